This is an optimization exercise on Yosys and OpenROAD, whose aim is small area, not a production implementation. RTL that was checked went through simulation tests only; none was proved equivalent to the original. The runs stand in the order in which they began. Some may have run side by side, so a run need not build on the results above it, and the first need not be the original design. Not every run is shown, and edits may drop behaviour that the tests do not exercise. Only the layout flow was run in runs 1, 2, 5 to 8, 10 to 14 and 25 to 28; the RTL was not checked for function there. The flow treats the clock pin as an ideal source, which a real chip does not have. Power and IR drop assume default switching activity.

[flow/config.mk]
export PLATFORM = sky130hd
export DESIGN_NAME = alu_seq
export DESIGN_NICKNAME = alu_seq
export VERILOG_FILES = /design/flow/design.v
export SDC_FILE = /design/flow/constraint.sdc
export NUM_CORES = 4
export LEC_CHECK = 0
export CAP_MARGIN = 20
export CORE_MARGIN = 2
export CORE_UTILIZATION = 40
export SLEW_MARGIN = 20
[flow/constraint.sdc]
create_clock -name core_clock -period 10.0 [get_ports {clk}]
set_input_delay 2.0000 -clock core_clock [delete_from_list [all_inputs] [get_ports {clk}]]
set_output_delay 2.0000 -clock core_clock [all_outputs]
set_load 0.01 [all_outputs]
[flow/design.v]
`default_nettype none
package diablo_alu_pkg;
  localparam int ALU_OP_W = 4;
  typedef enum logic [ALU_OP_W-1:0] {
    ALU_ADD  = 4'd0,
    ALU_SUB  = 4'd1,
    ALU_AND  = 4'd2,
    ALU_OR   = 4'd3,
    ALU_XOR  = 4'd4,
    ALU_SLL  = 4'd5,
    ALU_SRL  = 4'd6,
    ALU_SRA  = 4'd7,
    ALU_SLT  = 4'd8,
    ALU_SLTU = 4'd9,
    ALU_MUL  = 4'd10,
    ALU_DIV  = 4'd11,
    ALU_DIVU = 4'd12,
    ALU_REM  = 4'd13,
    ALU_REMU = 4'd14
  } alu_op_e;
  typedef enum logic [1:0] {
    ST_IDLE = 2'd0,
    ST_BUSY = 2'd1,
    ST_DONE = 2'd2
  } alu_state_e;
  function automatic logic op_is_iter(input alu_op_e op);
    case (op)
      diablo_alu_pkg::ALU_MUL, diablo_alu_pkg::ALU_DIVU, diablo_alu_pkg::ALU_REMU: op_is_iter = 1'b1;
      diablo_alu_pkg::ALU_DIV, diablo_alu_pkg::ALU_REM: op_is_iter = 1'b1;
      default:                     op_is_iter = 1'b0;
    endcase
  endfunction
endpackage
`default_nettype wire
`default_nettype none
module alu_muldiv_iter
#(
  parameter int XLEN = 64
) (
  input  logic [XLEN-1:0] i_acc,
  input  logic            i_bitin,
  input  logic [XLEN-1:0] i_b,
  input  logic            i_yen,
  input  logic            i_yinv,
  input  logic            i_y64,
  input  logic            i_cin,
  output logic [XLEN:0]   o_sum
);
  logic [XLEN:0] w_x;
  logic [XLEN:0] w_y;
  assign w_x   = {i_acc, i_bitin};
  assign w_y   = {i_y64, (i_b & {XLEN{i_yen}}) ^ {XLEN{i_yinv}}};
  assign o_sum = w_x + w_y + {{XLEN{1'b0}}, i_cin};
endmodule
`default_nettype wire
`default_nettype none
module alu_seq
#(
  parameter int XLEN = 64
) (
  input  logic            clk,
  input  logic            rst_n,
  input  logic            in_valid,
  output logic            in_ready,
  input  logic [diablo_alu_pkg::ALU_OP_W-1:0] in_op,
  input  logic [XLEN-1:0] in_a,
  input  logic [XLEN-1:0] in_b,
  output logic            out_valid,
  input  logic            out_ready,
  output logic [XLEN-1:0] out_result,
  output logic            out_err
);
  localparam int SHW = $clog2(XLEN);
  logic            r_ov;
  logic [1:0]      r_pass;
  logic [SHW-1:0]  r_k;
  logic [XLEN-1:0] r_acc;
  logic [XLEN-1:0] r_q;
  logic            r_psgn;
  logic            r_f1;
  logic            r_f2;
  logic            r_err;
  diablo_alu_pkg::alu_op_e w_op;
  logic w_run, w_first, w_lastk, w_last, w_done, w_accept;
  logic w_isdiv, w_signed, w_rem, w_sa, w_bn, w_negq, w_e;
  logic [SHW:0]    w_idx;
  logic            w_abit, w_bbit, w_oor, w_diff, w_lt;
  logic            w_bitin, w_yen, w_yinv, w_y64, w_cin, w_sub;
  logic [XLEN:0]   w_sum;
  assign w_op     = diablo_alu_pkg::alu_op_e'(in_op);
  assign w_isdiv  = (in_op >= 4'd11) && (in_op <= 4'd14);
  assign w_signed = (w_op == diablo_alu_pkg::ALU_DIV) || (w_op == diablo_alu_pkg::ALU_REM);
  assign w_rem    = (w_op == diablo_alu_pkg::ALU_REM) || (w_op == diablo_alu_pkg::ALU_REMU);
  assign w_sa     = w_signed && in_a[XLEN-1];
  assign w_bn     = w_signed && in_b[XLEN-1];
  assign w_run    = in_valid && !r_ov;
  assign w_first  = (r_k == SHW'(XLEN-1));
  assign w_lastk  = (r_k == '0);
  assign w_last   = w_isdiv ? (r_pass == 2'd2) : 1'b1;
  assign w_done   = w_last && w_lastk;
  assign in_ready = !r_ov && (w_done || !in_valid);
  assign w_accept = in_valid && in_ready;
  assign out_valid  = r_ov;
  assign out_result = r_acc;
  assign out_err    = r_err;
  always_comb begin
    case (w_op)
      diablo_alu_pkg::ALU_SLL: w_idx = {1'b0, r_k} - {1'b0, in_b[SHW-1:0]};
      diablo_alu_pkg::ALU_SRL,
      diablo_alu_pkg::ALU_SRA: w_idx = {1'b0, r_k} + {1'b0, in_b[SHW-1:0]};
      default:                 w_idx = {1'b0, r_k};
    endcase
  end
  assign w_oor  = w_idx[SHW];
  assign w_abit = in_a[w_idx[SHW-1:0]];
  assign w_bbit = in_b[r_k];
  assign w_diff = w_abit ^ w_bbit;
  assign w_lt   = (r_f1 && !w_first) ? r_f2 : (w_diff && ((w_first && w_op == diablo_alu_pkg::ALU_SLT) ? w_abit : w_bbit));
  assign w_e    = w_sa && r_f2;
  assign w_negq = (w_sa ^ w_bn) && !r_f1;
  assign w_sub  = (r_pass == 2'd1) ? !r_psgn : w_sa;
  always_comb begin
    w_bitin = 1'b0;
    w_yen   = 1'b0;
    w_yinv  = 1'b0;
    w_y64   = 1'b0;
    w_cin   = 1'b0;
    if (r_pass == 2'd0) begin
      case (w_op)
        diablo_alu_pkg::ALU_ADD: begin
          w_bitin = w_abit;
          w_yen   = w_lastk;
        end
        diablo_alu_pkg::ALU_SUB: begin
          w_bitin = w_abit;
          w_yen   = w_lastk;
          w_yinv  = w_lastk;
          w_cin   = w_lastk;
        end
        diablo_alu_pkg::ALU_AND: w_bitin = w_abit & w_bbit;
        diablo_alu_pkg::ALU_OR:  w_bitin = w_abit | w_bbit;
        diablo_alu_pkg::ALU_XOR: w_bitin = w_abit ^ w_bbit;
        diablo_alu_pkg::ALU_SLL,
        diablo_alu_pkg::ALU_SRL: w_bitin = !w_oor && w_abit;
        diablo_alu_pkg::ALU_SRA: w_bitin = w_oor ? in_a[XLEN-1] : w_abit;
        diablo_alu_pkg::ALU_SLT,
        diablo_alu_pkg::ALU_SLTU: w_bitin = w_lastk && w_lt;
        diablo_alu_pkg::ALU_MUL: w_yen = w_abit;
        default: ;
      endcase
    end else if (r_pass == 2'd1) begin
      w_bitin = w_abit ^ w_sa;
      w_yen   = 1'b1;
      w_yinv  = w_sub ^ w_bn;
      w_cin   = w_sub ^ w_bn;
      w_y64   = w_sub;
    end else begin
      if (!w_rem) begin
        w_bitin = r_q[XLEN-1] ^ w_negq;
        w_cin   = w_lastk && (w_e ^ w_negq);
      end else begin
        w_bitin = !w_e && (r_acc[XLEN-1] ^ w_sa);
        w_yen   = w_lastk && !w_e && r_psgn;
        w_yinv  = w_lastk && !w_e && r_psgn && (w_sub ^ w_bn);
        w_cin   = w_lastk && !w_e && r_psgn && (w_sub ^ w_bn);
      end
    end
  end
  alu_muldiv_iter #(
    .XLEN (XLEN)
  ) u_dp (
    .i_acc  (r_acc),
    .i_bitin(w_bitin),
    .i_b    (in_b),
    .i_yen  (w_yen),
    .i_yinv (w_yinv),
    .i_y64  (w_y64),
    .i_cin  (w_cin),
    .o_sum  (w_sum)
  );
  always_ff @(posedge clk or negedge rst_n) begin
    if (!rst_n) begin
      r_ov   <= 1'b0;
      r_pass <= 2'd0;
      r_k    <= SHW'(XLEN-1);
    end else begin
      if (r_ov) begin
        if (out_ready) r_ov <= 1'b0;
      end else if (w_accept) begin
        r_ov <= 1'b1;
      end
      if (w_run) begin
        r_k <= r_k - 1'b1;
        if (w_lastk) r_pass <= w_done ? 2'd0 : r_pass + 1'b1;
      end else begin
        r_k    <= SHW'(XLEN-1);
        r_pass <= 2'd0;
      end
    end
  end
  always_ff @(posedge clk) begin
    if (!r_ov) begin
      r_acc <= w_sum[XLEN-1:0];
      r_err <= (in_op == 4'd15);
    end
  end
  always_ff @(posedge clk) begin
    r_q <= {r_q[XLEN-2:0], !w_sum[XLEN]};
    if (r_pass == 2'd0) begin
      r_psgn <= 1'b0;
    end else if (r_pass == 2'd1) begin
      r_psgn <= w_sum[XLEN];
    end
  end
  always_ff @(posedge clk) begin
    if (r_pass == 2'd0) begin
      if (w_isdiv) begin
        r_f1 <= (w_first || r_f1) && !w_bbit;
        r_f2 <= (w_first || r_f2) && (w_lastk ? w_bbit : (w_bbit == w_bn));
      end else begin
        r_f1 <= (r_f1 && !w_first) || w_diff;
        r_f2 <= w_lt;
      end
    end else if (r_pass == 2'd1) begin
      r_f2 <= (&w_sum) || (r_f2 && w_bitin);
    end
  end
endmodule
`default_nettype wire
[flow/run.sh]
#!/bin/bash
# synth_recipe.tcl (not shown) runs the flow's synth.tcl, then flattens the netlist and writes it again
# the make line also repeats each setting of config.mk as NAME=value (left out here)
make -C /OpenROAD-flow-scripts/flow DESIGN_CONFIG=/design/flow/config.mk WORK_HOME=/design/flow/orfs CLKGATE_MAP_FILE= SYNTH_SCRIPT=/design/flow/synth_recipe.tcl finish
==> results.tsv, run 1 <==
metric	value	unit
die_h	167.4	microns
synth_edf_count	67	
startpoint_type	input port	
synthCells	1176	
min_path_type	reg -> reg	
hold_viol	0	
clockBufferDepth	2	
clkTransAtPathRegs	70	ps
insertion_delay	430	ps
yosysUniqueCellTypes	79	
n_antenna_cell	0	
die_area	28010	sq um
layout-drive-gt1-share	12.53	%
drv_cap	0	
fin_hold_ws	323.5	ps
utilization	54.41	%
ir_worst_vdd	0.09872	mV
max_stage_delay	580	ps
grt_overflow_total	0	
setup_violations	0	
wirelength	35720	microns
yosysMostFrequentCell	nand2_1	
slew_violations	0	
avgRoutedWirePerCell	20.16	microns
worst_slew_pin_slew	971.5	ps
drtIter0Drc	974	
antenna_found_initial	0	
ys_ff_latch	141	
yosysSeqAreaShare	33.22	%
cts-buffers-inserted	17	
crit_top_cell	nand3_1	
ys_top_cells_by_area	edfxtp_1 (19%), dfxtp_1 (12%), ha_1 (9.1%), xor2_1 (8.5%), nand2_1 (6.4%)	
gp_congestion	0.9630	
ys_top_cells_by_count	nand2_1 (181), xor2_1 (103), a21oi_1 (99)	
ys_warn_count	1	
powerDensity	201.8	nW/um^2
path_max_fanout	14	
clock.fmax	105.3	MHz
tritoncts	done	
io-pin-count	203	
netlist_area	10680	sq um
rows	59	
post-route-period-util	94.95	%
die_x	167.4	microns
synth_top_area_share	18.85	%
cp.required	10250	ps
synth_flop_cell	edfxtp_1	
drc	0	
nets	1641	
end_kind	flip-flop	
crit_slowest_cell	or4b_1	
area_growth	33.19	%
leakagePower	0.005730	uW
cts_root_buffer	clkbuf_16	
dr.pass1.iters	25	
syn_avg_cell_area	9.078	sq um
finClkSkew	13.41	ps
dp_hpwl	27720	microns
core_area	26130	sq um
cp.arrival	9740	ps
crit_type	in -> reg	
period_needed	9495	ps
ys_async_sr_fraction	6.383	%
fill_cells	2461	
status	complete, no violations	
vias	10020	
postCtsHoldBufs	0	
max-slew-margin-rel	35.23	%
grt_pass1_vias	9936	
routed_via_density	5.656	
syn-num-nets	1393	
grt_max_degree	68	
grt_util_all_layers	25.32	%
grt_pass1_wl	55720	microns
htreeDepth	4	
portBuffers	202	
synth_top_area_cell	edfxtp_1	
cts_sinks	141	
drtAntennaViolNets	0	
start_util	40.85	%
-- power breakdown --
part	internal, uW	total, uW	switching, uW
logic	579	1210	633
registers	869	1000	133
clock network	342	654	312
total	1790	2870	1080
-- metal layers --
layer  GRT usage, %  vias to the layer above  wire length (microns)
met4          7.372                        0                    828
met2          42.03                      366                  16560
met3          4.089                       57                   2426
li1               -                     4819                      -
met5              0                        -                      0
met1          34.16                     4781                  15900
-- flip-flops by register name, summed over array words and instances (netlist names) --
name / count
r_k: 6
r_q: 64
r_err: 1
r_acc: 64
r_f2: 1
r_f1: 1
r_ov: 1
r_psgn: 1
r_pass: 2
-- cells in the final DEF (no fill, tap or decap), drive strengths merged, types with 21 or more instances in the layout --
| cell type | instances |
|---|---|
| nand4 | 29 |
| dfxtp | 65 |
| nor2 | 77 |
| o21ai | 70 |
| nand2 | 182 |
| buf | 75 |
| mux4 | 25 |
| a21oi | 102 |
| edfxtp | 67 |
| xnor2 | 43 |
| xor2 | 103 |
| ha | 78 |
| nand3 | 21 |
| inv | 32 |
| clkdlybuf4s50 | 202 |
-- per-stage QoR --
| step | power (uW) | instances | setup slack [ps] | TNS (ps) | instance area [sq um] |
|---|---|---|---|---|---|
| CTS | 2870 | 1770 | 257.2 | 0 | 14140 |
| global route | 3021 | 1772 | -9.213 | -9.213 | 14220 |
| floorplan | 1580 | 1176 | 599.1 | 0 | 10680 |
| finish | 2869 | 1772 | 505.1 | 0 | 14220 |
| detailed placement | 2196 | 1738 | -138.3 | -138.3 | 13520 |
| global placement | 2203 | 1738 | 57.19 | 0 | 13520 |
-- final timing paths --
kind,from,to,slack (ps),depth (start not counted)
setup / recovery,in_op[3],r_f2,510,34
hold / removal,r_q[0],r_q[1],320,0
setup reg to reg,r_k[1],r_f2,1910,31
hold reg to reg,r_q[0],r_q[1],320,0
max in group asynchronous,rst_n,r_k[2],7800,1
min in group asynchronous,rst_n,r_ov,1870,1
-- final cells by class --
class | count | area (sq um) | area share (%)
Inverter | 25 | 93.84 | 0.6600
Sequential cell | 141 | 3546 | 24.94
Clock buffer | 17 | 425.4 | 2.992
Tap cell | 335 | 419.2 | 2.948
Clock inverter | 15 | 193.9 | 1.364
Multi-Input combinational cell | 961 | 6893 | 48.48
Timing Repair Buffer | 278 | 2648 | 18.62
-- worst max-delay path: cells and delay by family --
| kind | cells | cell delay (ps) |
|---|---|---|
| AND/OR/NAND/NOR | 12 | 2410 |
| AO/OA/AOI/OAI | 10 | 1900 |
| adder cells (fa/ha/maj) | 4 | 1670 |
| buffers and inverters | 5 | 880 |
| multiplexers | 2 | 670 |
| XOR/XNOR | 1 | 190 |
-- repair_timing --
action | in CTS | in global routing
hold endpoints to repair | 0 | 0
gates resized for setup | 0 | 11
setup buffers | 0 | 1
setup endpoints to repair | 0 | 1
-- kinds of logic after synthesis --
kind of cell             Yosys count  share of synthesized area (%)
AND/OR/NAND/NOR                  399                          17.70
multiplexers                      33                          6.071
adder cells (fa/ha/maj)           81                          9.705
AO/OA/AOI/OAI                    302                          18.54
XOR/XNOR                         146                          11.98
flip-flops                       141                          33.22
buffers and inverters             74                          2.790
==> run 2: changes to the inputs <==
==> flow/design.v (replaced) <==
`default_nettype none
package diablo_alu_pkg;
  localparam int ALU_OP_W = 4;
  typedef enum logic [ALU_OP_W-1:0] {
    ALU_ADD  = 4'd0,
    ALU_SUB  = 4'd1,
    ALU_AND  = 4'd2,
    ALU_OR   = 4'd3,
    ALU_XOR  = 4'd4,
    ALU_SLL  = 4'd5,
    ALU_SRL  = 4'd6,
    ALU_SRA  = 4'd7,
    ALU_SLT  = 4'd8,
    ALU_SLTU = 4'd9,
    ALU_MUL  = 4'd10,
    ALU_DIV  = 4'd11,
    ALU_DIVU = 4'd12,
    ALU_REM  = 4'd13,
    ALU_REMU = 4'd14
  } alu_op_e;
  typedef enum logic [1:0] {
    ST_IDLE = 2'd0,
    ST_BUSY = 2'd1,
    ST_DONE = 2'd2
  } alu_state_e;
  function automatic logic op_is_iter(input alu_op_e op);
    case (op)
      diablo_alu_pkg::ALU_MUL, diablo_alu_pkg::ALU_DIVU, diablo_alu_pkg::ALU_REMU: op_is_iter = 1'b1;
      diablo_alu_pkg::ALU_DIV, diablo_alu_pkg::ALU_REM: op_is_iter = 1'b1;
      default:                     op_is_iter = 1'b0;
    endcase
  endfunction
endpackage
`default_nettype wire
`default_nettype none
module alu_fa (
  input  logic i_a,
  input  logic i_b,
  input  logic i_c,
  output logic o_s,
  output logic o_c
);
  assign o_s = i_a ^ i_b ^ i_c;
  assign o_c = (i_a & i_b) | (i_a & i_c) | (i_b & i_c);
endmodule
module alu_muldiv_iter
#(
  parameter int XLEN = 64
) (
  input  logic [XLEN-1:0] i_acc,
  input  logic            i_bitin,
  input  logic [XLEN-1:0] i_b,
  input  logic            i_yen,
  input  logic            i_yinv,
  input  logic            i_y64,
  input  logic            i_cin,
  output logic [XLEN:0]   o_sum
);
  logic [XLEN:0] x, y, s0, c0, pa;
  logic          w_c1;
  logic [7:0] bc;
  assign x    = {i_acc, i_bitin};
  assign w_c1 = i_yen ^ i_yinv;
  always_comb for (int i = 0; i < XLEN; i++) y[i] = i_b[i] ? w_c1 : i_yinv;
  assign y[XLEN] = i_y64;
  assign bc[0] = i_cin;
  alu_fa u_fa0 (.i_a(x[0]), .i_b(y[0]), .i_c(bc[0]), .o_s(s0[0]), .o_c(c0[0]));
  alu_fa u_fa1 (.i_a(x[1]), .i_b(y[1]), .i_c(c0[0]), .o_s(s0[1]), .o_c(c0[1]));
  alu_fa u_fa2 (.i_a(x[2]), .i_b(y[2]), .i_c(c0[1]), .o_s(s0[2]), .o_c(c0[2]));
  alu_fa u_fa3 (.i_a(x[3]), .i_b(y[3]), .i_c(c0[2]), .o_s(s0[3]), .o_c(c0[3]));
  alu_fa u_fa4 (.i_a(x[4]), .i_b(y[4]), .i_c(c0[3]), .o_s(s0[4]), .o_c(c0[4]));
  alu_fa u_fa5 (.i_a(x[5]), .i_b(y[5]), .i_c(c0[4]), .o_s(s0[5]), .o_c(c0[5]));
  alu_fa u_fa6 (.i_a(x[6]), .i_b(y[6]), .i_c(c0[5]), .o_s(s0[6]), .o_c(c0[6]));
  alu_fa u_fa7 (.i_a(x[7]), .i_b(y[7]), .i_c(c0[6]), .o_s(s0[7]), .o_c(c0[7]));
  alu_fa u_fa8 (.i_a(x[8]), .i_b(y[8]), .i_c(c0[7]), .o_s(s0[8]), .o_c(c0[8]));
  assign o_sum[8:0] = s0[8:0];
  assign bc[1] = c0[8];
  assign s0[9] = x[9] ^ y[9];
  assign c0[9] = x[9] & y[9];
  alu_fa u_fa10 (.i_a(x[10]), .i_b(y[10]), .i_c(c0[9]), .o_s(s0[10]), .o_c(c0[10]));
  alu_fa u_fa11 (.i_a(x[11]), .i_b(y[11]), .i_c(c0[10]), .o_s(s0[11]), .o_c(c0[11]));
  alu_fa u_fa12 (.i_a(x[12]), .i_b(y[12]), .i_c(c0[11]), .o_s(s0[12]), .o_c(c0[12]));
  alu_fa u_fa13 (.i_a(x[13]), .i_b(y[13]), .i_c(c0[12]), .o_s(s0[13]), .o_c(c0[13]));
  alu_fa u_fa14 (.i_a(x[14]), .i_b(y[14]), .i_c(c0[13]), .o_s(s0[14]), .o_c(c0[14]));
  alu_fa u_fa15 (.i_a(x[15]), .i_b(y[15]), .i_c(c0[14]), .o_s(s0[15]), .o_c(c0[15]));
  alu_fa u_fa16 (.i_a(x[16]), .i_b(y[16]), .i_c(c0[15]), .o_s(s0[16]), .o_c(c0[16]));
  alu_fa u_fa17 (.i_a(x[17]), .i_b(y[17]), .i_c(c0[16]), .o_s(s0[17]), .o_c(c0[17]));
  alu_fa u_fa18 (.i_a(x[18]), .i_b(y[18]), .i_c(c0[17]), .o_s(s0[18]), .o_c(c0[18]));
  assign pa[9] = s0[9];
  assign o_sum[9] = s0[9] ^ bc[1];
  assign pa[10] = pa[9] & s0[10];
  assign o_sum[10] = s0[10] ^ (bc[1] & pa[9]);
  assign pa[11] = pa[10] & s0[11];
  assign o_sum[11] = s0[11] ^ (bc[1] & pa[10]);
  assign pa[12] = pa[11] & s0[12];
  assign o_sum[12] = s0[12] ^ (bc[1] & pa[11]);
  assign pa[13] = pa[12] & s0[13];
  assign o_sum[13] = s0[13] ^ (bc[1] & pa[12]);
  assign pa[14] = pa[13] & s0[14];
  assign o_sum[14] = s0[14] ^ (bc[1] & pa[13]);
  assign pa[15] = pa[14] & s0[15];
  assign o_sum[15] = s0[15] ^ (bc[1] & pa[14]);
  assign pa[16] = pa[15] & s0[16];
  assign o_sum[16] = s0[16] ^ (bc[1] & pa[15]);
  assign pa[17] = pa[16] & s0[17];
  assign o_sum[17] = s0[17] ^ (bc[1] & pa[16]);
  assign pa[18] = pa[17] & s0[18];
  assign o_sum[18] = s0[18] ^ (bc[1] & pa[17]);
  assign bc[2] = c0[18] | (bc[1] & pa[18]);
  assign s0[19] = x[19] ^ y[19];
  assign c0[19] = x[19] & y[19];
  alu_fa u_fa20 (.i_a(x[20]), .i_b(y[20]), .i_c(c0[19]), .o_s(s0[20]), .o_c(c0[20]));
  alu_fa u_fa21 (.i_a(x[21]), .i_b(y[21]), .i_c(c0[20]), .o_s(s0[21]), .o_c(c0[21]));
  alu_fa u_fa22 (.i_a(x[22]), .i_b(y[22]), .i_c(c0[21]), .o_s(s0[22]), .o_c(c0[22]));
  alu_fa u_fa23 (.i_a(x[23]), .i_b(y[23]), .i_c(c0[22]), .o_s(s0[23]), .o_c(c0[23]));
  alu_fa u_fa24 (.i_a(x[24]), .i_b(y[24]), .i_c(c0[23]), .o_s(s0[24]), .o_c(c0[24]));
  alu_fa u_fa25 (.i_a(x[25]), .i_b(y[25]), .i_c(c0[24]), .o_s(s0[25]), .o_c(c0[25]));
  alu_fa u_fa26 (.i_a(x[26]), .i_b(y[26]), .i_c(c0[25]), .o_s(s0[26]), .o_c(c0[26]));
  alu_fa u_fa27 (.i_a(x[27]), .i_b(y[27]), .i_c(c0[26]), .o_s(s0[27]), .o_c(c0[27]));
  alu_fa u_fa28 (.i_a(x[28]), .i_b(y[28]), .i_c(c0[27]), .o_s(s0[28]), .o_c(c0[28]));
  assign pa[19] = s0[19];
  assign o_sum[19] = s0[19] ^ bc[2];
  assign pa[20] = pa[19] & s0[20];
  assign o_sum[20] = s0[20] ^ (bc[2] & pa[19]);
  assign pa[21] = pa[20] & s0[21];
  assign o_sum[21] = s0[21] ^ (bc[2] & pa[20]);
  assign pa[22] = pa[21] & s0[22];
  assign o_sum[22] = s0[22] ^ (bc[2] & pa[21]);
  assign pa[23] = pa[22] & s0[23];
  assign o_sum[23] = s0[23] ^ (bc[2] & pa[22]);
  assign pa[24] = pa[23] & s0[24];
  assign o_sum[24] = s0[24] ^ (bc[2] & pa[23]);
  assign pa[25] = pa[24] & s0[25];
  assign o_sum[25] = s0[25] ^ (bc[2] & pa[24]);
  assign pa[26] = pa[25] & s0[26];
  assign o_sum[26] = s0[26] ^ (bc[2] & pa[25]);
  assign pa[27] = pa[26] & s0[27];
  assign o_sum[27] = s0[27] ^ (bc[2] & pa[26]);
  assign pa[28] = pa[27] & s0[28];
  assign o_sum[28] = s0[28] ^ (bc[2] & pa[27]);
  assign bc[3] = c0[28] | (bc[2] & pa[28]);
  assign s0[29] = x[29] ^ y[29];
  assign c0[29] = x[29] & y[29];
  alu_fa u_fa30 (.i_a(x[30]), .i_b(y[30]), .i_c(c0[29]), .o_s(s0[30]), .o_c(c0[30]));
  alu_fa u_fa31 (.i_a(x[31]), .i_b(y[31]), .i_c(c0[30]), .o_s(s0[31]), .o_c(c0[31]));
  alu_fa u_fa32 (.i_a(x[32]), .i_b(y[32]), .i_c(c0[31]), .o_s(s0[32]), .o_c(c0[32]));
  alu_fa u_fa33 (.i_a(x[33]), .i_b(y[33]), .i_c(c0[32]), .o_s(s0[33]), .o_c(c0[33]));
  alu_fa u_fa34 (.i_a(x[34]), .i_b(y[34]), .i_c(c0[33]), .o_s(s0[34]), .o_c(c0[34]));
  alu_fa u_fa35 (.i_a(x[35]), .i_b(y[35]), .i_c(c0[34]), .o_s(s0[35]), .o_c(c0[35]));
  alu_fa u_fa36 (.i_a(x[36]), .i_b(y[36]), .i_c(c0[35]), .o_s(s0[36]), .o_c(c0[36]));
  alu_fa u_fa37 (.i_a(x[37]), .i_b(y[37]), .i_c(c0[36]), .o_s(s0[37]), .o_c(c0[37]));
  alu_fa u_fa38 (.i_a(x[38]), .i_b(y[38]), .i_c(c0[37]), .o_s(s0[38]), .o_c(c0[38]));
  assign pa[29] = s0[29];
  assign o_sum[29] = s0[29] ^ bc[3];
  assign pa[30] = pa[29] & s0[30];
  assign o_sum[30] = s0[30] ^ (bc[3] & pa[29]);
  assign pa[31] = pa[30] & s0[31];
  assign o_sum[31] = s0[31] ^ (bc[3] & pa[30]);
  assign pa[32] = pa[31] & s0[32];
  assign o_sum[32] = s0[32] ^ (bc[3] & pa[31]);
  assign pa[33] = pa[32] & s0[33];
  assign o_sum[33] = s0[33] ^ (bc[3] & pa[32]);
  assign pa[34] = pa[33] & s0[34];
  assign o_sum[34] = s0[34] ^ (bc[3] & pa[33]);
  assign pa[35] = pa[34] & s0[35];
  assign o_sum[35] = s0[35] ^ (bc[3] & pa[34]);
  assign pa[36] = pa[35] & s0[36];
  assign o_sum[36] = s0[36] ^ (bc[3] & pa[35]);
  assign pa[37] = pa[36] & s0[37];
  assign o_sum[37] = s0[37] ^ (bc[3] & pa[36]);
  assign pa[38] = pa[37] & s0[38];
  assign o_sum[38] = s0[38] ^ (bc[3] & pa[37]);
  assign bc[4] = c0[38] | (bc[3] & pa[38]);
  assign s0[39] = x[39] ^ y[39];
  assign c0[39] = x[39] & y[39];
  alu_fa u_fa40 (.i_a(x[40]), .i_b(y[40]), .i_c(c0[39]), .o_s(s0[40]), .o_c(c0[40]));
  alu_fa u_fa41 (.i_a(x[41]), .i_b(y[41]), .i_c(c0[40]), .o_s(s0[41]), .o_c(c0[41]));
  alu_fa u_fa42 (.i_a(x[42]), .i_b(y[42]), .i_c(c0[41]), .o_s(s0[42]), .o_c(c0[42]));
  alu_fa u_fa43 (.i_a(x[43]), .i_b(y[43]), .i_c(c0[42]), .o_s(s0[43]), .o_c(c0[43]));
  alu_fa u_fa44 (.i_a(x[44]), .i_b(y[44]), .i_c(c0[43]), .o_s(s0[44]), .o_c(c0[44]));
  alu_fa u_fa45 (.i_a(x[45]), .i_b(y[45]), .i_c(c0[44]), .o_s(s0[45]), .o_c(c0[45]));
  alu_fa u_fa46 (.i_a(x[46]), .i_b(y[46]), .i_c(c0[45]), .o_s(s0[46]), .o_c(c0[46]));
  alu_fa u_fa47 (.i_a(x[47]), .i_b(y[47]), .i_c(c0[46]), .o_s(s0[47]), .o_c(c0[47]));
  assign pa[39] = s0[39];
  assign o_sum[39] = s0[39] ^ bc[4];
  assign pa[40] = pa[39] & s0[40];
  assign o_sum[40] = s0[40] ^ (bc[4] & pa[39]);
  assign pa[41] = pa[40] & s0[41];
  assign o_sum[41] = s0[41] ^ (bc[4] & pa[40]);
  assign pa[42] = pa[41] & s0[42];
  assign o_sum[42] = s0[42] ^ (bc[4] & pa[41]);
  assign pa[43] = pa[42] & s0[43];
  assign o_sum[43] = s0[43] ^ (bc[4] & pa[42]);
  assign pa[44] = pa[43] & s0[44];
  assign o_sum[44] = s0[44] ^ (bc[4] & pa[43]);
  assign pa[45] = pa[44] & s0[45];
  assign o_sum[45] = s0[45] ^ (bc[4] & pa[44]);
  assign pa[46] = pa[45] & s0[46];
  assign o_sum[46] = s0[46] ^ (bc[4] & pa[45]);
  assign pa[47] = pa[46] & s0[47];
  assign o_sum[47] = s0[47] ^ (bc[4] & pa[46]);
  assign bc[5] = c0[47] | (bc[4] & pa[47]);
  assign s0[48] = x[48] ^ y[48];
  assign c0[48] = x[48] & y[48];
  alu_fa u_fa49 (.i_a(x[49]), .i_b(y[49]), .i_c(c0[48]), .o_s(s0[49]), .o_c(c0[49]));
  alu_fa u_fa50 (.i_a(x[50]), .i_b(y[50]), .i_c(c0[49]), .o_s(s0[50]), .o_c(c0[50]));
  alu_fa u_fa51 (.i_a(x[51]), .i_b(y[51]), .i_c(c0[50]), .o_s(s0[51]), .o_c(c0[51]));
  alu_fa u_fa52 (.i_a(x[52]), .i_b(y[52]), .i_c(c0[51]), .o_s(s0[52]), .o_c(c0[52]));
  alu_fa u_fa53 (.i_a(x[53]), .i_b(y[53]), .i_c(c0[52]), .o_s(s0[53]), .o_c(c0[53]));
  alu_fa u_fa54 (.i_a(x[54]), .i_b(y[54]), .i_c(c0[53]), .o_s(s0[54]), .o_c(c0[54]));
  alu_fa u_fa55 (.i_a(x[55]), .i_b(y[55]), .i_c(c0[54]), .o_s(s0[55]), .o_c(c0[55]));
  alu_fa u_fa56 (.i_a(x[56]), .i_b(y[56]), .i_c(c0[55]), .o_s(s0[56]), .o_c(c0[56]));
  assign pa[48] = s0[48];
  assign o_sum[48] = s0[48] ^ bc[5];
  assign pa[49] = pa[48] & s0[49];
  assign o_sum[49] = s0[49] ^ (bc[5] & pa[48]);
  assign pa[50] = pa[49] & s0[50];
  assign o_sum[50] = s0[50] ^ (bc[5] & pa[49]);
  assign pa[51] = pa[50] & s0[51];
  assign o_sum[51] = s0[51] ^ (bc[5] & pa[50]);
  assign pa[52] = pa[51] & s0[52];
  assign o_sum[52] = s0[52] ^ (bc[5] & pa[51]);
  assign pa[53] = pa[52] & s0[53];
  assign o_sum[53] = s0[53] ^ (bc[5] & pa[52]);
  assign pa[54] = pa[53] & s0[54];
  assign o_sum[54] = s0[54] ^ (bc[5] & pa[53]);
  assign pa[55] = pa[54] & s0[55];
  assign o_sum[55] = s0[55] ^ (bc[5] & pa[54]);
  assign pa[56] = pa[55] & s0[56];
  assign o_sum[56] = s0[56] ^ (bc[5] & pa[55]);
  assign bc[6] = c0[56] | (bc[5] & pa[56]);
  assign s0[57] = x[57] ^ y[57];
  assign c0[57] = x[57] & y[57];
  alu_fa u_fa58 (.i_a(x[58]), .i_b(y[58]), .i_c(c0[57]), .o_s(s0[58]), .o_c(c0[58]));
  alu_fa u_fa59 (.i_a(x[59]), .i_b(y[59]), .i_c(c0[58]), .o_s(s0[59]), .o_c(c0[59]));
  alu_fa u_fa60 (.i_a(x[60]), .i_b(y[60]), .i_c(c0[59]), .o_s(s0[60]), .o_c(c0[60]));
  alu_fa u_fa61 (.i_a(x[61]), .i_b(y[61]), .i_c(c0[60]), .o_s(s0[61]), .o_c(c0[61]));
  alu_fa u_fa62 (.i_a(x[62]), .i_b(y[62]), .i_c(c0[61]), .o_s(s0[62]), .o_c(c0[62]));
  alu_fa u_fa63 (.i_a(x[63]), .i_b(y[63]), .i_c(c0[62]), .o_s(s0[63]), .o_c(c0[63]));
  alu_fa u_fa64 (.i_a(x[64]), .i_b(y[64]), .i_c(c0[63]), .o_s(s0[64]), .o_c(c0[64]));
  assign pa[57] = s0[57];
  assign o_sum[57] = s0[57] ^ bc[6];
  assign pa[58] = pa[57] & s0[58];
  assign o_sum[58] = s0[58] ^ (bc[6] & pa[57]);
  assign pa[59] = pa[58] & s0[59];
  assign o_sum[59] = s0[59] ^ (bc[6] & pa[58]);
  assign pa[60] = pa[59] & s0[60];
  assign o_sum[60] = s0[60] ^ (bc[6] & pa[59]);
  assign pa[61] = pa[60] & s0[61];
  assign o_sum[61] = s0[61] ^ (bc[6] & pa[60]);
  assign pa[62] = pa[61] & s0[62];
  assign o_sum[62] = s0[62] ^ (bc[6] & pa[61]);
  assign pa[63] = pa[62] & s0[63];
  assign o_sum[63] = s0[63] ^ (bc[6] & pa[62]);
  assign pa[64] = pa[63] & s0[64];
  assign o_sum[64] = s0[64] ^ (bc[6] & pa[63]);
  assign bc[7] = c0[64] | (bc[6] & pa[64]);
endmodule
`default_nettype wire
`default_nettype none
module alu_seq
#(
  parameter int XLEN = 64
) (
  input  logic            clk,
  input  logic            rst_n,
  input  logic            in_valid,
  output logic            in_ready,
  input  logic [diablo_alu_pkg::ALU_OP_W-1:0] in_op,
  input  logic [XLEN-1:0] in_a,
  input  logic [XLEN-1:0] in_b,
  output logic            out_valid,
  input  logic            out_ready,
  output logic [XLEN-1:0] out_result,
  output logic            out_err
);
  localparam int SHW = $clog2(XLEN);
  localparam logic [1:0] S_PRE = 2'd0, S_P0 = 2'd1, S_P1 = 2'd2, S_P2 = 2'd3;
  logic            r_ov;
  logic [1:0]      r_st;
  logic [SHW-1:0]  r_k;
  logic            r_abit;
  logic            r_pbit;
  logic [XLEN-1:0] r_acc;
  logic [XLEN-1:0] r_q;
  logic            r_psgn;
  logic            r_f1;
  logic            r_f2;
  logic [3:0]      r_op;
  diablo_alu_pkg::alu_op_e w_op;
  logic w_p0, w_p1, w_p2, w_first, w_lastk, w_last, w_done;
  logic w_add, w_sub_op, w_logic, w_shift, w_mul, w_cmp, w_isdiv, w_two;
  logic w_signed, w_rem, w_sa, w_bn, w_negq, w_e, w_e63, w_sub, w_bk, w_diff, w_lt, w_lbit;
  logic [SHW-1:0]  w_kn;
  logic [SHW:0]    w_idx;
  logic            w_bitin, w_yen, w_yinv, w_y64, w_cin;
  logic [XLEN:0]   w_sum;
  assign w_op     = diablo_alu_pkg::alu_op_e'(r_op);
  assign w_add    = (w_op == diablo_alu_pkg::ALU_ADD);
  assign w_sub_op = (w_op == diablo_alu_pkg::ALU_SUB);
  assign w_logic  = (w_op == diablo_alu_pkg::ALU_AND) || (w_op == diablo_alu_pkg::ALU_OR) ||
                    (w_op == diablo_alu_pkg::ALU_XOR);
  assign w_shift  = (w_op == diablo_alu_pkg::ALU_SLL) || (w_op == diablo_alu_pkg::ALU_SRL) ||
                    (w_op == diablo_alu_pkg::ALU_SRA);
  assign w_cmp    = (w_op == diablo_alu_pkg::ALU_SLT) || (w_op == diablo_alu_pkg::ALU_SLTU);
  assign w_mul    = (w_op == diablo_alu_pkg::ALU_MUL);
  assign w_isdiv  = diablo_alu_pkg::op_is_iter(w_op) && !w_mul;
  assign w_two    = w_logic || w_cmp;
  assign w_signed = (w_op == diablo_alu_pkg::ALU_DIV) || (w_op == diablo_alu_pkg::ALU_REM);
  assign w_rem    = (w_op == diablo_alu_pkg::ALU_REM) || (w_op == diablo_alu_pkg::ALU_REMU);
  assign w_sa     = w_signed && in_a[XLEN-1];
  assign w_bn     = w_signed && in_b[XLEN-1];
  assign w_p0     = (r_st == S_P0);
  assign w_p1     = (r_st == S_P1);
  assign w_p2     = (r_st == S_P2);
  assign w_first  = (r_k == SHW'(XLEN-1));
  assign w_lastk  = (r_k == '0);
  assign w_last   = w_p2 || (w_p1 && w_two) || (w_p0 && !w_two && !w_isdiv);
  assign w_done   = w_last && w_lastk;
  assign in_ready = !r_ov && (w_done || !in_valid);
  assign out_valid  = r_ov;
  assign out_result = r_acc;
  assign out_err    = (r_op == 4'd15);
  assign w_kn = (r_st == S_PRE) ? SHW'(XLEN-1) : (r_k - 1'b1);
  always_comb begin
    case (in_op)
      4'd5:       w_idx = {1'b0, w_kn} - {1'b0, in_b[SHW-1:0]};
      4'd6, 4'd7: w_idx = {1'b0, w_kn} + {1'b0, in_b[SHW-1:0]};
      default:    w_idx = {1'b0, w_kn};
    endcase
  end
  always_ff @(posedge clk) begin
    r_abit <= w_idx[SHW] ? ((in_op == 4'd7) && in_a[XLEN-1]) : in_a[w_idx[SHW-1:0]];
  end
  assign w_bk   = r_acc[XLEN-1];
  assign w_diff = r_abit ^ w_bk;
  always_comb begin
    case (w_op)
      diablo_alu_pkg::ALU_AND: w_lbit = r_abit & w_bk;
      diablo_alu_pkg::ALU_OR:  w_lbit = r_abit | w_bk;
      default:                 w_lbit = w_diff;
    endcase
  end
  assign w_lt = (r_f1 && !w_first) ? r_f2
              : (w_diff && ((w_first && w_op == diablo_alu_pkg::ALU_SLT) ? r_abit : w_bk));
  assign w_e63  = ((&r_acc) && r_psgn) || (r_f2 && r_pbit);
  assign w_e    = w_sa && (w_first ? w_e63 : r_f2);
  assign w_negq = (w_sa ^ w_bn) && !r_f1;
  assign w_sub  = w_p1 ? !r_psgn : w_sa;
  always_comb begin
    w_bitin = 1'b0;
    w_yen   = 1'b0;
    w_yinv  = 1'b0;
    w_y64   = 1'b0;
    w_cin   = 1'b0;
    case (r_st)
      S_P0: begin
        if (w_add || w_sub_op || w_shift) w_bitin = r_abit;
        if (w_add || w_sub_op || w_two)   w_yen   = w_lastk;
        if (w_sub_op) begin
          w_yinv = w_lastk;
          w_cin  = w_lastk;
        end
        if (w_mul) w_yen = r_abit;
      end
      S_P1: begin
        if (w_logic) w_bitin = w_lbit;
        if (w_cmp)   w_bitin = w_lastk && w_lt;
        if (w_isdiv) begin
          w_bitin = r_abit ^ w_sa;
          w_yen   = 1'b1;
          w_yinv  = w_sub ^ w_bn;
          w_cin   = w_sub ^ w_bn;
          w_y64   = w_sub;
        end
      end
      S_P2: begin
        if (!w_rem) begin
          w_bitin = r_q[XLEN-1] ^ w_negq;
          w_cin   = w_lastk && (w_e ^ w_negq);
        end else begin
          w_bitin = !w_e && (r_acc[XLEN-1] ^ w_sa);
          w_yen   = w_lastk && !w_e && r_psgn;
          w_yinv  = w_lastk && !w_e && r_psgn && (w_sa ^ w_bn);
          w_cin   = w_lastk && !w_e && r_psgn && (w_sa ^ w_bn);
        end
      end
      default: ;
    endcase
  end
  alu_muldiv_iter #(
    .XLEN (XLEN)
  ) u_dp (
    .i_acc  (r_acc),
    .i_bitin(w_bitin),
    .i_b    (in_b),
    .i_yen  (w_yen),
    .i_yinv (w_yinv),
    .i_y64  (w_y64),
    .i_cin  (w_cin),
    .o_sum  (w_sum)
  );
  always_ff @(posedge clk or negedge rst_n) begin
    if (!rst_n) begin
      r_ov <= 1'b0;
      r_st <= S_PRE;
    end else begin
      if (r_ov) begin
        if (out_ready) r_ov <= 1'b0;
      end else if (in_valid && w_done) begin
        r_ov <= 1'b1;
      end
      if (r_ov || !in_valid || w_done)    r_st <= S_PRE;
      else if (r_st == S_PRE || w_lastk)  r_st <= r_st + 1'b1;
    end
  end
  always_ff @(posedge clk) begin
    r_k    <= w_kn;
    r_pbit <= w_bitin;
    r_q    <= {r_q[XLEN-2:0], !w_sum[XLEN]};
    if (w_p0) r_psgn <= 1'b0;
    if (w_p1) r_psgn <= w_sum[XLEN];
  end
  always_ff @(posedge clk) begin
    if (!r_ov) r_acc <= w_sum[XLEN-1:0];
    if (!r_ov && r_st == S_PRE) r_op <= in_op;
  end
  always_ff @(posedge clk) begin
    if (w_p1) begin
      if (w_isdiv) begin
        if (w_first) r_f1 <= !w_sum[XLEN];
        r_f2 <= !w_first && (((&r_acc) && r_psgn) || (r_f2 && r_pbit));
      end else begin
        r_f1 <= (r_f1 && !w_first) || w_diff;
        r_f2 <= w_lt;
      end
    end else if (w_p2 && w_first) begin
      r_f2 <= w_e63;
    end
  end
endmodule
`default_nettype wire
==> flow/flow/run.sh (new file) <==
#!/bin/bash
# Layout of alu_seq: the standard flow (standard.sh, all steps unchanged), with the port
# buffers that global placement inserts on every input and output made of the smallest buffer
# cell, sky130_fd_sc_hd__buf_1, in place of the flow's default choice. Each tool's output is kept
# in a log of its own here; ORFS also keeps per-step logs under orfs/logs.
set -euo pipefail
export BUFFER_PORTS_ARGS="-buffer_cell sky130_fd_sc_hd__buf_1"
bash standard.sh > standard.log 2>&1
==> flow/standard.sh (new file) <==
#!/bin/bash
# synth_recipe.tcl (not shown) runs the flow's synth.tcl, then flattens the netlist and writes it again
# the make line also repeats each setting of config.mk as NAME=value (left out here)
make -C /OpenROAD-flow-scripts/flow DESIGN_CONFIG=/design/flow/config.mk WORK_HOME=/design/flow/orfs CLKGATE_MAP_FILE= SYNTH_SCRIPT=/design/flow/synth_recipe.tcl "${@:-finish}"
--- a/flow/config.mk
+++ b/flow/config.mk
@@ -9,3 +9,4 @@
 export CORE_MARGIN = 2
 export CORE_UTILIZATION = 40
 export SLEW_MARGIN = 20
+export SYNTH_HIERARCHICAL = 1
removed: flow/run.sh
==> results.tsv, run 2 <==
metric	value	unit
status	complete, no violations	
cts_resized	0	
cp.depth	23	
postCtsHoldBufs	0	
routed_via_density	5.089	
hold_viol	0	
crit_top_cell	fa_1	
path_max_fanout	11	
ys_warn_count	9	
rows	56	
crit_slowest_cell	or4b_1	
dr.pass1.iters	5	
max_stage_delay	600	ps
ys_top_cells_by_count	nand2_1 (120), xnor2_1 (109), dfxtp_1 (72)	
drtAntennaViolNets	0	
wirelength	22600	microns
syn_avg_cell_area	10.77	sq um
die_x	157.1	microns
tritoncts	done	
die_h	157.1	microns
cp.arrival	9160	ps
startpoint_type	input port	
ys_ff_latch	146	
grt_util_all_layers	18.42	%
finClkSkew	11.65	ps
grt_overflow_total	0	
ys_top_cells_by_area	edfxtp_1 (23%), dfxtp_1 (15%), fa_1 (13%), xnor2_1 (10%), nand2_1 (4.8%)	
antenna_found_initial	0	
drv_cap	0	
htreeDepth	4	
setup_violations	0	
core_area	23260	sq um
cts-buffers-inserted	17	
cp.required	10170	ps
yosysMostFrequentCell	nand2_1	
rsz0062_at_grt	no	
critPathTopFamily	adder cells	
utilization	47.31	%
area_growth	17.44	%
gp_congestion	0.8834	
clkTransAtPathRegs	70	ps
cp_cell_sequence	buf_1, xor2_1, nand2_1, or4b_1, a21oi_4, xnor2_1, ha_1, fa_1, fa_1, fa_1, fa_1, fa_1, fa_1, fa_1, fa_1, fa_1, nand4_1, o41ai_4, nand3_2, o21ai_2, nand3_1, xnor2_1, a2bb2oi_1	
r2r_start	r_acc[23]	
synth_top_area_share	22.75	%
post_cts_buffers	0	
grt_max_degree	67	
syn-num-nets	1095	
layout-drive-gt1-share	6.536	%
crit_type	in -> reg	
grt_pass1_wl	35300	microns
slew_violations	0	
grt_pass1_vias	6957	
cp-startpoint	in_a[63]	
drtIter0Drc	342	
ff2ff_path_depth	27	
clockBufferDepth	2	
avgRoutedWirePerCell	16.26	microns
dp_hpwl	17540	microns
start_util	40.29	%
synthCells	870	
yosysUniqueCellTypes	80	
cts_root_buffer	clkbuf_16	
finalSetupTns	0	ps
nets	1283	
leakagePower	0.004288	uW
insertion_delay	430	ps
r2r_end	r_f1	
yosysSeqAreaShare	38.93	%
path_buf_inv	1	
drc	0	
worst_slew_pin_slew	910.2	ps
end_kind	flip-flop	
ys_async_sr_fraction	2.055	%
die_area	24670	sq um
max-slew-margin-rel	39.32	%
io-pin-count	203	
final_common_cell	buf_1	
synth_flop_cell	dfxtp_1	
r2r_setup_slack	1510	ps
clock.fmax	111.2	MHz
period_needed	8996	ps
min_path_type	reg -> reg	
netlist_area	9371	sq um
vias	7074	
ir_worst_vdd	0.1555	mV
mostFrequentLayoutCells	buf_1 (202), nand2_1 (120), xnor2_1 (109), dfxtp_1 (72), edfxtp_1 (71)	
crit_end	r_f1	
post-route-period-util	89.96	%
synth_edf_count	71	
cts_sinks	146	
synth_top_area_cell	edfxtp_1	
powerDensity	264.3	nW/um^2
reg_top3	r_acc x64, r_q x64, r_k x6	
n_antenna_cell	0	
portBuffers	202	
run 2: changes by cell type after synthesis, sizes merged, moves of 54 or more:
cell	delta
xor2	-78
nand2	-59
o21ai	-54
fa	+57
a21oi	-85
xnor2	+66
run 2: Yosys stat by module (local to each module, per instance), excerpt:
| module | times used | flip-flops and latches |
|---|---|---|
| alu_fa | 59 | 0 |
| alu_seq | 1 | 146 |
run 2: metrics by stage:
stage | total power (uW) | worst slack, ps | hold WS (ps) | area, sq um | cells
finish | 2908 | 1004 | 327.9 | 11010 | 1390
global route | 3106 | 703.6 | 330.3 | 11010 | 1390
CTS | 2931 | 975.3 | 329.1 | 11010 | 1390
detailed placement | 2252 | 545.1 | 312.1 | 10380 | 1358
global placement | 2248 | 723.9 | 310.7 | 10380 | 1358
floorplan | 1919 | 854.8 | 309.6 | 9371 | 870
run 2: where the power goes:
| part | internal, uW | leakage, uW | total, uW | switching (uW) |
|---|---|---|---|---|
| logic | 466 | 0.00255 | 1120 | 651 |
| clock network | 348 | 0.000303 | 660 | 312 |
| registers | 916 | 0.00144 | 1130 | 216 |
run 2: layout make-up:
cell class | instances | area (sq um)
clock buffers | 17 | 425.4
clock inverters | 15 | 198.9
fillers | 2244 | 12260
inverters | 31 | 116.4
multi-input cells | 654 | 5414
flip-flops and latches | 146 | 3649
well taps | 319 | 399.1
repair buffers | 208 | 803.3
run 2: worst min-delay path by stage:
stage          endpoint  cells after the start  startpoint
5_1_grt         r_q[21]                      0     r_q[20]
6_report        r_q[56]                      0     r_q[55]
3_3_place_gp    r_q[49]                      0     r_q[48]
2_1_floorplan   r_q[10]                      0      r_q[9]
4_1_cts         r_q[38]                      0     r_q[37]
3_5_place_dp     r_q[6]                      0      r_q[5]
run 2: cell families (layout without fill, tap and decap cells):
family	Yosys count	in the layout	synth area share [%]
AOI/OAI and AO/OA	114	114	9.627
muxes	13	13	2.043
xor gates and xnor gates	134	134	12.52
DFF	146	146	38.93
buffers and inverters	70	271	3.578
adders and majority gates	89	89	16.69
and+or+nand+nor	304	304	16.61
run 2: metal layers:
metal  part of all wire (%)  vias to the layer above  track usage, %
met4                    1.7                        0           6.017
met5                      0                        -               0
li1                       -                     3457               -
met3                    5.4                       31           4.075
met1                     46                     3385           25.05
met2                     47                      201           29.26
==> run 3: changes to the inputs <==
--- a/flow/design.v
+++ b/flow/design.v
@@ -50,18 +50,16 @@
   input  logic [XLEN-1:0] i_acc,
   input  logic            i_bitin,
   input  logic [XLEN-1:0] i_b,
-  input  logic            i_yen,
-  input  logic            i_yinv,
+  input  logic            i_c1,
+  input  logic            i_c0,
   input  logic            i_y64,
   input  logic            i_cin,
   output logic [XLEN:0]   o_sum
 );
   logic [XLEN:0] x, y, s0, c0, pa;
-  logic          w_c1;
   logic [7:0] bc;
-  assign x    = {i_acc, i_bitin};
-  assign w_c1 = i_yen ^ i_yinv;
-  always_comb for (int i = 0; i < XLEN; i++) y[i] = i_b[i] ? w_c1 : i_yinv;
+  assign x = {i_acc, i_bitin};
+  always_comb for (int i = 0; i < XLEN; i++) y[i] = i_b[i] ? i_c1 : i_c0;
   assign y[XLEN] = i_y64;
   assign bc[0] = i_cin;
   alu_fa u_fa0 (.i_a(x[0]), .i_b(y[0]), .i_c(bc[0]), .o_s(s0[0]), .o_c(c0[0]));
@@ -394,8 +392,8 @@
     .i_acc  (r_acc),
     .i_bitin(w_bitin),
     .i_b    (in_b),
-    .i_yen  (w_yen),
-    .i_yinv (w_yinv),
+    .i_c1   (w_yen ^ w_yinv),
+    .i_c0   (w_yinv),
     .i_y64  (w_y64),
     .i_cin  (w_cin),
     .o_sum  (w_sum)
==> results.tsv, run 3 <==
metric	value	unit
synth_top_area_cell	edfxtp_1	
portBuffers	202	
clkTransAtPathRegs	60	ps
drc	0	
area_growth	17.19	%
yosysSeqAreaShare	41.02	%
routed_via_density	5.296	
ff2ff_path_depth	30	
total_power	2716	uW
mostFrequentLayoutCells	buf_1 (202), dfxtp_1 (72), edfxtp_1 (71), mux2_2 (65), fa_1 (60)	
grt_pass1_wl	35960	microns
ys_top_cells_by_area	edfxtp_1 (24%), dfxtp_1 (16%), fa_1 (14%), mux2_2 (8.2%), ha_1 (4.1%)	
period_needed	9434	ps
netlist_area	8895	sq um
grtUsageMet3	4.083	%
path_max_fanout	28	
dp_hpwl	17550	microns
finClkSkew	13.19	ps
end_kind	flip-flop	
yosysUniqueCellTypes	71	
grt_pass1_vias	6616	
clock.fmax	106.0	MHz
drtAntennaViolNets	0	
tritoncts	done	
ys_top_cells_by_count	dfxtp_1 (72), edfxtp_1 (71), mux2_2 (65)	
synth_edf_count	71	
syn-num-nets	990	
powerDensity	260.6	nW/um^2
drtIter0Drc	418	
finalSetupTns	0	ps
rows	54	
crit_type	in -> reg	
crit_slowest_cell	fa_1	
htreeDepth	4	
rsz0062_at_grt	no	
grt_util_all_layers	19.39	%
dr.pass1.iters	6	
core_area	21820	sq um
io-pin-count	203	
cp.required	10160	ps
fin_hold_ws	323.9	ps
hold_viol	0	
met2_usage	31.72	%
slew_violations	0	
post_cts_buffers	0	
critPathTopFamily	adder cells	
grtUsageMet1	26.51	%
hold_depth	0	
cp.arrival	9590	ps
vias	6588	
grt_overflow_total	0	
max-slew-margin-rel	40.56	%
r2r_setup_slack	870	ps
grt_max_degree	67	
clockBufferDepth	2	
setup_violations	0	
fin_ws	566.0	ps
die_h	153.1	microns
path_buf_inv	2	
status	complete, no violations	
worst_slew_pin_slew	891.6	ps
grt.busiest_layer	met2	
nets	1175	
postCtsHoldBufs	0	
place_ws	131.1	ps
die_x	153.1	microns
insertion_delay	420	ps
ir_worst_vdd	0.1213	mV
cts_root_buffer	clkbuf_16	
die_area	23450	sq um
ys_warn_count	9	
synth_flop_cell	dfxtp_1	
startpoint_type	input port	
synth_top_area_share	23.97	%
holdPathEnd	r_q[29]	
hp-start	r_q[28]	
start_util	40.76	%
drv_cap	0	
r2r_end	r_f1	
final_common_cell	buf_1	
wirelength	22600	microns
syn_avg_cell_area	11.63	sq um
leakagePower	0.004332	uW
avgRoutedWirePerCell	18.17	microns
min_path_type	reg -> reg	
layout-drive-gt1-share	12.36	%
ys_async_sr_fraction	2.055	%
cts_resized	0	
crit_top_cell	fa_1	
post-route-period-util	94.34	%
reg_top3	r_acc x64, r_q x64, r_k x6	
gp_congestion	0.8756	
antenna_found_initial	1	
r2r_start	r_acc[10]	
max_stage_delay	530	ps
yosysMostFrequentCell	dfxtp_1	
cts-buffers-inserted	17	
ys_ff_latch	146	
cts_sinks	146	
synthCells	765	
-- run 3: cell types whose count changed after synthesis, moves of 10 or more --
cell	change
a211oi_1	-12
and3_1	-14
clkbuf_1	+10
inv_1	-13
mux2_2	+62
nand2_1	-74
nor2_1	+12
nor3b_1	+13
xnor2_1	-70
-- run 3: logic make-up after synthesis --
family	count (synthesis)	synth area share [%]
AOI/OAI and AO/OA	89	7.470
and+or+nand+nor	235	14.33
muxes	79	9.804
xor gates and xnor gates	68	6.696
buffers and inverters	59	3.095
adders and majority gates	89	17.58
DFF	146	41.02
-- run 3: metal layers --
metal | share of wire (%) | routed length [microns] | vias up
li1 | - | - | 3133
met1 | 45 | 10170 | 3192
met2 | 48 | 10770 | 247
met3 | 6.3 | 1426 | 16
met4 | 1.1 | 240 | 0
met5 | 0 | 0 | -
-- run 3: per-stage QoR --
| step | instances | instance area (sq um) | utilization [%] |
|---|---|---|---|
| floorplan | 765 | 8895 | - |
| CTS | 1243 | 10420 | 47.75 |
| global placement | 1211 | 9846 | 45.12 |
| global route | 1244 | 10420 | 47.76 |
| finish | 1244 | 10420 | 47.76 |
| detailed placement | 1211 | 9846 | 45.12 |
-- run 3: modules after synthesis, one instance, submodules excluded, excerpt --
module	copies in the design	cells inside	flops+latches	cell area [sq um]
alu_seq	1	472	146	5788
alu_fa	59	1	0	20.02
-- run 3: area by class of cell --
class,instances,area (sq um)
fillers,2048,11400
well taps,280,350.3
diodes,1,2.502
inverters,18,67.56
clock buffers,18,450.4
repair buffers,207,795.8
flip-flops and latches,146,3649
clock inverters,14,125.1
multi-input cells,560,4984
-- run 3: how the worst max path moves through the flow --
| stage | from | to | slack, ps | cells past startpoint |
|---|---|---|---|---|
| global placement | in_a[63] | r_f1 | 340 | 29 |
| detailed placement | in_a[63] | r_f1 | 130 | 29 |
| finish | in_a[63] | r_f1 | 570 | 29 |
| global route | in_a[63] | r_f1 | 130 | 29 |
| floorplan | in_a[63] | r_f1 | 960 | 30 |
| CTS | in_a[63] | r_f1 | 570 | 29 |
-- run 3: report_power, final --
part | total, uW | switching (uW) | internal, uW
Combinational | 980 | 578 | 402
Clock | 618 | 258 | 360
Sequential | 1120 | 213 | 906
-- run 3: worst reg2reg max path, delay by kind of cell (launching register included) --
kind	cells	cell delay [ps]
AND/OR/NAND/NOR	10	2370
XOR/XNOR	1	190
adder cells (fa/ha/maj)	10	3840
multiplexers	1	320
AO/OA/AOI/OAI	7	1600
flip-flops	1	470
buffers and inverters	1	80
==> run 4: changes to the inputs <==
--- a/flow/flow/run.sh
+++ b/flow/flow/run.sh
@@ -5,4 +5,5 @@
 # in a log of its own here; ORFS also keeps per-step logs under orfs/logs.
 set -euo pipefail
 export BUFFER_PORTS_ARGS="-buffer_cell sky130_fd_sc_hd__buf_1"
+export CTS_ARGS="-sink_clustering_enable -repair_clock_nets -dont_use_dummy_load -buf_list sky130_fd_sc_hd__clkbuf_8 -root_buf sky130_fd_sc_hd__clkbuf_8 -sink_clustering_size 40 -sink_clustering_max_diameter 100"
 bash standard.sh > standard.log 2>&1
--- a/flow/config.mk
+++ b/flow/config.mk
@@ -8,5 +8,8 @@
 export CAP_MARGIN = 20
 export CORE_MARGIN = 2
 export CORE_UTILIZATION = 40
+export CTS_BUF_LIST = sky130_fd_sc_hd__clkbuf_8
+export CTS_CLUSTER_DIAMETER = 100
+export CTS_CLUSTER_SIZE = 40
 export SLEW_MARGIN = 20
 export SYNTH_HIERARCHICAL = 1
==> results.tsv, run 4 <==
metric	value	unit
status	complete, no violations	
antenna_found_initial	1	
hold_depth	0	
cp.required	10180	ps
crit_type	in -> reg	
syn-num-nets	990	
grt_pass1_wl	35740	microns
grt_overflow_total	0	
ys_top_cells_by_count	dfxtp_1 (72), edfxtp_1 (71), mux2_2 (65)	
cts_sinks	146	
worst_slew_pin_slew	908.5	ps
cts_resized	0	
max_stage_delay	530	ps
gp_congestion	0.8756	
start_util	40.76	%
drtIter0Drc	416	
ys_warn_count	9	
clock.fmax	106.4	MHz
power_frac_seq	45.9	%
synth_xor_area_share	6.696	%
yosysUniqueCellTypes	71	
layout-drive-gt1-share	11.08	%
area_growth	13.35	%
rsz0062_at_grt	no	
grt_util_all_layers	19.31	%
cts-buffers-inserted	17	
avgRoutedWirePerCell	18.30	microns
r2r_setup_slack	880	ps
yosysSeqAreaShare	41.02	%
swShare	40.20	%
finClkSkew	29.12	ps
comb_power_share	40.2	%
synth_edf_count	71	
netlist_area	8895	sq um
r2r_end	r_f1	
max-slew-margin-rel	39.43	%
post-route-period-util	93.99	%
cts_root_buffer	clkbuf_8	
grtUsageMet3	3.998	%
synth-compound-area-share	7.469	%
reg_top3	r_acc x64, r_q x64, r_k x6	
setup_violations	0	
dp_hpwl	17550	microns
drtAntennaViolNets	0	
ir_worst_vdd	0.1076	mV
path_buf_inv	2	
grt_pass1_vias	6572	
die_h	153.1	microns
hold_viol	0	
mostFrequentLayoutCells	buf_1 (202), dfxtp_1 (72), edfxtp_1 (71), mux2_2 (65), fa_1 (60)	
finalSetupTns	0	ps
ys_ff_latch	146	
synthCells	765	
path_max_fanout	28	
total_power	2435	uW
muxShareOfSynthArea	9.804	%
synth_comb_area_leader	adder cells	
portBuffers	202	
die_x	153.1	microns
post_cts_buffers	0	
place_ws	131.1	ps
synth_flop_cell	dfxtp_1	
powerDensity	241.5	nW/um^2
io-pin-count	203	
nets	1175	
period_needed	9399	ps
tritoncts	done	
leakagePower	0.004166	uW
core_area	21820	sq um
htreeDepth	4	
clkPwrFrac	13.9	%
drc	0	
slew_violations	0	
switching_power	978.8	uW
yosysMostFrequentCell	dfxtp_1	
ys_async_sr_fraction	2.055	%
drv_cap	0	
fin_cells	1229	
wirelength	22490	microns
holdPathEnd	r_q[26]	
r2r_start	r_acc[10]	
intPower	1456	uW
crit_slowest_cell	fa_1	
insertion_delay	450	ps
vias	6526	
clkTransAtPathRegs	90	ps
routed_via_density	5.310	
met2_usage	31.44	%
dr.pass1.iters	5	
die_area	23450	sq um
startpoint_type	input port	
grt.busiest_layer	met2	
critPathTopFamily	adder cells	
cp.arrival	9580	ps
synth_top_area_cell	edfxtp_1	
ys_top_cells_by_area	edfxtp_1 (24%), dfxtp_1 (16%), fa_1 (14%), mux2_2 (8.2%), ha_1 (4.1%)	
synthSimpleGateAreaFrac	14.33	%
clockBufferDepth	2	
min_path_type	reg -> reg	
yosys.area_share.adder	17.58	%
grtUsageMet1	26.52	%
postCtsHoldBufs	0	
syn_avg_cell_area	11.63	sq um
hp-start	r_q[25]	
final_common_cell	buf_1	
place_inst	1211	
crit_top_cell	fa_1	
grt_max_degree	67	
end_kind	flip-flop	
rows	54	
synth_top_area_share	23.97	%
fin_ws	600.6	ps
ff2ff_path_depth	30	
run 4: layout make-up:
| type | instances | area (sq um) |
|---|---|---|
| diodes | 1 | 2.502 |
| clock buffers | 17 | 234.0 |
| fillers | 2075 | 11740 |
| inverters | 18 | 67.56 |
| multi-input cells | 560 | 4984 |
| flip-flops and latches | 146 | 3649 |
| well taps | 280 | 350.3 |
| repair buffers | 207 | 795.8 |
run 4: power groups by stage:
stage          Combinational (uW)  Sequential [uW]  Clock (uW)
6_report                      979             1120         338
5_1_grt                      1090             1150         373
4_1_cts                       981             1120         350
3_5_place_dp                  971             1130           0
3_3_place_gp                  972             1130           0
2_1_floorplan                 681             1090           0
run 4: through the flow:
| stage | hold WS (ps) | cell area [sq um] | util, % |
|---|---|---|---|
| 2_1_floorplan | 309.6 | 8895 | - |
| 3_3_place_gp | 311.1 | 9846 | 45.12 |
| 3_5_place_dp | 312.1 | 9846 | 45.12 |
| 4_1_cts | 317.5 | 10080 | 46.19 |
| 5_1_grt | 318.4 | 10080 | 46.20 |
| 6_report | 310.4 | 10080 | 46.20 |
run 4: worst max-delay path by stage:
stage,endpoint,startpoint,cells after the start
after floorplan,r_f1,in_a[63],30
after global placement,r_f1,in_a[63],29
after detailed placement,r_f1,in_a[63],29
after CTS,r_f1,in_a[63],29
after global routing,r_f1,in_a[63],29
final,r_f1,in_a[63],29
run 4: metal layers:
| layer | up-vias | share of wire [%] | routed length (microns) |
|---|---|---|---|
| li1 | 3122 | - | - |
| met1 | 3148 | 46 | 10240 |
| met2 | 234 | 48 | 10720 |
| met3 | 22 | 5.7 | 1293 |
| met4 | 0 | 1.1 | 237 |
| met5 | - | 0 | 0 |
run 4: cell families (layout without fill, tap and decap cells):
family	after synthesis	count (layout)
and+or+nand+nor	235	235
DFF	146	146
adders and majority gates	89	89
AOI/OAI and AO/OA	89	89
muxes	79	79
xor gates and xnor gates	68	68
buffers and inverters	59	242
other	0	1
run 4: modules after synthesis, one instance, submodules excluded, a selection:
module / flip-flops and latches / cell area [sq um]
alu_fa: 0 / 20.02
alu_seq: 146 / 5788
==> run 5: changes to the inputs <==
--- a/flow/design.v
+++ b/flow/design.v
@@ -278,6 +278,7 @@
   logic [1:0]      r_st;
   logic [SHW-1:0]  r_k;
   logic            r_abit;
+  logic            r_lt;
   logic            r_pbit;
   logic [XLEN-1:0] r_acc;
   logic [XLEN-1:0] r_q;
@@ -290,7 +291,7 @@
   logic w_add, w_sub_op, w_logic, w_shift, w_mul, w_cmp, w_isdiv, w_two;
   logic w_signed, w_rem, w_sa, w_bn, w_negq, w_e, w_e63, w_sub, w_bk, w_diff, w_lt, w_lbit;
   logic [SHW-1:0]  w_kn;
-  logic [SHW:0]    w_idx;
+  logic            w_knl, w_hold;
   logic            w_bitin, w_yen, w_yinv, w_y64, w_cin;
   logic [XLEN:0]   w_sum;
   assign w_op     = diablo_alu_pkg::alu_op_e'(r_op);
@@ -303,7 +304,7 @@
   assign w_cmp    = (w_op == diablo_alu_pkg::ALU_SLT) || (w_op == diablo_alu_pkg::ALU_SLTU);
   assign w_mul    = (w_op == diablo_alu_pkg::ALU_MUL);
   assign w_isdiv  = diablo_alu_pkg::op_is_iter(w_op) && !w_mul;
-  assign w_two    = w_logic || w_cmp;
+  assign w_two    = w_logic || w_cmp || w_shift;
   assign w_signed = (w_op == diablo_alu_pkg::ALU_DIV) || (w_op == diablo_alu_pkg::ALU_REM);
   assign w_rem    = (w_op == diablo_alu_pkg::ALU_REM) || (w_op == diablo_alu_pkg::ALU_REMU);
   assign w_sa     = w_signed && in_a[XLEN-1];
@@ -319,16 +320,11 @@
   assign out_valid  = r_ov;
   assign out_result = r_acc;
   assign out_err    = (r_op == 4'd15);
-  assign w_kn = (r_st == S_PRE) ? SHW'(XLEN-1) : (r_k - 1'b1);
-  always_comb begin
-    case (in_op)
-      4'd5:       w_idx = {1'b0, w_kn} - {1'b0, in_b[SHW-1:0]};
-      4'd6, 4'd7: w_idx = {1'b0, w_kn} + {1'b0, in_b[SHW-1:0]};
-      default:    w_idx = {1'b0, w_kn};
-    endcase
-  end
+  assign w_kn  = (r_st == S_PRE) ? SHW'(XLEN-1) : (r_k - 1'b1);
+  assign w_knl = (w_kn < in_b[SHW-1:0]);
   always_ff @(posedge clk) begin
-    r_abit <= w_idx[SHW] ? ((in_op == 4'd7) && in_a[XLEN-1]) : in_a[w_idx[SHW-1:0]];
+    r_abit <= ((in_op == 4'd6 || in_op == 4'd7) && w_knl) ? ((in_op == 4'd7) && in_a[XLEN-1]) : in_a[w_kn];
+    r_lt   <= w_knl;
   end
   assign w_bk   = r_acc[XLEN-1];
   assign w_diff = r_abit ^ w_bk;
@@ -354,7 +350,7 @@
     case (r_st)
       S_P0: begin
         if (w_add || w_sub_op || w_shift) w_bitin = r_abit;
-        if (w_add || w_sub_op || w_two)   w_yen   = w_lastk;
+        if (w_add || w_sub_op || w_logic || w_cmp) w_yen = w_lastk;
         if (w_sub_op) begin
           w_yinv = w_lastk;
           w_cin  = w_lastk;
@@ -362,6 +358,7 @@
         if (w_mul) w_yen = r_abit;
       end
       S_P1: begin
+        if (w_shift && w_op != diablo_alu_pkg::ALU_SLL) w_bitin = r_acc[XLEN-1];
         if (w_logic) w_bitin = w_lbit;
         if (w_cmp)   w_bitin = w_lastk && w_lt;
         if (w_isdiv) begin
@@ -419,8 +416,9 @@
     if (w_p0) r_psgn <= 1'b0;
     if (w_p1) r_psgn <= w_sum[XLEN];
   end
+  assign w_hold = w_p1 && w_shift && ((w_op == diablo_alu_pkg::ALU_SLL) ? !r_lt : r_lt);
   always_ff @(posedge clk) begin
-    if (!r_ov) r_acc <= w_sum[XLEN-1:0];
+    if (!r_ov && !w_hold) r_acc <= w_sum[XLEN-1:0];
     if (!r_ov && r_st == S_PRE) r_op <= in_op;
   end
   always_ff @(posedge clk) begin
--- a/flow/flow/run.sh
+++ b/flow/flow/run.sh
@@ -5,5 +5,5 @@
 # in a log of its own here; ORFS also keeps per-step logs under orfs/logs.
 set -euo pipefail
 export BUFFER_PORTS_ARGS="-buffer_cell sky130_fd_sc_hd__buf_1"
-export CTS_ARGS="-sink_clustering_enable -repair_clock_nets -dont_use_dummy_load -buf_list sky130_fd_sc_hd__clkbuf_8 -root_buf sky130_fd_sc_hd__clkbuf_8 -sink_clustering_size 40 -sink_clustering_max_diameter 100"
+export CTS_ARGS="-sink_clustering_enable -repair_clock_nets -dont_use_dummy_load -buf_list sky130_fd_sc_hd__clkbuf_16 -root_buf sky130_fd_sc_hd__clkbuf_16 -sink_clustering_size 50 -sink_clustering_max_diameter 200"
 bash standard.sh > standard.log 2>&1
--- a/flow/config.mk
+++ b/flow/config.mk
@@ -8,8 +8,5 @@
 export CAP_MARGIN = 20
 export CORE_MARGIN = 2
 export CORE_UTILIZATION = 40
-export CTS_BUF_LIST = sky130_fd_sc_hd__clkbuf_8
-export CTS_CLUSTER_DIAMETER = 100
-export CTS_CLUSTER_SIZE = 40
 export SLEW_MARGIN = 20
 export SYNTH_HIERARCHICAL = 1
==> results.tsv, run 5 <==
metric	value	unit
status	complete, no violations	
place_inst	1167	
hold_viol	0	
rsz0062_at_grt	no	
yosysSeqAreaShare	41.98	%
htreeDepth	4	
core_area	21620	sq um
wirelength	21200	microns
ff2ff_path_depth	27	
yosysUniqueCellTypes	78	
fin_hold_ws	314.4	ps
intPower	1628	uW
drtAntennaViolNets	0	
synth_edf_count	71	
rows	54	
slew_violations	0	
syn_avg_cell_area	12.14	sq um
cp.arrival	9250	ps
gp_congestion	0.8563	
drc	0	
synth_top_area_share	24.40	%
regArea	3669	sq um
max-slew-margin-rel	40.70	%
final_common_cell	buf_1	
ys_top_cells_by_area	edfxtp_1 (24%), dfxtp_1 (17%), fa_1 (14%), mux2_2 (8.8%), xnor2_1 (3.8%)	
synth_flop_cell	dfxtp_1	
comb_power_share	36.7	%
vias	6252	
yosysMostFrequentCell	dfxtp_1	
postCtsHoldBufs	0	
cts_root_buffer	clkbuf_16	
layout-drive-gt1-share	13.05	%
r2r_setup_slack	1430	ps
synthCells	720	
grt_overflow_total	0	
cts-buffers-inserted	17	
startpoint_type	input port	
insertion_delay	420	ps
powerDensity	258.9	nW/um^2
routed_via_density	5.280	
start_util	40.42	%
die_area	23050	sq um
fin_cells	1184	
setup_violations	0	
grt_pass1_wl	33580	microns
period_needed	9089	ps
post_cts_buffers	0	
ir_worst_vdd	0.1102	mV
portBuffers	202	
synth_top_area_cell	edfxtp_1	
tritoncts	done	
drv_cap	0	
grt_max_degree	65	
holdPathEnd	r_q[50]	
cp.required	10160	ps
ys_warn_count	9	
grt_pass1_vias	6179	
fill_cells	2049	
hold_depth	0	
n_antenna_cell	0	
hp-start	r_q[49]	
clock.fmax	110.0	MHz
dr.pass1.iters	5	
min_path_type	reg -> reg	
leakagePower	0.004140	uW
clkPwrFrac	19.3	%
crit_type	in -> reg	
syn-num-nets	941	
drtIter0Drc	320	
ys_ff_latch	147	
finalSetupTns	0	ps
area_growth	16.02	%
avgRoutedWirePerCell	17.91	microns
power_frac_seq	44.0	%
netlist_area	8740	sq um
clockBufferDepth	2	
ys_top_cells_by_count	dfxtp_1 (73), edfxtp_1 (71), mux2_2 (68)	
finClkSkew	23.47	ps
die_h	151.8	microns
swShare	38.01	%
cts_sinks	147	
end_kind	flip-flop	
nets	1127	
multi_input_area	4787	sq um
mostFrequentLayoutCells	buf_1 (202), dfxtp_1 (73), edfxtp_1 (71), mux2_2 (68), fa_1 (59)	
io-pin-count	203	
antenna_found_initial	2	
clkTransAtPathRegs	60	ps
cts_resized	0	
switching_power	997.8	uW
dp_hpwl	16150	microns
grt_util_all_layers	18.47	%
r2r_start	r_k[0]	
r2r_end	r_f1	
die_x	151.8	microns
ys_async_sr_fraction	2.041	%
worst_slew_pin_slew	889.5	ps
path_max_fanout	23	
reg_top3	r_acc x64, r_q x64, r_k x6	
post-route-period-util	90.89	%
## run 5: changes by cell type in the layout (fill, tap and decap cells not counted), sizes merged, moves of 7 or more
| cell | previous run | this run |
|---|---|---|
| nor3b | 15 | 2 |
| xor2 | 29 | 21 |
| o22ai | 1 | 11 |
| a2111oi | 9 | 1 |
| inv | 18 | 27 |
| nand2b | 11 | 4 |
| a32oi | 10 | 1 |
| and3b | 1 | 9 |
| nor2 | 50 | 20 |
| a211oi | 4 | 12 |
| mux2i | 14 | 1 |
| a21oi | 19 | 11 |
## run 5: worst max-delay path, stage by stage
cell and delay (ps):
buf_1 210, nand3_1 280, or4_4 600, a31o_1 270, and2_2 340, mux2_2 310
ha_1 180, fa_1 380, fa_1 390, fa_1 390, fa_1 380, fa_1 390
fa_1 390, fa_1 390, fa_1 390, fa_1 530, nand3_1 90, nor3_1 240
o31a_2 290, a31oi_4 160, nor3b_2 220, xor2_1 150, inv_1 80, o22a_1 200
## run 5: worst max-delay path by stage
stage                     startpoint         to  cells after the start
after floorplan             in_a[63]  r_acc[58]                     26
after global placement      in_a[63]       r_f1                     24
after detailed placement    in_a[63]       r_f1                     24
after CTS                   in_a[63]       r_f1                     24
after global routing        in_a[63]       r_f1                     24
final                       in_a[63]       r_f1                     24
## run 5: modules after synthesis, one instance, submodules excluded, a selection
module | area [sq um] | flops+latches
alu_fa | 20.02 | 0
alu_seq | 5585 | 147
## run 5: metal layers
layer / vias to the layer above / global-route usage [%] / wire (microns)
li1: 2980 / - / -
met1: 3038 / 25.77 / 9565
met2: 212 / 28.61 / 9869
met3: 18 / 5.134 / 1478
met4: 4 / 4.628 / 261
met5: - / 0 / 28
## run 5: layout make-up
cell class | instances | area share, %
clock buffer | 17 | 4.195
sequential | 147 | 36.18
timing repair buffer | 208 | 7.922
inverter | 28 | 1.037
tap | 280 | 3.455
multi-input combinational | 504 | 47.21
## run 5: kinds of logic after synthesis
family          count (synthesis)  synth area share, %
buf+inv                        69                3.608
fa+ha+maj                      85                17.24
xor+xnor                       59                5.999
mux                            74                10.04
flops                         147                41.98
compound gates                 96                8.805
simple gates                  190                12.34
## run 5: metrics by stage
| step | worst slack [ps] | total power (uW) | utilization [%] | area [sq um] |
|---|---|---|---|---|
| floorplan | 1022 | 1798 | - | 8740 |
| global placement | 591.5 | 2120 | 44.93 | 9714 |
| detailed placement | 413.2 | 2123 | 44.93 | 9714 |
| CTS | 883.4 | 2649 | 46.90 | 10140 |
| global route | 526.3 | 2808 | 46.90 | 10140 |
| finish | 910.8 | 2626 | 46.90 | 10140 |
## run 5: power groups by stage
stage	combinational [uW]	sequential, uW	clock (uW)
2_1_floorplan	673	1120	0
3_3_place_gp	951	1170	0
3_5_place_dp	958	1160	0
4_1_cts	968	1160	521
5_1_grt	1060	1200	547
6_report	964	1150	507
==> run 6: changes to the inputs <==
--- a/flow/flow/run.sh
+++ b/flow/flow/run.sh
@@ -5,5 +5,5 @@
 # in a log of its own here; ORFS also keeps per-step logs under orfs/logs.
 set -euo pipefail
 export BUFFER_PORTS_ARGS="-buffer_cell sky130_fd_sc_hd__buf_1"
-export CTS_ARGS="-sink_clustering_enable -repair_clock_nets -dont_use_dummy_load -buf_list sky130_fd_sc_hd__clkbuf_16 -root_buf sky130_fd_sc_hd__clkbuf_16 -sink_clustering_size 50 -sink_clustering_max_diameter 200"
+export CTS_ARGS="-sink_clustering_enable -repair_clock_nets -dont_use_dummy_load -buf_list {sky130_fd_sc_hd__clkbuf_4 sky130_fd_sc_hd__clkbuf_8} -root_buf sky130_fd_sc_hd__clkbuf_8 -sink_clustering_size 12 -sink_clustering_max_diameter 60"
 bash standard.sh > standard.log 2>&1
==> results.tsv, run 6 <==
metric	value	unit
final_common_cell	buf_1	
place_ws	413.2	ps
ys_top_cells_by_area	edfxtp_1 (24%), dfxtp_1 (17%), fa_1 (14%), mux2_2 (8.8%), xnor2_1 (3.8%)	
ys_ff_latch	147	
leakagePower	0.004053	uW
synthCells	720	
swShare	39.76	%
layout-drive-gt1-share	13.05	%
r2r_end	r_f1	
reg_top3	r_acc x64, r_q x64, r_k x6	
fin_cells	1184	
portBuffers	202	
slew_violations	0	
cts_root_buffer	clkbuf_8	
power_frac_seq	46.9	%
rsz0062_at_grt	no	
drtAntennaViolNets	0	
antenna_found_initial	2	
multi_input_area	4787	sq um
cp.required	10190	ps
routed_via_density	5.314	
netlist_area	8740	sq um
wirelength	21230	microns
min_path_type	reg -> reg	
setup_violations	0	
utilization	46.01	%
fill_cells	2080	
synth_edf_count	71	
die_x	151.8	microns
tritoncts	done	
switching_power	978.2	uW
ys_top_cells_by_count	dfxtp_1 (73), edfxtp_1 (71), mux2_2 (68)	
syn-num-nets	941	
avgRoutedWirePerCell	17.93	microns
crit_type	in -> reg	
syn_avg_cell_area	12.14	sq um
hp-start	r_q[11]	
post_cts_buffers	0	
worst_slew_pin_slew	897.0	ps
mostFrequentLayoutCells	buf_1 (202), dfxtp_1 (73), edfxtp_1 (71), mux2_2 (68), fa_1 (59)	
rows	54	
post-route-period-util	90.55	%
holdPathEnd	r_q[12]	
ys_warn_count	9	
grt_overflow_total	0	
fin_ws	944.9	ps
end_kind	flip-flop	
yosysUniqueCellTypes	78	
yosysMostFrequentCell	dfxtp_1	
drtIter0Drc	325	
grt_max_degree	65	
dr.pass1.iters	5	
path_max_fanout	23	
finalSetupTns	0	ps
clockBufferDepth	2	
grt_util_all_layers	18.40	%
grt_pass1_wl	33540	microns
start_util	40.42	%
r2r_start	r_k[0]	
period_needed	9055	ps
cts_resized	0	
clock.fmax	110.4	MHz
powerDensity	247.3	nW/um^2
nets	1127	
die_area	23050	sq um
gp_congestion	0.8563	
area_growth	13.83	%
drc	0	
ir_worst_vdd	0.09911	mV
clkTransAtPathRegs	90	ps
dp_hpwl	16150	microns
htreeDepth	4	
die_h	151.8	microns
finClkSkew	27.93	ps
total_power	2461	uW
synth_top_area_share	24.40	%
regArea	3669	sq um
vias	6292	
synth_top_area_cell	edfxtp_1	
startpoint_type	input port	
cp.arrival	9250	ps
n_antenna_cell	0	
cts-buffers-inserted	17	
yosysSeqAreaShare	41.98	%
drv_cap	0	
ys_async_sr_fraction	2.041	%
io-pin-count	203	
place_inst	1167	
core_area	21620	sq um
cts_sinks	147	
insertion_delay	440	ps
ff2ff_path_depth	27	
synth_flop_cell	dfxtp_1	
r2r_setup_slack	1440	ps
status	complete, no violations	
postCtsHoldBufs	0	
hold_depth	0	
clkPwrFrac	13.9	%
grt_pass1_vias	6199	
comb_power_share	39.2	%
hold_viol	0	
max-slew-margin-rel	40.20	%
intPower	1482	uW
-- run 6: cell counts after synthesis --
Identical to the previous run, type by type.
-- run 6: how the worst max path moves through the flow --
stage	slack, ps	endpoint	start	depth (start not counted)
after CTS	920	r_f1	in_a[63]	24
after floorplan	1020	r_acc[58]	in_a[63]	26
final	940	r_f1	in_a[63]	24
after detailed placement	410	r_f1	in_a[63]	24
after global routing	560	r_f1	in_a[63]	24
after global placement	590	r_f1	in_a[63]	24
-- run 6: final cells by class --
cell class | count | area share (%)
Multi-Input combinational cell | 504 | 48.12
Sequential cell | 147 | 36.88
Timing Repair Buffer | 208 | 8.074
Tap cell | 280 | 3.522
Clock buffer | 17 | 2.352
Inverter | 28 | 1.056
-- run 6: logic make-up after synthesis --
logic type                 synth area share [%]
and+or+nand+nor                           12.34
DFF                                       41.98
AOI/OAI and AO/OA                         8.805
adders and majority gates                 17.24
muxes                                     10.04
buffers and inverters                     3.608
xor gates and xnor gates                  5.999
-- run 6: worst max-delay path: stages --
cell	delay (ps)
buf_1	210
nand3_1	280
or4_4	600
a31o_1	270
and2_2	340
mux2_2	310
ha_1	190
fa_1	370
fa_1	390
fa_1	390
fa_1	380
fa_1	390
fa_1	390
fa_1	390
fa_1	390
fa_1	530
nand3_1	90
nor3_1	240
o31a_2	290
a31oi_4	160
nor3b_2	220
xor2_1	150
inv_1	80
o22a_1	200
-- run 6: layer usage --
layer | up-vias | routed length (microns) | global-route usage, % | share of wire (%)
met4 | 4 | 336 | 5.029 | 1.6
met5 | - | 26 | 0 | 0.12
met2 | 235 | 9825 | 28.66 | 46
li1 | 2978 | - | - | -
met3 | 23 | 1553 | 4.535 | 7.3
met1 | 3052 | 9490 | 25.75 | 45
-- run 6: power by group through the flow --
stage | registers, uW | logic, uW | clock network (uW)
CTS | 1160 | 968 | 355
detailed placement | 1160 | 958 | 0
floorplan | 1120 | 673 | 0
global placement | 1170 | 951 | 0
global route | 1200 | 1060 | 380
finish | 1150 | 964 | 342
-- run 6: Yosys stat by module (local to each module, per instance), excerpt --
module | cells inside | flip-flops and latches | area [sq um] | copies in the design
alu_fa | 1 | 0 | 20.02 | 59
alu_seq | 430 | 147 | 5585 | 1
-- run 6: metrics by stage --
| step | hold slack (ps) | area (sq um) |
|---|---|---|
| finish | 308.0 | 9948 |
| global route | 306.0 | 9948 |
| CTS | 311.7 | 9948 |
| detailed placement | 312.1 | 9714 |
| global placement | 310.3 | 9714 |
| floorplan | 309.6 | 8740 |
==> run 7: changes to the inputs <==
==> flow/flow/run.sh (replaced) <==
#!/bin/bash
# Layout of alu_seq: the standard flow (standard.sh, all steps unchanged), with the port
# buffers that global placement inserts on every input and output made of the smallest buffer
# cell, sky130_fd_sc_hd__buf_1, in place of the flow's default choice. Each tool's output is kept
# in a log of its own here; ORFS also keeps per-step logs under orfs/logs.
set -euo pipefail
export BUFFER_PORTS_ARGS="-buffer_cell sky130_fd_sc_hd__buf_1"
export CTS_ARGS="-repair_clock_nets -dont_use_dummy_load -buf_list {sky130_fd_sc_hd__clkbuf_4 sky130_fd_sc_hd__clkbuf_8} -root_buf sky130_fd_sc_hd__clkbuf_8"
bash standard.sh > standard.log 2>&1
==> results.tsv, run 7 <==
metric	value	unit
rsz0062_at_grt	no	
drc	0	
cts_root_buffer	clkbuf_8	
synth_top_area_share	24.40	%
setup_violations	0	
io-pin-count	203	
wirelength	21230	microns
period_needed	9055	ps
tritoncts	done	
cts_sinks	147	
area_growth	13.83	%
clockBufferDepth	2	
startpoint_type	input port	
dp_hpwl	16150	microns
grt_util_all_layers	18.40	%
ys_ff_latch	147	
multi_input_area	4787	sq um
final_common_cell	buf_1	
powerDensity	247.3	nW/um^2
htreeDepth	4	
clock.fmax	110.4	MHz
yosysMostFrequentCell	dfxtp_1	
syn_avg_cell_area	12.14	sq um
syn-num-nets	941	
die_h	151.8	microns
portBuffers	202	
total_power	2461	uW
post_cts_buffers	0	
die_x	151.8	microns
slew_violations	0	
drv_cap	0	
yosysUniqueCellTypes	78	
antenna_found_initial	2	
clkTransAtPathRegs	90	ps
mostFrequentLayoutCells	buf_1 (202), dfxtp_1 (73), edfxtp_1 (71), mux2_2 (68), fa_1 (59)	
leakagePower	0.004053	uW
drtAntennaViolNets	0	
synthCells	720	
max-slew-margin-rel	40.20	%
status	complete, no violations	
cts-buffers-inserted	17	
die_area	23050	sq um
vias	6292	
netlist_area	8740	sq um
utilization	46.01	%
nets	1127	
fill_cells	2080	
finClkSkew	27.93	ps
postCtsHoldBufs	0	
synth_flop_cell	dfxtp_1	
hold_viol	0	
layout-drive-gt1-share	13.05	%
synth_edf_count	71	
path_max_fanout	23	
ff2ff_path_depth	27	
dr.pass1.iters	5	
core_area	21620	sq um
gp_congestion	0.8563	
grt_pass1_vias	6199	
finalSetupTns	0	ps
yosysSeqAreaShare	41.98	%
avgRoutedWirePerCell	17.93	microns
grt_max_degree	65	
rows	54	
crit_type	in -> reg	
ys_top_cells_by_count	dfxtp_1 (73), edfxtp_1 (71), mux2_2 (68)	
min_path_type	reg -> reg	
ys_async_sr_fraction	2.041	%
worst_slew_pin_slew	897.0	ps
end_kind	flip-flop	
hold_depth	0	
drtIter0Drc	325	
ir_worst_vdd	0.09911	mV
grt_pass1_wl	33540	microns
start_util	40.42	%
post-route-period-util	90.55	%
routed_via_density	5.314	
n_antenna_cell	0	
cts_resized	0	
cp.arrival	9250	ps
ys_top_cells_by_area	edfxtp_1 (24%), dfxtp_1 (17%), fa_1 (14%), mux2_2 (8.8%), xnor2_1 (3.8%)	
ys_warn_count	9	
regArea	3669	sq um
cp.required	10190	ps
synth_top_area_cell	edfxtp_1	
insertion_delay	440	ps
reg_top3	r_acc x64, r_q x64, r_k x6	
grt_overflow_total	0	
-- run 7: cell counts in the layout (fill, tap and decap cells not counted) --
Identical to the previous run, type by type.
-- run 7: power by group --
| part | total, uW | internal (uW) | switching, uW |
|---|---|---|---|
| clock network | 342 | 150 | 192 |
| registers | 1150 | 921 | 233 |
| logic | 964 | 411 | 553 |
-- run 7: final cells by class --
class	instances	share of cell area (%)
Inverter	28	1.056
Timing Repair Buffer	208	8.074
Sequential cell	147	36.88
Clock buffer	17	2.352
Tap cell	280	3.522
Multi-Input combinational cell	504	48.12
-- run 7: path summary, 6_finish.rpt --
check,from,to,slack (ps)
worst min-delay path,r_q[11],r_q[12],310
worst max register to register,r_k[0],r_f1,1440
min in group asynchronous,rst_n,r_ov,1360
worst min register to register,r_q[11],r_q[12],310
max in group asynchronous,rst_n,r_st[1],8480
worst max-delay path,in_a[63],r_f1,940
-- run 7: worst max-delay path, cell delays in order --
cell     delay [ps]
buf_1           210
nand3_1         280
or4_4           600
a31o_1          270
and2_2          340
mux2_2          310
ha_1            190
fa_1            370
fa_1            390
fa_1            390
fa_1            380
fa_1            390
fa_1            390
fa_1            390
fa_1            390
fa_1            530
nand3_1          90
nor3_1          240
o31a_2          290
a31oi_4         160
nor3b_2         220
xor2_1          150
inv_1            80
o22a_1          200
-- run 7: logic make-up (layout without fill, tap and decap cells) --
kind of cell	after synthesis	in the layout	share of synthesized area [%]
compound gates	96	96	8.805
buf+inv	69	253	3.608
xor+xnor	59	59	5.999
flops	147	147	41.98
mux	74	74	10.04
fa+ha+maj	85	85	17.24
simple gates	190	190	12.34
-- run 7: layer usage --
| metal | routed length, microns | track usage [%] | part of all wire [%] | up-vias |
|---|---|---|---|---|
| li1 | - | - | - | 2978 |
| met3 | 1553 | 4.535 | 7.3 | 23 |
| met1 | 9490 | 25.75 | 45 | 3052 |
| met4 | 336 | 5.029 | 1.6 | 4 |
| met5 | 26 | 0 | 0.12 | - |
| met2 | 9825 | 28.66 | 46 | 235 |
-- run 7: metrics by stage --
stage | cell area [sq um] | hold WS [ps] | worst slack [ps] | instances
2_1_floorplan | 8740 | 309.6 | 1022 | 720
3_3_place_gp | 9714 | 310.3 | 591.5 | 1167
3_5_place_dp | 9714 | 312.1 | 413.2 | 1167
4_1_cts | 9948 | 311.7 | 920.4 | 1184
5_1_grt | 9948 | 306.0 | 559.3 | 1184
6_report | 9948 | 308.0 | 944.9 | 1184
-- run 7: Yosys stat by module, one instance, submodules excluded, excerpt --
module | flip-flops and latches | cells | copies in the design | cell area (sq um)
alu_fa | 0 | 1 | 59 | 20.02
alu_seq | 147 | 430 | 1 | 5585
==> run 8: changes to the inputs <==
--- a/flow/flow/run.sh
+++ b/flow/flow/run.sh
@@ -5,5 +5,5 @@
 # in a log of its own here; ORFS also keeps per-step logs under orfs/logs.
 set -euo pipefail
 export BUFFER_PORTS_ARGS="-buffer_cell sky130_fd_sc_hd__buf_1"
-export CTS_ARGS="-repair_clock_nets -dont_use_dummy_load -buf_list {sky130_fd_sc_hd__clkbuf_4 sky130_fd_sc_hd__clkbuf_8} -root_buf sky130_fd_sc_hd__clkbuf_8"
+export CTS_ARGS="-sink_clustering_enable -sink_clustering_levels 1 -repair_clock_nets -dont_use_dummy_load -buf_list {sky130_fd_sc_hd__clkbuf_4 sky130_fd_sc_hd__clkbuf_8 sky130_fd_sc_hd__clkbuf_16} -root_buf sky130_fd_sc_hd__clkbuf_8 -sink_clustering_size 30 -sink_clustering_max_diameter 150"
 bash standard.sh > standard.log 2>&1
==> results.tsv, run 8 <==
metric	value	unit
final_common_cell	buf_1	
routed_via_density	5.290	
setup_violations	0	
antenna_found_initial	2	
htreeDepth	4	
yosysSeqAreaShare	41.98	%
worst_slew_pin_slew	894.5	ps
cts-buffers-inserted	17	
holdPathEnd	r_q[50]	
synth_top_area_cell	edfxtp_1	
die_h	151.8	microns
path_max_fanout	23	
grt_util_all_layers	18.48	%
period_needed	8975	ps
ys_warn_count	9	
die_x	151.8	microns
start_util	40.42	%
drv_cap	0	
min_path_type	reg -> reg	
finalSetupTns	0	ps
mostFrequentLayoutCells	buf_1 (202), dfxtp_1 (73), edfxtp_1 (71), mux2_2 (68), fa_1 (59)	
startpoint_type	input port	
wirelength	21230	microns
status	complete, no violations	
ys_ff_latch	147	
portBuffers	202	
drc	0	
synthCells	720	
reg_top3	r_acc x64, r_q x64, r_k x6	
clkPwrFrac	18.9	%
ys_async_sr_fraction	2.041	%
io-pin-count	203	
ff2ff_path_depth	27	
hp-start	r_q[49]	
synth_edf_count	71	
leakagePower	0.004135	uW
ir_worst_vdd	0.1045	mV
synth_top_area_share	24.40	%
n_antenna_cell	0	
postCtsHoldBufs	0	
nets	1127	
hold_viol	0	
powerDensity	258.1	nW/um^2
grt_overflow_total	0	
rsz0062_at_grt	no	
core_area	21620	sq um
comb_power_share	36.9	%
ys_top_cells_by_count	dfxtp_1 (73), edfxtp_1 (71), mux2_2 (68)	
drtIter0Drc	336	
insertion_delay	530	ps
r2r_setup_slack	1430	ps
layout-drive-gt1-share	13.05	%
crit_type	in -> reg	
post_cts_buffers	0	
dr.pass1.iters	5	
tritoncts	done	
grt_pass1_vias	6179	
area_growth	15.89	%
post-route-period-util	89.75	%
rows	54	
max-slew-margin-rel	40.37	%
end_kind	flip-flop	
finClkSkew	20.42	ps
yosysMostFrequentCell	dfxtp_1	
cts_resized	0	
die_area	23050	sq um
hold_depth	0	
avgRoutedWirePerCell	17.93	microns
netlist_area	8740	sq um
r2r_end	r_f1	
slew_violations	0	
switching_power	998.6	uW
r2r_start	r_k[0]	
syn-num-nets	941	
grt_max_degree	65	
vias	6263	
swShare	38.20	%
grt_pass1_wl	33590	microns
drtAntennaViolNets	0	
ys_top_cells_by_area	edfxtp_1 (24%), dfxtp_1 (17%), fa_1 (14%), mux2_2 (8.8%), xnor2_1 (3.8%)	
syn_avg_cell_area	12.14	sq um
cts_sinks	147	
clkTransAtPathRegs	60	ps
cp.arrival	9250	ps
fin_hold_ws	315.0	ps
cts_root_buffer	clkbuf_8	
yosysUniqueCellTypes	78	
cp.required	10270	ps
clockBufferDepth	2	
intPower	1615	uW
dp_hpwl	16150	microns
synth_flop_cell	dfxtp_1	
power_frac_seq	44.2	%
clock.fmax	111.4	MHz
gp_congestion	0.8563	
run 8: critical path, cell delays in order:
cell and delay [ps]:
buf_1 210, nand3_1 280, or4_4 600, a31o_1 270, and2_2 340, mux2_2 310, ha_1 180, fa_1 380
fa_1 390, fa_1 390, fa_1 380, fa_1 390, fa_1 390, fa_1 390, fa_1 390, fa_1 530
nand3_1 90, nor3_1 240, o31a_2 290, a31oi_4 160, nor3b_2 220, xor2_1 150, inv_1 80, o22a_1 200
run 8: per-layer routing:
metal	vias up	track usage (%)	share of wire, %
met1	3031	25.79	45
met2	229	28.61	46
met4	4	4.628	1.1
met3	18	5.134	7.2
met5	-	0	0.13
li1	2981	-	-
run 8: worst max-delay path by stage:
stage	start	end	cells after the start
after floorplan	in_a[63]	r_acc[58]	26
after global placement	in_a[63]	r_f1	24
after detailed placement	in_a[63]	r_f1	24
after CTS	in_a[63]	r_f1	24
after global routing	in_a[63]	r_f1	24
final	in_a[63]	r_f1	24
run 8: cell type report:
| class | count | area, sq um |
|---|---|---|
| repair buffers | 208 | 803.3 |
| inverters | 28 | 105.1 |
| fillers | 2049 | 11490 |
| multi-input cells | 504 | 4787 |
| well taps | 280 | 350.3 |
| clock buffers | 17 | 414.1 |
| flip-flops and latches | 147 | 3669 |
run 8: cell families (layout without fill, tap and decap cells):
group / after synthesis / in the layout / share of synthesized area (%)
flip-flops: 147 / 147 / 41.98
AND/OR/NAND/NOR: 190 / 190 / 12.34
buffers and inverters: 69 / 253 / 3.608
adder cells (fa/ha/maj): 85 / 85 / 17.24
AO/OA/AOI/OAI: 96 / 96 / 8.805
XOR/XNOR: 59 / 59 / 5.999
multiplexers: 74 / 74 / 10.04
run 8: per-stage QoR:
step	util (%)	instances	power (uW)	setup slack (ps)	area, sq um
final	46.85	1184	2614	1025	10130
after global routing	46.85	1184	2797	644.9	10130
after CTS	46.85	1184	2638	1003	10130
after detailed placement	44.93	1167	2123	413.2	9714
after global placement	44.93	1167	2120	591.5	9714
after floorplan	-	720	1798	1022	8740
run 8: power by group through the flow:
stage	Sequential [uW]	Clock (uW)	Combinational, uW
after floorplan	1120	0	673
after global placement	1170	0	951
after detailed placement	1160	0	958
after CTS	1160	510	968
after global routing	1200	535	1060
final	1160	495	964
run 8: modules after synthesis (local to each module, per instance), excerpt:
| module | area (sq um) | copies in the design | cells |
|---|---|---|---|
| alu_seq | 5585 | 1 | 430 |
| alu_fa | 20.02 | 59 | 1 |
==> run 9: changes to the inputs <==
--- a/flow/design.v
+++ b/flow/design.v
@@ -50,8 +50,8 @@
   input  logic [XLEN-1:0] i_acc,
   input  logic            i_bitin,
   input  logic [XLEN-1:0] i_b,
-  input  logic            i_c1,
-  input  logic            i_c0,
+  input  logic            i_c1n,
+  input  logic            i_c0n,
   input  logic            i_y64,
   input  logic            i_cin,
   output logic [XLEN:0]   o_sum
@@ -59,7 +59,7 @@
   logic [XLEN:0] x, y, s0, c0, pa;
   logic [7:0] bc;
   assign x = {i_acc, i_bitin};
-  always_comb for (int i = 0; i < XLEN; i++) y[i] = i_b[i] ? i_c1 : i_c0;
+  always_comb for (int i = 0; i < XLEN; i++) y[i] = !(i_b[i] ? i_c1n : i_c0n);
   assign y[XLEN] = i_y64;
   assign bc[0] = i_cin;
   alu_fa u_fa0 (.i_a(x[0]), .i_b(y[0]), .i_c(bc[0]), .o_s(s0[0]), .o_c(c0[0]));
@@ -285,7 +285,7 @@
   logic            r_psgn;
   logic            r_f1;
   logic            r_f2;
-  logic [3:0]      r_op;
+  logic            r_err;
   diablo_alu_pkg::alu_op_e w_op;
   logic w_p0, w_p1, w_p2, w_first, w_lastk, w_last, w_done;
   logic w_add, w_sub_op, w_logic, w_shift, w_mul, w_cmp, w_isdiv, w_two;
@@ -294,7 +294,7 @@
   logic            w_knl, w_hold;
   logic            w_bitin, w_yen, w_yinv, w_y64, w_cin;
   logic [XLEN:0]   w_sum;
-  assign w_op     = diablo_alu_pkg::alu_op_e'(r_op);
+  assign w_op     = diablo_alu_pkg::alu_op_e'(in_op);
   assign w_add    = (w_op == diablo_alu_pkg::ALU_ADD);
   assign w_sub_op = (w_op == diablo_alu_pkg::ALU_SUB);
   assign w_logic  = (w_op == diablo_alu_pkg::ALU_AND) || (w_op == diablo_alu_pkg::ALU_OR) ||
@@ -319,7 +319,7 @@
   assign in_ready = !r_ov && (w_done || !in_valid);
   assign out_valid  = r_ov;
   assign out_result = r_acc;
-  assign out_err    = (r_op == 4'd15);
+  assign out_err    = r_err;
   assign w_kn  = (r_st == S_PRE) ? SHW'(XLEN-1) : (r_k - 1'b1);
   assign w_knl = (w_kn < in_b[SHW-1:0]);
   always_ff @(posedge clk) begin
@@ -389,8 +389,8 @@
     .i_acc  (r_acc),
     .i_bitin(w_bitin),
     .i_b    (in_b),
-    .i_c1   (w_yen ^ w_yinv),
-    .i_c0   (w_yinv),
+    .i_c1n  (!(w_yen ^ w_yinv)),
+    .i_c0n  (!w_yinv),
     .i_y64  (w_y64),
     .i_cin  (w_cin),
     .o_sum  (w_sum)
@@ -419,7 +419,7 @@
   assign w_hold = w_p1 && w_shift && ((w_op == diablo_alu_pkg::ALU_SLL) ? !r_lt : r_lt);
   always_ff @(posedge clk) begin
     if (!r_ov && !w_hold) r_acc <= w_sum[XLEN-1:0];
-    if (!r_ov && r_st == S_PRE) r_op <= in_op;
+    if (!r_ov) r_err <= (in_op == 4'd15);
   end
   always_ff @(posedge clk) begin
     if (w_p1) begin
==> flow/flow/run.sh (replaced) <==
#!/bin/bash
# Layout of alu_seq: the standard flow (standard.sh, all steps unchanged), with the port
# buffers that global placement inserts on every input and output made of the smallest buffer
# cell, sky130_fd_sc_hd__buf_1, in place of the flow's default choice. Each tool's output is kept
# in a log of its own here; ORFS also keeps per-step logs under orfs/logs.
set -euo pipefail
export BUFFER_PORTS_ARGS="-buffer_cell sky130_fd_sc_hd__buf_1"
export CTS_ARGS="-sink_clustering_enable -repair_clock_nets -dont_use_dummy_load -buf_list {sky130_fd_sc_hd__clkbuf_4 sky130_fd_sc_hd__clkbuf_8} -root_buf sky130_fd_sc_hd__clkbuf_8 -sink_clustering_size 12 -sink_clustering_max_diameter 60"
bash standard.sh > standard.log 2>&1
==> results.tsv, run 9 <==
metric	value	unit
portBuffers	202	
core_area	21020	sq um
comb_power_share	38.3	%
nets	1155	
layout-drive-gt1-share	6.438	%
post_cts_buffers	0	
fill_cells	1996	
antenna_found_initial	0	
drc	0	
grt_overflow_total	0	
grt_pass1_vias	6318	
syn_avg_cell_area	11.57	sq um
grt_pass1_wl	33100	microns
worst_slew_pin_slew	866.3	ps
slew_violations	0	
insertion_delay	440	ps
clkPwrFrac	14.4	%
final_common_cell	buf_1	
clock.fmax	106.4	MHz
syn-num-nets	962	
yosysUniqueCellTypes	75	
synth_flop_cell	dfxtp_1	
multi_input_area	4728	sq um
clkTransAtPathRegs	100	ps
intPower	1412	uW
r2r_setup_slack	1550	ps
ys_top_cells_by_count	mux2i_1 (74), dfxtp_1 (73), edfxtp_1 (68)	
finClkSkew	25.95	ps
area_growth	14.54	%
finalSetupTns	0	ps
wirelength	20890	microns
start_util	40.78	%
cts-buffers-inserted	17	
final_cell_area	9819	sq um
drtAntennaViolNets	0	
ys_top_cells_by_area	edfxtp_1 (24%), dfxtp_1 (17%), fa_1 (14%), mux2i_1 (8.6%), xnor2_1 (3.9%)	
crit_type	in -> reg	
hold_viol	0	
reg_top3	r_acc x64, r_q x64, r_k x6	
power_frac_seq	47.4	%
yosysSeqAreaShare	41.74	%
die_x	150.4	microns
startpoint_type	input port	
yosysMostFrequentCell	mux2i_1	
rsz0062_at_grt	no	
vias	6420	
crit_end	r_acc[48]	
ff2ff_path_depth	26	
cp-startpoint	in_op[0]	
synth_edf_count	68	
ys_warn_count	9	
postCtsHoldBufs	0	
synth_top_area_cell	edfxtp_1	
tritoncts	done	
io-pin-count	203	
ys_ff_latch	144	
rows	53	
synth_top_area_share	23.82	%
setup_violations	0	
switching_power	913.5	uW
r2r_end	r_acc[48]	
total_power	2326	uW
leakagePower	0.004042	uW
powerDensity	236.8	nW/um^2
ys_async_sr_fraction	2.083	%
status	complete, no violations	
clockBufferDepth	2	
dr.pass1.iters	4	
die_area	22620	sq um
gp_congestion	0.8652	
htreeDepth	4	
dpl_cell_area	9585	sq um
cts_sinks	144	
synthCells	741	
min_path_type	reg -> reg	
period_needed	9396	ps
ir_worst_vdd	0.1346	mV
avgRoutedWirePerCell	17.31	microns
netlist_area	8573	sq um
drv_cap	0	
die_h	150.4	microns
path_max_fanout	26	
cts_resized	0	
max-slew-margin-rel	42.25	%
cp.arrival	9550	ps
cts_root_buffer	clkbuf_8	
swShare	39.28	%
crit_top_cell	fa_1	
grt_util_all_layers	18.98	%
r2r_start	r_acc[14]	
max_stage_delay	530	ps
crit_slowest_cell	fa_1	
n_antenna_cell	0	
mostFrequentLayoutCells	buf_1 (202), mux2i_1 (74), dfxtp_1 (73), edfxtp_1 (68), fa_1 (59)	
drtIter0Drc	395	
cp.required	10150	ps
post-route-period-util	93.96	%
routed_via_density	5.319	
dp_hpwl	16140	microns
regArea	3578	sq um
end_kind	flip-flop	
grt_max_degree	65	
[run 9: cell count changes after synthesis, moves of 4 or more]
cell,previous run,this run
a21oi_1,11,23
a31oi_1,2,8
and3b_1,9,0
and4_4,0,4
inv_1,25,19
mux2_2,68,5
mux2i_1,1,74
mux4_2,4,0
nand2_1,44,58
nor2_1,20,27
nor3_1,3,7
o21a_1,5,1
o21ai_0,6,18
o22ai_1,11,3
[run 9: layout make-up]
cell class / count / share of cell area [%]
clock buffer: 17 / 2.383
inverter: 21 / 0.8028
multi-input combinational: 535 / 48.15
sequential: 144 / 36.44
tap: 275 / 3.504
timing repair buffer: 215 / 8.716
[run 9: critical path: cells and delay by family]
kind            cells  cell delay (ps)
buf+inv             2              680
mux                 1              120
simple gates        8             1680
fa+ha+maj          11             4020
compound gates      3             1020
[run 9: kinds of logic after synthesis]
family / after synthesis / synth area share (%)
buf+inv: 62 / 3.430
fa+ha+maj: 85 / 17.57
flops: 144 / 41.74
compound gates: 109 / 9.092
mux: 80 / 9.472
xor+xnor: 59 / 6.115
simple gates: 202 / 12.58
[run 9: worst min path at each step]
stage	endpoint	slack (ps)	depth (start not counted)	from
2_1_floorplan	r_q[10]	310	0	r_q[9]
3_3_place_gp	r_q[49]	310	0	r_q[48]
3_5_place_dp	r_q[7]	310	0	r_q[6]
4_1_cts	r_q[37]	310	0	r_q[36]
5_1_grt	r_q[37]	320	0	r_q[36]
6_report	r_q[37]	300	0	r_q[36]
[run 9: power by group through the flow]
| stage | clock, uW | sequential (uW) | combinational (uW) |
|---|---|---|---|
| floorplan | 0 | 1100 | 586 |
| global placement | 0 | 1120 | 876 |
| detailed placement | 0 | 1110 | 885 |
| CTS | 348 | 1110 | 891 |
| global route | 373 | 1140 | 991 |
| finish | 334 | 1100 | 890 |
[run 9: Yosys stat by module (local to each module, per instance), excerpt]
module	area [sq um]	flops+latches
alu_fa	20.02	0
alu_seq	5446	144
[run 9: metrics by stage]
| step | utilization [%] | instances | hold slack [ps] | worst slack [ps] |
|---|---|---|---|---|
| after detailed placement | 45.60 | 1190 | 312.1 | 179.2 |
| after global routing | 46.71 | 1207 | 318.3 | 206.8 |
| after CTS | 46.71 | 1207 | 311.0 | 649.8 |
| final | 46.71 | 1207 | 300.6 | 604.2 |
| after floorplan | - | 741 | 309.6 | 828.0 |
| after global placement | 45.60 | 1190 | 311.1 | 389.2 |
[run 9: layer usage]
layer  global-route usage (%)  part of all wire (%)
met4                    6.038                   1.8
met1                    25.93                    44
met2                    30.34                    46
met3                    3.909                   7.4
met5                        0                     0
==> run 10: changes to the inputs <==
--- a/flow/design.v
+++ b/flow/design.v
@@ -338,9 +338,9 @@
   assign w_lt = (r_f1 && !w_first) ? r_f2
               : (w_diff && ((w_first && w_op == diablo_alu_pkg::ALU_SLT) ? r_abit : w_bk));
   assign w_e63  = ((&r_acc) && r_psgn) || (r_f2 && r_pbit);
-  assign w_e    = w_sa && (w_first ? w_e63 : r_f2);
+  assign w_e    = w_sa && r_f2;
   assign w_negq = (w_sa ^ w_bn) && !r_f1;
-  assign w_sub  = w_p1 ? !r_psgn : w_sa;
+  assign w_sub  = w_p1 ? !r_psgn : (w_sa && r_psgn);
   always_comb begin
     w_bitin = 1'b0;
     w_yen   = 1'b0;
@@ -374,10 +374,10 @@
           w_bitin = r_q[XLEN-1] ^ w_negq;
           w_cin   = w_lastk && (w_e ^ w_negq);
         end else begin
-          w_bitin = !w_e && (r_acc[XLEN-1] ^ w_sa);
-          w_yen   = w_lastk && !w_e && r_psgn;
-          w_yinv  = w_lastk && !w_e && r_psgn && (w_sa ^ w_bn);
-          w_cin   = w_lastk && !w_e && r_psgn && (w_sa ^ w_bn);
+          w_bitin = r_acc[XLEN-1] ^ w_sa;
+          w_yen   = w_lastk && (w_e ^ r_psgn);
+          w_yinv  = w_lastk && (w_e ^ r_psgn) && (w_sub ^ w_bn);
+          w_cin   = w_lastk && (w_e ^ r_psgn) && (w_sub ^ w_bn);
         end
       end
       default: ;
==> flow/flow/run.sh (replaced) <==
#!/bin/bash
# Layout of alu_seq: the standard flow (standard.sh, all steps unchanged), with the port
# buffers that global placement inserts on every input and output made of the smallest buffer
# cell, sky130_fd_sc_hd__buf_1, in place of the flow's default choice. Each tool's output is kept
# in a log of its own here; ORFS also keeps per-step logs under orfs/logs.
set -euo pipefail
export BUFFER_PORTS_ARGS="-buffer_cell sky130_fd_sc_hd__buf_1"
export CTS_ARGS="-sink_clustering_enable -sink_clustering_levels 2 -repair_clock_nets -dont_use_dummy_load -buf_list {sky130_fd_sc_hd__clkbuf_4 sky130_fd_sc_hd__clkbuf_8} -root_buf sky130_fd_sc_hd__clkbuf_8 -sink_clustering_size 40 -sink_clustering_max_diameter 300"
bash standard.sh > standard.log 2>&1
==> results.tsv, run 10 <==
metric	value	unit
synth_top_area_share	23.50	%
synth_flop_cell	dfxtp_1	
netlist_area	8688	sq um
rsz0062_at_grt	no	
crit_type	in -> reg	
max-slew-margin-rel	41.56	%
layout-drive-gt1-share	5.972	%
antenna_found_initial	0	
comb_power_share	38.8	%
rows	53	
post-route-period-util	94.36	%
ys_top_cells_by_area	edfxtp_1 (24%), dfxtp_1 (17%), fa_1 (14%), mux2i_1 (8.5%), xnor2_1 (3.8%)	
grt_max_degree	65	
cts_root_buffer	clkbuf_8	
cp.required	10170	ps
cts_sinks	144	
clockBufferDepth	2	
portBuffers	202	
drtAntennaViolNets	0	
post_cts_buffers	0	
grt_pass1_vias	6251	
powerDensity	239.6	nW/um^2
dr.pass1.iters	5	
synthCells	740	
clkTransAtPathRegs	80	ps
finClkSkew	24.06	ps
drv_cap	0	
ys_async_sr_fraction	2.083	%
start_util	41.07	%
routed_via_density	5.314	
min_path_type	reg -> reg	
tritoncts	done	
ys_ff_latch	144	
final_common_cell	buf_1	
drc	0	
insertion_delay	430	ps
ys_top_cells_by_count	mux2i_1 (74), dfxtp_1 (73), edfxtp_1 (68)	
cp.arrival	9600	ps
intPower	1419	uW
grt_pass1_wl	33800	microns
postCtsHoldBufs	0	
swShare	39.59	%
final_cell_area	9806	sq um
n_antenna_cell	0	
startpoint_type	input port	
cts-buffers-inserted	17	
dp_hpwl	17180	microns
htreeDepth	4	
clock.fmax	106.0	MHz
switching_power	930.0	uW
fin_cells	1196	
reg_top3	r_acc x64, r_q x64, r_k x6	
fill_cells	1995	
dpl_cell_area	9572	sq um
core_area	21150	sq um
wirelength	22110	microns
nets	1144	
status	complete, no violations	
period_needed	9436	ps
drtIter0Drc	431	
io-pin-count	203	
syn-num-nets	961	
synth_top_area_cell	edfxtp_1	
finalSetupTns	0	ps
setup_violations	0	
worst_slew_pin_slew	876.6	ps
grt_util_all_layers	19.48	%
syn_avg_cell_area	11.74	sq um
hold_viol	0	
power_frac_seq	47.1	%
yosysUniqueCellTypes	74	
die_area	22920	sq um
clkPwrFrac	14.1	%
vias	6356	
yosysSeqAreaShare	41.19	%
mostFrequentLayoutCells	buf_1 (202), mux2i_1 (74), dfxtp_1 (73), edfxtp_1 (68), fa_1 (59)	
gp_congestion	0.8549	
path_max_fanout	27	
die_h	151.4	microns
ys_warn_count	9	
place_inst	1179	
die_x	151.4	microns
cts_resized	0	
leakagePower	0.004052	uW
area_growth	12.86	%
end_kind	flip-flop	
slew_violations	0	
avgRoutedWirePerCell	18.49	microns
ir_worst_vdd	0.1275	mV
synth_edf_count	68	
grt_overflow_total	0	
yosysMostFrequentCell	mux2i_1	
[run 10: changes by cell type after synthesis, moves of 3 or more]
cell / previous run / this run
nor3b_1: 0 / 5
nor2b_1: 8 / 3
or4_1: 4 / 1
a31oi_1: 8 / 3
a221oi_1: 0 / 8
o21ai_0: 18 / 21
clkbuf_8: 0 / 3
a32o_1: 3 / 0
buf_6: 2 / 6
o22ai_1: 3 / 6
nor2_1: 27 / 19
a22oi_1: 2 / 5
nand2_1: 58 / 42
[run 10: power by group through the flow]
stage	clock (uW)	combinational, uW	sequential [uW]
final	332	911	1110
after detailed placement	0	908	1120
after floorplan	0	631	1100
after CTS	344	914	1110
after global routing	365	1000	1140
after global placement	0	908	1120
[run 10: metrics by stage]
step	utilization [%]	setup WS [ps]	hold slack, ps	total power [uW]
after floorplan	-	728.2	309.6	1730
after global placement	45.25	466.1	311.5	2031
after detailed placement	45.25	190.6	312.1	2028
after CTS	46.35	640.7	322.5	2373
after global routing	46.35	102.8	324.7	2507
final	46.35	563.9	315.1	2349
[run 10: final cells by class]
| type | instances | area, sq um | share of cell area, % |
|---|---|---|---|
| Inverter | 24 | 90.09 | 0.9187 |
| Clock buffer | 17 | 234.0 | 2.386 |
| Timing Repair Buffer | 212 | 833.3 | 8.498 |
| Tap cell | 275 | 344.1 | 3.509 |
| Multi-Input combinational cell | 524 | 4726 | 48.19 |
| Sequential cell | 144 | 3578 | 36.49 |
[run 10: routing by layer]
metal  track usage, %  wire length (microns)  vias to the layer above
met5                0                      0                        -
met4            6.215                    476                        0
met3            4.548                   1483                       33
met2            32.71                  10670                      227
met1            24.90                   9484                     3054
li1                 -                      -                     3042
[run 10: final timing paths]
check	from	to	slack [ps]	cells past startpoint
max in group asynchronous	rst_n	r_st[0]	8490	1
min in group asynchronous	rst_n	r_ov	1350	1
setup reg to reg	r_k[0]	r_f1	1870	26
hold / removal	r_q[33]	r_q[34]	320	0
setup / recovery	in_op[0]	r_f1	560	25
hold reg to reg	r_q[33]	r_q[34]	320	0
[run 10: cells by family (layout without fill, tap and decap cells)]
kind of cell             count (synthesis)  in the layout  share of synthesized area (%)
AND/OR/NAND/NOR                        182            182                          11.84
XOR/XNOR                                60             60                          6.221
buffers and inverters                   72            253                          4.594
adder cells (fa/ha/maj)                 85             85                          17.34
flip-flops                             144            144                          41.19
AO/OA/AOI/OAI                          117            117                          9.390
multiplexers                            80             80                          9.433
[run 10: worst max-delay path, cell delays in order]
cell and delay, ps:
buf_1 420, and3_1 410, nand3_1 130, xor2_1 200, o31ai_1 100, a22o_1 240, nand3_2 390, mux2i_1 170
ha_1 240, fa_1 390, fa_1 410, fa_1 390, fa_1 380, fa_1 390, fa_1 390, fa_1 400
fa_1 390, fa_1 520, and2_1 140, a41o_1 350, and4bb_1 280, o2111a_1 350, o2111ai_2 150, xnor2_1 240
o21ai_0 120
[run 10: modules after synthesis, one instance, submodules excluded, excerpt]
module   area [sq um]  cells inside  flip-flops and latches
alu_seq          5562           439                     144
alu_fa          20.02             1                       0
==> run 11: changes to the inputs <==
==> flow/flow/run.sh (replaced) <==
#!/bin/bash
# Layout of alu_seq: the standard flow (standard.sh, all steps unchanged), with the port
# buffers that global placement inserts on every input and output made of the smallest buffer
# cell, sky130_fd_sc_hd__buf_1, in place of the flow's default choice. Each tool's output is kept
# in a log of its own here; ORFS also keeps per-step logs under orfs/logs.
set -euo pipefail
export BUFFER_PORTS_ARGS="-buffer_cell sky130_fd_sc_hd__buf_1"
export CTS_ARGS="-sink_clustering_enable -repair_clock_nets -dont_use_dummy_load -buf_list {sky130_fd_sc_hd__clkbuf_4 sky130_fd_sc_hd__clkbuf_8} -root_buf sky130_fd_sc_hd__clkbuf_8 -sink_clustering_size 12 -sink_clustering_max_diameter 60"
bash standard.sh > standard.log 2>&1
==> results.tsv, run 11 <==
metric	value	unit
holdPathEnd	r_q[34]	
setup_violations	0	
post_cts_buffers	0	
final_cell_area	9806	sq um
multi_input_area	4726	sq um
die_area	22920	sq um
grt_overflow_total	0	
clock.fmax	106.0	MHz
cts_root_buffer	clkbuf_8	
period_needed	9436	ps
worst_slew_pin_slew	876.6	ps
min_path_type	reg -> reg	
tritoncts	done	
finalSetupTns	0	ps
max-slew-margin-rel	41.56	%
cp.required	10170	ps
routed_via_density	5.314	
start_util	41.07	%
ff2ff_path_depth	26	
grt_max_degree	65	
htreeDepth	4	
hold_viol	0	
synth_top_area_share	23.50	%
startpoint_type	input port	
regArea	3578	sq um
utilization	46.35	%
layout-drive-gt1-share	5.972	%
r2r_start	r_k[0]	
rows	53	
hold_depth	0	
finClkSkew	24.06	ps
syn-num-nets	961	
leakagePower	0.004052	uW
synth_edf_count	68	
end_kind	flip-flop	
syn_avg_cell_area	11.74	sq um
io-pin-count	203	
synth_top_area_cell	edfxtp_1	
hp-start	r_q[33]	
grt_pass1_wl	33800	microns
yosysMostFrequentCell	mux2i_1	
drc	0	
n_antenna_cell	0	
dpl_cell_area	9572	sq um
gp_congestion	0.8549	
drtIter0Drc	431	
ys_async_sr_fraction	2.083	%
area_growth	12.86	%
post-route-period-util	94.36	%
ys_warn_count	9	
portBuffers	202	
cts_sinks	144	
dp_hpwl	17180	microns
cts-buffers-inserted	17	
crit_top_cell	fa_1	
clockBufferDepth	2	
cp.arrival	9600	ps
vias	6356	
dr.pass1.iters	5	
fill_cells	1995	
ys_top_cells_by_area	edfxtp_1 (24%), dfxtp_1 (17%), fa_1 (14%), mux2i_1 (8.5%), xnor2_1 (3.8%)	
clkTransAtPathRegs	80	ps
crit_type	in -> reg	
slew_violations	0	
ys_ff_latch	144	
wirelength	22110	microns
drv_cap	0	
final_common_cell	buf_1	
postCtsHoldBufs	0	
grt_pass1_vias	6251	
insertion_delay	430	ps
mostFrequentLayoutCells	buf_1 (202), mux2i_1 (74), dfxtp_1 (73), edfxtp_1 (68), fa_1 (59)	
crit_slowest_cell	fa_1	
rsz0062_at_grt	no	
r2r_end	r_f1	
yosysSeqAreaShare	41.19	%
synthCells	740	
path_max_fanout	27	
die_h	151.4	microns
r2r_setup_slack	1870	ps
powerDensity	239.6	nW/um^2
die_x	151.4	microns
max_stage_delay	520	ps
netlist_area	8688	sq um
ys_top_cells_by_count	mux2i_1 (74), dfxtp_1 (73), edfxtp_1 (68)	
reg_top3	r_acc x64, r_q x64, r_k x6	
status	complete, no violations	
nets	1144	
core_area	21150	sq um
grt_util_all_layers	19.48	%
synth_flop_cell	dfxtp_1	
cts_resized	0	
antenna_found_initial	0	
yosysUniqueCellTypes	74	
avgRoutedWirePerCell	18.49	microns
ir_worst_vdd	0.1275	mV
drtAntennaViolNets	0	
run 11: cell counts after synthesis:
No cell type changed its count.
run 11: kinds of logic (layout without fill, tap and decap cells):
logic type / Yosys count / in the layout / share of synthesized area [%]
simple gates: 182 / 182 / 11.84
flops: 144 / 144 / 41.19
compound gates: 117 / 117 / 9.390
fa+ha+maj: 85 / 85 / 17.34
mux: 80 / 80 / 9.433
buf+inv: 72 / 253 / 4.594
xor+xnor: 60 / 60 / 6.221
run 11: power by group:
part / switching, uW / internal, uW / leakage (uW)
logic: 538 / 373 / 0.00251
registers: 210 / 896 / 0.00142
clock network: 182 / 150 / 0.000122
total: 930 / 1420 / 0.00405
run 11: per-module statistics from Yosys (local to each module, per instance), a selection:
module	flip-flops and latches	copies in the design	cell area, sq um	cells
alu_seq	144	1	5562	439
alu_fa	0	59	20.02	1
run 11: through the flow:
step / setup WS [ps] / hold slack, ps / cells / total power, uW
6_report: 563.9 / 315.1 / 1196 / 2349
5_1_grt: 102.8 / 324.7 / 1196 / 2507
4_1_cts: 640.7 / 322.5 / 1196 / 2373
3_5_place_dp: 190.6 / 312.1 / 1179 / 2028
3_3_place_gp: 466.1 / 311.5 / 1179 / 2031
2_1_floorplan: 728.2 / 309.6 / 740 / 1730
run 11: metal layers:
| metal | vias to the layer above | share of wire [%] | global-route usage, % |
|---|---|---|---|
| li1 | 3042 | - | - |
| met1 | 3054 | 43 | 24.90 |
| met2 | 227 | 48 | 32.71 |
| met3 | 33 | 6.7 | 4.548 |
| met4 | 0 | 2.2 | 6.215 |
| met5 | - | 0 | 0 |
run 11: worst max-delay path, delay by kind of cell:
| family | cells | cell delay [ps] |
|---|---|---|
| and+or+nand+nor | 5 | 1350 |
| buffers and inverters | 1 | 420 |
| xor gates and xnor gates | 2 | 440 |
| AOI/OAI and AO/OA | 6 | 1310 |
| muxes | 1 | 170 |
| adders and majority gates | 10 | 3900 |
run 11: cell type report:
type	instances	share of cell area [%]
repair buffers	212	8.498
inverters	24	0.9187
clock buffers	17	2.386
well taps	275	3.509
flip-flops and latches	144	36.49
multi-input cells	524	48.19
run 11: worst max path at each step:
stage,endpoint,from,depth (start not counted)
5_1_grt,r_f1,in_op[0],25
6_report,r_f1,in_op[0],25
3_3_place_gp,r_f1,in_op[0],25
3_5_place_dp,r_f1,in_op[0],25
4_1_cts,r_f1,in_op[0],25
2_1_floorplan,r_f1,in_op[1],30
==> run 12: changes to the inputs <==
--- a/flow/design.v
+++ b/flow/design.v
@@ -56,7 +56,7 @@
   input  logic            i_cin,
   output logic [XLEN:0]   o_sum
 );
-  logic [XLEN:0] x, y, s0, c0, pa;
+  logic [XLEN:0] x, y, s0, c0, pa, tc;
   logic [7:0] bc;
   assign x = {i_acc, i_bitin};
   always_comb for (int i = 0; i < XLEN; i++) y[i] = !(i_b[i] ? i_c1n : i_c0n);
@@ -84,26 +84,27 @@
   alu_fa u_fa16 (.i_a(x[16]), .i_b(y[16]), .i_c(c0[15]), .o_s(s0[16]), .o_c(c0[16]));
   alu_fa u_fa17 (.i_a(x[17]), .i_b(y[17]), .i_c(c0[16]), .o_s(s0[17]), .o_c(c0[17]));
   alu_fa u_fa18 (.i_a(x[18]), .i_b(y[18]), .i_c(c0[17]), .o_s(s0[18]), .o_c(c0[18]));
-  assign pa[9] = s0[9];
+  assign pa[18] = &s0[18:9];
   assign o_sum[9] = s0[9] ^ bc[1];
-  assign pa[10] = pa[9] & s0[10];
-  assign o_sum[10] = s0[10] ^ (bc[1] & pa[9]);
-  assign pa[11] = pa[10] & s0[11];
-  assign o_sum[11] = s0[11] ^ (bc[1] & pa[10]);
-  assign pa[12] = pa[11] & s0[12];
-  assign o_sum[12] = s0[12] ^ (bc[1] & pa[11]);
-  assign pa[13] = pa[12] & s0[13];
-  assign o_sum[13] = s0[13] ^ (bc[1] & pa[12]);
-  assign pa[14] = pa[13] & s0[14];
-  assign o_sum[14] = s0[14] ^ (bc[1] & pa[13]);
-  assign pa[15] = pa[14] & s0[15];
-  assign o_sum[15] = s0[15] ^ (bc[1] & pa[14]);
-  assign pa[16] = pa[15] & s0[16];
-  assign o_sum[16] = s0[16] ^ (bc[1] & pa[15]);
-  assign pa[17] = pa[16] & s0[17];
-  assign o_sum[17] = s0[17] ^ (bc[1] & pa[16]);
-  assign pa[18] = pa[17] & s0[18];
-  assign o_sum[18] = s0[18] ^ (bc[1] & pa[17]);
+  assign tc[9] = s0[9] & bc[1];
+  assign o_sum[10] = s0[10] ^ tc[9];
+  assign tc[10] = s0[10] & tc[9];
+  assign o_sum[11] = s0[11] ^ tc[10];
+  assign tc[11] = s0[11] & tc[10];
+  assign o_sum[12] = s0[12] ^ tc[11];
+  assign tc[12] = s0[12] & tc[11];
+  assign o_sum[13] = s0[13] ^ tc[12];
+  assign tc[13] = s0[13] & tc[12];
+  assign o_sum[14] = s0[14] ^ tc[13];
+  assign tc[14] = s0[14] & tc[13];
+  assign o_sum[15] = s0[15] ^ tc[14];
+  assign tc[15] = s0[15] & tc[14];
+  assign o_sum[16] = s0[16] ^ tc[15];
+  assign tc[16] = s0[16] & tc[15];
+  assign o_sum[17] = s0[17] ^ tc[16];
+  assign tc[17] = s0[17] & tc[16];
+  assign o_sum[18] = s0[18] ^ tc[17];
+  assign tc[18] = s0[18] & tc[17];
   assign bc[2] = c0[18] | (bc[1] & pa[18]);
   assign s0[19] = x[19] ^ y[19];
   assign c0[19] = x[19] & y[19];
@@ -116,26 +117,27 @@
   alu_fa u_fa26 (.i_a(x[26]), .i_b(y[26]), .i_c(c0[25]), .o_s(s0[26]), .o_c(c0[26]));
   alu_fa u_fa27 (.i_a(x[27]), .i_b(y[27]), .i_c(c0[26]), .o_s(s0[27]), .o_c(c0[27]));
   alu_fa u_fa28 (.i_a(x[28]), .i_b(y[28]), .i_c(c0[27]), .o_s(s0[28]), .o_c(c0[28]));
-  assign pa[19] = s0[19];
+  assign pa[28] = &s0[28:19];
   assign o_sum[19] = s0[19] ^ bc[2];
-  assign pa[20] = pa[19] & s0[20];
-  assign o_sum[20] = s0[20] ^ (bc[2] & pa[19]);
-  assign pa[21] = pa[20] & s0[21];
-  assign o_sum[21] = s0[21] ^ (bc[2] & pa[20]);
-  assign pa[22] = pa[21] & s0[22];
-  assign o_sum[22] = s0[22] ^ (bc[2] & pa[21]);
-  assign pa[23] = pa[22] & s0[23];
-  assign o_sum[23] = s0[23] ^ (bc[2] & pa[22]);
-  assign pa[24] = pa[23] & s0[24];
-  assign o_sum[24] = s0[24] ^ (bc[2] & pa[23]);
-  assign pa[25] = pa[24] & s0[25];
-  assign o_sum[25] = s0[25] ^ (bc[2] & pa[24]);
-  assign pa[26] = pa[25] & s0[26];
-  assign o_sum[26] = s0[26] ^ (bc[2] & pa[25]);
-  assign pa[27] = pa[26] & s0[27];
-  assign o_sum[27] = s0[27] ^ (bc[2] & pa[26]);
-  assign pa[28] = pa[27] & s0[28];
-  assign o_sum[28] = s0[28] ^ (bc[2] & pa[27]);
+  assign tc[19] = s0[19] & bc[2];
+  assign o_sum[20] = s0[20] ^ tc[19];
+  assign tc[20] = s0[20] & tc[19];
+  assign o_sum[21] = s0[21] ^ tc[20];
+  assign tc[21] = s0[21] & tc[20];
+  assign o_sum[22] = s0[22] ^ tc[21];
+  assign tc[22] = s0[22] & tc[21];
+  assign o_sum[23] = s0[23] ^ tc[22];
+  assign tc[23] = s0[23] & tc[22];
+  assign o_sum[24] = s0[24] ^ tc[23];
+  assign tc[24] = s0[24] & tc[23];
+  assign o_sum[25] = s0[25] ^ tc[24];
+  assign tc[25] = s0[25] & tc[24];
+  assign o_sum[26] = s0[26] ^ tc[25];
+  assign tc[26] = s0[26] & tc[25];
+  assign o_sum[27] = s0[27] ^ tc[26];
+  assign tc[27] = s0[27] & tc[26];
+  assign o_sum[28] = s0[28] ^ tc[27];
+  assign tc[28] = s0[28] & tc[27];
   assign bc[3] = c0[28] | (bc[2] & pa[28]);
   assign s0[29] = x[29] ^ y[29];
   assign c0[29] = x[29] & y[29];
@@ -148,26 +150,27 @@
   alu_fa u_fa36 (.i_a(x[36]), .i_b(y[36]), .i_c(c0[35]), .o_s(s0[36]), .o_c(c0[36]));
   alu_fa u_fa37 (.i_a(x[37]), .i_b(y[37]), .i_c(c0[36]), .o_s(s0[37]), .o_c(c0[37]));
   alu_fa u_fa38 (.i_a(x[38]), .i_b(y[38]), .i_c(c0[37]), .o_s(s0[38]), .o_c(c0[38]));
-  assign pa[29] = s0[29];
+  assign pa[38] = &s0[38:29];
   assign o_sum[29] = s0[29] ^ bc[3];
-  assign pa[30] = pa[29] & s0[30];
-  assign o_sum[30] = s0[30] ^ (bc[3] & pa[29]);
-  assign pa[31] = pa[30] & s0[31];
-  assign o_sum[31] = s0[31] ^ (bc[3] & pa[30]);
-  assign pa[32] = pa[31] & s0[32];
-  assign o_sum[32] = s0[32] ^ (bc[3] & pa[31]);
-  assign pa[33] = pa[32] & s0[33];
-  assign o_sum[33] = s0[33] ^ (bc[3] & pa[32]);
-  assign pa[34] = pa[33] & s0[34];
-  assign o_sum[34] = s0[34] ^ (bc[3] & pa[33]);
-  assign pa[35] = pa[34] & s0[35];
-  assign o_sum[35] = s0[35] ^ (bc[3] & pa[34]);
-  assign pa[36] = pa[35] & s0[36];
-  assign o_sum[36] = s0[36] ^ (bc[3] & pa[35]);
-  assign pa[37] = pa[36] & s0[37];
-  assign o_sum[37] = s0[37] ^ (bc[3] & pa[36]);
-  assign pa[38] = pa[37] & s0[38];
-  assign o_sum[38] = s0[38] ^ (bc[3] & pa[37]);
+  assign tc[29] = s0[29] & bc[3];
+  assign o_sum[30] = s0[30] ^ tc[29];
+  assign tc[30] = s0[30] & tc[29];
+  assign o_sum[31] = s0[31] ^ tc[30];
+  assign tc[31] = s0[31] & tc[30];
+  assign o_sum[32] = s0[32] ^ tc[31];
+  assign tc[32] = s0[32] & tc[31];
+  assign o_sum[33] = s0[33] ^ tc[32];
+  assign tc[33] = s0[33] & tc[32];
+  assign o_sum[34] = s0[34] ^ tc[33];
+  assign tc[34] = s0[34] & tc[33];
+  assign o_sum[35] = s0[35] ^ tc[34];
+  assign tc[35] = s0[35] & tc[34];
+  assign o_sum[36] = s0[36] ^ tc[35];
+  assign tc[36] = s0[36] & tc[35];
+  assign o_sum[37] = s0[37] ^ tc[36];
+  assign tc[37] = s0[37] & tc[36];
+  assign o_sum[38] = s0[38] ^ tc[37];
+  assign tc[38] = s0[38] & tc[37];
   assign bc[4] = c0[38] | (bc[3] & pa[38]);
   assign s0[39] = x[39] ^ y[39];
   assign c0[39] = x[39] & y[39];
@@ -179,24 +182,25 @@
   alu_fa u_fa45 (.i_a(x[45]), .i_b(y[45]), .i_c(c0[44]), .o_s(s0[45]), .o_c(c0[45]));
   alu_fa u_fa46 (.i_a(x[46]), .i_b(y[46]), .i_c(c0[45]), .o_s(s0[46]), .o_c(c0[46]));
   alu_fa u_fa47 (.i_a(x[47]), .i_b(y[47]), .i_c(c0[46]), .o_s(s0[47]), .o_c(c0[47]));
-  assign pa[39] = s0[39];
+  assign pa[47] = &s0[47:39];
   assign o_sum[39] = s0[39] ^ bc[4];
-  assign pa[40] = pa[39] & s0[40];
-  assign o_sum[40] = s0[40] ^ (bc[4] & pa[39]);
-  assign pa[41] = pa[40] & s0[41];
-  assign o_sum[41] = s0[41] ^ (bc[4] & pa[40]);
-  assign pa[42] = pa[41] & s0[42];
-  assign o_sum[42] = s0[42] ^ (bc[4] & pa[41]);
-  assign pa[43] = pa[42] & s0[43];
-  assign o_sum[43] = s0[43] ^ (bc[4] & pa[42]);
-  assign pa[44] = pa[43] & s0[44];
-  assign o_sum[44] = s0[44] ^ (bc[4] & pa[43]);
-  assign pa[45] = pa[44] & s0[45];
-  assign o_sum[45] = s0[45] ^ (bc[4] & pa[44]);
-  assign pa[46] = pa[45] & s0[46];
-  assign o_sum[46] = s0[46] ^ (bc[4] & pa[45]);
-  assign pa[47] = pa[46] & s0[47];
-  assign o_sum[47] = s0[47] ^ (bc[4] & pa[46]);
+  assign tc[39] = s0[39] & bc[4];
+  assign o_sum[40] = s0[40] ^ tc[39];
+  assign tc[40] = s0[40] & tc[39];
+  assign o_sum[41] = s0[41] ^ tc[40];
+  assign tc[41] = s0[41] & tc[40];
+  assign o_sum[42] = s0[42] ^ tc[41];
+  assign tc[42] = s0[42] & tc[41];
+  assign o_sum[43] = s0[43] ^ tc[42];
+  assign tc[43] = s0[43] & tc[42];
+  assign o_sum[44] = s0[44] ^ tc[43];
+  assign tc[44] = s0[44] & tc[43];
+  assign o_sum[45] = s0[45] ^ tc[44];
+  assign tc[45] = s0[45] & tc[44];
+  assign o_sum[46] = s0[46] ^ tc[45];
+  assign tc[46] = s0[46] & tc[45];
+  assign o_sum[47] = s0[47] ^ tc[46];
+  assign tc[47] = s0[47] & tc[46];
   assign bc[5] = c0[47] | (bc[4] & pa[47]);
   assign s0[48] = x[48] ^ y[48];
   assign c0[48] = x[48] & y[48];
@@ -208,24 +212,25 @@
   alu_fa u_fa54 (.i_a(x[54]), .i_b(y[54]), .i_c(c0[53]), .o_s(s0[54]), .o_c(c0[54]));
   alu_fa u_fa55 (.i_a(x[55]), .i_b(y[55]), .i_c(c0[54]), .o_s(s0[55]), .o_c(c0[55]));
   alu_fa u_fa56 (.i_a(x[56]), .i_b(y[56]), .i_c(c0[55]), .o_s(s0[56]), .o_c(c0[56]));
-  assign pa[48] = s0[48];
+  assign pa[56] = &s0[56:48];
   assign o_sum[48] = s0[48] ^ bc[5];
-  assign pa[49] = pa[48] & s0[49];
-  assign o_sum[49] = s0[49] ^ (bc[5] & pa[48]);
-  assign pa[50] = pa[49] & s0[50];
-  assign o_sum[50] = s0[50] ^ (bc[5] & pa[49]);
-  assign pa[51] = pa[50] & s0[51];
-  assign o_sum[51] = s0[51] ^ (bc[5] & pa[50]);
-  assign pa[52] = pa[51] & s0[52];
-  assign o_sum[52] = s0[52] ^ (bc[5] & pa[51]);
-  assign pa[53] = pa[52] & s0[53];
-  assign o_sum[53] = s0[53] ^ (bc[5] & pa[52]);
-  assign pa[54] = pa[53] & s0[54];
-  assign o_sum[54] = s0[54] ^ (bc[5] & pa[53]);
-  assign pa[55] = pa[54] & s0[55];
-  assign o_sum[55] = s0[55] ^ (bc[5] & pa[54]);
-  assign pa[56] = pa[55] & s0[56];
-  assign o_sum[56] = s0[56] ^ (bc[5] & pa[55]);
+  assign tc[48] = s0[48] & bc[5];
+  assign o_sum[49] = s0[49] ^ tc[48];
+  assign tc[49] = s0[49] & tc[48];
+  assign o_sum[50] = s0[50] ^ tc[49];
+  assign tc[50] = s0[50] & tc[49];
+  assign o_sum[51] = s0[51] ^ tc[50];
+  assign tc[51] = s0[51] & tc[50];
+  assign o_sum[52] = s0[52] ^ tc[51];
+  assign tc[52] = s0[52] & tc[51];
+  assign o_sum[53] = s0[53] ^ tc[52];
+  assign tc[53] = s0[53] & tc[52];
+  assign o_sum[54] = s0[54] ^ tc[53];
+  assign tc[54] = s0[54] & tc[53];
+  assign o_sum[55] = s0[55] ^ tc[54];
+  assign tc[55] = s0[55] & tc[54];
+  assign o_sum[56] = s0[56] ^ tc[55];
+  assign tc[56] = s0[56] & tc[55];
   assign bc[6] = c0[56] | (bc[5] & pa[56]);
   assign s0[57] = x[57] ^ y[57];
   assign c0[57] = x[57] & y[57];
@@ -236,22 +241,23 @@
   alu_fa u_fa62 (.i_a(x[62]), .i_b(y[62]), .i_c(c0[61]), .o_s(s0[62]), .o_c(c0[62]));
   alu_fa u_fa63 (.i_a(x[63]), .i_b(y[63]), .i_c(c0[62]), .o_s(s0[63]), .o_c(c0[63]));
   alu_fa u_fa64 (.i_a(x[64]), .i_b(y[64]), .i_c(c0[63]), .o_s(s0[64]), .o_c(c0[64]));
-  assign pa[57] = s0[57];
+  assign pa[64] = &s0[64:57];
   assign o_sum[57] = s0[57] ^ bc[6];
-  assign pa[58] = pa[57] & s0[58];
-  assign o_sum[58] = s0[58] ^ (bc[6] & pa[57]);
-  assign pa[59] = pa[58] & s0[59];
-  assign o_sum[59] = s0[59] ^ (bc[6] & pa[58]);
-  assign pa[60] = pa[59] & s0[60];
-  assign o_sum[60] = s0[60] ^ (bc[6] & pa[59]);
-  assign pa[61] = pa[60] & s0[61];
-  assign o_sum[61] = s0[61] ^ (bc[6] & pa[60]);
-  assign pa[62] = pa[61] & s0[62];
-  assign o_sum[62] = s0[62] ^ (bc[6] & pa[61]);
-  assign pa[63] = pa[62] & s0[63];
-  assign o_sum[63] = s0[63] ^ (bc[6] & pa[62]);
-  assign pa[64] = pa[63] & s0[64];
-  assign o_sum[64] = s0[64] ^ (bc[6] & pa[63]);
+  assign tc[57] = s0[57] & bc[6];
+  assign o_sum[58] = s0[58] ^ tc[57];
+  assign tc[58] = s0[58] & tc[57];
+  assign o_sum[59] = s0[59] ^ tc[58];
+  assign tc[59] = s0[59] & tc[58];
+  assign o_sum[60] = s0[60] ^ tc[59];
+  assign tc[60] = s0[60] & tc[59];
+  assign o_sum[61] = s0[61] ^ tc[60];
+  assign tc[61] = s0[61] & tc[60];
+  assign o_sum[62] = s0[62] ^ tc[61];
+  assign tc[62] = s0[62] & tc[61];
+  assign o_sum[63] = s0[63] ^ tc[62];
+  assign tc[63] = s0[63] & tc[62];
+  assign o_sum[64] = s0[64] ^ tc[63];
+  assign tc[64] = s0[64] & tc[63];
   assign bc[7] = c0[64] | (bc[6] & pa[64]);
 endmodule
 `default_nettype wire
==> results.tsv, run 12 <==
metric	value	unit
netlist_area	8388	sq um
worst_slew_pin_slew	892.0	ps
setup_violations	0	
crit_slowest_cell	fa_1	
regArea	3578	sq um
insertion_delay	430	ps
drtAntennaViolNets	0	
cp.required	10140	ps
vias	6075	
fill_cells	1925	
cts_sinks	144	
synthCells	673	
gp_congestion	0.8584	
ys_warn_count	9	
r2r_end	r_acc[56]	
nets	1158	
slew_violations	0	
drtIter0Drc	302	
synth_edf_count	68	
hold_depth	0	
grt_overflow_total	0	
reg_top3	r_acc x64, r_q x64, r_k x6	
syn_avg_cell_area	12.46	sq um
core_area	20430	sq um
tritoncts	done	
ys_async_sr_fraction	2.083	%
clockBufferDepth	2	
ys_top_cells_by_area	edfxtp_1 (24%), dfxtp_1 (17%), fa_1 (14%), ha_1 (10%), mux2i_1 (8.9%)	
yosysUniqueCellTypes	71	
ys_ff_latch	144	
period_needed	9566	ps
utilization	48.29	%
clock.fmax	104.5	MHz
leakagePower	0.004337	uW
portBuffers	202	
post-route-period-util	95.66	%
hp-start	r_q[60]	
n_antenna_cell	0	
cts-buffers-inserted	17	
max-slew-margin-rel	40.53	%
holdPathEnd	r_q[61]	
die_area	22140	sq um
clkTransAtPathRegs	70	ps
grt_util_all_layers	19.55	%
ys_top_cells_by_count	mux2i_1 (75), dfxtp_1 (73), ha_1 (70)	
status	complete, no violations	
io-pin-count	203	
yosysMostFrequentCell	mux2i_1	
yosysSeqAreaShare	42.66	%
grt_max_degree	65	
dr.pass1.iters	5	
layout-drive-gt1-share	9.315	%
wirelength	21320	microns
grt_pass1_vias	6041	
htreeDepth	4	
dp_hpwl	16680	microns
antenna_found_initial	1	
synth_top_area_share	24.34	%
syn-num-nets	938	
cts_root_buffer	clkbuf_8	
end_kind	flip-flop	
area_growth	17.62	%
ff2ff_path_depth	33	
multi_input_area	4524	sq um
drc	0	
drv_cap	0	
routed_via_density	5.233	
grt_pass1_wl	32860	microns
cp.arrival	9710	ps
powerDensity	231.9	nW/um^2
path_max_fanout	12	
r2r_setup_slack	1520	ps
rows	52	
crit_type	in -> reg	
avgRoutedWirePerCell	18.37	microns
hold_viol	0	
synth_top_area_cell	edfxtp_1	
r2r_start	r_k[0]	
max_stage_delay	470	ps
mostFrequentLayoutCells	buf_1 (200), mux2i_1 (75), dfxtp_1 (73), ha_1 (70), edfxtp_1 (68)	
final_common_cell	buf_1	
postCtsHoldBufs	0	
start_util	41.06	%
ir_worst_vdd	0.09001	mV
finClkSkew	34.77	ps
critPathTopFamily	adder cells	
synth_flop_cell	dfxtp_1	
path_buf_inv	4	
total_power	2288	uW
die_x	148.8	microns
min_path_type	reg -> reg	
startpoint_type	input port	
die_h	148.8	microns
-- run 12: cell types whose count changed in the layout (fill, tap and decap cells not counted), moves of 7 or more --
| cell | delta |
|---|---|
| nand2_1 | -8 |
| o21ai_0 | -7 |
| and3_1 | -9 |
| nand3_1 | -14 |
| ha_1 | +44 |
| buf_4 | +28 |
| xnor2_1 | -31 |
| a211oi_1 | -8 |
| xor2_1 | -11 |
-- run 12: power breakdown --
part           switching (uW)  leakage, uW  internal, uW
clock network             183     0.000122           150
registers                 213      0.00142           897
logic                     496      0.00280           349
total                     892      0.00434          1400
-- run 12: cell families after synthesis --
family                     after synthesis  synth area share (%)
AOI/OAI and AO/OA                       98                 7.995
xor gates and xnor gates                18                 2.103
and+or+nand+nor                        135                 8.547
muxes                                   80                 10.07
buffers and inverters                   69                 4.102
adders and majority gates              129                 24.52
DFF                                    144                 42.66
-- run 12: final cells by class --
type,count,area share (%)
clock buffer,17,2.372
inverter,28,1.065
multi-input combinational,460,45.86
sequential,144,36.27
tap,270,3.424
timing repair buffer,242,11.01
-- run 12: routing by layer --
layer	share of wire, %	vias up	global-route usage [%]
met5	0.061	-	0
met4	0.38	2	3.048
met3	6.7	6	4.679
met2	48	218	32.69
met1	45	2960	26.51
li1	-	2889	-
-- run 12: worst register-to-register path: cells and delay by family (launching register included) --
kind            cells  cell delay (ps)
fa+ha+maj          19             5550
mux                 1               90
flops               1              330
xor+xnor            1              150
buf+inv             3              650
compound gates      5              700
simple gates        4              750
-- run 12: metrics by stage --
stage               cell area (sq um)  std cells  hold slack [ps]  worst slack [ps]  setup TNS (ps)
floorplan                        8388        673            309.6             86.21               0
global placement                 9555       1140            310.7            -179.6          -639.3
detailed placement               9555       1140            312.1            -427.7           -2506
CTS                              9789       1157            317.7             177.7               0
global route                     9866       1161            322.0            -24.64          -24.64
finish                           9866       1161            317.0             433.6               0
-- run 12: worst max-delay path by stage --
stage,from,end,depth (start not counted)
global route,in_op[2],r_f1,36
floorplan,in_op[1],r_f1,36
detailed placement,in_op[2],r_f1,34
finish,in_op[2],r_acc[56],35
global placement,in_op[2],r_f1,34
CTS,in_op[2],r_f1,34
-- run 12: what timing repair did --
action                     4_1_cts  5_1_grt
pin swaps                        0        6
cloned                           0        0
setup buffers                    0        4
setup endpoints to repair        1        9
resized for setup                1        9
-- run 12: per-module statistics from Yosys (local to each module, per instance), a selection --
| module | cells inside | flops+latches |
|---|---|---|
| alu_fa | 1 | 0 |
| alu_seq | 435 | 144 |
==> run 13: changes to the inputs <==
--- a/flow/design.v
+++ b/flow/design.v
@@ -291,7 +291,9 @@
   logic            r_psgn;
   logic            r_f1;
   logic            r_f2;
-  logic            r_err;
+  logic [3:0]      r_op;
+  logic            r_a63;
+  logic            r_b63;
   diablo_alu_pkg::alu_op_e w_op;
   logic w_p0, w_p1, w_p2, w_first, w_lastk, w_last, w_done;
   logic w_add, w_sub_op, w_logic, w_shift, w_mul, w_cmp, w_isdiv, w_two;
@@ -300,7 +302,7 @@
   logic            w_knl, w_hold;
   logic            w_bitin, w_yen, w_yinv, w_y64, w_cin;
   logic [XLEN:0]   w_sum;
-  assign w_op     = diablo_alu_pkg::alu_op_e'(in_op);
+  assign w_op     = diablo_alu_pkg::alu_op_e'(r_op);
   assign w_add    = (w_op == diablo_alu_pkg::ALU_ADD);
   assign w_sub_op = (w_op == diablo_alu_pkg::ALU_SUB);
   assign w_logic  = (w_op == diablo_alu_pkg::ALU_AND) || (w_op == diablo_alu_pkg::ALU_OR) ||
@@ -313,8 +315,8 @@
   assign w_two    = w_logic || w_cmp || w_shift;
   assign w_signed = (w_op == diablo_alu_pkg::ALU_DIV) || (w_op == diablo_alu_pkg::ALU_REM);
   assign w_rem    = (w_op == diablo_alu_pkg::ALU_REM) || (w_op == diablo_alu_pkg::ALU_REMU);
-  assign w_sa     = w_signed && in_a[XLEN-1];
-  assign w_bn     = w_signed && in_b[XLEN-1];
+  assign w_sa     = w_signed && r_a63;
+  assign w_bn     = w_signed && r_b63;
   assign w_p0     = (r_st == S_P0);
   assign w_p1     = (r_st == S_P1);
   assign w_p2     = (r_st == S_P2);
@@ -325,7 +327,7 @@
   assign in_ready = !r_ov && (w_done || !in_valid);
   assign out_valid  = r_ov;
   assign out_result = r_acc;
-  assign out_err    = r_err;
+  assign out_err    = (r_op == 4'd15);
   assign w_kn  = (r_st == S_PRE) ? SHW'(XLEN-1) : (r_k - 1'b1);
   assign w_knl = (w_kn < in_b[SHW-1:0]);
   always_ff @(posedge clk) begin
@@ -425,7 +427,9 @@
   assign w_hold = w_p1 && w_shift && ((w_op == diablo_alu_pkg::ALU_SLL) ? !r_lt : r_lt);
   always_ff @(posedge clk) begin
     if (!r_ov && !w_hold) r_acc <= w_sum[XLEN-1:0];
-    if (!r_ov) r_err <= (in_op == 4'd15);
+    if (!r_ov) r_op <= in_op;
+    r_a63 <= in_a[XLEN-1];
+    r_b63 <= in_b[XLEN-1];
   end
   always_ff @(posedge clk) begin
     if (w_p1) begin
==> results.tsv, run 13 <==
metric	value	unit
avgRoutedWirePerCell	18.92	microns
r2r_start	r_op[0]	
drtIter0Drc	476	
insertion_delay	460	ps
die_h	150.5	microns
gp_congestion	0.8403	
cts_sinks	149	
leakagePower	0.004281	uW
io-pin-count	203	
rsz0062_at_grt	no	
slew_violations	0	
place_inst	1127	
clkTransAtPathRegs	110	ps
cp.arrival	9270	ps
dp_hpwl	16520	microns
htreeDepth	4	
cts_resized	0	
crit_type	reg -> reg	
yosysUniqueCellTypes	70	
area_growth	13.99	%
vias	6166	
holdPathEnd	r_q[17]	
die_x	150.5	microns
grt_overflow_total	0	
syn_avg_cell_area	12.44	sq um
synth_flop_cell	dfxtp_1	
min_path_type	reg -> reg	
r2r_end	r_acc[56]	
synth_top_area_share	24.84	%
ys_top_cells_by_count	mux2i_1 (79), dfxtp_1 (75), edfxtp_1 (71)	
total_power	2239	uW
path_buf_inv	2	
clock.fmax	109.6	MHz
post-route-period-util	91.20	%
status	complete, no violations	
start_util	40.83	%
ir_worst_vdd	0.09226	mV
core_area	21020	sq um
ys_top_cells_by_area	edfxtp_1 (25%), dfxtp_1 (17%), fa_1 (14%), ha_1 (10%), mux2i_1 (9.2%)	
grt_util_all_layers	19.52	%
ys_ff_latch	149	
layout-drive-gt1-share	4.373	%
grt_pass1_vias	6193	
nets	1135	
wirelength	21640	microns
hold_depth	0	
clockBufferDepth	2	
powerDensity	228.8	nW/um^2
grt_pass1_wl	33290	microns
tritoncts	done	
max_stage_delay	670	ps
synth_edf_count	71	
hold_viol	0	
cts_root_buffer	clkbuf_8	
n_antenna_cell	0	
fin_hold_ws	310.3	ps
cts-buffers-inserted	17	
postCtsHoldBufs	0	
cp.depth	31	
reg_top3	r_acc x64, r_q x64, r_k x6	
r2r_setup_slack	880	ps
cp.required	10150	ps
die_area	22650	sq um
hp-start	r_q[16]	
crit_slowest_cell	edfxtp_1	
final_common_cell	buf_1	
dpl_cell_area	9550	sq um
end_kind	flip-flop	
yosysSeqAreaShare	43.21	%
final_cell_area	9784	sq um
drc	0	
drtAntennaViolNets	0	
fill_cells	1979	
routed_via_density	5.390	
critPathTopFamily	adder cells	
mostFrequentLayoutCells	buf_1 (202), mux2i_1 (79), dfxtp_1 (75), edfxtp_1 (71), ha_1 (69)	
max-slew-margin-rel	42.38	%
dr.pass1.iters	6	
path_max_fanout	45	
period_needed	9120	ps
syn-num-nets	954	
rows	53	
synthCells	690	
drv_cap	0	
grt_max_degree	65	
ys_warn_count	9	
netlist_area	8583	sq um
synth_top_area_cell	edfxtp_1	
startpoint_type	flip-flop	
yosysMostFrequentCell	mux2i_1	
antenna_found_initial	1	
ff2ff_path_depth	31	
finClkSkew	50.77	ps
ys_async_sr_fraction	2.013	%
worst_slew_pin_slew	864.3	ps
fin_cells	1144	
finalSetupTns	0	ps
setup_violations	0	
portBuffers	202	
post_cts_buffers	0	
[run 13: kinds of logic after synthesis]
group | Yosys count | synth area share, %
compound gates | 96 | 7.930
xor+xnor | 16 | 1.633
fa+ha+maj | 128 | 23.82
buf+inv | 72 | 3.790
flops | 149 | 43.21
mux | 86 | 10.48
simple gates | 143 | 9.140
[run 13: where the power goes]
part | internal, uW | total [uW] | switching (uW)
Sequential | 914 | 1130 | 213
Clock | 150 | 335 | 185
Combinational | 316 | 777 | 461
Total | 1380 | 2240 | 859
[run 13: final cells by class]
type                            instances  area [sq um]  share of cell area, %
Timing Repair Buffer                  207         820.8                  8.389
Multi-Input combinational cell        469          4576                  46.76
Clock buffer                           17         234.0                  2.391
Tap cell                              275         344.1                  3.517
Inverter                               27         101.3                  1.036
Sequential cell                       149          3709                  37.90
[run 13: per-stage QoR]
stage          utilization, %  setup WS [ps]
2_1_floorplan               -           1438
3_3_place_gp            45.43           1064
3_5_place_dp            45.43          966.0
4_1_cts                 46.54          888.4
5_1_grt                 46.54          309.8
6_report                46.54          879.9
[run 13: Yosys stat by module (local to each module, per instance), a selection]
module / cells / flops+latches / copies in the design
alu_seq: 452 / 149 / 1
alu_fa: 1 / 0 / 59
[run 13: how the worst max path moves through the flow]
stage	from	end	slack, ps
2_1_floorplan	r_st[0]	r_acc[38]	1440
3_3_place_gp	r_op[3]	r_acc[56]	1060
3_5_place_dp	r_op[2]	r_acc[56]	970
4_1_cts	r_op[2]	r_acc[56]	890
5_1_grt	r_op[2]	r_f1	310
6_report	r_op[0]	r_acc[56]	880
[run 13: layer usage]
metal | track usage, % | part of all wire [%] | up-vias
li1 | - | - | 2895
met1 | 26.66 | 45 | 2980
met2 | 31.00 | 46 | 257
met3 | 4.697 | 7.8 | 32
met4 | 5.613 | 1.6 | 2
met5 | 0 | 0.060 | -
==> run 14: changes to the inputs <==
--- a/flow/design.v
+++ b/flow/design.v
@@ -335,16 +335,14 @@
     r_lt   <= w_knl;
   end
   assign w_bk   = r_acc[XLEN-1];
-  assign w_diff = r_abit ^ w_bk;
   always_comb begin
     case (w_op)
       diablo_alu_pkg::ALU_AND: w_lbit = r_abit & w_bk;
       diablo_alu_pkg::ALU_OR:  w_lbit = r_abit | w_bk;
-      default:                 w_lbit = w_diff;
+      default:                 w_lbit = r_abit ^ w_bk;
     endcase
   end
-  assign w_lt = (r_f1 && !w_first) ? r_f2
-              : (w_diff && ((w_first && w_op == diablo_alu_pkg::ALU_SLT) ? r_abit : w_bk));
+  assign w_lt = (w_op == diablo_alu_pkg::ALU_SLT && (r_a63 ^ r_b63)) ? r_a63 : r_psgn;
   assign w_e63  = ((&r_acc) && r_psgn) || (r_f2 && r_pbit);
   assign w_e    = w_sa && r_f2;
   assign w_negq = (w_sa ^ w_bn) && !r_f1;
@@ -357,12 +355,13 @@
     w_cin   = 1'b0;
     case (r_st)
       S_P0: begin
-        if (w_add || w_sub_op || w_shift) w_bitin = r_abit;
+        if (w_add || w_sub_op || w_shift || w_cmp) w_bitin = r_abit;
         if (w_add || w_sub_op || w_logic || w_cmp) w_yen = w_lastk;
-        if (w_sub_op) begin
+        if (w_sub_op || w_cmp) begin
           w_yinv = w_lastk;
           w_cin  = w_lastk;
         end
+        if (w_cmp) w_y64 = !r_acc[XLEN-1];
         if (w_mul) w_yen = r_abit;
       end
       S_P1: begin
@@ -421,8 +420,8 @@
     r_k    <= w_kn;
     r_pbit <= w_bitin;
     r_q    <= {r_q[XLEN-2:0], !w_sum[XLEN]};
-    if (w_p0) r_psgn <= 1'b0;
-    if (w_p1) r_psgn <= w_sum[XLEN];
+    if (w_p0) r_psgn <= w_cmp && w_sum[XLEN];
+    if (w_p1 && w_isdiv) r_psgn <= w_sum[XLEN];
   end
   assign w_hold = w_p1 && w_shift && ((w_op == diablo_alu_pkg::ALU_SLL) ? !r_lt : r_lt);
   always_ff @(posedge clk) begin
@@ -433,13 +432,8 @@
   end
   always_ff @(posedge clk) begin
     if (w_p1) begin
-      if (w_isdiv) begin
-        if (w_first) r_f1 <= !w_sum[XLEN];
-        r_f2 <= !w_first && (((&r_acc) && r_psgn) || (r_f2 && r_pbit));
-      end else begin
-        r_f1 <= (r_f1 && !w_first) || w_diff;
-        r_f2 <= w_lt;
-      end
+      if (w_first) r_f1 <= !w_sum[XLEN];
+      r_f2 <= !w_first && (((&r_acc) && r_psgn) || (r_f2 && r_pbit));
     end else if (w_p2 && w_first) begin
       r_f2 <= w_e63;
     end
==> results.tsv, run 14 <==
metric	value	unit
status	complete, no violations	
r2r_start	r_op[1]	
max-slew-margin-rel	38.48	%
cp.required	10180	ps
antenna_found_initial	1	
insertion_delay	440	ps
ir_worst_vdd	0.08660	mV
ys_top_cells_by_count	mux2i_1 (80), dfxtp_1 (75), edfxtp_1 (71)	
critPathTopFamily	adder cells	
grt_pass1_vias	6077	
cts-buffers-inserted	17	
drtAntennaViolNets	0	
post_cts_buffers	0	
avgRoutedWirePerCell	18.34	microns
leakagePower	0.004308	uW
dr.pass1.iters	4	
r2r_setup_slack	1030	ps
ff2ff_path_depth	31	
core_area	21020	sq um
netlist_area	8548	sq um
htreeDepth	4	
cp.arrival	9160	ps
syn-num-nets	943	
synth_edf_count	71	
synth_xor_area_share	2.049	%
portBuffers	202	
utilization	46.45	%
tritoncts	done	
wirelength	20870	microns
start_util	40.66	%
holdPathEnd	r_q[63]	
mostFrequentLayoutCells	buf_1 (202), mux2i_1 (80), dfxtp_1 (75), edfxtp_1 (71), ha_1 (70)	
clkTransAtPathRegs	80	ps
hold_viol	0	
synth-compound-area-share	7.187	%
path_max_fanout	25	
period_needed	8974	ps
clock.fmax	111.4	MHz
min_path_type	reg -> reg	
die_x	150.2	microns
startpoint_type	flip-flop	
ys_top_cells_by_area	edfxtp_1 (25%), dfxtp_1 (18%), fa_1 (14%), ha_1 (10%), mux2i_1 (9.4%)	
path_buf_inv	1	
grt_pass1_wl	32740	microns
layout-drive-gt1-share	4.988	%
nets	1129	
grt_util_all_layers	19.15	%
area_growth	14.23	%
grt_overflow_total	0	
final_common_cell	buf_1	
reg_top3	r_acc x64, r_q x64, r_k x6	
drv_cap	0	
die_area	22560	sq um
slew_violations	0	
io-pin-count	203	
ys_async_sr_fraction	2.013	%
finalSetupTns	0	ps
max_stage_delay	600	ps
worst_slew_pin_slew	922.8	ps
gp_congestion	0.8281	
crit_slowest_cell	edfxtp_1	
drtIter0Drc	297	
rsz0062_at_grt	no	
cts_root_buffer	clkbuf_8	
yosysMostFrequentCell	mux2i_1	
r2r_end	r_acc[56]	
cts_resized	0	
syn_avg_cell_area	12.61	sq um
rows	53	
ys_warn_count	9	
dp_hpwl	16120	microns
finClkSkew	33.36	ps
clockBufferDepth	2	
ys_ff_latch	149	
muxShareOfSynthArea	11.15	%
synth_top_area_cell	edfxtp_1	
post-route-period-util	89.74	%
crit_type	reg -> reg	
powerDensity	223.4	nW/um^2
vias	5979	
synth_top_area_share	24.94	%
routed_via_density	5.254	
synthSimpleGateAreaFrac	8.387	%
postCtsHoldBufs	0	
end_kind	flip-flop	
cts_sinks	149	
grt_max_degree	65	
yosys.area_share.adder	24.06	%
synth_flop_cell	dfxtp_1	
place_ws	939.1	ps
fin_ws	1026	ps
setup_violations	0	
synthCells	678	
hold_depth	0	
die_h	150.2	microns
hp-start	r_q[62]	
drc	0	
yosysSeqAreaShare	43.38	%
yosysUniqueCellTypes	62	
fin_hold_ws	299.6	ps
synth_comb_area_leader	adder cells	
==> run 14: worst max-delay path by stage <==
stage            start         to  slack, ps  depth (start not counted)
6_report       r_op[1]  r_acc[56]       1030                         31
3_3_place_gp   r_op[1]  r_acc[56]       1170                         31
3_5_place_dp   r_op[1]  r_acc[55]        940                         29
4_1_cts        r_op[1]  r_acc[55]        960                         29
2_1_floorplan   r_k[0]  r_acc[38]       1500                         37
5_1_grt        r_op[1]     r_psgn        490                         31
==> run 14: metal layers <==
| layer | track usage, % | share of wire, % | up-vias |
|---|---|---|---|
| met2 | 30.48 | 47 | 176 |
| li1 | - | - | 2847 |
| met4 | 4.198 | 1.1 | 0 |
| met5 | 0 | 0 | - |
| met1 | 26.63 | 46 | 2939 |
| met3 | 4.667 | 5.3 | 17 |
==> run 14: cell families (layout without fill, tap and decap cells) <==
| group | after synthesis | in the layout |
|---|---|---|
| buf+inv | 70 | 254 |
| other cells | 0 | 1 |
| flops | 149 | 149 |
| mux | 89 | 89 |
| simple gates | 136 | 136 |
| xor+xnor | 20 | 20 |
| fa+ha+maj | 129 | 129 |
| compound gates | 85 | 85 |
==> run 14: area by class of cell <==
class | instances | area (sq um)
Multi-Input combinational cell | 459 | 4544
Fill cell | 1972 | 11260
Antenna cell | 1 | 2.502
Sequential cell | 149 | 3709
Tap cell | 275 | 344.1
Timing Repair Buffer | 213 | 840.8
Inverter | 24 | 90.09
Clock buffer | 17 | 234.0
==> run 14: stage by stage <==
step / instances / total power (uW) / cell area (sq um)
6_report: 1138 / 2181 / 9764
5_1_grt: 1137 / 2337 / 9762
4_1_cts: 1137 / 2212 / 9762
3_5_place_dp: 1120 / 1854 / 9528
3_3_place_gp: 1120 / 1853 / 9528
2_1_floorplan: 678 / 1541 / 8548
==> run 14: per-module statistics from Yosys (local to each module, per instance), a selection <==
module | flops+latches | cell area (sq um) | cells | copies in the design
alu_seq | 149 | 5684 | 440 | 1
alu_fa | 0 | 20.02 | 1 | 59
==> run 14: power breakdown <==
group | switching, uW | leakage [uW] | internal, uW
sequential | 203 | 0.00146 | 915
combinational | 419 | 0.00272 | 304
clock | 191 | 0.000122 | 150
total | 813 | 0.00431 | 1370
==> run 15: changes to the inputs <==
--- a/flow/design.v
+++ b/flow/design.v
@@ -57,7 +57,7 @@
   output logic [XLEN:0]   o_sum
 );
   logic [XLEN:0] x, y, s0, c0, pa, tc;
-  logic [7:0] bc;
+  logic [6:0] bc;
   assign x = {i_acc, i_bitin};
   always_comb for (int i = 0; i < XLEN; i++) y[i] = !(i_b[i] ? i_c1n : i_c0n);
   assign y[XLEN] = i_y64;
@@ -71,12 +71,12 @@
   alu_fa u_fa6 (.i_a(x[6]), .i_b(y[6]), .i_c(c0[5]), .o_s(s0[6]), .o_c(c0[6]));
   alu_fa u_fa7 (.i_a(x[7]), .i_b(y[7]), .i_c(c0[6]), .o_s(s0[7]), .o_c(c0[7]));
   alu_fa u_fa8 (.i_a(x[8]), .i_b(y[8]), .i_c(c0[7]), .o_s(s0[8]), .o_c(c0[8]));
-  assign o_sum[8:0] = s0[8:0];
-  assign bc[1] = c0[8];
-  assign s0[9] = x[9] ^ y[9];
-  assign c0[9] = x[9] & y[9];
+  alu_fa u_fa9 (.i_a(x[9]), .i_b(y[9]), .i_c(c0[8]), .o_s(s0[9]), .o_c(c0[9]));
   alu_fa u_fa10 (.i_a(x[10]), .i_b(y[10]), .i_c(c0[9]), .o_s(s0[10]), .o_c(c0[10]));
-  alu_fa u_fa11 (.i_a(x[11]), .i_b(y[11]), .i_c(c0[10]), .o_s(s0[11]), .o_c(c0[11]));
+  assign o_sum[10:0] = s0[10:0];
+  assign bc[1] = c0[10];
+  assign s0[11] = x[11] ^ y[11];
+  assign c0[11] = x[11] & y[11];
   alu_fa u_fa12 (.i_a(x[12]), .i_b(y[12]), .i_c(c0[11]), .o_s(s0[12]), .o_c(c0[12]));
   alu_fa u_fa13 (.i_a(x[13]), .i_b(y[13]), .i_c(c0[12]), .o_s(s0[13]), .o_c(c0[13]));
   alu_fa u_fa14 (.i_a(x[14]), .i_b(y[14]), .i_c(c0[13]), .o_s(s0[14]), .o_c(c0[14]));
@@ -84,13 +84,12 @@
   alu_fa u_fa16 (.i_a(x[16]), .i_b(y[16]), .i_c(c0[15]), .o_s(s0[16]), .o_c(c0[16]));
   alu_fa u_fa17 (.i_a(x[17]), .i_b(y[17]), .i_c(c0[16]), .o_s(s0[17]), .o_c(c0[17]));
   alu_fa u_fa18 (.i_a(x[18]), .i_b(y[18]), .i_c(c0[17]), .o_s(s0[18]), .o_c(c0[18]));
-  assign pa[18] = &s0[18:9];
-  assign o_sum[9] = s0[9] ^ bc[1];
-  assign tc[9] = s0[9] & bc[1];
-  assign o_sum[10] = s0[10] ^ tc[9];
-  assign tc[10] = s0[10] & tc[9];
-  assign o_sum[11] = s0[11] ^ tc[10];
-  assign tc[11] = s0[11] & tc[10];
+  alu_fa u_fa19 (.i_a(x[19]), .i_b(y[19]), .i_c(c0[18]), .o_s(s0[19]), .o_c(c0[19]));
+  alu_fa u_fa20 (.i_a(x[20]), .i_b(y[20]), .i_c(c0[19]), .o_s(s0[20]), .o_c(c0[20]));
+  alu_fa u_fa21 (.i_a(x[21]), .i_b(y[21]), .i_c(c0[20]), .o_s(s0[21]), .o_c(c0[21]));
+  assign pa[21] = &s0[21:11];
+  assign o_sum[11] = s0[11] ^ bc[1];
+  assign tc[11] = s0[11] & bc[1];
   assign o_sum[12] = s0[12] ^ tc[11];
   assign tc[12] = s0[12] & tc[11];
   assign o_sum[13] = s0[13] ^ tc[12];
@@ -105,27 +104,28 @@
   assign tc[17] = s0[17] & tc[16];
   assign o_sum[18] = s0[18] ^ tc[17];
   assign tc[18] = s0[18] & tc[17];
-  assign bc[2] = c0[18] | (bc[1] & pa[18]);
-  assign s0[19] = x[19] ^ y[19];
-  assign c0[19] = x[19] & y[19];
-  alu_fa u_fa20 (.i_a(x[20]), .i_b(y[20]), .i_c(c0[19]), .o_s(s0[20]), .o_c(c0[20]));
-  alu_fa u_fa21 (.i_a(x[21]), .i_b(y[21]), .i_c(c0[20]), .o_s(s0[21]), .o_c(c0[21]));
-  alu_fa u_fa22 (.i_a(x[22]), .i_b(y[22]), .i_c(c0[21]), .o_s(s0[22]), .o_c(c0[22]));
+  assign o_sum[19] = s0[19] ^ tc[18];
+  assign tc[19] = s0[19] & tc[18];
+  assign o_sum[20] = s0[20] ^ tc[19];
+  assign tc[20] = s0[20] & tc[19];
+  assign o_sum[21] = s0[21] ^ tc[20];
+  assign tc[21] = s0[21] & tc[20];
+  assign bc[2] = c0[21] | (bc[1] & pa[21]);
+  assign s0[22] = x[22] ^ y[22];
+  assign c0[22] = x[22] & y[22];
   alu_fa u_fa23 (.i_a(x[23]), .i_b(y[23]), .i_c(c0[22]), .o_s(s0[23]), .o_c(c0[23]));
   alu_fa u_fa24 (.i_a(x[24]), .i_b(y[24]), .i_c(c0[23]), .o_s(s0[24]), .o_c(c0[24]));
   alu_fa u_fa25 (.i_a(x[25]), .i_b(y[25]), .i_c(c0[24]), .o_s(s0[25]), .o_c(c0[25]));
   alu_fa u_fa26 (.i_a(x[26]), .i_b(y[26]), .i_c(c0[25]), .o_s(s0[26]), .o_c(c0[26]));
   alu_fa u_fa27 (.i_a(x[27]), .i_b(y[27]), .i_c(c0[26]), .o_s(s0[27]), .o_c(c0[27]));
   alu_fa u_fa28 (.i_a(x[28]), .i_b(y[28]), .i_c(c0[27]), .o_s(s0[28]), .o_c(c0[28]));
-  assign pa[28] = &s0[28:19];
-  assign o_sum[19] = s0[19] ^ bc[2];
-  assign tc[19] = s0[19] & bc[2];
-  assign o_sum[20] = s0[20] ^ tc[19];
-  assign tc[20] = s0[20] & tc[19];
-  assign o_sum[21] = s0[21] ^ tc[20];
-  assign tc[21] = s0[21] & tc[20];
-  assign o_sum[22] = s0[22] ^ tc[21];
-  assign tc[22] = s0[22] & tc[21];
+  alu_fa u_fa29 (.i_a(x[29]), .i_b(y[29]), .i_c(c0[28]), .o_s(s0[29]), .o_c(c0[29]));
+  alu_fa u_fa30 (.i_a(x[30]), .i_b(y[30]), .i_c(c0[29]), .o_s(s0[30]), .o_c(c0[30]));
+  alu_fa u_fa31 (.i_a(x[31]), .i_b(y[31]), .i_c(c0[30]), .o_s(s0[31]), .o_c(c0[31]));
+  alu_fa u_fa32 (.i_a(x[32]), .i_b(y[32]), .i_c(c0[31]), .o_s(s0[32]), .o_c(c0[32]));
+  assign pa[32] = &s0[32:22];
+  assign o_sum[22] = s0[22] ^ bc[2];
+  assign tc[22] = s0[22] & bc[2];
   assign o_sum[23] = s0[23] ^ tc[22];
   assign tc[23] = s0[23] & tc[22];
   assign o_sum[24] = s0[24] ^ tc[23];
@@ -138,29 +138,30 @@
   assign tc[27] = s0[27] & tc[26];
   assign o_sum[28] = s0[28] ^ tc[27];
   assign tc[28] = s0[28] & tc[27];
-  assign bc[3] = c0[28] | (bc[2] & pa[28]);
-  assign s0[29] = x[29] ^ y[29];
-  assign c0[29] = x[29] & y[29];
-  alu_fa u_fa30 (.i_a(x[30]), .i_b(y[30]), .i_c(c0[29]), .o_s(s0[30]), .o_c(c0[30]));
-  alu_fa u_fa31 (.i_a(x[31]), .i_b(y[31]), .i_c(c0[30]), .o_s(s0[31]), .o_c(c0[31]));
-  alu_fa u_fa32 (.i_a(x[32]), .i_b(y[32]), .i_c(c0[31]), .o_s(s0[32]), .o_c(c0[32]));
-  alu_fa u_fa33 (.i_a(x[33]), .i_b(y[33]), .i_c(c0[32]), .o_s(s0[33]), .o_c(c0[33]));
-  alu_fa u_fa34 (.i_a(x[34]), .i_b(y[34]), .i_c(c0[33]), .o_s(s0[34]), .o_c(c0[34]));
-  alu_fa u_fa35 (.i_a(x[35]), .i_b(y[35]), .i_c(c0[34]), .o_s(s0[35]), .o_c(c0[35]));
-  alu_fa u_fa36 (.i_a(x[36]), .i_b(y[36]), .i_c(c0[35]), .o_s(s0[36]), .o_c(c0[36]));
-  alu_fa u_fa37 (.i_a(x[37]), .i_b(y[37]), .i_c(c0[36]), .o_s(s0[37]), .o_c(c0[37]));
-  alu_fa u_fa38 (.i_a(x[38]), .i_b(y[38]), .i_c(c0[37]), .o_s(s0[38]), .o_c(c0[38]));
-  assign pa[38] = &s0[38:29];
-  assign o_sum[29] = s0[29] ^ bc[3];
-  assign tc[29] = s0[29] & bc[3];
+  assign o_sum[29] = s0[29] ^ tc[28];
+  assign tc[29] = s0[29] & tc[28];
   assign o_sum[30] = s0[30] ^ tc[29];
   assign tc[30] = s0[30] & tc[29];
   assign o_sum[31] = s0[31] ^ tc[30];
   assign tc[31] = s0[31] & tc[30];
   assign o_sum[32] = s0[32] ^ tc[31];
   assign tc[32] = s0[32] & tc[31];
-  assign o_sum[33] = s0[33] ^ tc[32];
-  assign tc[33] = s0[33] & tc[32];
+  assign bc[3] = c0[32] | (bc[2] & pa[32]);
+  assign s0[33] = x[33] ^ y[33];
+  assign c0[33] = x[33] & y[33];
+  alu_fa u_fa34 (.i_a(x[34]), .i_b(y[34]), .i_c(c0[33]), .o_s(s0[34]), .o_c(c0[34]));
+  alu_fa u_fa35 (.i_a(x[35]), .i_b(y[35]), .i_c(c0[34]), .o_s(s0[35]), .o_c(c0[35]));
+  alu_fa u_fa36 (.i_a(x[36]), .i_b(y[36]), .i_c(c0[35]), .o_s(s0[36]), .o_c(c0[36]));
+  alu_fa u_fa37 (.i_a(x[37]), .i_b(y[37]), .i_c(c0[36]), .o_s(s0[37]), .o_c(c0[37]));
+  alu_fa u_fa38 (.i_a(x[38]), .i_b(y[38]), .i_c(c0[37]), .o_s(s0[38]), .o_c(c0[38]));
+  alu_fa u_fa39 (.i_a(x[39]), .i_b(y[39]), .i_c(c0[38]), .o_s(s0[39]), .o_c(c0[39]));
+  alu_fa u_fa40 (.i_a(x[40]), .i_b(y[40]), .i_c(c0[39]), .o_s(s0[40]), .o_c(c0[40]));
+  alu_fa u_fa41 (.i_a(x[41]), .i_b(y[41]), .i_c(c0[40]), .o_s(s0[41]), .o_c(c0[41]));
+  alu_fa u_fa42 (.i_a(x[42]), .i_b(y[42]), .i_c(c0[41]), .o_s(s0[42]), .o_c(c0[42]));
+  alu_fa u_fa43 (.i_a(x[43]), .i_b(y[43]), .i_c(c0[42]), .o_s(s0[43]), .o_c(c0[43]));
+  assign pa[43] = &s0[43:33];
+  assign o_sum[33] = s0[33] ^ bc[3];
+  assign tc[33] = s0[33] & bc[3];
   assign o_sum[34] = s0[34] ^ tc[33];
   assign tc[34] = s0[34] & tc[33];
   assign o_sum[35] = s0[35] ^ tc[34];
@@ -171,20 +172,8 @@
   assign tc[37] = s0[37] & tc[36];
   assign o_sum[38] = s0[38] ^ tc[37];
   assign tc[38] = s0[38] & tc[37];
-  assign bc[4] = c0[38] | (bc[3] & pa[38]);
-  assign s0[39] = x[39] ^ y[39];
-  assign c0[39] = x[39] & y[39];
-  alu_fa u_fa40 (.i_a(x[40]), .i_b(y[40]), .i_c(c0[39]), .o_s(s0[40]), .o_c(c0[40]));
-  alu_fa u_fa41 (.i_a(x[41]), .i_b(y[41]), .i_c(c0[40]), .o_s(s0[41]), .o_c(c0[41]));
-  alu_fa u_fa42 (.i_a(x[42]), .i_b(y[42]), .i_c(c0[41]), .o_s(s0[42]), .o_c(c0[42]));
-  alu_fa u_fa43 (.i_a(x[43]), .i_b(y[43]), .i_c(c0[42]), .o_s(s0[43]), .o_c(c0[43]));
-  alu_fa u_fa44 (.i_a(x[44]), .i_b(y[44]), .i_c(c0[43]), .o_s(s0[44]), .o_c(c0[44]));
-  alu_fa u_fa45 (.i_a(x[45]), .i_b(y[45]), .i_c(c0[44]), .o_s(s0[45]), .o_c(c0[45]));
-  alu_fa u_fa46 (.i_a(x[46]), .i_b(y[46]), .i_c(c0[45]), .o_s(s0[46]), .o_c(c0[46]));
-  alu_fa u_fa47 (.i_a(x[47]), .i_b(y[47]), .i_c(c0[46]), .o_s(s0[47]), .o_c(c0[47]));
-  assign pa[47] = &s0[47:39];
-  assign o_sum[39] = s0[39] ^ bc[4];
-  assign tc[39] = s0[39] & bc[4];
+  assign o_sum[39] = s0[39] ^ tc[38];
+  assign tc[39] = s0[39] & tc[38];
   assign o_sum[40] = s0[40] ^ tc[39];
   assign tc[40] = s0[40] & tc[39];
   assign o_sum[41] = s0[41] ^ tc[40];
@@ -193,28 +182,30 @@
   assign tc[42] = s0[42] & tc[41];
   assign o_sum[43] = s0[43] ^ tc[42];
   assign tc[43] = s0[43] & tc[42];
-  assign o_sum[44] = s0[44] ^ tc[43];
-  assign tc[44] = s0[44] & tc[43];
-  assign o_sum[45] = s0[45] ^ tc[44];
-  assign tc[45] = s0[45] & tc[44];
-  assign o_sum[46] = s0[46] ^ tc[45];
-  assign tc[46] = s0[46] & tc[45];
-  assign o_sum[47] = s0[47] ^ tc[46];
-  assign tc[47] = s0[47] & tc[46];
-  assign bc[5] = c0[47] | (bc[4] & pa[47]);
-  assign s0[48] = x[48] ^ y[48];
-  assign c0[48] = x[48] & y[48];
+  assign bc[4] = c0[43] | (bc[3] & pa[43]);
+  assign s0[44] = x[44] ^ y[44];
+  assign c0[44] = x[44] & y[44];
+  alu_fa u_fa45 (.i_a(x[45]), .i_b(y[45]), .i_c(c0[44]), .o_s(s0[45]), .o_c(c0[45]));
+  alu_fa u_fa46 (.i_a(x[46]), .i_b(y[46]), .i_c(c0[45]), .o_s(s0[46]), .o_c(c0[46]));
+  alu_fa u_fa47 (.i_a(x[47]), .i_b(y[47]), .i_c(c0[46]), .o_s(s0[47]), .o_c(c0[47]));
+  alu_fa u_fa48 (.i_a(x[48]), .i_b(y[48]), .i_c(c0[47]), .o_s(s0[48]), .o_c(c0[48]));
   alu_fa u_fa49 (.i_a(x[49]), .i_b(y[49]), .i_c(c0[48]), .o_s(s0[49]), .o_c(c0[49]));
   alu_fa u_fa50 (.i_a(x[50]), .i_b(y[50]), .i_c(c0[49]), .o_s(s0[50]), .o_c(c0[50]));
   alu_fa u_fa51 (.i_a(x[51]), .i_b(y[51]), .i_c(c0[50]), .o_s(s0[51]), .o_c(c0[51]));
   alu_fa u_fa52 (.i_a(x[52]), .i_b(y[52]), .i_c(c0[51]), .o_s(s0[52]), .o_c(c0[52]));
   alu_fa u_fa53 (.i_a(x[53]), .i_b(y[53]), .i_c(c0[52]), .o_s(s0[53]), .o_c(c0[53]));
   alu_fa u_fa54 (.i_a(x[54]), .i_b(y[54]), .i_c(c0[53]), .o_s(s0[54]), .o_c(c0[54]));
-  alu_fa u_fa55 (.i_a(x[55]), .i_b(y[55]), .i_c(c0[54]), .o_s(s0[55]), .o_c(c0[55]));
-  alu_fa u_fa56 (.i_a(x[56]), .i_b(y[56]), .i_c(c0[55]), .o_s(s0[56]), .o_c(c0[56]));
-  assign pa[56] = &s0[56:48];
-  assign o_sum[48] = s0[48] ^ bc[5];
-  assign tc[48] = s0[48] & bc[5];
+  assign pa[54] = &s0[54:44];
+  assign o_sum[44] = s0[44] ^ bc[4];
+  assign tc[44] = s0[44] & bc[4];
+  assign o_sum[45] = s0[45] ^ tc[44];
+  assign tc[45] = s0[45] & tc[44];
+  assign o_sum[46] = s0[46] ^ tc[45];
+  assign tc[46] = s0[46] & tc[45];
+  assign o_sum[47] = s0[47] ^ tc[46];
+  assign tc[47] = s0[47] & tc[46];
+  assign o_sum[48] = s0[48] ^ tc[47];
+  assign tc[48] = s0[48] & tc[47];
   assign o_sum[49] = s0[49] ^ tc[48];
   assign tc[49] = s0[49] & tc[48];
   assign o_sum[50] = s0[50] ^ tc[49];
@@ -227,13 +218,11 @@
   assign tc[53] = s0[53] & tc[52];
   assign o_sum[54] = s0[54] ^ tc[53];
   assign tc[54] = s0[54] & tc[53];
-  assign o_sum[55] = s0[55] ^ tc[54];
-  assign tc[55] = s0[55] & tc[54];
-  assign o_sum[56] = s0[56] ^ tc[55];
-  assign tc[56] = s0[56] & tc[55];
-  assign bc[6] = c0[56] | (bc[5] & pa[56]);
-  assign s0[57] = x[57] ^ y[57];
-  assign c0[57] = x[57] & y[57];
+  assign bc[5] = c0[54] | (bc[4] & pa[54]);
+  assign s0[55] = x[55] ^ y[55];
+  assign c0[55] = x[55] & y[55];
+  alu_fa u_fa56 (.i_a(x[56]), .i_b(y[56]), .i_c(c0[55]), .o_s(s0[56]), .o_c(c0[56]));
+  alu_fa u_fa57 (.i_a(x[57]), .i_b(y[57]), .i_c(c0[56]), .o_s(s0[57]), .o_c(c0[57]));
   alu_fa u_fa58 (.i_a(x[58]), .i_b(y[58]), .i_c(c0[57]), .o_s(s0[58]), .o_c(c0[58]));
   alu_fa u_fa59 (.i_a(x[59]), .i_b(y[59]), .i_c(c0[58]), .o_s(s0[59]), .o_c(c0[59]));
   alu_fa u_fa60 (.i_a(x[60]), .i_b(y[60]), .i_c(c0[59]), .o_s(s0[60]), .o_c(c0[60]));
@@ -241,9 +230,13 @@
   alu_fa u_fa62 (.i_a(x[62]), .i_b(y[62]), .i_c(c0[61]), .o_s(s0[62]), .o_c(c0[62]));
   alu_fa u_fa63 (.i_a(x[63]), .i_b(y[63]), .i_c(c0[62]), .o_s(s0[63]), .o_c(c0[63]));
   alu_fa u_fa64 (.i_a(x[64]), .i_b(y[64]), .i_c(c0[63]), .o_s(s0[64]), .o_c(c0[64]));
-  assign pa[64] = &s0[64:57];
-  assign o_sum[57] = s0[57] ^ bc[6];
-  assign tc[57] = s0[57] & bc[6];
+  assign pa[64] = &s0[64:55];
+  assign o_sum[55] = s0[55] ^ bc[5];
+  assign tc[55] = s0[55] & bc[5];
+  assign o_sum[56] = s0[56] ^ tc[55];
+  assign tc[56] = s0[56] & tc[55];
+  assign o_sum[57] = s0[57] ^ tc[56];
+  assign tc[57] = s0[57] & tc[56];
   assign o_sum[58] = s0[58] ^ tc[57];
   assign tc[58] = s0[58] & tc[57];
   assign o_sum[59] = s0[59] ^ tc[58];
@@ -258,7 +251,7 @@
   assign tc[63] = s0[63] & tc[62];
   assign o_sum[64] = s0[64] ^ tc[63];
   assign tc[64] = s0[64] & tc[63];
-  assign bc[7] = c0[64] | (bc[6] & pa[64]);
+  assign bc[6] = c0[64] | (bc[5] & pa[64]);
 endmodule
 `default_nettype wire
 `default_nettype none
==> results.tsv, run 15 <==
metric	value	unit
hold_viol	0	
r2r_end	r_psgn	
fill_cells	1979	
ys_warn_count	9	
htreeDepth	4	
cp.arrival	9680	ps
cp.required	10160	ps
clockBufferDepth	2	
yosysSeqAreaShare	43.95	%
ir_worst_vdd	0.1018	mV
path_max_fanout	63	
cts_root_buffer	clkbuf_8	
dpl_cell_area	9389	sq um
ys_top_cells_by_count	mux2i_1 (79), dfxtp_1 (75), edfxtp_1 (71)	
start_util	40.40	%
synth_edf_count	71	
io-pin-count	203	
layout-drive-gt1-share	5.144	%
clkTransAtPathRegs	80	ps
ff2ff_path_depth	35	
powerDensity	226.3	nW/um^2
reg_top3	r_acc x64, r_q x64, r_k x6	
rows	53	
yosysMostFrequentCell	mux2i_1	
post_cts_buffers	0	
place_inst	1094	
post-route-period-util	95.16	%
worst_slew_pin_slew	891.4	ps
die_h	149.2	microns
synth_top_area_share	25.27	%
status	complete, no violations	
r2r_start	r_k[0]	
insertion_delay	430	ps
ys_ff_latch	149	
portBuffers	202	
synth_flop_cell	dfxtp_1	
yosysUniqueCellTypes	71	
mostFrequentLayoutCells	buf_1 (202), mux2i_1 (79), dfxtp_1 (75), edfxtp_1 (71), ha_1 (67)	
grt_overflow_total	0	
die_x	149.2	microns
netlist_area	8438	sq um
startpoint_type	flip-flop	
synthCells	656	
hold_depth	0	
final_cell_area	9629	sq um
finClkSkew	25.02	ps
ys_top_cells_by_area	edfxtp_1 (25%), dfxtp_1 (18%), fa_1 (14%), ha_1 (9.9%), mux2i_1 (9.4%)	
dr.pass1.iters	5	
antenna_found_initial	0	
routed_via_density	5.224	
n_antenna_cell	0	
slew_violations	0	
rsz0062_at_grt	no	
syn_avg_cell_area	12.86	sq um
drtAntennaViolNets	0	
holdPathEnd	r_q[6]	
crit_slowest_cell	fa_1	
synth_top_area_cell	edfxtp_1	
gp_congestion	0.8304	
hp-start	r_q[5]	
avgRoutedWirePerCell	18.62	microns
cp-startpoint	r_k[0]	
core_area	20890	sq um
max_stage_delay	490	ps
leakagePower	0.004263	uW
vias	5804	
cts-buffers-inserted	17	
end_kind	flip-flop	
cts_sinks	149	
dp_hpwl	15960	microns
min_path_type	reg -> reg	
wirelength	20690	microns
grt_util_all_layers	19.03	%
clock.fmax	105.1	MHz
drtIter0Drc	370	
drv_cap	0	
tritoncts	done	
nets	1101	
setup_violations	0	
ys_async_sr_fraction	2.013	%
finalSetupTns	0	ps
r2r_setup_slack	480	ps
period_needed	9516	ps
grt_pass1_vias	5917	
crit_top_cell	ha_1	
final_common_cell	buf_1	
crit_type	reg -> reg	
fin_cells	1111	
max-slew-margin-rel	40.57	%
syn-num-nets	919	
area_growth	14.12	%
grt_max_degree	65	
grt_pass1_wl	32510	microns
die_area	22270	sq um
drc	0	
[run 15: cell type report]
type / count / area (sq um) / area share, %
Multi-Input combinational cell: 436 / 4420 / 45.91
Timing Repair Buffer: 207 / 820.8 / 8.524
Sequential cell: 149 / 3709 / 38.51
Clock buffer: 17 / 234.0 / 2.430
Inverter: 27 / 101.3 / 1.052
Tap cell: 275 / 344.1 / 3.573
[run 15: modules after synthesis (local to each module, per instance), excerpt]
module   cells inside  cell area, sq um  flops+latches
alu_seq           426              5603            149
alu_fa              1             20.02              0
[run 15: worst max-delay path, delay by kind of cell, from the launching register on]
family | cells | cell delay, ps
xor gates and xnor gates | 1 | 160
AOI/OAI and AO/OA | 4 | 880
muxes | 1 | 130
buffers and inverters | 3 | 520
adders and majority gates | 21 | 6190
and+or+nand+nor | 5 | 1050
DFF | 1 | 310
[run 15: layer usage]
layer	track usage [%]	share of wire (%)	up-vias
li1	-	-	2759
met1	26.12	44	2824
met2	30.41	47	204
met3	4.801	7.8	17
met4	4.619	1.2	0
met5	0	0	-
[run 15: stage by stage]
step / hold WS (ps) / util (%) / worst slack [ps] / total power, uW
2_1_floorplan: 309.6 / - / 626.8 / 1553
3_3_place_gp: 310.1 / 44.95 / 445.1 / 1855
3_5_place_dp: 312.1 / 44.95 / 328.2 / 1856
4_1_cts: 311.3 / 46.07 / 312.0 / 2206
5_1_grt: 308.8 / 46.10 / 8.971 / 2331
6_report: 308.3 / 46.10 / 484.2 / 2179
[run 15: what timing repair did]
action	4_1_cts	5_1_grt
setup endpoints to repair	0	3
resized for setup	0	1
hold buffers	0	0
[run 15: logic make-up after synthesis]
group / synth area share (%)
adders and majority gates: 24.17
muxes: 10.31
buffers and inverters: 3.989
and+or+nand+nor: 7.533
xor gates and xnor gates: 2.135
AOI/OAI and AO/OA: 7.919
DFF: 43.95
[run 15: power breakdown]
| part | total, uW | internal (uW) | leakage, uW | switching [uW] |
|---|---|---|---|---|
| Combinational | 716 | 289 | 0.00268 | 427 |
| Clock | 337 | 150 | 0.000122 | 187 |
| Sequential | 1130 | 918 | 0.00146 | 208 |
[run 15: worst max path at each step]
| stage | endpoint | depth (start not counted) | slack, ps |
|---|---|---|---|
| 5_1_grt | r_psgn | 35 | 9 |
| 3_5_place_dp | r_psgn | 35 | 330 |
| 2_1_floorplan | r_psgn | 38 | 630 |
| 3_3_place_gp | r_psgn | 29 | 450 |
| 6_report | r_psgn | 35 | 480 |
| 4_1_cts | r_psgn | 35 | 310 |
==> run 16: changes to the inputs <==
==> flow/flow/run.sh (replaced) <==
#!/bin/bash
# Layout of alu_seq: the standard flow (standard.sh, all steps unchanged), with the port
# buffers that global placement inserts on every input and output made of the smallest buffer
# cell, sky130_fd_sc_hd__buf_1, in place of the flow's default choice. Each tool's output is kept
# in a log of its own here; ORFS also keeps per-step logs under orfs/logs.
set -euo pipefail
export BUFFER_PORTS_ARGS="-buffer_cell sky130_fd_sc_hd__buf_1"
export CTS_ARGS="-sink_clustering_enable -repair_clock_nets -dont_use_dummy_load -buf_list {sky130_fd_sc_hd__clkbuf_4 sky130_fd_sc_hd__clkbuf_8} -root_buf sky130_fd_sc_hd__clkbuf_8 -sink_buffer_max_cap_derate 1.0 -sink_clustering_size 30 -sink_clustering_max_diameter 200"
bash standard.sh > standard.log 2>&1
==> results.tsv, run 16 <==
metric	value	unit
io-pin-count	203	
clkPwrFrac	15.5	%
slew_violations	0	
max-slew-margin-rel	40.57	%
die_x	149.2	microns
insertion_delay	430	ps
n_antenna_cell	0	
postCtsHoldBufs	0	
synth_xor_area_share	2.135	%
synthCells	656	
routed_via_density	5.224	
drtAntennaViolNets	0	
total_power	2179	uW
place_inst	1094	
yosys.area_share.adder	24.17	%
cts_root_buffer	clkbuf_8	
crit_slowest_cell	fa_1	
synth_top_area_cell	edfxtp_1	
finalSetupTns	0	ps
ys_async_sr_fraction	2.013	%
crit_type	reg -> reg	
synth_edf_count	71	
clockBufferDepth	2	
yosysUniqueCellTypes	71	
synth_flop_cell	dfxtp_1	
die_h	149.2	microns
syn-num-nets	919	
powerDensity	226.3	nW/um^2
rows	53	
cts_sinks	149	
dpl_cell_area	9389	sq um
cp.required	10160	ps
hold_viol	0	
switching_power	821.7	uW
cp.arrival	9680	ps
grt_pass1_vias	5917	
post_cts_buffers	0	
comb_power_share	32.9	%
min_path_type	reg -> reg	
core_area	20890	sq um
drtIter0Drc	370	
period_needed	9516	ps
ys_ff_latch	149	
finClkSkew	25.02	ps
fill_cells	1979	
mostFrequentLayoutCells	buf_1 (202), mux2i_1 (79), dfxtp_1 (75), edfxtp_1 (71), ha_1 (67)	
fin_hold_ws	308.3	ps
worst_slew_pin_slew	891.4	ps
start_util	40.40	%
intPower	1357	uW
swShare	37.71	%
ys_top_cells_by_area	edfxtp_1 (25%), dfxtp_1 (18%), fa_1 (14%), ha_1 (9.9%), mux2i_1 (9.4%)	
dp_hpwl	15960	microns
ys_top_cells_by_count	mux2i_1 (79), dfxtp_1 (75), edfxtp_1 (71)	
netlist_area	8438	sq um
nets	1101	
regArea	3709	sq um
htreeDepth	4	
yosysMostFrequentCell	mux2i_1	
dr.pass1.iters	5	
antenna_found_initial	0	
clock.fmax	105.1	MHz
power_frac_seq	51.7	%
portBuffers	202	
synth_comb_area_leader	adder cells	
cts-buffers-inserted	17	
yosysSeqAreaShare	43.95	%
drc	0	
layout-drive-gt1-share	5.144	%
die_area	22270	sq um
cts_resized	0	
grt_pass1_wl	32510	microns
crit_top_cell	ha_1	
leakagePower	0.004263	uW
synth-compound-area-share	7.918	%
grt_overflow_total	0	
tritoncts	done	
syn_avg_cell_area	12.86	sq um
synth_top_area_share	25.27	%
final_cell_area	9629	sq um
max_stage_delay	490	ps
grt_max_degree	65	
startpoint_type	flip-flop	
wirelength	20690	microns
setup_violations	0	
area_growth	14.12	%
reg_top3	r_acc x64, r_q x64, r_k x6	
gp_congestion	0.8304	
avgRoutedWirePerCell	18.62	microns
path_max_fanout	63	
fin_cells	1111	
synthSimpleGateAreaFrac	7.533	%
vias	5804	
ir_worst_vdd	0.1018	mV
final_common_cell	buf_1	
status	complete, no violations	
rsz0062_at_grt	no	
muxShareOfSynthArea	10.31	%
multi_input_area	4420	sq um
post-route-period-util	95.16	%
drv_cap	0	
clkTransAtPathRegs	80	ps
ys_warn_count	9	
grt_util_all_layers	19.03	%
end_kind	flip-flop	
==> run 16: power groups by stage <==
stage / sequential [uW] / combinational [uW] / clock (uW)
2_1_floorplan: 1120 / 431 / 0
3_3_place_gp: 1140 / 710 / 0
3_5_place_dp: 1140 / 718 / 0
4_1_cts: 1130 / 724 / 351
5_1_grt: 1160 / 797 / 372
6_report: 1130 / 716 / 337
==> run 16: final cells by class <==
class	count	share of cell area [%]
tap	275	3.573
multi-input combinational	436	45.91
sequential	149	38.51
clock buffer	17	2.430
timing repair buffer	207	8.524
inverter	27	1.052
==> run 16: worst max-delay path, delay by kind of cell (launching register included) <==
kind / cells / cell delay [ps]
adder cells (fa/ha/maj): 21 / 6190
flip-flops: 1 / 310
buffers and inverters: 3 / 520
AO/OA/AOI/OAI: 4 / 880
multiplexers: 1 / 130
XOR/XNOR: 1 / 160
AND/OR/NAND/NOR: 5 / 1050
==> run 16: kinds of logic (layout without fill, tap and decap cells) <==
group                    Yosys count  in the layout
flip-flops                       149            149
AO/OA/AOI/OAI                     93             93
buffers and inverters             71            251
adder cells (fa/ha/maj)          127            127
XOR/XNOR                          18             18
multiplexers                      84             84
AND/OR/NAND/NOR                  114            114
==> run 16: path summary, 6_finish.rpt <==
kind | start | slack (ps) | depth (start not counted) | endpoint
setup / recovery | r_k[0] | 480 | 35 | r_psgn
hold / removal | r_q[5] | 310 | 0 | r_q[6]
setup reg to reg | r_k[0] | 480 | 35 | r_psgn
hold reg to reg | r_q[5] | 310 | 0 | r_q[6]
max in group asynchronous | rst_n | 8470 | 1 | r_st[0]
min in group asynchronous | rst_n | 1380 | 1 | r_ov
==> run 16: metal layers <==
metal | share of wire (%) | vias to the layer above | track usage, %
li1 | - | 2759 | -
met1 | 44 | 2824 | 26.12
met2 | 47 | 204 | 30.41
met3 | 7.8 | 17 | 4.801
met4 | 1.2 | 0 | 4.619
met5 | 0 | - | 0
==> run 16: per-stage QoR <==
stage	util [%]	setup WS (ps)
after floorplan	-	626.8
after global placement	44.95	445.1
after detailed placement	44.95	328.2
after CTS	46.07	312.0
after global routing	46.10	8.971
final	46.10	484.2
==> run 16: per-module statistics from Yosys, one instance, submodules excluded, a selection <==
module | cells | times used
alu_seq | 426 | 1
alu_fa | 1 | 60
==> run 17: changes to the inputs <==
==> flow/flow/run.sh (replaced) <==
#!/bin/bash
# Layout of alu_seq: the standard flow (standard.sh, all steps unchanged), with the port
# buffers that global placement inserts on every input and output made of the smallest buffer
# cell, sky130_fd_sc_hd__buf_1, in place of the flow's default choice. Each tool's output is kept
# in a log of its own here; ORFS also keeps per-step logs under orfs/logs.
set -euo pipefail
export BUFFER_PORTS_ARGS="-buffer_cell sky130_fd_sc_hd__buf_1"
export CTS_ARGS="-sink_clustering_enable -repair_clock_nets -dont_use_dummy_load -buf_list {sky130_fd_sc_hd__clkbuf_4 sky130_fd_sc_hd__clkbuf_8} -root_buf sky130_fd_sc_hd__clkbuf_8 -sink_clustering_size 12 -sink_clustering_max_diameter 60"
export PRE_CTS_TCL="$(pwd)/flow/cts_pre.tcl"
bash standard.sh > standard.log 2>&1
==> flow/flow/cts_pre.tcl (new file) <==
# Clock leaves for alu_seq, built before clock_tree_synthesis: the flip-flops are split into
# four groups by position (halves in x, then halves in y) and each group gets one
# sky130_fd_sc_hd__clkbuf_16 at its centre, driven by the clock net. TritonCTS then sees only
# the four leaf buffers on the clock net.
set db [ord::get_db]
set block [ord::get_db_block]
set clk [$block findNet clk]
set sinks {}
foreach it [$clk getITerms] {
  set inst [$it getInst]
  set box [$inst getBBox]
  set x [expr {([$box xMin] + [$box xMax]) / 2}]
  set y [expr {([$box yMin] + [$box yMax]) / 2}]
  lappend sinks [list $it $x $y]
}
puts "cts_pre: [llength $sinks] clock sinks"
set byx [lsort -integer -index 1 $sinks]
set half [expr {[llength $byx] / 2}]
set groups {}
foreach part [list [lrange $byx 0 [expr {$half - 1}]] [lrange $byx $half end]] {
  set byy [lsort -integer -index 2 $part]
  set h2 [expr {[llength $byy] / 2}]
  lappend groups [lrange $byy 0 [expr {$h2 - 1}]] [lrange $byy $h2 end]
}
set master [$db findMaster sky130_fd_sc_hd__clkbuf_16]
set n 0
foreach g $groups {
  set sx 0; set sy 0
  foreach s $g { incr sx [lindex $s 1]; incr sy [lindex $s 2] }
  set cx [expr {$sx / [llength $g]}]
  set cy [expr {$sy / [llength $g]}]
  set inst [odb::dbInst_create $block $master "clkleaf_$n"]
  set net [odb::dbNet_create $block "clkleaf_net_$n"]
  $net setSigType CLOCK
  foreach s $g {
    set it [lindex $s 0]
    $it disconnect
    $it connect $net
  }
  [$inst findITerm A] connect $clk
  [$inst findITerm X] connect $net
  $inst setLocation $cx $cy
  $inst setPlacementStatus PLACED
  puts "cts_pre: clkleaf_$n drives [llength $g] sinks at ($cx, $cy)"
  incr n
}
==> results.tsv, run 17 <==
metric	value	unit
synth_top_area_cell	edfxtp_1	
ys_top_cells_by_area	edfxtp_1 (25%), dfxtp_1 (18%), fa_1 (14%), ha_1 (9.9%), mux2i_1 (9.4%)	
nets	1111	
syn-num-nets	919	
wirelength	20740	microns
dp_hpwl	15960	microns
reg_top3	r_acc x64, r_q x64, r_k x6	
synth_top_area_share	25.27	%
ys_ff_latch	149	
rows	53	
status	complete, no violations	
crit_slowest_cell	fa_1	
die_x	149.2	microns
hp-start	r_q[14]	
routed_via_density	5.241	
rsz0062_at_grt	no	
finalSetupTns	0	ps
comb_power_share	30.7	%
avgRoutedWirePerCell	18.50	microns
io-pin-count	203	
antenna_found_initial	0	
insertion_delay	680	ps
hold_depth	0	
power_frac_seq	48.3	%
n_antenna_cell	0	
yosysMostFrequentCell	mux2i_1	
final_cell_area	9812	sq um
drc	0	
grt_max_degree	65	
die_h	149.2	microns
cp.arrival	9920	ps
intPower	1480	uW
drtIter0Drc	286	
gp_congestion	0.8304	
ys_warn_count	9	
yosysSeqAreaShare	43.95	%
total_power	2328	uW
r2r_start	r_k[0]	
portBuffers	202	
yosysUniqueCellTypes	71	
clkPwrFrac	21.1	%
fin_ws	502.8	ps
fin_cells	1121	
crit_top_cell	ha_1	
cp.required	10420	ps
grt_pass1_wl	32740	microns
clock.fmax	105.3	MHz
holdPathEnd	r_q[15]	
hold_viol	0	
clkTransAtPathRegs	80	ps
crit_type	reg -> reg	
post-route-period-util	94.97	%
syn_avg_cell_area	12.86	sq um
post_cts_buffers	0	
startpoint_type	flip-flop	
synth_edf_count	71	
start_util	40.40	%
synth_flop_cell	dfxtp_1	
finClkSkew	22.21	ps
synthCells	656	
place_ws	328.2	ps
max_stage_delay	490	ps
leakagePower	0.004356	uW
grt_util_all_layers	18.99	%
place_inst	1094	
ys_async_sr_fraction	2.013	%
setup_violations	0	
r2r_setup_slack	500	ps
r2r_end	r_psgn	
drtAntennaViolNets	0	
dr.pass1.iters	4	
path_max_fanout	63	
ir_worst_vdd	0.09653	mV
ys_top_cells_by_count	mux2i_1 (79), dfxtp_1 (75), edfxtp_1 (71)	
end_kind	flip-flop	
dpl_cell_area	9389	sq um
min_path_type	reg -> reg	
mostFrequentLayoutCells	buf_1 (202), mux2i_1 (79), dfxtp_1 (75), edfxtp_1 (71), ha_1 (67)	
tritoncts	done	
final_common_cell	buf_1	
vias	5875	
swShare	36.46	%
max-slew-margin-rel	41.75	%
drv_cap	0	
slew_violations	0	
core_area	20890	sq um
die_area	22270	sq um
switching_power	848.8	uW
grt_overflow_total	0	
grt_pass1_vias	6053	
powerDensity	237.3	nW/um^2
netlist_area	8438	sq um
area_growth	16.28	%
period_needed	9497	ps
layout-drive-gt1-share	6.265	%
ff2ff_path_depth	35	
worst_slew_pin_slew	873.7	ps
-- run 17: modules after synthesis, one instance, submodules excluded, a selection --
module / cells inside / times used
alu_fa: 1 / 60
alu_seq: 426 / 1
-- run 17: worst max-delay path, delay by kind of cell (launching register included) --
family / cells / cell delay, ps
xor gates and xnor gates: 1 / 160
and+or+nand+nor: 5 / 1060
muxes: 1 / 130
DFF: 1 / 310
AOI/OAI and AO/OA: 4 / 880
adders and majority gates: 21 / 6190
buffers and inverters: 3 / 540
-- run 17: worst max-delay path by stage --
stage,slack [ps],cells past startpoint,end,from
after global placement,450,29,r_psgn,in_b[0]
after floorplan,630,38,r_psgn,r_k[0]
final,500,35,r_psgn,r_k[0]
after detailed placement,330,35,r_psgn,r_k[0]
after global routing,70,34,r_acc[54],r_k[0]
after CTS,370,35,r_psgn,r_k[0]
-- run 17: power groups by stage --
| stage | Sequential (uW) | Combinational, uW | Clock, uW |
|---|---|---|---|
| global placement | 1140 | 710 | 0 |
| floorplan | 1120 | 431 | 0 |
| CTS | 1130 | 723 | 507 |
| global route | 1160 | 797 | 531 |
| detailed placement | 1140 | 718 | 0 |
| finish | 1120 | 714 | 490 |
-- run 17: kinds of logic after synthesis --
| kind of cell | Yosys count | share of synthesized area (%) |
|---|---|---|
| compound gates | 93 | 7.919 |
| xor+xnor | 18 | 2.135 |
| fa+ha+maj | 127 | 24.17 |
| buf+inv | 71 | 3.989 |
| flops | 149 | 43.95 |
| mux | 84 | 10.31 |
| simple gates | 114 | 7.533 |
-- run 17: area by class of cell, without the clock buffers --
type | count | area, sq um
plain buffers | 4 | 100.1
fillers | 1958 | 11080
inverters | 27 | 101.3
multi-input cells | 436 | 4420
flip-flops and latches | 149 | 3709
well taps | 275 | 344.1
repair buffers | 207 | 820.8
-- run 17: what timing repair did --
| item | in CTS | in global routing |
|---|---|---|
| endpoints found under the setup margin | 0 | 2 |
| resized for setup | 0 | 1 |
| hold buffers | 0 | 0 |
-- run 17: metal layers --
layer | vias up | share of wire (%) | track usage, %
li1 | 2784 | - | -
met1 | 2841 | 45 | 26.20
met2 | 216 | 46 | 29.95
met3 | 34 | 7.6 | 4.679
met4 | 0 | 1.7 | 5.238
met5 | - | 0 | 0
-- run 17: per-stage QoR --
step                hold WS [ps]  util, %
floorplan                  309.6        -
global placement           310.1    44.95
detailed placement         312.1    44.95
CTS                        308.3    46.94
global route               315.3    46.97
finish                     305.2    46.97
==> run 18: changes to the inputs <==
==> flow/flow/run.sh (replaced) <==
#!/bin/bash
# Layout of alu_seq: the standard flow (standard.sh, all steps unchanged), with the port
# buffers that global placement inserts on every input and output made of the smallest buffer
# cell, sky130_fd_sc_hd__buf_1, in place of the flow's default choice. Each tool's output is kept
# in a log of its own here; ORFS also keeps per-step logs under orfs/logs.
set -euo pipefail
export BUFFER_PORTS_ARGS="-buffer_cell sky130_fd_sc_hd__buf_1"
export CTS_ARGS="-clk_nets clk -repair_clock_nets -dont_use_dummy_load -buf_list sky130_fd_sc_hd__clkbuf_8 -root_buf sky130_fd_sc_hd__clkbuf_8"
export PRE_CTS_TCL="$(pwd)/flow/cts_pre.tcl"
export CLK_LEAVES=8
export CLK_LEAF_CELL=sky130_fd_sc_hd__clkbuf_16
bash standard.sh > standard.log 2>&1
==> flow/flow/cts_pre.tcl (replaced) <==
# Clock leaves for alu_seq, built before clock_tree_synthesis: the flip-flops are split by
# position into CLK_LEAVES groups of equal size (recursive halving, alternately in x and y),
# and each group gets one CLK_LEAF_CELL buffer at its centre, driven by the clock net.
# clock_tree_synthesis (CTS_ARGS: -clk_nets clk) then builds the tree above these leaves.
set leaves $::env(CLK_LEAVES)
set cell $::env(CLK_LEAF_CELL)
set db [ord::get_db]
set block [ord::get_db_block]
set clk [$block findNet clk]
set sinks {}
foreach it [$clk getITerms] {
  set box [[$it getInst] getBBox]
  lappend sinks [list $it [expr {([$box xMin] + [$box xMax]) / 2}] [expr {([$box yMin] + [$box yMax]) / 2}]]
}
puts "cts_pre: [llength $sinks] clock sinks, $leaves leaves of $cell"
proc split_groups { groups axis } {
  set out {}
  foreach g $groups {
    set s [lsort -integer -index $axis $g]
    set h [expr {[llength $s] / 2}]
    lappend out [lrange $s 0 [expr {$h - 1}]] [lrange $s $h end]
  }
  return $out
}
set groups [list $sinks]
set axis 1
while { [llength $groups] < $leaves } {
  set groups [split_groups $groups $axis]
  set axis [expr {3 - $axis}]
}
set master [$db findMaster $cell]
set n 0
foreach g $groups {
  set sx 0
  set sy 0
  foreach s $g {
    incr sx [lindex $s 1]
    incr sy [lindex $s 2]
  }
  set cx [expr {$sx / [llength $g]}]
  set cy [expr {$sy / [llength $g]}]
  set inst [odb::dbInst_create $block $master "clkleaf_$n"]
  set net [odb::dbNet_create $block "clkleaf_net_$n"]
  $net setSigType CLOCK
  foreach s $g {
    set it [lindex $s 0]
    $it disconnect
    $it connect $net
  }
  [$inst findITerm A] connect $clk
  [$inst findITerm X] connect $net
  $inst setLocation $cx $cy
  $inst setPlacementStatus PLACED
  puts "cts_pre: clkleaf_$n drives [llength $g] sinks at ($cx, $cy)"
  incr n
}
==> results.tsv, run 18 <==
metric	value	unit
wirelength	20530	microns
leakagePower	0.004261	uW
finalSetupTns	0	ps
avgRoutedWirePerCell	18.58	microns
ys_warn_count	9	
power_frac_seq	51.1	%
slew_violations	0	
final_common_cell	buf_1	
post-route-period-util	95.10	%
drtAntennaViolNets	0	
worst_slew_pin_slew	867.1	ps
ys_ff_latch	149	
critPathTopFamily	adder cells	
routed_via_density	5.225	
reg_top3	r_acc x64, r_q x64, r_k x6	
end_kind	flip-flop	
synth_edf_count	71	
layout-drive-gt1-share	4.458	%
total_power	2197	uW
regArea	3709	sq um
core_area	20890	sq um
drtIter0Drc	283	
io-pin-count	203	
crit_slowest_cell	fa_1	
synth_top_area_share	25.27	%
fill_cells	1971	
yosysUniqueCellTypes	71	
netlist_area	8438	sq um
max-slew-margin-rel	42.19	%
portBuffers	202	
hold_viol	0	
die_area	22270	sq um
drv_cap	0	
path_buf_inv	3	
multi_input_area	4420	sq um
vias	5774	
cp-startpoint	r_k[0]	
fin_cells	1105	
clkPwrFrac	16.4	%
dr.pass1.iters	4	
r2r_start	r_k[0]	
comb_power_share	32.5	%
min_path_type	reg -> reg	
nets	1095	
grt_max_degree	65	
die_x	149.2	microns
n_antenna_cell	0	
syn_avg_cell_area	12.86	sq um
grt_pass1_vias	5872	
syn-num-nets	919	
startpoint_type	flip-flop	
grt_util_all_layers	18.44	%
mostFrequentLayoutCells	buf_1 (202), mux2i_1 (79), dfxtp_1 (75), edfxtp_1 (71), ha_1 (67)	
rows	53	
synth_flop_cell	dfxtp_1	
grt_overflow_total	0	
gp_congestion	0.8304	
synth_top_area_cell	edfxtp_1	
die_h	149.2	microns
setup_violations	0	
yosysMostFrequentCell	mux2i_1	
max_stage_delay	490	ps
place_inst	1094	
path_max_fanout	63	
dp_hpwl	15960	microns
ys_top_cells_by_count	mux2i_1 (79), dfxtp_1 (75), edfxtp_1 (71)	
ir_worst_vdd	0.09403	mV
area_growth	14.21	%
crit_top_cell	ha_1	
crit_type	reg -> reg	
cts-buffers-inserted	3	
clock.fmax	105.2	MHz
period_needed	9510	ps
clkTransAtPathRegs	90	ps
hp-start	r_q[59]	
switching_power	821.7	uW
final_cell_area	9637	sq um
cp.required	10210	ps
swShare	37.40	%
drc	0	
grt_pass1_wl	32410	microns
ys_async_sr_fraction	2.013	%
intPower	1375	uW
status	complete, no violations	
ys_top_cells_by_area	edfxtp_1 (25%), dfxtp_1 (18%), fa_1 (14%), ha_1 (9.9%), mux2i_1 (9.4%)	
cp.arrival	9720	ps
start_util	40.40	%
antenna_found_initial	0	
yosysSeqAreaShare	43.95	%
postCtsHoldBufs	0	
insertion_delay	460	ps
dpl_cell_area	9389	sq um
synthCells	656	
tritoncts	done	
finClkSkew	13.60	ps
powerDensity	228.0	nW/um^2
rsz0062_at_grt	no	
utilization	46.13	%
run 18: final timing paths:
path / endpoint / slack [ps] / depth (start not counted)
setup / recovery: r_psgn / 490 / 35
hold / removal: r_q[60] / 330 / 0
setup reg to reg: r_psgn / 490 / 35
hold reg to reg: r_q[60] / 330 / 0
max in group asynchronous: r_st[0] / 8510 / 1
min in group asynchronous: r_ov / 1340 / 1
run 18: cell families after synthesis:
family	after synthesis	share of synthesized area [%]
flops	149	43.95
xor+xnor	18	2.135
fa+ha+maj	127	24.17
mux	84	10.31
compound gates	93	7.919
buf+inv	71	3.989
simple gates	114	7.533
run 18: area by class of cell, without the clock buffers:
cell class              instances  share of cell area [%]
well taps                     275                   3.571
flip-flops and latches        149                   38.48
inverters                      27                   1.052
plain buffers                   8                   2.077
repair buffers                207                   8.517
multi-input cells             436                   45.87
run 18: power groups by stage:
stage	Clock, uW	Combinational, uW	Sequential (uW)
5_1_grt	394	797	1160
3_3_place_gp	0	710	1140
2_1_floorplan	0	431	1120
6_report	360	713	1120
3_5_place_dp	0	718	1140
4_1_cts	372	723	1130
run 18: per-stage QoR:
step	setup slack, ps	hold WS [ps]
finish	490.2	327.3
global route	29.48	332.1
CTS	330.9	329.0
detailed placement	328.2	312.1
global placement	445.1	310.1
floorplan	626.8	309.6
run 18: timing repair:
action / 4_1_cts / 5_1_grt
gates resized for setup: 0 / 1
setup buffers: 0 / 0
setup endpoints to repair: 0 / 2
run 18: Yosys stat by module, one instance, submodules excluded, excerpt:
module,cell area (sq um),copies in the design
alu_fa,20.02,60
alu_seq,5603,1
run 18: per-layer routing:
| layer | share of wire, % | GRT usage (%) | wire (microns) |
|---|---|---|---|
| met5 | 0 | 0 | 0 |
| met4 | 1.3 | 3.238 | 264 |
| met3 | 7.4 | 3.456 | 1522 |
| met2 | 46 | 29.95 | 9515 |
| met1 | 45 | 26.19 | 9230 |
==> run 19: changes to the inputs <==
--- a/flow/flow/run.sh
+++ b/flow/flow/run.sh
@@ -7,6 +7,6 @@
 export BUFFER_PORTS_ARGS="-buffer_cell sky130_fd_sc_hd__buf_1"
 export CTS_ARGS="-clk_nets clk -repair_clock_nets -dont_use_dummy_load -buf_list sky130_fd_sc_hd__clkbuf_8 -root_buf sky130_fd_sc_hd__clkbuf_8"
 export PRE_CTS_TCL="$(pwd)/flow/cts_pre.tcl"
-export CLK_LEAVES=8
-export CLK_LEAF_CELL=sky130_fd_sc_hd__clkbuf_16
+export CLK_LEAVES=10
+export CLK_LEAF_CELL=sky130_fd_sc_hd__clkbuf_8
 bash standard.sh > standard.log 2>&1
--- a/flow/flow/cts_pre.tcl
+++ b/flow/flow/cts_pre.tcl
@@ -1,5 +1,5 @@
 # Clock leaves for alu_seq, built before clock_tree_synthesis: the flip-flops are split by
-# position into CLK_LEAVES groups of equal size (recursive halving, alternately in x and y),
+# position into CLK_LEAVES groups (the largest group is halved along its wider side, repeatedly),
 # and each group gets one CLK_LEAF_CELL buffer at its centre, driven by the clock net.
 # clock_tree_synthesis (CTS_ARGS: -clk_nets clk) then builds the tree above these leaves.
 set leaves $::env(CLK_LEAVES)
@@ -13,20 +13,22 @@
   lappend sinks [list $it [expr {([$box xMin] + [$box xMax]) / 2}] [expr {([$box yMin] + [$box yMax]) / 2}]]
 }
 puts "cts_pre: [llength $sinks] clock sinks, $leaves leaves of $cell"
-proc split_groups { groups axis } {
-  set out {}
-  foreach g $groups {
-    set s [lsort -integer -index $axis $g]
-    set h [expr {[llength $s] / 2}]
-    lappend out [lrange $s 0 [expr {$h - 1}]] [lrange $s $h end]
+proc span { g axis } {
+  set v [lsort -integer -index $axis $g]
+  return [expr {[lindex $v end $axis] - [lindex $v 0 $axis]}]
+}
+# split the largest group in two halves along its wider side until there are enough groups
+set groups [list $sinks]
+while { [llength $groups] < $leaves } {
+  set big 0
+  for { set i 1 } { $i < [llength $groups] } { incr i } {
+    if { [llength [lindex $groups $i]] > [llength [lindex $groups $big]] } { set big $i }
   }
-  return $out
-}
-set groups [list $sinks]
-set axis 1
-while { [llength $groups] < $leaves } {
-  set groups [split_groups $groups $axis]
-  set axis [expr {3 - $axis}]
+  set g [lindex $groups $big]
+  set axis [expr {[span $g 1] >= [span $g 2] ? 1 : 2}]
+  set s [lsort -integer -index $axis $g]
+  set h [expr {[llength $s] / 2}]
+  set groups [lreplace $groups $big $big [lrange $s 0 [expr {$h - 1}]] [lrange $s $h end]]
 }
 set master [$db findMaster $cell]
 set n 0
==> results.tsv, run 19 <==
metric	value	unit
status	complete, no violations	
max_stage_delay	490	ps
comb_power_share	33.5	%
drc	0	
finClkSkew	73.86	ps
avgRoutedWirePerCell	18.59	microns
slew_violations	0	
rsz0062_at_grt	no	
power_frac_seq	52.6	%
switching_power	813.3	uW
startpoint_type	flip-flop	
powerDensity	223.1	nW/um^2
hp-start	r_q[24]	
clkPwrFrac	14.0	%
max-slew-margin-rel	41.21	%
dp_hpwl	15960	microns
synthCells	656	
dr.pass1.iters	5	
utilization	45.83	%
gp_congestion	0.8304	
portBuffers	202	
grt_util_all_layers	18.39	%
yosys.area_share.adder	24.17	%
die_x	149.2	microns
start_util	40.40	%
synthSimpleGateAreaFrac	7.533	%
routed_via_density	5.217	
vias	5775	
reg_top3	r_acc x64, r_q x64, r_k x6	
crit_slowest_cell	fa_1	
postCtsHoldBufs	0	
path_max_fanout	63	
synth_flop_cell	dfxtp_1	
ys_async_sr_fraction	2.013	%
leakagePower	0.004235	uW
yosysUniqueCellTypes	71	
io-pin-count	203	
mostFrequentLayoutCells	buf_1 (202), mux2i_1 (79), dfxtp_1 (75), edfxtp_1 (71), ha_1 (67)	
critPathTopFamily	adder cells	
r2r_setup_slack	470	ps
regArea	3709	sq um
end_kind	flip-flop	
path_buf_inv	3	
die_area	22270	sq um
clkTransAtPathRegs	120	ps
syn_avg_cell_area	12.86	sq um
core_area	20890	sq um
synth_xor_area_share	2.135	%
min_path_type	reg -> reg	
rows	53	
grt_pass1_vias	5900	
fin_hold_ws	265.8	ps
layout-drive-gt1-share	4.688	%
muxShareOfSynthArea	10.31	%
drv_cap	0	
ys_warn_count	9	
setup_violations	0	
r2r_end	r_psgn	
grt_max_degree	65	
fill_cells	1972	
tritoncts	done	
netlist_area	8438	sq um
finalSetupTns	0	ps
intPower	1323	uW
wirelength	20580	microns
r2r_start	r_k[0]	
swShare	38.07	%
grt_pass1_wl	32310	microns
cts_resized	0	
fin_cells	1107	
area_growth	13.46	%
synth-compound-area-share	7.918	%
grt_overflow_total	0	
holdPathEnd	r_q[25]	
place_inst	1094	
synth_top_area_cell	edfxtp_1	
hold_viol	0	
drtAntennaViolNets	0	
worst_slew_pin_slew	881.8	ps
cts-buffers-inserted	3	
post_cts_buffers	0	
n_antenna_cell	0	
antenna_found_initial	0	
ys_ff_latch	149	
cp.required	10210	ps
synth_top_area_share	25.27	%
synth_comb_area_leader	adder cells	
syn-num-nets	919	
die_h	149.2	microns
final_common_cell	buf_1	
insertion_delay	480	ps
post-route-period-util	95.29	%
crit_type	reg -> reg	
ys_top_cells_by_area	edfxtp_1 (25%), dfxtp_1 (18%), fa_1 (14%), ha_1 (9.9%), mux2i_1 (9.4%)	
synth_edf_count	71	
multi_input_area	4420	sq um
hold_depth	0	
period_needed	9529	ps
cp.arrival	9740	ps
ir_worst_vdd	0.09116	mV
clock.fmax	104.9	MHz
yosysSeqAreaShare	43.95	%
yosysMostFrequentCell	mux2i_1	
drtIter0Drc	323	
nets	1097	
crit_top_cell	ha_1	
ys_top_cells_by_count	mux2i_1 (79), dfxtp_1 (75), edfxtp_1 (71)	
ff2ff_path_depth	35	
-- run 19: cell counts after synthesis --
No cell type changed its count.
-- run 19: worst max path at each step --
stage / startpoint / endpoint / cells past startpoint
after floorplan: r_k[0] / r_psgn / 38
after global placement: in_b[0] / r_psgn / 29
after detailed placement: r_k[0] / r_psgn / 35
after CTS: r_k[0] / r_psgn / 35
after global routing: r_k[0] / r_psgn / 35
final: r_k[0] / r_psgn / 35
-- run 19: cell families (layout without fill, tap and decap cells) --
group	count (synthesis)	count (layout)
AO/OA/AOI/OAI	93	93
XOR/XNOR	18	18
adder cells (fa/ha/maj)	127	127
buffers and inverters	71	247
flip-flops	149	149
multiplexers	84	84
AND/OR/NAND/NOR	114	114
-- run 19: cell type report, without the clock buffers --
class                      count  share of cell area, %
multi-input combinational    436                  46.17
sequential                   149                  38.74
timing repair buffer         207                  8.573
tap                          275                  3.594
buffer                        10                  1.438
inverter                      27                  1.059
-- run 19: per-module statistics from Yosys, one instance, submodules excluded, a selection --
module	copies in the design	flops+latches	cells inside
alu_fa	60	0	1
alu_seq	1	149	426
-- run 19: metal layers --
layer | global-route usage [%] | up-vias | wire length [microns]
met1 | 26.18 | 2787 | 9307
met4 | 3.000 | 0 | 233
li1 | - | 2752 | -
met5 | 0 | - | 0
met2 | 29.75 | 218 | 9440
met3 | 3.670 | 18 | 1596
-- run 19: power by group through the flow --
| stage | registers, uW | logic, uW | clock network, uW |
|---|---|---|---|
| 3_5_place_dp | 1140 | 718 | 0 |
| 6_report | 1120 | 715 | 299 |
| 2_1_floorplan | 1120 | 431 | 0 |
| 5_1_grt | 1160 | 797 | 334 |
| 3_3_place_gp | 1140 | 710 | 0 |
| 4_1_cts | 1130 | 723 | 311 |
-- run 19: worst reg2reg max path: cells and delay by family (launching register included) --
| family | cells | cell delay, ps |
|---|---|---|
| AO/OA/AOI/OAI | 4 | 900 |
| multiplexers | 1 | 150 |
| buffers and inverters | 3 | 530 |
| flip-flops | 1 | 340 |
| adder cells (fa/ha/maj) | 21 | 6200 |
| XOR/XNOR | 1 | 160 |
| AND/OR/NAND/NOR | 5 | 1060 |
-- run 19: stage by stage --
stage / power (uW) / area [sq um] / setup WS [ps]
final: 2136 / 9574 / 470.9
after global routing: 2290 / 9574 / 19.93
after CTS: 2164 / 9568 / 326.0
after detailed placement: 1856 / 9389 / 328.2
after global placement: 1855 / 9389 / 445.1
after floorplan: 1553 / 8438 / 626.8
==> run 20: changes to the inputs <==
--- a/flow/flow/run.sh
+++ b/flow/flow/run.sh
@@ -7,6 +7,6 @@
 export BUFFER_PORTS_ARGS="-buffer_cell sky130_fd_sc_hd__buf_1"
 export CTS_ARGS="-clk_nets clk -repair_clock_nets -dont_use_dummy_load -buf_list sky130_fd_sc_hd__clkbuf_8 -root_buf sky130_fd_sc_hd__clkbuf_8"
 export PRE_CTS_TCL="$(pwd)/flow/cts_pre.tcl"
-export CLK_LEAVES=10
+export CLK_LEAVES=9
 export CLK_LEAF_CELL=sky130_fd_sc_hd__clkbuf_8
 bash standard.sh > standard.log 2>&1
==> results.tsv, run 20 <==
metric	value	unit
fin_ws	472.4	ps
portBuffers	202	
hold_depth	0	
fin_hold_ws	274.6	ps
avgRoutedWirePerCell	18.62	microns
ff2ff_path_depth	35	
r2r_end	r_psgn	
drtAntennaViolNets	0	
dp_hpwl	15960	microns
yosysMostFrequentCell	mux2i_1	
die_area	22270	sq um
max_stage_delay	490	ps
crit_top_cell	ha_1	
synthCells	656	
tritoncts	done	
synth_top_area_share	25.27	%
area_growth	13.30	%
synth_top_area_cell	edfxtp_1	
crit_slowest_cell	fa_1	
end_kind	flip-flop	
grt_max_degree	65	
grt_pass1_vias	5882	
hold_viol	0	
drc	0	
cp.required	10210	ps
routed_via_density	5.212	
grt_overflow_total	0	
r2r_start	r_k[0]	
setup_violations	0	
antenna_found_initial	0	
vias	5764	
slew_violations	0	
core_area	20890	sq um
die_h	149.2	microns
dr.pass1.iters	7	
dpl_cell_area	9389	sq um
ys_warn_count	9	
leakagePower	0.004227	uW
utilization	45.77	%
n_antenna_cell	0	
ys_ff_latch	149	
netlist_area	8438	sq um
startpoint_type	flip-flop	
mostFrequentLayoutCells	buf_1 (202), mux2i_1 (79), dfxtp_1 (75), edfxtp_1 (71), ha_1 (67)	
period_needed	9528	ps
final_common_cell	buf_1	
finalSetupTns	0	ps
insertion_delay	470	ps
holdPathEnd	r_q[8]	
drv_cap	0	
wirelength	20590	microns
final_cell_area	9560	sq um
rsz0062_at_grt	no	
synth_flop_cell	dfxtp_1	
nets	1096	
hp-start	r_q[7]	
yosysSeqAreaShare	43.95	%
cts-buffers-inserted	3	
synth_edf_count	71	
gp_congestion	0.8304	
drtIter0Drc	279	
max-slew-margin-rel	40.92	%
die_x	149.2	microns
ys_async_sr_fraction	2.013	%
status	complete, no violations	
grt_pass1_wl	32360	microns
post-route-period-util	95.28	%
rows	53	
yosysUniqueCellTypes	71	
r2r_setup_slack	470	ps
worst_slew_pin_slew	886.2	ps
reg_top3	r_acc x64, r_q x64, r_k x6	
powerDensity	222.4	nW/um^2
ys_top_cells_by_area	edfxtp_1 (25%), dfxtp_1 (18%), fa_1 (14%), ha_1 (9.9%), mux2i_1 (9.4%)	
min_path_type	reg -> reg	
io-pin-count	203	
grt_util_all_layers	18.42	%
clock.fmax	105.0	MHz
layout-drive-gt1-share	4.573	%
path_max_fanout	63	
crit_type	reg -> reg	
clkTransAtPathRegs	120	ps
syn-num-nets	919	
finClkSkew	63.74	ps
ir_worst_vdd	0.08928	mV
ys_top_cells_by_count	mux2i_1 (79), dfxtp_1 (75), edfxtp_1 (71)	
syn_avg_cell_area	12.86	sq um
cp.arrival	9740	ps
start_util	40.40	%
place_ws	328.2	ps
==> run 20: cell types whose count changed in the layout (fill, tap and decap cells not counted), sizes merged <==
cell | previous run | this run
clkbuf | 13 | 12
==> run 20: worst max path at each step <==
| stage | start | end | depth (start not counted) |
|---|---|---|---|
| final | r_k[0] | r_psgn | 35 |
| after global routing | r_k[0] | r_psgn | 35 |
| after CTS | r_k[0] | r_psgn | 35 |
| after detailed placement | r_k[0] | r_psgn | 35 |
| after global placement | in_b[0] | r_psgn | 29 |
| after floorplan | r_k[0] | r_psgn | 38 |
==> run 20: what timing repair did <==
item                                    in CTS  in global routing
hold buffers                                 0                  0
resized for setup                            0                  1
setup buffers                                0                  0
endpoints found under the setup margin       0                  4
==> run 20: Yosys stat by module (local to each module, per instance), excerpt <==
| module | copies in the design | area [sq um] | cells inside | flip-flops and latches |
|---|---|---|---|---|
| alu_fa | 60 | 20.02 | 1 | 0 |
| alu_seq | 1 | 5603 | 426 | 149 |
==> run 20: report_power, final <==
| group | switching [uW] | internal, uW | total [uW] |
|---|---|---|---|
| Clock | 181 | 109 | 290 |
| Combinational | 426 | 289 | 715 |
| Sequential | 206 | 916 | 1120 |
==> run 20: stage by stage <==
| step | cells | power [uW] |
|---|---|---|
| 6_report | 1106 | 2127 |
| 5_1_grt | 1106 | 2279 |
| 4_1_cts | 1106 | 2153 |
| 3_5_place_dp | 1094 | 1856 |
| 3_3_place_gp | 1094 | 1855 |
| 2_1_floorplan | 656 | 1553 |
==> run 20: layout make-up, without the clock buffers <==
class	instances	area (sq um)
inverter	27	101.3
tap	275	344.1
multi-input combinational	436	4420
timing repair buffer	207	820.8
sequential	149	3709
buffer	9	123.9
fill	1974	11330
==> run 20: logic make-up (layout without fill, tap and decap cells) <==
logic type | count (synthesis) | in the layout | share of synthesized area, %
fa+ha+maj | 127 | 127 | 24.17
mux | 84 | 84 | 10.31
buf+inv | 71 | 246 | 3.989
compound gates | 93 | 93 | 7.919
flops | 149 | 149 | 43.95
simple gates | 114 | 114 | 7.533
xor+xnor | 18 | 18 | 2.135
==> run 20: metal layers <==
| layer | wire length [microns] | GRT usage, % | vias to the layer above |
|---|---|---|---|
| met2 | 9516 | 29.77 | 206 |
| met3 | 1596 | 3.609 | 17 |
| met4 | 239 | 3.048 | 0 |
| li1 | - | - | 2750 |
| met5 | 0 | 0 | - |
| met1 | 9242 | 26.26 | 2791 |
==> run 20: critical path, delay by kind of cell, from the launching register on <==
kind / cells / cell delay, ps
flip-flops: 1 / 340
AND/OR/NAND/NOR: 5 / 1060
buffers and inverters: 3 / 540
XOR/XNOR: 1 / 160
multiplexers: 1 / 130
adder cells (fa/ha/maj): 21 / 6190
AO/OA/AOI/OAI: 4 / 890
==> run 21: changes to the inputs <==
==> flow/flow/run.sh (replaced) <==
#!/bin/bash
# Layout of alu_seq: the standard flow (standard.sh, all steps unchanged), with the port
# buffers that global placement inserts on every input and output made of the smallest buffer
# cell, sky130_fd_sc_hd__buf_1, in place of the flow's default choice. Each tool's output is kept
# in a log of its own here; ORFS also keeps per-step logs under orfs/logs.
set -euo pipefail
export BUFFER_PORTS_ARGS="-buffer_cell sky130_fd_sc_hd__buf_1"
export CTS_ARGS="-sink_clustering_enable -repair_clock_nets -dont_use_dummy_load -buf_list {sky130_fd_sc_hd__clkbuf_4 sky130_fd_sc_hd__clkbuf_8} -root_buf sky130_fd_sc_hd__clkbuf_8 -sink_clustering_size 12 -sink_clustering_max_diameter 60"
bash standard.sh > standard.log 2>&1
--- a/flow/config.mk
+++ b/flow/config.mk
@@ -7,6 +7,6 @@
 export LEC_CHECK = 0
 export CAP_MARGIN = 20
 export CORE_MARGIN = 2
-export CORE_UTILIZATION = 40
+export CORE_UTILIZATION = 60
 export SLEW_MARGIN = 20
 export SYNTH_HIERARCHICAL = 1
removed: flow/flow/cts_pre.tcl
==> results.tsv, run 21 <==
metric	value	unit
leakagePower	0.004263	uW
hp-start	r_q[25]	
dr.pass1.iters	6	
comb_power_share	33.1	%
vias	5936	
cp.required	10200	ps
die_x	122.6	microns
fin_hold_ws	312.0	ps
max-slew-margin-rel	46.27	%
min_path_type	reg -> reg	
mostFrequentLayoutCells	buf_1 (202), mux2i_1 (79), dfxtp_1 (75), edfxtp_1 (71), ha_1 (67)	
period_needed	9482	ps
intPower	1359	uW
worst_slew_pin_slew	805.9	ps
syn-num-nets	919	
avgRoutedWirePerCell	19.39	microns
dpl_cell_area	9270	sq um
tritoncts	done	
die_h	122.6	microns
final_common_cell	buf_1	
routedLengthMet1	8325	microns
cts_sinks	149	
ir_worst_vdd	0.1329	mV
grt_util_all_layers	27.53	%
path_max_fanout	63	
rows	43	
setup_violations	0	
grt_overflow_total	0	
htreeDepth	4	
utilization	68.78	%
synth_flop_cell	dfxtp_1	
cts_root_buffer	clkbuf_8	
ys_top_cells_by_count	mux2i_1 (79), dfxtp_1 (75), edfxtp_1 (71)	
antenna_found_initial	0	
cp-startpoint	r_k[0]	
powerDensity	229.0	nW/um^2
portBuffers	202	
ys_ff_latch	149	
grt_pass1_wl	31370	microns
netlist_area	8438	sq um
swShare	37.57	%
clkTransAtPathRegs	70	ps
synthCells	656	
drtAntennaViolNets	0	
insertion_delay	450	ps
core_area	13830	sq um
rsz0062_at_grt	no	
routed_via_density	5.843	
yosysUniqueCellTypes	71	
syn_avg_cell_area	12.86	sq um
fill_cells	1029	
hold_viol	0	
yosysSeqAreaShare	43.95	%
end_kind	flip-flop	
highest_layer	met4	
slew_violations	0	
ys_warn_count	9	
drc	0	
die_area	15030	sq um
wirelength	19710	microns
power_frac_seq	51.4	%
max_stage_delay	500	ps
crit_top_cell	ha_1	
grt_pass1_vias	6234	
clock.fmax	105.5	MHz
grt_max_degree	64	
synth_edf_count	71	
yosysMostFrequentCell	mux2i_1	
area_growth	12.71	%
finClkSkew	29.64	ps
post-route-period-util	94.82	%
final_cell_area	9510	sq um
clkPwrFrac	15.5	%
drv_cap	0	
startpoint_type	flip-flop	
crit_type	reg -> reg	
layout-drive-gt1-share	5.144	%
post_cts_buffers	0	
switching_power	818.0	uW
drtIter0Drc	530	
r2r_start	r_k[0]	
synth_top_area_cell	edfxtp_1	
nets	1101	
dp_hpwl	14980	microns
status	complete, no violations	
synth_top_area_share	25.27	%
io-pin-count	203	
gp_congestion	0.9057	
reg_top3	r_acc x64, r_q x64, r_k x6	
n_antenna_cell	0	
clockBufferDepth	2	
cp.arrival	9680	ps
finalSetupTns	0	ps
ys_async_sr_fraction	2.013	%
dr_wl_met3	1128	microns
dr_wl_met2	9938	microns
start_util	61.03	%
cts-buffers-inserted	17	
crit_slowest_cell	fa_1	
ys_top_cells_by_area	edfxtp_1 (25%), dfxtp_1 (18%), fa_1 (14%), ha_1 (9.9%), mux2i_1 (9.4%)	
run 21: critical path: cells and delay by family (launching register included):
family	cells	cell delay, ps
muxes	1	130
buffers and inverters	3	530
xor gates and xnor gates	1	160
and+or+nand+nor	5	1060
AOI/OAI and AO/OA	4	880
adders and majority gates	21	6140
DFF	1	320
run 21: power groups by stage:
| stage | Combinational (uW) | Sequential (uW) | Clock [uW] |
|---|---|---|---|
| after floorplan | 431 | 1120 | 0 |
| after global placement | 691 | 1120 | 0 |
| after detailed placement | 710 | 1130 | 0 |
| after CTS | 717 | 1120 | 345 |
| after global routing | 797 | 1150 | 369 |
| final | 720 | 1120 | 337 |
run 21: cells by family after synthesis:
logic type                 synth area share, %
buffers and inverters                    3.989
AOI/OAI and AO/OA                        7.919
and+or+nand+nor                          7.533
DFF                                      43.95
adders and majority gates                24.17
xor gates and xnor gates                 2.135
muxes                                    10.31
run 21: cell type report:
class                           instances  area (sq um)  area share (%)
Multi-Input combinational cell        436          4420           46.48
Sequential cell                       149          3709           38.99
Timing Repair Buffer                  207         820.8           8.630
Clock buffer                           17         234.0           2.460
Tap cell                              180         225.2           2.368
Inverter                               27         101.3           1.066
run 21: metal layers:
metal  GRT usage (%)  vias to the layer above
met5               0                        -
met4           7.328                        0
met2           46.46                      202
li1                -                     2766
met3           6.413                       26
met1           35.91                     2942
run 21: path summary, 6_finish.rpt:
check,end,slack [ps],cells after the start
worst max-delay path,r_psgn,520,35
worst min-delay path,r_q[26],310,0
worst max register to register,r_psgn,520,35
worst min register to register,r_q[26],310,0
max in group asynchronous,r_st[1],8490,1
min in group asynchronous,r_st[0],1340,1
run 21: per-module statistics from Yosys, one instance, submodules excluded, a selection:
| module | copies in the design | area (sq um) |
|---|---|---|
| alu_fa | 60 | 20.02 |
| alu_seq | 1 | 5603 |
run 21: what timing repair did:
item	in CTS	in global routing
setup endpoints to repair	0	1
hold buffers	0	0
resized for setup	0	1
run 21: per-stage QoR:
step	setup WS, ps	total power [uW]	std cells
6_report	517.9	2177	1016
2_1_floorplan	626.8	1553	656
4_1_cts	393.7	2184	1016
5_1_grt	73.79	2318	1016
3_3_place_gp	469.9	1815	999
3_5_place_dp	369.0	1839	999
==> run 22: changes to the inputs <==
--- a/flow/config.mk
+++ b/flow/config.mk
@@ -7,6 +7,6 @@
 export LEC_CHECK = 0
 export CAP_MARGIN = 20
 export CORE_MARGIN = 2
-export CORE_UTILIZATION = 60
+export CORE_UTILIZATION = 75
 export SLEW_MARGIN = 20
 export SYNTH_HIERARCHICAL = 1
==> results.tsv, run 22 <==
metric	value	unit
netlist_area	8438	sq um
grt_pass1_vias	6570	
place_ws	20.34	ps
area_growth	13.86	%
wirelength	24380	microns
max_stage_delay	560	ps
grt_pass1_wl	34370	microns
io-pin-count	203	
max-slew-margin-rel	44.67	%
yosysMostFrequentCell	mux2i_1	
synth_comb_area_leader	adder cells	
insertion_delay	460	ps
cp.required	10210	ps
status	complete, no violations	
fin_cells	991	
final_common_cell	buf_1	
dp_hpwl	16210	microns
path_max_fanout	32	
drc	0	
synth-compound-area-share	7.918	%
ys_async_sr_fraction	2.013	%
ys_warn_count	9	
layout-drive-gt1-share	7.168	%
yosysSeqAreaShare	43.95	%
postCtsHoldBufs	0	
utilization	88.24	%
place_inst	959	
tritoncts	done	
grt_max_degree	65	
setup_violations	0	
synth_flop_cell	dfxtp_1	
post-route-period-util	98.37	%
end_kind	flip-flop	
syn-num-nets	919	
yosys.area_share.adder	24.17	%
fill_cells	519	
synth_edf_count	71	
fin_ws	163.1	ps
grt_overflow_total	0	
grt_util_all_layers	39.31	%
cts_sinks	149	
ys_top_cells_by_count	mux2i_1 (79), dfxtp_1 (75), edfxtp_1 (71)	
dpl_cell_area	9220	sq um
min_path_type	reg -> reg	
cts-buffers-inserted	17	
synthCells	656	
rows	38	
muxShareOfSynthArea	10.31	%
powerDensity	238.7	nW/um^2
synth_xor_area_share	2.135	%
cp.arrival	10040	ps
slew_violations	0	
dr.pass1.iters	7	
die_h	110.1	microns
antenna_found_initial	0	
final_cell_area	9608	sq um
yosysUniqueCellTypes	71	
period_needed	9837	ps
avgRoutedWirePerCell	24.60	microns
htreeDepth	4	
n_antenna_cell	0	
nets	1116	
synth_top_area_cell	edfxtp_1	
ys_ff_latch	149	
drv_cap	0	
synth_top_area_share	25.27	%
syn_avg_cell_area	12.86	sq um
gp_congestion	0.9298	
portBuffers	202	
synthSimpleGateAreaFrac	7.533	%
total_power	2293	uW
routed_via_density	6.739	
mostFrequentLayoutCells	buf_1 (202), mux2i_1 (79), dfxtp_1 (75), edfxtp_1 (71), ha_1 (65)	
ys_top_cells_by_area	edfxtp_1 (25%), dfxtp_1 (18%), fa_1 (14%), ha_1 (9.9%), mux2i_1 (9.4%)	
ir_worst_vdd	0.1783	mV
clkTransAtPathRegs	90	ps
finClkSkew	33.29	ps
worst_slew_pin_slew	829.9	ps
start_util	77.50	%
vias	6678	
hold_viol	0	
drtIter0Drc	853	
core_area	10890	sq um
startpoint_type	flip-flop	
crit_slowest_cell	fa_1	
reg_top3	r_acc x64, r_q x64, r_k x6	
cts_root_buffer	clkbuf_8	
die_area	12120	sq um
clock.fmax	101.7	MHz
die_x	110.1	microns
clockBufferDepth	2	
drtAntennaViolNets	0	
leakagePower	0.004342	uW
crit_type	reg -> reg	
==> run 22: where the power goes <==
| group | internal [uW] | total (uW) | switching [uW] |
|---|---|---|---|
| Clock | 150 | 348 | 198 |
| Combinational | 318 | 795 | 477 |
| Sequential | 919 | 1150 | 231 |
| Total | 1390 | 2290 | 906 |
==> run 22: Yosys stat by module, one instance, submodules excluded, excerpt <==
module	flops+latches	times used	cell area [sq um]
alu_fa	0	60	20.02
alu_seq	149	1	5603
==> run 22: logic make-up after synthesis <==
group | after synthesis
and+or+nand+nor | 114
muxes | 84
AOI/OAI and AO/OA | 93
adders and majority gates | 127
DFF | 149
buffers and inverters | 71
xor gates and xnor gates | 18
==> run 22: critical path: cells and delay by family (launching register included) <==
| family | cells | cell delay, ps |
|---|---|---|
| adders and majority gates | 21 | 6370 |
| DFF | 1 | 320 |
| and+or+nand+nor | 5 | 1140 |
| buffers and inverters | 3 | 510 |
| xor gates and xnor gates | 1 | 160 |
| AOI/OAI and AO/OA | 4 | 950 |
| muxes | 1 | 120 |
==> run 22: cell type report <==
class                           instances  area (sq um)  share of cell area, %
Clock buffer                           17         234.0                  2.435
Inverter                               27         101.3                  1.055
Multi-Input combinational cell        436          4438                  46.19
Sequential cell                       149          3709                  38.60
Tap cell                              140         175.2                  1.823
Timing Repair Buffer                  222         950.9                  9.897
==> run 22: final timing paths <==
| check | start | endpoint | slack, ps | cells after the start |
|---|---|---|---|---|
| worst max-delay path | r_k[0] | r_psgn | 160 | 35 |
| worst min-delay path | r_q[9] | r_q[10] | 300 | 0 |
| worst max register to register | r_k[0] | r_psgn | 160 | 35 |
| worst min register to register | r_q[9] | r_q[10] | 300 | 0 |
| max in group asynchronous | rst_n | r_st[1] | 8500 | 1 |
| min in group asynchronous | rst_n | r_st[0] | 1320 | 1 |
==> run 22: layer usage <==
| metal | part of all wire (%) | vias up | global-route usage [%] | wire (microns) |
|---|---|---|---|---|
| li1 | - | 2796 | - | - |
| met2 | 50 | 534 | 67.66 | 12140 |
| met3 | 11 | 131 | 9.347 | 2621 |
| met4 | 5.7 | 0 | 18.44 | 1393 |
| met5 | 0 | - | 0 | 0 |
| met1 | 34 | 3217 | 46.64 | 8230 |
==> run 22: what timing repair did <==
item,4_1_cts,5_1_grt
setup endpoints to repair,1,4
cloned,0,1
gates resized for setup,1,4
setup buffers,0,14
pin swaps,0,2
==> run 22: per-stage QoR <==
step           TNS (ps)  hold WS (ps)
2_1_floorplan         0         309.6
5_1_grt          -52.89         295.3
3_3_place_gp          0         311.8
3_5_place_dp          0         312.8
6_report              0         295.0
4_1_cts               0         297.4
==> run 23: changes to the inputs <==
--- a/flow/design.v
+++ b/flow/design.v
@@ -322,7 +322,7 @@
   assign out_result = r_acc;
   assign out_err    = (r_op == 4'd15);
   assign w_kn  = (r_st == S_PRE) ? SHW'(XLEN-1) : (r_k - 1'b1);
-  assign w_knl = (w_kn < in_b[SHW-1:0]);
+  assign w_knl = (r_st != S_PRE) && !w_lastk && (r_lt || (r_k == in_b[SHW-1:0]));
   always_ff @(posedge clk) begin
     r_abit <= ((in_op == 4'd6 || in_op == 4'd7) && w_knl) ? ((in_op == 4'd7) && in_a[XLEN-1]) : in_a[w_kn];
     r_lt   <= w_knl;
--- a/flow/config.mk
+++ b/flow/config.mk
@@ -7,6 +7,6 @@
 export LEC_CHECK = 0
 export CAP_MARGIN = 20
 export CORE_MARGIN = 2
-export CORE_UTILIZATION = 75
+export CORE_UTILIZATION = 40
 export SLEW_MARGIN = 20
 export SYNTH_HIERARCHICAL = 1
==> results.tsv, run 23 <==
metric	value	unit
multi_input_area	4327	sq um
status	complete, no violations	
netlist_area	8315	sq um
leakagePower	0.004131	uW
avgRoutedWirePerCell	18.26	microns
antenna_found_initial	1	
dp_hpwl	15670	microns
portBuffers	202	
post-route-period-util	94.63	%
cts_sinks	149	
fill_cells	1933	
mostFrequentLayoutCells	buf_1 (202), dfxtp_1 (75), mux2i_1 (72), edfxtp_1 (71), ha_1 (62)	
fin_cells	1102	
start_util	40.96	%
setup_violations	0	
cts_root_buffer	clkbuf_8	
end_kind	flip-flop	
nets	1091	
clkTransAtPathRegs	80	ps
drtAntennaViolNets	0	
ir_worst_vdd	0.1061	mV
yosysSeqAreaShare	44.60	%
area_growth	14.81	%
crit_slowest_cell	fa_1	
cp.required	10180	ps
final_cell_area	9547	sq um
insertion_delay	440	ps
vias	5751	
cts-buffers-inserted	17	
syn_avg_cell_area	12.89	sq um
io-pin-count	203	
ys_warn_count	9	
die_h	148.2	microns
rsz0062_at_grt	no	
grt_overflow_total	0	
critPathTopFamily	adder cells	
htreeDepth	4	
clock.fmax	105.7	MHz
gp_congestion	0.8206	
max_stage_delay	510	ps
crit_top_cell	ha_1	
swShare	37.30	%
grt_util_all_layers	19.00	%
clockBufferDepth	2	
crit_type	reg -> reg	
synth_top_area_cell	edfxtp_1	
wirelength	20130	microns
powerDensity	226.8	nW/um^2
startpoint_type	flip-flop	
cp.depth	35	
die_x	148.2	microns
cts_resized	0	
slew_violations	0	
comb_power_share	33.3	%
drv_cap	0	
syn-num-nets	903	
synth_edf_count	71	
ys_top_cells_by_area	edfxtp_1 (26%), dfxtp_1 (18%), fa_1 (14%), ha_1 (9.3%), mux2i_1 (8.7%)	
grt_pass1_vias	5962	
postCtsHoldBufs	0	
place_inst	1079	
yosysUniqueCellTypes	67	
max-slew-margin-rel	40.24	%
drc	0	
intPower	1358	uW
switching_power	807.5	uW
drtIter0Drc	221	
path_max_fanout	63	
grt_pass1_wl	32120	microns
ys_top_cells_by_count	dfxtp_1 (75), mux2i_1 (72), edfxtp_1 (71)	
regArea	3709	sq um
final_common_cell	buf_1	
period_needed	9463	ps
hold_depth	0	
routed_via_density	5.219	
dpl_cell_area	9273	sq um
die_area	21960	sq um
cp.arrival	9640	ps
rows	52	
core_area	20300	sq um
ff2ff_path_depth	35	
worst_slew_pin_slew	896.4	ps
layout-drive-gt1-share	6.498	%
power_frac_seq	51.2	%
dr.pass1.iters	8	
utilization	47.03	%
finClkSkew	22.22	ps
ys_async_sr_fraction	2.013	%
path_buf_inv	3	
reg_top3	r_acc x64, r_q x64, r_k x6	
grt_max_degree	65	
clkPwrFrac	15.5	%
synth_flop_cell	dfxtp_1	
ys_ff_latch	149	
synthCells	645	
yosysMostFrequentCell	dfxtp_1	
post_cts_buffers	0	
tritoncts	done	
synth_top_area_share	25.64	%
min_path_type	reg -> reg	
hold_viol	0	
finalSetupTns	0	ps
## run 23: cell count changes in the layout (fill, tap and decap cells not counted), moves of 6 or more
cell,change
buf_4,-8
a21oi_1,-7
inv_1,-7
mux2i_1,-7
nand2_1,+7
mux2_2,+6
## run 23: power groups by stage
stage               registers, uW  clock network, uW  logic [uW]
floorplan                    1110                  0         437
CTS                          1120                353         729
finish                       1110                336         722
detailed placement           1120                  0         721
global route                 1140                375         811
global placement             1130                  0         716
## run 23: metal layers
metal	GRT usage (%)	vias up	wire, microns
met5	0	-	0
met1	24.07	2794	8716
met4	5.000	0	221
met3	5.460	21	1376
met2	32.04	206	9811
li1	-	2730	-
## run 23: cell type report
class	count	share of cell area [%]
Antenna cell	1	0.02621
Tap cell	270	3.539
Multi-Input combinational cell	433	45.32
Inverter	19	0.7471
Sequential cell	149	38.85
Clock buffer	17	2.451
Timing Repair Buffer	213	9.069
## run 23: worst paths after layout
path	end	slack, ps	from
min	r_q[35]	310	r_q[34]
max	r_psgn	540	r_k[0]
max in group asynchronous	r_st[0]	8490	rst_n
max reg2reg	r_psgn	540	r_k[0]
min in group asynchronous	r_ov	1360	rst_n
min reg2reg	r_q[35]	310	r_q[34]
## run 23: per-stage QoR
stage	power, uW	worst slack (ps)	hold WS, ps
floorplan	1547	879.5	309.6
global placement	1841	406.9	311.1
detailed placement	1846	245.3	312.1
CTS	2197	465.6	316.2
global route	2327	18.30	318.9
finish	2165	536.9	312.4
## run 23: per-module statistics from Yosys (local to each module, per instance), excerpt
module   area [sq um]  copies in the design
alu_seq          5480                     1
alu_fa          20.02                    60
## run 23: kinds of logic (layout without fill, tap and decap cells)
logic type | after synthesis | in the layout | share of synthesized area [%]
DFF | 149 | 149 | 44.60
adders and majority gates | 122 | 122 | 23.77
and+or+nand+nor | 118 | 118 | 7.614
AOI/OAI and AO/OA | 87 | 87 | 7.478
muxes | 82 | 82 | 10.20
buffers and inverters | 63 | 249 | 3.626
xor gates and xnor gates | 24 | 24 | 2.709
other | 0 | 1 | 0
==> run 24: changes to the inputs <==
==> flow/flow/run.sh (replaced) <==
#!/bin/bash
# Layout of alu_seq: the standard flow (standard.sh, all steps unchanged) with two choices
# made through ORFS's own variables:
#  - BUFFER_PORTS_ARGS: the buffer that global placement puts on every input and output port is
#    the smallest buffer cell, sky130_fd_sc_hd__buf_1, in place of the flow's default choice;
#  - CTS_ARGS: clock tree synthesis builds its (balanced H-)tree from clkbuf_4/clkbuf_8 without
#    dummy loads.
# Each tool's output is kept in a log of its own: standard.log here, and ORFS's per-step logs
# under orfs/logs.
set -euo pipefail
export BUFFER_PORTS_ARGS="-buffer_cell sky130_fd_sc_hd__buf_1"
export CTS_ARGS="-sink_clustering_enable -repair_clock_nets -dont_use_dummy_load -buf_list {sky130_fd_sc_hd__clkbuf_4 sky130_fd_sc_hd__clkbuf_8} -root_buf sky130_fd_sc_hd__clkbuf_8 -sink_clustering_size 12 -sink_clustering_max_diameter 60"
bash standard.sh > standard.log 2>&1
==> results.tsv, run 24 <==
metric	value	unit
leakagePower	0.004131	uW
powerDensity	226.8	nW/um^2
wirelength	20130	microns
synthCells	645	
hp-start	r_q[34]	
synth_top_area_cell	edfxtp_1	
post-route-period-util	94.63	%
tritoncts	done	
synth_flop_cell	dfxtp_1	
reg_top3	r_acc x64, r_q x64, r_k x6	
drtIter0Drc	221	
drv_cap	0	
grt_util_all_layers	19.00	%
cp.arrival	9640	ps
clockBufferDepth	2	
ys_ff_latch	149	
finalSetupTns	0	ps
portBuffers	202	
ys_warn_count	9	
cp.required	10180	ps
clock.fmax	105.7	MHz
syn-num-nets	903	
start_util	40.96	%
r2r_start	r_k[0]	
ir_worst_vdd	0.1061	mV
layout-drive-gt1-share	6.498	%
grt_pass1_vias	5962	
startpoint_type	flip-flop	
ys_async_sr_fraction	2.013	%
end_kind	flip-flop	
status	complete, no violations	
vias	5751	
grt_max_degree	65	
hold_depth	0	
synth_top_area_share	25.64	%
die_x	148.2	microns
r2r_setup_slack	540	ps
gp_congestion	0.8206	
final_common_cell	buf_1	
synth_edf_count	71	
ys_top_cells_by_area	edfxtp_1 (26%), dfxtp_1 (18%), fa_1 (14%), ha_1 (9.3%), mux2i_1 (8.7%)	
rows	52	
cts_root_buffer	clkbuf_8	
die_area	21960	sq um
fin_ws	536.9	ps
holdPathEnd	r_q[35]	
max-slew-margin-rel	40.24	%
rsz0062_at_grt	no	
drtAntennaViolNets	0	
drc	0	
yosysSeqAreaShare	44.60	%
setup_violations	0	
min_path_type	reg -> reg	
cts_sinks	149	
post_cts_buffers	0	
clkTransAtPathRegs	80	ps
worst_slew_pin_slew	896.4	ps
nets	1091	
die_h	148.2	microns
hold_viol	0	
dr.pass1.iters	8	
io-pin-count	203	
crit_type	reg -> reg	
antenna_found_initial	1	
crit_slowest_cell	fa_1	
max_stage_delay	510	ps
htreeDepth	4	
postCtsHoldBufs	0	
insertion_delay	440	ps
cts_resized	0	
area_growth	14.81	%
yosysMostFrequentCell	dfxtp_1	
period_needed	9463	ps
grt_overflow_total	0	
place_ws	245.3	ps
ff2ff_path_depth	35	
ys_top_cells_by_count	dfxtp_1 (75), mux2i_1 (72), edfxtp_1 (71)	
r2r_end	r_psgn	
fill_cells	1933	
mostFrequentLayoutCells	buf_1 (202), dfxtp_1 (75), mux2i_1 (72), edfxtp_1 (71), ha_1 (62)	
syn_avg_cell_area	12.89	sq um
routed_via_density	5.219	
avgRoutedWirePerCell	18.26	microns
crit_top_cell	ha_1	
yosysUniqueCellTypes	67	
slew_violations	0	
path_max_fanout	63	
dp_hpwl	15670	microns
grt_pass1_wl	32120	microns
core_area	20300	sq um
cts-buffers-inserted	17	
netlist_area	8315	sq um
finClkSkew	22.22	ps
## run 24: cell counts after synthesis
No cell type changed its count.
## run 24: worst max-delay path, delay by kind of cell (launching register included)
family,cells,cell delay (ps)
buffers and inverters,3,440
AO/OA/AOI/OAI,4,930
AND/OR/NAND/NOR,5,1090
flip-flops,1,320
adder cells (fa/ha/maj),21,6070
multiplexers,1,130
XOR/XNOR,1,150
## run 24: cell families (layout without fill, tap and decap cells)
family / count (synthesis) / in the layout / share of synthesized area, %
AOI/OAI and AO/OA: 87 / 87 / 7.478
xor gates and xnor gates: 24 / 24 / 2.709
adders and majority gates: 122 / 122 / 23.77
buffers and inverters: 63 / 249 / 3.626
DFF: 149 / 149 / 44.60
muxes: 82 / 82 / 10.20
other: 0 / 1 / 0
and+or+nand+nor: 118 / 118 / 7.614
## run 24: how the worst max path moves through the flow
stage	from	to	slack [ps]	depth (start not counted)
2_1_floorplan	in_b[0]	r_psgn	880	28
3_3_place_gp	in_b[0]	r_psgn	410	29
3_5_place_dp	in_b[0]	r_psgn	250	29
4_1_cts	r_op[2]	r_psgn	470	34
5_1_grt	r_k[0]	r_psgn	20	35
6_report	r_k[0]	r_psgn	540	35
## run 24: per-layer routing
metal / track usage [%] / share of wire, %
met1: 24.07 / 43
met2: 32.04 / 49
met3: 5.460 / 6.8
met4: 5.000 / 1.1
met5: 0 / 0
## run 24: layout make-up
class	instances	area (sq um)	share of cell area (%)
multi-input combinational	433	4327	45.32
sequential	149	3709	38.85
timing repair buffer	213	865.8	9.069
tap	270	337.8	3.539
clock buffer	17	234.0	2.451
inverter	19	71.32	0.7471
antenna	1	2.502	0.02621
## run 24: modules after synthesis (local to each module, per instance), excerpt
module   cells  flops+latches
alu_seq    415            149
alu_fa       1              0
## run 24: per-stage QoR
stage                     cell area (sq um)  cells  utilization [%]  power (uW)  hold WS [ps]
after global routing                   9544   1101            47.02        2327         318.9
after CTS                              9507   1096            46.83        2197         316.2
final                                  9547   1102            47.03        2165         312.4
after global placement                 9273   1079            45.68        1841         311.1
after floorplan                        8315    645                -        1547         309.6
after detailed placement               9273   1079            45.68        1846         312.1
## run 24: power by group
part | total, uW | switching [uW] | internal, uW
clock network | 336 | 186 | 150
registers | 1110 | 196 | 912
logic | 722 | 425 | 296
==> run 25: changes to the inputs <==
--- a/flow/design.v
+++ b/flow/design.v
@@ -278,12 +278,11 @@
   logic [SHW-1:0]  r_k;
   logic            r_abit;
   logic            r_lt;
-  logic            r_pbit;
   logic [XLEN-1:0] r_acc;
   logic [XLEN-1:0] r_q;
   logic            r_psgn;
   logic            r_f1;
-  logic            r_f2;
+  logic            r_h;
   logic [3:0]      r_op;
   logic            r_a63;
   logic            r_b63;
@@ -336,8 +335,8 @@
     endcase
   end
   assign w_lt = (w_op == diablo_alu_pkg::ALU_SLT && (r_a63 ^ r_b63)) ? r_a63 : r_psgn;
-  assign w_e63  = ((&r_acc) && r_psgn) || (r_f2 && r_pbit);
-  assign w_e    = w_sa && r_f2;
+  assign w_e63  = ((&r_acc) && r_psgn) || r_h;
+  assign w_e    = w_sa && r_h;
   assign w_negq = (w_sa ^ w_bn) && !r_f1;
   assign w_sub  = w_p1 ? !r_psgn : (w_sa && r_psgn);
   always_comb begin
@@ -411,7 +410,6 @@
   end
   always_ff @(posedge clk) begin
     r_k    <= w_kn;
-    r_pbit <= w_bitin;
     r_q    <= {r_q[XLEN-2:0], !w_sum[XLEN]};
     if (w_p0) r_psgn <= w_cmp && w_sum[XLEN];
     if (w_p1 && w_isdiv) r_psgn <= w_sum[XLEN];
@@ -426,9 +424,9 @@
   always_ff @(posedge clk) begin
     if (w_p1) begin
       if (w_first) r_f1 <= !w_sum[XLEN];
-      r_f2 <= !w_first && (((&r_acc) && r_psgn) || (r_f2 && r_pbit));
+      r_h <= !w_first && w_e63 && w_bitin;
     end else if (w_p2 && w_first) begin
-      r_f2 <= w_e63;
+      r_h <= w_e63;
     end
   end
 endmodule
==> results.tsv, run 25 <==
metric	value	unit
synth_flop_cell	dfxtp_1	
wirelength	21110	microns
grt_overflow_total	0	
ir_worst_vdd	0.08892	mV
cts_sinks	148	
dr.pass1.iters	4	
drc	0	
n_antenna_cell	0	
grt_pass1_vias	6017	
grt_max_degree	65	
path_max_fanout	27	
finClkSkew	41.21	ps
htreeDepth	4	
max-slew-margin-rel	40.97	%
end_kind	flip-flop	
leakagePower	0.004212	uW
status	complete, no violations	
cts_root_buffer	clkbuf_8	
r2r_setup_slack	590	ps
slew_violations	0	
core_area	21090	sq um
tritoncts	done	
routed_via_density	5.261	
drtAntennaViolNets	0	
crit_type	reg -> reg	
period_needed	9409	ps
fin_hold_ws	303.3	ps
cts-buffers-inserted	17	
setup_violations	0	
dp_hpwl	16350	microns
syn_avg_cell_area	12.89	sq um
min_path_type	reg -> reg	
hold_viol	0	
worst_slew_pin_slew	885.5	ps
finalSetupTns	0	ps
grt_util_all_layers	19.05	%
yosysSeqAreaShare	42.83	%
nets	1114	
final_common_cell	buf_1	
layout-drive-gt1-share	6.557	%
ff2ff_path_depth	34	
vias	5940	
area_growth	13.53	%
cp.arrival	9580	ps
max_stage_delay	760	ps
insertion_delay	440	ps
synth_top_area_share	24.76	%
synth_top_area_cell	edfxtp_1	
yosysMostFrequentCell	mux2i_1	
mostFrequentLayoutCells	buf_1 (202), mux2i_1 (81), dfxtp_1 (74), edfxtp_1 (71), ha_1 (61)	
yosysUniqueCellTypes	73	
post-route-period-util	94.09	%
startpoint_type	flip-flop	
drv_cap	0	
ys_ff_latch	148	
synthCells	668	
netlist_area	8612	sq um
avgRoutedWirePerCell	18.70	microns
clock.fmax	106.3	MHz
grt_pass1_wl	32690	microns
ys_top_cells_by_count	mux2i_1 (81), dfxtp_1 (74), edfxtp_1 (71)	
io-pin-count	203	
antenna_found_initial	0	
reg_top3	r_acc x64, r_q x64, r_k x6	
hold_depth	0	
start_util	40.84	%
die_x	150.7	microns
crit_slowest_cell	edfxtp_1	
rows	53	
drtIter0Drc	251	
cp.required	10170	ps
post_cts_buffers	0	
portBuffers	202	
dpl_cell_area	9540	sq um
utilization	46.36	%
clkTransAtPathRegs	80	ps
syn-num-nets	926	
synth_edf_count	71	
gp_congestion	0.8234	
ys_async_sr_fraction	2.027	%
die_area	22720	sq um
ys_top_cells_by_area	edfxtp_1 (25%), dfxtp_1 (17%), fa_1 (14%), mux2i_1 (9.4%), ha_1 (9.0%)	
ys_warn_count	9	
die_h	150.7	microns
postCtsHoldBufs	0	
clockBufferDepth	2	
final_cell_area	9777	sq um
powerDensity	224.4	nW/um^2
rsz0062_at_grt	no	
[run 25: cell types whose count changed after synthesis, moves of 7 or more]
cell,delta
clkbuf_1,-7
mux2i_1,+9
nand2_1,-7
nor2b_1,+8
[run 25: critical path, delay by kind of cell (launching register included)]
kind | cells | cell delay, ps
XOR/XNOR | 1 | 160
AND/OR/NAND/NOR | 3 | 370
buffers and inverters | 2 | 410
multiplexers | 1 | 130
flip-flops | 1 | 760
adder cells (fa/ha/maj) | 20 | 5870
AO/OA/AOI/OAI | 7 | 1450
[run 25: per-stage QoR]
stage          std cells  total power [uW]  setup slack (ps)
2_1_floorplan        668              1578             880.6
3_3_place_gp        1112              1869             375.4
3_5_place_dp        1112              1873             287.0
4_1_cts             1129              2226             448.7
5_1_grt             1129              2360             113.8
6_report            1129              2194             591.1
[run 25: kinds of logic (layout without fill, tap and decap cells)]
group,after synthesis,count (layout),share of synthesized area [%]
flops,148,148,42.83
simple gates,138,138,9.197
fa+ha+maj,122,122,22.96
mux,89,89,11.29
compound gates,83,83,7.003
buf+inv,67,253,4.504
xor+xnor,21,21,2.223
[run 25: routing by layer]
| metal | track usage (%) | wire (microns) | vias up |
|---|---|---|---|
| met4 | 4.206 | 233 | 0 |
| met3 | 4.758 | 1306 | 14 |
| li1 | - | - | 2829 |
| met5 | 0 | 0 | - |
| met1 | 25.98 | 9379 | 2904 |
| met2 | 30.80 | 10190 | 193 |
[run 25: area by class of cell]
cell class / count / area [sq um]
fill: 2003 / 11310
multi-input combinational: 453 / 4559
sequential: 148 / 3689
timing repair buffer: 216 / 875.8
tap: 275 / 344.1
clock buffer: 17 / 234.0
inverter: 20 / 75.07
[run 25: timing repair]
| action | in CTS | in global routing |
|---|---|---|
| resized for setup | 0 | 1 |
| hold endpoints to repair | 0 | 0 |
| setup endpoints to repair | 0 | 1 |
[run 25: power breakdown]
part / switching (uW) / leakage [uW] / total [uW] / internal (uW)
sequential: 207 / 0.00146 / 1120 / 913
clock: 189 / 0.000122 / 339 / 150
combinational: 420 / 0.00263 / 735 / 316
[run 25: Yosys stat by module, one instance, submodules excluded, a selection]
module | cell area, sq um | cells inside | times used
alu_fa | 20.02 | 1 | 60
alu_seq | 5777 | 438 | 1
[run 25: path summary, 6_finish.rpt]
| path | startpoint | to |
|---|---|---|
| hold reg to reg | r_q[30] | r_q[31] |
| hold / removal | r_q[30] | r_q[31] |
| min in group asynchronous | rst_n | r_ov |
| setup reg to reg | r_op[0] | r_psgn |
| setup / recovery | r_op[0] | r_psgn |
| max in group asynchronous | rst_n | r_st[0] |
==> run 26: changes to the inputs <==
--- a/flow/design.v
+++ b/flow/design.v
@@ -255,6 +255,13 @@
 endmodule
 `default_nettype wire
 `default_nettype none
+module alu_mux4 (
+  input  logic [3:0] i_d,
+  input  logic [1:0] i_s,
+  output logic       o_y
+);
+  assign o_y = i_d[i_s];
+endmodule
 module alu_seq
 #(
   parameter int XLEN = 64
@@ -278,11 +285,12 @@
   logic [SHW-1:0]  r_k;
   logic            r_abit;
   logic            r_lt;
+  logic            r_pbit;
   logic [XLEN-1:0] r_acc;
   logic [XLEN-1:0] r_q;
   logic            r_psgn;
   logic            r_f1;
-  logic            r_h;
+  logic            r_f2;
   logic [3:0]      r_op;
   logic            r_a63;
   logic            r_b63;
@@ -322,8 +330,18 @@
   assign out_err    = (r_op == 4'd15);
   assign w_kn  = (r_st == S_PRE) ? SHW'(XLEN-1) : (r_k - 1'b1);
   assign w_knl = (r_st != S_PRE) && !w_lastk && (r_lt || (r_k == in_b[SHW-1:0]));
+  logic [15:0] w_am1;
+  logic [3:0]  w_am2;
+  logic        w_am3;
+  for (genvar g = 0; g < 16; g++) begin : g_am1
+    alu_mux4 u_m (.i_d(in_a[4*g+3:4*g]), .i_s(w_kn[1:0]), .o_y(w_am1[g]));
+  end
+  for (genvar g = 0; g < 4; g++) begin : g_am2
+    alu_mux4 u_m (.i_d(w_am1[4*g+3:4*g]), .i_s(w_kn[3:2]), .o_y(w_am2[g]));
+  end
+  alu_mux4 u_am3 (.i_d(w_am2), .i_s(w_kn[5:4]), .o_y(w_am3));
   always_ff @(posedge clk) begin
-    r_abit <= ((in_op == 4'd6 || in_op == 4'd7) && w_knl) ? ((in_op == 4'd7) && in_a[XLEN-1]) : in_a[w_kn];
+    r_abit <= ((in_op == 4'd6 || in_op == 4'd7) && w_knl) ? ((in_op == 4'd7) && in_a[XLEN-1]) : w_am3;
     r_lt   <= w_knl;
   end
   assign w_bk   = r_acc[XLEN-1];
@@ -335,8 +353,8 @@
     endcase
   end
   assign w_lt = (w_op == diablo_alu_pkg::ALU_SLT && (r_a63 ^ r_b63)) ? r_a63 : r_psgn;
-  assign w_e63  = ((&r_acc) && r_psgn) || r_h;
-  assign w_e    = w_sa && r_h;
+  assign w_e63  = ((&r_acc) && r_psgn) || (r_f2 && r_pbit);
+  assign w_e    = w_sa && r_f2;
   assign w_negq = (w_sa ^ w_bn) && !r_f1;
   assign w_sub  = w_p1 ? !r_psgn : (w_sa && r_psgn);
   always_comb begin
@@ -410,6 +428,7 @@
   end
   always_ff @(posedge clk) begin
     r_k    <= w_kn;
+    r_pbit <= w_bitin;
     r_q    <= {r_q[XLEN-2:0], !w_sum[XLEN]};
     if (w_p0) r_psgn <= w_cmp && w_sum[XLEN];
     if (w_p1 && w_isdiv) r_psgn <= w_sum[XLEN];
@@ -424,9 +443,9 @@
   always_ff @(posedge clk) begin
     if (w_p1) begin
       if (w_first) r_f1 <= !w_sum[XLEN];
-      r_h <= !w_first && w_e63 && w_bitin;
+      r_f2 <= !w_first && (((&r_acc) && r_psgn) || (r_f2 && r_pbit));
     end else if (w_p2 && w_first) begin
-      r_h <= w_e63;
+      r_f2 <= w_e63;
     end
   end
 endmodule
==> results.tsv, run 26 <==
metric	value	unit
status	complete, no violations	
synth_top_area_cell	edfxtp_1	
clockBufferDepth	2	
end_kind	flip-flop	
ys_top_cells_by_area	edfxtp_1 (26%), dfxtp_1 (18%), fa_1 (15%), ha_1 (9.5%), mux2i_1 (8.1%)	
leakagePower	0.004145	uW
grt_pass1_wl	32750	microns
r2r_setup_slack	450	ps
avgRoutedWirePerCell	19.61	microns
synth-compound-area-share	4.111	%
netlist_area	8279	sq um
die_h	147.9	microns
path_max_fanout	8	
layout-drive-gt1-share	8.690	%
crit_slowest_cell	edfxtp_1	
die_x	147.9	microns
grt_max_degree	34	
fin_cells	1064	
grt_pass1_vias	6023	
insertion_delay	450	ps
crit_top_cell	fa_1	
slew_violations	0	
yosysMostFrequentCell	dfxtp_1	
area_growth	15.91	%
postCtsHoldBufs	0	
max-slew-margin-rel	44.57	%
dr.pass1.iters	5	
setup_violations	0	
cts-buffers-inserted	17	
cp-startpoint	r_op[2]	
cp.required	10160	ps
nets	1055	
min_path_type	reg -> reg	
synth_edf_count	71	
antenna_found_initial	0	
start_util	40.79	%
clock.fmax	104.7	MHz
finalSetupTns	0	ps
rows	52	
r2r_end	r_psgn	
core_area	20300	sq um
reg_top3	r_acc x64, r_q x64, r_k x6	
place_inst	1047	
grt_util_all_layers	19.67	%
drv_cap	0	
ys_top_cells_by_count	dfxtp_1 (75), edfxtp_1 (71), mux2i_1 (67)	
drtAntennaViolNets	0	
tritoncts	done	
total_power	2150	uW
htreeDepth	4	
wirelength	20870	microns
ys_warn_count	9	
clkTransAtPathRegs	80	ps
startpoint_type	flip-flop	
syn-num-nets	853	
portBuffers	202	
fin_hold_ws	298.1	ps
max_stage_delay	590	ps
cts_resized	0	
io-pin-count	203	
synthCells	594	
yosysSeqAreaShare	44.79	%
r2r_start	r_op[2]	
period_needed	9554	ps
final_cell_area	9597	sq um
cts_sinks	149	
gp_congestion	0.8821	
dpl_cell_area	9360	sq um
worst_slew_pin_slew	823.8	ps
drtIter0Drc	279	
synth_flop_cell	dfxtp_1	
final_common_cell	buf_1	
ys_ff_latch	149	
post_cts_buffers	0	
muxShareOfSynthArea	13.81	%
synth_xor_area_share	2.630	%
vias	5607	
ir_worst_vdd	0.1002	mV
fill_cells	1867	
ff2ff_path_depth	32	
synth_top_area_share	25.75	%
drc	0	
crit_type	reg -> reg	
finClkSkew	42.70	ps
powerDensity	224.0	nW/um^2
grt_overflow_total	0	
cp.arrival	9720	ps
synth_comb_area_leader	adder cells	
syn_avg_cell_area	13.94	sq um
yosys.area_share.adder	24.03	%
dp_hpwl	16920	microns
cts_root_buffer	clkbuf_8	
routed_via_density	5.270	
crit_end	r_psgn	
synthSimpleGateAreaFrac	7.526	%
yosysUniqueCellTypes	61	
rsz0062_at_grt	no	
ys_async_sr_fraction	2.013	%
hold_viol	0	
die_area	21860	sq um
n_antenna_cell	0	
mostFrequentLayoutCells	buf_1 (202), dfxtp_1 (75), edfxtp_1 (71), mux2i_1 (67), ha_1 (63)	
hp-start	r_q[47]	
post-route-period-util	95.54	%
## run 26: changes by cell type after synthesis, sizes merged, moves of 5 or more
cell | before | now
nor2b | 11 | 3
inv | 20 | 15
o21ai | 12 | 5
clkbuf | 16 | 7
a22oi | 6 | 0
o21bai | 6 | 0
mux4 | 6 | 21
mux2i | 81 | 67
## run 26: cell families after synthesis
kind of cell,after synthesis
AND/OR/NAND/NOR,112
XOR/XNOR,24
buffers and inverters,51
adder cells (fa/ha/maj),123
flip-flops,149
AO/OA/AOI/OAI,47
multiplexers,88
## run 26: modules after synthesis (local to each module, per instance), excerpt
module / times used / cells inside / area, sq um
alu_seq: 1 / 343 / 4971
alu_fa: 60 / 1 / 20.02
alu_mux4: 21 / 1 / 22.52
## run 26: metrics by stage
stage,utilization [%],setup WS [ps]
2_1_floorplan,-,875.9
3_3_place_gp,45.98,253.9
3_5_place_dp,46.11,164.1
4_1_cts,47.26,460.0
5_1_grt,47.28,11.94
6_report,47.28,446.2
## run 26: layer usage
metal / routed length, microns / up-vias / GRT usage [%]
li1: - / 2582 / -
met1: 9464 / 2800 / 27.26
met2: 9985 / 198 / 31.72
met3: 1099 / 27 / 3.642
met4: 319 / 0 / 5.857
met5: 0 / - / 0
## run 26: worst min path at each step
| stage | end | slack, ps | cells past startpoint |
|---|---|---|---|
| 2_1_floorplan | r_q[10] | 310 | 0 |
| 3_3_place_gp | r_q[34] | 310 | 0 |
| 3_5_place_dp | r_q[10] | 310 | 0 |
| 4_1_cts | r_q[48] | 300 | 0 |
| 5_1_grt | r_q[48] | 310 | 0 |
| 6_report | r_q[48] | 300 | 0 |
## run 26: layout make-up
cell class	count	area (sq um)	share of cell area [%]
well taps	270	337.8	3.520
inverters	16	60.06	0.6258
multi-input cells	394	4358	45.41
flip-flops and latches	149	3709	38.64
clock buffers	17	234.0	2.438
repair buffers	218	898.4	9.361
## run 26: worst max-delay path, delay by kind of cell, from the launching register on
| family | cells | cell delay [ps] |
|---|---|---|
| compound gates | 5 | 1610 |
| xor+xnor | 1 | 170 |
| fa+ha+maj | 20 | 6230 |
| flops | 1 | 590 |
| simple gates | 6 | 690 |
## run 26: power breakdown
| part | internal (uW) | switching, uW | total [uW] | leakage (uW) |
|---|---|---|---|---|
| logic | 306 | 376 | 682 | 0.00256 |
| registers | 919 | 211 | 1130 | 0.00146 |
| clock network | 150 | 188 | 338 | 0.000122 |
| total | 1370 | 775 | 2150 | 0.00415 |
==> run 27: changes to the inputs <==
--- a/flow/design.v
+++ b/flow/design.v
@@ -73,12 +73,12 @@
   alu_fa u_fa8 (.i_a(x[8]), .i_b(y[8]), .i_c(c0[7]), .o_s(s0[8]), .o_c(c0[8]));
   alu_fa u_fa9 (.i_a(x[9]), .i_b(y[9]), .i_c(c0[8]), .o_s(s0[9]), .o_c(c0[9]));
   alu_fa u_fa10 (.i_a(x[10]), .i_b(y[10]), .i_c(c0[9]), .o_s(s0[10]), .o_c(c0[10]));
-  assign o_sum[10:0] = s0[10:0];
-  assign bc[1] = c0[10];
-  assign s0[11] = x[11] ^ y[11];
-  assign c0[11] = x[11] & y[11];
+  alu_fa u_fa11 (.i_a(x[11]), .i_b(y[11]), .i_c(c0[10]), .o_s(s0[11]), .o_c(c0[11]));
   alu_fa u_fa12 (.i_a(x[12]), .i_b(y[12]), .i_c(c0[11]), .o_s(s0[12]), .o_c(c0[12]));
-  alu_fa u_fa13 (.i_a(x[13]), .i_b(y[13]), .i_c(c0[12]), .o_s(s0[13]), .o_c(c0[13]));
+  assign o_sum[12:0] = s0[12:0];
+  assign bc[1] = c0[12];
+  assign s0[13] = x[13] ^ y[13];
+  assign c0[13] = x[13] & y[13];
   alu_fa u_fa14 (.i_a(x[14]), .i_b(y[14]), .i_c(c0[13]), .o_s(s0[14]), .o_c(c0[14]));
   alu_fa u_fa15 (.i_a(x[15]), .i_b(y[15]), .i_c(c0[14]), .o_s(s0[15]), .o_c(c0[15]));
   alu_fa u_fa16 (.i_a(x[16]), .i_b(y[16]), .i_c(c0[15]), .o_s(s0[16]), .o_c(c0[16]));
@@ -87,13 +87,12 @@
   alu_fa u_fa19 (.i_a(x[19]), .i_b(y[19]), .i_c(c0[18]), .o_s(s0[19]), .o_c(c0[19]));
   alu_fa u_fa20 (.i_a(x[20]), .i_b(y[20]), .i_c(c0[19]), .o_s(s0[20]), .o_c(c0[20]));
   alu_fa u_fa21 (.i_a(x[21]), .i_b(y[21]), .i_c(c0[20]), .o_s(s0[21]), .o_c(c0[21]));
-  assign pa[21] = &s0[21:11];
-  assign o_sum[11] = s0[11] ^ bc[1];
-  assign tc[11] = s0[11] & bc[1];
-  assign o_sum[12] = s0[12] ^ tc[11];
-  assign tc[12] = s0[12] & tc[11];
-  assign o_sum[13] = s0[13] ^ tc[12];
-  assign tc[13] = s0[13] & tc[12];
+  alu_fa u_fa22 (.i_a(x[22]), .i_b(y[22]), .i_c(c0[21]), .o_s(s0[22]), .o_c(c0[22]));
+  alu_fa u_fa23 (.i_a(x[23]), .i_b(y[23]), .i_c(c0[22]), .o_s(s0[23]), .o_c(c0[23]));
+  alu_fa u_fa24 (.i_a(x[24]), .i_b(y[24]), .i_c(c0[23]), .o_s(s0[24]), .o_c(c0[24]));
+  assign pa[24] = &s0[24:13];
+  assign o_sum[13] = s0[13] ^ bc[1];
+  assign tc[13] = s0[13] & bc[1];
   assign o_sum[14] = s0[14] ^ tc[13];
   assign tc[14] = s0[14] & tc[13];
   assign o_sum[15] = s0[15] ^ tc[14];
@@ -110,12 +109,15 @@
   assign tc[20] = s0[20] & tc[19];
   assign o_sum[21] = s0[21] ^ tc[20];
   assign tc[21] = s0[21] & tc[20];
-  assign bc[2] = c0[21] | (bc[1] & pa[21]);
-  assign s0[22] = x[22] ^ y[22];
-  assign c0[22] = x[22] & y[22];
-  alu_fa u_fa23 (.i_a(x[23]), .i_b(y[23]), .i_c(c0[22]), .o_s(s0[23]), .o_c(c0[23]));
-  alu_fa u_fa24 (.i_a(x[24]), .i_b(y[24]), .i_c(c0[23]), .o_s(s0[24]), .o_c(c0[24]));
-  alu_fa u_fa25 (.i_a(x[25]), .i_b(y[25]), .i_c(c0[24]), .o_s(s0[25]), .o_c(c0[25]));
+  assign o_sum[22] = s0[22] ^ tc[21];
+  assign tc[22] = s0[22] & tc[21];
+  assign o_sum[23] = s0[23] ^ tc[22];
+  assign tc[23] = s0[23] & tc[22];
+  assign o_sum[24] = s0[24] ^ tc[23];
+  assign tc[24] = s0[24] & tc[23];
+  assign bc[2] = c0[24] | (bc[1] & pa[24]);
+  assign s0[25] = x[25] ^ y[25];
+  assign c0[25] = x[25] & y[25];
   alu_fa u_fa26 (.i_a(x[26]), .i_b(y[26]), .i_c(c0[25]), .o_s(s0[26]), .o_c(c0[26]));
   alu_fa u_fa27 (.i_a(x[27]), .i_b(y[27]), .i_c(c0[26]), .o_s(s0[27]), .o_c(c0[27]));
   alu_fa u_fa28 (.i_a(x[28]), .i_b(y[28]), .i_c(c0[27]), .o_s(s0[28]), .o_c(c0[28]));
@@ -123,15 +125,12 @@
   alu_fa u_fa30 (.i_a(x[30]), .i_b(y[30]), .i_c(c0[29]), .o_s(s0[30]), .o_c(c0[30]));
   alu_fa u_fa31 (.i_a(x[31]), .i_b(y[31]), .i_c(c0[30]), .o_s(s0[31]), .o_c(c0[31]));
   alu_fa u_fa32 (.i_a(x[32]), .i_b(y[32]), .i_c(c0[31]), .o_s(s0[32]), .o_c(c0[32]));
-  assign pa[32] = &s0[32:22];
-  assign o_sum[22] = s0[22] ^ bc[2];
-  assign tc[22] = s0[22] & bc[2];
-  assign o_sum[23] = s0[23] ^ tc[22];
-  assign tc[23] = s0[23] & tc[22];
-  assign o_sum[24] = s0[24] ^ tc[23];
-  assign tc[24] = s0[24] & tc[23];
-  assign o_sum[25] = s0[25] ^ tc[24];
-  assign tc[25] = s0[25] & tc[24];
+  alu_fa u_fa33 (.i_a(x[33]), .i_b(y[33]), .i_c(c0[32]), .o_s(s0[33]), .o_c(c0[33]));
+  alu_fa u_fa34 (.i_a(x[34]), .i_b(y[34]), .i_c(c0[33]), .o_s(s0[34]), .o_c(c0[34]));
+  alu_fa u_fa35 (.i_a(x[35]), .i_b(y[35]), .i_c(c0[34]), .o_s(s0[35]), .o_c(c0[35]));
+  assign pa[35] = &s0[35:25];
+  assign o_sum[25] = s0[25] ^ bc[2];
+  assign tc[25] = s0[25] & bc[2];
   assign o_sum[26] = s0[26] ^ tc[25];
   assign tc[26] = s0[26] & tc[25];
   assign o_sum[27] = s0[27] ^ tc[26];
@@ -146,12 +145,15 @@
   assign tc[31] = s0[31] & tc[30];
   assign o_sum[32] = s0[32] ^ tc[31];
   assign tc[32] = s0[32] & tc[31];
-  assign bc[3] = c0[32] | (bc[2] & pa[32]);
-  assign s0[33] = x[33] ^ y[33];
-  assign c0[33] = x[33] & y[33];
-  alu_fa u_fa34 (.i_a(x[34]), .i_b(y[34]), .i_c(c0[33]), .o_s(s0[34]), .o_c(c0[34]));
-  alu_fa u_fa35 (.i_a(x[35]), .i_b(y[35]), .i_c(c0[34]), .o_s(s0[35]), .o_c(c0[35]));
-  alu_fa u_fa36 (.i_a(x[36]), .i_b(y[36]), .i_c(c0[35]), .o_s(s0[36]), .o_c(c0[36]));
+  assign o_sum[33] = s0[33] ^ tc[32];
+  assign tc[33] = s0[33] & tc[32];
+  assign o_sum[34] = s0[34] ^ tc[33];
+  assign tc[34] = s0[34] & tc[33];
+  assign o_sum[35] = s0[35] ^ tc[34];
+  assign tc[35] = s0[35] & tc[34];
+  assign bc[3] = c0[35] | (bc[2] & pa[35]);
+  assign s0[36] = x[36] ^ y[36];
+  assign c0[36] = x[36] & y[36];
   alu_fa u_fa37 (.i_a(x[37]), .i_b(y[37]), .i_c(c0[36]), .o_s(s0[37]), .o_c(c0[37]));
   alu_fa u_fa38 (.i_a(x[38]), .i_b(y[38]), .i_c(c0[37]), .o_s(s0[38]), .o_c(c0[38]));
   alu_fa u_fa39 (.i_a(x[39]), .i_b(y[39]), .i_c(c0[38]), .o_s(s0[39]), .o_c(c0[39]));
@@ -159,15 +161,12 @@
   alu_fa u_fa41 (.i_a(x[41]), .i_b(y[41]), .i_c(c0[40]), .o_s(s0[41]), .o_c(c0[41]));
   alu_fa u_fa42 (.i_a(x[42]), .i_b(y[42]), .i_c(c0[41]), .o_s(s0[42]), .o_c(c0[42]));
   alu_fa u_fa43 (.i_a(x[43]), .i_b(y[43]), .i_c(c0[42]), .o_s(s0[43]), .o_c(c0[43]));
-  assign pa[43] = &s0[43:33];
-  assign o_sum[33] = s0[33] ^ bc[3];
-  assign tc[33] = s0[33] & bc[3];
-  assign o_sum[34] = s0[34] ^ tc[33];
-  assign tc[34] = s0[34] & tc[33];
-  assign o_sum[35] = s0[35] ^ tc[34];
-  assign tc[35] = s0[35] & tc[34];
-  assign o_sum[36] = s0[36] ^ tc[35];
-  assign tc[36] = s0[36] & tc[35];
+  alu_fa u_fa44 (.i_a(x[44]), .i_b(y[44]), .i_c(c0[43]), .o_s(s0[44]), .o_c(c0[44]));
+  alu_fa u_fa45 (.i_a(x[45]), .i_b(y[45]), .i_c(c0[44]), .o_s(s0[45]), .o_c(c0[45]));
+  alu_fa u_fa46 (.i_a(x[46]), .i_b(y[46]), .i_c(c0[45]), .o_s(s0[46]), .o_c(c0[46]));
+  assign pa[46] = &s0[46:36];
+  assign o_sum[36] = s0[36] ^ bc[3];
+  assign tc[36] = s0[36] & bc[3];
   assign o_sum[37] = s0[37] ^ tc[36];
   assign tc[37] = s0[37] & tc[36];
   assign o_sum[38] = s0[38] ^ tc[37];
@@ -182,12 +181,15 @@
   assign tc[42] = s0[42] & tc[41];
   assign o_sum[43] = s0[43] ^ tc[42];
   assign tc[43] = s0[43] & tc[42];
-  assign bc[4] = c0[43] | (bc[3] & pa[43]);
-  assign s0[44] = x[44] ^ y[44];
-  assign c0[44] = x[44] & y[44];
-  alu_fa u_fa45 (.i_a(x[45]), .i_b(y[45]), .i_c(c0[44]), .o_s(s0[45]), .o_c(c0[45]));
-  alu_fa u_fa46 (.i_a(x[46]), .i_b(y[46]), .i_c(c0[45]), .o_s(s0[46]), .o_c(c0[46]));
-  alu_fa u_fa47 (.i_a(x[47]), .i_b(y[47]), .i_c(c0[46]), .o_s(s0[47]), .o_c(c0[47]));
+  assign o_sum[44] = s0[44] ^ tc[43];
+  assign tc[44] = s0[44] & tc[43];
+  assign o_sum[45] = s0[45] ^ tc[44];
+  assign tc[45] = s0[45] & tc[44];
+  assign o_sum[46] = s0[46] ^ tc[45];
+  assign tc[46] = s0[46] & tc[45];
+  assign bc[4] = c0[46] | (bc[3] & pa[46]);
+  assign s0[47] = x[47] ^ y[47];
+  assign c0[47] = x[47] & y[47];
   alu_fa u_fa48 (.i_a(x[48]), .i_b(y[48]), .i_c(c0[47]), .o_s(s0[48]), .o_c(c0[48]));
   alu_fa u_fa49 (.i_a(x[49]), .i_b(y[49]), .i_c(c0[48]), .o_s(s0[49]), .o_c(c0[49]));
   alu_fa u_fa50 (.i_a(x[50]), .i_b(y[50]), .i_c(c0[49]), .o_s(s0[50]), .o_c(c0[50]));
@@ -195,15 +197,11 @@
   alu_fa u_fa52 (.i_a(x[52]), .i_b(y[52]), .i_c(c0[51]), .o_s(s0[52]), .o_c(c0[52]));
   alu_fa u_fa53 (.i_a(x[53]), .i_b(y[53]), .i_c(c0[52]), .o_s(s0[53]), .o_c(c0[53]));
   alu_fa u_fa54 (.i_a(x[54]), .i_b(y[54]), .i_c(c0[53]), .o_s(s0[54]), .o_c(c0[54]));
-  assign pa[54] = &s0[54:44];
-  assign o_sum[44] = s0[44] ^ bc[4];
-  assign tc[44] = s0[44] & bc[4];
-  assign o_sum[45] = s0[45] ^ tc[44];
-  assign tc[45] = s0[45] & tc[44];
-  assign o_sum[46] = s0[46] ^ tc[45];
-  assign tc[46] = s0[46] & tc[45];
-  assign o_sum[47] = s0[47] ^ tc[46];
-  assign tc[47] = s0[47] & tc[46];
+  alu_fa u_fa55 (.i_a(x[55]), .i_b(y[55]), .i_c(c0[54]), .o_s(s0[55]), .o_c(c0[55]));
+  alu_fa u_fa56 (.i_a(x[56]), .i_b(y[56]), .i_c(c0[55]), .o_s(s0[56]), .o_c(c0[56]));
+  assign pa[56] = &s0[56:47];
+  assign o_sum[47] = s0[47] ^ bc[4];
+  assign tc[47] = s0[47] & bc[4];
   assign o_sum[48] = s0[48] ^ tc[47];
   assign tc[48] = s0[48] & tc[47];
   assign o_sum[49] = s0[49] ^ tc[48];
@@ -218,11 +216,13 @@
   assign tc[53] = s0[53] & tc[52];
   assign o_sum[54] = s0[54] ^ tc[53];
   assign tc[54] = s0[54] & tc[53];
-  assign bc[5] = c0[54] | (bc[4] & pa[54]);
-  assign s0[55] = x[55] ^ y[55];
-  assign c0[55] = x[55] & y[55];
-  alu_fa u_fa56 (.i_a(x[56]), .i_b(y[56]), .i_c(c0[55]), .o_s(s0[56]), .o_c(c0[56]));
-  alu_fa u_fa57 (.i_a(x[57]), .i_b(y[57]), .i_c(c0[56]), .o_s(s0[57]), .o_c(c0[57]));
+  assign o_sum[55] = s0[55] ^ tc[54];
+  assign tc[55] = s0[55] & tc[54];
+  assign o_sum[56] = s0[56] ^ tc[55];
+  assign tc[56] = s0[56] & tc[55];
+  assign bc[5] = c0[56] | (bc[4] & pa[56]);
+  assign s0[57] = x[57] ^ y[57];
+  assign c0[57] = x[57] & y[57];
   alu_fa u_fa58 (.i_a(x[58]), .i_b(y[58]), .i_c(c0[57]), .o_s(s0[58]), .o_c(c0[58]));
   alu_fa u_fa59 (.i_a(x[59]), .i_b(y[59]), .i_c(c0[58]), .o_s(s0[59]), .o_c(c0[59]));
   alu_fa u_fa60 (.i_a(x[60]), .i_b(y[60]), .i_c(c0[59]), .o_s(s0[60]), .o_c(c0[60]));
@@ -230,13 +230,9 @@
   alu_fa u_fa62 (.i_a(x[62]), .i_b(y[62]), .i_c(c0[61]), .o_s(s0[62]), .o_c(c0[62]));
   alu_fa u_fa63 (.i_a(x[63]), .i_b(y[63]), .i_c(c0[62]), .o_s(s0[63]), .o_c(c0[63]));
   alu_fa u_fa64 (.i_a(x[64]), .i_b(y[64]), .i_c(c0[63]), .o_s(s0[64]), .o_c(c0[64]));
-  assign pa[64] = &s0[64:55];
-  assign o_sum[55] = s0[55] ^ bc[5];
-  assign tc[55] = s0[55] & bc[5];
-  assign o_sum[56] = s0[56] ^ tc[55];
-  assign tc[56] = s0[56] & tc[55];
-  assign o_sum[57] = s0[57] ^ tc[56];
-  assign tc[57] = s0[57] & tc[56];
+  assign pa[64] = &s0[64:57];
+  assign o_sum[57] = s0[57] ^ bc[5];
+  assign tc[57] = s0[57] & bc[5];
   assign o_sum[58] = s0[58] ^ tc[57];
   assign tc[58] = s0[58] & tc[57];
   assign o_sum[59] = s0[59] ^ tc[58];
@@ -255,13 +251,6 @@
 endmodule
 `default_nettype wire
 `default_nettype none
-module alu_mux4 (
-  input  logic [3:0] i_d,
-  input  logic [1:0] i_s,
-  output logic       o_y
-);
-  assign o_y = i_d[i_s];
-endmodule
 module alu_seq
 #(
   parameter int XLEN = 64
@@ -330,18 +319,8 @@
   assign out_err    = (r_op == 4'd15);
   assign w_kn  = (r_st == S_PRE) ? SHW'(XLEN-1) : (r_k - 1'b1);
   assign w_knl = (r_st != S_PRE) && !w_lastk && (r_lt || (r_k == in_b[SHW-1:0]));
-  logic [15:0] w_am1;
-  logic [3:0]  w_am2;
-  logic        w_am3;
-  for (genvar g = 0; g < 16; g++) begin : g_am1
-    alu_mux4 u_m (.i_d(in_a[4*g+3:4*g]), .i_s(w_kn[1:0]), .o_y(w_am1[g]));
-  end
-  for (genvar g = 0; g < 4; g++) begin : g_am2
-    alu_mux4 u_m (.i_d(w_am1[4*g+3:4*g]), .i_s(w_kn[3:2]), .o_y(w_am2[g]));
-  end
-  alu_mux4 u_am3 (.i_d(w_am2), .i_s(w_kn[5:4]), .o_y(w_am3));
   always_ff @(posedge clk) begin
-    r_abit <= ((in_op == 4'd6 || in_op == 4'd7) && w_knl) ? ((in_op == 4'd7) && in_a[XLEN-1]) : w_am3;
+    r_abit <= ((in_op == 4'd6 || in_op == 4'd7) && w_knl) ? ((in_op == 4'd7) && in_a[XLEN-1]) : in_a[w_kn];
     r_lt   <= w_knl;
   end
   assign w_bk   = r_acc[XLEN-1];
==> results.tsv, run 27 <==
metric	value	unit
status	complete, no violations	
ys_ff_latch	149	
end_kind	flip-flop	
postCtsHoldBufs	0	
vias	5706	
post-route-period-util	96.43	%
synth_top_area_share	25.60	%
tritoncts	done	
cp.required	10170	ps
avgRoutedWirePerCell	18.08	microns
grt_pass1_wl	31860	microns
worst_slew_pin_slew	892.1	ps
crit_slowest_cell	fa_1	
drtIter0Drc	383	
finClkSkew	31.89	ps
final_common_cell	buf_1	
clock.fmax	103.7	MHz
netlist_area	8327	sq um
fill_cells	1905	
core_area	20360	sq um
min_path_type	reg -> reg	
ff2ff_path_depth	34	
grt_pass1_vias	5974	
portBuffers	202	
mostFrequentLayoutCells	buf_1 (202), dfxtp_1 (74), mux2i_1 (72), edfxtp_1 (71), fa_1 (60)	
grt_util_all_layers	18.60	%
cp-startpoint	in_b[0]	
die_h	148.3	microns
wirelength	20010	microns
syn-num-nets	901	
ir_worst_vdd	0.1039	mV
synthCells	645	
synth_edf_count	71	
io-pin-count	203	
comb_power_share	33.7	%
drc	0	
n_antenna_cell	0	
syn_avg_cell_area	12.91	sq um
finalSetupTns	0	ps
hold_viol	0	
ys_async_sr_fraction	2.013	%
cp.arrival	9810	ps
synth_comb_area_leader	adder cells	
layout-drive-gt1-share	8.841	%
crit_type	in -> reg	
ys_top_cells_by_count	dfxtp_1 (75), mux2i_1 (72), edfxtp_1 (71)	
reg_top3	r_acc x64, r_q x64, r_k x6	
path_buf_inv	1	
path_max_fanout	3	
synth_flop_cell	dfxtp_1	
die_x	148.3	microns
htreeDepth	4	
yosysUniqueCellTypes	68	
ys_top_cells_by_area	edfxtp_1 (26%), dfxtp_1 (18%), fa_1 (14%), ha_1 (9.0%), mux2i_1 (8.7%)	
setup_violations	0	
cp.depth	29	
start_util	40.89	%
cts_sinks	149	
clkTransAtPathRegs	80	ps
die_area	21990	sq um
nets	1095	
leakagePower	0.004195	uW
drv_cap	0	
ys_warn_count	9	
insertion_delay	440	ps
slew_violations	0	
r2r_end	r_acc[56]	
power_frac_seq	50.8	%
muxShareOfSynthArea	10.23	%
synthSimpleGateAreaFrac	7.618	%
startpoint_type	input port	
routed_via_density	5.154	
drtAntennaViolNets	0	
crit_top_cell	fa_1	
antenna_found_initial	1	
clockBufferDepth	2	
gp_congestion	0.8628	
max_stage_delay	440	ps
powerDensity	226.7	nW/um^2
rows	52	
yosys.area_share.adder	23.44	%
r2r_start	r_op[1]	
cts_root_buffer	clkbuf_8	
max-slew-margin-rel	40.53	%
synth_xor_area_share	2.705	%
area_growth	15.57	%
crit_end	r_acc[56]	
critPathTopFamily	adder cells	
rsz0062_at_grt	no	
period_needed	9643	ps
switching_power	814.5	uW
cts-buffers-inserted	17	
grt_max_degree	65	
yosysSeqAreaShare	44.54	%
fin_hold_ws	317.0	ps
swShare	37.33	%
synth-compound-area-share	7.678	%
yosysMostFrequentCell	dfxtp_1	
grt_overflow_total	0	
clkPwrFrac	15.5	%
synth_top_area_cell	edfxtp_1	
dp_hpwl	15120	microns
intPower	1367	uW
r2r_setup_slack	420	ps
dr.pass1.iters	4	
==> run 27: repair_timing <==
action	4_1_cts	5_1_grt
setup buffers	0	4
resized for setup	0	13
setup endpoints to repair	0	12
==> run 27: final cells by class <==
class                      count  area, sq um  share of cell area, %
clock buffer                  17        234.0                  2.431
inverter                      19        71.32                 0.7411
multi-input combinational    431         4369                  45.40
sequential                   149         3710                  38.55
tap                          270        337.8                  3.511
timing repair buffer         221        900.9                  9.362
==> run 27: power groups by stage <==
stage                     Clock [uW]  Sequential [uW]  Combinational (uW)
after floorplan                    0             1110                 444
final                            338             1110                 736
after detailed placement           0             1130                 718
after global routing             374             1140                 816
after CTS                        349             1120                 727
after global placement             0             1130                 722
==> run 27: worst min path at each step <==
stage / to / depth (start not counted) / from / slack, ps
final: r_q[10] / 0 / r_q[9] / 320
after global routing: r_q[35] / 0 / r_q[34] / 320
after CTS: r_q[13] / 0 / r_q[12] / 320
after detailed placement: r_q[59] / 0 / r_q[58] / 310
after global placement: r_q[34] / 0 / r_q[33] / 310
after floorplan: r_q[10] / 0 / r_q[9] / 310
==> run 27: worst reg2reg max path, delay by kind of cell (launching register included) <==
family	cells	cell delay [ps]
AOI/OAI and AO/OA	4	880
xor gates and xnor gates	3	610
adders and majority gates	22	6660
DFF	1	430
muxes	1	100
and+or+nand+nor	4	630
==> run 27: cell families after synthesis <==
logic type / Yosys count
adders and majority gates: 120
muxes: 82
DFF: 149
and+or+nand+nor: 118
buffers and inverters: 65
AOI/OAI and AO/OA: 87
xor gates and xnor gates: 24
==> run 27: per-stage QoR <==
step	area [sq um]	worst slack, ps	util (%)	power (uW)	std cells
2_1_floorplan	8327	115.4	-	1555	645
3_3_place_gp	9313	1.232	45.73	1850	1086
3_5_place_dp	9313	-147.9	45.73	1844	1086
4_1_cts	9547	154.3	46.88	2194	1103
5_1_grt	9623	5.539	47.25	2333	1107
6_report	9623	356.9	47.25	2182	1107
==> run 27: routing by layer <==
layer / routed length [microns] / global-route usage, % / part of all wire [%] / up-vias
met5: 15 / 0 / 0.075 / -
met4: 287 / 5.714 / 1.4 / 2
met3: 1106 / 4.509 / 5.5 / 20
met2: 9353 / 29.88 / 47 / 175
met1: 9249 / 25.07 / 46 / 2771
li1: - / - / - / 2738
==> run 27: per-module statistics from Yosys, one instance, submodules excluded, a selection <==
module | cell area [sq um] | cells
alu_fa | 20.02 | 1
alu_seq | 5498 | 415
==> run 28: changes to the inputs <==
--- a/flow/design.v
+++ b/flow/design.v
@@ -74,11 +74,11 @@
   alu_fa u_fa9 (.i_a(x[9]), .i_b(y[9]), .i_c(c0[8]), .o_s(s0[9]), .o_c(c0[9]));
   alu_fa u_fa10 (.i_a(x[10]), .i_b(y[10]), .i_c(c0[9]), .o_s(s0[10]), .o_c(c0[10]));
   alu_fa u_fa11 (.i_a(x[11]), .i_b(y[11]), .i_c(c0[10]), .o_s(s0[11]), .o_c(c0[11]));
-  alu_fa u_fa12 (.i_a(x[12]), .i_b(y[12]), .i_c(c0[11]), .o_s(s0[12]), .o_c(c0[12]));
-  assign o_sum[12:0] = s0[12:0];
-  assign bc[1] = c0[12];
-  assign s0[13] = x[13] ^ y[13];
-  assign c0[13] = x[13] & y[13];
+  assign o_sum[11:0] = s0[11:0];
+  assign bc[1] = c0[11];
+  assign s0[12] = x[12] ^ y[12];
+  assign c0[12] = x[12] & y[12];
+  alu_fa u_fa13 (.i_a(x[13]), .i_b(y[13]), .i_c(c0[12]), .o_s(s0[13]), .o_c(c0[13]));
   alu_fa u_fa14 (.i_a(x[14]), .i_b(y[14]), .i_c(c0[13]), .o_s(s0[14]), .o_c(c0[14]));
   alu_fa u_fa15 (.i_a(x[15]), .i_b(y[15]), .i_c(c0[14]), .o_s(s0[15]), .o_c(c0[15]));
   alu_fa u_fa16 (.i_a(x[16]), .i_b(y[16]), .i_c(c0[15]), .o_s(s0[16]), .o_c(c0[16]));
@@ -89,10 +89,11 @@
   alu_fa u_fa21 (.i_a(x[21]), .i_b(y[21]), .i_c(c0[20]), .o_s(s0[21]), .o_c(c0[21]));
   alu_fa u_fa22 (.i_a(x[22]), .i_b(y[22]), .i_c(c0[21]), .o_s(s0[22]), .o_c(c0[22]));
   alu_fa u_fa23 (.i_a(x[23]), .i_b(y[23]), .i_c(c0[22]), .o_s(s0[23]), .o_c(c0[23]));
-  alu_fa u_fa24 (.i_a(x[24]), .i_b(y[24]), .i_c(c0[23]), .o_s(s0[24]), .o_c(c0[24]));
-  assign pa[24] = &s0[24:13];
-  assign o_sum[13] = s0[13] ^ bc[1];
-  assign tc[13] = s0[13] & bc[1];
+  assign pa[23] = &s0[23:12];
+  assign o_sum[12] = s0[12] ^ bc[1];
+  assign tc[12] = s0[12] & bc[1];
+  assign o_sum[13] = s0[13] ^ tc[12];
+  assign tc[13] = s0[13] & tc[12];
   assign o_sum[14] = s0[14] ^ tc[13];
   assign tc[14] = s0[14] & tc[13];
   assign o_sum[15] = s0[15] ^ tc[14];
@@ -113,11 +114,10 @@
   assign tc[22] = s0[22] & tc[21];
   assign o_sum[23] = s0[23] ^ tc[22];
   assign tc[23] = s0[23] & tc[22];
-  assign o_sum[24] = s0[24] ^ tc[23];
-  assign tc[24] = s0[24] & tc[23];
-  assign bc[2] = c0[24] | (bc[1] & pa[24]);
-  assign s0[25] = x[25] ^ y[25];
-  assign c0[25] = x[25] & y[25];
+  assign bc[2] = c0[23] | (bc[1] & pa[23]);
+  assign s0[24] = x[24] ^ y[24];
+  assign c0[24] = x[24] & y[24];
+  alu_fa u_fa25 (.i_a(x[25]), .i_b(y[25]), .i_c(c0[24]), .o_s(s0[25]), .o_c(c0[25]));
   alu_fa u_fa26 (.i_a(x[26]), .i_b(y[26]), .i_c(c0[25]), .o_s(s0[26]), .o_c(c0[26]));
   alu_fa u_fa27 (.i_a(x[27]), .i_b(y[27]), .i_c(c0[26]), .o_s(s0[27]), .o_c(c0[27]));
   alu_fa u_fa28 (.i_a(x[28]), .i_b(y[28]), .i_c(c0[27]), .o_s(s0[28]), .o_c(c0[28]));
@@ -127,10 +127,11 @@
   alu_fa u_fa32 (.i_a(x[32]), .i_b(y[32]), .i_c(c0[31]), .o_s(s0[32]), .o_c(c0[32]));
   alu_fa u_fa33 (.i_a(x[33]), .i_b(y[33]), .i_c(c0[32]), .o_s(s0[33]), .o_c(c0[33]));
   alu_fa u_fa34 (.i_a(x[34]), .i_b(y[34]), .i_c(c0[33]), .o_s(s0[34]), .o_c(c0[34]));
-  alu_fa u_fa35 (.i_a(x[35]), .i_b(y[35]), .i_c(c0[34]), .o_s(s0[35]), .o_c(c0[35]));
-  assign pa[35] = &s0[35:25];
-  assign o_sum[25] = s0[25] ^ bc[2];
-  assign tc[25] = s0[25] & bc[2];
+  assign pa[34] = &s0[34:24];
+  assign o_sum[24] = s0[24] ^ bc[2];
+  assign tc[24] = s0[24] & bc[2];
+  assign o_sum[25] = s0[25] ^ tc[24];
+  assign tc[25] = s0[25] & tc[24];
   assign o_sum[26] = s0[26] ^ tc[25];
   assign tc[26] = s0[26] & tc[25];
   assign o_sum[27] = s0[27] ^ tc[26];
@@ -149,11 +150,10 @@
   assign tc[33] = s0[33] & tc[32];
   assign o_sum[34] = s0[34] ^ tc[33];
   assign tc[34] = s0[34] & tc[33];
-  assign o_sum[35] = s0[35] ^ tc[34];
-  assign tc[35] = s0[35] & tc[34];
-  assign bc[3] = c0[35] | (bc[2] & pa[35]);
-  assign s0[36] = x[36] ^ y[36];
-  assign c0[36] = x[36] & y[36];
+  assign bc[3] = c0[34] | (bc[2] & pa[34]);
+  assign s0[35] = x[35] ^ y[35];
+  assign c0[35] = x[35] & y[35];
+  alu_fa u_fa36 (.i_a(x[36]), .i_b(y[36]), .i_c(c0[35]), .o_s(s0[36]), .o_c(c0[36]));
   alu_fa u_fa37 (.i_a(x[37]), .i_b(y[37]), .i_c(c0[36]), .o_s(s0[37]), .o_c(c0[37]));
   alu_fa u_fa38 (.i_a(x[38]), .i_b(y[38]), .i_c(c0[37]), .o_s(s0[38]), .o_c(c0[38]));
   alu_fa u_fa39 (.i_a(x[39]), .i_b(y[39]), .i_c(c0[38]), .o_s(s0[39]), .o_c(c0[39]));
@@ -163,10 +163,11 @@
   alu_fa u_fa43 (.i_a(x[43]), .i_b(y[43]), .i_c(c0[42]), .o_s(s0[43]), .o_c(c0[43]));
   alu_fa u_fa44 (.i_a(x[44]), .i_b(y[44]), .i_c(c0[43]), .o_s(s0[44]), .o_c(c0[44]));
   alu_fa u_fa45 (.i_a(x[45]), .i_b(y[45]), .i_c(c0[44]), .o_s(s0[45]), .o_c(c0[45]));
-  alu_fa u_fa46 (.i_a(x[46]), .i_b(y[46]), .i_c(c0[45]), .o_s(s0[46]), .o_c(c0[46]));
-  assign pa[46] = &s0[46:36];
-  assign o_sum[36] = s0[36] ^ bc[3];
-  assign tc[36] = s0[36] & bc[3];
+  assign pa[45] = &s0[45:35];
+  assign o_sum[35] = s0[35] ^ bc[3];
+  assign tc[35] = s0[35] & bc[3];
+  assign o_sum[36] = s0[36] ^ tc[35];
+  assign tc[36] = s0[36] & tc[35];
   assign o_sum[37] = s0[37] ^ tc[36];
   assign tc[37] = s0[37] & tc[36];
   assign o_sum[38] = s0[38] ^ tc[37];
@@ -185,11 +186,10 @@
   assign tc[44] = s0[44] & tc[43];
   assign o_sum[45] = s0[45] ^ tc[44];
   assign tc[45] = s0[45] & tc[44];
-  assign o_sum[46] = s0[46] ^ tc[45];
-  assign tc[46] = s0[46] & tc[45];
-  assign bc[4] = c0[46] | (bc[3] & pa[46]);
-  assign s0[47] = x[47] ^ y[47];
-  assign c0[47] = x[47] & y[47];
+  assign bc[4] = c0[45] | (bc[3] & pa[45]);
+  assign s0[46] = x[46] ^ y[46];
+  assign c0[46] = x[46] & y[46];
+  alu_fa u_fa47 (.i_a(x[47]), .i_b(y[47]), .i_c(c0[46]), .o_s(s0[47]), .o_c(c0[47]));
   alu_fa u_fa48 (.i_a(x[48]), .i_b(y[48]), .i_c(c0[47]), .o_s(s0[48]), .o_c(c0[48]));
   alu_fa u_fa49 (.i_a(x[49]), .i_b(y[49]), .i_c(c0[48]), .o_s(s0[49]), .o_c(c0[49]));
   alu_fa u_fa50 (.i_a(x[50]), .i_b(y[50]), .i_c(c0[49]), .o_s(s0[50]), .o_c(c0[50]));
@@ -198,10 +198,11 @@
   alu_fa u_fa53 (.i_a(x[53]), .i_b(y[53]), .i_c(c0[52]), .o_s(s0[53]), .o_c(c0[53]));
   alu_fa u_fa54 (.i_a(x[54]), .i_b(y[54]), .i_c(c0[53]), .o_s(s0[54]), .o_c(c0[54]));
   alu_fa u_fa55 (.i_a(x[55]), .i_b(y[55]), .i_c(c0[54]), .o_s(s0[55]), .o_c(c0[55]));
-  alu_fa u_fa56 (.i_a(x[56]), .i_b(y[56]), .i_c(c0[55]), .o_s(s0[56]), .o_c(c0[56]));
-  assign pa[56] = &s0[56:47];
-  assign o_sum[47] = s0[47] ^ bc[4];
-  assign tc[47] = s0[47] & bc[4];
+  assign pa[55] = &s0[55:46];
+  assign o_sum[46] = s0[46] ^ bc[4];
+  assign tc[46] = s0[46] & bc[4];
+  assign o_sum[47] = s0[47] ^ tc[46];
+  assign tc[47] = s0[47] & tc[46];
   assign o_sum[48] = s0[48] ^ tc[47];
   assign tc[48] = s0[48] & tc[47];
   assign o_sum[49] = s0[49] ^ tc[48];
@@ -218,11 +219,10 @@
   assign tc[54] = s0[54] & tc[53];
   assign o_sum[55] = s0[55] ^ tc[54];
   assign tc[55] = s0[55] & tc[54];
-  assign o_sum[56] = s0[56] ^ tc[55];
-  assign tc[56] = s0[56] & tc[55];
-  assign bc[5] = c0[56] | (bc[4] & pa[56]);
-  assign s0[57] = x[57] ^ y[57];
-  assign c0[57] = x[57] & y[57];
+  assign bc[5] = c0[55] | (bc[4] & pa[55]);
+  assign s0[56] = x[56] ^ y[56];
+  assign c0[56] = x[56] & y[56];
+  alu_fa u_fa57 (.i_a(x[57]), .i_b(y[57]), .i_c(c0[56]), .o_s(s0[57]), .o_c(c0[57]));
   alu_fa u_fa58 (.i_a(x[58]), .i_b(y[58]), .i_c(c0[57]), .o_s(s0[58]), .o_c(c0[58]));
   alu_fa u_fa59 (.i_a(x[59]), .i_b(y[59]), .i_c(c0[58]), .o_s(s0[59]), .o_c(c0[59]));
   alu_fa u_fa60 (.i_a(x[60]), .i_b(y[60]), .i_c(c0[59]), .o_s(s0[60]), .o_c(c0[60]));
@@ -230,9 +230,11 @@
   alu_fa u_fa62 (.i_a(x[62]), .i_b(y[62]), .i_c(c0[61]), .o_s(s0[62]), .o_c(c0[62]));
   alu_fa u_fa63 (.i_a(x[63]), .i_b(y[63]), .i_c(c0[62]), .o_s(s0[63]), .o_c(c0[63]));
   alu_fa u_fa64 (.i_a(x[64]), .i_b(y[64]), .i_c(c0[63]), .o_s(s0[64]), .o_c(c0[64]));
-  assign pa[64] = &s0[64:57];
-  assign o_sum[57] = s0[57] ^ bc[5];
-  assign tc[57] = s0[57] & bc[5];
+  assign pa[64] = &s0[64:56];
+  assign o_sum[56] = s0[56] ^ bc[5];
+  assign tc[56] = s0[56] & bc[5];
+  assign o_sum[57] = s0[57] ^ tc[56];
+  assign tc[57] = s0[57] & tc[56];
   assign o_sum[58] = s0[58] ^ tc[57];
   assign tc[58] = s0[58] & tc[57];
   assign o_sum[59] = s0[59] ^ tc[58];
==> results.tsv, run 28 <==
metric	value	unit
status	complete, no violations	
dr.pass1.iters	5	
mostFrequentLayoutCells	buf_1 (202), dfxtp_1 (75), mux2i_1 (72), edfxtp_1 (71), ha_1 (61)	
ys_ff_latch	149	
ys_top_cells_by_count	dfxtp_1 (75), mux2i_1 (72), edfxtp_1 (71)	
setup_violations	0	
routed_via_density	5.187	
finClkSkew	31.67	ps
grt_overflow_total	0	
comb_power_share	33.2	%
grt_pass1_vias	5803	
ys_warn_count	9	
dp_hpwl	15550	microns
cp-startpoint	r_st[0]	
portBuffers	202	
vias	5737	
r2r_setup_slack	450	ps
switching_power	808.6	uW
leakagePower	0.004175	uW
cts-buffers-inserted	17	
die_h	148.3	microns
startpoint_type	flip-flop	
swShare	37.28	%
tritoncts	done	
clockBufferDepth	2	
holdPathEnd	r_q[56]	
gp_congestion	0.8443	
critPathTopFamily	adder cells	
synth_top_area_share	25.59	%
n_antenna_cell	0	
wirelength	19860	microns
netlist_area	8332	sq um
grt_pass1_wl	31420	microns
finalSetupTns	0	ps
hold_viol	0	
max_stage_delay	440	ps
clkPwrFrac	15.5	%
clock.fmax	104.7	MHz
io-pin-count	203	
powerDensity	226.4	nW/um^2
rsz0062_at_grt	no	
drc	0	
cp.arrival	9710	ps
max-slew-margin-rel	40.55	%
slew_violations	0	
die_area	22000	sq um
cp.required	10160	ps
r2r_end	r_psgn	
path_buf_inv	2	
core_area	20360	sq um
end_kind	flip-flop	
yosysUniqueCellTypes	68	
postCtsHoldBufs	0	
hold_depth	0	
synth_top_area_cell	edfxtp_1	
worst_slew_pin_slew	891.8	ps
htreeDepth	4	
fin_hold_ws	308.1	ps
crit_top_cell	fa_1	
reg_top3	r_acc x64, r_q x64, r_k x6	
synth_flop_cell	dfxtp_1	
crit_type	reg -> reg	
final_common_cell	buf_1	
ys_async_sr_fraction	2.013	%
intPower	1360	uW
drtAntennaViolNets	0	
insertion_delay	430	ps
start_util	40.91	%
yosysSeqAreaShare	44.51	%
grt_max_degree	65	
cts_sinks	149	
yosysMostFrequentCell	dfxtp_1	
syn_avg_cell_area	12.92	sq um
nets	1095	
clkTransAtPathRegs	80	ps
ff2ff_path_depth	36	
rows	52	
ir_worst_vdd	0.09187	mV
synthCells	645	
syn-num-nets	902	
grt_util_all_layers	18.53	%
area_growth	14.99	%
power_frac_seq	51.4	%
r2r_start	r_st[0]	
crit_slowest_cell	fa_1	
drtIter0Drc	246	
die_x	148.3	microns
hp-start	r_q[55]	
layout-drive-gt1-share	7.536	%
period_needed	9552	ps
cts_root_buffer	clkbuf_8	
avgRoutedWirePerCell	17.95	microns
min_path_type	reg -> reg	
path_max_fanout	7	
drv_cap	0	
antenna_found_initial	0	
post-route-period-util	95.52	%
ys_top_cells_by_area	edfxtp_1 (26%), dfxtp_1 (18%), fa_1 (14%), ha_1 (9.2%), mux2i_1 (8.6%)	
synth_edf_count	71	
run 28: cell count changes in the layout (fill, tap and decap cells not counted), moves of 2 or more:
cell,delta
buf_4,-2
ha_1,+3
inv_1,+2
inv_2,-2
run 28: how the worst max path moves through the flow:
stage          endpoint  slack [ps]  cells after the start
2_1_floorplan    r_psgn         390                     37
3_3_place_gp     r_psgn         290                     29
3_5_place_dp     r_psgn         130                     29
4_1_cts          r_psgn         290                     34
5_1_grt          r_psgn          70                     35
6_report         r_psgn         450                     36
run 28: final cells by class:
type	instances	area, sq um
flip-flops and latches	149	3709
multi-input cells	432	4343
clock buffers	17	234.0
well taps	270	337.8
inverters	19	71.32
repair buffers	219	885.9
fillers	1903	10780
run 28: cell families (layout without fill, tap and decap cells):
logic type / after synthesis / after routing / share of synthesized area, %
AO/OA/AOI/OAI: 87 / 87 / 7.674
XOR/XNOR: 24 / 24 / 2.703
adder cells (fa/ha/maj): 121 / 121 / 23.58
buffers and inverters: 64 / 255 / 3.694
flip-flops: 149 / 149 / 44.51
multiplexers: 82 / 82 / 10.23
AND/OR/NAND/NOR: 118 / 118 / 7.614
run 28: repair_timing:
action                     in CTS  in global routing
setup buffers                   0                  4
hold endpoints to repair        0                  0
setup endpoints to repair       0                  2
gates resized for setup         0                  1
run 28: power groups by stage:
stage	Sequential, uW	Combinational, uW	Clock, uW
2_1_floorplan	1110	442	0
3_3_place_gp	1130	712	0
3_5_place_dp	1130	719	0
4_1_cts	1120	726	348
5_1_grt	1150	803	377
6_report	1110	719	335
run 28: routing by layer:
metal	vias to the layer above	share of wire, %	global-route usage (%)
met5	-	0	0
met2	216	47	30.28
li1	2739	-	-
met1	2766	45	25.45
met3	16	6.7	4.417
met4	0	1.1	3.667
run 28: per-stage QoR:
stage | cells | instance area, sq um | setup WS, ps | util [%] | total power [uW]
floorplan | 645 | 8332 | 388.9 | - | 1553
global placement | 1085 | 9310 | 286.4 | 45.72 | 1845
detailed placement | 1085 | 9310 | 126.7 | 45.72 | 1847
CTS | 1102 | 9544 | 286.3 | 46.87 | 2196
global route | 1106 | 9580 | 72.02 | 47.04 | 2333
finish | 1106 | 9580 | 448.5 | 47.04 | 2169
run 28: Yosys stat by module, one instance, submodules excluded, a selection:
module / cells / copies in the design / flops+latches / cell area, sq um
alu_fa: 1 / 60 / 0 / 20.02
alu_seq: 415 / 1 / 149 / 5498
==> run 29: changes to the inputs <==
==> flow/design.v: back to that of run 23 <==
--- a/flow/config.mk
+++ b/flow/config.mk
@@ -5,6 +5,7 @@
 export SDC_FILE = /design/flow/constraint.sdc
 export NUM_CORES = 4
 export LEC_CHECK = 0
+export ABC_AREA = 1
 export CAP_MARGIN = 20
 export CORE_MARGIN = 2
 export CORE_UTILIZATION = 40
==> results.tsv, run 29 <==
metric	value	unit
status	complete, no violations	
yosysSeqAreaShare	43.20	%
slew_violations	0	
setup_violations	0	
min_path_type	reg -> reg	
grt_pass1_vias	6205	
nets	1331	
portBuffers	202	
die_h	150.5	microns
hold_depth	0	
r2r_start	r_k[0]	
cts_sinks	149	
io-pin-count	203	
cp.required	10190	ps
end_kind	flip-flop	
max_stage_delay	470	ps
dp_hpwl	15580	microns
hold_viol	0	
place_ws	442.1	ps
drv_cap	0	
grt_util_all_layers	18.10	%
yosysMostFrequentCell	nand2_1	
avgRoutedWirePerCell	14.56	microns
post-route-period-util	92.38	%
total_power	2169	uW
syn_avg_cell_area	9.700	sq um
htreeDepth	4	
cts_root_buffer	clkbuf_8	
mostFrequentLayoutCells	buf_1 (202), nand2_1 (194), inv_1 (86), nand3_1 (77), dfxtp_1 (75)	
die_x	150.5	microns
crit_top_cell	fa_1	
ys_top_cells_by_area	edfxtp_1 (25%), dfxtp_1 (17%), fa_1 (14%), ha_1 (9.0%), nand2_1 (8.5%)	
ys_top_cells_by_count	nand2_1 (194), inv_1 (86), nand3_1 (77)	
vias	6472	
yosysUniqueCellTypes	41	
crit_type	reg -> reg	
r2r_end	r_psgn	
hp-start	r_q[40]	
cts_resized	0	
crit_slowest_cell	fa_1	
syn-num-nets	1143	
postCtsHoldBufs	0	
antenna_found_initial	2	
cts-buffers-inserted	17	
final_common_cell	buf_1	
ys_ff_latch	149	
ys_warn_count	9	
ir_worst_vdd	0.1671	mV
netlist_area	8584	sq um
clkTransAtPathRegs	70	ps
tritoncts	done	
synthCells	885	
drtIter0Drc	315	
clock.fmax	108.2	MHz
r2r_setup_slack	760	ps
max-slew-margin-rel	42.29	%
start_util	40.84	%
period_needed	9238	ps
finClkSkew	34.24	ps
path_max_fanout	14	
dr.pass1.iters	5	
insertion_delay	450	ps
leakagePower	0.004477	uW
rsz0062_at_grt	no	
layout-drive-gt1-share	5.229	%
wirelength	19640	microns
drtAntennaViolNets	0	
ff2ff_path_depth	48	
ys_async_sr_fraction	2.013	%
synth_edf_count	71	
fin_ws	762.0	ps
drc	0	
powerDensity	222.7	nW/um^2
rows	53	
die_area	22650	sq um
startpoint_type	flip-flop	
cp.arrival	9430	ps
worst_slew_pin_slew	865.7	ps
routed_via_density	4.798	
reg_top3	r_acc x64, r_q x64, r_k x6	
synth_top_area_share	24.84	%
grt_overflow_total	0	
core_area	21020	sq um
finalSetupTns	0	ps
grt_max_degree	65	
grt_pass1_wl	31640	microns
gp_congestion	0.8380	
post_cts_buffers	0	
synth_flop_cell	dfxtp_1	
holdPathEnd	r_q[41]	
clockBufferDepth	2	
synth_top_area_cell	edfxtp_1	
area_growth	13.45	%
-- run 29: cells by family after synthesis --
kind of cell | share of synthesized area [%]
AND/OR/NAND/NOR | 19.88
flip-flops | 43.20
buffers and inverters | 7.433
adder cells (fa/ha/maj) | 23.03
AO/OA/AOI/OAI | 5.539
XOR/XNOR | 0.9183
-- run 29: worst max-delay path, delay by kind of cell (launching register included) --
kind                     cells  cell delay (ps)
buffers and inverters        4              460
XOR/XNOR                     1              160
AO/OA/AOI/OAI                2              120
AND/OR/NAND/NOR             20             1570
adder cells (fa/ha/maj)     21             6310
flip-flops                   1              350
-- run 29: layout make-up --
| cell class | count | area [sq um] |
|---|---|---|
| Inverter | 99 | 376.6 |
| Fill cell | 2024 | 11280 |
| Clock buffer | 17 | 234.0 |
| Timing Repair Buffer | 208 | 815.8 |
| Tap cell | 275 | 344.1 |
| Multi-Input combinational cell | 598 | 4253 |
| Antenna cell | 3 | 7.507 |
| Sequential cell | 149 | 3709 |
-- run 29: worst max path at each step --
stage          startpoint      to
2_1_floorplan     in_b[0]  r_psgn
3_3_place_gp      in_b[0]  r_psgn
3_5_place_dp      in_b[0]  r_psgn
4_1_cts            r_k[0]  r_psgn
5_1_grt            r_k[0]  r_psgn
6_report           r_k[0]  r_psgn
-- run 29: through the flow --
stage | cell area [sq um] | std cells | utilization [%] | hold slack, ps
4_1_cts | 9732 | 1346 | 46.29 | 319.2
5_1_grt | 9732 | 1346 | 46.29 | 327.2
6_report | 9739 | 1349 | 46.33 | 316.8
2_1_floorplan | 8584 | 885 | - | 309.6
3_5_place_dp | 9498 | 1329 | 45.18 | 312.1
3_3_place_gp | 9498 | 1329 | 45.18 | 311.3
-- run 29: per-layer routing --
layer	vias to the layer above	wire [microns]	GRT usage [%]
li1	3287	-	-
met5	-	8	0
met2	163	8687	26.50
met1	3001	9541	26.66
met4	2	277	5.377
met3	19	1129	4.212
-- run 29: modules after synthesis, one instance, submodules excluded, a selection --
module,cells inside,copies in the design,flip-flops and latches
alu_fa,1,60,0
alu_seq,575,1,149
-- run 29: power breakdown --
part | internal (uW) | switching, uW
logic | 271 | 481
clock network | 150 | 187
registers | 902 | 178
total | 1320 | 846
==> run 30: changes to the inputs <==
--- a/flow/flow/run.sh
+++ b/flow/flow/run.sh
@@ -9,5 +9,5 @@
 # under orfs/logs.
 set -euo pipefail
 export BUFFER_PORTS_ARGS="-buffer_cell sky130_fd_sc_hd__buf_1"
-export CTS_ARGS="-sink_clustering_enable -repair_clock_nets -dont_use_dummy_load -buf_list {sky130_fd_sc_hd__clkbuf_4 sky130_fd_sc_hd__clkbuf_8} -root_buf sky130_fd_sc_hd__clkbuf_8 -sink_clustering_size 12 -sink_clustering_max_diameter 60"
+export CTS_ARGS="-sink_clustering_enable -repair_clock_nets -dont_use_dummy_load -buf_list {sky130_fd_sc_hd__clkbuf_4 sky130_fd_sc_hd__clkbuf_8} -root_buf sky130_fd_sc_hd__clkbuf_4 -sink_clustering_size 12 -sink_clustering_max_diameter 60"
 bash standard.sh > standard.log 2>&1
--- a/flow/config.mk
+++ b/flow/config.mk
@@ -5,7 +5,6 @@
 export SDC_FILE = /design/flow/constraint.sdc
 export NUM_CORES = 4
 export LEC_CHECK = 0
-export ABC_AREA = 1
 export CAP_MARGIN = 20
 export CORE_MARGIN = 2
 export CORE_UTILIZATION = 40
==> results.tsv, run 30 <==
metric	value	unit
crit_top_cell	ha_1	
multi_input_area	4327	sq um
portBuffers	202	
powerDensity	226.2	nW/um^2
ys_ff_latch	149	
startpoint_type	flip-flop	
start_util	40.96	%
ys_async_sr_fraction	2.013	%
die_area	21960	sq um
fill_cells	1935	
ys_warn_count	9	
rows	52	
status	complete, no violations	
yosysSeqAreaShare	44.60	%
clkPwrFrac	15.3	%
mostFrequentLayoutCells	buf_1 (202), dfxtp_1 (75), mux2i_1 (72), edfxtp_1 (71), ha_1 (62)	
crit_type	reg -> reg	
grt_pass1_vias	5962	
slew_violations	0	
period_needed	9463	ps
switching_power	807.3	uW
synth_edf_count	71	
dp_hpwl	15670	microns
vias	5754	
synth_top_area_share	25.64	%
netlist_area	8315	sq um
routed_via_density	5.212	
r2r_setup_slack	540	ps
syn_avg_cell_area	12.89	sq um
cts_sinks	149	
path_max_fanout	63	
grt_util_all_layers	19.00	%
end_kind	flip-flop	
power_frac_seq	51.3	%
io-pin-count	203	
drc	0	
gp_congestion	0.8206	
drv_cap	0	
htreeDepth	4	
clkTransAtPathRegs	80	ps
cp.arrival	9780	ps
drtAntennaViolNets	0	
finClkSkew	22.52	ps
r2r_end	r_psgn	
die_h	148.2	microns
wirelength	20130	microns
hold_depth	0	
ys_top_cells_by_area	edfxtp_1 (26%), dfxtp_1 (18%), fa_1 (14%), ha_1 (9.3%), mux2i_1 (8.7%)	
area_growth	14.79	%
avgRoutedWirePerCell	18.23	microns
synth_top_area_cell	edfxtp_1	
setup_violations	0	
comb_power_share	33.4	%
reg_top3	r_acc x64, r_q x64, r_k x6	
cts_root_buffer	clkbuf_4	
fin_ws	537.4	ps
yosysMostFrequentCell	dfxtp_1	
nets	1091	
cp.required	10320	ps
finalSetupTns	0	ps
max-slew-margin-rel	40.29	%
intPower	1352	uW
synth_flop_cell	dfxtp_1	
synthCells	645	
ir_worst_vdd	0.1054	mV
syn-num-nets	903	
tritoncts	done	
holdPathEnd	r_q[35]	
insertion_delay	580	ps
ys_top_cells_by_count	dfxtp_1 (75), mux2i_1 (72), edfxtp_1 (71)	
place_ws	245.3	ps
hold_viol	0	
core_area	20300	sq um
dr.pass1.iters	5	
hp-start	r_q[34]	
max_stage_delay	510	ps
crit_slowest_cell	fa_1	
clockBufferDepth	2	
antenna_found_initial	2	
rsz0062_at_grt	no	
regArea	3709	sq um
grt_overflow_total	0	
grt_max_degree	65	
worst_slew_pin_slew	895.6	ps
min_path_type	reg -> reg	
clock.fmax	105.7	MHz
grt_pass1_wl	32120	microns
post-route-period-util	94.63	%
cts_resized	0	
cts-buffers-inserted	17	
swShare	37.39	%
final_common_cell	buf_1	
yosysUniqueCellTypes	67	
die_x	148.2	microns
layout-drive-gt1-share	6.498	%
ff2ff_path_depth	35	
leakagePower	0.004129	uW
drtIter0Drc	223	
r2r_start	r_k[0]	
run 30: final cells by class:
| type | count | share of cell area, % |
|---|---|---|
| Clock buffer | 17 | 2.386 |
| Inverter | 19 | 0.7471 |
| Sequential cell | 149 | 38.85 |
| Timing Repair Buffer | 213 | 9.071 |
| Multi-Input combinational cell | 433 | 45.33 |
| Tap cell | 270 | 3.539 |
| Antenna cell | 3 | 0.07865 |
run 30: metal layers:
metal	part of all wire, %	vias to the layer above	track usage [%]
met1	43	2796	24.07
met4	0.99	0	5.000
met5	0	-	0
met3	7.0	19	5.460
li1	-	2733	-
met2	49	206	32.04
run 30: worst max path at each step:
stage                        from      to
after global routing       r_k[0]  r_psgn
after global placement    in_b[0]  r_psgn
after floorplan           in_b[0]  r_psgn
final                      r_k[0]  r_psgn
after CTS                 r_op[2]  r_psgn
after detailed placement  in_b[0]  r_psgn
run 30: timing repair:
action / in CTS / in global routing
setup endpoints to repair: 0 / 1
hold buffers: 0 / 0
setup buffers: 0 / 5
run 30: power groups by stage:
| stage | Combinational [uW] | Clock (uW) | Sequential, uW |
|---|---|---|---|
| final | 721 | 331 | 1110 |
| after global routing | 811 | 369 | 1140 |
| after CTS | 729 | 348 | 1110 |
| after detailed placement | 721 | 0 | 1120 |
| after global placement | 716 | 0 | 1130 |
| after floorplan | 437 | 0 | 1110 |
run 30: worst max-delay path, delay by kind of cell (launching register included):
| family | cells | cell delay (ps) |
|---|---|---|
| flip-flops | 1 | 320 |
| adder cells (fa/ha/maj) | 21 | 6070 |
| buffers and inverters | 3 | 440 |
| AO/OA/AOI/OAI | 4 | 930 |
| XOR/XNOR | 1 | 150 |
| AND/OR/NAND/NOR | 5 | 1080 |
| multiplexers | 1 | 130 |
run 30: modules after synthesis, one instance, submodules excluded, a selection:
module | cell area [sq um] | flops+latches | times used | cells
alu_seq | 5480 | 149 | 1 | 415
alu_fa | 20.02 | 0 | 60 | 1
run 30: cells by family after synthesis:
| logic type | count (synthesis) | share of synthesized area (%) |
|---|---|---|
| xor+xnor | 24 | 2.709 |
| compound gates | 87 | 7.478 |
| flops | 149 | 44.60 |
| buf+inv | 63 | 3.626 |
| mux | 82 | 10.20 |
| fa+ha+maj | 122 | 23.77 |
| simple gates | 118 | 7.614 |
run 30: stage by stage:
step                hold WS, ps  utilization, %  power (uW)  instance area [sq um]  std cells
floorplan                 309.6               -        1547                   8315        645
global placement          311.1           45.68        1841                   9273       1079
detailed placement        312.1           45.68        1846                   9273       1079
CTS                       317.1           46.80        2192                   9500       1096
global route              319.7           47.01        2322                   9543       1103
finish                    313.0           47.02        2159                   9545       1104
==> run 31: changes to the inputs <==
--- a/flow/flow/run.sh
+++ b/flow/flow/run.sh
@@ -9,5 +9,5 @@
 # under orfs/logs.
 set -euo pipefail
 export BUFFER_PORTS_ARGS="-buffer_cell sky130_fd_sc_hd__buf_1"
-export CTS_ARGS="-sink_clustering_enable -repair_clock_nets -dont_use_dummy_load -buf_list {sky130_fd_sc_hd__clkbuf_4 sky130_fd_sc_hd__clkbuf_8} -root_buf sky130_fd_sc_hd__clkbuf_4 -sink_clustering_size 12 -sink_clustering_max_diameter 60"
+export CTS_ARGS="-sink_clustering_enable -repair_clock_nets -dont_use_dummy_load -buf_list {sky130_fd_sc_hd__clkbuf_4 sky130_fd_sc_hd__clkbuf_8} -root_buf sky130_fd_sc_hd__clkbuf_8 -tree_buf sky130_fd_sc_hd__clkbuf_4 -sink_clustering_size 12 -sink_clustering_max_diameter 60"
 bash standard.sh > standard.log 2>&1
==> results.tsv, run 31 <==
metric	value	unit
startpoint_type	flip-flop	
nets	1091	
cts_root_buffer	clkbuf_8	
cp.required	10150	ps
synth_flop_cell	dfxtp_1	
area_growth	13.68	%
period_needed	9420	ps
start_util	40.96	%
grtUsageMet3	5.552	%
synth-compound-area-share	7.478	%
muxShareOfSynthArea	10.20	%
rows	52	
crit_type	reg -> reg	
r2r_setup_slack	580	ps
max-slew-margin-rel	39.94	%
grt_max_degree	65	
path_max_fanout	15	
grtUsageMet1	24.05	%
worst_slew_pin_slew	900.9	ps
end_kind	flip-flop	
synth_comb_area_leader	adder cells	
crit_top_cell	fa_1	
ys_ff_latch	149	
dpl_cell_area	9273	sq um
ys_warn_count	9	
routed_via_density	5.206	
tritoncts	done	
final_cell_area	9453	sq um
die_area	21960	sq um
dr.pass1.iters	4	
synth_edf_count	71	
clockBufferDepth	2	
utilization	46.57	%
cts_sinks	149	
synth_top_area_share	25.64	%
htreeDepth	4	
reg_top3	r_acc x64, r_q x64, r_k x6	
io-pin-count	203	
synthCells	645	
clock.fmax	106.2	MHz
netlist_area	8315	sq um
status	complete, no violations	
met2_usage	32.01	%
finalSetupTns	0	ps
cts-buffers-inserted	17	
post-route-period-util	94.20	%
grt_pass1_vias	5950	
syn_avg_cell_area	12.89	sq um
core_area	20300	sq um
insertion_delay	420	ps
portBuffers	202	
final_common_cell	buf_1	
setup_violations	0	
ys_async_sr_fraction	2.013	%
postCtsHoldBufs	0	
clkTransAtPathRegs	120	ps
ir_worst_vdd	0.1053	mV
yosysMostFrequentCell	dfxtp_1	
syn-num-nets	903	
cp.arrival	9570	ps
yosysSeqAreaShare	44.60	%
die_x	148.2	microns
gp_congestion	0.8206	
die_h	148.2	microns
max_stage_delay	610	ps
wirelength	20140	microns
avgRoutedWirePerCell	18.28	microns
grt_overflow_total	0	
rsz0062_at_grt	no	
min_path_type	reg -> reg	
mostFrequentLayoutCells	buf_1 (202), dfxtp_1 (75), mux2i_1 (72), edfxtp_1 (71), ha_1 (62)	
antenna_found_initial	1	
yosys.area_share.adder	23.77	%
yosysUniqueCellTypes	67	
grt_pass1_wl	32060	microns
ys_top_cells_by_count	dfxtp_1 (75), mux2i_1 (72), edfxtp_1 (71)	
ys_top_cells_by_area	edfxtp_1 (26%), dfxtp_1 (18%), fa_1 (14%), ha_1 (9.3%), mux2i_1 (8.7%)	
drtIter0Drc	228	
dp_hpwl	15670	microns
vias	5737	
drv_cap	0	
synthSimpleGateAreaFrac	7.614	%
powerDensity	220.8	nW/um^2
finClkSkew	33.07	ps
total_power	2087	uW
grt_util_all_layers	18.92	%
layout-drive-gt1-share	6.498	%
leakagePower	0.004110	uW
drc	0	
synth_top_area_cell	edfxtp_1	
slew_violations	0	
drtAntennaViolNets	0	
synth_xor_area_share	2.708	%
grt.busiest_layer	met2	
crit_slowest_cell	edfxtp_1	
hold_viol	0	
==> run 31: cell count changes in the layout (fill, tap and decap cells not counted), sizes merged <==
cell	before	now
diode	3	1
==> run 31: power by group <==
part | leakage [uW] | total (uW) | internal, uW | switching, uW
registers | 0.00146 | 1110 | 910 | 197
logic | 0.00256 | 722 | 296 | 425
clock network | 0.0000808 | 259 | 83.6 | 176
total | 0.00411 | 2090 | 1290 | 798
==> run 31: cell families after synthesis <==
group,Yosys count
AOI/OAI and AO/OA,87
adders and majority gates,122
DFF,149
buffers and inverters,63
and+or+nand+nor,118
xor gates and xnor gates,24
muxes,82
==> run 31: routing by layer <==
layer | routed length, microns | up-vias | part of all wire (%)
li1 | - | 2732 | -
met1 | 8818 | 2789 | 44
met2 | 9713 | 200 | 48
met3 | 1411 | 16 | 7.0
met4 | 200 | 0 | 0.99
met5 | 0 | - | 0
==> run 31: what timing repair did <==
| action | CTS | global route |
|---|---|---|
| setup buffers | 0 | 5 |
| endpoints found under the setup margin | 0 | 1 |
| resized for setup | 0 | 1 |
| endpoints found under the hold margin | 0 | 0 |
==> run 31: worst max-delay path, delay by kind of cell, from the launching register on <==
kind | cells | cell delay (ps)
multiplexers | 1 | 180
buffers and inverters | 1 | 80
AND/OR/NAND/NOR | 4 | 520
adder cells (fa/ha/maj) | 20 | 6040
AO/OA/AOI/OAI | 6 | 1320
XOR/XNOR | 2 | 400
flip-flops | 1 | 610
==> run 31: metrics by stage <==
step	setup WS [ps]	hold WS, ps	cells
after floorplan	879.5	309.6	645
after global placement	406.9	311.1	1079
after detailed placement	245.3	312.1	1079
after CTS	463.5	314.9	1096
after global routing	22.29	317.2	1101
final	579.9	306.8	1102
==> run 31: layout make-up <==
class                   instances  area (sq um)
diodes                          1         2.502
clock buffers                  17         133.9
fillers                      1928         10850
inverters                      19         71.32
multi-input cells             433          4333
flip-flops and latches        149          3709
well taps                     270         337.8
repair buffers                213         865.8
==> run 31: Yosys stat by module (local to each module, per instance), excerpt <==
module	area, sq um	flops+latches
alu_seq	5480	149
alu_fa	20.02	0
==> run 31: path summary, 6_finish.rpt <==
kind,from,endpoint,cells after the start
worst max register to register,r_op[1],r_psgn,34
worst max-delay path,r_op[1],r_psgn,34
max in group asynchronous,rst_n,r_st[0],1
worst min-delay path,r_q[34],r_q[35],0
worst min register to register,r_q[34],r_q[35],0
min in group asynchronous,rst_n,r_ov,1
==> run 32: changes to the inputs <==
--- a/flow/flow/run.sh
+++ b/flow/flow/run.sh
@@ -3,7 +3,8 @@
 # made through ORFS's own variables:
 #  - BUFFER_PORTS_ARGS: the buffer that global placement puts on every input and output port is
 #    the smallest buffer cell, sky130_fd_sc_hd__buf_1, in place of the flow's default choice;
-#  - CTS_ARGS: clock tree synthesis builds its (balanced H-)tree from clkbuf_4/clkbuf_8 without
+#  - CTS_ARGS: clock tree synthesis builds its (balanced H-)tree from clkbuf_4 under a clkbuf_8
+#    root, without
 #    dummy loads.
 # Each tool's output is kept in a log of its own: standard.log here, and ORFS's per-step logs
 # under orfs/logs.
==> results.tsv, run 32 <==
metric	value	unit
status	complete, no violations	
synthCells	645	
fill_cells	1928	
cp.required	10150	ps
synth_edf_count	71	
setup_violations	0	
yosysSeqAreaShare	44.60	%
finalSetupTns	0	ps
htreeDepth	4	
die_x	148.2	microns
drtAntennaViolNets	0	
dp_hpwl	15670	microns
core_area	20300	sq um
grt_pass1_wl	32060	microns
max_stage_delay	610	ps
hold_viol	0	
area_growth	13.68	%
syn_avg_cell_area	12.89	sq um
cts_sinks	149	
fin_hold_ws	306.8	ps
rsz0062_at_grt	no	
ys_ff_latch	149	
nets	1091	
yosysUniqueCellTypes	67	
powerDensity	220.8	nW/um^2
reg_top3	r_acc x64, r_q x64, r_k x6	
ys_warn_count	9	
path_max_fanout	15	
die_area	21960	sq um
finClkSkew	33.07	ps
grt_util_all_layers	18.92	%
multi_input_area	4333	sq um
synth_top_area_share	25.64	%
leakagePower	0.004110	uW
ir_worst_vdd	0.1053	mV
drtIter0Drc	228	
ys_top_cells_by_area	edfxtp_1 (26%), dfxtp_1 (18%), fa_1 (14%), ha_1 (9.3%), mux2i_1 (8.7%)	
final_common_cell	buf_1	
regArea	3709	sq um
end_kind	flip-flop	
crit_slowest_cell	edfxtp_1	
min_path_type	reg -> reg	
yosysMostFrequentCell	dfxtp_1	
die_h	148.2	microns
mostFrequentLayoutCells	buf_1 (202), dfxtp_1 (75), mux2i_1 (72), edfxtp_1 (71), ha_1 (62)	
grt_overflow_total	0	
synth_flop_cell	dfxtp_1	
synth_top_area_cell	edfxtp_1	
post-route-period-util	94.20	%
antenna_found_initial	1	
io-pin-count	203	
cp.arrival	9570	ps
period_needed	9420	ps
clkTransAtPathRegs	120	ps
cts_root_buffer	clkbuf_8	
avgRoutedWirePerCell	18.28	microns
clockBufferDepth	2	
ys_top_cells_by_count	dfxtp_1 (75), mux2i_1 (72), edfxtp_1 (71)	
postCtsHoldBufs	0	
cts-buffers-inserted	17	
insertion_delay	420	ps
crit_type	reg -> reg	
wirelength	20140	microns
gp_congestion	0.8206	
vias	5737	
start_util	40.96	%
dr.pass1.iters	4	
rows	52	
grt_max_degree	65	
netlist_area	8315	sq um
tritoncts	done	
final_cell_area	9453	sq um
layout-drive-gt1-share	6.498	%
dpl_cell_area	9273	sq um
worst_slew_pin_slew	900.9	ps
startpoint_type	flip-flop	
crit_top_cell	fa_1	
drv_cap	0	
max-slew-margin-rel	39.94	%
portBuffers	202	
routed_via_density	5.206	
syn-num-nets	903	
drc	0	
grt_pass1_vias	5950	
clock.fmax	106.2	MHz
slew_violations	0	
ys_async_sr_fraction	2.013	%
[run 32: worst max-delay path, delay by kind of cell, from the launching register on]
kind                     cells  cell delay, ps
adder cells (fa/ha/maj)     20            6040
flip-flops                   1             610
XOR/XNOR                     2             400
AND/OR/NAND/NOR              4             520
multiplexers                 1             180
buffers and inverters        1              80
AO/OA/AOI/OAI                6            1320
[run 32: logic make-up (layout without fill, tap and decap cells)]
kind of cell | Yosys count | after routing | synth area share, %
multiplexers | 82 | 82 | 10.20
flip-flops | 149 | 149 | 44.60
XOR/XNOR | 24 | 24 | 2.709
AO/OA/AOI/OAI | 87 | 87 | 7.478
buffers and inverters | 63 | 249 | 3.626
adder cells (fa/ha/maj) | 122 | 122 | 23.77
other | 0 | 1 | 0
AND/OR/NAND/NOR | 118 | 118 | 7.614
[run 32: final cells by class]
| cell class | instances | area share, % |
|---|---|---|
| multi-input combinational | 433 | 45.84 |
| sequential | 149 | 39.23 |
| timing repair buffer | 213 | 9.159 |
| tap | 270 | 3.574 |
| clock buffer | 17 | 1.416 |
| inverter | 19 | 0.7545 |
| antenna | 1 | 0.02647 |
[run 32: repair_timing]
item | in CTS | in global routing
setup buffers | 0 | 5
endpoints found under the setup margin | 0 | 1
gates resized for setup | 0 | 1
[run 32: path summary, 6_finish.rpt]
check | cells past startpoint | from | end | slack [ps]
setup / recovery | 34 | r_op[1] | r_psgn | 580
hold / removal | 0 | r_q[34] | r_q[35] | 310
setup reg to reg | 34 | r_op[1] | r_psgn | 580
hold reg to reg | 0 | r_q[34] | r_q[35] | 310
max in group asynchronous | 1 | rst_n | r_st[0] | 8470
min in group asynchronous | 1 | rst_n | r_ov | 1390
[run 32: where the power goes]
| group | switching [uW] | internal [uW] | leakage, uW |
|---|---|---|---|
| Sequential | 197 | 910 | 0.00146 |
| Clock | 176 | 83.6 | 0.0000808 |
| Combinational | 425 | 296 | 0.00256 |
[run 32: layer usage]
layer	routed length (microns)	part of all wire, %	GRT usage (%)
met5	0	0	0
met2	9713	48	32.01
met4	200	0.99	4.429
met3	1411	7.0	5.552
met1	8818	44	24.05
[run 32: modules after synthesis (local to each module, per instance), a selection]
module   times used  area (sq um)  cells  flip-flops and latches
alu_seq           1          5480    415                     149
alu_fa           60         20.02      1                       0
[run 32: through the flow]
stage | total power [uW] | setup slack [ps] | utilization [%] | instances
after floorplan | 1547 | 879.5 | - | 645
after global placement | 1841 | 406.9 | 45.68 | 1079
after detailed placement | 1846 | 245.3 | 45.68 | 1079
after CTS | 2116 | 463.5 | 46.34 | 1096
after global routing | 2248 | 22.29 | 46.55 | 1101
final | 2087 | 579.9 | 46.57 | 1102
==> run 33: changes to the inputs <==
--- a/flow/config.mk
+++ b/flow/config.mk
@@ -5,8 +5,8 @@
 export SDC_FILE = /design/flow/constraint.sdc
 export NUM_CORES = 4
 export LEC_CHECK = 0
-export CAP_MARGIN = 20
+export CAP_MARGIN = 5
 export CORE_MARGIN = 2
 export CORE_UTILIZATION = 40
-export SLEW_MARGIN = 20
+export SLEW_MARGIN = 5
 export SYNTH_HIERARCHICAL = 1
==> results.tsv, run 33 <==
metric	value	unit
finalSetupTns	0	ps
ys_async_sr_fraction	2.013	%
die_x	148.2	microns
dp_hpwl	15670	microns
synthCells	645	
drtIter0Drc	228	
grt_max_degree	65	
clockBufferDepth	2	
nets	1091	
post-route-period-util	94.20	%
vias	5737	
slew_violations	0	
clkTransAtPathRegs	120	ps
setup_violations	0	
grt_util_all_layers	18.92	%
antenna_found_initial	1	
switching_power	797.9	uW
yosysSeqAreaShare	44.60	%
synth_top_area_cell	edfxtp_1	
ys_top_cells_by_count	dfxtp_1 (75), mux2i_1 (72), edfxtp_1 (71)	
path_max_fanout	15	
grt_pass1_vias	5950	
place_inst	1079	
leakagePower	0.004110	uW
crit_slowest_cell	edfxtp_1	
drv_cap	0	
start_util	40.96	%
syn-num-nets	903	
cts_sinks	149	
synth_edf_count	71	
synth_flop_cell	dfxtp_1	
end_kind	flip-flop	
fill_cells	1928	
regArea	3709	sq um
wirelength	20140	microns
place_ws	245.3	ps
drc	0	
core_area	20300	sq um
startpoint_type	flip-flop	
grt_overflow_total	0	
portBuffers	202	
tritoncts	done	
hp-start	r_q[34]	
crit_top_cell	fa_1	
crit_type	reg -> reg	
powerDensity	220.8	nW/um^2
swShare	38.22	%
ys_ff_latch	149	
holdPathEnd	r_q[35]	
avgRoutedWirePerCell	18.28	microns
cp.required	10150	ps
min_path_type	reg -> reg	
ys_warn_count	9	
power_frac_seq	53.0	%
cp.arrival	9570	ps
gp_congestion	0.8206	
ys_top_cells_by_area	edfxtp_1 (26%), dfxtp_1 (18%), fa_1 (14%), ha_1 (9.3%), mux2i_1 (8.7%)	
drtAntennaViolNets	0	
ir_worst_vdd	0.1053	mV
worst_slew_pin_slew	900.9	ps
yosysUniqueCellTypes	67	
grt_pass1_wl	32060	microns
status	complete, no violations	
cts_root_buffer	clkbuf_8	
max-slew-margin-rel	39.94	%
area_growth	13.68	%
hold_viol	0	
clkPwrFrac	12.4	%
dr.pass1.iters	4	
rows	52	
r2r_end	r_psgn	
comb_power_share	34.6	%
hold_depth	0	
netlist_area	8315	sq um
intPower	1290	uW
die_area	21960	sq um
layout-drive-gt1-share	6.498	%
fin_cells	1102	
rsz0062_at_grt	no	
multi_input_area	4333	sq um
yosysMostFrequentCell	dfxtp_1	
syn_avg_cell_area	12.89	sq um
ff2ff_path_depth	34	
max_stage_delay	610	ps
clock.fmax	106.2	MHz
die_h	148.2	microns
r2r_start	r_op[1]	
insertion_delay	420	ps
htreeDepth	4	
synth_top_area_share	25.64	%
reg_top3	r_acc x64, r_q x64, r_k x6	
routed_via_density	5.206	
io-pin-count	203	
period_needed	9420	ps
finClkSkew	33.07	ps
final_common_cell	buf_1	
cts-buffers-inserted	17	
fin_ws	579.9	ps
r2r_setup_slack	580	ps
mostFrequentLayoutCells	buf_1 (202), dfxtp_1 (75), mux2i_1 (72), edfxtp_1 (71), ha_1 (62)	
[run 33: worst max-delay path by stage]
stage | startpoint | end | slack, ps
after floorplan | in_b[0] | r_psgn | 880
after global placement | in_b[0] | r_psgn | 410
after detailed placement | in_b[0] | r_psgn | 250
after CTS | r_op[2] | r_psgn | 460
after global routing | r_op[0] | r_psgn | 20
final | r_op[1] | r_psgn | 580
[run 33: logic make-up after synthesis]
logic type	after synthesis	share of synthesized area [%]
mux	82	10.20
compound gates	87	7.478
buf+inv	63	3.626
simple gates	118	7.614
fa+ha+maj	122	23.77
flops	149	44.60
xor+xnor	24	2.709
[run 33: worst max-delay path, delay by kind of cell, from the launching register on]
kind | cells | cell delay [ps]
AO/OA/AOI/OAI | 6 | 1320
multiplexers | 1 | 180
flip-flops | 1 | 610
adder cells (fa/ha/maj) | 20 | 6040
buffers and inverters | 1 | 80
XOR/XNOR | 2 | 400
AND/OR/NAND/NOR | 4 | 520
[run 33: through the flow]
step                power [uW]  hold WS, ps  utilization, %  area, sq um
floorplan                 1547        309.6               -         8315
global route              2248        317.2           46.55         9450
CTS                       2116        314.9           46.34         9407
global placement          1841        311.1           45.68         9273
finish                    2087        306.8           46.57         9453
detailed placement        1846        312.1           45.68         9273
[run 33: routing by layer]
metal | share of wire (%) | GRT usage [%]
met1 | 44 | 24.05
met2 | 48 | 32.01
met4 | 0.99 | 4.429
met5 | 0 | 0
met3 | 7.0 | 5.552
[run 33: modules after synthesis (local to each module, per instance), a selection]
module   flip-flops and latches  cell area, sq um  cells inside
alu_fa                        0             20.02             1
alu_seq                     149              5480           415
[run 33: power groups by stage]
stage               combinational [uW]  sequential, uW  clock, uW
floorplan                          437            1110          0
global placement                   716            1130          0
detailed placement                 721            1120          0
CTS                                729            1110        274
global route                       810            1140        296
finish                             722            1110        259
[run 33: cell type report]
class | instances | share of cell area (%)
tap | 270 | 3.574
sequential | 149 | 39.23
inverter | 19 | 0.7545
clock buffer | 17 | 1.416
multi-input combinational | 433 | 45.84
antenna | 1 | 0.02647
timing repair buffer | 213 | 9.159
[run 33: what timing repair did]
item	CTS	global route
setup buffers	0	5
resized for setup	0	1
hold buffers	0	0
endpoints found under the setup margin	0	1
==> run 34: changes to the inputs <==
--- a/flow/flow/run.sh
+++ b/flow/flow/run.sh
@@ -10,5 +10,5 @@
 # under orfs/logs.
 set -euo pipefail
 export BUFFER_PORTS_ARGS="-buffer_cell sky130_fd_sc_hd__buf_1"
-export CTS_ARGS="-sink_clustering_enable -repair_clock_nets -dont_use_dummy_load -buf_list {sky130_fd_sc_hd__clkbuf_4 sky130_fd_sc_hd__clkbuf_8} -root_buf sky130_fd_sc_hd__clkbuf_8 -tree_buf sky130_fd_sc_hd__clkbuf_4 -sink_clustering_size 12 -sink_clustering_max_diameter 60"
+export CTS_ARGS="-sink_clustering_enable -repair_clock_nets -dont_use_dummy_load -buf_list {sky130_fd_sc_hd__clkbuf_4 sky130_fd_sc_hd__clkbuf_8} -root_buf sky130_fd_sc_hd__clkbuf_16 -tree_buf sky130_fd_sc_hd__clkbuf_4 -sink_clustering_size 12 -sink_clustering_max_diameter 60"
 bash standard.sh > standard.log 2>&1
--- a/flow/config.mk
+++ b/flow/config.mk
@@ -5,8 +5,8 @@
 export SDC_FILE = /design/flow/constraint.sdc
 export NUM_CORES = 4
 export LEC_CHECK = 0
-export CAP_MARGIN = 5
+export CAP_MARGIN = 20
 export CORE_MARGIN = 2
 export CORE_UTILIZATION = 40
-export SLEW_MARGIN = 5
+export SLEW_MARGIN = 20
 export SYNTH_HIERARCHICAL = 1
==> results.tsv, run 34 <==
metric	value	unit
status	complete, no violations	
drtIter0Drc	222	
mostFrequentLayoutCells	buf_1 (202), dfxtp_1 (75), mux2i_1 (72), edfxtp_1 (71), ha_1 (62)	
synth_top_area_cell	edfxtp_1	
end_kind	flip-flop	
post-route-period-util	94.17	%
ys_ff_latch	149	
clkTransAtPathRegs	120	ps
crit_top_cell	fa_1	
portBuffers	202	
core_area	20300	sq um
synth_top_area_share	25.64	%
finClkSkew	34.89	ps
dr.pass1.iters	4	
tritoncts	done	
slew_violations	0	
gp_congestion	0.8206	
ys_top_cells_by_area	edfxtp_1 (26%), dfxtp_1 (18%), fa_1 (14%), ha_1 (9.3%), mux2i_1 (8.7%)	
finalSetupTns	0	ps
power_frac_seq	52.8	%
die_area	21960	sq um
yosysUniqueCellTypes	67	
max-slew-margin-rel	40.28	%
postCtsHoldBufs	0	
crit_slowest_cell	edfxtp_1	
intPower	1299	uW
path_max_fanout	15	
grt_util_all_layers	18.90	%
drtAntennaViolNets	0	
yosysSeqAreaShare	44.60	%
rsz0062_at_grt	no	
dp_hpwl	15670	microns
grt_pass1_vias	5947	
min_path_type	reg -> reg	
final_common_cell	buf_1	
drc	0	
cp.arrival	9520	ps
powerDensity	221.4	nW/um^2
max_stage_delay	610	ps
wirelength	20140	microns
hold_viol	0	
io-pin-count	203	
ys_warn_count	9	
setup_violations	0	
area_growth	13.81	%
syn-num-nets	903	
clockBufferDepth	2	
clock.fmax	106.2	MHz
ys_async_sr_fraction	2.013	%
dpl_cell_area	9273	sq um
insertion_delay	370	ps
die_h	148.2	microns
startpoint_type	flip-flop	
syn_avg_cell_area	12.89	sq um
grt_max_degree	65	
leakagePower	0.004115	uW
nets	1091	
synth_edf_count	71	
clkPwrFrac	12.8	%
rows	52	
comb_power_share	34.4	%
final_cell_area	9464	sq um
grt_pass1_wl	32040	microns
switching_power	796.3	uW
swShare	38.00	%
crit_type	reg -> reg	
fill_cells	1929	
cts_sinks	149	
avgRoutedWirePerCell	18.27	microns
ys_top_cells_by_count	dfxtp_1 (75), mux2i_1 (72), edfxtp_1 (71)	
synth_flop_cell	dfxtp_1	
netlist_area	8315	sq um
layout-drive-gt1-share	6.498	%
reg_top3	r_acc x64, r_q x64, r_k x6	
die_x	148.2	microns
worst_slew_pin_slew	895.8	ps
cts-buffers-inserted	17	
cp.required	10100	ps
synthCells	645	
cts_root_buffer	clkbuf_16	
antenna_found_initial	1	
htreeDepth	4	
start_util	40.96	%
vias	5756	
routed_via_density	5.223	
yosysMostFrequentCell	dfxtp_1	
grt_overflow_total	0	
drv_cap	0	
period_needed	9417	ps
ir_worst_vdd	0.1053	mV
run 34: cell counts after synthesis:
Identical to the previous run, type by type.
run 34: what timing repair did:
item,in CTS,in global routing
endpoints found under the hold margin,0,0
resized for setup,0,1
endpoints found under the setup margin,0,1
setup buffers,0,5
run 34: per-module statistics from Yosys (local to each module, per instance), a selection:
module	cells	times used	area, sq um
alu_fa	1	60	20.02
alu_seq	415	1	5480
run 34: layout make-up:
class	instances	area, sq um	share of cell area (%)
flip-flops and latches	149	3709	39.19
clock buffers	17	145.1	1.534
inverters	19	71.32	0.7536
diodes	1	2.502	0.02644
multi-input cells	433	4333	45.78
repair buffers	213	865.8	9.149
well taps	270	337.8	3.570
run 34: power by group through the flow:
stage	clock network, uW	registers, uW	logic, uW
finish	268	1110	720
global route	306	1140	810
CTS	284	1110	729
detailed placement	0	1120	721
global placement	0	1130	716
floorplan	0	1110	437
run 34: routing by layer:
metal	global-route usage (%)	part of all wire, %
met3	5.460	7.3
met2	32.01	48
met4	4.429	1.2
met5	0	0
met1	24.05	43
run 34: final timing paths:
check                      cells after the start  slack, ps     from       to
max                                           34        580  r_op[1]   r_psgn
min                                            0        310  r_q[34]  r_q[35]
max reg2reg                                   34        580  r_op[1]   r_psgn
min reg2reg                                    0        310  r_q[34]  r_q[35]
max in group asynchronous                      1       8420    rst_n  r_st[0]
min in group asynchronous                      1       1440    rst_n     r_ov
run 34: kinds of logic after synthesis:
logic type / Yosys count / synth area share, %
DFF: 149 / 44.60
adders and majority gates: 122 / 23.77
and+or+nand+nor: 118 / 7.614
AOI/OAI and AO/OA: 87 / 7.478
muxes: 82 / 10.20
buffers and inverters: 63 / 3.626
xor gates and xnor gates: 24 / 2.709
run 34: per-stage QoR:
step / hold WS (ps) / setup slack, ps / std cells / power, uW / util, %
floorplan: 309.6 / 879.5 / 645 / 1547 / -
global placement: 311.1 / 406.9 / 1079 / 1841 / 45.68
detailed placement: 312.1 / 245.3 / 1079 / 1846 / 45.68
CTS: 314.8 / 463.6 / 1096 / 2126 / 46.39
global route: 317.1 / 22.38 / 1101 / 2257 / 46.61
finish: 306.4 / 582.8 / 1102 / 2095 / 46.62
run 34: worst max-delay path: cells and delay by family, from the launching register on:
| family | cells | cell delay [ps] |
|---|---|---|
| XOR/XNOR | 2 | 400 |
| AO/OA/AOI/OAI | 6 | 1310 |
| flip-flops | 1 | 610 |
| multiplexers | 1 | 180 |
| AND/OR/NAND/NOR | 4 | 520 |
| adder cells (fa/ha/maj) | 20 | 6040 |
| buffers and inverters | 1 | 80 |
==> run 35: changes to the inputs <==
--- a/flow/flow/run.sh
+++ b/flow/flow/run.sh
@@ -10,5 +10,5 @@
 # under orfs/logs.
 set -euo pipefail
 export BUFFER_PORTS_ARGS="-buffer_cell sky130_fd_sc_hd__buf_1"
-export CTS_ARGS="-sink_clustering_enable -repair_clock_nets -dont_use_dummy_load -buf_list {sky130_fd_sc_hd__clkbuf_4 sky130_fd_sc_hd__clkbuf_8} -root_buf sky130_fd_sc_hd__clkbuf_16 -tree_buf sky130_fd_sc_hd__clkbuf_4 -sink_clustering_size 12 -sink_clustering_max_diameter 60"
+export CTS_ARGS="-sink_clustering_enable -repair_clock_nets -dont_use_dummy_load -buf_list {sky130_fd_sc_hd__clkbuf_4 sky130_fd_sc_hd__clkbuf_8} -root_buf sky130_fd_sc_hd__clkbuf_8 -tree_buf sky130_fd_sc_hd__clkbuf_4 -sink_clustering_size 8 -sink_clustering_max_diameter 40"
 bash standard.sh > standard.log 2>&1
==> results.tsv, run 35 <==
metric	value	unit
nets	1091	
htreeDepth	4	
reg_top3	r_acc x64, r_q x64, r_k x6	
grtUsageMet3	5.552	%
period_needed	9420	ps
synth_top_area_share	25.64	%
syn_avg_cell_area	12.89	sq um
ys_warn_count	9	
grt_overflow_total	0	
r2r_setup_slack	580	ps
synth_top_area_cell	edfxtp_1	
r2r_start	r_op[1]	
cts_root_buffer	clkbuf_8	
dr.pass1.iters	4	
syn-num-nets	903	
drc	0	
die_area	21960	sq um
drtAntennaViolNets	0	
min_path_type	reg -> reg	
ys_async_sr_fraction	2.013	%
regArea	3709	sq um
max_stage_delay	610	ps
clkTransAtPathRegs	120	ps
status	complete, no violations	
ys_ff_latch	149	
grt.busiest_layer	met2	
area_growth	13.68	%
grt_pass1_wl	32060	microns
finClkSkew	33.07	ps
start_util	40.96	%
cts_sinks	149	
hold_depth	0	
end_kind	flip-flop	
grt_max_degree	65	
synth_edf_count	71	
dp_hpwl	15670	microns
ff2ff_path_depth	34	
die_x	148.2	microns
rsz0062_at_grt	no	
antenna_found_initial	1	
worst_slew_pin_slew	900.9	ps
grt_pass1_vias	5950	
startpoint_type	flip-flop	
final_common_cell	buf_1	
rows	52	
grtUsageMet1	24.05	%
routed_via_density	5.206	
crit_slowest_cell	edfxtp_1	
cp.arrival	9570	ps
holdPathEnd	r_q[35]	
cts-buffers-inserted	17	
path_max_fanout	15	
mostFrequentLayoutCells	buf_1 (202), dfxtp_1 (75), mux2i_1 (72), edfxtp_1 (71), ha_1 (62)	
grt_util_all_layers	18.92	%
io-pin-count	203	
core_area	20300	sq um
vias	5737	
yosysSeqAreaShare	44.60	%
multi_input_area	4333	sq um
drv_cap	0	
gp_congestion	0.8206	
r2r_end	r_psgn	
crit_top_cell	fa_1	
finalSetupTns	0	ps
slew_violations	0	
yosysUniqueCellTypes	67	
setup_violations	0	
ys_top_cells_by_count	dfxtp_1 (75), mux2i_1 (72), edfxtp_1 (71)	
clockBufferDepth	2	
layout-drive-gt1-share	6.498	%
die_h	148.2	microns
wirelength	20140	microns
max-slew-margin-rel	39.94	%
synthCells	645	
cp.required	10150	ps
met2_usage	32.01	%
synth_flop_cell	dfxtp_1	
insertion_delay	420	ps
hp-start	r_q[34]	
clock.fmax	106.2	MHz
portBuffers	202	
yosysMostFrequentCell	dfxtp_1	
total_power	2087	uW
fill_cells	1928	
tritoncts	done	
ir_worst_vdd	0.1053	mV
crit_type	reg -> reg	
drtIter0Drc	228	
hold_viol	0	
ys_top_cells_by_area	edfxtp_1 (26%), dfxtp_1 (18%), fa_1 (14%), ha_1 (9.3%), mux2i_1 (8.7%)	
post-route-period-util	94.20	%
leakagePower	0.004110	uW
avgRoutedWirePerCell	18.28	microns
netlist_area	8315	sq um
powerDensity	220.8	nW/um^2
==> run 35: cell counts after synthesis <==
Identical to the previous run, type by type.
==> run 35: layout make-up <==
class                   count  area share [%]
well taps                 270           3.574
inverters                  19          0.7545
clock buffers              17           1.416
multi-input cells         433           45.84
repair buffers            213           9.159
diodes                      1         0.02647
flip-flops and latches    149           39.23
==> run 35: what timing repair did <==
| action | 4_1_cts | 5_1_grt |
|---|---|---|
| setup endpoints to repair | 0 | 1 |
| setup buffers | 0 | 5 |
| hold buffers | 0 | 0 |
| gates resized for setup | 0 | 1 |
==> run 35: per-layer routing <==
layer	vias to the layer above	part of all wire [%]
met3	16	7.0
met2	200	48
met5	-	0
met4	0	0.99
li1	2732	-
met1	2789	44
==> run 35: worst max-delay path, delay by kind of cell (launching register included) <==
kind	cells	cell delay [ps]
AO/OA/AOI/OAI	6	1320
XOR/XNOR	2	400
adder cells (fa/ha/maj)	20	6040
buffers and inverters	1	80
multiplexers	1	180
AND/OR/NAND/NOR	4	520
flip-flops	1	610
==> run 35: logic make-up after synthesis <==
logic type	Yosys count	share of synthesized area [%]
DFF	149	44.60
xor gates and xnor gates	24	2.709
adders and majority gates	122	23.77
muxes	82	10.20
and+or+nand+nor	118	7.614
buffers and inverters	63	3.626
AOI/OAI and AO/OA	87	7.478
==> run 35: power by group <==
part / leakage [uW] / switching [uW] / total [uW] / internal [uW]
clock network: 0.0000808 / 176 / 259 / 83.6
logic: 0.00256 / 425 / 722 / 296
registers: 0.00146 / 197 / 1110 / 910
==> run 35: through the flow <==
stage | std cells | hold WS (ps) | area, sq um | worst slack [ps] | utilization, %
floorplan | 645 | 309.6 | 8315 | 879.5 | -
global placement | 1079 | 311.1 | 9273 | 406.9 | 45.68
detailed placement | 1079 | 312.1 | 9273 | 245.3 | 45.68
CTS | 1096 | 314.9 | 9407 | 463.5 | 46.34
global route | 1101 | 317.2 | 9450 | 22.29 | 46.55
finish | 1102 | 306.8 | 9453 | 579.9 | 46.57
==> run 35: how the worst max path moves through the flow <==
| stage | start | end | slack, ps | cells after the start |
|---|---|---|---|---|
| 2_1_floorplan | in_b[0] | r_psgn | 880 | 28 |
| 3_3_place_gp | in_b[0] | r_psgn | 410 | 29 |
| 3_5_place_dp | in_b[0] | r_psgn | 250 | 29 |
| 4_1_cts | r_op[2] | r_psgn | 460 | 34 |
| 5_1_grt | r_op[0] | r_psgn | 20 | 34 |
| 6_report | r_op[1] | r_psgn | 580 | 34 |
==> run 35: Yosys stat by module, one instance, submodules excluded, a selection <==
module,copies in the design,cells inside,cell area (sq um)
alu_fa,60,1,20.02
alu_seq,1,415,5480

## what the ideal ports hide
How much do the figures lean on ideal ports? The routed layouts below were timed once more, with nothing changed but the port constraints. Step 1, drivers: a clkbuf_16 drives clk and a buf_2 each remaining input, both assumed. Step 2, shift: input delay + t, output delay - t, t = (earliest + latest rising clock arrival at the registers) / 2. This alone moves slack from input paths to output paths. a / b / c = no drivers / after step 1 / after step 2; a / b = the first two.
run | shift t [ns] | setup WS [ns] | worst data-port slew with drivers (ns) | cell pins on the clock port's net
run 1 | 0.475 | 0.505 / 0.528 / 0.053 | 0.07 | 1
run 2 | 0.468 | 1.004 / 1.027 / 0.559 | 0.04 | 1
run 3 | 0.458 | 0.566 / 0.585 / 0.127 | 0.09 | 1
run 4 | 0.473 | 0.601 / 0.614 / 0.141 | 0.08 | 1
run 5 | 0.455 | 0.911 / 0.929 / 0.474 | 0.08 | 1
run 6 | 0.467 | 0.945 / 0.958 / 0.491 | 0.08 | 1
run 7 | 0.467 | 0.945 / 0.958 / 0.491 | 0.08 | 1
run 8 | 0.557 | 1.025 / 1.038 / 0.481 | 0.08 | 1
run 9 | 0.456 | 0.604 / 0.614 / 0.158 | 0.06 | 1
run 10 | 0.461 | 0.564 / 0.565 / 0.105 | 0.07 | 1
run 11 | 0.461 | 0.564 / 0.565 / 0.105 | 0.07 | 1
run 12 | 0.450 | 0.434 / 0.453 / 0.003 | 0.07 | 1
run 13 | 0.467 | 0.880 / 0.880 / 0.880 | 0.08 | 1
run 14 | 0.472 | 1.026 / 1.026 / 1.026 | 0.06 | 1
run 15 | 0.458 | 0.484 / 0.484 / 0.378 | 0.06 | 1
run 16 | 0.458 | 0.484 / 0.484 / 0.378 | 0.06 | 1
run 17 | 0.702 | 0.503 / 0.503 / 0.415 | 0.06 | 1
run 18 | 0.495 | 0.490 / 0.490 / 0.417 | 0.06 | 1
run 19 | 0.480 | 0.471 / 0.471 / 0.428 | 0.06 | 1
run 20 | 0.476 | 0.472 / 0.472 / 0.433 | 0.06 | 1
run 21 | 0.475 | 0.518 / 0.518 / 0.392 | 0.06 | 1
run 22 | 0.487 | 0.163 / 0.163 / -0.138 | 0.09 | 1
run 23 | 0.474 | 0.537 / 0.537 / 0.307 | 0.10 | 1
run 24 | 0.474 | 0.537 / 0.537 / 0.307 | 0.10 | 1
run 25 | 0.465 | 0.591 / 0.591 / 0.287 | 0.11 | 1
run 26 | 0.473 | 0.446 / 0.446 / 0.140 | 0.06 | 1
run 27 | 0.462 | 0.357 / 0.356 / -0.106 | 0.07 | 1
run 28 | 0.454 | 0.448 / 0.448 / 0.147 | 0.06 | 1
run 29 | 0.470 | 0.762 / 0.762 / 0.394 | 0.07 | 1
run 30 | 0.612 | 0.537 / 0.537 / 0.314 | 0.10 | 1
run 31 | 0.446 | 0.580 / 0.580 / 0.310 | 0.10 | 1
run 32 | 0.446 | 0.580 / 0.580 / 0.310 | 0.10 | 1
run 33 | 0.446 | 0.580 / 0.580 / 0.310 | 0.10 | 1
run 34 | 0.402 | 0.583 / 0.583 / 0.310 | 0.10 | 1
run 35 | 0.446 | 0.580 / 0.580 / 0.310 | 0.10 | 1
With both steps, setup timing fails in run 22 and run 27, where it was met with ideal ports. For run 8, which loses most, drivers alone change the setup slack by +0.013 ns; drivers and shift together by -0.544 ns.
